This is an optimization exercise on Yosys and OpenROAD, whose aim is small area, a short achievable clock period and few clock cycles per item, not a production implementation.
RTL that was checked went through simulation tests only; none was proved equivalent to the original.
The runs stand in the order in which they began. Some may have run side by side, so a run need not build on the results above it, and the first need not be the original design.
Some runs may be left out. An edit can pass the tests and still lose a function that they never use.
The RTL of run 30 was laid out without a check of its function.
Power figures rest on the tool's default switching activity, not on a simulated workload.

## design/flow/run.sh

```bash
#!/bin/bash
# synth_recipe.tcl (not shown) runs the flow's synth.tcl, then flattens the netlist and writes it again
# the make line also repeats each setting of config.mk as NAME=value (left out here)
make -C /OpenROAD-flow-scripts/flow DESIGN_CONFIG=/design/flow/config.mk WORK_HOME=/design/flow/orfs CLKGATE_MAP_FILE= SYNTH_SCRIPT=/design/flow/synth_recipe.tcl finish
```

## design/flow/config.mk

```make
export PLATFORM = sky130hd
export DESIGN_NAME = mulDivUnit
export DESIGN_NICKNAME = mulDivUnit
export VERILOG_FILES = /design/flow/design.v
export SDC_FILE = /design/flow/constraint.sdc
export NUM_CORES = 4
export LEC_CHECK = 0
export CAP_MARGIN = 20
export CORE_MARGIN = 2
export CORE_UTILIZATION = 40
export SLEW_MARGIN = 20
```

## design/flow/constraint.sdc

```tcl
create_clock -name core_clock -period 5.0 [get_ports {clk}]
set_input_delay 1.0000 -clock core_clock [delete_from_list [all_inputs] [get_ports {clk}]]
set_output_delay 1.0000 -clock core_clock [all_outputs]
set_load 0.01 [all_outputs]
```

## design/flow/design.v

```verilog
package mulDivOpPkg;
  typedef enum logic [2:0] {
    opMul    = 3'b000,
    opMulh   = 3'b001,
    opMulhsu = 3'b010,
    opMulhu  = 3'b011,
    opDiv    = 3'b100,
    opDivu   = 3'b101,
    opRem    = 3'b110,
    opRemu   = 3'b111
  } opCodeT;
  function automatic logic isDivOp(input logic [2:0] op);
    isDivOp = op[2];
  endfunction
  function automatic logic lOpSigned(input logic [2:0] op);
    lOpSigned = (op == 3'b001) || (op == 3'b100) || (op == 3'b110);
  endfunction
  function automatic logic rOpSigned(input logic [2:0] op);
    rOpSigned = (op == 3'b001) || (op == 3'b010) || (op == 3'b100) || (op == 3'b110);
  endfunction
  function automatic logic wantsHigh(input logic [2:0] op);
    wantsHigh = (op == 3'b001) || (op == 3'b010) || (op == 3'b011);
  endfunction
  function automatic logic wantsRemainder(input logic [2:0] op);
    wantsRemainder = (op == 3'b110) || (op == 3'b111);
  endfunction
endpackage
package mulDivCtrlPkg;
  typedef enum logic [1:0] {
    stIdle,
    stBusy,
    stOffer,
    stRelease
  } stageStateT;
  typedef enum logic [1:0] {
    kIdle,
    kRun,
    kDone
  } kernelStateT;
endpackage
`timescale 1ns/1ps
module operandPrep
#(
  parameter int dataWidth = 32
) (
  input  logic                 clk,
  input  logic                 rstN,
  input  logic                 inReq,
  output logic                 inAck,
  input  logic [2:0]           opCode,
  input  logic [dataWidth-1:0] lOp,
  input  logic [dataWidth-1:0] rOp,
  output logic                 prepReq,
  input  logic                 prepAck,
  output logic [2:0]           prepOp,
  output logic [dataWidth-1:0] magR,
  output logic [dataWidth-1:0] magL,
  output logic                 negProduct,
  output logic                 negQuot,
  output logic                 negRem,
  output logic                 divByZero,
  output logic                 divOverflow
);
  mulDivCtrlPkg::stageStateT state;
  logic capture;
  logic divOp;
  logic negR;
  logic negL;
  logic lIsZero;
  logic lIsMinusOne;
  logic rIsMostNeg;
  assign divOp = mulDivOpPkg::isDivOp(opCode);
  assign negR = mulDivOpPkg::rOpSigned(opCode) && rOp[dataWidth-1];
  assign negL = mulDivOpPkg::lOpSigned(opCode) && lOp[dataWidth-1];
  assign lIsZero = (lOp == '0);
  assign lIsMinusOne = (lOp == '1);
  assign rIsMostNeg = (rOp == {1'b1, {(dataWidth-1){1'b0}}});
  assign capture = (state == mulDivCtrlPkg::stIdle) && inReq && !inAck;
  assign prepReq = (state == mulDivCtrlPkg::stOffer);
  always_ff @(posedge clk) begin
    if (!rstN) begin
      state <= mulDivCtrlPkg::stIdle;
      inAck <= 1'b0;
    end else begin
      if (capture) begin
        inAck <= 1'b1;
      end else if (!inReq) begin
        inAck <= 1'b0;
      end
      case (state)
        mulDivCtrlPkg::stIdle: begin
          if (capture) begin
            state <= mulDivCtrlPkg::stOffer;
          end
        end
        mulDivCtrlPkg::stOffer: begin
          if (prepAck) begin
            state <= mulDivCtrlPkg::stRelease;
          end
        end
        mulDivCtrlPkg::stRelease: begin
          if (!prepAck) begin
            state <= mulDivCtrlPkg::stIdle;
          end
        end
        default: state <= mulDivCtrlPkg::stIdle;
      endcase
    end
  end
  always_ff @(posedge clk) begin
    if (capture) begin
      prepOp <= opCode;
      magR <= negR ? -rOp : rOp;
      magL <= negL ? -lOp : lOp;
      negProduct <= !divOp && (negR ^ negL);
      negQuot <= divOp && (negR ^ negL);
      negRem <= divOp && negR;
      divByZero <= divOp && lIsZero;
      divOverflow <= divOp && mulDivOpPkg::lOpSigned(opCode) && lIsMinusOne && rIsMostNeg;
    end
  end
endmodule
`timescale 1ns/1ps
module iterKernel
#(
  parameter int dataWidth = 32
) (
  input  logic                 clk,
  input  logic                 rstN,
  input  logic                 prepReq,
  output logic                 prepAck,
  input  logic [2:0]           prepOp,
  input  logic [dataWidth-1:0] magR,
  input  logic [dataWidth-1:0] magL,
  input  logic                 negProduct,
  input  logic                 negQuot,
  input  logic                 negRem,
  input  logic                 divByZero,
  input  logic                 divOverflow,
  output logic                 kernReq,
  input  logic                 kernAck,
  output logic [2:0]           kernOp,
  output logic [dataWidth-1:0] prodHi,
  output logic [dataWidth-1:0] prodLo,
  output logic [dataWidth-1:0] quotient,
  output logic [dataWidth-1:0] remainder,
  output logic [dataWidth-1:0] origR,
  output logic                 negProductOut,
  output logic                 negQuotOut,
  output logic                 negRemOut,
  output logic                 divByZeroOut,
  output logic                 divOverflowOut
);
  localparam int cntWidth = $clog2(dataWidth);
  localparam logic [cntWidth-1:0] lastStep = cntWidth'(dataWidth - 1);
  mulDivCtrlPkg::kernelStateT kState;
  mulDivCtrlPkg::stageStateT ackState;
  logic [cntWidth-1:0] stepCnt;
  logic capture;
  logic [dataWidth-1:0] opndReg;
  logic [dataWidth-1:0] accReg;
  logic [dataWidth-1:0] shReg;
  logic [dataWidth-1:0] addend;
  logic [dataWidth:0] addSum;
  logic [dataWidth:0] trial;
  assign capture = (kState == mulDivCtrlPkg::kIdle) && (ackState == mulDivCtrlPkg::stIdle) && prepReq;
  assign prepAck = (ackState == mulDivCtrlPkg::stBusy);
  assign kernReq = (kState == mulDivCtrlPkg::kDone);
  assign addend = shReg[0] ? opndReg : '0;
  assign addSum = {1'b0, accReg} + {1'b0, addend};
  assign trial = {accReg, shReg[dataWidth-1]} - {1'b0, opndReg};
  always_ff @(posedge clk) begin
    if (!rstN) begin
      kState <= mulDivCtrlPkg::kIdle;
      ackState <= mulDivCtrlPkg::stIdle;
      stepCnt <= '0;
    end else begin
      case (ackState)
        mulDivCtrlPkg::stIdle: begin
          if (capture) begin
            ackState <= mulDivCtrlPkg::stBusy;
          end
        end
        mulDivCtrlPkg::stBusy: begin
          if (!prepReq) begin
            ackState <= mulDivCtrlPkg::stIdle;
          end
        end
        default: ackState <= mulDivCtrlPkg::stIdle;
      endcase
      case (kState)
        mulDivCtrlPkg::kIdle: begin
          if (capture) begin
            kState <= mulDivCtrlPkg::kRun;
            stepCnt <= '0;
          end
        end
        mulDivCtrlPkg::kRun: begin
          stepCnt <= stepCnt + 1'b1;
          if (stepCnt == lastStep) begin
            kState <= mulDivCtrlPkg::kDone;
          end
        end
        mulDivCtrlPkg::kDone: begin
          if (kernAck) begin
            kState <= mulDivCtrlPkg::kIdle;
          end
        end
        default: kState <= mulDivCtrlPkg::kIdle;
      endcase
    end
  end
  always_ff @(posedge clk) begin
    if (capture) begin
      kernOp <= prepOp;
      origR <= magR;
      accReg <= '0;
      if (mulDivOpPkg::isDivOp(prepOp)) begin
        opndReg <= magL;
        shReg <= magR;
      end else begin
        opndReg <= magR;
        shReg <= magL;
      end
      negProductOut <= negProduct;
      negQuotOut <= negQuot;
      negRemOut <= negRem;
      divByZeroOut <= divByZero;
      divOverflowOut <= divOverflow;
    end else if (kState == mulDivCtrlPkg::kRun) begin
      if (mulDivOpPkg::isDivOp(kernOp)) begin
        if (trial[dataWidth]) begin
          accReg <= {accReg[dataWidth-2:0], shReg[dataWidth-1]};
        end else begin
          accReg <= trial[dataWidth-1:0];
        end
        shReg <= {shReg[dataWidth-2:0], !trial[dataWidth]};
      end else begin
        accReg <= addSum[dataWidth:1];
        shReg <= {addSum[0], shReg[dataWidth-1:1]};
      end
    end
  end
  assign prodHi = accReg;
  assign remainder = accReg;
  assign prodLo = shReg;
  assign quotient = shReg;
endmodule
`timescale 1ns/1ps
module resultSelect
#(
  parameter int dataWidth = 32
) (
  input  logic                 clk,
  input  logic                 rstN,
  input  logic                 kernReq,
  output logic                 kernAck,
  input  logic [2:0]           kernOp,
  input  logic [dataWidth-1:0] prodHi,
  input  logic [dataWidth-1:0] prodLo,
  input  logic [dataWidth-1:0] quotient,
  input  logic [dataWidth-1:0] remainder,
  input  logic [dataWidth-1:0] origR,
  input  logic                 negProduct,
  input  logic                 negQuot,
  input  logic                 negRem,
  input  logic                 divByZero,
  input  logic                 divOverflow,
  output logic                 outReq,
  input  logic                 outAck,
  output logic [dataWidth-1:0] result,
  output logic                 divByZeroOut,
  output logic                 divOverflowOut
);
  mulDivCtrlPkg::stageStateT state;
  logic capture;
  logic [2:0] capOp;
  logic [dataWidth-1:0] capHi;
  logic [dataWidth-1:0] capLo;
  logic [dataWidth-1:0] capOrigR;
  logic capNegProduct;
  logic capNegQuot;
  logic capNegRem;
  logic capDivByZero;
  logic capDivOverflow;
  logic [2*dataWidth-1:0] product;
  logic [2*dataWidth-1:0] productFix;
  logic [dataWidth-1:0] quotFix;
  logic [dataWidth-1:0] remFix;
  logic [dataWidth-1:0] dividend;
  logic [dataWidth-1:0] word;
  assign capture = (state == mulDivCtrlPkg::stIdle) && kernReq && !kernAck;
  assign outReq = (state == mulDivCtrlPkg::stOffer);
  assign product = {capHi, capLo};
  assign productFix = capNegProduct ? -product : product;
  assign quotFix = capNegQuot ? -capLo : capLo;
  assign remFix = capNegRem ? -capHi : capHi;
  assign dividend = capNegRem ? -capOrigR : capOrigR;
  always_comb begin
    if (mulDivOpPkg::wantsHigh(capOp)) begin
      word = productFix[2*dataWidth-1:dataWidth];
    end else if (!mulDivOpPkg::isDivOp(capOp)) begin
      word = productFix[dataWidth-1:0];
    end else if (mulDivOpPkg::wantsRemainder(capOp)) begin
      if (capDivByZero) begin
        word = dividend;
      end else if (capDivOverflow) begin
        word = '0;
      end else begin
        word = remFix;
      end
    end else begin
      if (capDivByZero) begin
        word = '1;
      end else if (capDivOverflow) begin
        word = dividend;
      end else begin
        word = quotFix;
      end
    end
  end
  always_ff @(posedge clk) begin
    if (!rstN) begin
      state <= mulDivCtrlPkg::stIdle;
      kernAck <= 1'b0;
    end else begin
      if (capture) begin
        kernAck <= 1'b1;
      end else if (!kernReq) begin
        kernAck <= 1'b0;
      end
      case (state)
        mulDivCtrlPkg::stIdle: begin
          if (capture) begin
            state <= mulDivCtrlPkg::stBusy;
          end
        end
        mulDivCtrlPkg::stBusy: state <= mulDivCtrlPkg::stOffer;
        mulDivCtrlPkg::stOffer: begin
          if (outAck) begin
            state <= mulDivCtrlPkg::stRelease;
          end
        end
        mulDivCtrlPkg::stRelease: begin
          if (!outAck) begin
            state <= mulDivCtrlPkg::stIdle;
          end
        end
        default: state <= mulDivCtrlPkg::stIdle;
      endcase
    end
  end
  always_ff @(posedge clk) begin
    if (capture) begin
      capOp <= kernOp;
      capHi <= mulDivOpPkg::isDivOp(kernOp) ? remainder : prodHi;
      capLo <= mulDivOpPkg::isDivOp(kernOp) ? quotient : prodLo;
      capOrigR <= origR;
      capNegProduct <= negProduct;
      capNegQuot <= negQuot;
      capNegRem <= negRem;
      capDivByZero <= divByZero;
      capDivOverflow <= divOverflow;
    end
    if (state == mulDivCtrlPkg::stBusy) begin
      result <= word;
      divByZeroOut <= capDivByZero;
      divOverflowOut <= capDivOverflow;
    end
  end
endmodule
`timescale 1ns/1ps
module mulDivUnit
#(
  parameter int dataWidth = 32
) (
  input  logic                 clk,
  input  logic                 rstN,
  input  logic                 inReq,
  output logic                 inAck,
  input  logic [2:0]           opCode,
  input  logic [dataWidth-1:0] lOp,
  input  logic [dataWidth-1:0] rOp,
  output logic                 outReq,
  input  logic                 outAck,
  output logic [dataWidth-1:0] result,
  output logic                 divByZero,
  output logic                 divOverflow
);
  logic prepReq;
  logic prepAck;
  logic [2:0] prepOp;
  logic [dataWidth-1:0] magR;
  logic [dataWidth-1:0] magL;
  logic prepNegProduct;
  logic prepNegQuot;
  logic prepNegRem;
  logic prepDivByZero;
  logic prepDivOverflow;
  logic kernReq;
  logic kernAck;
  logic [2:0] kernOp;
  logic [dataWidth-1:0] prodHi;
  logic [dataWidth-1:0] prodLo;
  logic [dataWidth-1:0] quotient;
  logic [dataWidth-1:0] remainder;
  logic [dataWidth-1:0] origR;
  logic kernNegProduct;
  logic kernNegQuot;
  logic kernNegRem;
  logic kernDivByZero;
  logic kernDivOverflow;
  operandPrep #(.dataWidth(dataWidth)) u0Prep (
    .clk(clk), .rstN(rstN), .inReq(inReq), .inAck(inAck), .opCode(opCode),
    .lOp(lOp), .rOp(rOp), .prepReq(prepReq), .prepAck(prepAck), .prepOp(prepOp),
    .magR(magR), .magL(magL), .negProduct(prepNegProduct), .negQuot(prepNegQuot),
    .negRem(prepNegRem), .divByZero(prepDivByZero), .divOverflow(prepDivOverflow)
  );
  iterKernel #(.dataWidth(dataWidth)) u1Kernel (
    .clk(clk), .rstN(rstN), .prepReq(prepReq), .prepAck(prepAck), .prepOp(prepOp),
    .magR(magR), .magL(magL), .negProduct(prepNegProduct), .negQuot(prepNegQuot),
    .negRem(prepNegRem), .divByZero(prepDivByZero), .divOverflow(prepDivOverflow),
    .kernReq(kernReq), .kernAck(kernAck), .kernOp(kernOp), .prodHi(prodHi),
    .prodLo(prodLo), .quotient(quotient), .remainder(remainder), .origR(origR),
    .negProductOut(kernNegProduct), .negQuotOut(kernNegQuot), .negRemOut(kernNegRem),
    .divByZeroOut(kernDivByZero), .divOverflowOut(kernDivOverflow)
  );
  resultSelect #(.dataWidth(dataWidth)) u2Result (
    .clk(clk), .rstN(rstN), .kernReq(kernReq), .kernAck(kernAck), .kernOp(kernOp),
    .prodHi(prodHi), .prodLo(prodLo), .quotient(quotient), .remainder(remainder),
    .origR(origR), .negProduct(kernNegProduct), .negQuot(kernNegQuot),
    .negRem(kernNegRem), .divByZero(kernDivByZero), .divOverflow(kernDivOverflow),
    .outReq(outReq), .outAck(outAck), .result(result), .divByZeroOut(divByZero),
    .divOverflowOut(divOverflow)
  );
endmodule
```

==> summary.txt, run 1 <==
outcome=finished clean; # Post-CTS Setup Buffers=0; Slew headroom=26.7%; yosys synthesis warning count=3; metal2 WL=31800 um; top post-synthesis cells by count=edfxtp_1, nand2_1, o21ai_0; root buf cell=clkbuf_16; number of global-route vias before repair=roughly 17000; post-route cell area=25700 um2; HP Class=flip-flop to flip-flop; deepest clock path buffer count=3; core area=55300 um2; post-route insts no fill=3105; CTS Hold Bufs=0; Met1 Routed Length=33500 um; H-tree levels=2; filler instances=5127; All-Layer GR Usage=24.9%; crit path max-delay cell type=edfxtp_1; Final nets=2477; initial antenna violation count=0; Die W=241 um; Setup crit end kind=flip-flop; CP required=5.45 ns; EDFF count, synth=314; Port Buf Inserts=106; std cell rows=86; clock-pin slew on the worst setup and hold paths=0.06 ns; Max Cap Viol=0; drt wl/cell=23.3 um; Hold WS=between 0.4 and 0.5 ns; fin. max-slew vios=0; # DRC=0; Final Hold Fails=0; Top Metal Used=met4; fin crit share=84.6%; Placed Cells=between 3000 and 4000; Async SR Flop Fraction=0%; detailed-route vias per instance=~5.8; worst skew pair latency=0.57 ns; RSZ-0062 raised after global routing=no; Critical Path Fanout Max=31; total power=10.8 mW; Area growth syn-to-layout=14.5%; Routed Antenna Nets=0; peak supply drop=0.257 mV; IO Pins=107; CP peak stage delay=roughly 0.43 ns; Lkg Pwr=9.33 nW; largest net degree at the start of global routing=97; starting density of the core=40.6%; Post-Syn Instances=2247; final global-route overflow total=0; Placer Congestion=1.01; First-pass DRT Iterations=5; setup TNS=0 ns; first-pass GRT wire length=108000 um; post-synth cell types=82; fmax=236 MHz; worst path buffer plus inverter count=1; startpoint types=flip-flop; top-count cell post-synth=edfxtp_1; share of cells above drive strength 1=~7.3%; register area share after synthesis=46.1%; Clock Sinks=360; Syn Nets=between 2000 and 2500; Synth Register Bits=360; crit path cell chain=buf_4, and2_1, fa_1, a21o_1, a221oi_1, a211oi_1, a41oi_1, o21ai_0, a31o_2, a21oi_1, o21ai_0, xnor2_1, a221oi_1; Tmin final=4.23 ns; Vias=18100; number of gates resized after CTS=0; TritonCTS clock tree=built; critical path's top delay family=compound AO/OA/AOI/OAI gates; ANT cells=0; Clock Skews=0.0301 ns; die height=roughly 240 um; Setup CP Type=flip-flop to flip-flop; worst slew pin tran=1.10 ns; hpwl dp=around 56000 um; synthesized cell area=22400 um2; WL met3=5070 um; First DRT Iteration DRCs=between 1000 and 1500; leading area contributor after synthesis=edfxtp_1; power density cells=421 nW/um2; dominant synthesized flop cell=edfxtp_1; Setup violations, final=0; Area contributors post-synth=edfxtp_1, xor2_1, xnor2_1; Routed Wire Length=just over 70000 um; total CTS buffers=40; DP Area=24400 um2; crit path DAT=4.68 ns; Avg Cell Area, Syn=between 9 and 10 um2; Die ar.=roughly 58000 um2; Yosys top cell area share=42.0%
state kept, by name, indices dropped and copies added, names as in the netlist, 32 cells and up:
name,count
u2Result.result,32
u0Prep.magL,32
u2Result.capOrigR,32
u1Kernel.origR,32
u1Kernel.shReg,32
u1Kernel.accReg,32
u0Prep.magR,32
u2Result.capLo,32
u1Kernel.opndReg,32
u2Result.capHi,32
kinds of logic after synthesis:
logic type | count (synthesis) | synth area share [%]
AO/OA/AOI/OAI | 632 | 17.7
XOR/XNOR | 255 | 9.95
adder cells (fa/ha/maj) | 78 | 4.42
buffers and inverters | 181 | 3.11
flip-flops | 360 | 46.1
multiplexers | 84 | 3.94
AND/OR/NAND/NOR | 657 | 14.7
power breakdown:
group / internal (mW) / switching, mW / total, mW / leakage (nW)
clock: 1.72 / 1.23 / 2.94 / 0.630
sequential: 3.75 / 0.494 / 4.24 / 3.28
combinational: 1.46 / 2.17 / 3.62 / 5.42
cell type report:
class | count | area [um2] | share of cell area (%)
Tap cell | 748 | 936 | 3.64
Inverter | 70 | 263 | 1.02
Timing Repair Buffer | 150 | 1420 | 5.51
Clock buffer | 55 | 1110 | 4.31
Multi-Input combinational cell | 1706 | 11400 | 44.5
Sequential cell | 360 | 10300 | 40.3
Clock inverter | 16 | 191 | 0.745
cells in the final DEF (no fill, tap or decap), types with 40 or more instances in the layout:
master / n
a211oi_1: 62
a21oi_1: 166
and2_1: 40
buf_4: 42
clkbuf_16: 41
clkdlybuf4s50_1: 106
dfxtp_1: 46
edfxtp_1: 314
ha_1: 76
inv_1: 68
mux2i_1: 50
nand2_1: 215
nor2_1: 118
nor2b_1: 49
nor3_1: 41
o21ai_0: 169
xnor2_1: 125
xor2_1: 130
layer usage:
metal / GRT usage, % / vias to the layer above
li1: - / 8536
met1: 36.5 / 8729
met2: 38.5 / 733
met3: 3.25 / 114
met4: 7.39 / 0
met5: 0 / -
per-stage QoR:
stage / worst slack [ns] / utilization (%)
after floorplan: 1.03 / -
after global placement: 0.859 / 44.1
after detailed placement: 0.809 / 44.1
after CTS: 0.764 / 46.5
after global routing: 0.378 / 46.5
final: 0.769 / 46.5
final timing paths:
kind,from,cells past startpoint,slack (ns),to
setup / recovery,u1Kernel.shReg[0],13,0.77,u1Kernel.accReg[27]
hold / removal,u1Kernel.origR[4],0,0.41,u2Result.capOrigR[4]
setup reg to reg,u1Kernel.shReg[0],13,0.77,u1Kernel.accReg[27]
hold reg to reg,u1Kernel.origR[4],0,0.41,u2Result.capOrigR[4]
Testbench counts, summed over its fixed seeds: cycles 71,696, items 2,048.
==> run 2: changes to the inputs <==
==> design/flow/design.v (replaced) <==
package mulDivOpPkg;
  typedef enum logic [2:0] {
    opMul    = 3'b000,
    opMulh   = 3'b001,
    opMulhsu = 3'b010,
    opMulhu  = 3'b011,
    opDiv    = 3'b100,
    opDivu   = 3'b101,
    opRem    = 3'b110,
    opRemu   = 3'b111
  } opCodeT;
  function automatic logic isDivOp(input logic [2:0] op);
    isDivOp = op[2];
  endfunction
  function automatic logic lOpSigned(input logic [2:0] op);
    lOpSigned = (op == 3'b001) || (op == 3'b100) || (op == 3'b110);
  endfunction
  function automatic logic rOpSigned(input logic [2:0] op);
    rOpSigned = (op == 3'b001) || (op == 3'b010) || (op == 3'b100) || (op == 3'b110);
  endfunction
  function automatic logic wantsHigh(input logic [2:0] op);
    wantsHigh = (op == 3'b001) || (op == 3'b010) || (op == 3'b011);
  endfunction
  function automatic logic wantsRemainder(input logic [2:0] op);
    wantsRemainder = (op == 3'b110) || (op == 3'b111);
  endfunction
endpackage
package mulDivCtrlPkg;
  typedef enum logic [1:0] {
    stIdle,
    stBusy,
    stOffer,
    stRelease
  } stageStateT;
  typedef enum logic [1:0] {
    kIdle,
    kRun,
    kDone
  } kernelStateT;
endpackage
`timescale 1ns/1ps
module mulDivUnit
#(
  parameter int dataWidth = 32
) (
  input  logic                 clk,
  input  logic                 rstN,
  input  logic                 inReq,
  output logic                 inAck,
  input  logic [2:0]           opCode,
  input  logic [dataWidth-1:0] lOp,
  input  logic [dataWidth-1:0] rOp,
  output logic                 outReq,
  input  logic                 outAck,
  output logic [dataWidth-1:0] result,
  output logic                 divByZero,
  output logic                 divOverflow
);
  localparam int W = 37;
  localparam logic [2:0] sIdle   = 3'd0;
  localparam logic [2:0] sMul    = 3'd1;
  localparam logic [2:0] sDPrep  = 3'd2;
  localparam logic [2:0] sDAlign = 3'd3;
  localparam logic [2:0] sDIter  = 3'd4;
  localparam logic [2:0] sDFin   = 3'd5;
  logic [2:0] state;
  logic oAckQ;
  logic [2:0] op;
  logic [33:0] A;       
  logic [W-1:0] H;      
  logic [31:0] L;       
  logic bm1;            
  logic [5:0] cnt;      
  logic [5:0] itc;      
  logic negRes;
  logic dzR;
  logic ovR;
  logic isIdle, isMul, isDPrep, isDAlign, isDIter, isDFin;
  assign isIdle   = (state == sIdle);
  assign isMul    = (state == sMul);
  assign isDPrep  = (state == sDPrep);
  assign isDAlign = (state == sDAlign);
  assign isDIter  = (state == sDIter);
  assign isDFin   = (state == sDFin);
  logic itcZero;
  assign itcZero = (itc == 6'd0);
  logic lastMul, lastU, finishing, outFree, loadPorts, capture;
  assign lastMul = isMul && itcZero;
  assign lastU = lastMul && (op == 3'd3);
  assign finishing = lastMul || isDFin;
  assign outFree = !outReq && !oAckQ;
  assign loadPorts = isIdle || (finishing && outFree);
  assign capture = loadPorts && inReq && !inAck;
  logic negD;
  assign negD = A[33];
  logic [3:0] mb;
  assign mb = lastU ? 4'b0000 : L[3:0];
  logic d0one, d0two, d0neg, d1one, d1two, d1neg;
  assign d0one = mb[0] ^ bm1;
  assign d0two = (mb[1] & ~mb[0] & ~bm1) | (~mb[1] & mb[0] & bm1);
  assign d0neg = mb[1];
  assign d1one = mb[2] ^ mb[1];
  assign d1two = (mb[3] & ~mb[2] & ~mb[1]) | (~mb[3] & mb[2] & mb[1]);
  assign d1neg = mb[3];
  logic [W-1:0] aExt, a2Ext;
  assign aExt = {{(W-34){A[33]}}, A};
  assign a2Ext = {aExt[W-2:0], 1'b0};
  logic sel1, sel2, neg1;
  assign sel1 = isMul ? d0one : isDIter;
  assign sel2 = isMul && d0two;
  assign neg1 = isMul ? d0neg : (isDIter && !negD);
  logic [W-1:0] in0, in1, in2, pp1;
  assign in1 = ((sel1 ? aExt : '0) | (sel2 ? a2Ext : '0)) ^ {W{neg1}};
  assign pp1 = ((d1one ? aExt : '0) | (d1two ? a2Ext : '0)) ^ {W{d1neg}};
  assign in2 = isMul ? {pp1[W-3:0], d1neg, d1neg} : '0;
  logic divSigned, negN, inv0;
  assign divSigned = (op == 3'd4) || (op == 3'd6);
  assign negN = divSigned && L[31];
  assign inv0 = (isDPrep && negN) || (isDFin && negRes);
  logic [W-1:0] src0;
  always_comb begin
    if (isMul || isDIter) src0 = H;
    else if (isDFin && op[1]) src0 = H;
    else if (isDPrep || isDFin) src0 = {{(W-32){1'b0}}, L};
    else src0 = '0;
  end
  assign in0 = src0 ^ {W{inv0}};
  logic c0, cin;
  assign c0 = (isMul && d0neg) || (isDIter && !negD) || inv0;
  assign cin = isMul && d1neg;
  logic [W-1:0] csaS, csaC, sum;
  assign csaS = in0 ^ in1 ^ in2;
  assign csaC = {(in0[W-2:0] & in1[W-2:0]) | (in0[W-2:0] & in2[W-2:0]) | (in1[W-2:0] & in2[W-2:0]), c0};
  logic [W:0] sumX;
  assign sumX = {csaS, 1'b1} + {csaC, cin};
  assign sum = sumX[W:1];
  logic q;
  assign q = !sum[W-1];
  function automatic logic [5:0] bitLen(input logic [31:0] v);
    bitLen = 6'd0;
    for (int i = 0; i < 32; i++) begin
      if (v[i]) bitLen = 6'(i + 1);
    end
  endfunction
  logic [31:0] lzR, lzL;
  assign lzR = negN ? ~L : L;
  assign lzL = negD ? ~A[31:0] : A[31:0];
  logic [6:0] sh;
  assign sh = {1'b0, bitLen(lzR)} + {6'd0, negN} - {1'b0, bitLen(lzL)};
  logic dzV, ovV;
  assign dzV = (A[31:0] == 32'd0);
  assign ovV = divSigned && (L == 32'h80000000) && (A[31:0] == 32'hffffffff);
  logic [31:0] mulRes;
  always_comb begin
    if (op == 3'd0) mulRes = {sum[3:0], L[31:4]};
    else if (op == 3'd3) mulRes = sum[31:0];
    else mulRes = sum[35:4];
  end
  logic cntLast;
  assign cntLast = (cnt[5:2] != 4'd0) ? (cnt == 6'd4) : (cnt == 6'd1);
  always_ff @(posedge clk) begin
    if (!rstN) begin
      state <= sIdle;
      inAck <= 1'b0;
      outReq <= 1'b0;
      oAckQ <= 1'b0;
    end else begin
      oAckQ <= outAck;
      if (capture) begin
        inAck <= 1'b1;
      end else if (!inReq) begin
        inAck <= 1'b0;
      end
      if (finishing && outFree) begin
        outReq <= 1'b1;
      end else if (outAck) begin
        outReq <= 1'b0;
      end
      if (loadPorts) begin
        if (capture) state <= opCode[2] ? sDPrep : sMul;
        else state <= sIdle;
      end else if (isDPrep) begin
        if (dzV || sh[6]) state <= sDFin;
        else if (sh == 7'd0) state <= sDIter;
        else state <= sDAlign;
      end else if (isDAlign) begin
        if (cntLast) state <= sDIter;
      end else if (isDIter) begin
        if (itcZero) state <= sDFin;
      end
    end
  end
  always_ff @(posedge clk) begin
    if (finishing && outFree) begin
      result <= isMul ? mulRes : sum[31:0];
      divByZero <= dzR;
      divOverflow <= ovR;
    end
    if (loadPorts) begin
      op <= opCode;
      A <= {{2{mulDivOpPkg::lOpSigned(opCode) && lOp[31]}}, lOp};
      L <= rOp;
      H <= '0;
      bm1 <= 1'b0;
      itc <= (opCode == 3'd3) ? 6'd8 : 6'd7;
      dzR <= 1'b0;
      ovR <= 1'b0;
    end else if (isMul) begin
      if (!itcZero) begin
        H <= {{4{sum[W-1]}}, sum[W-1:4]};
        L <= {sum[3:0], L[31:4]};
        bm1 <= L[3];
        itc <= itc - 6'd1;
      end
    end else if (isDPrep) begin
      H <= {{(W-32){1'b0}}, sum[31:0]};
      L <= dzV ? 32'hffffffff : 32'd0;
      cnt <= sh[5:0];
      itc <= sh[5:0];
      negRes <= op[1] ? negN : ((negN ^ negD) && !dzV);
      dzR <= dzV;
      ovR <= ovV;
    end else if (isDAlign) begin
      if (cnt[5:2] != 4'd0) begin
        A <= {A[29:0], 4'd0};
        cnt <= cnt - 6'd4;
      end else begin
        A <= {A[32:0], 1'b0};
        cnt <= cnt - 6'd1;
      end
    end else if (isDIter) begin
      if (q) H <= sum;
      L <= {L[30:0], q};
      A <= {A[33], A[33:1]};
      itc <= itc - 6'd1;
    end
  end
endmodule
==> summary.txt, run 2 <==
outcome=complete, but fails checks; Blocking Checks=negative setup slack; WL met3=4070 um (-20%); Port Buf Inserts=106 (unchanged); EDFF count, synth=116 (-63%); Clock Skews=0.0156 ns (-0.0144 ns); first-pass GRT wire length=89600 um (-17%); total CTS buffers=17 (-57%); metal2 WL=26000 um (-18%); Syn Nets=2115 (-12%); hpwl dp=43200 um (-23%); RSZ-0062 raised after global routing=yes; worst skew pair latency=0.47 ns (-0.10 ns); crit path DAT=5.89 ns (+1.21 ns); Biggest register=H; share of cells above drive strength 1=23.4% (+16 points); First-pass DRT Iterations=6 (+1); TritonCTS clock tree=built; post-synth cell types=83 (+1.2%); Final nets=2402 (-3.0%); crit path max-delay cell type=fa_1; Avg Cell Area, Syn=7.97 um2 (-20%); Top Metal Used=met4; drt wl/cell=20.8 um (-11%); IO Pins=107 (unchanged); startpoint types=flip-flop; deepest clock path buffer count=2 (-1); largest net degree at the start of global routing=140 (+44%); fin. max-slew vios=0 (unchanged); H-tree levels=4 (+2); Vias=16200 (-11%); leading cell type in the layout, fill and taps excluded=buf_4; core area=38600 um2 (-30%); Placer Congestion=0.962 (-4.8%); Routed Wire Length=57500 um (-20%); # DRC=0 (unchanged); commonest non-fill, non-tap cells in the layout=buf_4, nand2_1, a21oi_1; leading area contributor after synthesis=edfxtp_1; worst slew pin tran=1.13 ns (+0.0297 ns); Top Registers=H x37, A x34; detailed-route vias per instance=5.84 (about the same); number of global-route vias before repair=15500 (-8.5%); Area contributors post-synth=edfxtp_1, nand2_1, dfxtp_1; die height=201 um (-16%); starting density of the core=40.4% (-0.21 points); Die ar.=40500 um2 (-30%); Critical Path Fanout Max=32 (+3.2%); initial antenna violation count=1 (+1); register area share after synthesis=28.3% (-18 points); std cell rows=72 (-16%); fin crit share=111% (+27 points); Routed Antenna Nets=0 (unchanged); Final Hold Fails=0 (unchanged); root buf cell=clkbuf_16; Async SR Flop Fraction=0% (unchanged); top-count cell post-synth=nand2_1; Synth Register Bits=162 (-55%); fmax=180 MHz (-24%); Die W=201 um (-16%); Clock Sinks=162 (-55%); Slew headroom=24.3% (-2.4 points); First DRT Iteration DRCs=1492 (+2.8%); Max Cap Viol=0 (unchanged); top post-synthesis cells by count=nand2_1, clkbuf_1, a21oi_1; setup TNS=-27.22 ns (-27.22 ns); dominant synthesized flop cell=edfxtp_1; Largest register FFs=37; Setup violations, final=65 (+65); final global-route overflow total=0 (unchanged); synthesized cell area=15600 um2 (-31%); All-Layer GR Usage=28.0% (+3.1 points); CP required=5.33 ns (-0.12 ns); ANT cells=0 (unchanged); Yosys top cell area share=22.4% (-20 points); Met1 Routed Length=25800 um (-23%); Area growth syn-to-layout=32.1%; Post-Syn Instances=1952 (-13%); Tmin final=5.56 ns (+1.33 ns); setup ws final=-0.565 ns (-1.33 ns); Setup crit end kind=flip-flop; yosys synthesis warning count=1 (-2); HP Class=flip-flop to flip-flop; CP peak stage delay=0.46 ns (+0.03 ns); Setup CP Type=flip-flop to flip-flop; clock-pin slew on the worst setup and hold paths=0.07 ns (about the same)
==> run 2: layout make-up <==
type	count	area [um2]
multi-input combinational	1494	10700
timing repair buffer	451	3800
inverter	113	427
tap	518	648
clock buffer	17	425
clock inverter	15	161
sequential	162	4400
fill	3681	18000
==> run 2: metal layers <==
layer / global-route usage [%] / vias to the layer above
met4: 8.48 / 0
met2: 45.1 / 669
met3: 4.39 / 104
met1: 38.8 / 7782
met5: 0 / -
li1: - / 7619
==> run 2: timing repair <==
item,in CTS,in global routing
endpoints found under the setup margin,70,77
resized for setup,67,58
pin swaps,24,31
setup buffers,5,8
hold buffers,0,0
==> run 2: logic make-up (layout without fill, tap and decap cells) <==
logic type | after synthesis | in the layout | share of synthesized area [%]
XOR/XNOR | 166 | 166 | 9.34
adder cells (fa/ha/maj) | 92 | 92 | 9.18
AO/OA/AOI/OAI | 631 | 631 | 27.4
buffers and inverters | 296 | 596 | 7.46
AND/OR/NAND/NOR | 593 | 593 | 17.5
flip-flops | 162 | 162 | 28.3
multiplexers | 12 | 12 | 0.780
==> run 2: final timing paths <==
kind	startpoint	end	slack [ns]	cells past startpoint
worst min-delay path	ovR	divOverflow	0.43	0
worst min register to register	ovR	divOverflow	0.43	0
worst max register to register	itc[0]	H[19]	-0.56	25
worst max-delay path	itc[0]	H[19]	-0.56	25
==> run 2: stage by stage <==
stage               utilization [%]  hold slack, ns  cells  cell area [um2]  setup WS, ns
floorplan                         -           0.409   1952            15700        -0.373
global placement               50.0           0.411   2726            19300        -0.908
detailed placement             50.1           0.425   2726            19300        -0.945
CTS                            52.5           0.428   2762            20200        -0.528
global route                   53.3           0.453   2770            20600        -0.862
finish                         53.3           0.429   2770            20600        -0.565
==> run 2: critical path: cells and delay by family (launching register included) <==
kind,cells,cell delay [ns]
flip-flops,1,0.40
adder cells (fa/ha/maj),3,0.90
AND/OR/NAND/NOR,2,0.45
XOR/XNOR,3,0.57
AO/OA/AOI/OAI,11,2.22
buffers and inverters,6,0.86
Testbench counts for the RTL of run 2, summed over its fixed seeds: cycles 17,300, items 2,048.
Power of run 2 is not shown: the default activity estimate is doubtful for this run.
==> run 3: changes to the inputs <==
==> design/flow/design.v (replaced) <==
package mulDivOpPkg;
  typedef enum logic [2:0] {
    opMul    = 3'b000,
    opMulh   = 3'b001,
    opMulhsu = 3'b010,
    opMulhu  = 3'b011,
    opDiv    = 3'b100,
    opDivu   = 3'b101,
    opRem    = 3'b110,
    opRemu   = 3'b111
  } opCodeT;
  function automatic logic isDivOp(input logic [2:0] op);
    isDivOp = op[2];
  endfunction
  function automatic logic lOpSigned(input logic [2:0] op);
    lOpSigned = (op == 3'b001) || (op == 3'b100) || (op == 3'b110);
  endfunction
  function automatic logic rOpSigned(input logic [2:0] op);
    rOpSigned = (op == 3'b001) || (op == 3'b010) || (op == 3'b100) || (op == 3'b110);
  endfunction
  function automatic logic wantsHigh(input logic [2:0] op);
    wantsHigh = (op == 3'b001) || (op == 3'b010) || (op == 3'b011);
  endfunction
  function automatic logic wantsRemainder(input logic [2:0] op);
    wantsRemainder = (op == 3'b110) || (op == 3'b111);
  endfunction
endpackage
package mulDivCtrlPkg;
  typedef enum logic [1:0] {
    stIdle,
    stBusy,
    stOffer,
    stRelease
  } stageStateT;
  typedef enum logic [1:0] {
    kIdle,
    kRun,
    kDone
  } kernelStateT;
endpackage
`timescale 1ns/1ps
module mulDivUnit
#(
  parameter int dataWidth = 32
) (
  input  logic                 clk,
  input  logic                 rstN,
  input  logic                 inReq,
  output logic                 inAck,
  input  logic [2:0]           opCode,
  input  logic [dataWidth-1:0] lOp,
  input  logic [dataWidth-1:0] rOp,
  output logic                 outReq,
  input  logic                 outAck,
  output logic [dataWidth-1:0] result,
  output logic                 divByZero,
  output logic                 divOverflow
);
  localparam int W = 37;
  logic sMul, sAl, sIt, sFin;
  logic oAckQ;
  logic [2:0] op;
  logic [33:0] A;       
  logic [W-1:0] H;      
  logic [31:0] L;       
  logic bm1;            
  logic uMask;          
  logic off;            
  logic [5:0] cnt;      
  logic [5:0] itc;      
  logic zf;             
  logic negRes;
  logic dzR;
  logic ovR;
  logic isIdle;
  assign isIdle = !(sMul || sAl || sIt || sFin);
  logic lastMul, lastIt, finishing, outFree, loadPorts, capture;
  assign lastMul = sMul && zf;
  assign lastIt = sIt && zf && !negRes;
  assign finishing = lastMul || lastIt || sFin;
  assign outFree = !outReq && !oAckQ;
  assign loadPorts = isIdle || (finishing && outFree);
  assign capture = loadPorts && inReq && !inAck;
  logic negD;
  assign negD = A[33];
  logic [3:0] mb;
  assign mb = uMask ? 4'b0000 : L[3:0];
  logic d0one, d0two, d0neg, d1one, d1two, d1neg;
  assign d0one = mb[0] ^ bm1;
  assign d0two = (mb[1] & ~mb[0] & ~bm1) | (~mb[1] & mb[0] & bm1);
  assign d0neg = mb[1];
  assign d1one = mb[2] ^ mb[1];
  assign d1two = (mb[3] & ~mb[2] & ~mb[1]) | (~mb[3] & mb[2] & mb[1]);
  assign d1neg = mb[3];
  logic [W-1:0] aExt, a2Ext;
  assign aExt = {{(W-34){A[33]}}, A};
  assign a2Ext = {aExt[W-2:0], 1'b0};
  logic sel1, sel2, neg1;
  assign sel1 = sMul ? d0one : sIt;
  assign sel2 = sMul && d0two;
  assign neg1 = sMul ? d0neg : (sIt && !negD);
  logic [W-1:0] in0, in1, in2, pp1;
  assign in1 = ((sel1 ? aExt : '0) | (sel2 ? a2Ext : '0)) ^ {W{neg1}};
  assign pp1 = ((d1one ? aExt : '0) | (d1two ? a2Ext : '0)) ^ {W{d1neg}};
  assign in2 = sMul ? {pp1[W-3:0], d1neg, d1neg} : '0;
  logic inv0;
  assign inv0 = sFin && negRes;
  logic [W-1:0] src0;
  always_comb begin
    if (sMul || sIt) src0 = H;
    else if (op[1]) src0 = H;
    else src0 = {{(W-32){1'b0}}, L};
  end
  assign in0 = src0 ^ {W{inv0}};
  logic c0, cin;
  assign c0 = (sMul && d0neg) || (sIt && !negD) || (inv0 && !(op[1] && off));
  assign cin = (sMul && d1neg) || (sIt && off);
  logic [W-1:0] csaS, csaC, sum;
  assign csaS = in0 ^ in1 ^ in2;
  assign csaC = {(in0[W-2:0] & in1[W-2:0]) | (in0[W-2:0] & in2[W-2:0]) | (in1[W-2:0] & in2[W-2:0]), c0};
  logic [W:0] sumX;
  assign sumX = {csaS, 1'b1} + {csaC, cin};
  assign sum = sumX[W:1];
  logic q;
  assign q = !sum[W-1];
  function automatic logic [5:0] bitLen(input logic [31:0] v);
    bitLen = 6'd0;
    for (int i = 0; i < 32; i++) begin
      if (v[i]) bitLen = 6'(i + 1);
    end
  endfunction
  logic divOpP, divSgnP, negNP, negDP, dzP, ovP;
  assign divOpP = opCode[2];
  assign divSgnP = (opCode == 3'd4) || (opCode == 3'd6);
  assign negNP = divSgnP && rOp[31];
  assign negDP = divSgnP && lOp[31];
  assign dzP = (lOp == 32'd0);
  assign ovP = divSgnP && (rOp == 32'h80000000) && (lOp == 32'hffffffff);
  logic [6:0] sh;
  assign sh = {1'b0, bitLen(negNP ? ~rOp : rOp)} + {6'd0, negNP}
            - {1'b0, bitLen(negDP ? ~lOp : lOp)};
  logic [31:0] mulRes, divRes;
  always_comb begin
    if (op == 3'd0) mulRes = {sum[3:0], L[31:4]};
    else if (op == 3'd3) mulRes = sum[31:0];
    else mulRes = sum[35:4];
  end
  always_comb begin
    if (sFin) divRes = sum[31:0];
    else if (!op[1]) divRes = {L[30:0], q};
    else if (q) divRes = sum[31:0];
    else divRes = H[31:0];
  end
  logic cntBig, cntLast;
  assign cntBig = (cnt[5:2] != 4'd0);
  assign cntLast = cntBig ? (cnt == 6'd4) : (cnt == 6'd1);
  always_ff @(posedge clk) begin
    if (!rstN) begin
      sMul <= 1'b0;
      sAl <= 1'b0;
      sIt <= 1'b0;
      sFin <= 1'b0;
      inAck <= 1'b0;
      outReq <= 1'b0;
      oAckQ <= 1'b0;
    end else begin
      oAckQ <= outAck;
      if (capture) begin
        inAck <= 1'b1;
      end else if (!inReq) begin
        inAck <= 1'b0;
      end
      if (finishing && outFree) begin
        outReq <= 1'b1;
      end else if (outAck) begin
        outReq <= 1'b0;
      end
      if (loadPorts) begin
        sMul <= capture && !divOpP;
        sFin <= capture && divOpP && (dzP || sh[6]);
        sIt <= capture && divOpP && !dzP && (sh == 7'd0);
        sAl <= capture && divOpP && !dzP && !sh[6] && (sh != 7'd0);
      end else if (sAl) begin
        if (cntLast) begin
          sAl <= 1'b0;
          sIt <= 1'b1;
        end
      end else if (sIt && !lastIt) begin
        if (zf) begin
          sIt <= 1'b0;
          sFin <= 1'b1;
        end
      end
    end
  end
  always_ff @(posedge clk) begin
    if (finishing && outFree) begin
      result <= sMul ? mulRes : divRes;
      divByZero <= dzR;
      divOverflow <= ovR;
    end
    if (loadPorts) begin
      op <= opCode;
      A <= {{2{mulDivOpPkg::lOpSigned(opCode) && lOp[31]}}, lOp};
      L <= !divOpP ? rOp : (dzP ? 32'hffffffff : 32'd0);
      H <= !divOpP ? '0 : {{(W-32){1'b0}}, negNP ? ~rOp : rOp};
      off <= divOpP && negNP;
      bm1 <= 1'b0;
      uMask <= 1'b0;
      cnt <= sh[5:0];
      itc <= !divOpP ? ((opCode == 3'd3) ? 6'd8 : 6'd7) : sh[5:0];
      zf <= divOpP && (sh == 7'd0);
      negRes <= opCode[1] ? negNP : ((negNP ^ negDP) && !dzP);
      dzR <= divOpP && dzP;
      ovR <= ovP;
    end else if (sMul) begin
      if (!zf) begin
        H <= {{4{sum[W-1]}}, sum[W-1:4]};
        L <= {sum[3:0], L[31:4]};
        bm1 <= L[3];
        itc <= itc - 6'd1;
        zf <= (itc == 6'd1);
        uMask <= (itc == 6'd1) && (op == 3'd3);
      end
    end else if (sAl) begin
      if (cntBig) begin
        A <= {A[29:0], 4'd0};
        cnt <= cnt - 6'd4;
      end else begin
        A <= {A[32:0], 1'b0};
        cnt <= cnt - 6'd1;
      end
    end else if (sIt && !lastIt) begin
      if (q) begin
        H <= sum;
        off <= 1'b0;
      end
      L <= {L[30:0], q};
      A <= {A[33], A[33:1]};
      itc <= itc - 6'd1;
      zf <= (itc == 6'd1);
    end
  end
endmodule
==> summary.txt, run 3 <==
fmax=191 MHz (+6.5%); Port Buf Inserts=106 (unchanged); initial antenna violation count=0 (-1); # DRC=0 (unchanged); top-count cell post-synth=nand2_1; ANT cells=0 (unchanged); crit path DAT=5.48 ns (-0.41 ns); Setup crit end kind=flip-flop; number of global-route vias before repair=19000 (+22%); First-pass DRT Iterations=7 (+1); met3 usage=7.57% (+3.2 points); Syn Nets=2341 (+11%); post-route cell area=24800 um2 (+21%); Max Cap Viol=0 (unchanged); Post-Syn Instances=2177 (+12%); deepest clock path buffer count=2 (unchanged); fin. max-slew vios=0 (unchanged); Tmin final=5.23 ns (-0.337 ns); Yosys top cell area share=26.4% (+4.0 points); CP dominant cell by count=buf_4; total CTS buffers=17 (unchanged); starting density of the core=40.5% (+0.15 points); GRT busiest layer=met2; IO Pins=107 (unchanged); yosys synthesis warning count=1 (unchanged); Slew headroom=27.3% (+3.0 points); hpwl dp=58100 um (+34%); GR Util met1=42.7% (+3.9 points); leading cell type in the layout, fill and taps excluded=buf_4; RSZ-0062 raised after global routing=yes; met2 global-route usage=48.7% (+3.6 points); setup ws final=-0.227 ns (+0.337 ns); top post-synthesis cells by count=nand2_1, a21oi_1, xnor2_1; CP required=5.25 ns (-0.08 ns); DP Area=22900 um2 (+18%); drt wl/cell=23.6 um (+14%); Critical Path Fanout Max=7 (-78%); detailed-route vias per instance=6.04 (+3.4%); outcome=complete, but fails checks; commonest non-fill, non-tap cells in the layout=buf_4, nand2_1, a21oi_1; Largest register FFs=37 (unchanged); Biggest register=H; crit path max-delay cell type=fa_1; share of cells above drive strength 1=27.4% (+4.0 points); Setup CP Type=flip-flop to flip-flop; H-tree levels=4 (unchanged); Async SR Flop Fraction=0% (unchanged); Synth Register Bits=166 (+2.5%); die height=215 um (+7.0%); dominant synthesized flop cell=edfxtp_1; Clock Sinks=166 (+2.5%); core area=44100 um2 (+14%); synthesized cell area=17900 um2 (+15%); register area share after synthesis=27.4% (-0.92 points); TritonCTS clock tree=built; first-pass GRT wire length=115000 um (+28%); Top Registers=H x37, A x34; worst slew pin tran=1.09 ns (-0.0395 ns); EDFF count, synth=157 (+35%); Placer Congestion=0.998 (+3.7%); largest net degree at the start of global routing=83 (-41%); final global-route overflow total=0 (unchanged); Avg Cell Area, Syn=8.21 um2 (+3.0%); Area contributors post-synth=edfxtp_1, xnor2_1, a21oi_1; Final nets=2799 (+17%); Vias=19600 (+21%); worst skew pair latency=0.47 ns (about the same); clock-pin slew on the worst setup and hold paths=0.08 ns (about the same); HP Class=flip-flop to flip-flop; Setup violations, final=74 (+14%); std cell rows=77 (+6.9%); Blocking Checks=negative setup slack; Routed Wire Length=76600 um (+33%); Final Hold Fails=0 (unchanged); Area growth syn-to-layout=38.6%; Hold Startpoint=dzR; worst r2r src=L[1]; leading area contributor after synthesis=edfxtp_1; Routed Antenna Nets=0 (unchanged); First DRT Iteration DRCs=2537 (+70%); Die W=215 um (+7.0%); post-synth cell types=90 (+8.4%); Worst setup startpoint=L[1]; CP peak stage delay=0.55 ns (+0.09 ns); root buf cell=clkbuf_16; Clock Skews=0.0127 ns (-0.00298 ns); All-Layer GR Usage=32.4% (+4.4 points); DP Worst Slack=-0.831 ns (+0.114 ns); Die ar.=46400 um2 (+15%); fin crit share=105% (-6.7 points); startpoint types=flip-flop
## run 3: final cells by class
| cell class | instances | area [um2] |
|---|---|---|
| Sequential cell | 166 | 4900 |
| Clock inverter | 15 | 160 |
| Tap cell | 592 | 741 |
| Clock buffer | 17 | 425 |
| Timing Repair Buffer | 608 | 5250 |
| Multi-Input combinational cell | 1720 | 12900 |
| Fill cell | 4105 | 19300 |
| Inverter | 122 | 460 |
## run 3: kinds of logic (layout without fill, tap and decap cells)
group / Yosys count / count (layout) / share of synthesized area, %
compound gates: 718 / 718 / 26.8
simple gates: 634 / 635 / 17.1
buf+inv: 292 / 762 / 6.44
xor+xnor: 181 / 181 / 8.94
flops: 166 / 166 / 27.4
fa+ha+maj: 93 / 93 / 8.10
mux: 93 / 93 / 5.23
## run 3: routing by layer
metal | vias to the layer above | wire [um]
met5 | - | 0
met4 | 0 | 4740
met3 | 168 | 7640
met2 | 997 | 33100
met1 | 9447 | 31100
li1 | 8957 | -
## run 3: through the flow
| stage | util [%] | TNS [ns] | hold WS, ns | cells |
|---|---|---|---|---|
| floorplan | - | 0 | 0.400 | 2177 |
| global placement | 51.8 | -27.82 | 0.423 | 3179 |
| detailed placement | 51.8 | -34.39 | 0.407 | 3179 |
| CTS | 55.1 | -1.94 | 0.436 | 3230 |
| global route | 56.2 | -24.46 | 0.448 | 3240 |
| finish | 56.2 | -9.99 | 0.432 | 3240 |
## run 3: worst paths after layout
path | to | slack, ns | cells past startpoint
setup / recovery | result[22] | -0.23 | 26
setup reg to reg | result[22] | -0.23 | 26
hold reg to reg | divByZero | 0.43 | 0
hold / removal | divByZero | 0.43 | 0
## run 3: what timing repair did
action | in CTS | in global routing
hold buffers | 0 | 0
setup buffers | 23 | 10
gates resized for setup | 120 | 82
hold endpoints to repair | 0 | 0
gates cloned | 5 | 1
endpoints found under the setup margin | 99 | 103
pin swaps | 72 | 32
## run 3: worst max-delay path, delay by kind of cell, from the launching register on
family | cells | cell delay, ns
compound gates | 10 | 1.78
xor+xnor | 2 | 0.33
fa+ha+maj | 2 | 0.78
buf+inv | 8 | 1.07
flops | 1 | 0.48
simple gates | 4 | 0.57
Testbench counts for the RTL of run 3, summed over its fixed seeds: cycles 16,616, items 2,048.
Power of run 3 is left out: the tool's default activity adds up to more than one toggle a clock period on the data nets, which glitch-free logic cannot reach.
==> run 4: changes to the inputs <==
==> design/flow/design.v (replaced) <==
package mulDivOpPkg;
  typedef enum logic [2:0] {
    opMul    = 3'b000,
    opMulh   = 3'b001,
    opMulhsu = 3'b010,
    opMulhu  = 3'b011,
    opDiv    = 3'b100,
    opDivu   = 3'b101,
    opRem    = 3'b110,
    opRemu   = 3'b111
  } opCodeT;
  function automatic logic isDivOp(input logic [2:0] op);
    isDivOp = op[2];
  endfunction
  function automatic logic lOpSigned(input logic [2:0] op);
    lOpSigned = (op == 3'b001) || (op == 3'b100) || (op == 3'b110);
  endfunction
  function automatic logic rOpSigned(input logic [2:0] op);
    rOpSigned = (op == 3'b001) || (op == 3'b010) || (op == 3'b100) || (op == 3'b110);
  endfunction
  function automatic logic wantsHigh(input logic [2:0] op);
    wantsHigh = (op == 3'b001) || (op == 3'b010) || (op == 3'b011);
  endfunction
  function automatic logic wantsRemainder(input logic [2:0] op);
    wantsRemainder = (op == 3'b110) || (op == 3'b111);
  endfunction
endpackage
package mulDivCtrlPkg;
  typedef enum logic [1:0] {
    stIdle,
    stBusy,
    stOffer,
    stRelease
  } stageStateT;
  typedef enum logic [1:0] {
    kIdle,
    kRun,
    kDone
  } kernelStateT;
endpackage
`timescale 1ns/1ps
module mulDivUnit
#(
  parameter int dataWidth = 32
) (
  input  logic                 clk,
  input  logic                 rstN,
  input  logic                 inReq,
  output logic                 inAck,
  input  logic [2:0]           opCode,
  input  logic [dataWidth-1:0] lOp,
  input  logic [dataWidth-1:0] rOp,
  output logic                 outReq,
  input  logic                 outAck,
  output logic [dataWidth-1:0] result,
  output logic                 divByZero,
  output logic                 divOverflow
);
  localparam int W = 37;
  logic sMul, sPrep, sAl, sIt, sFin;
  logic oAckQ;
  logic [2:0] op;
  logic [33:0] A;       
  logic [W-1:0] H;      
  logic [31:0] L;       
  logic off;            
  logic [5:0] cnt;      
  logic [5:0] itc;      
  logic zf;             
  logic negRes;
  logic dzR;
  logic ovR;
  logic b0one, b0two, b0neg, b1one, b1two, b1neg;
  logic isIdle;
  assign isIdle = !(sMul || sPrep || sAl || sIt || sFin);
  logic lastMul, lastIt, finishing, outFree, loadPorts, capture;
  assign lastMul = sMul && zf;
  assign lastIt = sIt && zf && !op[1] && !negRes;
  assign finishing = lastMul || lastIt || sFin;
  assign outFree = !outReq && !oAckQ;
  assign loadPorts = isIdle || (finishing && outFree);
  assign capture = loadPorts && inReq && !inAck;
  logic negD;
  assign negD = A[33];
  logic [W-1:0] aExt, a2Ext;
  assign aExt = {{(W-34){A[33]}}, A};
  assign a2Ext = {aExt[W-2:0], 1'b0};
  logic [W-1:0] in0, in1, in2, pp1;
  assign in1 = ((b0one ? aExt : '0) | (b0two ? a2Ext : '0)) ^ {W{b0neg}};
  assign pp1 = ((b1one ? aExt : '0) | (b1two ? a2Ext : '0)) ^ {W{b1neg}};
  assign in2 = {pp1[W-3:0], b1neg, b1neg};
  logic inv0;
  assign inv0 = sFin && negRes;
  assign in0 = ((sFin && !op[1]) ? {{(W-32){1'b0}}, L} : H) ^ {W{inv0}};
  logic c0, cin;
  assign c0 = b0neg;
  assign cin = b1neg || (sIt && off) || (inv0 && !(op[1] && off));
  logic [W-1:0] csaS, csaC, sum;
  assign csaS = in0 ^ in1 ^ in2;
  assign csaC = {(in0[W-2:0] & in1[W-2:0]) | (in0[W-2:0] & in2[W-2:0]) | (in1[W-2:0] & in2[W-2:0]), c0};
  logic [W:0] sumX;
  assign sumX = {csaS, 1'b1} + {csaC, cin};
  assign sum = sumX[W:1];
  logic q;
  assign q = !sum[W-1];
  function automatic logic [2:0] booth(input logic [2:0] b);
    booth[2] = b[1] ^ b[0];
    booth[1] = (b[2] & ~b[1] & ~b[0]) | (~b[2] & b[1] & b[0]);
    booth[0] = b[2];
  endfunction
  function automatic logic [5:0] clz32(input logic [31:0] v);
    logic [15:0] v2;
    logic [15:0] c2;
    logic [7:0] v4;
    logic [15:0] c4;
    logic [3:0] v8;
    logic [11:0] c8;
    logic [1:0] v16;
    logic [7:0] c16;
    for (int i = 0; i < 16; i++) begin
      v2[i] = v[2*i+1] | v[2*i];
      c2[i] = !v[2*i+1];
    end
    for (int i = 0; i < 8; i++) begin
      v4[i] = v2[2*i+1] | v2[2*i];
      c4[2*i+:2] = v2[2*i+1] ? {1'b0, c2[2*i+1]} : {1'b1, c2[2*i]};
    end
    for (int i = 0; i < 4; i++) begin
      v8[i] = v4[2*i+1] | v4[2*i];
      c8[3*i+:3] = v4[2*i+1] ? {1'b0, c4[4*i+2+:2]} : {1'b1, c4[4*i+:2]};
    end
    for (int i = 0; i < 2; i++) begin
      v16[i] = v8[2*i+1] | v8[2*i];
      c16[4*i+:4] = v8[2*i+1] ? {1'b0, c8[6*i+3+:3]} : {1'b1, c8[6*i+:3]};
    end
    if (v16[1]) clz32 = {2'b00, c16[7:4]};
    else if (v16[0]) clz32 = {2'b01, c16[3:0]};
    else clz32 = 6'd32;
  endfunction
  logic [6:0] sh;
  assign sh = {1'b0, clz32(negD ? ~A[31:0] : A[31:0])} + {6'd0, off}
            - {1'b0, clz32(H[31:0])};
  logic dzV, ovV;
  assign dzV = (A[31:0] == 32'd0);
  assign ovV = off && (H[31:0] == 32'h7fffffff) && (A[31:0] == 32'hffffffff);
  logic divOpP, negNP;
  assign divOpP = opCode[2];
  assign negNP = ((opCode == 3'd4) || (opCode == 3'd6)) && rOp[31];
  logic [31:0] res;
  always_comb begin
    if (sIt) res = {L[30:0], q};
    else if (sFin || (op == 3'd3)) res = sum[31:0];
    else if (op == 3'd0) res = {sum[3:0], L[31:4]};
    else res = sum[35:4];
  end
  logic cntBig, cntLast;
  assign cntBig = (cnt[5:2] != 4'd0);
  assign cntLast = cntBig ? (cnt == 6'd4) : (cnt == 6'd1);
  always_ff @(posedge clk) begin
    if (!rstN) begin
      sMul <= 1'b0;
      sPrep <= 1'b0;
      sAl <= 1'b0;
      sIt <= 1'b0;
      sFin <= 1'b0;
      inAck <= 1'b0;
      outReq <= 1'b0;
      oAckQ <= 1'b0;
    end else begin
      oAckQ <= outAck;
      if (capture) begin
        inAck <= 1'b1;
      end else if (!inReq) begin
        inAck <= 1'b0;
      end
      if (finishing && outFree) begin
        outReq <= 1'b1;
      end else if (outAck) begin
        outReq <= 1'b0;
      end
      if (loadPorts) begin
        sMul <= capture && !divOpP;
        sPrep <= capture && divOpP;
        sAl <= 1'b0;
        sIt <= 1'b0;
        sFin <= 1'b0;
      end else if (sPrep) begin
        sPrep <= 1'b0;
        sFin <= dzV || sh[6];
        sIt <= !dzV && (sh == 7'd0);
        sAl <= !dzV && !sh[6] && (sh != 7'd0);
      end else if (sAl) begin
        if (cntLast) begin
          sAl <= 1'b0;
          sIt <= 1'b1;
        end
      end else if (sIt && !lastIt) begin
        if (zf) begin
          sIt <= 1'b0;
          sFin <= 1'b1;
        end
      end
    end
  end
  always_ff @(posedge clk) begin
    if (finishing && outFree) begin
      result <= res;
      divByZero <= dzR;
      divOverflow <= ovR;
    end
    if (loadPorts) begin
      op <= opCode;
      A <= {{2{mulDivOpPkg::lOpSigned(opCode) && lOp[31]}}, lOp};
      L <= rOp;
      H <= !divOpP ? '0 : {{(W-32){1'b0}}, negNP ? ~rOp : rOp};
      off <= divOpP && negNP;
      itc <= (opCode == 3'd3) ? 6'd8 : 6'd7;
      zf <= 1'b0;
      dzR <= 1'b0;
      ovR <= 1'b0;
      {b0one, b0two, b0neg} <= booth({rOp[1:0], 1'b0});
      {b1one, b1two, b1neg} <= booth(rOp[3:1]);
    end else if (sMul) begin
      if (!zf) begin
        H <= {{4{sum[W-1]}}, sum[W-1:4]};
        L <= {sum[3:0], L[31:4]};
        itc <= itc - 6'd1;
        zf <= (itc == 6'd1);
        if ((itc == 6'd1) && (op == 3'd3)) begin
          {b0one, b0two, b0neg} <= booth({2'b00, L[3]});
          {b1one, b1two, b1neg} <= 3'b000;
        end else begin
          {b0one, b0two, b0neg} <= booth(L[5:3]);
          {b1one, b1two, b1neg} <= booth(L[7:5]);
        end
      end
    end else if (sPrep) begin
      L <= dzV ? 32'hffffffff : 32'd0;
      cnt <= sh[5:0];
      itc <= sh[5:0];
      zf <= (sh == 7'd0);
      negRes <= op[1] ? off : ((off ^ negD) && !dzV);
      dzR <= dzV;
      ovR <= ovV;
      {b0one, b0two, b0neg} <= {!dzV && (sh == 7'd0), 1'b0, !negD};
      {b1one, b1two, b1neg} <= 3'b000;
    end else if (sAl) begin
      if (cntBig) begin
        A <= {A[29:0], 4'd0};
        cnt <= cnt - 6'd4;
      end else begin
        A <= {A[32:0], 1'b0};
        cnt <= cnt - 6'd1;
      end
      b0one <= cntLast;
    end else if (sIt && !lastIt) begin
      H <= sum;
      off <= 1'b0;
      L <= {L[30:0], q};
      itc <= itc - 6'd1;
      zf <= (itc == 6'd1);
      if (zf) begin
        b0one <= op[1] && !q;
        b0neg <= negD ^ negRes;
      end else begin
        A <= {A[33], A[33:1]};
        b0neg <= q ^ negD;
      end
    end
  end
endmodule
--- a/design/flow/config.mk
+++ b/design/flow/config.mk
@@ -6,6 +6,8 @@
 export NUM_CORES = 4
 export LEC_CHECK = 0
+export ABC_CLOCK_PERIOD_IN_PS = 3000
 export CAP_MARGIN = 20
 export CORE_MARGIN = 2
 export CORE_UTILIZATION = 40
+export SETUP_SLACK_MARGIN = 1.5
 export SLEW_MARGIN = 20
==> summary.txt, run 4 <==
std cell rows=74 (-3.9%); Setup violations, final=0 (-100%); worst slew pin tran=1.07 ns (-0.0206 ns); hold path depth=0 (unchanged); ANT cells=0 (unchanged); Async SR Flop Fraction=0% (unchanged); Area growth syn-to-layout=35.3%; Largest register FFs=37 (unchanged); fin. max-slew vios=0 (unchanged); Critical Path Fanout Max=7 (unchanged); Final nets=2384 (-15%); clock-pin slew on the worst setup and hold paths=0.07 ns (about the same); Slew headroom=28.7% (+1.4 points); R2R setup slack=0.50 ns (+0.72 ns); All-Layer GR Usage=30.9% (-1.5 points); Setup CP Type=flip-flop to flip-flop; Clock Skews=0.0186 ns (+0.00599 ns); number of global-route vias before repair=16200 (-15%); EDFF count, synth=160 (+1.9%); yosys synthesis warning count=1 (unchanged); simple-gate area share of the yosys netlist=19.2% (+2.1 points); CP required=5.33 ns (+0.08 ns); Die W=207 um (-3.9%); detailed-route vias per instance=6.18 (+2.3%); xor-xnor portion of the synthesized cell area=10.1% (+1.1 points); Port Buf Inserts=106 (unchanged); Syn Nets=2193 (-6.3%); Top Registers=H x37, A x34; worst skew pair latency=0.50 ns (+0.03 ns); main combinational cell family by area after synthesis=compound AO/OA/AOI/OAI gates; Avg Cell Area, Syn=8.13 um2 (-1.0%); CTS Hold Bufs=0 (unchanged); largest net degree at the start of global routing=76 (-8.4%); starting density of the core=40.5% (about the same); Synth Register Bits=171 (+3.0%); Routed Antenna Nets=0 (unchanged); HP Class=flip-flop to flip-flop; outcome=finished clean; final global-route overflow total=0 (unchanged); CP dominant cell by count=buf_6; deepest clock path buffer count=2 (unchanged); reg2reg end=b0neg; Post-Syn Instances=2029 (-6.8%); Yosys top cell area share=29.1% (+2.8 points); Reg2Reg Depth=19 (-27%); top post-synthesis cells by count=nand2_1, nor2_1, edfxtp_1, o21ai_0, clkbuf_1; startpoint types=flip-flop; register area share after synthesis=30.5% (+3.1 points); total CTS buffers=17 (unchanged); First DRT Iteration DRCs=2037 (-20%); crit path DAT=4.83 ns (-0.65 ns); Hold Startpoint=ovR; Placer Congestion=1.01 (+1.4%); multi-input logic area=12500 um2 (-3.1%); RSZ-0062 raised after global routing=yes; synthesized cell area=16500 um2 (-7.7%); Vias=17100 (-13%); TritonCTS clock tree=built; post-synth cell types=92 (+2.2%); leading area contributor after synthesis=edfxtp_1; First-pass DRT Iterations=6 (-1); post-synthesis adder-cell area fraction=8.78% (+0.68 points); IO Pins=107 (unchanged); Biggest register=H; drt wl/cell=24.5 um (+3.7%); mux share of post-synthesis cell area=2.50% (-2.7 points); Max Cap Viol=0 (unchanged); number of cells on the critical path=19 (-27%); critical path's top delay family=compound AO/OA/AOI/OAI gates; H-tree levels=4 (unchanged); Setup crit end kind=flip-flop; crit path max-delay cell type=fa_1; die height=207 um (-3.9%); dominant synthesized flop cell=edfxtp_1; # DRC=0 (unchanged); Clock Sinks=171 (+3.0%); fmax=222 MHz (+16%); commonest non-fill, non-tap cells in the layout=nand2_1, buf_4, nor2_1; Die ar.=42900 um2 (-7.6%); Final Hold Fails=0 (unchanged); Area contributors post-synth=edfxtp_1, xor2_1, nand2_1; setup TNS=0 ns (+9.99 ns); filler instances=3751 (-8.6%); core area=40700 um2 (-7.7%); Worst Hold Endpoint=divOverflow; fin crit share=90.1% (-14 points); top-count cell post-synth=nand2_1; worst r2r src=op[1]; first-pass GRT wire length=101000 um (-12%); root buf cell=clkbuf_16; worst path buffer plus inverter count=5 (-3); compound-cell area share of the yosys netlist=22.6% (-4.2 points); Tmin final=4.50 ns (-0.724 ns); share of cells above drive strength 1=25.5% (-1.9 points); initial antenna violation count=2 (+2); CP peak stage delay=0.47 ns (-0.08 ns); crit path cell chain=nor2b_4, buf_6, buf_16, buf_8, mux2i_2, xor2_1, fa_1, ha_4, buf_6, nand4_4, nor3_2, nand2_1, o221ai_4, a21oi_4, o21bai_4, buf_12, xor2_4, a21boi_1, o211ai_1; FF/Latch Area=5030 um2 (+2.7%); leading cell type in the layout, fill and taps excluded=nand2_1; hpwl dp=48500 um (-17%); Routed Wire Length=67800 um (-11%)
==> run 4: kinds of logic (layout without fill, tap and decap cells) <==
kind of cell / count (synthesis) / after routing
flops: 171 / 171
fa+ha+maj: 93 / 93
simple gates: 697 / 697
mux: 40 / 40
buf+inv: 267 / 471
compound gates: 571 / 571
xor+xnor: 190 / 190
==> run 4: worst max-delay path by stage <==
stage               startpoint          to  slack (ns)
finish                   op[1]       b0neg        0.50
global route             op[1]   result[0]        0.37
CTS                      op[1]  result[29]        0.64
detailed placement        sFin  result[25]        0.08
global placement          sFin  result[25]        0.02
floorplan                op[1]  result[25]        1.06
==> run 4: metal layers <==
layer / part of all wire, % / vias up / global-route usage (%)
li1: - / 7642 / -
met3: 9.1 / 188 / 5.69
met2: 45 / 952 / 46.9
met4: 4.5 / 2 / 14.6
met5: 0.019 / - / 0
met1: 41 / 8292 / 42.5
==> run 4: final cells by class <==
cell class	count	area share (%)
Tap cell	532	2.98
Inverter	91	1.57
Timing Repair Buffer	348	14.6
Sequential cell	171	22.5
Clock inverter	13	0.544
Multi-Input combinational cell	1591	55.8
Clock buffer	19	1.94
==> run 4: what timing repair did <==
action	4_1_cts	5_1_grt
gates resized for setup	258	101
hold endpoints to repair	0	0
cloned	2	0
setup endpoints to repair	113	152
setup buffers	112	37
pin swaps	77	58
==> run 4: worst register-to-register path, stage by stage, from the launching register on <==
cell	delay (ns)
edfxtp_1	0.44
nor2b_4	0.23
buf_6	0.14
buf_16	0.12
buf_8	0.12
mux2i_2	0.23
xor2_1	0.23
fa_1	0.47
ha_4	0.32
buf_6	0.11
nand4_4	0.13
nor3_2	0.23
nand2_1	0.13
o221ai_4	0.24
a21oi_4	0.16
o21bai_4	0.31
buf_12	0.15
xor2_4	0.27
a21boi_1	0.12
o211ai_1	0.19
==> run 4: stage by stage <==
stage	hold slack [ns]	util [%]	setup slack (ns)	instances	instance area, um2
floorplan	0.409	-	1.06	2029	16900
global placement	0.416	45.8	0.0163	2580	18600
CTS	0.444	52.8	0.642	2728	21500
detailed placement	0.426	45.9	0.0765	2582	18700
finish	0.446	54.8	0.497	2765	22300
global route	0.450	54.8	0.370	2765	22300
Testbench counts for the RTL of run 4, summed over its fixed seeds: cycles 17,171, items 2,048.
Power of run 4 is left out for the same reason.
==> run 5: changes to the inputs <==
--- a/design/flow/config.mk
+++ b/design/flow/config.mk
@@ -6,8 +6,8 @@
 export NUM_CORES = 4
 export LEC_CHECK = 0
-export ABC_CLOCK_PERIOD_IN_PS = 3000
+export ABC_CLOCK_PERIOD_IN_PS = 4000
 export CAP_MARGIN = 20
 export CORE_MARGIN = 2
 export CORE_UTILIZATION = 40
-export SETUP_SLACK_MARGIN = 1.5
+export SETUP_SLACK_MARGIN = 0.5
 export SLEW_MARGIN = 20
==> summary.txt, run 5 <==
TritonCTS clock tree=built; Synth Register Bits=171 (unchanged); fmax=223 MHz (+0.30%); die height=207 um (unchanged); Setup crit end kind=flip-flop; initial antenna violation count=2 (unchanged); Clock Skews=0.0187 ns (+0.0000144 ns); Async SR Flop Fraction=0% (unchanged); starting density of the core=40.5% (unchanged); drt wl/cell=24.4 um (-0.30%); Die W=207 um (unchanged); leading cell type in the layout, fill and taps excluded=nand2_1; startpoint types=flip-flop; top post-synthesis cells by count=nand2_1, nor2_1, edfxtp_1, o21ai_0, clkbuf_1; Routed Wire Length=65000 um (-4.2%); share of cells above drive strength 1=13.9% (-12 points); IO Pins=107 (unchanged); DP Worst Slack=0.0614 ns (-0.0151 ns); setup TNS=0 ns (unchanged); # DRC=0 (unchanged); Top Registers=H x37, A x34; fin crit share=89.8% (-0.27 points); GRT busiest layer=met2; Area contributors post-synth=edfxtp_1, xor2_1, nand2_1; EDFF count, synth=160 (unchanged); first-pass GRT wire length=97300 um (-4.0%); reg2reg end=result[22]; Area growth syn-to-layout=20.2%; Hold Startpoint=dzR; leading area contributor after synthesis=edfxtp_1; Post-Syn Instances=2029 (unchanged); Biggest register=H; worst slew pin tran=1.03 ns (-0.0358 ns); core area=40700 um2 (unchanged); setup ws final=0.510 ns (+0.0136 ns); Reg2Reg Depth=14 (-5); Routed Antenna Nets=0 (unchanged); Worst Hold Endpoint=divByZero; worst skew pair latency=0.50 ns (about the same); met3 usage=5.93% (+0.24 points); deepest clock path buffer count=2 (unchanged); First-pass DRT Iterations=9 (+3); synthesized cell area=16500 um2 (unchanged); Setup violations, final=0 (unchanged); fin. max-slew vios=0 (unchanged); crit path DAT=4.70 ns (-0.13 ns); Die ar.=42900 um2 (unchanged); Tmin final=4.49 ns (-0.0136 ns); total CTS buffers=17 (unchanged); HP Class=flip-flop to flip-flop; hpwl dp=48100 um (-0.75%); number of global-route vias before repair=15200 (-5.9%); Largest register FFs=37 (unchanged); root buf cell=clkbuf_16; RSZ-0062 raised after global routing=yes; Yosys top cell area share=29.1% (unchanged); Final Hold Fails=0 (unchanged); Port Buf Inserts=106 (unchanged); Final nets=2276 (-4.5%); Critical Path Fanout Max=9 (+2); met2 global-route usage=44.7% (-2.2 points); Avg Cell Area, Syn=8.13 um2 (unchanged); Slew headroom=31.1% (+2.4 points); outcome=finished clean; Clock Sinks=171 (unchanged); yosys synthesis warning count=1 (unchanged); largest net degree at the start of global routing=76 (unchanged); std cell rows=74 (unchanged); hold path depth=0 (unchanged); CP required=5.21 ns (-0.12 ns); clock-pin slew on the worst setup and hold paths=0.07 ns (about the same); R2R setup slack=0.51 ns (about the same); Max Cap Viol=0 (unchanged); register area share after synthesis=30.5% (unchanged); Syn Nets=2193 (unchanged); H-tree levels=4 (unchanged); First DRT Iteration DRCs=2202 (+8.1%); detailed-route vias per instance=6.15 (-0.35%); All-Layer GR Usage=29.7% (-1.2 points); top-count cell post-synth=nand2_1; CTS Hold Bufs=0 (unchanged); Setup CP Type=flip-flop to flip-flop; post-synth cell types=92 (unchanged); filler instances=3988 (+6.3%); worst r2r src=op[1]; commonest non-fill, non-tap cells in the layout=nand2_1, nor2_1, edfxtp_1; GR Util met1=42.2% (-0.23 points); Vias=16400 (-4.2%); Placer Congestion=0.980 (-3.1%); dominant synthesized flop cell=edfxtp_1; final global-route overflow total=0 (unchanged)
-- run 5: cell counts after synthesis --
Identical to the previous run, type by type.
-- run 5: layer usage --
metal,vias to the layer above,share of wire (%)
li1,7416,-
met1,7974,44
met2,853,44
met3,110,9.0
met4,4,3.4
met5,-,0.042
-- run 5: stage by stage --
step | std cells | util (%) | hold slack, ns | area (um2)
2_1_floorplan | 2029 | - | 0.409 | 16500
3_3_place_gp | 2578 | 44.8 | 0.428 | 18300
3_5_place_dp | 2579 | 44.9 | 0.430 | 18300
4_1_cts | 2631 | 46.9 | 0.446 | 19100
5_1_grt | 2657 | 48.7 | 0.460 | 19800
6_report | 2658 | 48.7 | 0.447 | 19800
-- run 5: worst max-delay path by stage --
| stage | start | end | slack (ns) | cells past startpoint |
|---|---|---|---|---|
| after floorplan | op[1] | result[25] | 0.55 | 17 |
| after global placement | op[1] | result[22] | 0.11 | 15 |
| after detailed placement | op[1] | H[26] | 0.06 | 15 |
| after CTS | sFin | result[21] | 0.47 | 16 |
| after global routing | op[1] | b0one | 0.43 | 16 |
| final | op[1] | result[22] | 0.51 | 14 |
-- run 5: critical path, stage by stage, from the launching register on --
cell      delay [ns]
edfxtp_1        0.43
nor2b_4         0.20
buf_6           0.19
mux2i_1         0.28
xor2_1          0.25
fa_1            0.46
ha_2            0.44
nand2_1         0.18
nor4_2          0.29
a21oi_2         0.16
a31o_2          0.30
o21ai_4         0.19
xnor2_2         0.17
a21o_1          0.21
a222oi_1        0.46
-- run 5: final cells by class --
cell class,count,area (um2),share of cell area [%]
multi-input combinational,1591,11000,55.6
timing repair buffer,240,2190,11.0
antenna,1,2.50,0.0126
clock inverter,13,141,0.713
tap,532,666,3.36
clock buffer,19,433,2.18
sequential,171,5030,25.4
inverter,91,344,1.74
-- run 5: timing repair --
| action | CTS | global route |
|---|---|---|
| resized for setup | 15 | 111 |
| endpoints found under the setup margin | 46 | 53 |
| setup buffers | 20 | 25 |
| cloned | 0 | 1 |
| pin swaps | 1 | 23 |
-- run 5: cells by family (layout without fill, tap and decap cells) --
family / after synthesis / count (layout) / share of synthesized area, %
xor gates and xnor gates: 190 / 190 / 10.1
AOI/OAI and AO/OA: 571 / 571 / 22.6
and+or+nand+nor: 697 / 697 / 19.2
buffers and inverters: 267 / 363 / 6.38
other: 0 / 1 / 0
muxes: 40 / 40 / 2.50
DFF: 171 / 171 / 30.5
adders and majority gates: 93 / 93 / 8.78
Power of run 5 is left out for the same reason.
==> run 6: changes to the inputs <==
--- a/design/flow/config.mk
+++ b/design/flow/config.mk
@@ -6,8 +6,8 @@
 export NUM_CORES = 4
 export LEC_CHECK = 0
-export ABC_CLOCK_PERIOD_IN_PS = 4000
+export ABC_AREA = 1
 export CAP_MARGIN = 20
 export CORE_MARGIN = 2
 export CORE_UTILIZATION = 40
-export SETUP_SLACK_MARGIN = 0.5
+export SETUP_SLACK_MARGIN = 0.3
 export SLEW_MARGIN = 20
==> summary.txt, run 6 <==
filler instances=4163 (+4.4%); Post-Syn Instances=2302 (+13%); Final Hold Fails=0 (unchanged); post-route insts no fill=2925 (+10%); deepest clock path buffer count=2 (unchanged); CP required=5.22 ns (about the same); final global-route overflow total=0 (unchanged); commonest non-fill, non-tap cells in the layout=nand2_1, inv_1, nor2_1; share of cells above drive strength 1=4.93% (-8.9 points); worst slew pin tran=0.975 ns (-0.0583 ns); detailed-route vias per instance=5.75 (-6.6%); TritonCTS clock tree=built; # DRC=0 (unchanged); Async SR Flop Fraction=0% (unchanged); core area=40600 um2 (-0.23%); Synth Register Bits=171 (unchanged); leading cell type in the layout, fill and taps excluded=nand2_1; die height=206 um (-0.31%); Area growth syn-to-layout=14.5%; Area contributors post-synth=edfxtp_1, nand2_1, inv_1; top-count cell post-synth=nand2_1; post-synthesis adder-cell area fraction=8.84% (+0.056 points); drt wl/cell=22.0 um (-10%); Port Buf Inserts=106 (unchanged); post-synth cell types=55 (-40%); clock-pin slew on the worst setup and hold paths=0.08 ns (about the same); HP Class=flip-flop to flip-flop; EDFF count, synth=160 (unchanged); IO Pins=107 (unchanged); number of global-route vias before repair=16000 (+4.7%); dominant synthesized flop cell=edfxtp_1; Avg Cell Area, Syn=7.12 um2 (-12%); H-tree levels=4 (unchanged); First DRT Iteration DRCs=1781 (-19%); Largest register FFs=37 (unchanged); first-pass GRT wire length=97300 um (about the same); compound-cell area share of the yosys netlist=20.8% (-1.9 points); worst skew pair latency=0.47 ns (-0.03 ns); largest net degree at the start of global routing=69 (-9.2%); total CTS buffers=17 (unchanged); Final nets=2543 (+12%); mux share of post-synthesis cell area=0.122% (-2.4 points); Die ar.=42600 um2 (-0.63%); Yosys top cell area share=29.3% (+0.19 points); xor-xnor portion of the synthesized cell area=7.10% (-3.0 points); crit path DAT=4.72 ns (+0.02 ns); All-Layer GR Usage=30.5% (+0.84 points); Slew headroom=34.4% (+3.3 points); multi-input logic area=9820 um2 (-11%); First-pass DRT Iterations=6 (-3); Routed Antenna Nets=0 (unchanged); Vias=16800 (+2.8%); starting density of the core=40.3% (-0.17 points); Placer Congestion=0.978 (-0.24%); simple-gate area share of the yosys netlist=22.7% (+3.6 points); Biggest register=H; fmax=222 MHz (-0.38%); setup TNS=0 ns (unchanged); hpwl dp=49500 um (+2.8%); yosys synthesis warning count=1 (unchanged); Top Registers=H x37, A x34; outcome=finished clean; Tmin final=4.51 ns (+0.0170 ns); fin crit share=90.1% (+0.34 points); Placed Cells=2888 (+12%); register area share after synthesis=30.7% (+0.20 points); std cell rows=74 (unchanged); main combinational cell family by area after synthesis=simple AND/OR/NAND/NOR gates; Setup crit end kind=flip-flop; FF/Latch Area=5020 um2 (about the same); Critical Path Fanout Max=11 (+2); initial antenna violation count=1 (-1); Clock Sinks=171 (unchanged); Setup violations, final=0 (unchanged); startpoint types=flip-flop; fin. max-slew vios=0 (unchanged); Syn Nets=2466 (+12%); Setup CP Type=flip-flop to flip-flop; Die W=206 um (-0.31%); RSZ-0062 raised after global routing=yes; leading area contributor after synthesis=edfxtp_1; Max Cap Viol=0 (unchanged); Clock Skews=0.0157 ns (-0.00298 ns); Routed Wire Length=64300 um (-1.0%); root buf cell=clkbuf_16; top post-synthesis cells by count=nand2_1, inv_1, nor2_1; synthesized cell area=16400 um2 (-0.64%)
[run 6: worst max-delay path: stages, from the launching register on]
cell	delay [ns]
edfxtp_1	0.41
buf_4	0.21
nor2_1	0.14
o21ai_0	0.16
nor4_1	0.71
nand2_1	0.20
nor3_1	0.30
a211oi_1	0.09
ha_1	0.34
ha_1	0.36
a21oi_1	0.18
nand2_1	0.11
a21oi_1	0.16
o21bai_1	0.09
xor2_1	0.33
nor2_1	0.12
nand2_1	0.10
nand2_1	0.05
nand2_1	0.06
nand2_1	0.06
nand2_1	0.06
nand2_1	0.05
[run 6: worst paths after layout]
path | startpoint | endpoint | slack, ns | depth (start not counted)
worst max-delay path | A[33] | b0one | 0.49 | 21
worst min-delay path | dzR | divByZero | 0.44 | 0
worst max register to register | A[33] | b0one | 0.49 | 21
worst min register to register | dzR | divByZero | 0.44 | 0
[run 6: cells by family after synthesis]
| kind of cell | after synthesis |
|---|---|
| AND/OR/NAND/NOR | 914 |
| AO/OA/AOI/OAI | 576 |
| buffers and inverters | 414 |
| flip-flops | 171 |
| XOR/XNOR | 132 |
| adder cells (fa/ha/maj) | 93 |
| multiplexers | 2 |
[run 6: area by class of cell]
type | count | share of cell area, %
multi-input cells | 1717 | 52.3
flip-flops and latches | 171 | 26.8
repair buffers | 161 | 7.92
inverters | 311 | 6.25
well taps | 532 | 3.55
clock buffers | 17 | 2.27
clock inverters | 15 | 0.927
diodes | 1 | 0.0133
[run 6: layer usage]
metal	vias to the layer above	track usage (%)	part of all wire, %	wire length, um
li1	7941	-	-	-
met1	7948	42.5	43	27800
met2	802	47.9	45	29200
met3	128	3.63	7.3	4690
met4	0	12.7	4.0	2580
met5	-	0	0	0
[run 6: metrics by stage]
step | worst slack, ns | utilization (%) | hold slack (ns) | area (um2)
finish | 0.493 | 46.2 | 0.435 | 18800
global route | 0.215 | 46.2 | 0.446 | 18800
CTS | 0.429 | 46.1 | 0.436 | 18700
detailed placement | 0.237 | 44.6 | 0.416 | 18100
global placement | 0.328 | 44.6 | 0.417 | 18100
floorplan | 0.880 | - | 0.409 | 16400
[run 6: timing repair]
action | CTS | global route
hold endpoints to repair | 0 | 0
endpoints found under the setup margin | 1 | 24
gates cloned | 0 | 0
resized for setup | 0 | 12
hold buffers | 0 | 0
setup buffers | 1 | 3
Power of run 6 is left out for the same reason.
==> run 7: changes to the inputs <==
--- a/design/flow/config.mk
+++ b/design/flow/config.mk
@@ -6,8 +6,9 @@
 export NUM_CORES = 4
 export LEC_CHECK = 0
-export ABC_AREA = 1
+export ABC_CLOCK_PERIOD_IN_PS = 4000
 export CAP_MARGIN = 20
 export CORE_MARGIN = 2
-export CORE_UTILIZATION = 40
-export SETUP_SLACK_MARGIN = 0.3
+export CORE_UTILIZATION = 60
+export PLACE_DENSITY = 0.75
+export SETUP_SLACK_MARGIN = 0.5
 export SLEW_MARGIN = 20
==> summary.txt, run 7 <==
outcome=finished clean; Tmin final=4.46 ns (-0.0466 ns); largest net degree at the start of global routing=77 (+12%); CTS Hold Bufs=0 (unchanged); startpoint types=flip-flop; Setup crit end kind=flip-flop; CP required=5.19 ns (-0.03 ns); EDFF count, synth=160 (unchanged); Clock Skews=0.0225 ns (+0.00685 ns); root buf cell=clkbuf_16; Avg Cell Area, Syn=8.13 um2 (+14%); ANT cells=0 (-1); post-route insts no fill=2475 (-15%); post-synth cell types=92 (+67%); HP Class=flip-flop to flip-flop; multi-input logic area=11000 um2 (+12%); FF/Latch Area=5030 um2 (about the same); Die W=170 um (-18%); Top Registers=H x37, A x34; Final Hold Fails=0 (unchanged); Yosys top cell area share=29.1% (-0.19 points); Routed Wire Length=60300 um (-6.2%); hpwl dp=43400 um (-12%); clock-pin slew on the worst setup and hold paths=0.08 ns (about the same); RSZ-0062 raised after global routing=yes; initial antenna violation count=1 (unchanged); yosys synthesis warning count=1 (unchanged); Setup CP Type=flip-flop to flip-flop; # DRC=0 (unchanged); worst skew pair latency=0.45 ns (-0.02 ns); Final nets=2285 (-10%); TritonCTS clock tree=built; H-tree levels=4 (unchanged); leading cell type in the layout, fill and taps excluded=nand2_1; First DRT Iteration DRCs=2816 (+58%); fin crit share=89.2% (-0.93 points); Max Cap Viol=0 (unchanged); number of global-route vias before repair=14900 (-6.5%); worst slew pin tran=1.11 ns (+0.132 ns); Die ar.=28800 um2 (-32%); first-pass GRT wire length=88400 um (-9.1%); Placer Congestion=1.05 (+7.6%); Routed Antenna Nets=0 (unchanged); First-pass DRT Iterations=8 (+2); Area growth syn-to-layout=19.0%; starting density of the core=61.2% (+21 points); std cell rows=60 (-19%); Post-Syn Instances=2029 (-12%); Syn Nets=2193 (-11%); Synth Register Bits=171 (unchanged); die height=170 um (-18%); All-Layer GR Usage=40.2% (+9.7 points); register area share after synthesis=30.5% (-0.20 points); deepest clock path buffer count=2 (unchanged); Largest register FFs=37 (unchanged); Slew headroom=25.9% (-8.5 points); Clock Sinks=171 (unchanged); detailed-route vias per instance=6.77 (+18%); Area contributors post-synth=edfxtp_1, xor2_1, nand2_1; IO Pins=107 (unchanged); Vias=16800 (-0.37%); core area=27000 um2 (-34%); fin. max-slew vios=0 (unchanged); Critical Path Fanout Max=8 (-3); drt wl/cell=24.4 um (+11%); synthesized cell area=16500 um2 (+0.64%); leading area contributor after synthesis=edfxtp_1; top-count cell post-synth=nand2_1; final global-route overflow total=0 (unchanged); setup TNS=0 ns (unchanged); Placed Cells=2375 (-18%); Biggest register=H; crit path DAT=4.65 ns (-0.07 ns); fmax=224 MHz (+1.0%); top post-synthesis cells by count=nand2_1, nor2_1, edfxtp_1, o21ai_0, clkbuf_1; filler instances=2084 (-50%); share of cells above drive strength 1=14.0% (+9.0 points); Async SR Flop Fraction=0% (unchanged); commonest non-fill, non-tap cells in the layout=nand2_1, nor2_1, edfxtp_1; Port Buf Inserts=106 (unchanged); dominant synthesized flop cell=edfxtp_1; total CTS buffers=17 (unchanged); Setup violations, final=0 (unchanged)
run 7: cell types whose count changed in the layout (fill, tap and decap cells not counted), moves of 25 or more:
cell,delta
a2111oi_0,+30
and3_1,+35
buf_4,+75
inv_1,-213
nand2_1,-256
nand3_1,-25
nor2_1,-41
o21ai_0,-54
o22ai_1,-69
xnor2_1,+59
run 7: worst max-delay path, stage by stage (launching register included):
cell	delay, ns
edfxtp_1	0.47
nor2b_4	0.17
buf_12	0.14
clkbuf_16	0.19
mux2i_1	0.23
xor2_1	0.21
fa_1	0.45
ha_2	0.32
a21o_1	0.17
a31o_2	0.26
a31oi_1	0.35
o21a_1	0.24
nand2_1	0.07
o211ai_1	0.29
o21ai_0	0.22
o21ai_0	0.43
run 7: cells by family (layout without fill, tap and decap cells):
kind of cell	after synthesis	count (layout)	synth area share (%)
AOI/OAI and AO/OA	571	571	22.6
xor gates and xnor gates	190	190	10.1
adders and majority gates	93	93	8.78
buffers and inverters	267	372	6.38
DFF	171	171	30.5
muxes	40	40	2.50
and+or+nand+nor	697	697	19.2
run 7: through the flow:
step	hold slack, ns	setup slack (ns)	util (%)	instance area (um2)
floorplan	0.409	0.550	-	16500
global placement	0.421	0.295	66.6	18000
detailed placement	0.419	0.258	66.6	18000
CTS	0.440	0.468	69.1	18600
global route	0.465	0.403	72.9	19600
finish	0.440	0.540	72.9	19600
run 7: repair_timing:
| item | CTS | global route |
|---|---|---|
| endpoints found under the setup margin | 20 | 56 |
| pin swaps | 2 | 15 |
| setup buffers | 3 | 60 |
| hold endpoints to repair | 0 | 0 |
| resized for setup | 11 | 103 |
| cloned | 0 | 4 |
run 7: final timing paths:
check / from / end / slack [ns] / depth (start not counted)
min reg2reg: dzR / divByZero / 0.44 / 0
max: op[1] / result[8] / 0.54 / 15
min: dzR / divByZero / 0.44 / 0
max reg2reg: op[1] / result[8] / 0.54 / 15
run 7: layout make-up:
| cell class | count | area share, % |
|---|---|---|
| tap | 341 | 2.17 |
| clock inverter | 14 | 0.726 |
| inverter | 91 | 1.75 |
| clock buffer | 18 | 2.19 |
| sequential | 171 | 25.6 |
| multi-input combinational | 1591 | 55.9 |
| timing repair buffer | 249 | 11.7 |
run 7: layer usage:
metal	vias up	GRT usage, %	wire [um]
met5	-	0	11
met4	2	15.8	3250
li1	7453	-	-
met1	7844	56.6	23500
met2	1247	61.1	26100
met3	210	8.37	7460
Power of run 7 is left out for the same reason.
==> run 8: changes to the inputs <==
--- a/design/flow/design.v
+++ b/design/flow/design.v
@@ -58,11 +58,17 @@
 );
   localparam int W = 37;
-  logic sMul, sPrep, sAl, sIt, sFin;
+  localparam logic [31:0] kBias = 32'haaaaaaac;
+  logic sMul, sMulF, sPrep, sAl, sIt, sCor, sFin;
   logic oAckQ;
   logic [2:0] op;
   logic [33:0] A;       
   logic [W-1:0] H;      
+  logic [W-1:0] C;      
   logic [31:0] L;       
+  logic k;              
+  logic b0one, b0two, b0neg, b1one, b1two, b1neg;
+  logic xL, xInv, yA, yInv;
   logic off;            
+  logic [5:0] clzA, clzH;
   logic [5:0] cnt;      
   logic [5:0] itc;      
@@ -71,11 +77,10 @@
   logic dzR;
   logic ovR;
-  logic b0one, b0two, b0neg, b1one, b1two, b1neg;
   logic isIdle;
-  assign isIdle = !(sMul || sPrep || sAl || sIt || sFin);
-  logic lastMul, lastIt, finishing, outFree, loadPorts, capture;
-  assign lastMul = sMul && zf;
+  assign isIdle = !(sMul || sMulF || sPrep || sAl || sIt || sCor || sFin);
+  logic lastLo, lastIt, finishing, outFree, loadPorts, capture;
+  assign lastLo = sMul && zf && (op == 3'd0);
   assign lastIt = sIt && zf && !op[1] && !negRes;
-  assign finishing = lastMul || lastIt || sFin;
+  assign finishing = lastLo || lastIt || sMulF || sFin;
   assign outFree = !outReq && !oAckQ;
   assign loadPorts = isIdle || (finishing && outFree);
@@ -83,25 +88,23 @@
   logic negD;
   assign negD = A[33];
-  logic [W-1:0] aExt, a2Ext;
-  assign aExt = {{(W-34){A[33]}}, A};
-  assign a2Ext = {aExt[W-2:0], 1'b0};
-  logic [W-1:0] in0, in1, in2, pp1;
-  assign in1 = ((b0one ? aExt : '0) | (b0two ? a2Ext : '0)) ^ {W{b0neg}};
-  assign pp1 = ((b1one ? aExt : '0) | (b1two ? a2Ext : '0)) ^ {W{b1neg}};
-  assign in2 = {pp1[W-3:0], b1neg, b1neg};
-  logic inv0;
-  assign inv0 = sFin && negRes;
-  assign in0 = ((sFin && !op[1]) ? {{(W-32){1'b0}}, L} : H) ^ {W{inv0}};
-  logic c0, cin;
-  assign c0 = b0neg;
-  assign cin = b1neg || (sIt && off) || (inv0 && !(op[1] && off));
-  logic [W-1:0] csaS, csaC, sum;
-  assign csaS = in0 ^ in1 ^ in2;
-  assign csaC = {(in0[W-2:0] & in1[W-2:0]) | (in0[W-2:0] & in2[W-2:0]) | (in1[W-2:0] & in2[W-2:0]), c0};
-  logic [W:0] sumX;
-  assign sumX = {csaS, 1'b1} + {csaC, cin};
-  assign sum = sumX[W:1];
-  logic q;
-  assign q = !sum[W-1];
+  logic [34:0] a35;
+  assign a35 = {A[33], A};
+  function automatic logic [34:0] ppRow(input logic [34:0] a, input logic one,
+                                         input logic two, input logic neg);
+    ppRow = (((one ? a : 35'd0) | (two ? {a[33:0], 1'b0} : 35'd0)) ^ {35{neg}})
+            ^ {1'b1, 34'd0};
+  endfunction
+  logic [34:0] p0, p1;
+  assign p0 = ppRow(a35, b0one, b0two, b0neg);
+  assign p1 = ppRow(a35, b1one, b1two, b1neg);
+  logic [W-1:0] r0, r1, s1, c1, s2, c2;
+  assign r0 = {2'b00, p0};
+  assign r1 = {p1, b1neg, b1neg};
+  assign s1 = H ^ C ^ r0;
+  assign c1 = {(H[W-2:0] & C[W-2:0]) | (H[W-2:0] & r0[W-2:0]) | (C[W-2:0] & r0[W-2:0]), b0neg};
+  assign s2 = s1 ^ c1 ^ r1;
+  assign c2 = {(s1[W-2:0] & c1[W-2:0]) | (s1[W-2:0] & r1[W-2:0]) | (c1[W-2:0] & r1[W-2:0]), b1neg};
+  logic [4:0] lo;
+  assign lo = {1'b0, s2[3:0]} + {1'b0, c2[3:0]} + {4'd0, k};
   function automatic logic [2:0] booth(input logic [2:0] b);
     booth[2] = b[1] ^ b[0];
@@ -109,4 +112,20 @@
     booth[0] = b[2];
   endfunction
+  logic [31:0] sq, cq;
+  assign sq = H[31:0] ^ C[31:0] ^ kBias;
+  assign cq = (H[31:0] & C[31:0]) | (H[31:0] & kBias) | (C[31:0] & kBias);
+  logic [W-1:0] xOp, yOp;
+  logic cin;
+  assign xOp = sMulF ? {{(W-32){1'b0}}, sq}
+                     : ((xL ? {{(W-32){1'b0}}, L} : H) ^ {W{xInv}});
+  assign yOp = sMulF ? {{(W-33){1'b0}}, cq, 1'b0}
+                     : (yA ? ({{(W-34){A[33]}}, A} ^ {W{yInv}}) : '0);
+  assign cin = sMulF ? k : ((yA && yInv) || (sPrep && off) || xInv);
+  logic [W:0] sumX;
+  logic [W-1:0] sum;
+  assign sumX = {xOp, 1'b1} + {yOp, cin};
+  assign sum = sumX[W:1];
+  logic q;
+  assign q = !sum[W-1];
   function automatic logic [5:0] clz32(input logic [31:0] v);
     logic [15:0] v2;
@@ -138,19 +157,19 @@
     else clz32 = 6'd32;
   endfunction
+  logic divOpP, negNP, negDP;
+  assign divOpP = opCode[2];
+  assign negNP = ((opCode == 3'd4) || (opCode == 3'd6)) && rOp[31];
+  assign negDP = ((opCode == 3'd4) || (opCode == 3'd6)) && lOp[31];
   logic [6:0] sh;
-  assign sh = {1'b0, clz32(negD ? ~A[31:0] : A[31:0])} + {6'd0, off}
-            - {1'b0, clz32(H[31:0])};
-  logic dzV, ovV;
+  assign sh = {1'b0, clzA} - {1'b0, clzH} + {6'd0, off};
+  logic dzV, ovV, negResV;
   assign dzV = (A[31:0] == 32'd0);
   assign ovV = off && (H[31:0] == 32'h7fffffff) && (A[31:0] == 32'hffffffff);
-  logic divOpP, negNP;
-  assign divOpP = opCode[2];
-  assign negNP = ((opCode == 3'd4) || (opCode == 3'd6)) && rOp[31];
+  assign negResV = op[1] ? off : ((off ^ negD) && !dzV);
   logic [31:0] res;
   always_comb begin
-    if (sIt) res = {L[30:0], q};
-    else if (sFin || (op == 3'd3)) res = sum[31:0];
-    else if (op == 3'd0) res = {sum[3:0], L[31:4]};
-    else res = sum[35:4];
+    if (sMul) res = {lo[3:0], L[31:4]};
+    else if (sIt) res = {L[30:0], q};
+    else res = sum[31:0];
   end
   logic cntBig, cntLast;
@@ -160,7 +179,9 @@
     if (!rstN) begin
       sMul <= 1'b0;
+      sMulF <= 1'b0;
       sPrep <= 1'b0;
       sAl <= 1'b0;
       sIt <= 1'b0;
+      sCor <= 1'b0;
       sFin <= 1'b0;
       inAck <= 1'b0;
@@ -182,7 +203,14 @@
         sMul <= capture && !divOpP;
         sPrep <= capture && divOpP;
+        sMulF <= 1'b0;
         sAl <= 1'b0;
         sIt <= 1'b0;
+        sCor <= 1'b0;
         sFin <= 1'b0;
+      end else if (sMul && !lastLo) begin
+        if (zf) begin
+          sMul <= 1'b0;
+          sMulF <= 1'b1;
+        end
       end else if (sPrep) begin
         sPrep <= 1'b0;
@@ -198,6 +226,10 @@
         if (zf) begin
           sIt <= 1'b0;
-          sFin <= 1'b1;
+          sCor <= op[1] && !q;
+          sFin <= !(op[1] && !q);
         end
+      end else if (sCor) begin
+        sCor <= 1'b0;
+        sFin <= 1'b1;
       end
     end
@@ -214,35 +246,51 @@
       L <= rOp;
       H <= !divOpP ? '0 : {{(W-32){1'b0}}, negNP ? ~rOp : rOp};
+      C <= '0;
+      k <= 1'b0;
       off <= divOpP && negNP;
+      clzA <= clz32(negDP ? ~lOp : lOp);
+      clzH <= clz32(negNP ? ~rOp : rOp);
       itc <= (opCode == 3'd3) ? 6'd8 : 6'd7;
       zf <= 1'b0;
       dzR <= 1'b0;
       ovR <= 1'b0;
+      xL <= 1'b0;
+      xInv <= 1'b0;
+      yA <= 1'b0;
+      yInv <= 1'b0;
       {b0one, b0two, b0neg} <= booth({rOp[1:0], 1'b0});
       {b1one, b1two, b1neg} <= booth(rOp[3:1]);
-    end else if (sMul) begin
-      if (!zf) begin
-        H <= {{4{sum[W-1]}}, sum[W-1:4]};
-        L <= {sum[3:0], L[31:4]};
-        itc <= itc - 6'd1;
-        zf <= (itc == 6'd1);
-        if ((itc == 6'd1) && (op == 3'd3)) begin
-          {b0one, b0two, b0neg} <= booth({2'b00, L[3]});
-          {b1one, b1two, b1neg} <= 3'b000;
-        end else begin
-          {b0one, b0two, b0neg} <= booth(L[5:3]);
-          {b1one, b1two, b1neg} <= booth(L[7:5]);
-        end
+    end else if (sMul && !lastLo) begin
+      if (zf && (op == 3'd3)) begin
+        H <= s2;
+        C <= c2;
+      end else begin
+        H <= {4'd0, s2[W-1:4]};
+        C <= {4'd0, c2[W-1:4]};
+        L <= {lo[3:0], L[31:4]};
+        k <= lo[4];
+      end
+      itc <= itc - 6'd1;
+      zf <= (itc == 6'd1);
+      if ((itc == 6'd1) && (op == 3'd3)) begin
+        {b0one, b0two, b0neg} <= booth({2'b00, L[3]});
+        {b1one, b1two, b1neg} <= 3'b000;
+      end else begin
+        {b0one, b0two, b0neg} <= booth(L[5:3]);
+        {b1one, b1two, b1neg} <= booth(L[7:5]);
       end
     end else if (sPrep) begin
+      H <= sum;
       L <= dzV ? 32'hffffffff : 32'd0;
       cnt <= sh[5:0];
       itc <= sh[5:0];
       zf <= (sh == 7'd0);
-      negRes <= op[1] ? off : ((off ^ negD) && !dzV);
+      negRes <= negResV;
       dzR <= dzV;
       ovR <= ovV;
-      {b0one, b0two, b0neg} <= {!dzV && (sh == 7'd0), 1'b0, !negD};
-      {b1one, b1two, b1neg} <= 3'b000;
+      yA <= !dzV && !sh[6];
+      yInv <= !negD;
+      xL <= (dzV || sh[6]) && !op[1];
+      xInv <= (dzV || sh[6]) && negResV;
     end else if (sAl) begin
       if (cntBig) begin
@@ -253,18 +301,22 @@
         cnt <= cnt - 6'd1;
       end
-      b0one <= cntLast;
     end else if (sIt && !lastIt) begin
       H <= sum;
-      off <= 1'b0;
       L <= {L[30:0], q};
       itc <= itc - 6'd1;
       zf <= (itc == 6'd1);
       if (zf) begin
-        b0one <= op[1] && !q;
-        b0neg <= negD ^ negRes;
+        yA <= op[1] && !q;
+        yInv <= negD;
+        xL <= !op[1];
+        xInv <= negRes && !(op[1] && !q);
       end else begin
         A <= {A[33], A[33:1]};
-        b0neg <= q ^ negD;
-      end
+        yInv <= q ^ negD;
+      end
+    end else if (sCor) begin
+      H <= sum;
+      yA <= 1'b0;
+      xInv <= negRes;
     end
   end
==> design/flow/config.mk (replaced) <==
export PLATFORM = sky130hd
export DESIGN_NAME = mulDivUnit
export DESIGN_NICKNAME = mulDivUnit
export VERILOG_FILES = /design/flow/design.v
export SDC_FILE = /design/flow/constraint.sdc
export NUM_CORES = 4
export LEC_CHECK = 0
export ABC_CLOCK_PERIOD_IN_PS = 3000
export CAP_MARGIN = 20
export CORE_MARGIN = 2
export CORE_UTILIZATION = 40
export SETUP_SLACK_MARGIN = 1.5
export SLEW_MARGIN = 20
==> summary.txt, run 8 <==
First-pass DRT Iterations=9 (+1); Async SR Flop Fraction=0% (unchanged); total CTS buffers=29 (+12); post-synthesis adder-cell area fraction=12.5% (+3.7 points); yosys synthesis warning count=1 (unchanged); filler instances=4954 (+140%); main combinational cell family by area after synthesis=compound AO/OA/AOI/OAI gates; RSZ-0062 raised after global routing=yes; Reg2Reg Depth=15 (unchanged); HP Class=flip-flop to flip-flop; TritonCTS clock tree=built; final global-route overflow total=0 (unchanged); Clock Sinks=227 (+33%); fin util=48.7% (-24 points); leading cell type in the layout, fill and taps excluded=nand2_1; post-synth cell types=79 (-14%); Yosys top cell area share=24.6% (-4.6 points); fin crit share=75.9% (-13 points); hpwl dp=63600 um (+47%); worst path buffer plus inverter count=2 (unchanged); Max Cap Viol=0 (unchanged); Avg Cell Area, Syn=8.26 um2 (+1.6%); Setup violations, final=0 (unchanged); EDFF count, synth=172 (+7.5%); Slew headroom=31.3% (+5.4 points); drt wl/cell=26.2 um (+7.3%); Final nets=2874 (+26%); ANT cells=0 (unchanged); Port Buf Inserts=106 (unchanged); DP Area=22800 um2 (+27%); # DRC=0 (unchanged); Tmin final=3.79 ns (-0.666 ns); IO Pins=107 (unchanged); dominant synthesized flop cell=edfxtp_1; share of cells above drive strength 1=14.0% (+0.031 points); hold path depth=0 (unchanged); DP Worst Slack=0.552 ns (+0.294 ns); commonest non-fill, non-tap cells in the layout=nand2_1, nor2_1, edfxtp_1, xnor2_1, o21ai_0; top post-synthesis cells by count=nand2_1, nor2_1, xnor2_1; R2R setup slack=1.21 ns (+0.67 ns); Synth Register Bits=227 (+33%); deepest clock path buffer count=3 (+1); Placer Congestion=1.05 (about the same); initial antenna violation count=1 (unchanged); multi-input logic area=14400 um2 (+31%); startpoint types=flip-flop; fin. max-slew vios=0 (unchanged); power density cells=382 nW/um2; compound-cell area share of the yosys netlist=21.6% (-0.99 points); peak supply drop=0.268 mV; Area contributors post-synth=edfxtp_1, xnor2_1, fa_1; Setup CP Type=flip-flop to flip-flop; Worst Hold Endpoint=divOverflow; Top Registers=C x37, H x37, A x34; std cell rows=84 (+40%); leading area contributor after synthesis=edfxtp_1; clock-pin slew on the worst setup and hold paths=0.07 ns (about the same); Die W=233 um (+37%); xor-xnor portion of the synthesized cell area=9.46% (-0.63 points); crit path max-delay cell type=dfxtp_4; Final Hold Fails=0 (unchanged); top-count cell post-synth=nand2_1; root buf cell=clkbuf_16; setup ws final=1.21 ns (+0.666 ns); worst slew pin tran=1.03 ns (-0.0809 ns); setup TNS=0 ns (unchanged); reg2reg end=result[29]; mux share of post-synthesis cell area=3.21% (+0.70 points); crit path DAT=4.11 ns (-0.54 ns); fmax=264 MHz (+18%); CP peak stage delay=0.47 ns (about the same); Clock Skews=0.0317 ns (+0.00915 ns); synthesized cell area=21000 um2 (+27%); outcome=finished clean; worst r2r src=xL; All-Layer GR Usage=31.5% (-8.7 points); die height=233 um (+37%); first-pass GRT wire length=129000 um (+46%); largest net degree at the start of global routing=78 (+1.3%); starting density of the core=40.3% (-21 points); Setup crit end kind=flip-flop; FF/Latch Area=6280 um2 (+25%); worst skew pair latency=0.60 ns (+0.15 ns); core area=52200 um2 (+94%); detailed-route vias per instance=6.31 (-6.8%); Die ar.=54400 um2 (+89%); CP required=5.31 ns (+0.12 ns); Hold Startpoint=ovR; Routed Wire Length=87500 um (+45%); Area growth syn-to-layout=21.0%; register area share after synthesis=29.8% (-0.66 points); crit path cell chain=buf_6, mux2i_2, xor2_1, o21ai_2, fa_2, a21o_1, a221oi_4, o211ai_1, a21oi_2, buf_12, o31ai_4, a41oi_4, xnor2_4, o21a_1, a21oi_1; number of global-route vias before repair=19800 (+33%); Lkg Pwr=9.52 nW; simple-gate area share of the yosys netlist=17.5% (-1.7 points); Syn Nets=2782 (+27%); Vias=21100 (+26%); Routed Antenna Nets=0 (unchanged); Post-Syn Instances=2545 (+25%); post-route cell area=25400 um2 (+30%); H-tree levels=1 (-3); Critical Path Fanout Max=8 (unchanged); First DRT Iteration DRCs=2743 (-2.6%); critical path's top delay family=compound AO/OA/AOI/OAI gates
## run 8: cell types whose count changed after synthesis, sizes merged, moves of 29 or more
cell,delta
a311oi,+29
clkbuf,+41
dfxtp,+44
fa,+36
ha,+37
mux2i,+31
nand2,+139
o21ai,+45
xnor2,+110
xor2,-73
## run 8: cells by family after synthesis
| group | count (synthesis) |
|---|---|
| AOI/OAI and AO/OA | 701 |
| xor gates and xnor gates | 227 |
| adders and majority gates | 166 |
| buffers and inverters | 322 |
| DFF | 227 |
| muxes | 67 |
| and+or+nand+nor | 835 |
## run 8: worst max path at each step
| stage | from | to | depth (start not counted) |
|---|---|---|---|
| 2_1_floorplan | op[1] | H[0] | 8 |
| 3_3_place_gp | opCode[0] | clzH[2] | 10 |
| 3_5_place_dp | opCode[0] | clzH[2] | 10 |
| 4_1_cts | xL | result[29] | 15 |
| 5_1_grt | xL | result[29] | 15 |
| 6_report | xL | result[29] | 15 |
## run 8: routing by layer
layer,global-route usage (%),vias to the layer above,wire [um]
met5,0,-,0
met4,16.9,0,5820
met3,6.67,307,9200
met2,48.4,1318,38400
met1,41.5,10200,34100
li1,-,9285,-
## run 8: timing repair
action	CTS	global route
setup buffers	42	49
resized for setup	93	120
gates cloned	1	0
endpoints found under the setup margin	137	163
pin swaps	39	66
hold buffers	0	0
## run 8: where the power goes
part / switching [mW] / internal, mW
Clock: 0.944 / 1.27
Sequential: 0.449 / 2.32
Combinational: 2.91 / 1.84
## run 8: layout make-up
class	instances	area share [%]
multi-input combinational	1996	56.6
clock inverter	18	0.851
sequential	227	24.7
clock buffer	34	2.93
timing repair buffer	279	9.98
tap	688	3.38
inverter	104	1.58
## run 8: metrics by stage
| step | total power [mW] | hold WS, ns | std cells |
|---|---|---|---|
| floorplan | 5.26 | 0.409 | 2545 |
| global placement | 7.05 | 0.432 | 3202 |
| detailed placement | 7.08 | 0.421 | 3202 |
| CTS | 9.43 | 0.445 | 3297 |
| global route | 10.1 | 0.457 | 3346 |
| finish | 9.73 | 0.443 | 3346 |
Testbench counts for the RTL of run 8, summed over its fixed seeds: cycles 18,109, items 2,048.
==> run 9: changes to the inputs <==
--- a/design/flow/config.mk
+++ b/design/flow/config.mk
@@ -6,8 +6,8 @@
 export NUM_CORES = 4
 export LEC_CHECK = 0
-export ABC_CLOCK_PERIOD_IN_PS = 3000
+export ABC_CLOCK_PERIOD_IN_PS = 3500
 export CAP_MARGIN = 20
 export CORE_MARGIN = 2
 export CORE_UTILIZATION = 40
-export SETUP_SLACK_MARGIN = 1.5
+export SETUP_SLACK_MARGIN = 1.0
 export SLEW_MARGIN = 20
==> summary.txt, run 9 <==
outcome=finished clean; crit path max-delay cell type=edfxtp_1; IO Pins=107 (unchanged); Post-Syn Instances=2545 (unchanged); Area growth syn-to-layout=14.4%; Tmin final=3.91 ns (+0.118 ns); Area contributors post-synth=edfxtp_1, xnor2_1, fa_1; Max Cap Viol=0 (unchanged); Placer Congestion=1.02 (-3.1%); post-route insts no fill=3261 (-2.5%); RSZ-0062 raised after global routing=yes; post-route cell area=24000 um2 (-5.5%); critical path's top delay family=adder cells; Routed Antenna Nets=0 (unchanged); leading area contributor after synthesis=edfxtp_1; total power=9.48 mW (-2.5%); worst skew pair latency=0.59 ns (about the same); startpoint types=flip-flop; starting density of the core=40.3% (unchanged); root buf cell=clkbuf_16; First-pass DRT Iterations=6 (-3); core area=52200 um2 (unchanged); worst slew pin tran=1.14 ns (+0.118 ns); All-Layer GR Usage=30.7% (-0.79 points); CP peak stage delay=0.94 ns (+0.47 ns); Vias=20500 (-2.9%); Lkg Pwr=8.92 nW (-6.3%); first-pass GRT wire length=125000 um (-2.9%); Die W=233 um (unchanged); top-count cell post-synth=nand2_1; Async SR Flop Fraction=0% (unchanged); drt wl/cell=26.2 um (+0.12%); yosys synthesis warning count=1 (unchanged); DP Worst Slack=0.362 ns (-0.190 ns); fin. max-slew vios=0 (unchanged); Die ar.=54400 um2 (unchanged); top post-synthesis cells by count=nand2_1, nor2_1, xnor2_1; CP dominant cell by count=fa_1; Routed Wire Length=85400 um (-2.4%); share of cells above drive strength 1=7.70% (-6.3 points); post-synth cell types=79 (unchanged); crit path cell chain=a22oi_1, xor2_1, fa_1, inv_1, fa_1, inv_1, fa_1, nor2_1, a311oi_1, o21ai_1; Hold WS=0.433 ns (-0.00975 ns); detailed-route vias per instance=6.28 (-0.42%); CTS Hold Bufs=0 (unchanged); total CTS buffers=29 (unchanged); deepest clock path buffer count=3 (unchanged); Yosys top cell area share=24.6% (unchanged); peak supply drop=0.265 mV (-0.93%); dominant synthesized flop cell=edfxtp_1; Port Buf Inserts=106 (unchanged); hpwl dp=63300 um (-0.53%); DP Area=22800 um2 (-0.18%); power density cells=394 nW/um2 (+3.1%); Synth Register Bits=227 (unchanged); commonest non-fill, non-tap cells in the layout=nand2_1, nor2_1, xnor2_1; Avg Cell Area, Syn=8.26 um2 (unchanged); worst path buffer plus inverter count=2 (unchanged); Final Hold Fails=0 (unchanged); Syn Nets=2782 (unchanged); filler instances=5101 (+3.0%); ANT cells=0 (unchanged); Clock Skews=0.0350 ns (+0.00328 ns); crit path DAT=4.24 ns (+0.13 ns); TritonCTS clock tree=built; die height=233 um (unchanged); H-tree levels=1 (unchanged); synthesized cell area=21000 um2 (unchanged); # DRC=0 (unchanged); Placed Cells=3195 (-0.22%); setup ws final=1.09 ns (-0.118 ns); clock-pin slew on the worst setup and hold paths=0.06 ns (about the same); number of global-route vias before repair=19400 (-2.2%); fin util=46.0% (-2.7 points); Setup crit end kind=flip-flop; HP Class=flip-flop to flip-flop; std cell rows=84 (unchanged); Setup violations, final=0 (unchanged); fin crit share=78.2% (+2.4 points); setup TNS=0 ns (unchanged); Setup CP Type=flip-flop to flip-flop; final global-route overflow total=0 (unchanged); Top Registers=C x37, H x37, A x34; leading cell type in the layout, fill and taps excluded=nand2_1; Critical Path Fanout Max=17 (+9); largest net degree at the start of global routing=97 (+24%); Final nets=2787 (-3.0%); initial antenna violation count=1 (unchanged); EDFF count, synth=172 (unchanged); Clock Sinks=227 (unchanged); CP required=5.33 ns (+0.02 ns); Slew headroom=23.7% (-7.6 points); register area share after synthesis=29.8% (unchanged); fmax=256 MHz (-3.0%); First DRT Iteration DRCs=2465 (-10%)
## run 9: cell types whose count changed in the layout (fill, tap and decap cells not counted), moves of 7 or more
cell	delta
o21ai_0	+22
a21oi_2	-10
o21ai_1	-13
mux2i_1	+7
ha_1	+7
buf_6	-16
xnor2_1	+10
a21oi_1	+15
xnor2_2	-8
buf_4	-66
ha_2	-7
## run 9: cell families after synthesis
group,Yosys count,share of synthesized area (%)
fa+ha+maj,166,12.5
mux,67,3.21
buf+inv,322,5.87
simple gates,835,17.5
xor+xnor,227,9.46
compound gates,701,21.6
flops,227,29.8
## run 9: final cells by class
type | count | area [um2] | area share, %
multi-input combinational | 1996 | 13700 | 57.1
sequential | 227 | 6280 | 26.1
timing repair buffer | 192 | 1790 | 7.46
tap | 688 | 861 | 3.58
clock buffer | 42 | 858 | 3.57
inverter | 104 | 395 | 1.64
clock inverter | 12 | 131 | 0.546
## run 9: path summary, 6_finish.rpt
kind                            slack (ns)        end   from  cells after the start
worst max-delay path                  1.09      L[29]  b0one                     10
worst min-delay path                  0.43  divByZero    dzR                      0
worst max register to register        1.09      L[29]  b0one                     10
worst min register to register        0.43  divByZero    dzR                      0
## run 9: repair_timing
action                                 CTS  global route
cloned                                   0             1
resized for setup                        6            29
pin swaps                                0             8
setup endpoints to repair               29            30
endpoints found under the hold margin    0             0
setup buffers                            0            10
## run 9: report_power, final
part           switching (mW)  internal, mW  total, mW
sequential              0.470          2.32       2.79
clock                   0.913          1.30       2.21
combinational            2.79          1.70       4.48
## run 9: routing by layer
metal  wire length [um]  global-route usage (%)  vias to the layer above  share of wire [%]
met3               8210                    4.52                      279                9.6
met4               5900                    17.8                        0                6.9
met5                  0                       0                        -                  0
li1                   -                       -                     9114                  -
met2              38300                    48.3                     1254                 45
met1              32900                    40.3                     9848                 39
==> run 10: changes to the inputs <==
==> design/flow/design.v (replaced) <==
package mulDivOpPkg;
  typedef enum logic [2:0] {
    opMul    = 3'b000,
    opMulh   = 3'b001,
    opMulhsu = 3'b010,
    opMulhu  = 3'b011,
    opDiv    = 3'b100,
    opDivu   = 3'b101,
    opRem    = 3'b110,
    opRemu   = 3'b111
  } opCodeT;
  function automatic logic isDivOp(input logic [2:0] op);
    isDivOp = op[2];
  endfunction
  function automatic logic lOpSigned(input logic [2:0] op);
    lOpSigned = (op == 3'b001) || (op == 3'b100) || (op == 3'b110);
  endfunction
  function automatic logic rOpSigned(input logic [2:0] op);
    rOpSigned = (op == 3'b001) || (op == 3'b010) || (op == 3'b100) || (op == 3'b110);
  endfunction
  function automatic logic wantsHigh(input logic [2:0] op);
    wantsHigh = (op == 3'b001) || (op == 3'b010) || (op == 3'b011);
  endfunction
  function automatic logic wantsRemainder(input logic [2:0] op);
    wantsRemainder = (op == 3'b110) || (op == 3'b111);
  endfunction
endpackage
package mulDivCtrlPkg;
  typedef enum logic [1:0] {
    stIdle,
    stBusy,
    stOffer,
    stRelease
  } stageStateT;
  typedef enum logic [1:0] {
    kIdle,
    kRun,
    kDone
  } kernelStateT;
endpackage
`timescale 1ns/1ps
module mulDivUnit
#(
  parameter int dataWidth = 32
) (
  input  logic                 clk,
  input  logic                 rstN,
  input  logic                 inReq,
  output logic                 inAck,
  input  logic [2:0]           opCode,
  input  logic [dataWidth-1:0] lOp,
  input  logic [dataWidth-1:0] rOp,
  output logic                 outReq,
  input  logic                 outAck,
  output logic [dataWidth-1:0] result,
  output logic                 divByZero,
  output logic                 divOverflow
);
  localparam int W = 37;
  logic sMul, sPrep, sAl, sIt, sFin;
  logic oAckQ;
  logic [2:0] op;
  logic [33:0] A;       
  logic [W-1:0] H;      
  logic [31:0] L;       
  logic off;            
  logic [5:0] cnt;      
  logic [5:0] clzA, clzH;  
  logic [5:0] itc;      
  logic zf;             
  logic negRes;
  logic dzR;
  logic ovR;
  logic b0one, b0two, b0neg, b1one, b1two, b1neg;
  logic dzV, ovV;
  logic [6:0] sh;
  logic isIdle;
  assign isIdle = !(sMul || sPrep || sAl || sIt || sFin);
  logic lastMul, lastIt, prepFin, finishing, outFree, loadPorts, capture;
  assign lastMul = sMul && zf;
  assign lastIt = sIt && zf && !op[1] && !negRes;
  assign prepFin = sPrep && (dzV || sh[6]);
  assign finishing = lastMul || lastIt || sFin || prepFin;
  assign outFree = !outReq && !oAckQ;
  assign loadPorts = isIdle || (finishing && outFree);
  assign capture = loadPorts && inReq && !inAck;
  logic negD;
  assign negD = A[33];
  logic [W-1:0] aExt, a2Ext;
  assign aExt = {{(W-34){A[33]}}, A};
  assign a2Ext = {aExt[W-2:0], 1'b0};
  logic [W-1:0] in0, in1, in2, pp1;
  assign in1 = ((b0one ? aExt : '0) | (b0two ? a2Ext : '0)) ^ {W{b0neg}};
  assign pp1 = ((b1one ? aExt : '0) | (b1two ? a2Ext : '0)) ^ {W{b1neg}};
  assign in2 = {pp1[W-3:0], b1neg, b1neg};
  logic inv0;
  assign inv0 = sFin && negRes;
  assign in0 = ((sFin && !op[1]) ? {{(W-32){1'b0}}, L} : H) ^ {W{inv0}};
  logic c0, cin;
  assign c0 = b0neg;
  assign cin = b1neg || (sIt && off) || (inv0 && !(op[1] && off));
  logic [W-1:0] csaS, csaC, sum;
  assign csaS = in0 ^ in1 ^ in2;
  assign csaC = {(in0[W-2:0] & in1[W-2:0]) | (in0[W-2:0] & in2[W-2:0]) | (in1[W-2:0] & in2[W-2:0]), c0};
  logic [W:0] sumX;
  assign sumX = {csaS, 1'b1} + {csaC, cin};
  assign sum = sumX[W:1];
  logic q;
  assign q = !sum[W-1];
  function automatic logic [2:0] booth(input logic [2:0] b);
    booth[2] = b[1] ^ b[0];
    booth[1] = (b[2] & ~b[1] & ~b[0]) | (~b[2] & b[1] & b[0]);
    booth[0] = b[2];
  endfunction
  function automatic logic [5:0] clz32(input logic [31:0] v);
    logic [15:0] v2;
    logic [15:0] c2;
    logic [7:0] v4;
    logic [15:0] c4;
    logic [3:0] v8;
    logic [11:0] c8;
    logic [1:0] v16;
    logic [7:0] c16;
    for (int i = 0; i < 16; i++) begin
      v2[i] = v[2*i+1] | v[2*i];
      c2[i] = !v[2*i+1];
    end
    for (int i = 0; i < 8; i++) begin
      v4[i] = v2[2*i+1] | v2[2*i];
      c4[2*i+:2] = v2[2*i+1] ? {1'b0, c2[2*i+1]} : {1'b1, c2[2*i]};
    end
    for (int i = 0; i < 4; i++) begin
      v8[i] = v4[2*i+1] | v4[2*i];
      c8[3*i+:3] = v4[2*i+1] ? {1'b0, c4[4*i+2+:2]} : {1'b1, c4[4*i+:2]};
    end
    for (int i = 0; i < 2; i++) begin
      v16[i] = v8[2*i+1] | v8[2*i];
      c16[4*i+:4] = v8[2*i+1] ? {1'b0, c8[6*i+3+:3]} : {1'b1, c8[6*i+:3]};
    end
    if (v16[1]) clz32 = {2'b00, c16[7:4]};
    else if (v16[0]) clz32 = {2'b01, c16[3:0]};
    else clz32 = 6'd32;
  endfunction
  assign sh = {1'b0, clzA} - {1'b0, clzH} + {6'd0, off};
  logic [3:0] amt0;
  assign amt0 = (sh >= 7'd8) ? 4'd8 : ((sh >= 7'd4) ? 4'd4 : 4'd1);
  assign dzV = (A[31:0] == 32'd0);
  assign ovV = off && (H[31:0] == 32'h7fffffff) && (A[31:0] == 32'hffffffff);
  logic divOpP, negNP, negDP;
  assign divOpP = opCode[2];
  assign negNP = ((opCode == 3'd4) || (opCode == 3'd6)) && rOp[31];
  assign negDP = ((opCode == 3'd4) || (opCode == 3'd6)) && lOp[31];
  logic [31:0] res;
  always_comb begin
    if (sPrep) res = op[1] ? L : {32{dzV}};
    else if (sIt) res = {L[30:0], q};
    else if (sFin || (op == 3'd3)) res = sum[31:0];
    else if (op == 3'd0) res = {sum[3:0], L[31:4]};
    else res = sum[35:4];
  end
  logic [3:0] amt;
  logic cntLast;
  assign amt = (cnt >= 6'd8) ? 4'd8 : ((cnt >= 6'd4) ? 4'd4 : 4'd1);
  assign cntLast = (cnt == {2'b00, amt});
  always_ff @(posedge clk) begin
    if (!rstN) begin
      sMul <= 1'b0;
      sPrep <= 1'b0;
      sAl <= 1'b0;
      sIt <= 1'b0;
      sFin <= 1'b0;
      inAck <= 1'b0;
      outReq <= 1'b0;
      oAckQ <= 1'b0;
    end else begin
      oAckQ <= outAck;
      if (capture) begin
        inAck <= 1'b1;
      end else if (!inReq) begin
        inAck <= 1'b0;
      end
      if (finishing && outFree) begin
        outReq <= 1'b1;
      end else if (outAck) begin
        outReq <= 1'b0;
      end
      if (loadPorts) begin
        sMul <= capture && !divOpP;
        sPrep <= capture && divOpP;
        sAl <= 1'b0;
        sIt <= 1'b0;
        sFin <= 1'b0;
      end else if (sPrep && !prepFin) begin
        sPrep <= 1'b0;
        sIt <= (sh == 7'd0) || (sh == {3'b000, amt0});
        sAl <= (sh != 7'd0) && (sh != {3'b000, amt0});
      end else if (sAl) begin
        if (cntLast) begin
          sAl <= 1'b0;
          sIt <= 1'b1;
        end
      end else if (sIt && !lastIt) begin
        if (zf) begin
          sIt <= 1'b0;
          sFin <= 1'b1;
        end
      end
    end
  end
  always_ff @(posedge clk) begin
    if (finishing && outFree) begin
      result <= res;
      divByZero <= sPrep ? dzV : dzR;
      divOverflow <= sPrep ? ovV : ovR;
    end
    if (loadPorts) begin
      op <= opCode;
      A <= {{2{mulDivOpPkg::lOpSigned(opCode) && lOp[31]}}, lOp};
      L <= rOp;
      H <= !divOpP ? '0 : {{(W-32){1'b0}}, negNP ? ~rOp : rOp};
      off <= divOpP && negNP;
      itc <= (opCode == 3'd3) ? 6'd8 : 6'd7;
      zf <= 1'b0;
      clzA <= clz32(negDP ? ~lOp : lOp);
      clzH <= clz32(negNP ? ~rOp : rOp);
      dzR <= 1'b0;
      ovR <= 1'b0;
      {b0one, b0two, b0neg} <= booth({rOp[1:0], 1'b0});
      {b1one, b1two, b1neg} <= booth(rOp[3:1]);
    end else if (sMul) begin
      if (!zf) begin
        H <= {{4{sum[W-1]}}, sum[W-1:4]};
        L <= {sum[3:0], L[31:4]};
        itc <= itc - 6'd1;
        zf <= (itc == 6'd1);
        if ((itc == 6'd1) && (op == 3'd3)) begin
          {b0one, b0two, b0neg} <= booth({2'b00, L[3]});
          {b1one, b1two, b1neg} <= 3'b000;
        end else begin
          {b0one, b0two, b0neg} <= booth(L[5:3]);
          {b1one, b1two, b1neg} <= booth(L[7:5]);
        end
      end
    end else if (sPrep && !prepFin) begin
      L <= 32'd0;
      if (sh != 7'd0) begin
        A <= A << amt0;
      end
      cnt <= sh[5:0] - {2'b00, amt0};
      itc <= sh[5:0];
      zf <= (sh == 7'd0);
      negRes <= op[1] ? off : (off ^ negD);
      dzR <= dzV;
      ovR <= ovV;
      {b0one, b0two, b0neg} <= {(sh == 7'd0) || (sh == {3'b000, amt0}), 1'b0, !negD};
      {b1one, b1two, b1neg} <= 3'b000;
    end else if (sAl) begin
      A <= A << amt;
      cnt <= cnt - {2'b00, amt};
      b0one <= cntLast;
    end else if (sIt && !lastIt) begin
      H <= sum;
      off <= 1'b0;
      L <= {L[30:0], q};
      itc <= itc - 6'd1;
      zf <= (itc == 6'd1);
      if (zf) begin
        b0one <= op[1] && !q;
        b0neg <= negD ^ negRes;
      end else begin
        A <= {A[33], A[33:1]};
        b0neg <= q ^ negD;
      end
    end
  end
endmodule
--- a/design/flow/config.mk
+++ b/design/flow/config.mk
@@ -6,8 +6,7 @@
 export NUM_CORES = 4
 export LEC_CHECK = 0
-export ABC_CLOCK_PERIOD_IN_PS = 3500
+export ABC_AREA = 1
 export CAP_MARGIN = 20
 export CORE_MARGIN = 2
 export CORE_UTILIZATION = 40
-export SETUP_SLACK_MARGIN = 1.0
 export SLEW_MARGIN = 20
==> summary.txt, run 10 <==
hpwl dp=64300 um (+1.6%); filler instances=4789 (-6.1%); Area growth syn-to-layout=14.1%; number of global-route vias before repair=19200 (-1.1%); post-route cell area=21500 um2 (-10%); share of cells above drive strength 1=6.70% (-1.0 points); core area=46600 um2 (-11%); ANT cells=0 (unchanged); setup TNS=0 ns (unchanged); dominant synthesized flop cell=edfxtp_1; clock-pin slew on the worst setup and hold paths=0.08 ns (+0.02 ns); # DRC=0 (unchanged); crit path cell chain=inv_1, nand2_2, buf_12, buf_4, o21ai_0, buf_4, xor2_1, fa_1, inv_1, ha_1, a21oi_1, o21ai_0, a21oi_1, nand3_1, xor2_1, buf_4, o21ai_0, o211ai_1, nand2_1, o21ai_0; drt wl/cell=23.4 um (-11%); Vias=20300 (-1.0%); Routed Wire Length=81600 um (-4.4%); Final Hold Fails=0 (unchanged); DP Area=20900 um2 (-8.0%); synthesized cell area=18900 um2 (-10%); yosys synthesis warning count=1 (unchanged); Syn Nets=2936 (+5.5%); worst r2r src=op[1]; reg2reg end=result[15]; total CTS buffers=17 (-41%); worst skew pair latency=0.49 ns (-0.10 ns); number of gates resized after CTS=0 (-6); Post-Syn Instances=2769 (+8.8%); Setup crit end kind=flip-flop; Yosys top cell area share=27.3% (+2.8 points); TritonCTS clock tree=built; Setup CP Type=flip-flop to flip-flop; detailed-route vias per instance=5.81 (-7.5%); worst slew pin tran=1.03 ns (-0.117 ns); die height=221 um (-5.1%); root buf cell=clkbuf_16; Clock Sinks=183 (-19%); worst path buffer plus inverter count=6 (+4); leading cell type in the layout, fill and taps excluded=nand2_1; Placer Congestion=1.06 (+4.2%); Area contributors post-synth=edfxtp_1, nand2_1, xor2_1; R2R setup slack=0.17 ns (-0.92 ns); std cell rows=79 (-6.0%); H-tree levels=4 (+3); Port Buf Inserts=106 (unchanged); Final nets=3036 (+8.9%); Top Registers=H x37, A x34; fin crit share=96.7% (+18 points); Async SR Flop Fraction=0% (unchanged); Tmin final=4.83 ns (+0.923 ns); deepest clock path buffer count=2 (-1); Largest register FFs=37; Die ar.=49000 um2 (-10%); fin. max-slew vios=0 (unchanged); First-pass DRT Iterations=6 (unchanged); Max Cap Viol=0 (unchanged); leading area contributor after synthesis=edfxtp_1; starting density of the core=40.6% (+0.31 points); IO Pins=107 (unchanged); Critical Path Fanout Max=55 (+38); initial antenna violation count=4 (+3); top-count cell post-synth=nand2_1; CP dominant cell by count=o21ai_0; EDFF count, synth=172 (unchanged); startpoint types=flip-flop; First DRT Iteration DRCs=2809 (+14%); CP required=5.19 ns (-0.14 ns); Clock Skews=0.0264 ns (-0.00852 ns); post-synth cell types=61 (-23%); Worst setup startpoint=op[1]; outcome=finished clean; commonest non-fill, non-tap cells in the layout=nand2_1, inv_1, o21ai_0; top post-synthesis cells by count=nand2_1, inv_1, o21ai_0; critical path's top delay family=compound AO/OA/AOI/OAI gates; fmax=207 MHz (-19%); number of cells on the critical path=20 (+10); RSZ-0062 raised after global routing=no; register area share after synthesis=28.5% (-1.3 points); largest net degree at the start of global routing=56 (-42%); Die W=221 um (-5.1%); FF/Latch Area=5390 um2 (-14%); Biggest register=H; Slew headroom=31.3% (+7.5 points); All-Layer GR Usage=32.9% (+2.1 points); # Post-CTS Setup Buffers=0 (unchanged); HP Class=flip-flop to flip-flop; multi-input logic area=11600 um2 (-15%); Synth Register Bits=183 (-19%); Reg2Reg Depth=20 (+10); crit path DAT=5.02 ns (+0.78 ns); CTS Hold Bufs=0 (unchanged); CP endpoint=result[15]; CP peak stage delay=0.46 ns (-0.48 ns); final global-route overflow total=0 (unchanged); Avg Cell Area, Syn=6.82 um2 (-17%); Setup violations, final=0 (unchanged); first-pass GRT wire length=122000 um (-2.5%); Routed Antenna Nets=0 (unchanged); crit path max-delay cell type=fa_1
run 10: through the flow:
step | utilization, % | setup slack, ns | cells | hold WS [ns]
after floorplan | - | 0.348 | 2769 | 0.425
after detailed placement | 45.0 | 0.243 | 3457 | 0.440
after CTS | 46.3 | 0.218 | 3489 | 0.452
after global routing | 46.3 | 0.0132 | 3489 | 0.474
final | 46.3 | 0.166 | 3489 | 0.450
after global placement | 45.0 | 0.177 | 3457 | 0.436
run 10: worst min-delay path by stage:
| stage | from | endpoint | slack [ns] | cells after the start |
|---|---|---|---|---|
| floorplan | dzR | dzR | 0.42 | 2 |
| global placement | dzR | dzR | 0.44 | 2 |
| detailed placement | dzR | dzR | 0.44 | 2 |
| CTS | dzR | dzR | 0.45 | 2 |
| global route | dzR | dzR | 0.47 | 2 |
| finish | dzR | dzR | 0.45 | 2 |
run 10: layer usage:
metal	vias up	global-route usage [%]	share of wire, %
met2	1220	47.3	41
met5	-	0	0.032
met1	9482	46.7	43
li1	9398	-	-
met3	181	8.25	12
met4	4	13.5	4.3
run 10: cell families after synthesis:
family          Yosys count  share of synthesized area (%)
simple gates           1234                           27.4
compound gates          599                           17.7
buf+inv                 476                           10.1
flops                   183                           28.5
xor+xnor                178                           8.25
fa+ha+maj                96                           7.87
mux                       3                          0.166
run 10: worst min-delay path, delay by kind of cell, from the launching register on:
family           cells  cell delay [ns]
flip-flops           1             0.31
AND/OR/NAND/NOR      2             0.10
run 10: final cells by class:
class	count	share of cell area [%]
Multi-Input combinational cell	2110	54.0
Sequential cell	183	25.0
Inverter	346	6.04
Tap cell	607	3.52
Clock inverter	13	0.726
Timing Repair Buffer	211	8.70
Clock buffer	19	2.06
Testbench counts for the RTL of run 10, summed over its fixed seeds: cycles 16,381, items 2,048.
Power of run 10 is not shown: the default activity estimate is doubtful for this run.
==> run 11: changes to the inputs <==
--- a/design/flow/config.mk
+++ b/design/flow/config.mk
@@ -10,3 +10,4 @@
 export CORE_MARGIN = 2
 export CORE_UTILIZATION = 40
+export SETUP_SLACK_MARGIN = 0.3
 export SLEW_MARGIN = 20
==> summary.txt, run 11 <==
outcome=finished clean; DP Worst Slack=0.243 ns (unchanged); Slew headroom=31.9% (+0.65 points); first-pass GRT wire length=122000 um (about the same); std cell rows=79 (unchanged); Setup violations, final=0 (unchanged); startpoint types=flip-flop; initial antenna violation count=4 (unchanged); leading cell type in the layout, fill and taps excluded=nand2_1; multi-input logic area=11700 um2 (+0.80%); Hold Startpoint=dzR; H-tree levels=4 (unchanged); Syn Nets=2936 (unchanged); Synth Register Bits=183 (unchanged); hpwl dp=64300 um (unchanged); HP Class=flip-flop to flip-flop; Avg Cell Area, Syn=6.82 um2 (unchanged); First-pass DRT Iterations=9 (+3); total CTS buffers=17 (unchanged); worst path buffer plus inverter count=7 (+1); register area share after synthesis=28.5% (unchanged); crit path DAT=4.72 ns (-0.30 ns); met2 global-route usage=47.3% (-0.071 points); commonest non-fill, non-tap cells in the layout=nand2_1, inv_1, o21ai_0; root buf cell=clkbuf_16; CP peak stage delay=0.49 ns (+0.03 ns); final global-route overflow total=0 (unchanged); top-count cell post-synth=nand2_1; Final Hold Fails=0 (unchanged); R2R setup slack=0.46 ns (+0.29 ns); die height=221 um (unchanged); fin. max-slew vios=0 (unchanged); fmax=220 MHz (+6.5%); worst r2r src=op[1]; setup TNS=0 ns (unchanged); leading area contributor after synthesis=edfxtp_1; # DRC=0 (unchanged); largest net degree at the start of global routing=56 (unchanged); critical path's top delay family=simple AND/OR/NAND/NOR gates; drt wl/cell=23.4 um (about the same); met3 usage=8.03% (-0.21 points); Final nets=3037 (+0.033%); GR Util met1=46.9% (+0.18 points); Biggest register=H; Clock Sinks=183 (unchanged); post-synth cell types=61 (unchanged); Largest register FFs=37 (unchanged); Critical Path Fanout Max=55 (unchanged); clock-pin slew on the worst setup and hold paths=0.08 ns (about the same); All-Layer GR Usage=32.9% (about the same); Vias=20200 (-0.20%); Async SR Flop Fraction=0% (unchanged); Reg2Reg Depth=23 (+15%); GRT busiest layer=met2; yosys synthesis warning count=1 (unchanged); Max Cap Viol=0 (unchanged); number of global-route vias before repair=19200 (-0.026%); Clock Skews=0.0323 ns (+0.00588 ns); core area=46600 um2 (unchanged); CP required=5.18 ns (about the same); First DRT Iteration DRCs=2832 (+0.82%); Worst Hold Endpoint=dzR; Die W=221 um (unchanged); Area growth syn-to-layout=14.8%; top post-synthesis cells by count=nand2_1, inv_1, o21ai_0; Die ar.=49000 um2 (unchanged); hold path depth=2 (unchanged); Routed Antenna Nets=0 (unchanged); Setup crit end kind=flip-flop; Setup CP Type=flip-flop to flip-flop; starting density of the core=40.6% (unchanged); Top Registers=H x37, A x34; share of cells above drive strength 1=7.56% (+0.86 points); crit path max-delay cell type=fa_1; dominant synthesized flop cell=edfxtp_1; Post-Syn Instances=2769 (unchanged); worst slew pin tran=1.02 ns (-0.00973 ns); Yosys top cell area share=27.3% (unchanged); EDFF count, synth=172 (unchanged); ANT cells=0 (unchanged); deepest clock path buffer count=2 (unchanged); FF/Latch Area=5390 um2 (unchanged); detailed-route vias per instance=5.80 (-0.23%); Port Buf Inserts=106 (unchanged); Tmin final=4.54 ns (-0.295 ns); reg2reg end=result[15]; crit path cell chain=inv_1, nand2_2, buf_12, buf_4, nand2_1, o21ai_0, buf_4, xor2_2, fa_1, inv_1, ha_1, nand2_1, nor2_1, inv_1, nor2_1, nand4_1, nand3_2, xor2_1, buf_4, o21ai_0, o211ai_1, nand2_1, o21ai_0; fin crit share=90.8% (-5.9 points); worst skew pair latency=0.49 ns (about the same); Routed Wire Length=81700 um (about the same); RSZ-0062 raised after global routing=yes; setup ws final=0.460 ns (+0.295 ns); IO Pins=107 (unchanged); filler instances=4781 (-0.17%); Placer Congestion=1.06 (unchanged); TritonCTS clock tree=built; Area contributors post-synth=edfxtp_1, nand2_1, xor2_1; synthesized cell area=18900 um2 (unchanged)
run 11: cell counts after synthesis:
Identical to the previous run, type by type.
run 11: what timing repair did:
| action | 4_1_cts | 5_1_grt |
|---|---|---|
| pin swaps | 0 | 0 |
| setup endpoints to repair | 1 | 37 |
| setup buffers | 0 | 1 |
| resized for setup | 1 | 31 |
| hold buffers | 0 | 0 |
run 11: kinds of logic after synthesis:
kind of cell             count (synthesis)  share of synthesized area [%]
AO/OA/AOI/OAI                          599                           17.7
adder cells (fa/ha/maj)                 96                           7.87
multiplexers                             3                          0.166
AND/OR/NAND/NOR                       1234                           27.4
flip-flops                             183                           28.5
XOR/XNOR                               178                           8.25
buffers and inverters                  476                           10.1
run 11: final cells by class:
type	count	area share, %
multi-input combinational	2110	54.1
sequential	183	24.8
timing repair buffer	212	8.77
inverter	346	6.07
tap	607	3.50
clock buffer	19	2.04
clock inverter	13	0.721
run 11: worst reg2reg max path, delay by kind of cell, from the launching register on:
kind,cells,cell delay [ns]
and+or+nand+nor,8,1.19
buffers and inverters,7,1.04
adders and majority gates,2,0.86
DFF,1,0.40
xor gates and xnor gates,2,0.27
AOI/OAI and AO/OA,4,0.48
run 11: metal layers:
| layer | part of all wire, % | routed length, um |
|---|---|---|
| met5 | 0.032 | 26 |
| met4 | 4.4 | 3570 |
| met3 | 11 | 9270 |
| met2 | 41 | 33600 |
| met1 | 43 | 35200 |
run 11: how the worst max path moves through the flow:
stage,from,endpoint,depth (start not counted)
floorplan,clzH[0],H[0],15
global placement,A[1],result[17],19
detailed placement,A[1],result[17],19
CTS,op[1],result[15],20
global route,op[1],result[11],20
finish,op[1],result[15],23
run 11: through the flow:
stage | instance area, um2 | utilization, % | hold slack [ns] | cells
6_report | 21700 | 46.6 | 0.450 | 3490
5_1_grt | 21700 | 46.6 | 0.474 | 3490
4_1_cts | 21500 | 46.3 | 0.452 | 3489
3_5_place_dp | 20900 | 45.0 | 0.440 | 3457
3_3_place_gp | 20900 | 45.0 | 0.436 | 3457
2_1_floorplan | 18900 | - | 0.425 | 2769
Power of run 11 is not shown: the default activity estimate is doubtful for this run.
==> run 12: changes to the inputs <==
==> design/flow/design.v: back to that of run 4 <==
--- a/design/flow/config.mk
+++ b/design/flow/config.mk
@@ -9,5 +9,6 @@
 export CAP_MARGIN = 20
 export CORE_MARGIN = 2
-export CORE_UTILIZATION = 40
+export CORE_UTILIZATION = 70
+export PLACE_DENSITY = 0.8
 export SETUP_SLACK_MARGIN = 0.3
 export SLEW_MARGIN = 20
==> summary.txt, run 12 <==
outcome=finished clean; Top Registers=H x37, A x34; Critical Path Fanout Max=33 (-40%); commonest non-fill, non-tap cells in the layout=nand2_1, inv_1, nor2_1; Area contributors post-synth=edfxtp_1, nand2_1, inv_1; xor-xnor portion of the synthesized cell area=7.10% (-1.2 points); leading area contributor after synthesis=edfxtp_1; Async SR Flop Fraction=0% (unchanged); Final Hold Fails=0 (unchanged); Clock Skews=0.0201 ns (-0.0122 ns); # DRC=0 (unchanged); starting density of the core=71.7% (+31 points); crit path max-delay cell type=o21ai_0; startpoint types=flip-flop; fin crit share=92.2% (+1.4 points); Die ar.=24700 um2 (-50%); Placer Congestion=1.06 (+0.34%); number of global-route vias before repair=17000 (-11%); fin util=80.7% (+34 points); compound-cell area share of the yosys netlist=20.8% (+3.0 points); post-synth cell types=55 (-9.8%); Area growth syn-to-layout=12.5%; Syn Nets=2466 (-16%); Setup crit end kind=flip-flop; drt wl/cell=22.1 um (-5.8%); IO Pins=107 (unchanged); Yosys top cell area share=29.3% (+2.0 points); synthesized cell area=16400 um2 (-13%); critical path's top delay family=compound AO/OA/AOI/OAI gates; DP Area=17700 um2 (-15%); std cell rows=55 (-30%); crit path cell chain=inv_1, nand2_4, o21ai_0, xor2_1, fa_1, inv_1, ha_1, a21oi_1, o21ai_0, a21oi_1, nand3_2, nand2_1, nand2_1, xnor2_2, nand2_1, nand3_1, a21oi_1; post-synthesis adder-cell area fraction=8.84% (+0.97 points); CP required=5.19 ns (about the same); top-count cell post-synth=nand2_1; Routed Wire Length=59400 um (-27%); clock-pin slew on the worst setup and hold paths=0.08 ns (about the same); Max Cap Viol=0 (unchanged); Post-Syn Instances=2302 (-17%); share of cells above drive strength 1=4.62% (-2.9 points); fin. max-slew vios=0 (unchanged); fmax=217 MHz (-1.5%); mux share of post-synthesis cell area=0.122% (-0.043 points); H-tree levels=4 (unchanged); Die W=157 um (-29%); post-route cell area=18400 um2 (-15%); top post-synthesis cells by count=nand2_1, inv_1, nor2_1; Port Buf Inserts=106 (unchanged); Biggest register=H; largest net degree at the start of global routing=66 (+18%); deepest clock path buffer count=2 (unchanged); Avg Cell Area, Syn=7.12 um2 (+4.4%); Largest register FFs=37 (unchanged); TritonCTS clock tree=built; CP peak stage delay=0.54 ns (+0.05 ns); crit path DAT=4.80 ns (+0.08 ns); worst slew pin tran=0.930 ns (-0.0881 ns); total CTS buffers=17 (unchanged); final global-route overflow total=0 (unchanged); CTS Hold Bufs=0 (unchanged); First-pass DRT Iterations=13 (+4); Tmin final=4.61 ns (+0.0694 ns); dominant synthesized flop cell=edfxtp_1; HP Class=flip-flop to flip-flop; Setup violations, final=0 (unchanged); root buf cell=clkbuf_16; Routed Antenna Nets=0 (unchanged); register area share after synthesis=30.7% (+2.1 points); detailed-route vias per instance=6.76 (+17%); Synth Register Bits=171 (-6.6%); simple-gate area share of the yosys netlist=22.7% (-4.6 points); setup TNS=0 ns (unchanged); first-pass GRT wire length=91300 um (-25%); Setup CP Type=flip-flop to flip-flop; Hold WS=0.446 ns (-0.00334 ns); initial antenna violation count=2 (-2); core area=22800 um2 (-51%); Final nets=2530 (-17%); worst skew pair latency=0.46 ns (-0.03 ns); RSZ-0062 raised after global routing=yes; main combinational cell family by area after synthesis=simple AND/OR/NAND/NOR gates; Clock Sinks=171 (-6.6%); worst path buffer plus inverter count=2 (-5); EDFF count, synth=160 (-7.0%); yosys synthesis warning count=1 (unchanged); Slew headroom=38.0% (+6.1 points); hpwl dp=43000 um (-33%); First DRT Iteration DRCs=3334 (+18%); leading cell type in the layout, fill and taps excluded=nand2_1; All-Layer GR Usage=48.2% (+15 points); Vias=18200 (-10%); die height=157 um (-29%)
## run 12: through the flow
step | setup WS (ns) | cells
3_5_place_dp | 0.277 | 2654
3_3_place_gp | 0.282 | 2654
5_1_grt | 0.256 | 2692
6_report | 0.391 | 2693
4_1_cts | 0.338 | 2686
2_1_floorplan | 0.880 | 2302
## run 12: worst register-to-register path: cells and delay by family, from the launching register on
family | cells | cell delay [ns]
AOI/OAI and AO/OA | 5 | 1.44
xor gates and xnor gates | 2 | 0.52
adders and majority gates | 2 | 0.84
buffers and inverters | 2 | 0.17
DFF | 1 | 0.40
and+or+nand+nor | 6 | 0.97
## run 12: worst paths after layout
kind,cells past startpoint,endpoint,slack (ns),startpoint
worst min-delay path,0,divOverflow,0.45,ovR
worst max-delay path,17,result[31],0.39,op[1]
worst max register to register,17,result[31],0.39,op[1]
worst min register to register,0,divOverflow,0.45,ovR
## run 12: what timing repair did
item                                    4_1_cts  5_1_grt
resized for setup                             3        8
pin swaps                                     0        1
hold endpoints to repair                      0        0
setup buffers                                 0        4
endpoints found under the setup margin        2       26
## run 12: kinds of logic after synthesis
group / count (synthesis)
adder cells (fa/ha/maj): 93
XOR/XNOR: 132
AO/OA/AOI/OAI: 576
AND/OR/NAND/NOR: 914
buffers and inverters: 414
flip-flops: 171
multiplexers: 2
## run 12: area by class of cell
cell class	instances	area (um2)
Clock buffer	18	439
Antenna cell	1	2.50
Timing Repair Buffer	148	1410
Sequential cell	171	5020
Clock inverter	14	146
Fill cell	1561	4400
Multi-Input combinational cell	1717	9860
Inverter	311	1170
Tap cell	313	392
## run 12: routing by layer
metal	share of wire (%)	GRT usage (%)	vias to the layer above
met1	34	59.7	8133
met5	0.020	0	-
met4	8.8	32.7	2
met2	43	73.1	1717
met3	14	14.0	457
li1	-	-	7899
Testbench counts for the RTL of run 12, summed over its fixed seeds: cycles 17,171, items 2,048.
Power of run 12 is left out: the tool's default activity adds up to more than one toggle a clock period on the data nets, which glitch-free logic cannot reach.
==> run 13: changes to the inputs <==
--- a/design/flow/design.v
+++ b/design/flow/design.v
@@ -66,4 +66,5 @@
   logic off;            
   logic [5:0] cnt;      
+  logic [5:0] clzA, clzH;  
   logic [5:0] itc;      
   logic zf;             
@@ -72,10 +73,13 @@
   logic ovR;
   logic b0one, b0two, b0neg, b1one, b1two, b1neg;
+  logic dzV, ovV;
+  logic [6:0] sh;
   logic isIdle;
   assign isIdle = !(sMul || sPrep || sAl || sIt || sFin);
-  logic lastMul, lastIt, finishing, outFree, loadPorts, capture;
+  logic lastMul, lastIt, prepFin, finishing, outFree, loadPorts, capture;
   assign lastMul = sMul && zf;
   assign lastIt = sIt && zf && !op[1] && !negRes;
-  assign finishing = lastMul || lastIt || sFin;
+  assign prepFin = 1'b0;
+  assign finishing = lastMul || lastIt || sFin || prepFin;
   assign outFree = !outReq && !oAckQ;
   assign loadPorts = isIdle || (finishing && outFree);
@@ -110,41 +114,18 @@
   endfunction
   function automatic logic [5:0] clz32(input logic [31:0] v);
-    logic [15:0] v2;
-    logic [15:0] c2;
-    logic [7:0] v4;
-    logic [15:0] c4;
-    logic [3:0] v8;
-    logic [11:0] c8;
-    logic [1:0] v16;
-    logic [7:0] c16;
-    for (int i = 0; i < 16; i++) begin
-      v2[i] = v[2*i+1] | v[2*i];
-      c2[i] = !v[2*i+1];
-    end
-    for (int i = 0; i < 8; i++) begin
-      v4[i] = v2[2*i+1] | v2[2*i];
-      c4[2*i+:2] = v2[2*i+1] ? {1'b0, c2[2*i+1]} : {1'b1, c2[2*i]};
-    end
-    for (int i = 0; i < 4; i++) begin
-      v8[i] = v4[2*i+1] | v4[2*i];
-      c8[3*i+:3] = v4[2*i+1] ? {1'b0, c4[4*i+2+:2]} : {1'b1, c4[4*i+:2]};
-    end
-    for (int i = 0; i < 2; i++) begin
-      v16[i] = v8[2*i+1] | v8[2*i];
-      c16[4*i+:4] = v8[2*i+1] ? {1'b0, c8[6*i+3+:3]} : {1'b1, c8[6*i+:3]};
-    end
-    if (v16[1]) clz32 = {2'b00, c16[7:4]};
-    else if (v16[0]) clz32 = {2'b01, c16[3:0]};
-    else clz32 = 6'd32;
-  endfunction
-  logic [6:0] sh;
-  assign sh = {1'b0, clz32(negD ? ~A[31:0] : A[31:0])} + {6'd0, off}
-            - {1'b0, clz32(H[31:0])};
-  logic dzV, ovV;
+    clz32 = 6'd32;
+    for (int i = 0; i < 32; i++) begin
+      if (v[i]) clz32 = 6'(31 - i);
+    end
+  endfunction
+  assign sh = {1'b0, clzA} - {1'b0, clzH} + {6'd0, off};
+  logic [3:0] amt0;
+  assign amt0 = (sh[6:3] != 4'd0) ? 4'd8 : (sh[2] ? 4'd4 : 4'd1);
   assign dzV = (A[31:0] == 32'd0);
   assign ovV = off && (H[31:0] == 32'h7fffffff) && (A[31:0] == 32'hffffffff);
-  logic divOpP, negNP;
+  logic divOpP, negNP, negDP;
   assign divOpP = opCode[2];
   assign negNP = ((opCode == 3'd4) || (opCode == 3'd6)) && rOp[31];
+  assign negDP = ((opCode == 3'd4) || (opCode == 3'd6)) && lOp[31];
   logic [31:0] res;
   always_comb begin
@@ -154,7 +135,8 @@
     else res = sum[35:4];
   end
-  logic cntBig, cntLast;
-  assign cntBig = (cnt[5:2] != 4'd0);
-  assign cntLast = cntBig ? (cnt == 6'd4) : (cnt == 6'd1);
+  logic [3:0] amt;
+  logic cntLast;
+  assign amt = (cnt[5:3] != 3'd0) ? 4'd8 : (cnt[2] ? 4'd4 : 4'd1);
+  assign cntLast = (cnt == {2'b00, amt});
   always_ff @(posedge clk) begin
     if (!rstN) begin
@@ -185,9 +167,9 @@
         sIt <= 1'b0;
         sFin <= 1'b0;
-      end else if (sPrep) begin
+      end else if (sPrep && !prepFin) begin
         sPrep <= 1'b0;
         sFin <= dzV || sh[6];
-        sIt <= !dzV && (sh == 7'd0);
-        sAl <= !dzV && !sh[6] && (sh != 7'd0);
+        sIt <= !dzV && !sh[6] && ((sh == 7'd0) || (sh == {3'b000, amt0}));
+        sAl <= !dzV && !sh[6] && (sh != 7'd0) && (sh != {3'b000, amt0});
       end else if (sAl) begin
         if (cntLast) begin
@@ -217,4 +199,6 @@
       itc <= (opCode == 3'd3) ? 6'd8 : 6'd7;
       zf <= 1'b0;
+      clzA <= clz32(negDP ? ~lOp : lOp);
+      clzH <= clz32(negNP ? ~rOp : rOp);
       dzR <= 1'b0;
       ovR <= 1'b0;
@@ -235,7 +219,11 @@
         end
       end
-    end else if (sPrep) begin
+    end else if (sPrep && !prepFin) begin
       L <= dzV ? 32'hffffffff : 32'd0;
-      cnt <= sh[5:0];
+      if (dzV || sh[6]) begin
+      end else if (sh[6:3] != 4'd0) A <= {A[25:0], 8'd0};
+      else if (sh[2]) A <= {A[29:0], 4'd0};
+      else if (sh[1:0] != 2'd0) A <= {A[32:0], 1'b0};
+      cnt <= sh[5:0] - {2'b00, amt0};
       itc <= sh[5:0];
       zf <= (sh == 7'd0);
@@ -243,14 +231,11 @@
       dzR <= dzV;
       ovR <= ovV;
-      {b0one, b0two, b0neg} <= {!dzV && (sh == 7'd0), 1'b0, !negD};
+      {b0one, b0two, b0neg} <= {!dzV && !sh[6] && ((sh == 7'd0) || (sh == {3'b000, amt0})), 1'b0, !negD};
       {b1one, b1two, b1neg} <= 3'b000;
     end else if (sAl) begin
-      if (cntBig) begin
-        A <= {A[29:0], 4'd0};
-        cnt <= cnt - 6'd4;
-      end else begin
-        A <= {A[32:0], 1'b0};
-        cnt <= cnt - 6'd1;
-      end
+      if (cnt[5:3] != 3'd0) A <= {A[25:0], 8'd0};
+      else if (cnt[2]) A <= {A[29:0], 4'd0};
+      else A <= {A[32:0], 1'b0};
+      cnt <= cnt - {2'b00, amt};
       b0one <= cntLast;
     end else if (sIt && !lastIt) begin
--- a/design/flow/config.mk
+++ b/design/flow/config.mk
@@ -9,6 +9,5 @@
 export CAP_MARGIN = 20
 export CORE_MARGIN = 2
-export CORE_UTILIZATION = 70
-export PLACE_DENSITY = 0.8
+export CORE_UTILIZATION = 40
 export SETUP_SLACK_MARGIN = 0.3
 export SLEW_MARGIN = 20
==> summary.txt, run 13 <==
ANT cells=0 (-1); Routed Wire Length=65300 um (+10%); Routed Antenna Nets=0 (unchanged); startpoint types=flip-flop; Placed Cells=2883 (+8.6%); Biggest register=H; Async SR Flop Fraction=0% (unchanged); Vias=17200 (-5.3%); post-route insts no fill=2923 (+8.5%); detailed-route vias per instance=5.90 (-13%); IO Pins=107 (unchanged); std cell rows=76 (+38%); Placer Congestion=0.997 (-6.4%); setup TNS=0 ns (unchanged); RSZ-0062 raised after global routing=yes; top-count cell post-synth=nand2_1; fmax=219 MHz (+1.1%); EDFF count, synth=172 (+7.5%); Syn Nets=2434 (-1.3%); Synth Register Bits=183 (+7.0%); Clock Skews=0.0198 ns (-0.000283 ns); Port Buf Inserts=106 (unchanged); hpwl dp=49600 um (+15%); Setup violations, final=0 (unchanged); Max Cap Viol=0 (unchanged); CTS Hold Bufs=0 (unchanged); Clock Sinks=183 (+7.0%); metal2 WL=30500 um (+19%); All-Layer GR Usage=29.2% (-19 points); yosys synthesis warning count=1 (unchanged); leading area contributor after synthesis=edfxtp_1; first-pass GRT wire length=99400 um (+8.8%); clock-pin slew on the worst setup and hold paths=0.08 ns (about the same); root buf cell=clkbuf_16; fin util=47.1% (-34 points); largest net degree at the start of global routing=63 (-4.5%); Die ar.=44800 um2 (+82%); Largest register FFs=37 (unchanged); Yosys top cell area share=30.0% (+0.64 points); register area share after synthesis=31.2% (+0.58 points); initial antenna violation count=1 (-1); Critical Path Fanout Max=5 (-85%); Setup CP Type=flip-flop to flip-flop; Post-Syn Instances=2269 (-1.4%); Area contributors post-synth=edfxtp_1, xor2_1, nand2_1; fin. max-slew vios=0 (unchanged); Met1 Routed Length=27000 um (+33%); Area growth syn-to-layout=16.9%; Slew headroom=42.4% (+4.4 points); First DRT Iteration DRCs=1879 (-44%); commonest non-fill, non-tap cells in the layout=nand2_1, inv_1, nor2_1; drt wl/cell=22.4 um (+1.3%); Top Metal Used=met4; HP Class=flip-flop to flip-flop; Setup crit end kind=flip-flop; Final nets=2529 (-0.040%); leading cell type in the layout, fill and taps excluded=nand2_1; share of cells above drive strength 1=8.46% (+3.8 points); Die W=212 um (+35%); First-pass DRT Iterations=5 (-8); crit path DAT=4.79 ns (about the same); fin crit share=91.2% (-0.96 points); CP required=5.23 ns (+0.04 ns); dominant synthesized flop cell=edfxtp_1; top post-synthesis cells by count=nand2_1, inv_1, nor2_1; final global-route overflow total=0 (unchanged); TritonCTS clock tree=built; core area=42800 um2 (+87%); WL met3=5380 um (-36%); starting density of the core=40.3% (-31 points); Final Hold Fails=0 (unchanged); synthesized cell area=17200 um2 (+5.2%); Top Registers=H x37, A x34; die height=212 um (+35%); worst slew pin tran=0.854 ns (-0.0759 ns); worst skew pair latency=0.48 ns (+0.02 ns); # DRC=0 (unchanged); outcome=finished clean; Avg Cell Area, Syn=7.60 um2 (+6.7%); total CTS buffers=17 (unchanged); number of global-route vias before repair=16600 (-2.6%); H-tree levels=4 (unchanged); post-synth cell types=55 (unchanged); deepest clock path buffer count=2 (unchanged); Tmin final=4.56 ns (-0.0480 ns)
## run 13: cells by family after synthesis
logic type      count (synthesis)  synth area share, %
compound gates                621                 21.7
xor+xnor                      206                 10.6
fa+ha+maj                      94                 8.48
flops                         183                 31.2
simple gates                  732                 17.5
mux                            27                 1.57
buf+inv                       406                 9.00
## run 13: final timing paths
kind / from / to / slack, ns / cells past startpoint
min reg2reg: dzR / divByZero / 0.44 / 0
max reg2reg: b0one / result[31] / 0.44 / 25
max: b0one / result[31] / 0.44 / 25
min: dzR / divByZero / 0.44 / 0
## run 13: what timing repair did
item / CTS / global route
resized for setup: 3 / 46
endpoints found under the setup margin: 7 / 29
pin swaps: 0 / 9
gates cloned: 1 / 2
setup buffers: 0 / 5
## run 13: critical path: stages (launching register included)
cell,delay (ns)
edfxtp_1,0.50
clkinvlp_4,0.23
o22ai_2,0.24
xor2_2,0.10
fa_1,0.51
inv_1,0.04
ha_1,0.33
nand2_1,0.07
nor2_1,0.12
nor2_2,0.08
o21ai_2,0.18
a21boi_2,0.11
o21ai_2,0.18
a21boi_2,0.10
o21ai_2,0.15
buf_4,0.15
nand3_1,0.06
nand2_1,0.11
inv_1,0.06
o21ai_2,0.18
a31oi_2,0.15
o21ai_2,0.20
xor2_2,0.23
nand2_1,0.08
nand2_1,0.08
a21oi_1,0.07
## run 13: metrics by stage
step	hold slack [ns]	instance area, um2	setup slack (ns)
6_report	0.444	20200	0.439
3_5_place_dp	0.427	19300	0.0527
3_3_place_gp	0.429	19300	0.0251
4_1_cts	0.445	19900	0.302
2_1_floorplan	0.409	17300	0.452
5_1_grt	0.458	20200	0.206
## run 13: layout make-up
class / instances / area, um2
Fill cell: 4295 / 22600
Clock inverter: 15 / 191
Timing Repair Buffer: 202 / 1890
Sequential cell: 183 / 5390
Multi-Input combinational cell: 1681 / 10500
Timing Repair inverter: 1 / 7.51
Clock buffer: 17 / 425
Tap cell: 546 / 683
Inverter: 278 / 1060
## run 13: layer usage
layer / track usage (%) / up-vias
met5: 0 / -
met2: 48.0 / 905
met1: 38.6 / 8215
met3: 4.73 / 128
met4: 11.4 / 0
li1: - / 8001
Testbench counts for the RTL of run 13, summed over its fixed seeds: cycles 16,382, items 2,048.
Power of run 13 is not shown: the default activity estimate is doubtful for this run.
==> run 14: changes to the inputs <==
==> design/flow/design.v: back to that of run 4 <==
==> design/flow/flow/run.sh (new file) <==
#!/bin/bash
cp standard.sh standard_sh_copy.log
export BUFFER_PORTS_ARGS="-buffer_cell sky130_fd_sc_hd__buf_2"
bash standard.sh > standard.log 2>&1
==> design/flow/standard.sh (new file) <==
#!/bin/bash
# synth_recipe.tcl (not shown) runs the flow's synth.tcl, then flattens the netlist and writes it again
# the make line also repeats each setting of config.mk as NAME=value (left out here)
make -C /OpenROAD-flow-scripts/flow DESIGN_CONFIG=/design/flow/config.mk WORK_HOME=/design/flow/orfs CLKGATE_MAP_FILE= SYNTH_SCRIPT=/design/flow/synth_recipe.tcl "${@:-finish}"
removed: design/flow/run.sh
==> summary.txt, run 14 <==
fin. max-slew vios=0 (unchanged); multi-input logic area=9820 um2 (-6.6%); top-count cell post-synth=nand2_1; Top Registers=H x37, A x34; clock-pin slew on the worst setup and hold paths=0.08 ns (about the same); hold path depth=0 (unchanged); Placed Cells=2889 (+0.21%); crit path max-delay cell type=nor4_1; largest net degree at the start of global routing=57 (-9.5%); All-Layer GR Usage=30.0% (+0.80 points); Critical Path Fanout Max=11 (+6); TritonCTS clock tree=built; register area share after synthesis=30.7% (-0.58 points); setup ws final=0.543 ns (+0.105 ns); Syn Nets=2466 (+1.3%); Reg2Reg Depth=21 (-16%); Biggest register=H; Post-Syn Instances=2302 (+1.5%); setup TNS=0 ns (unchanged); die height=206 um (-2.5%); post-synth cell types=55 (unchanged); DP Worst Slack=0.393 ns (+0.340 ns); ANT cells=0 (unchanged); Setup violations, final=0 (unchanged); initial antenna violation count=2 (+1); hpwl dp=49500 um (-0.24%); post-route insts no fill=2924 (+0.034%); Vias=16700 (-3.1%); number of global-route vias before repair=15700 (-5.5%); EDFF count, synth=160 (-7.0%); outcome=finished clean; Setup crit end kind=flip-flop; Die ar.=42600 um2 (-4.8%); Final Hold Fails=0 (unchanged); filler instances=4205 (-2.1%); yosys synthesis warning count=1 (unchanged); # DRC=0 (unchanged); H-tree levels=4 (unchanged); leading cell type in the layout, fill and taps excluded=nand2_1; Avg Cell Area, Syn=7.12 um2 (-6.3%); Largest register FFs=37 (unchanged); deepest clock path buffer count=2 (unchanged); Routed Wire Length=64000 um (-2.1%); Synth Register Bits=171 (-6.6%); CTS Hold Bufs=0 (unchanged); Clock Skews=0.0132 ns (-0.00662 ns); leading area contributor after synthesis=edfxtp_1; Port Buf Inserts=106 (unchanged); CP dominant cell by count=nand2_1; crit path DAT=4.69 ns (-0.10 ns); Clock Sinks=171 (-6.6%); First DRT Iteration DRCs=1848 (-1.6%); Async SR Flop Fraction=0% (unchanged); Routed Antenna Nets=0 (unchanged); Final nets=2543 (+0.55%); core area=40600 um2 (-5.0%); Die W=206 um (-2.5%); CP required=5.23 ns (about the same); worst skew pair latency=0.48 ns (about the same); Tmin final=4.46 ns (-0.105 ns); Yosys top cell area share=29.3% (-0.64 points); fin crit share=89.1% (-2.1 points); Max Cap Viol=0 (unchanged); synthesized cell area=16400 um2 (-4.9%); Area growth syn-to-layout=11.1%; worst slew pin tran=0.925 ns (+0.0711 ns); share of cells above drive strength 1=9.36% (+0.91 points); RSZ-0062 raised after global routing=yes; CP peak stage delay=0.51 ns (about the same); HP Class=flip-flop to flip-flop; dominant synthesized flop cell=edfxtp_1; std cell rows=74 (-2.6%); Setup CP Type=flip-flop to flip-flop; fmax=224 MHz (+2.3%); first-pass GRT wire length=95300 um (-4.1%); starting density of the core=40.3% (about the same); drt wl/cell=21.9 um (-2.1%); Placer Congestion=1.01 (+1.1%); total CTS buffers=17 (unchanged); Slew headroom=37.8% (-4.6 points); Area contributors post-synth=edfxtp_1, nand2_1, inv_1; root buf cell=clkbuf_16; FF/Latch Area=5020 um2 (-6.7%); crit path cell chain=buf_4, nor2_1, o21ai_0, nor4_1, nand2_1, nor3_1, a211oi_1, ha_1, ha_1, a21oi_1, nand2_1, a21oi_1, o21bai_1, xor2_1, nor2_1, nand2_1, nand2_1, nand2_1, nand2_1, nand2_1, nand2_1; commonest non-fill, non-tap cells in the layout=nand2_1, inv_1, nor2_1; First-pass DRT Iterations=6 (+1); startpoint types=flip-flop; final global-route overflow total=0 (unchanged); top post-synthesis cells by count=nand2_1, inv_1, nor2_1; detailed-route vias per instance=5.72 (-3.2%); IO Pins=107 (unchanged)
[run 14: changes by cell type in the layout (fill, tap and decap cells not counted), moves of 20 or more]
cell             before  now
buf_4                87   54
a31oi_1              69   22
a22oi_1              21   51
nand3_1              40   89
buf_2                 0  106
a21oi_1             171  122
o21ai_0             138  207
inv_1               261  302
mux2i_1              25    2
xor2_1              179  123
nand2_1             386  506
o211ai_1             61   36
clkdlybuf4s50_1     106    0
nor2_1              215  235
[run 14: final timing paths]
check | from | endpoint | slack [ns]
hold reg to reg | dzR | divByZero | 0.44
hold / removal | dzR | divByZero | 0.44
setup reg to reg | A[33] | b0one | 0.54
setup / recovery | A[33] | b0one | 0.54
[run 14: kinds of logic after synthesis]
| group | share of synthesized area, % |
|---|---|
| AND/OR/NAND/NOR | 22.7 |
| multiplexers | 0.122 |
| XOR/XNOR | 7.10 |
| flip-flops | 30.7 |
| buffers and inverters | 9.79 |
| adder cells (fa/ha/maj) | 8.84 |
| AO/OA/AOI/OAI | 20.8 |
[run 14: per-layer routing]
metal  wire length (um)  track usage [%]  vias to the layer above  part of all wire (%)
met5                 32                0                        -                 0.050
met1              27900             41.3                     7894                    44
met4               2480             12.3                        2                   3.9
met3               4270             3.55                      124                   6.7
met2              29300             47.8                      757                    46
li1                   -                -                     7934                     -
[run 14: what timing repair did]
action                                  CTS  global route
endpoints found under the setup margin    0             9
setup buffers                             0             3
resized for setup                         0             4
[run 14: cell type report]
type,instances,area share (%)
multi-input combinational,1717,53.9
sequential,171,27.6
inverter,311,6.43
timing repair buffer,161,5.25
tap,532,3.66
clock buffer,17,2.34
clock inverter,15,0.804
[run 14: worst max-delay path, delay by kind of cell, from the launching register on]
kind	cells	cell delay, ns
and+or+nand+nor	12	1.83
adders and majority gates	2	0.69
AOI/OAI and AO/OA	5	0.71
DFF	1	0.43
xor gates and xnor gates	1	0.34
buffers and inverters	1	0.21
[run 14: per-stage QoR]
| stage | utilization, % | instance area (um2) | hold WS, ns |
|---|---|---|---|
| 6_report | 44.8 | 18200 | 0.437 |
| 3_5_place_dp | 43.3 | 17600 | 0.420 |
| 4_1_cts | 44.7 | 18200 | 0.439 |
| 3_3_place_gp | 43.3 | 17600 | 0.419 |
| 5_1_grt | 44.8 | 18200 | 0.448 |
| 2_1_floorplan | - | 16400 | 0.409 |
Testbench counts for the RTL of run 14, summed over its fixed seeds: cycles 17,171, items 2,048.
Power of run 14 is left out: the tool's default activity adds up to more than one toggle a clock period on the data nets, which glitch-free logic cannot reach.
==> run 15: changes to the inputs <==
--- a/design/flow/design.v
+++ b/design/flow/design.v
@@ -66,4 +66,5 @@
   logic off;            
   logic [5:0] cnt;      
+  logic [5:0] clzA, clzH;  
   logic [5:0] itc;      
   logic zf;             
@@ -110,41 +111,18 @@
   endfunction
   function automatic logic [5:0] clz32(input logic [31:0] v);
-    logic [15:0] v2;
-    logic [15:0] c2;
-    logic [7:0] v4;
-    logic [15:0] c4;
-    logic [3:0] v8;
-    logic [11:0] c8;
-    logic [1:0] v16;
-    logic [7:0] c16;
-    for (int i = 0; i < 16; i++) begin
-      v2[i] = v[2*i+1] | v[2*i];
-      c2[i] = !v[2*i+1];
-    end
-    for (int i = 0; i < 8; i++) begin
-      v4[i] = v2[2*i+1] | v2[2*i];
-      c4[2*i+:2] = v2[2*i+1] ? {1'b0, c2[2*i+1]} : {1'b1, c2[2*i]};
-    end
-    for (int i = 0; i < 4; i++) begin
-      v8[i] = v4[2*i+1] | v4[2*i];
-      c8[3*i+:3] = v4[2*i+1] ? {1'b0, c4[4*i+2+:2]} : {1'b1, c4[4*i+:2]};
-    end
-    for (int i = 0; i < 2; i++) begin
-      v16[i] = v8[2*i+1] | v8[2*i];
-      c16[4*i+:4] = v8[2*i+1] ? {1'b0, c8[6*i+3+:3]} : {1'b1, c8[6*i+:3]};
-    end
-    if (v16[1]) clz32 = {2'b00, c16[7:4]};
-    else if (v16[0]) clz32 = {2'b01, c16[3:0]};
-    else clz32 = 6'd32;
+    clz32 = 6'd32;
+    for (int i = 0; i < 32; i++) begin
+      if (v[i]) clz32 = 6'(31 - i);
+    end
   endfunction
   logic [6:0] sh;
-  assign sh = {1'b0, clz32(negD ? ~A[31:0] : A[31:0])} + {6'd0, off}
-            - {1'b0, clz32(H[31:0])};
+  assign sh = {1'b0, clzA} + {6'd0, off} - {1'b0, clzH};
   logic dzV, ovV;
   assign dzV = (A[31:0] == 32'd0);
   assign ovV = off && (H[31:0] == 32'h7fffffff) && (A[31:0] == 32'hffffffff);
-  logic divOpP, negNP;
+  logic divOpP, negNP, negDP;
   assign divOpP = opCode[2];
   assign negNP = ((opCode == 3'd4) || (opCode == 3'd6)) && rOp[31];
+  assign negDP = ((opCode == 3'd4) || (opCode == 3'd6)) && lOp[31];
   logic [31:0] res;
   always_comb begin
@@ -217,4 +195,6 @@
       itc <= (opCode == 3'd3) ? 6'd8 : 6'd7;
       zf <= 1'b0;
+      clzA <= clz32(negDP ? ~lOp : lOp);
+      clzH <= clz32(negNP ? ~rOp : rOp);
       dzR <= 1'b0;
       ovR <= 1'b0;
==> summary.txt, run 15 <==
metal2 WL=25300 um (-14%); WL met3=5370 um (+26%); xor-xnor portion of the synthesized cell area=11.8% (+4.7 points); CTS Hold Bufs=0 (unchanged); Setup CP Type=flip-flop to flip-flop; main combinational cell family by area after synthesis=compound AO/OA/AOI/OAI gates; top-count cell post-synth=nand2_1; TritonCTS clock tree=built; Placer Congestion=0.990 (-1.7%); post-synth cell types=56 (+1.8%); H-tree levels=4 (unchanged); number of global-route vias before repair=14600 (-6.9%); fin. max-slew vios=0 (unchanged); simple-gate area share of the yosys netlist=16.8% (-5.9 points); startpoint types=flip-flop; multi-input logic area=9510 um2 (-3.2%); fin crit share=90.1% (+1.0 points); deepest clock path buffer count=2 (unchanged); crit path DAT=4.69 ns (about the same); detailed-route vias per instance=5.83 (+2.1%); CP peak stage delay=0.55 ns (+0.04 ns); fmax=222 MHz (-1.1%); Max Cap Viol=0 (unchanged); worst skew pair latency=0.49 ns (about the same); outcome=finished clean; Die ar.=41900 um2 (-1.6%); core area=39700 um2 (-2.3%); largest net degree at the start of global routing=65 (+14%); Final Hold Fails=0 (unchanged); first-pass GRT wire length=90300 um (-5.2%); EDFF count, synth=172 (+7.5%); Area growth syn-to-layout=13.2%; FF/Latch Area=5390 um2 (+7.2%); total CTS buffers=17 (unchanged); Top Registers=H x37, A x34; drt wl/cell=22.2 um (+1.5%); mux share of post-synthesis cell area=0.434% (+0.31 points); starting density of the core=40.6% (+0.26 points); Port Buf Inserts=106 (unchanged); clock-pin slew on the worst setup and hold paths=0.08 ns (about the same); Routed Antenna Nets=0 (unchanged); yosys synthesis warning count=1 (unchanged); All-Layer GR Usage=28.5% (-1.5 points); Biggest register=H; Post-Syn Instances=2036 (-12%); fin util=45.9% (+1.1 points); root buf cell=clkbuf_16; Syn Nets=2200 (-11%); post-synthesis adder-cell area fraction=8.98% (+0.14 points); hpwl dp=45800 um (-7.5%); Tmin final=4.51 ns (+0.0502 ns); HP Class=flip-flop to flip-flop; Async SR Flop Fraction=0% (unchanged); Area contributors post-synth=edfxtp_1, xor2_1, nand2_1; compound-cell area share of the yosys netlist=19.7% (-1.0 points); setup TNS=0 ns (unchanged); Met1 Routed Length=26700 um (-4.1%); Clock Sinks=183 (+7.0%); Largest register FFs=37 (unchanged); commonest non-fill, non-tap cells in the layout=nand2_1, inv_1, xor2_1; worst slew pin tran=1.05 ns (+0.124 ns); leading area contributor after synthesis=edfxtp_1; dominant synthesized flop cell=edfxtp_1; register area share after synthesis=33.4% (+2.7 points); Clock Skews=0.0165 ns (+0.00330 ns); std cell rows=73 (-1.4%); leading cell type in the layout, fill and taps excluded=nand2_1; First-pass DRT Iterations=6 (unchanged); crit path max-delay cell type=fa_1; RSZ-0062 raised after global routing=yes; Critical Path Fanout Max=12 (+1); CP dominant cell by count=nand2_1; final global-route overflow total=0 (unchanged); synthesized cell area=16100 um2 (-1.6%); Final nets=2296 (-9.7%); Routed Wire Length=59300 um (-7.3%); First DRT Iteration DRCs=1837 (-0.60%); # DRC=0 (unchanged); die height=205 um (-0.79%); filler instances=4018 (-4.4%); Yosys top cell area share=32.0% (+2.7 points); CP required=5.18 ns (-0.05 ns); Slew headroom=29.3% (-8.4 points); top post-synthesis cells by count=nand2_1, inv_1, xor2_1; Vias=15600 (-6.7%); Synth Register Bits=183 (+7.0%); IO Pins=107 (unchanged); Top Metal Used=met4; Setup crit end kind=flip-flop; share of cells above drive strength 1=13.4% (+4.1 points); Avg Cell Area, Syn=7.92 um2 (+11%); Die W=205 um (-0.79%); Setup violations, final=0 (unchanged); initial antenna violation count=0 (-2)
==> run 15: cell count changes after synthesis, moves of 16 or more <==
cell / before / now
buf_2: 33 / 8
nor2_1: 240 / 158
inv_1: 302 / 263
nand3_1: 89 / 35
nand2_1: 508 / 362
xor2_1: 123 / 191
a31oi_1: 22 / 38
o21ai_0: 208 / 143
==> run 15: logic make-up after synthesis <==
kind of cell             after synthesis
AND/OR/NAND/NOR                      647
AO/OA/AOI/OAI                        522
buffers and inverters                370
XOR/XNOR                             214
flip-flops                           183
adder cells (fa/ha/maj)               93
multiplexers                           7
==> run 15: cell type report <==
class | count | share of cell area (%)
Antenna cell | 1 | 0.0137
Sequential cell | 183 | 29.5
Multi-Input combinational cell | 1483 | 52.1
Clock inverter | 8 | 0.322
Tap cell | 525 | 3.60
Timing Repair Buffer | 174 | 6.03
Clock buffer | 24 | 2.76
Inverter | 273 | 5.69
==> run 15: metrics by stage <==
step	setup slack, ns	hold slack [ns]	cells	instance area [um2]
after global placement	0.0901	0.416	2627	17400
after floorplan	0.505	0.409	2036	16100
after CTS	0.333	0.439	2661	18000
final	0.493	0.443	2671	18300
after global routing	0.219	0.453	2670	18300
after detailed placement	0.0292	0.421	2627	17400
==> run 15: worst paths after layout <==
kind | slack, ns | start | cells after the start | endpoint
worst min-delay path | 0.44 | dzR | 0 | divByZero
worst max-delay path | 0.49 | b1one | 29 | result[17]
worst min register to register | 0.44 | dzR | 0 | divByZero
worst max register to register | 0.49 | b1one | 29 | result[17]
==> run 15: repair_timing <==
action	4_1_cts	5_1_grt
endpoints found under the setup margin	7	27
pin swaps	1	13
gates resized for setup	9	39
setup buffers	2	8
hold endpoints to repair	0	0
==> run 15: routing by layer <==
metal  vias up  global-route usage (%)
met4         0                    10.0
met3       103                    4.76
met2       798                    42.0
met1      7510                    41.9
li1       7173                       -
met5         -                       0
==> run 15: critical path, delay by kind of cell (launching register included) <==
kind,cells,cell delay [ns]
simple gates,15,1.16
buf+inv,5,0.60
xor+xnor,2,0.40
flops,1,0.46
fa+ha+maj,2,0.87
compound gates,5,0.70
Testbench counts for the RTL of run 15, summed over its fixed seeds: cycles 17,171, items 2,048.
Power of run 15 is not shown: the default activity estimate is doubtful for this run.
==> run 16: changes to the inputs <==
==> design/flow/flow/run.sh (replaced) <==
#!/bin/bash
cp standard.sh standard_sh_copy.log
export BUFFER_PORTS_ARGS="-buffer_cell sky130_fd_sc_hd__buf_1"
bash standard.sh > standard.log 2>&1
==> summary.txt, run 16 <==
outcome=finished clean; root buf cell=clkbuf_16; leading area contributor after synthesis=edfxtp_1; simple-gate area share of the yosys netlist=16.8% (unchanged); compound-cell area share of the yosys netlist=19.7% (unchanged); total CTS buffers=17 (unchanged); Top Registers=H x37, A x34; Die W=205 um (unchanged); Avg Cell Area, Syn=7.92 um2 (unchanged); hpwl dp=45500 um (-0.57%); fin. max-slew vios=0 (unchanged); Setup crit end kind=flip-flop; Routed Wire Length=59700 um (+0.72%); Largest register FFs=37 (unchanged); top post-synthesis cells by count=nand2_1, inv_1, xor2_1; commonest non-fill, non-tap cells in the layout=nand2_1, inv_1, xor2_1; synthesized cell area=16100 um2 (unchanged); Post-Syn Instances=2036 (unchanged); filler instances=3985 (-0.82%); Setup violations, final=0 (unchanged); Clock Skews=0.0138 ns (-0.00268 ns); Critical Path Fanout Max=16 (+4); initial antenna violation count=1 (+1); register area share after synthesis=33.4% (unchanged); post-route insts no fill=2664 (-0.26%); # DRC=0 (unchanged); Clock Sinks=183 (unchanged); worst slew pin tran=1.05 ns (-0.00164 ns); worst skew pair latency=0.48 ns (about the same); IO Pins=107 (unchanged); largest net degree at the start of global routing=65 (unchanged); fmax=220 MHz (-1.1%); Biggest register=H; CTS Hold Bufs=0 (unchanged); std cell rows=73 (unchanged); dominant synthesized flop cell=edfxtp_1; Vias=15600 (+0.019%); yosys synthesis warning count=1 (unchanged); clock-pin slew on the worst setup and hold paths=0.08 ns (about the same); crit path DAT=4.78 ns (+0.09 ns); top-count cell post-synth=nand2_1; Syn Nets=2200 (unchanged); core area=39700 um2 (unchanged); RSZ-0062 raised after global routing=yes; TritonCTS clock tree=built; All-Layer GR Usage=28.2% (-0.30 points); Max Cap Viol=0 (unchanged); multi-input logic area=9500 um2 (about the same); Die ar.=41900 um2 (unchanged); hold path depth=0 (unchanged); Yosys top cell area share=32.0% (unchanged); Final Hold Fails=0 (unchanged); starting density of the core=40.6% (unchanged); First DRT Iteration DRCs=2035 (+11%); post-synthesis adder-cell area fraction=8.98% (unchanged); H-tree levels=4 (unchanged); FF/Latch Area=5390 um2 (unchanged); HP Class=flip-flop to flip-flop; CP required=5.23 ns (+0.05 ns); Routed Antenna Nets=0 (unchanged); Reg2Reg Depth=23 (-21%); Slew headroom=29.8% (+0.42 points); First-pass DRT Iterations=6 (unchanged); ANT cells=0 (-1); mux share of post-synthesis cell area=0.434% (unchanged); Placer Congestion=0.968 (-2.2%); post-synth cell types=56 (unchanged); Area contributors post-synth=edfxtp_1, xor2_1, nand2_1; Area growth syn-to-layout=12.7%; Synth Register Bits=183 (unchanged); number of global-route vias before repair=14800 (+0.88%); share of cells above drive strength 1=8.13% (-5.3 points); EDFF count, synth=172 (unchanged); die height=205 um (unchanged); drt wl/cell=22.4 um (+0.99%); leading cell type in the layout, fill and taps excluded=nand2_1; fin crit share=91.1% (+0.96 points); detailed-route vias per instance=5.85 (+0.28%); Tmin final=4.55 ns (+0.0481 ns); startpoint types=flip-flop; first-pass GRT wire length=89100 um (-1.4%); final global-route overflow total=0 (unchanged); Setup CP Type=flip-flop to flip-flop; Port Buf Inserts=106 (unchanged); setup TNS=0 ns (unchanged); Placed Cells=2620 (-0.27%); Hold WS=0.449 ns (+0.00678 ns); main combinational cell family by area after synthesis=compound AO/OA/AOI/OAI gates; Async SR Flop Fraction=0% (unchanged); Final nets=2290 (-0.26%); deepest clock path buffer count=2 (unchanged); xor-xnor portion of the synthesized cell area=11.8% (unchanged)
-- run 16: cell counts after synthesis --
Identical to the previous run, type by type.
-- run 16: cell type report --
| type | count | share of cell area, % |
|---|---|---|
| clock buffer | 20 | 2.64 |
| clock inverter | 12 | 0.688 |
| inverter | 273 | 5.68 |
| multi-input combinational | 1483 | 52.2 |
| sequential | 183 | 29.6 |
| tap | 525 | 3.61 |
| timing repair buffer | 167 | 5.50 |
| timing repair inverter | 1 | 0.0275 |
-- run 16: path summary, 6_finish.rpt --
check / end / slack [ns] / from
setup / recovery: result[31] / 0.45 / b1one
hold reg to reg: divOverflow / 0.45 / ovR
hold / removal: divOverflow / 0.45 / ovR
setup reg to reg: result[31] / 0.45 / b1one
-- run 16: routing by layer --
metal	up-vias	share of wire (%)	global-route usage, %
li1	7146	-	-
met1	7493	44	41.4
met2	844	43	41.9
met3	102	9.5	4.96
met4	2	2.9	9.16
met5	-	0.022	0
-- run 16: cell families after synthesis --
group | Yosys count
multiplexers | 7
AND/OR/NAND/NOR | 647
XOR/XNOR | 214
AO/OA/AOI/OAI | 522
buffers and inverters | 370
flip-flops | 183
adder cells (fa/ha/maj) | 93
-- run 16: stage by stage --
step / util, % / cell area (um2) / setup WS (ns)
finish: 45.8 / 18200 / 0.445
global route: 45.8 / 18200 / 0.202
CTS: 45.0 / 17900 / 0.380
detailed placement: 43.5 / 17300 / 0.412
global placement: 43.5 / 17300 / 0.436
floorplan: - / 16100 / 0.505
-- run 16: timing repair --
action / 4_1_cts / 5_1_grt
setup buffers: 0 / 8
endpoints found under the setup margin: 0 / 33
gates resized for setup: 0 / 34
-- run 16: worst max-delay path, stage by stage (launching register included) --
cell and delay (ns):
edfxtp_1 0.44, clkinvlp_4 0.21, buf_12 0.20, o22ai_1 0.21, xor2_1 0.29, fa_1 0.45, inv_1 0.08, ha_1 0.28
a21oi_1 0.24, nor2_1 0.06, a211oi_1 0.31, nor3_1 0.08, a211oi_1 0.23, nand2_2 0.14, nand3_1 0.11, nand2_2 0.07
a31oi_2 0.23, o21ai_2 0.12, xor2_2 0.20, nand2_1 0.07, o211ai_1 0.08, o21ai_1 0.09, nand2_1 0.06, nand2_1 0.06
Power of run 16 is not shown: the default activity estimate is doubtful for this run.
==> run 17: changes to the inputs <==
--- a/design/flow/design.v
+++ b/design/flow/design.v
@@ -62,7 +62,8 @@
   logic [2:0] op;
   logic [33:0] A;       
-  logic [W-1:0] H;      
+  logic [33:0] H;       
   logic [31:0] L;       
-  logic off;            
+  logic negN;           
+  logic offR;           
   logic [5:0] cnt;      
   logic [5:0] clzA, clzH;  
@@ -91,10 +92,8 @@
   assign pp1 = ((b1one ? aExt : '0) | (b1two ? a2Ext : '0)) ^ {W{b1neg}};
   assign in2 = {pp1[W-3:0], b1neg, b1neg};
-  logic inv0;
-  assign inv0 = sFin && negRes;
-  assign in0 = ((sFin && !op[1]) ? {{(W-32){1'b0}}, L} : H) ^ {W{inv0}};
+  assign in0 = {{(W-34){H[33]}}, H};
   logic c0, cin;
   assign c0 = b0neg;
-  assign cin = b1neg || (sIt && off) || (inv0 && !(op[1] && off));
+  assign cin = (sMul && b1neg) || (sFin && op[1] && offR);
   logic [W-1:0] csaS, csaC, sum;
   assign csaS = in0 ^ in1 ^ in2;
@@ -104,5 +103,5 @@
   assign sum = sumX[W:1];
   logic q;
-  assign q = !sum[W-1];
+  assign q = sum[W-1] ^ !negN;
   function automatic logic [2:0] booth(input logic [2:0] b);
     booth[2] = b[1] ^ b[0];
@@ -117,8 +116,8 @@
   endfunction
   logic [6:0] sh;
-  assign sh = {1'b0, clzA} + {6'd0, off} - {1'b0, clzH};
+  assign sh = {1'b0, clzA} + {6'd0, negN} - {1'b0, clzH};
   logic dzV, ovV;
-  assign dzV = (A[31:0] == 32'd0);
-  assign ovV = off && (H[31:0] == 32'h7fffffff) && (A[31:0] == 32'hffffffff);
+  assign dzV = clzA[5] && !negD;
+  assign ovV = negN && negD && clzA[5] && (H[30:0] == 31'd0);
   logic divOpP, negNP, negDP;
   assign divOpP = opCode[2];
@@ -191,6 +190,7 @@
       A <= {{2{mulDivOpPkg::lOpSigned(opCode) && lOp[31]}}, lOp};
       L <= rOp;
-      H <= !divOpP ? '0 : {{(W-32){1'b0}}, negNP ? ~rOp : rOp};
-      off <= divOpP && negNP;
+      H <= !divOpP ? '0 : {{2{negNP}}, rOp};
+      negN <= divOpP && negNP;
+      offR <= 1'b0;
       itc <= (opCode == 3'd3) ? 6'd8 : 6'd7;
       zf <= 1'b0;
@@ -203,5 +203,5 @@
     end else if (sMul) begin
       if (!zf) begin
-        H <= {{4{sum[W-1]}}, sum[W-1:4]};
+        H <= {sum[W-1], sum[W-1:4]};
         L <= {sum[3:0], L[31:4]};
         itc <= itc - 6'd1;
@@ -216,13 +216,22 @@
       end
     end else if (sPrep) begin
-      L <= dzV ? 32'hffffffff : 32'd0;
+      L <= 32'd0;
       cnt <= sh[5:0];
       itc <= sh[5:0];
       zf <= (sh == 7'd0);
-      negRes <= op[1] ? off : ((off ^ negD) && !dzV);
+      negRes <= op[1] ? negN : (negN ^ negD);
       dzR <= dzV;
       ovR <= ovV;
-      {b0one, b0two, b0neg} <= {!dzV && (sh == 7'd0), 1'b0, !negD};
-      {b1one, b1two, b1neg} <= 3'b000;
+      if (dzV || sh[6]) begin
+        if (!op[1]) begin
+          A <= {34{dzV}};
+          H <= '0;
+        end
+        {b0one, b0two, b0neg} <= {!op[1], 1'b0, 1'b0};
+        {b1one, b1two, b1neg} <= 3'b000;
+      end else begin
+        {b0one, b0two, b0neg} <= {(sh == 7'd0), 1'b0, !(negN ^ negD)};
+        {b1one, b1two, b1neg} <= {1'b0, 1'b0, negN};
+      end
     end else if (sAl) begin
       if (cntBig) begin
@@ -235,15 +244,22 @@
       b0one <= cntLast;
     end else if (sIt && !lastIt) begin
-      H <= sum;
-      off <= 1'b0;
       L <= {L[30:0], q};
+      offR <= negN;
+      {b1one, b1two, b1neg} <= 3'b000;
       itc <= itc - 6'd1;
       zf <= (itc == 6'd1);
-      if (zf) begin
-        b0one <= op[1] && !q;
-        b0neg <= negD ^ negRes;
+      if (zf && !op[1]) begin
+        A <= {2'b00, L[30:0], q};
+        H <= '0;
+        {b0one, b0two, b0neg} <= 3'b101;
       end else begin
-        A <= {A[33], A[33:1]};
-        b0neg <= q ^ negD;
+        H <= sum[33:0];
+        if (zf) begin
+          b0one <= !q;
+          b0neg <= negN ^ negD;
+        end else begin
+          A <= {A[33], A[33:1]};
+          b0neg <= !((negN ? q : !q) ^ negD);
+        end
       end
     end
==> design/flow/flow/run.sh (replaced) <==
#!/bin/bash
cp standard.sh standard_sh_copy.log
export BUFFER_PORTS_ARGS="-buffer_cell sky130_fd_sc_hd__buf_2"
bash standard.sh > standard.log 2>&1
==> summary.txt, run 17 <==
IO Pins=107 (unchanged); first-pass GRT wire length=87300 um (-2.0%); CP dominant cell by count=nand2_1; setup TNS=0 ns (unchanged); post-synth cell types=65 (+16%); detailed-route vias per instance=5.90 (+0.78%); fmax=218 MHz (-0.50%); share of cells above drive strength 1=17.6% (+9.4 points); Setup CP Type=flip-flop to flip-flop; Yosys top cell area share=32.9% (+0.84 points); crit path max-delay cell type=fa_1; crit path DAT=4.78 ns (about the same); worst slew pin tran=1.00 ns (-0.0437 ns); CP peak stage delay=0.60 ns (+0.15 ns); Max Cap Viol=0 (unchanged); Reg2Reg Depth=26 (+13%); final global-route overflow total=0 (unchanged); H-tree levels=4 (unchanged); dominant synthesized flop cell=edfxtp_1; RSZ-0062 raised after global routing=yes; HP Class=flip-flop to flip-flop; Die W=200 um (-2.1%); starting density of the core=40.8% (+0.22 points); Slew headroom=33.0% (+3.3 points); EDFF count, synth=169 (-1.7%); TritonCTS clock tree=built; register area share after synthesis=34.4% (+1.0 points); worst skew pair latency=0.47 ns (about the same); Placer Congestion=1.01 (+4.1%); total CTS buffers=17 (unchanged); deepest clock path buffer count=2 (unchanged); Syn Nets=2099 (-4.6%); outcome=finished clean; number of global-route vias before repair=14000 (-4.9%); Async SR Flop Fraction=0% (unchanged); Top Registers=A x34, H x34; CTS Hold Bufs=0 (unchanged); Post-Syn Instances=1933 (-5.1%); Tmin final=4.58 ns (+0.0230 ns); First DRT Iteration DRCs=1920 (-5.7%); Area growth syn-to-layout=18.5%; hold path depth=0 (unchanged); top post-synthesis cells by count=nand2_1, inv_1, edfxtp_1; Final nets=2207 (-3.6%); Port Buf Inserts=106 (unchanged); Clock Sinks=181 (-1.1%); startpoint types=flip-flop; # DRC=0 (unchanged); hpwl dp=45400 um (-0.27%); filler instances=3731 (-6.4%); drt wl/cell=23.2 um (+3.5%); clock-pin slew on the worst setup and hold paths=0.08 ns (about the same); Setup crit end kind=flip-flop; Die ar.=40200 um2 (-4.2%); core area=37800 um2 (-4.8%); Vias=15100 (-2.9%); die height=200 um (-2.1%); Routed Wire Length=59500 um (-0.27%); root buf cell=clkbuf_16; top-count cell post-synth=nand2_1; Synth Register Bits=181 (-1.1%); Avg Cell Area, Syn=7.99 um2 (+0.86%); fin crit share=91.6% (+0.46 points); leading cell type in the layout, fill and taps excluded=nand2_1; Setup violations, final=0 (unchanged); yosys synthesis warning count=1 (unchanged); Clock Skews=0.0166 ns (+0.00284 ns); Area contributors post-synth=edfxtp_1, nand2_1, xor2_1; CP required=5.20 ns (-0.03 ns); All-Layer GR Usage=28.6% (+0.31 points); Routed Antenna Nets=0 (unchanged); initial antenna violation count=3 (+2); commonest non-fill, non-tap cells in the layout=nand2_1, inv_1, edfxtp_1; First-pass DRT Iterations=9 (+3); std cell rows=71 (-2.7%); synthesized cell area=15400 um2 (-4.2%); largest net degree at the start of global routing=63 (-3.1%); Critical Path Fanout Max=7 (-9); leading area contributor after synthesis=edfxtp_1; fin. max-slew vios=0 (unchanged); Final Hold Fails=0 (unchanged)
## run 17: through the flow
| stage | hold slack [ns] | worst slack, ns | std cells | util [%] | cell area [um2] |
|---|---|---|---|---|---|
| 3_3_place_gp | 0.438 | -0.310 | 2501 | 44.0 | 16700 |
| 6_report | 0.462 | 0.422 | 2567 | 48.4 | 18300 |
| 4_1_cts | 0.463 | 0.286 | 2537 | 45.8 | 17300 |
| 3_5_place_dp | 0.446 | -0.231 | 2501 | 44.0 | 16700 |
| 2_1_floorplan | 0.409 | 0.636 | 1933 | - | 15500 |
| 5_1_grt | 0.470 | 0.211 | 2565 | 48.4 | 18300 |
## run 17: critical path, delay by kind of cell, from the launching register on
family | cells | cell delay (ns)
adders and majority gates | 2 | 0.83
buffers and inverters | 4 | 0.59
DFF | 1 | 0.57
AOI/OAI and AO/OA | 9 | 1.30
and+or+nand+nor | 9 | 0.73
xor gates and xnor gates | 2 | 0.28
## run 17: final timing paths
path / endpoint / from / slack, ns
hold reg to reg: divByZero / dzR / 0.46
setup / recovery: result[29] / b1one / 0.42
hold / removal: divByZero / dzR / 0.46
setup reg to reg: result[29] / b1one / 0.42
## run 17: cell families after synthesis
kind of cell / synth area share (%)
flops: 34.4
xor+xnor: 9.69
simple gates: 17.1
buf+inv: 8.70
fa+ha+maj: 9.54
compound gates: 20.5
## run 17: cell type report
class                      instances  area [um2]  share of cell area [%]
tap                              511         639                    3.49
multi-input combinational       1413        9640                    52.6
clock buffer                      17         425                    2.32
timing repair inverter             2        12.5                  0.0684
sequential                       181        5320                    29.0
antenna                            2        5.00                  0.0273
timing repair buffer             184        1200                    6.58
inverter                         242         918                    5.02
clock inverter                    15         149                   0.813
## run 17: repair_timing
| action | 4_1_cts | 5_1_grt |
|---|---|---|
| pin swaps | 3 | 57 |
| setup buffers | 3 | 25 |
| endpoints found under the setup margin | 35 | 29 |
| gates resized for setup | 15 | 131 |
| hold endpoints to repair | 0 | 0 |
| gates cloned | 1 | 2 |
## run 17: per-layer routing
| metal | GRT usage, % | wire length (um) | vias to the layer above |
|---|---|---|---|
| met5 | 0 | 9 | - |
| met1 | 40.6 | 25700 | 7218 |
| li1 | - | - | 6935 |
| met3 | 5.15 | 5800 | 96 |
| met4 | 8.60 | 1490 | 2 |
| met2 | 44.3 | 26500 | 885 |
Testbench counts for the RTL of run 17, summed over its fixed seeds: cycles 17,171, items 2,048.
Power of run 17 is left out: the tool's default activity adds up to more than one toggle a clock period on the data nets, which glitch-free logic cannot reach.
==> run 18: changes to the inputs <==
--- a/design/flow/design.v
+++ b/design/flow/design.v
@@ -99,7 +99,19 @@
   assign csaS = in0 ^ in1 ^ in2;
   assign csaC = {(in0[W-2:0] & in1[W-2:0]) | (in0[W-2:0] & in2[W-2:0]) | (in1[W-2:0] & in2[W-2:0]), c0};
-  logic [W:0] sumX;
-  assign sumX = {csaS, 1'b1} + {csaC, cin};
-  assign sum = sumX[W:1];
+  logic [W:0] pg, pp, gg;
+  always_comb begin
+    pg = {csaS & csaC, cin};
+    pp = {csaS ^ csaC, 1'b0};
+    gg = pg;
+    for (int l = 0; l < 6; l++) begin
+      for (int i = W; i >= 0; i--) begin
+        if (((i >> l) & 1) == 1) begin
+          gg[i] = gg[i] | (pp[i] & gg[((i >> l) << l) - 1]);
+          pp[i] = pp[i] & pp[((i >> l) << l) - 1];
+        end
+      end
+    end
+  end
+  assign sum = (csaS ^ csaC) ^ gg[W-1:0];
   logic q;
   assign q = sum[W-1] ^ !negN;
==> summary.txt, run 18 <==
Avg Cell Area, Syn=8.31 um2 (+4.0%); deepest clock path buffer count=2 (unchanged); fin util=46.0% (-2.4 points); CP peak stage delay=0.52 ns (-0.08 ns); hold path depth=0 (unchanged); Placer Congestion=0.957 (-5.0%); clock-pin slew on the worst setup and hold paths=0.08 ns (about the same); Area growth syn-to-layout=13.4%; die height=197 um (-1.9%); top post-synthesis cells by count=nand2_1, inv_1, edfxtp_1; largest net degree at the start of global routing=63 (unchanged); All-Layer GR Usage=27.0% (-1.6 points); leading area contributor after synthesis=edfxtp_1; worst r2r src=A[1]; Post-Syn Instances=1789 (-7.4%); Reg2Reg Depth=22 (-15%); Setup violations, final=0 (unchanged); Die W=197 um (-1.9%); final global-route overflow total=0 (unchanged); Top Registers=A x34, H x34; Routed Antenna Nets=0 (unchanged); TritonCTS clock tree=built; multi-input logic area=8460 um2 (-12%); number of global-route vias before repair=13200 (-6.3%); fin crit share=90.4% (-1.1 points); critical path's top delay family=adder cells; worst skew pair latency=0.45 ns (-0.02 ns); core area=36600 um2 (-3.3%); RSZ-0062 raised after global routing=yes; post-route insts no fill=2354 (-8.3%); Setup crit end kind=flip-flop; initial antenna violation count=3 (unchanged); drt wl/cell=22.4 um (-3.5%); register area share after synthesis=35.8% (+1.4 points); crit path cell chain=inv_1, o22ai_2, xnor2_2, fa_1, inv_1, ha_1, nand2_1, nand2_1, a21oi_2, o21ai_2, nand2_2, nand2_2, nand2_2, nand2_2, a21boi_4, o21ai_4, buf_4, fa_1, xnor2_2, a21oi_1, o21ai_0, a31oi_1; Max Cap Viol=0 (unchanged); CTS Hold Bufs=0 (unchanged); total CTS buffers=17 (unchanged); setup TNS=0 ns (unchanged); post-synth cell types=55 (-15%); Async SR Flop Fraction=0% (unchanged); CP dominant cell by count=nand2_2; ANT cells=0 (-2); Final nets=2043 (-7.4%); crit path max-delay cell type=fa_1; crit path DAT=4.69 ns (-0.09 ns); Clock Sinks=181 (unchanged); Synth Register Bits=181 (unchanged); Slew headroom=28.0% (-5.0 points); first-pass GRT wire length=79000 um (-9.5%); dominant synthesized flop cell=edfxtp_1; Final Hold Fails=0 (unchanged); Vias=13900 (-8.5%); outcome=finished clean; commonest non-fill, non-tap cells in the layout=nand2_1, inv_1, edfxtp_1; H-tree levels=4 (unchanged); Hold Startpoint=ovR; Placed Cells=2304 (-7.9%); FF/Latch Area=5320 um2 (unchanged); Routed Wire Length=52700 um (-11%); hpwl dp=40000 um (-12%); First DRT Iteration DRCs=1874 (-2.4%); worst path buffer plus inverter count=3 (-1); worst slew pin tran=1.08 ns (+0.0724 ns); Syn Nets=1959 (-6.7%); yosys synthesis warning count=1 (unchanged); Critical Path Fanout Max=5 (-2); Die ar.=38700 um2 (-3.7%); reg2reg end=result[12]; CP required=5.17 ns (-0.03 ns); fin. max-slew vios=0 (unchanged); synthesized cell area=14900 um2 (-3.8%); share of cells above drive strength 1=13.4% (-4.2 points); Setup CP Type=flip-flop to flip-flop; IO Pins=107 (unchanged); Tmin final=4.52 ns (-0.0561 ns); fmax=221 MHz (+1.2%); filler instances=3631 (-2.7%); R2R setup slack=0.48 ns (+0.06 ns); Area contributors post-synth=edfxtp_1, xor2_1, nand2_1; EDFF count, synth=169 (unchanged); detailed-route vias per instance=5.89 (-0.19%); Clock Skews=0.0164 ns (-0.000260 ns); HP Class=flip-flop to flip-flop; First-pass DRT Iterations=6 (-3); Yosys top cell area share=34.2% (+1.3 points); Worst Hold Endpoint=divOverflow; starting density of the core=40.6% (-0.22 points); Port Buf Inserts=106 (unchanged); # DRC=0 (unchanged); startpoint types=flip-flop; leading cell type in the layout, fill and taps excluded=nand2_1; root buf cell=clkbuf_16; std cell rows=70 (-1.4%); top-count cell post-synth=nand2_1
[run 18: cell count changes in the layout (fill, tap and decap cells not counted), moves of 11 or more]
cell      before  now
buf_4         71   46
nor2_1       149  131
nand2_1      368  303
xor2_2        15    2
a22oi_1        6   37
o21ai_0       77  109
ha_1          37   53
a21oi_1      111  100
o211ai_1      23    9
ha_4          20    3
o22ai_1       80   68
[run 18: metrics by stage]
stage          instance area (um2)  setup WS [ns]  hold WS, ns
2_1_floorplan                14900          0.481        0.409
3_3_place_gp                 15900          0.504        0.414
3_5_place_dp                 15900          0.428        0.426
4_1_cts                      16500          0.417        0.443
5_1_grt                      16800          0.287        0.457
6_report                     16800          0.478        0.439
[run 18: cells by family after synthesis]
kind of cell	Yosys count	share of synthesized area, %
AO/OA/AOI/OAI	490	21.0
adder cells (fa/ha/maj)	99	10.5
XOR/XNOR	154	9.20
AND/OR/NAND/NOR	537	14.9
flip-flops	181	35.8
buffers and inverters	328	8.64
[run 18: worst register-to-register path: cells and delay by family, from the launching register on]
| family | cells | cell delay [ns] |
|---|---|---|
| adder cells (fa/ha/maj) | 3 | 1.24 |
| AO/OA/AOI/OAI | 8 | 1.17 |
| XOR/XNOR | 2 | 0.53 |
| flip-flops | 1 | 0.44 |
| buffers and inverters | 3 | 0.43 |
| AND/OR/NAND/NOR | 6 | 0.40 |
[run 18: worst max path at each step]
stage                from          to  slack, ns  cells after the start
detailed placement  b0one  result[28]       0.43                     24
floorplan           b0neg       H[32]       0.48                     23
global placement    b0one  result[12]       0.50                     22
global route        b0one  result[27]       0.29                     24
finish               A[1]  result[12]       0.48                     22
CTS                 b0one  result[28]       0.42                     24
[run 18: what timing repair did]
action,CTS,global route
endpoints found under the setup margin,0,17
setup buffers,0,15
resized for setup,0,26
[run 18: area by class of cell]
cell class / instances / area share, %
inverter: 234 / 5.26
clock buffer: 19 / 2.57
tap: 468 / 3.48
timing repair inverter: 1 / 0.0446
timing repair buffer: 158 / 5.97
sequential: 181 / 31.6
multi-input combinational: 1280 / 50.2
clock inverter: 13 / 0.891
[run 18: metal layers]
metal | part of all wire [%] | GRT usage, % | up-vias | wire [um]
met2 | 42 | 38.3 | 749 | 22000
li1 | - | - | 6420 | -
met1 | 46 | 41.3 | 6597 | 24100
met5 | 0.034 | 0 | - | 18
met4 | 2.5 | 7.38 | 4 | 1330
met3 | 9.9 | 5.48 | 84 | 5200
Testbench counts for the RTL of run 18, summed over its fixed seeds: cycles 17,171, items 2,048.
Power of run 18 is not shown: the default activity estimate is doubtful for this run.
==> run 19: changes to the inputs <==
--- a/design/flow/config.mk
+++ b/design/flow/config.mk
@@ -10,4 +10,4 @@
 export CORE_MARGIN = 2
 export CORE_UTILIZATION = 40
-export SETUP_SLACK_MARGIN = 0.3
+export SETUP_SLACK_MARGIN = 0.1
 export SLEW_MARGIN = 20
==> summary.txt, run 19 <==
outcome=finished clean; Hold WS=0.433 ns (-0.00589 ns); Final Hold Fails=0 (unchanged); Final nets=2025 (-0.88%); synthesized cell area=14900 um2 (unchanged); fmax=217 MHz (-2.1%); fin. max-slew vios=0 (unchanged); core area=36600 um2 (unchanged); Routed Wire Length=51800 um (-1.7%); total CTS buffers=17 (unchanged); Die W=197 um (unchanged); All-Layer GR Usage=26.6% (-0.41 points); post-route cell area=16500 um2 (-2.0%); Placer Congestion=0.984 (+2.8%); Setup violations, final=0 (unchanged); Slew headroom=29.1% (+1.0 points); Tmin final=4.62 ns (+0.0954 ns); Async SR Flop Fraction=0% (unchanged); first-pass GRT wire length=77800 um (-1.5%); Area contributors post-synth=edfxtp_1, xor2_1, nand2_1; crit path max-delay cell type=fa_1; leading area contributor after synthesis=edfxtp_1; EDFF count, synth=169 (unchanged); initial antenna violation count=0 (-3); DP Area=15900 um2 (about the same); top-count cell post-synth=nand2_1; startpoint types=flip-flop; yosys synthesis warning count=1 (unchanged); RSZ-0062 raised after global routing=no; crit path cell chain=inv_1, buf_12, o22ai_2, xnor2_1, fa_1, inv_1, ha_1, nand2_1, nand2_1, a21oi_2, o21ai_2, nand2_2, nand2_2, nand2_2, nand2_2, a21boi_4, o21ai_4, fa_1, xnor2_1, a21oi_1, o21ai_0, a31oi_1; filler instances=3694 (+1.7%); H-tree levels=4 (unchanged); First-pass DRT Iterations=5 (-1); hpwl dp=39900 um (-0.33%); First DRT Iteration DRCs=1801 (-3.9%); crit path DAT=4.79 ns (+0.10 ns); Setup CP Type=flip-flop to flip-flop; Avg Cell Area, Syn=8.31 um2 (unchanged); Placed Cells=2303 (-0.043%); HP Class=flip-flop to flip-flop; top post-synthesis cells by count=nand2_1, inv_1, edfxtp_1; root buf cell=clkbuf_16; Syn Nets=1959 (unchanged); TritonCTS clock tree=built; Die ar.=38700 um2 (unchanged); worst slew pin tran=1.06 ns (-0.0157 ns); detailed-route vias per instance=5.92 (+0.65%); post-synth cell types=55 (unchanged); Vias=13800 (-0.079%); Synth Register Bits=181 (unchanged); clock-pin slew on the worst setup and hold paths=0.08 ns (about the same); setup TNS=0 ns (unchanged); Critical Path Fanout Max=33 (+28); final global-route overflow total=0 (unchanged); deepest clock path buffer count=2 (unchanged); starting density of the core=40.6% (unchanged); register area share after synthesis=35.8% (unchanged); Max Cap Viol=0 (unchanged); share of cells above drive strength 1=11.4% (-2.0 points); Routed Antenna Nets=0 (unchanged); # DRC=0 (unchanged); CP peak stage delay=0.55 ns (+0.03 ns); drt wl/cell=22.2 um (-0.95%); Top Registers=A x34, H x34; Clock Skews=0.0170 ns (+0.000625 ns); fin crit share=92.3% (+1.9 points); leading cell type in the layout, fill and taps excluded=nand2_1; IO Pins=107 (unchanged); Port Buf Inserts=106 (unchanged); Post-Syn Instances=1789 (unchanged); worst skew pair latency=0.46 ns (about the same); post-route insts no fill=2337 (-0.72%); dominant synthesized flop cell=edfxtp_1; Setup crit end kind=flip-flop; commonest non-fill, non-tap cells in the layout=nand2_1, inv_1, edfxtp_1; CP dominant cell by count=nand2_2; Area growth syn-to-layout=11.1%; number of global-route vias before repair=12900 (-1.6%); CP required=5.17 ns (about the same); die height=197 um (unchanged); largest net degree at the start of global routing=63 (unchanged); std cell rows=70 (unchanged); Clock Sinks=181 (unchanged); Yosys top cell area share=34.2% (unchanged)
[run 19: cell types whose count changed in the layout (fill, tap and decap cells not counted), sizes merged, moves of 2 or more]
| cell | before | now |
|---|---|---|
| buf | 156 | 141 |
| inv | 233 | 239 |
| clkbuf | 21 | 18 |
| clkinvlp | 6 | 3 |
| bufinv | 2 | 0 |
[run 19: cell families after synthesis]
family / after synthesis / share of synthesized area (%)
AND/OR/NAND/NOR: 537 / 14.9
XOR/XNOR: 154 / 9.20
flip-flops: 181 / 35.8
AO/OA/AOI/OAI: 490 / 21.0
buffers and inverters: 328 / 8.64
adder cells (fa/ha/maj): 99 / 10.5
[run 19: path summary, 6_finish.rpt]
| path | startpoint | end | slack (ns) | cells past startpoint |
|---|---|---|---|---|
| max | b0one | result[12] | 0.38 | 22 |
| min | dzR | divByZero | 0.43 | 0 |
| max reg2reg | b0one | result[12] | 0.38 | 22 |
| min reg2reg | dzR | divByZero | 0.43 | 0 |
[run 19: repair_timing]
item                       4_1_cts  5_1_grt
setup endpoints to repair        0        2
hold buffers                     0        0
setup buffers                    0        0
resized for setup                0        1
[run 19: critical path, delay by kind of cell, from the launching register on]
kind | cells | cell delay (ns)
flops | 1 | 0.41
simple gates | 6 | 0.41
compound gates | 8 | 1.15
buf+inv | 3 | 0.35
xor+xnor | 2 | 0.71
fa+ha+maj | 3 | 1.27
[run 19: through the flow]
step | setup slack, ns | util (%)
global route | 0.132 | 45.1
finish | 0.383 | 45.1
global placement | 0.456 | 43.5
CTS | 0.361 | 45.0
floorplan | 0.293 | -
detailed placement | 0.364 | 43.5
[run 19: layout make-up]
class                      count  area (um2)  share of cell area, %
multi-input combinational   1280        8330                   50.5
timing repair buffer         141         851                   5.15
tap                          468         586                   3.55
inverter                     234         878                   5.32
clock buffer                  18         429                   2.60
clock inverter                14         115                  0.697
sequential                   181        5320                   32.2
antenna                        1        2.50                 0.0152
[run 19: metal layers]
layer	up-vias	track usage [%]	wire length, um
met5	-	0	0
met4	0	5.01	730
met3	52	4.69	5130
met2	759	40.1	22100
met1	6648	40.1	23900
li1	6384	-	-
Power of run 19 is not shown: the default activity estimate is doubtful for this run.
==> run 20: changes to the inputs <==
--- a/design/flow/config.mk
+++ b/design/flow/config.mk
@@ -10,4 +10,4 @@
 export CORE_MARGIN = 2
 export CORE_UTILIZATION = 40
-export SETUP_SLACK_MARGIN = 0.1
+export SETUP_SLACK_MARGIN = 0.6
 export SLEW_MARGIN = 20
==> summary.txt, run 20 <==
Final nets=2063 (+1.9%); ANT cells=0 (-1); die height=197 um (unchanged); Port Buf Inserts=106 (unchanged); core area=36600 um2 (unchanged); FF/Latch Area=5320 um2 (unchanged); critical path's top delay family=compound AO/OA/AOI/OAI gates; number of global-route vias before repair=13100 (+0.89%); Synth Register Bits=181 (unchanged); Setup crit end kind=flip-flop; CTS Hold Bufs=0 (unchanged); fmax=225 MHz (+3.8%); worst slew pin tran=1.04 ns (-0.0204 ns); largest net degree at the start of global routing=63 (unchanged); outcome=finished clean; deepest clock path buffer count=2 (unchanged); Clock Sinks=181 (unchanged); Setup violations, final=0 (unchanged); CP peak stage delay=0.50 ns (-0.05 ns); Critical Path Fanout Max=6 (-82%); crit path max-delay cell type=fa_2; yosys synthesis warning count=1 (unchanged); Die ar.=38700 um2 (unchanged); first-pass GRT wire length=78100 um (+0.35%); First DRT Iteration DRCs=1742 (-3.3%); Post-Syn Instances=1789 (unchanged); crit path cell chain=clkinvlp_4, buf_4, o22ai_1, xor2_1, fa_1, ha_4, a21oi_1, inv_1, nand2_1, a21oi_1, nor2_1, a21boi_4, o21ai_4, a21oi_4, o21ai_4, fa_2, inv_2, nor2_1, o221ai_1, o21ai_0; Tmin final=4.45 ns (-0.169 ns); Die W=197 um (unchanged); drt wl/cell=22.3 um (+0.41%); register area share after synthesis=35.8% (unchanged); top-count cell post-synth=nand2_1; leading cell type in the layout, fill and taps excluded=nand2_1; detailed-route vias per instance=5.91 (-0.16%); multi-input logic area=8680 um2 (+4.1%); IO Pins=107 (unchanged); Final Hold Fails=0 (unchanged); total CTS buffers=17 (unchanged); Syn Nets=1959 (unchanged); crit path DAT=4.64 ns (-0.15 ns); H-tree levels=4 (unchanged); worst path buffer plus inverter count=4 (+1); synthesized cell area=14900 um2 (unchanged); Setup CP Type=flip-flop to flip-flop; Clock Skews=0.0142 ns (-0.00283 ns); dominant synthesized flop cell=edfxtp_1; final global-route overflow total=0 (unchanged); fin crit share=89.0% (-3.4 points); clock-pin slew on the worst setup and hold paths=0.08 ns (about the same); startpoint types=flip-flop; initial antenna violation count=1 (+1); share of cells above drive strength 1=16.6% (+5.2 points); Avg Cell Area, Syn=8.31 um2 (unchanged); worst skew pair latency=0.48 ns (+0.02 ns); CP required=5.19 ns (+0.02 ns); hpwl dp=39700 um (-0.51%); Top Registers=A x34, H x34; Yosys top cell area share=34.2% (unchanged); Slew headroom=30.4% (+1.4 points); EDFF count, synth=169 (unchanged); Area growth syn-to-layout=15.8%; commonest non-fill, non-tap cells in the layout=nand2_1, inv_1, edfxtp_1; top post-synthesis cells by count=nand2_1, inv_1, edfxtp_1; Async SR Flop Fraction=0% (unchanged); Vias=14000 (+1.4%); TritonCTS clock tree=built; Area contributors post-synth=edfxtp_1, xor2_1, nand2_1; HP Class=flip-flop to flip-flop; post-synth cell types=55 (unchanged); First-pass DRT Iterations=6 (+1); All-Layer GR Usage=26.8% (+0.18 points); fin. max-slew vios=0 (unchanged); setup TNS=0 ns (unchanged); RSZ-0062 raised after global routing=yes; leading area contributor after synthesis=edfxtp_1; Routed Antenna Nets=0 (unchanged); Routed Wire Length=52900 um (+2.0%); Max Cap Viol=0 (unchanged); std cell rows=70 (unchanged); filler instances=3546 (-4.0%); Placer Congestion=0.932 (-5.3%); # DRC=0 (unchanged); starting density of the core=40.6% (unchanged); root buf cell=clkbuf_16
[run 20: final timing paths]
check                           start     endpoint  slack, ns  cells past startpoint
worst max-delay path            b1one   result[27]       0.55                     20
worst min-delay path              ovR  divOverflow       0.44                      0
worst max register to register  b1one   result[27]       0.55                     20
worst min register to register    ovR  divOverflow       0.44                      0
[run 20: worst reg2reg max path, delay by kind of cell, from the launching register on]
family | cells | cell delay (ns)
xor gates and xnor gates | 1 | 0.25
adders and majority gates | 3 | 1.27
AOI/OAI and AO/OA | 9 | 1.45
DFF | 1 | 0.45
buffers and inverters | 4 | 0.60
and+or+nand+nor | 3 | 0.16
[run 20: cells by family after synthesis]
| logic type | count (synthesis) | synth area share [%] |
|---|---|---|
| AOI/OAI and AO/OA | 490 | 21.0 |
| and+or+nand+nor | 537 | 14.9 |
| adders and majority gates | 99 | 10.5 |
| DFF | 181 | 35.8 |
| buffers and inverters | 328 | 8.64 |
| xor gates and xnor gates | 154 | 9.20 |
[run 20: final cells by class]
cell class / instances / area share (%)
Multi-Input combinational cell: 1280 / 50.4
Sequential cell: 181 / 30.9
Timing Repair Buffer: 177 / 6.88
Inverter: 234 / 5.16
Tap cell: 468 / 3.40
Clock buffer: 17 / 2.47
Clock inverter: 15 / 0.684
Timing Repair inverter: 2 / 0.0727
[run 20: repair_timing]
action | 4_1_cts | 5_1_grt
setup buffers | 9 | 26
resized for setup | 11 | 76
endpoints found under the hold margin | 0 | 0
gates cloned | 2 | 2
pin swaps | 5 | 41
endpoints found under the setup margin | 18 | 45
[run 20: metal layers]
layer | part of all wire [%] | global-route usage, % | vias to the layer above
met3 | 8.8 | 4.77 | 91
met4 | 2.4 | 6.79 | 0
li1 | - | - | 6468
met1 | 46 | 40.4 | 6796
met2 | 43 | 39.4 | 684
met5 | 0 | 0 | -
[run 20: metrics by stage]
stage,std cells,hold slack (ns),cell area [um2],worst slack [ns],utilization (%)
floorplan,1789,0.409,14900,0.655,-
global placement,2303,0.414,15900,0.458,43.5
detailed placement,2303,0.423,15900,0.384,43.5
CTS,2346,0.445,16700,0.582,45.6
global route,2374,0.469,17200,0.372,47.0
finish,2374,0.439,17200,0.552,47.0
Power of run 20 is not shown: the default activity estimate is doubtful for this run.
==> run 21: changes to the inputs <==
--- a/design/flow/config.mk
+++ b/design/flow/config.mk
@@ -6,8 +6,8 @@
 export NUM_CORES = 4
 export LEC_CHECK = 0
-export ABC_AREA = 1
+export ABC_CLOCK_PERIOD_IN_PS = 4000
 export CAP_MARGIN = 20
 export CORE_MARGIN = 2
 export CORE_UTILIZATION = 40
-export SETUP_SLACK_MARGIN = 0.6
+export SETUP_SLACK_MARGIN = 0.5
 export SLEW_MARGIN = 20
==> summary.txt, run 21 <==
outcome=finished clean; fin util=46.1% (-0.85 points); core area=38600 um2 (+5.6%); Post-Syn Instances=1853 (+3.6%); worst skew pair latency=0.47 ns (about the same); RSZ-0062 raised after global routing=yes; final global-route overflow total=0 (unchanged); IO Pins=107 (unchanged); worst path buffer plus inverter count=3 (-1); Avg Cell Area, Syn=8.45 um2 (+1.7%); Synth Register Bits=181 (unchanged); dominant synthesized flop cell=edfxtp_1; first-pass GRT wire length=89500 um (+15%); ANT cells=0 (unchanged); First-pass DRT Iterations=5 (-1); Top Registers=A x34, H x34; critical path's top delay family=adder cells; die height=202 um (+2.6%); Met1 Routed Length=24200 um (-0.53%); Setup crit end kind=flip-flop; register area share after synthesis=34.0% (-1.8 points); post-route cell area=17800 um2 (+3.7%); First DRT Iteration DRCs=1838 (+5.5%); Area contributors post-synth=edfxtp_1, nand2_1, a21oi_1; synthesized cell area=15700 um2 (+5.3%); share of cells above drive strength 1=15.1% (-1.6 points); top post-synthesis cells by count=nand2_1, a21oi_1, edfxtp_1; leading area contributor after synthesis=edfxtp_1; drt wl/cell=24.4 um (+9.7%); leading cell type in the layout, fill and taps excluded=nand2_1; largest net degree at the start of global routing=57 (-9.5%); top-count cell post-synth=nand2_1; Final Hold Fails=0 (unchanged); Routed Antenna Nets=0 (unchanged); clock-pin slew on the worst setup and hold paths=0.09 ns (about the same); Final nets=2074 (+0.53%); Vias=15200 (+8.3%); CP peak stage delay=0.56 ns (+0.06 ns); Max Cap Viol=0 (unchanged); deepest clock path buffer count=2 (unchanged); H-tree levels=4 (unchanged); hpwl dp=44600 um (+12%); startpoint types=flip-flop; setup TNS=0 ns (unchanged); # DRC=0 (unchanged); Placer Congestion=0.953 (+2.3%); commonest non-fill, non-tap cells in the layout=nand2_1, a21oi_1, edfxtp_1; total CTS buffers=17 (unchanged); Routed Wire Length=59500 um (+13%); DP Worst Slack=0.171 ns (-0.213 ns); yosys synthesis warning count=1 (unchanged); Die ar.=40700 um2 (+5.2%); crit path max-delay cell type=edfxtp_1; DP Area=16800 um2 (+5.1%); Slew headroom=25.9% (-4.5 points); Area growth syn-to-layout=13.9%; Critical Path Fanout Max=8 (+2); Top Metal Used=met4; detailed-route vias per instance=6.24 (+5.6%); starting density of the core=40.5% (-0.083 points); fmax=228 MHz (+1.6%); EDFF count, synth=169 (unchanged); initial antenna violation count=1 (unchanged); metal2 WL=27300 um (+21%); fin. max-slew vios=0 (unchanged); Setup violations, final=0 (unchanged); All-Layer GR Usage=28.9% (+2.2 points); fin crit share=87.6% (-1.4 points); root buf cell=clkbuf_16; TritonCTS clock tree=built; WL met3=5080 um (+9.2%); Port Buf Inserts=106 (unchanged); filler instances=3841 (+8.3%); post-synth cell types=82 (+49%); Syn Nets=2023 (+3.3%); Clock Sinks=181 (unchanged); Die W=202 um (+2.6%); Tmin final=4.38 ns (-0.0694 ns); crit path DAT=4.61 ns (-0.03 ns); setup ws final=0.621 ns (+0.0694 ns); worst slew pin tran=1.11 ns (+0.0706 ns); Yosys top cell area share=32.4% (-1.7 points); crit path cell chain=buf_4, buf_4, a22oi_2, xnor2_2, fa_2, ha_1, o21a_1, o21ai_2, or3_1, a21boi_2, nor2_1, inv_1, fa_1, xnor2_2, nand2_1, o211ai_1, o21ai_0, mux2_2; std cell rows=72 (+2.9%); HP Class=flip-flop to flip-flop; Clock Skews=0.0195 ns (+0.00537 ns); Async SR Flop Fraction=0% (unchanged); Setup CP Type=flip-flop to flip-flop; number of global-route vias before repair=14300 (+9.8%); CP required=5.23 ns (+0.04 ns)
-- run 21: changes by cell type after synthesis, sizes merged, moves of 41 or more --
cell	delta
inv	-169
xor2	-129
a21oi	+93
xnor2	+87
a22oi	+70
o22ai	-66
clkbuf	+53
nor3	+53
nand2	-48
o221ai	-47
a31oi	-41
-- run 21: routing by layer --
layer | track usage, % | vias to the layer above
li1 | - | 6910
met1 | 38.7 | 7352
met2 | 45.4 | 812
met3 | 4.93 | 127
met4 | 14.4 | 0
met5 | 0 | -
-- run 21: final timing paths --
check	startpoint	end	slack, ns	cells past startpoint
max	b1two	result[12]	0.62	18
min	dzR	divByZero	0.44	0
max reg2reg	b1two	result[12]	0.62	18
min reg2reg	dzR	divByZero	0.44	0
-- run 21: cell type report --
class,instances,area [um2],share of cell area [%]
Multi-Input combinational cell,1471,9980,55.9
Sequential cell,181,5320,29.8
Timing Repair Buffer,170,1090,6.12
Tap cell,518,648,3.63
Clock buffer,20,457,2.56
Inverter,63,236,1.33
Clock inverter,12,108,0.603
-- run 21: cell families (layout without fill, tap and decap cells) --
family | Yosys count | after routing | synth area share (%)
and+or+nand+nor | 649 | 649 | 18.9
AOI/OAI and AO/OA | 598 | 598 | 25.0
buffers and inverters | 201 | 265 | 4.91
DFF | 181 | 181 | 34.0
xor gates and xnor gates | 113 | 113 | 6.42
adders and majority gates | 99 | 99 | 9.98
muxes | 12 | 12 | 0.807
-- run 21: timing repair --
action                     CTS  global route
setup endpoints to repair   17            32
gates cloned                 0             1
pin swaps                    2            23
gates resized for setup     13            52
setup buffers                8             6
hold buffers                 0             0
hold endpoints to repair     0             0
-- run 21: stage by stage --
step	instances	hold slack, ns
after detailed placement	2387	0.420
after floorplan	1853	0.408
after CTS	2427	0.442
after global placement	2387	0.413
after global routing	2435	0.454
final	2435	0.442
-- run 21: worst register-to-register path: stages (launching register included) --
cell and delay, ns:
edfxtp_1 0.56, buf_4 0.22, buf_4 0.13, a22oi_2 0.15, xnor2_2 0.16, fa_2 0.47, ha_1 0.33, o21a_1 0.14
o21ai_2 0.20, or3_1 0.22, a21boi_2 0.09, nor2_1 0.09, inv_1 0.07, fa_1 0.47, xnor2_2 0.30, nand2_1 0.09
o211ai_1 0.10, o21ai_0 0.10, mux2_2 0.28
Power of run 21 is not shown: default switching activity piles up to over one toggle a cycle in this logic, so the estimate is an artifact.
==> run 22: changes to the inputs <==
--- a/design/flow/config.mk
+++ b/design/flow/config.mk
@@ -6,8 +6,9 @@
 export NUM_CORES = 4
 export LEC_CHECK = 0
-export ABC_CLOCK_PERIOD_IN_PS = 4000
+export ABC_AREA = 1
 export CAP_MARGIN = 20
 export CORE_MARGIN = 2
 export CORE_UTILIZATION = 40
-export SETUP_SLACK_MARGIN = 0.5
+export CTS_BUF_LIST = sky130_fd_sc_hd__clkbuf_8
+export SETUP_SLACK_MARGIN = 0.3
 export SLEW_MARGIN = 20
==> summary.txt, run 22 <==
outcome=finished clean; Post-Syn Instances=1789 (-3.5%); First DRT Iteration DRCs=1865 (+1.5%); Area growth syn-to-layout=12.2%; Die W=197 um (-2.5%); Final Hold Fails=0 (unchanged); crit path DAT=4.72 ns (+0.11 ns); GR Util met1=41.1% (+2.4 points); die height=197 um (-2.5%); Area contributors post-synth=edfxtp_1, xor2_1, nand2_1; post-synth cell types=55 (-33%); number of global-route vias before repair=13200 (-8.2%); worst slew pin tran=1.11 ns (-0.00101 ns); commonest non-fill, non-tap cells in the layout=nand2_1, inv_1, edfxtp_1; Setup CP Type=flip-flop to flip-flop; first-pass GRT wire length=78800 um (-12%); Avg Cell Area, Syn=8.31 um2 (-1.7%); CP required=5.25 ns (+0.02 ns); Tmin final=4.46 ns (+0.0831 ns); Clock Skews=0.0170 ns (-0.00255 ns); largest net degree at the start of global routing=63 (+11%); ANT cells=0 (unchanged); Slew headroom=25.8% (-0.13 points); DP Worst Slack=0.428 ns (+0.257 ns); Reg2Reg Depth=27 (+9); fin. max-slew vios=0 (unchanged); final global-route overflow total=0 (unchanged); hold path depth=0 (unchanged); startpoint types=flip-flop; Port Buf Inserts=106 (unchanged); synthesized cell area=14900 um2 (-5.1%); dominant synthesized flop cell=edfxtp_1; leading cell type in the layout, fill and taps excluded=nand2_1; Setup crit end kind=flip-flop; Max Cap Viol=0 (unchanged); std cell rows=70 (-2.8%); Async SR Flop Fraction=0% (unchanged); IO Pins=107 (unchanged); Hold WS=0.443 ns (+0.000664 ns); All-Layer GR Usage=27.0% (-2.0 points); detailed-route vias per instance=5.89 (-5.6%); hpwl dp=40000 um (-10%); Worst Hold Endpoint=divOverflow; worst skew pair latency=0.49 ns (+0.02 ns); GRT busiest layer=met1; Critical Path Fanout Max=5 (-3); fin crit share=89.2% (+1.7 points); Routed Antenna Nets=0 (unchanged); met2 global-route usage=38.3% (-7.1 points); leading area contributor after synthesis=edfxtp_1; Syn Nets=1959 (-3.2%); Final nets=2043 (-1.5%); HP Class=flip-flop to flip-flop; H-tree levels=4 (unchanged); Synth Register Bits=181 (unchanged); starting density of the core=40.6% (+0.083 points); core area=36600 um2 (-5.3%); fmax=224 MHz (-1.9%); worst r2r src=b1one; Placer Congestion=0.957 (+0.43%); clock-pin slew on the worst setup and hold paths=0.10 ns (about the same); Die ar.=38700 um2 (-5.0%); deepest clock path buffer count=2 (unchanged); First-pass DRT Iterations=6 (+1); Hold Startpoint=ovR; EDFF count, synth=169 (unchanged); TritonCTS clock tree=built; register area share after synthesis=35.8% (+1.8 points); top post-synthesis cells by count=nand2_1, inv_1, edfxtp_1; top-count cell post-synth=nand2_1; drt wl/cell=22.4 um (-8.5%); Setup violations, final=0 (unchanged); Vias=13900 (-8.8%); fin util=45.6% (-0.59 points); Top Registers=A x34, H x34; share of cells above drive strength 1=13.8% (-1.3 points); setup ws final=0.538 ns (-0.0831 ns); root buf cell=clkbuf_8; Routed Wire Length=52600 um (-12%); total CTS buffers=17 (unchanged); Yosys top cell area share=34.2% (+1.7 points); R2R setup slack=0.54 ns (-0.08 ns); met3 usage=5.89% (+0.95 points); # DRC=0 (unchanged); reg2reg end=b0one; yosys synthesis warning count=1 (unchanged); initial antenna violation count=3 (+2); RSZ-0062 raised after global routing=yes; Clock Sinks=181 (unchanged); setup TNS=0 ns (unchanged)
[run 22: cell count changes after synthesis, moves of 21 or more]
cell,before,now
xor2_1,12,140
inv_1,63,227
o221ai_1,17,64
clkbuf_1,118,66
a21o_1,21,0
a22oi_1,107,37
a31oi_1,13,55
o22ai_1,6,72
nor3_1,67,14
xnor2_1,100,13
nand2_1,265,305
a21oi_1,197,102
[run 22: critical path, cell delays in order, from the launching register on]
cell and delay, ns:
edfxtp_1 0.50, clkinvlp_4 0.25, buf_4 0.19, o22ai_1 0.20
xor2_1 0.24, fa_1 0.50, ha_4 0.26, a21oi_1 0.12
inv_1 0.06, nand2_1 0.05, a21oi_1 0.05, nor2_1 0.08
inv_1 0.07, a221oi_2 0.22, inv_1 0.12, a21oi_4 0.20
o21ai_2 0.11, nand2_1 0.08, nand2_1 0.07, or2_1 0.22
nand2_2 0.12, inv_2 0.06, nand2_2 0.10, nand4_1 0.09
o211ai_1 0.09, nand2_1 0.07, nand2_1 0.05, nand2_1 0.05
[run 22: layout make-up]
class / count / area, um2
clock buffer: 17 / 234
clock inverter: 15 / 158
fill: 3659 / 19900
inverter: 234 / 886
multi-input combinational: 1280 / 8490
sequential: 181 / 5320
tap: 468 / 586
timing repair buffer: 158 / 1000
timing repair inverter: 1 / 5.00
[run 22: through the flow]
step | area (um2) | std cells
after global placement | 15900 | 2304
final | 16700 | 2354
after global routing | 16700 | 2354
after CTS | 16300 | 2336
after detailed placement | 15900 | 2304
after floorplan | 14900 | 1789
[run 22: worst max path at each step]
| stage | to | from |
|---|---|---|
| after floorplan | H[32] | b0neg |
| after global placement | result[12] | b0one |
| after detailed placement | result[28] | b0one |
| after CTS | result[28] | b0one |
| after global routing | result[27] | b1one |
| final | b0one | b1one |
[run 22: kinds of logic (layout without fill, tap and decap cells)]
kind of cell	Yosys count	after routing	share of synthesized area (%)
compound gates	490	490	21.0
xor+xnor	154	154	9.20
fa+ha+maj	99	99	10.5
simple gates	537	537	14.9
flops	181	181	35.8
buf+inv	328	425	8.64
[run 22: layer usage]
metal | wire, um | part of all wire (%)
met5 | 18 | 0.034
met4 | 1340 | 2.5
met3 | 5180 | 9.8
met2 | 21900 | 42
met1 | 24200 | 46
[run 22: what timing repair did]
| item | in CTS | in global routing |
|---|---|---|
| hold buffers | 0 | 0 |
| setup buffers | 0 | 15 |
| endpoints found under the setup margin | 0 | 18 |
| resized for setup | 0 | 33 |
Power of run 22 is not shown: the default activity estimate is doubtful for this run.
==> run 23: changes to the inputs <==
--- a/design/flow/design.v
+++ b/design/flow/design.v
@@ -59,5 +59,4 @@
   localparam int W = 37;
   logic sMul, sPrep, sAl, sIt, sFin;
-  logic oAckQ;
   logic [2:0] op;
   logic [33:0] A;       
@@ -80,5 +79,5 @@
   assign lastIt = sIt && zf && !op[1] && !negRes;
   assign finishing = lastMul || lastIt || sFin;
-  assign outFree = !outReq && !oAckQ;
+  assign outFree = !outReq && !outAck;
   assign loadPorts = isIdle || (finishing && outFree);
   assign capture = loadPorts && inReq && !inAck;
@@ -155,7 +154,5 @@
       inAck <= 1'b0;
       outReq <= 1'b0;
-      oAckQ <= 1'b0;
     end else begin
-      oAckQ <= outAck;
       if (capture) begin
         inAck <= 1'b1;
==> summary.txt, run 23 <==
Async SR Flop Fraction=0% (unchanged); largest net degree at the start of global routing=66 (+4.8%); fin. max-slew vios=0 (unchanged); HP Class=flip-flop to flip-flop; leading area contributor after synthesis=edfxtp_1; H-tree levels=4 (unchanged); post-route cell area=16600 um2 (-0.75%); Area growth syn-to-layout=11.3%; RSZ-0062 raised after global routing=yes; die height=197 um (about the same); Top Registers=A x34, H x34; outcome=finished clean; register area share after synthesis=35.6% (-0.16 points); post-synth cell types=59 (+7.3%); Port Buf Inserts=106 (unchanged); number of global-route vias before repair=12900 (-1.7%); clock-pin slew on the worst setup and hold paths=0.10 ns (about the same); initial antenna violation count=2 (-1); share of cells above drive strength 1=12.4% (-1.4 points); crit path max-delay cell type=fa_1; Yosys top cell area share=34.1% (about the same); Max Cap Viol=0 (unchanged); Final nets=2042 (-0.049%); CP peak stage delay=0.59 ns (+0.09 ns); fmax=221 MHz (-1.5%); root buf cell=clkbuf_8; Setup CP Type=flip-flop to flip-flop; Routed Wire Length=52100 um (-0.98%); dominant synthesized flop cell=edfxtp_1; Avg Cell Area, Syn=8.26 um2 (-0.59%); FF/Latch Area=5300 um2 (-0.38%); worst skew pair latency=0.50 ns (about the same); top-count cell post-synth=nand2_1; std cell rows=70 (unchanged); Die ar.=38700 um2 (about the same); top post-synthesis cells by count=nand2_1, inv_1, edfxtp_1; core area=36600 um2 (unchanged); # DRC=0 (unchanged); Routed Antenna Nets=0 (unchanged); Clock Skews=0.0232 ns (+0.00621 ns); First-pass DRT Iterations=6 (unchanged); CTS Hold Bufs=0 (unchanged); yosys synthesis warning count=1 (unchanged); Setup violations, final=0 (unchanged); CP dominant cell by count=nand2_1; total CTS buffers=17 (unchanged); worst slew pin tran=1.12 ns (+0.0136 ns); All-Layer GR Usage=26.5% (-0.44 points); filler instances=3620 (-1.1%); Die W=197 um (about the same); startpoint types=flip-flop; Setup crit end kind=flip-flop; TritonCTS clock tree=built; Final Hold Fails=0 (unchanged); crit path cell chain=clkinvlp_4, o22ai_4, xnor2_2, fa_1, inv_1, ha_1, nand2_1, nand2_1, a21oi_2, o21ai_2, nand2_1, nand2_2, nand2_1, nand2_2, a21boi_4, o21ai_4, buf_4, fa_1, xnor2_2, a21oi_1, o21ai_0, a31oi_1; Area contributors post-synth=edfxtp_1, xor2_1, nand2_1; IO Pins=107 (unchanged); Placer Congestion=0.976 (+2.0%); Clock Sinks=180 (-0.55%); CP required=5.23 ns (-0.02 ns); Tmin final=4.53 ns (+0.0662 ns); Critical Path Fanout Max=7 (+2); leading cell type in the layout, fill and taps excluded=nand2_1; commonest non-fill, non-tap cells in the layout=nand2_1, inv_1, edfxtp_1; Vias=13900 (+0.050%); synthesized cell area=14900 um2 (about the same); first-pass GRT wire length=77500 um (-1.8%); Slew headroom=25.1% (-0.71 points); final global-route overflow total=0 (unchanged); crit path DAT=4.76 ns (+0.04 ns); detailed-route vias per instance=5.89 (about the same); Syn Nets=1971 (+0.61%); hpwl dp=39900 um (-0.38%); First DRT Iteration DRCs=2101 (+13%); DP Area=15900 um2 (-0.41%); multi-input logic area=8460 um2 (-0.40%); starting density of the core=40.6% (about the same); EDFF count, synth=169 (unchanged); fin crit share=90.6% (+1.3 points); setup TNS=0 ns (unchanged); R2R setup slack=0.47 ns (-0.07 ns); deepest clock path buffer count=2 (unchanged); drt wl/cell=22.1 um (-1.0%); Post-Syn Instances=1801 (+0.67%); Synth Register Bits=180 (-0.55%)
run 23: cell types whose count changed in the layout (fill, tap and decap cells not counted), sizes merged, moves of 3 or more:
| cell | delta |
|---|---|
| a21oi | +9 |
| a31oi | -4 |
| buf | -7 |
| clkbuf | -3 |
| inv | +4 |
| nand3 | -6 |
| nor3 | +3 |
| o21ai | +16 |
| o32ai | -3 |
run 23: what timing repair did:
item / in CTS / in global routing
setup buffers: 0 / 15
endpoints found under the hold margin: 0 / 0
resized for setup: 0 / 27
setup endpoints to repair: 0 / 33
run 23: path summary, 6_finish.rpt:
path | from | end | cells past startpoint
worst max register to register | b0two | result[12] | 22
worst min register to register | dzR | divByZero | 0
worst min-delay path | dzR | divByZero | 0
worst max-delay path | b0two | result[12] | 22
run 23: logic make-up (layout without fill, tap and decap cells):
| group | after synthesis | in the layout | share of synthesized area (%) |
|---|---|---|---|
| xor+xnor | 155 | 155 | 9.26 |
| buf+inv | 332 | 416 | 8.82 |
| compound gates | 499 | 499 | 21.0 |
| fa+ha+maj | 99 | 99 | 10.5 |
| simple gates | 536 | 536 | 14.8 |
| other cells | 0 | 2 | 0 |
| flops | 180 | 180 | 35.6 |
run 23: metrics by stage:
stage,utilization [%],setup WS [ns],std cells,hold WS [ns]
after floorplan,-,0.470,1801,0.409
after global placement,43.3,0.499,2305,0.421
after detailed placement,43.4,0.379,2306,0.417
after CTS,44.5,0.373,2338,0.440
after global routing,45.2,0.205,2353,0.458
final,45.2,0.472,2355,0.439
run 23: critical path: cells and delay by family, from the launching register on:
kind	cells	cell delay [ns]
fa+ha+maj	3	1.32
compound gates	8	1.14
xor+xnor	2	0.52
simple gates	6	0.43
buf+inv	3	0.42
flops	1	0.42
run 23: layer usage:
metal | vias to the layer above | wire length, um | track usage (%)
met5 | - | 13 | 0
met4 | 2 | 826 | 5.99
met3 | 51 | 5000 | 5.48
met2 | 747 | 21500 | 38.1
met1 | 6659 | 24800 | 40.6
li1 | 6415 | - | -
run 23: cell type report:
class / instances / share of cell area, %
inverters: 236 / 5.41
flip-flops and latches: 180 / 32.0
well taps: 468 / 3.54
multi-input cells: 1289 / 51.1
clock buffers: 17 / 1.41
diodes: 2 / 0.0302
repair buffers: 148 / 5.58
clock inverters: 15 / 0.945
Testbench counts for the RTL of run 23, summed over its fixed seeds: cycles 16,685, items 2,048.
Power of run 23 is not shown: the default activity estimate is doubtful for this run.
==> run 24: changes to the inputs <==
--- a/design/flow/config.mk
+++ b/design/flow/config.mk
@@ -10,5 +10,4 @@
 export CORE_MARGIN = 2
 export CORE_UTILIZATION = 40
-export CTS_BUF_LIST = sky130_fd_sc_hd__clkbuf_8
 export SETUP_SLACK_MARGIN = 0.3
 export SLEW_MARGIN = 20
==> summary.txt, run 24 <==
top-count cell post-synth=nand2_1; TritonCTS clock tree=built; top post-synthesis cells by count=nand2_1, inv_1, edfxtp_1; Vias=13900 (+0.27%); setup TNS=0 ns (unchanged); detailed-route vias per instance=5.90 (+0.14%); fin util=45.8% (+0.61 points); Placer Congestion=0.976 (unchanged); Setup crit end kind=flip-flop; Setup violations, final=0 (unchanged); startpoint types=flip-flop; All-Layer GR Usage=26.6% (+0.056 points); commonest non-fill, non-tap cells in the layout=nand2_1, inv_1, edfxtp_1; EDFF count, synth=169 (unchanged); Final nets=2046 (+0.20%); Max Cap Viol=0 (unchanged); leading cell type in the layout, fill and taps excluded=nand2_1; Die W=197 um (unchanged); die height=197 um (unchanged); DP Area=15900 um2 (unchanged); Routed Antenna Nets=0 (unchanged); fin crit share=90.1% (-0.47 points); core area=36600 um2 (unchanged); Syn Nets=1971 (unchanged); hpwl dp=39900 um (unchanged); Die ar.=38700 um2 (unchanged); post-route cell area=16800 um2 (+1.3%); clock-pin slew on the worst setup and hold paths=0.08 ns (-0.02 ns); total CTS buffers=17 (unchanged); register area share after synthesis=35.6% (unchanged); Yosys top cell area share=34.1% (unchanged); Clock Sinks=180 (unchanged); root buf cell=clkbuf_16; number of global-route vias before repair=12900 (unchanged); yosys synthesis warning count=1 (unchanged); CTS Hold Bufs=0 (unchanged); final global-route overflow total=0 (unchanged); post-synth cell types=59 (unchanged); Clock Skews=0.00890 ns (-0.0143 ns); Top Registers=A x34, H x34; crit path DAT=4.68 ns (-0.08 ns); Port Buf Inserts=106 (unchanged); worst skew pair latency=0.45 ns (-0.05 ns); HP Class=flip-flop to flip-flop; First-pass DRT Iterations=6 (unchanged); H-tree levels=4 (unchanged); IO Pins=107 (unchanged); Critical Path Fanout Max=7 (unchanged); CP required=5.17 ns (-0.06 ns); initial antenna violation count=2 (unchanged); First DRT Iteration DRCs=2000 (-4.8%); dominant synthesized flop cell=edfxtp_1; fin. max-slew vios=0 (unchanged); Synth Register Bits=180 (unchanged); Area contributors post-synth=edfxtp_1, xor2_1, nand2_1; Routed Wire Length=52300 um (+0.39%); first-pass GRT wire length=77600 um (+0.21%); Slew headroom=26.3% (+1.3 points); std cell rows=70 (unchanged); deepest clock path buffer count=2 (unchanged); Post-Syn Instances=1801 (unchanged); Final Hold Fails=0 (unchanged); RSZ-0062 raised after global routing=yes; largest net degree at the start of global routing=66 (unchanged); # DRC=0 (unchanged); synthesized cell area=14900 um2 (unchanged); Tmin final=4.50 ns (-0.0236 ns); Setup CP Type=flip-flop to flip-flop; starting density of the core=40.6% (unchanged); Hold WS=0.431 ns (-0.00798 ns); leading area contributor after synthesis=edfxtp_1; Area growth syn-to-layout=12.8%; Avg Cell Area, Syn=8.26 um2 (unchanged); fmax=222 MHz (+0.52%); drt wl/cell=22.2 um (+0.26%); share of cells above drive strength 1=12.6% (+0.24 points); worst slew pin tran=1.10 ns (-0.0193 ns); outcome=finished clean; Async SR Flop Fraction=0% (unchanged)
run 24: routing by layer:
layer | vias to the layer above | routed length, um | part of all wire, % | track usage [%]
met5 | - | 13 | 0.025 | 0
li1 | 6423 | - | - | -
met4 | 2 | 858 | 1.6 | 5.96
met1 | 6660 | 24100 | 46 | 40.4
met2 | 766 | 21700 | 41 | 38.2
met3 | 60 | 5700 | 11 | 5.85
run 24: area by class of cell:
class | count | area [um2]
well taps | 468 | 586
multi-input cells | 1289 | 8460
fillers | 3590 | 19800
clock inverters | 13 | 149
flip-flops and latches | 180 | 5300
inverters | 236 | 900
clock buffers | 19 | 433
diodes | 1 | 2.50
repair buffers | 152 | 953
run 24: path summary, 6_finish.rpt:
| check | from | end | slack (ns) | depth (start not counted) |
|---|---|---|---|---|
| worst max-delay path | b0two | result[27] | 0.50 | 23 |
| worst min-delay path | dzR | divByZero | 0.43 | 0 |
| worst max register to register | b0two | result[27] | 0.50 | 23 |
| worst min register to register | dzR | divByZero | 0.43 | 0 |
run 24: timing repair:
action / CTS / global route
gates resized for setup: 0 / 28
setup endpoints to repair: 0 / 33
setup buffers: 0 / 19
run 24: stage by stage:
step,setup slack [ns],std cells
2_1_floorplan,0.470,1801
3_3_place_gp,0.499,2305
3_5_place_dp,0.379,2306
4_1_cts,0.375,2338
5_1_grt,0.191,2357
6_report,0.496,2358
run 24: cell families after synthesis:
kind of cell | share of synthesized area [%]
buffers and inverters | 8.82
AO/OA/AOI/OAI | 21.0
adder cells (fa/ha/maj) | 10.5
AND/OR/NAND/NOR | 14.8
XOR/XNOR | 9.26
flip-flops | 35.6
run 24: critical path: stages (launching register included):
cell and delay (ns):
edfxtp_1 0.41, clkinvlp_4 0.20, o22ai_4 0.21, xnor2_2 0.11, fa_1 0.59, inv_1 0.06
ha_1 0.27, nand2_1 0.06, nand2_1 0.06, a21oi_2 0.20, o21ai_2 0.07, nand2_1 0.09
nand2_2 0.06, nand2_1 0.07, nand2_2 0.09, a21boi_4 0.21, o21ai_4 0.11, a21oi_4 0.24
o21ai_2 0.12, fa_2 0.53, inv_2 0.10, nor2_1 0.05, o221ai_1 0.20, o21ai_0 0.12
Power of run 24 is not shown: the default activity estimate is doubtful for this run.
==> run 25: changes to the inputs <==
--- a/design/flow/config.mk
+++ b/design/flow/config.mk
@@ -10,4 +10,5 @@
 export CORE_MARGIN = 2
 export CORE_UTILIZATION = 40
+export CTS_BUF_LIST = sky130_fd_sc_hd__clkbuf_8 sky130_fd_sc_hd__clkbuf_16
 export SETUP_SLACK_MARGIN = 0.3
 export SLEW_MARGIN = 20
==> summary.txt, run 25 <==
final global-route overflow total=0 (unchanged); Final nets=2046 (unchanged); All-Layer GR Usage=26.6% (about the same); H-tree levels=4 (unchanged); Setup violations, final=0 (unchanged); HP Class=flip-flop to flip-flop; Top Registers=A x34, H x34; first-pass GRT wire length=77600 um (about the same); Routed Antenna Nets=0 (unchanged); Final Hold Fails=0 (unchanged); detailed-route vias per instance=5.90 (about the same); hold path depth=0 (unchanged); TritonCTS clock tree=built; core area=36600 um2 (unchanged); Async SR Flop Fraction=0% (unchanged); Critical Path Fanout Max=7 (unchanged); Clock Skews=0.0110 ns (+0.00210 ns); top post-synthesis cells by count=nand2_1, inv_1, edfxtp_1; Placer Congestion=0.976 (unchanged); Setup crit end kind=flip-flop; Placed Cells=2306 (unchanged); Vias=13900 (-0.014%); First DRT Iteration DRCs=1960 (-2.0%); share of cells above drive strength 1=12.6% (unchanged); Max Cap Viol=0 (unchanged); post-route insts no fill=2358 (unchanged); Die W=197 um (unchanged); RSZ-0062 raised after global routing=yes; Worst Hold Endpoint=divByZero; leading area contributor after synthesis=edfxtp_1; Port Buf Inserts=106 (unchanged); CP required=5.17 ns (about the same); commonest non-fill, non-tap cells in the layout=nand2_1, inv_1, edfxtp_1; Routed Wire Length=52200 um (-0.21%); crit path DAT=4.68 ns (about the same); CTS Hold Bufs=0 (unchanged); Reg2Reg Depth=22 (-4.3%); outcome=finished clean; Hold Startpoint=dzR; Area growth syn-to-layout=12.8% (unchanged); startpoint types=flip-flop; post-synth cell types=59 (unchanged); drt wl/cell=22.1 um (-0.21%); clock-pin slew on the worst setup and hold paths=0.08 ns (about the same); std cell rows=70 (unchanged); IO Pins=107 (unchanged); R2R setup slack=0.49 ns (about the same); register area share after synthesis=35.6% (unchanged); root buf cell=clkbuf_16; leading cell type in the layout, fill and taps excluded=nand2_1; starting density of the core=40.6% (unchanged); Slew headroom=26.7% (+0.33 points); synthesized cell area=14900 um2 (unchanged); metal2 WL=21600 um (-0.50%); Syn Nets=1971 (unchanged); Yosys top cell area share=34.1% (unchanged); Setup CP Type=flip-flop to flip-flop; Avg Cell Area, Syn=8.26 um2 (unchanged); fin. max-slew vios=0 (unchanged); die height=197 um (unchanged); setup TNS=0 ns (unchanged); deepest clock path buffer count=2 (unchanged); fin crit share=90.1% (about the same); First-pass DRT Iterations=6 (unchanged); Top Metal Used=met5; # DRC=0 (unchanged); Synth Register Bits=180 (unchanged); EDFF count, synth=169 (unchanged); initial antenna violation count=2 (unchanged); Clock Sinks=180 (unchanged); Tmin final=4.51 ns (+0.00169 ns); worst r2r src=b0two; WL met3=5710 um (+0.14%); Die ar.=38700 um2 (unchanged); largest net degree at the start of global routing=66 (unchanged); dominant synthesized flop cell=edfxtp_1; worst slew pin tran=1.10 ns (-0.00498 ns); top-count cell post-synth=nand2_1; total CTS buffers=17 (unchanged); yosys synthesis warning count=1 (unchanged); reg2reg end=result[12]; Area contributors post-synth=edfxtp_1, xor2_1, nand2_1; hpwl dp=39900 um (unchanged); Post-Syn Instances=1801 (unchanged); worst skew pair latency=0.45 ns (about the same); Met1 Routed Length=24100 um (-0.13%); fmax=222 MHz (about the same); number of global-route vias before repair=12900 (+0.046%)
-- run 25: cell type report --
type	instances	area, um2
clock buffers	17	425
flip-flops and latches	180	5300
clock inverters	15	156
fillers	3590	19800
diodes	1	2.50
repair buffers	152	953
inverters	236	900
well taps	468	586
multi-input cells	1289	8460
-- run 25: critical path: stages, from the launching register on --
cell        delay [ns]
edfxtp_1          0.41
clkinvlp_4        0.20
o22ai_4           0.21
xnor2_2           0.12
fa_1              0.59
inv_1             0.06
ha_1              0.27
nand2_1           0.06
nand2_1           0.06
a21oi_2           0.20
o21ai_2           0.07
nand2_1           0.09
nand2_2           0.06
nand2_1           0.07
nand2_2           0.09
a21boi_4          0.21
o21ai_4           0.11
buf_4             0.16
fa_1              0.46
xnor2_2           0.39
a21oi_1           0.12
o21ai_0           0.10
a31oi_1           0.11
-- run 25: kinds of logic after synthesis --
logic type      after synthesis  synth area share (%)
compound gates              499                  21.0
xor+xnor                    155                  9.26
fa+ha+maj                    99                  10.5
buf+inv                     332                  8.82
flops                       180                  35.6
simple gates                536                  14.8
-- run 25: timing repair --
item,CTS,global route
setup buffers,0,19
endpoints found under the setup margin,0,33
gates resized for setup,0,28
-- run 25: through the flow --
| stage | utilization (%) | area (um2) | worst slack [ns] | hold slack, ns |
|---|---|---|---|---|
| after CTS | 45.0 | 16500 | 0.375 | 0.433 |
| after global placement | 43.3 | 15900 | 0.499 | 0.421 |
| after floorplan | - | 14900 | 0.470 | 0.409 |
| after global routing | 45.8 | 16800 | 0.192 | 0.450 |
| final | 45.8 | 16800 | 0.494 | 0.436 |
| after detailed placement | 43.4 | 15900 | 0.379 | 0.417 |
-- run 25: layer usage --
layer / global-route usage [%] / up-vias
li1: - / 6419
met1: 40.4 / 6642
met2: 38.2 / 789
met3: 5.85 / 57
met4: 5.96 / 2
met5: 0 / -
-- run 25: worst max-delay path by stage --
stage,start,to,slack (ns),cells past startpoint
final,b0two,result[12],0.49,22
after global routing,b0one,result[25],0.19,28
after global placement,b0one,result[28],0.50,23
after detailed placement,b0one,result[28],0.38,23
after floorplan,b0neg,result[27],0.47,23
after CTS,b0one,result[28],0.38,23
Power of run 25 is not shown: the default activity estimate is doubtful for this run.
==> run 26: changes to the inputs <==
--- a/design/flow/design.v
+++ b/design/flow/design.v
@@ -58,5 +58,5 @@
 );
   localparam int W = 37;
-  logic sMul, sPrep, sAl, sIt, sFin;
+  logic sMul, sPrep, sIt, sFin;
   logic [2:0] op;
   logic [33:0] A;       
@@ -65,5 +65,4 @@
   logic negN;           
   logic offR;           
-  logic [5:0] cnt;      
   logic [5:0] clzA, clzH;  
   logic [5:0] itc;      
@@ -74,5 +73,5 @@
   logic b0one, b0two, b0neg, b1one, b1two, b1neg;
   logic isIdle;
-  assign isIdle = !(sMul || sPrep || sAl || sIt || sFin);
+  assign isIdle = !(sMul || sPrep || sIt || sFin);
   logic lastMul, lastIt, finishing, outFree, loadPorts, capture;
   assign lastMul = sMul && zf;
@@ -142,12 +141,18 @@
     else res = sum[35:4];
   end
-  logic cntBig, cntLast;
-  assign cntBig = (cnt[5:2] != 4'd0);
-  assign cntLast = cntBig ? (cnt == 6'd4) : (cnt == 6'd1);
+  logic [33:0] aAl;
+  always_comb begin
+    aAl = A;
+    if (sh[0]) aAl = {aAl[32:0], 1'b0};
+    if (sh[1]) aAl = {aAl[31:0], 2'b00};
+    if (sh[2]) aAl = {aAl[29:0], 4'h0};
+    if (sh[3]) aAl = {aAl[25:0], 8'h00};
+    if (sh[4]) aAl = {aAl[17:0], 16'h0000};
+    if (sh[5]) aAl = {aAl[1:0], 32'h00000000};
+  end
   always_ff @(posedge clk) begin
     if (!rstN) begin
       sMul <= 1'b0;
       sPrep <= 1'b0;
-      sAl <= 1'b0;
       sIt <= 1'b0;
       sFin <= 1'b0;
@@ -168,5 +173,4 @@
         sMul <= capture && !divOpP;
         sPrep <= capture && divOpP;
-        sAl <= 1'b0;
         sIt <= 1'b0;
         sFin <= 1'b0;
@@ -174,11 +178,5 @@
         sPrep <= 1'b0;
         sFin <= dzV || sh[6];
-        sIt <= !dzV && (sh == 7'd0);
-        sAl <= !dzV && !sh[6] && (sh != 7'd0);
-      end else if (sAl) begin
-        if (cntLast) begin
-          sAl <= 1'b0;
-          sIt <= 1'b1;
-        end
+        sIt <= !dzV && !sh[6];
       end else if (sIt && !lastIt) begin
         if (zf) begin
@@ -226,5 +224,4 @@
     end else if (sPrep) begin
       L <= 32'd0;
-      cnt <= sh[5:0];
       itc <= sh[5:0];
       zf <= (sh == 7'd0);
@@ -240,16 +237,8 @@
         {b1one, b1two, b1neg} <= 3'b000;
       end else begin
-        {b0one, b0two, b0neg} <= {(sh == 7'd0), 1'b0, !(negN ^ negD)};
+        A <= aAl;
+        {b0one, b0two, b0neg} <= {1'b1, 1'b0, !(negN ^ negD)};
         {b1one, b1two, b1neg} <= {1'b0, 1'b0, negN};
       end
-    end else if (sAl) begin
-      if (cntBig) begin
-        A <= {A[29:0], 4'd0};
-        cnt <= cnt - 6'd4;
-      end else begin
-        A <= {A[32:0], 1'b0};
-        cnt <= cnt - 6'd1;
-      end
-      b0one <= cntLast;
     end else if (sIt && !lastIt) begin
       L <= {L[30:0], q};
--- a/design/flow/config.mk
+++ b/design/flow/config.mk
@@ -10,5 +10,5 @@
 export CORE_MARGIN = 2
 export CORE_UTILIZATION = 40
-export CTS_BUF_LIST = sky130_fd_sc_hd__clkbuf_8 sky130_fd_sc_hd__clkbuf_16
+export CTS_BUF_LIST = sky130_fd_sc_hd__clkbuf_8
 export SETUP_SLACK_MARGIN = 0.3
 export SLEW_MARGIN = 20
==> summary.txt, run 26 <==
Setup violations, final=0 (unchanged); Synth Register Bits=173 (-3.9%); Critical Path Fanout Max=29 (+22); root buf cell=clkbuf_8; All-Layer GR Usage=29.5% (+2.9 points); CP dominant cell by count=nand2_2; H-tree levels=4 (unchanged); Port Buf Inserts=106 (unchanged); detailed-route vias per instance=5.93 (+0.54%); startpoint types=flip-flop; core area=38800 um2 (+6.1%); starting density of the core=40.7% (+0.098 points); Final nets=2259 (+10%); Placer Congestion=0.970 (-0.55%); crit path DAT=4.70 ns (+0.02 ns); Clock Sinks=173 (-3.9%); Avg Cell Area, Syn=7.71 um2 (-6.6%); First-pass DRT Iterations=7 (+1); Routed Antenna Nets=0 (unchanged); RSZ-0062 raised after global routing=yes; IO Pins=107 (unchanged); critical path's top delay family=adder cells; Setup CP Type=flip-flop to flip-flop; CP required=5.24 ns (+0.07 ns); fmax=224 MHz (+0.97%); post-route insts no fill=2626 (+11%); largest net degree at the start of global routing=69 (+4.5%); deepest clock path buffer count=2 (unchanged); fin. max-slew vios=0 (unchanged); synthesized cell area=15800 um2 (+6.3%); Setup crit end kind=flip-flop; register area share after synthesis=32.2% (-3.4 points); worst path buffer plus inverter count=2 (-1); share of cells above drive strength 1=10.8% (-1.8 points); Syn Nets=2215 (+12%); crit path max-delay cell type=fa_1; Routed Wire Length=61500 um (+18%); Async SR Flop Fraction=0% (unchanged); # DRC=0 (unchanged); CTS Hold Bufs=0 (unchanged); Die W=203 um (+3.0%); Area contributors post-synth=edfxtp_1, nand2_1, xor2_1; Top Registers=A x34, H x34; total CTS buffers=17 (unchanged); fin crit share=89.3% (-0.86 points); Tmin final=4.46 ns (-0.0432 ns); final global-route overflow total=0 (unchanged); drt wl/cell=23.4 um (+5.8%); commonest non-fill, non-tap cells in the layout=nand2_1, o21ai_0, inv_1; CP peak stage delay=0.47 ns (-0.12 ns); initial antenna violation count=1 (-1); Post-Syn Instances=2050 (+14%); hpwl dp=47900 um (+20%); setup TNS=0 ns (unchanged); number of global-route vias before repair=14400 (+11%); top-count cell post-synth=nand2_1; Die ar.=41100 um2 (+6.2%); Placed Cells=2592 (+12%); Vias=15600 (+12%); clock-pin slew on the worst setup and hold paths=0.11 ns (+0.03 ns); Slew headroom=29.1% (+2.4 points); std cell rows=72 (+2.9%); first-pass GRT wire length=89900 um (+16%); Max Cap Viol=0 (unchanged); yosys synthesis warning count=1 (unchanged); die height=203 um (+3.0%); First DRT Iteration DRCs=2173 (+11%); EDFF count, synth=163 (-3.6%); HP Class=flip-flop to flip-flop; Yosys top cell area share=31.0% (-3.2 points); top post-synthesis cells by count=nand2_1, o21ai_0, inv_1; crit path cell chain=inv_1, buf_4, o22ai_1, xor2_1, fa_1, ha_1, a21oi_1, nor3_1, a211oi_1, nand2_2, nand2_2, nand2_2, a21oi_4, o21ai_2, fa_1, xnor2_2, a21oi_1, o21ai_0, a31oi_1; leading cell type in the layout, fill and taps excluded=nand2_1; Area growth syn-to-layout=9.29%; TritonCTS clock tree=built; dominant synthesized flop cell=edfxtp_1; worst slew pin tran=1.05 ns (-0.0444 ns); Clock Skews=0.0203 ns (+0.00926 ns); post-synth cell types=57 (-3.4%); worst skew pair latency=0.51 ns (+0.06 ns); outcome=finished clean; Final Hold Fails=0 (unchanged); leading area contributor after synthesis=edfxtp_1
[run 26: kinds of logic (layout without fill, tap and decap cells)]
kind of cell / after synthesis / count (layout) / share of synthesized area [%]
flops: 173 / 173 / 32.2
buf+inv: 342 / 399 / 8.44
mux: 19 / 19 / 1.20
other cells: 0 / 1 / 0
simple gates: 704 / 704 / 18.3
compound gates: 566 / 566 / 21.8
fa+ha+maj: 94 / 94 / 9.48
xor+xnor: 152 / 152 / 8.54
[run 26: what timing repair did]
item | in CTS | in global routing
resized for setup | 0 | 6
setup buffers | 0 | 1
setup endpoints to repair | 0 | 8
[run 26: metal layers]
metal | track usage [%] | wire length (um) | vias to the layer above | part of all wire [%]
met5 | 0 | 0 | - | 0
met1 | 40.7 | 25600 | 7410 | 42
met3 | 5.38 | 6030 | 110 | 9.8
li1 | - | - | 7173 | -
met4 | 11.3 | 2420 | 0 | 3.9
met2 | 45.8 | 27500 | 881 | 45
[run 26: final cells by class]
cell class                 count  area (um2)
fill                        3997       21600
multi-input combinational   1535        9460
sequential                   173        5090
timing repair buffer         145         840
inverter                     222         833
tap                          518         648
clock buffer                  17         234
clock inverter                15         163
antenna                        1        2.50
[run 26: per-stage QoR]
step | utilization (%) | instance area (um2) | setup slack, ns | hold WS, ns
after floorplan | - | 15800 | 0.392 | 0.409
after CTS | 44.4 | 17200 | 0.541 | 0.453
after global placement | 43.4 | 16800 | 0.539 | 0.425
final | 44.5 | 17300 | 0.537 | 0.459
after global routing | 44.5 | 17300 | 0.278 | 0.462
after detailed placement | 43.4 | 16800 | 0.550 | 0.418
[run 26: worst paths after layout]
check                            from         end  slack [ns]  cells after the start
worst max-delay path            b0two  result[28]        0.54                     19
worst min-delay path              dzR   divByZero        0.46                      0
worst max register to register  b0two  result[28]        0.54                     19
worst min register to register    dzR   divByZero        0.46                      0
[run 26: worst register-to-register path: cells and delay by family, from the launching register on]
kind	cells	cell delay, ns
adders and majority gates	3	1.28
AOI/OAI and AO/OA	8	1.24
buffers and inverters	2	0.46
xor gates and xnor gates	2	0.42
and+or+nand+nor	4	0.41
DFF	1	0.40
Testbench counts for the RTL of run 26, summed over its fixed seeds: cycles 15,179, items 2,048.
Power of run 26 is not shown: the default activity estimate is doubtful for this run.
==> run 27: changes to the inputs <==
--- a/design/flow/config.mk
+++ b/design/flow/config.mk
@@ -10,5 +10,4 @@
 export CORE_MARGIN = 2
 export CORE_UTILIZATION = 40
-export CTS_BUF_LIST = sky130_fd_sc_hd__clkbuf_8
 export SETUP_SLACK_MARGIN = 0.3
 export SLEW_MARGIN = 20
==> summary.txt, run 27 <==
starting density of the core=40.7% (unchanged); Port Buf Inserts=106 (unchanged); std cell rows=72 (unchanged); fin. max-slew vios=0 (unchanged); GRT busiest layer=met2; first-pass GRT wire length=89900 um (about the same); Clock Sinks=173 (unchanged); total CTS buffers=17 (unchanged); met3 usage=6.04% (+0.66 points); leading cell type in the layout, fill and taps excluded=nand2_1; Vias=15500 (-0.58%); Worst setup startpoint=b0two; Slew headroom=37.8% (+8.7 points); Setup crit end kind=flip-flop; CP endpoint=result[28]; H-tree levels=4 (unchanged); clock-pin slew on the worst setup and hold paths=0.08 ns (-0.03 ns); First-pass DRT Iterations=6 (-1); fin crit share=89.1% (-0.11 points); Critical Path Fanout Max=29 (unchanged); number of global-route vias before repair=14400 (+0.24%); Clock Skews=0.0137 ns (-0.00660 ns); Routed Antenna Nets=0 (unchanged); CTS Hold Bufs=0 (unchanged); Avg Cell Area, Syn=7.71 um2 (unchanged); Async SR Flop Fraction=0% (unchanged); leading area contributor after synthesis=edfxtp_1; ANT cells=0 (-1); CP dominant cell by count=nand2_2; top-count cell post-synth=nand2_1; setup ws final=0.543 ns (+0.00543 ns); TritonCTS clock tree=built; # DRC=0 (unchanged); fmax=224 MHz (+0.12%); synthesized cell area=15800 um2 (unchanged); crit path max-delay cell type=fa_1; Setup CP Type=flip-flop to flip-flop; RSZ-0062 raised after global routing=yes; Final Hold Fails=0 (unchanged); worst path buffer plus inverter count=2 (unchanged); crit path cell chain=inv_1, buf_4, o22ai_1, xor2_1, fa_1, ha_1, a21oi_1, nor3_1, a211oi_1, nand2_2, nand2_2, nand2_2, a21oi_4, o21ai_2, fa_1, xnor2_2, a21oi_1, o21ai_0, a31oi_1; commonest non-fill, non-tap cells in the layout=nand2_1, o21ai_0, inv_1; CP peak stage delay=0.48 ns (about the same); outcome=finished clean; worst r2r src=b0two; CP required=5.19 ns (-0.05 ns); met2 global-route usage=46.0% (+0.16 points); Final nets=2260 (+0.044%); number of cells on the critical path=19 (unchanged); largest net degree at the start of global routing=69 (unchanged); crit path DAT=4.64 ns (-0.06 ns); yosys synthesis warning count=1 (unchanged); Area contributors post-synth=edfxtp_1, nand2_1, xor2_1; multi-input logic area=9470 um2 (about the same); First DRT Iteration DRCs=2148 (-1.2%); final global-route overflow total=0 (unchanged); register area share after synthesis=32.2% (unchanged); hpwl dp=47900 um (unchanged); GR Util met1=40.4% (-0.38 points); drt wl/cell=23.4 um (-0.11%); Yosys top cell area share=31.0% (unchanged); startpoint types=flip-flop; reg2reg end=result[28]; All-Layer GR Usage=29.5% (+0.048 points); setup TNS=0 ns (unchanged); Routed Wire Length=61500 um (-0.11%); IO Pins=107 (unchanged); EDFF count, synth=163 (unchanged); Die ar.=41100 um2 (unchanged); core area=38800 um2 (unchanged); Tmin final=4.46 ns (-0.00543 ns); initial antenna violation count=1 (unchanged); Post-Syn Instances=2050 (unchanged); deepest clock path buffer count=2 (unchanged); Die W=203 um (unchanged); die height=203 um (unchanged); Placer Congestion=0.970 (unchanged); Reg2Reg Depth=19 (unchanged); Max Cap Viol=0 (unchanged); DP Worst Slack=0.550 ns (unchanged); filler instances=3958 (-0.98%); dominant synthesized flop cell=edfxtp_1; top post-synthesis cells by count=nand2_1, o21ai_0, inv_1; critical path's top delay family=adder cells; worst skew pair latency=0.46 ns (-0.05 ns); R2R setup slack=0.54 ns (about the same); detailed-route vias per instance=5.90 (-0.58%); share of cells above drive strength 1=10.9% (+0.090 points); Setup violations, final=0 (unchanged); FF/Latch Area=5090 um2 (unchanged); HP Class=flip-flop to flip-flop; worst slew pin tran=0.932 ns (-0.122 ns); Synth Register Bits=173 (unchanged); post-synth cell types=57 (unchanged); Top Registers=A x34, H x34; Syn Nets=2215 (unchanged); root buf cell=clkbuf_16; Area growth syn-to-layout=10.6%
## run 27: cell counts after synthesis
No cell type changed its count.
## run 27: what timing repair did
item	in CTS	in global routing
gates resized for setup	0	7
endpoints found under the setup margin	0	7
setup buffers	0	2
## run 27: cell families after synthesis
logic type / Yosys count / share of synthesized area (%)
AO/OA/AOI/OAI: 566 / 21.8
XOR/XNOR: 152 / 8.54
multiplexers: 19 / 1.20
flip-flops: 173 / 32.2
adder cells (fa/ha/maj): 94 / 9.48
AND/OR/NAND/NOR: 704 / 18.3
buffers and inverters: 342 / 8.44
## run 27: cell type report
cell class	count	share of cell area, %
clock inverters	15	0.930
flip-flops and latches	173	29.1
well taps	518	3.71
clock buffers	17	2.43
repair buffers	146	4.87
inverters	222	4.77
multi-input cells	1535	54.2
## run 27: stage by stage
step	std cells	area [um2]	hold slack (ns)	util (%)
after floorplan	2050	15800	0.409	-
after detailed placement	2592	16800	0.418	43.4
after CTS	2624	17400	0.446	44.9
after global placement	2592	16800	0.425	43.4
final	2626	17500	0.453	45.0
after global routing	2626	17500	0.452	45.0
## run 27: layer usage
metal | routed length [um] | up-vias
met2 | 27400 | 790
met1 | 26000 | 7417
met4 | 2410 | 0
li1 | - | 7171
met3 | 5700 | 106
met5 | 0 | -
## run 27: worst min-delay path by stage
| stage | start | endpoint | slack (ns) | depth (start not counted) |
|---|---|---|---|---|
| after global placement | dzR | divByZero | 0.42 | 0 |
| final | ovR | divOverflow | 0.45 | 0 |
| after global routing | dzR | divByZero | 0.45 | 0 |
| after detailed placement | dzR | divByZero | 0.42 | 0 |
| after floorplan | dzR | divByZero | 0.41 | 0 |
| after CTS | dzR | divByZero | 0.45 | 0 |
Power of run 27 is not shown: the default activity estimate is doubtful for this run.
==> run 28: changes to the inputs <==
--- a/design/flow/design.v
+++ b/design/flow/design.v
@@ -66,5 +66,5 @@
   logic offR;           
   logic [5:0] clzA, clzH;  
-  logic [5:0] itc;      
+  logic [4:0] itc;      
   logic zf;             
   logic negRes;
@@ -141,13 +141,14 @@
     else res = sum[35:4];
   end
+  logic [4:0] shC;
+  assign shC = sh[4:0] | {5{sh[5]}};
   logic [33:0] aAl;
   always_comb begin
     aAl = A;
-    if (sh[0]) aAl = {aAl[32:0], 1'b0};
-    if (sh[1]) aAl = {aAl[31:0], 2'b00};
-    if (sh[2]) aAl = {aAl[29:0], 4'h0};
-    if (sh[3]) aAl = {aAl[25:0], 8'h00};
-    if (sh[4]) aAl = {aAl[17:0], 16'h0000};
-    if (sh[5]) aAl = {aAl[1:0], 32'h00000000};
+    if (shC[0]) aAl = {aAl[32:0], 1'b0};
+    if (shC[1]) aAl = {aAl[31:0], 2'b00};
+    if (shC[2]) aAl = {aAl[29:0], 4'h0};
+    if (shC[3]) aAl = {aAl[25:0], 8'h00};
+    if (shC[4]) aAl = {aAl[17:0], 16'h0000};
   end
   always_ff @(posedge clk) begin
@@ -200,5 +201,5 @@
       negN <= divOpP && negNP;
       offR <= 1'b0;
-      itc <= (opCode == 3'd3) ? 6'd8 : 6'd7;
+      itc <= (opCode == 3'd3) ? 5'd8 : 5'd7;
       zf <= 1'b0;
       clzA <= clz32(negDP ? ~lOp : lOp);
@@ -212,7 +213,7 @@
         H <= {sum[W-1], sum[W-1:4]};
         L <= {sum[3:0], L[31:4]};
-        itc <= itc - 6'd1;
-        zf <= (itc == 6'd1);
-        if ((itc == 6'd1) && (op == 3'd3)) begin
+        itc <= itc - 5'd1;
+        zf <= (itc == 5'd1);
+        if ((itc == 5'd1) && (op == 3'd3)) begin
           {b0one, b0two, b0neg} <= booth({2'b00, L[3]});
           {b1one, b1two, b1neg} <= 3'b000;
@@ -224,5 +225,5 @@
     end else if (sPrep) begin
       L <= 32'd0;
-      itc <= sh[5:0];
+      itc <= shC;
       zf <= (sh == 7'd0);
       negRes <= op[1] ? negN : (negN ^ negD);
@@ -245,6 +246,6 @@
       offR <= negN;
       {b1one, b1two, b1neg} <= 3'b000;
-      itc <= itc - 6'd1;
-      zf <= (itc == 6'd1);
+      itc <= itc - 5'd1;
+      zf <= (itc == 5'd1);
       if (zf && !op[1]) begin
         A <= {2'b00, L[30:0], q};
--- a/design/flow/config.mk
+++ b/design/flow/config.mk
@@ -10,4 +10,5 @@
 export CORE_MARGIN = 2
 export CORE_UTILIZATION = 40
+export CTS_BUF_LIST = sky130_fd_sc_hd__clkbuf_8
 export SETUP_SLACK_MARGIN = 0.3
 export SLEW_MARGIN = 20
==> summary.txt, run 28 <==
Routed Wire Length=60300 um (-1.9%); Final Hold Fails=0 (unchanged); Area contributors post-synth=edfxtp_1, nand2_1, xor2_1; CP peak stage delay=0.45 ns (-0.03 ns); Die ar.=40600 um2 (-1.2%); Setup crit end kind=flip-flop; total CTS buffers=17 (unchanged); TritonCTS clock tree=built; crit path DAT=4.78 ns (+0.14 ns); largest net degree at the start of global routing=70 (+1.4%); Setup violations, final=0 (unchanged); HP Class=flip-flop to flip-flop; RSZ-0062 raised after global routing=yes; hpwl dp=47000 um (-1.8%); Tmin final=4.53 ns (+0.0767 ns); die height=202 um (-0.62%); Routed Antenna Nets=0 (unchanged); fmax=221 MHz (-1.7%); startpoint types=flip-flop; fin. max-slew vios=0 (unchanged); top-count cell post-synth=nand2_1; ANT cells=0 (unchanged); post-synth cell types=57 (unchanged); worst path buffer plus inverter count=4 (+2); register area share after synthesis=32.4% (+0.22 points); Vias=15300 (-0.93%); dominant synthesized flop cell=edfxtp_1; crit path max-delay cell type=fa_1; R2R setup slack=0.47 ns (-0.08 ns); critical path's top delay family=compound AO/OA/AOI/OAI gates; final global-route overflow total=0 (unchanged); detailed-route vias per instance=5.96 (+1.2%); met2 global-route usage=45.6% (-0.42 points); Placer Congestion=0.951 (-2.0%); CP required=5.25 ns (+0.06 ns); post-route cell area=17200 um2 (-1.8%); outcome=finished clean; core area=38600 um2 (-0.70%); starting density of the core=40.5% (-0.23 points); GRT busiest layer=met2; GR Util met1=40.7% (+0.28 points); crit path cell chain=inv_2, buf_4, o22ai_1, xor2_1, fa_1, ha_1, a21oi_2, o21ai_2, nand2_1, nand2_1, nand2_1, nand2_2, a21boi_4, o21ai_4, buf_4, fa_1, xnor2_1, buf_4, o21ai_0, o221ai_1, o21ai_0; Final nets=2207 (-2.3%); Area growth syn-to-layout=10.0%; H-tree levels=4 (unchanged); reg2reg end=result[12]; setup TNS=0 ns (unchanged); Setup CP Type=flip-flop to flip-flop; share of cells above drive strength 1=11.3% (+0.43 points); Clock Sinks=172 (-0.58%); filler instances=3981 (+0.58%); Port Buf Inserts=106 (unchanged); Post-Syn Instances=1982 (-3.3%); clock-pin slew on the worst setup and hold paths=0.10 ns (+0.02 ns); Avg Cell Area, Syn=7.88 um2 (+2.1%); IO Pins=107 (unchanged); std cell rows=72 (unchanged); hold path depth=0 (unchanged); leading cell type in the layout, fill and taps excluded=nand2_1; first-pass GRT wire length=89600 um (-0.41%); Clock Skews=0.0158 ns (+0.00219 ns); Top Registers=A x34, H x34; # DRC=0 (unchanged); Async SR Flop Fraction=0% (unchanged); Max Cap Viol=0 (unchanged); commonest non-fill, non-tap cells in the layout=nand2_1, inv_1, o21ai_0; root buf cell=clkbuf_8; Critical Path Fanout Max=5 (-83%); fin crit share=90.7% (+1.5 points); Hold WS=0.440 ns (-0.0133 ns); drt wl/cell=23.5 um (+0.17%); Yosys top cell area share=31.2% (+0.20 points); CTS Hold Bufs=0 (unchanged); First-pass DRT Iterations=8 (+2); initial antenna violation count=2 (+1); Reg2Reg Depth=21 (+2); First DRT Iteration DRCs=2170 (+1.0%); number of global-route vias before repair=14600 (+0.91%); Hold Startpoint=dzR; met3 usage=6.33% (+0.30 points); worst skew pair latency=0.54 ns (+0.08 ns); Die W=202 um (-0.62%); deepest clock path buffer count=2 (unchanged); top post-synthesis cells by count=nand2_1, inv_1, o21ai_0; yosys synthesis warning count=1 (unchanged); Synth Register Bits=172 (-0.58%); worst r2r src=A[1]; EDFF count, synth=162 (-0.61%); DP Area=16700 um2 (-0.74%); leading area contributor after synthesis=edfxtp_1; Worst Hold Endpoint=divByZero; Syn Nets=2147 (-3.1%); worst slew pin tran=0.921 ns (-0.0113 ns); Slew headroom=38.5% (+0.76 points); All-Layer GR Usage=29.4% (-0.16 points); synthesized cell area=15600 um2 (-1.3%)
## run 28: changes by cell type after synthesis, moves of 7 or more
cell,delta
a22o_1,-7
a21oi_1,-8
nand3_1,-11
buf_1,-11
o21ai_1,+47
o221ai_1,+9
o211ai_1,+10
nand2_1,-107
nor2_1,+26
o21ai_0,-45
a22oi_1,+16
inv_1,+15
o2111ai_1,-13
## run 28: how the worst max path moves through the flow
| stage | startpoint | to | slack (ns) | depth (start not counted) |
|---|---|---|---|---|
| 2_1_floorplan | b0neg | result[28] | 0.46 | 23 |
| 3_3_place_gp | b0one | b0neg | 0.50 | 26 |
| 3_5_place_dp | b1one | b0neg | 0.38 | 25 |
| 4_1_cts | b1one | b0neg | 0.34 | 25 |
| 5_1_grt | b1one | b0neg | 0.27 | 25 |
| 6_report | A[1] | result[12] | 0.47 | 21 |
## run 28: routing by layer
metal | wire, um | vias up
li1 | - | 7024
met1 | 25500 | 7350
met2 | 26900 | 851
met3 | 6170 | 111
met4 | 1760 | 4
met5 | 19 | -
## run 28: layout make-up
class / instances / area (um2) / share of cell area (%)
clock buffer: 17 / 234 / 1.36
clock inverter: 14 / 120 / 0.699
inverter: 236 / 886 / 5.16
multi-input combinational: 1462 / 9270 / 54.0
sequential: 172 / 5060 / 29.5
tap: 518 / 648 / 3.77
timing repair buffer: 153 / 952 / 5.54
## run 28: worst reg2reg max path: stages (launching register included)
cell	delay (ns)
edfxtp_1	0.39
inv_2	0.08
buf_4	0.15
o22ai_1	0.22
xor2_1	0.20
fa_1	0.45
ha_1	0.33
a21oi_2	0.21
o21ai_2	0.07
nand2_1	0.08
nand2_1	0.08
nand2_1	0.08
nand2_2	0.09
a21boi_4	0.21
o21ai_4	0.12
buf_4	0.17
fa_1	0.43
xnor2_1	0.26
buf_4	0.21
o21ai_0	0.08
o221ai_1	0.18
o21ai_0	0.16
## run 28: stage by stage
stage / std cells / utilization [%] / setup slack [ns]
5_1_grt: 2572 / 44.5 / 0.265
3_3_place_gp: 2537 / 43.3 / 0.502
4_1_cts: 2568 / 44.3 / 0.344
6_report: 2572 / 44.5 / 0.466
3_5_place_dp: 2537 / 43.3 / 0.377
2_1_floorplan: 1982 / - / 0.457
## run 28: what timing repair did
item / CTS / global route
setup buffers: 0 / 4
resized for setup: 0 / 20
endpoints found under the setup margin: 0 / 34
## run 28: kinds of logic (layout without fill, tap and decap cells)
kind of cell / count (synthesis) / after routing / share of synthesized area, %
AND/OR/NAND/NOR: 610 / 610 / 16.0
AO/OA/AOI/OAI: 581 / 581 / 22.9
buffers and inverters: 348 / 420 / 8.73
flip-flops: 172 / 172 / 32.4
XOR/XNOR: 152 / 152 / 8.70
adder cells (fa/ha/maj): 94 / 94 / 9.60
multiplexers: 25 / 25 / 1.60
Testbench counts for the RTL of run 28, summed over its fixed seeds: cycles 15,179, items 2,048.
Power of run 28 is not shown: the default activity estimate is doubtful for this run.
==> run 29: changes to the inputs <==
--- a/design/flow/config.mk
+++ b/design/flow/config.mk
@@ -10,5 +10,4 @@
 export CORE_MARGIN = 2
 export CORE_UTILIZATION = 40
-export CTS_BUF_LIST = sky130_fd_sc_hd__clkbuf_8
 export SETUP_SLACK_MARGIN = 0.3
 export SLEW_MARGIN = 20
==> summary.txt, run 29 <==
outcome=finished clean; First-pass DRT Iterations=6 (-2); Final Hold Fails=0 (unchanged); Setup CP Type=flip-flop to flip-flop; Placer Congestion=0.951 (unchanged); post-route insts no fill=2573 (+0.039%); total CTS buffers=17 (unchanged); commonest non-fill, non-tap cells in the layout=nand2_1, inv_1, o21ai_0; hpwl dp=47000 um (unchanged); Die ar.=40600 um2 (unchanged); yosys synthesis warning count=1 (unchanged); EDFF count, synth=162 (unchanged); Max Cap Viol=0 (unchanged); HP Class=flip-flop to flip-flop; number of global-route vias before repair=14600 (+0.47%); Port Buf Inserts=106 (unchanged); std cell rows=72 (unchanged); Setup violations, final=0 (unchanged); register area share after synthesis=32.4% (unchanged); DP Worst Slack=0.377 ns (unchanged); share of cells above drive strength 1=11.3% (unchanged); Tmin final=4.52 ns (-0.0137 ns); fin. max-slew vios=0 (unchanged); initial antenna violation count=4 (+2); Top Registers=A x34, H x34; # DRC=0 (unchanged); TritonCTS clock tree=built; root buf cell=clkbuf_16; crit path DAT=4.70 ns (-0.08 ns); largest net degree at the start of global routing=70 (unchanged); hold path depth=0 (unchanged); Placed Cells=2537 (unchanged); startpoint types=flip-flop; leading area contributor after synthesis=edfxtp_1; top-count cell post-synth=nand2_1; setup ws final=0.480 ns (+0.0137 ns); Setup crit end kind=flip-flop; CP required=5.18 ns (-0.07 ns); metal2 WL=26900 um (about the same); Synth Register Bits=172 (unchanged); Met1 Routed Length=25900 um (+1.4%); worst slew pin tran=0.892 ns (-0.0293 ns); core area=38600 um2 (unchanged); deepest clock path buffer count=2 (unchanged); Vias=15200 (-0.64%); synthesized cell area=15600 um2 (unchanged); Yosys top cell area share=31.2% (unchanged); starting density of the core=40.5% (unchanged); Routed Antenna Nets=0 (unchanged); top post-synthesis cells by count=nand2_1, inv_1, o21ai_0; drt wl/cell=23.4 um (-0.25%); dominant synthesized flop cell=edfxtp_1; die height=202 um (unchanged); leading cell type in the layout, fill and taps excluded=nand2_1; Final nets=2207 (unchanged); setup TNS=0 ns (unchanged); Die W=202 um (unchanged); fmax=221 MHz (+0.30%); clock-pin slew on the worst setup and hold paths=0.07 ns (-0.03 ns); WL met3=5580 um (-9.7%); Syn Nets=2147 (unchanged); Area growth syn-to-layout=11.3%; post-synth cell types=57 (unchanged); first-pass GRT wire length=89600 um (about the same); Post-Syn Instances=1982 (unchanged); Routed Wire Length=60200 um (-0.21%); filler instances=3952 (-0.73%); Reg2Reg Depth=21 (unchanged); Async SR Flop Fraction=0% (unchanged); Clock Skews=0.0122 ns (-0.00361 ns); First DRT Iteration DRCs=2241 (+3.3%); final global-route overflow total=0 (unchanged); Top Metal Used=met5; worst skew pair latency=0.47 ns (-0.07 ns); H-tree levels=4 (unchanged); Clock Sinks=172 (unchanged); Avg Cell Area, Syn=7.88 um2 (unchanged); Critical Path Fanout Max=5 (unchanged); Area contributors post-synth=edfxtp_1, nand2_1, xor2_1; detailed-route vias per instance=5.92 (-0.68%); RSZ-0062 raised after global routing=yes; fin crit share=90.4% (-0.27 points); IO Pins=107 (unchanged); All-Layer GR Usage=29.4% (+0.050 points); Slew headroom=40.5% (+2.0 points)
## run 29: worst paths after layout
path	startpoint	endpoint	slack, ns
worst min register to register	dzR	divByZero	0.43
worst max register to register	A[1]	result[12]	0.48
worst max-delay path	A[1]	result[12]	0.48
worst min-delay path	dzR	divByZero	0.43
## run 29: metal layers
metal	track usage, %	up-vias
met5	0	-
met3	4.86	105
met2	45.4	822
met4	11.5	2
met1	41.2	7286
li1	-	7027
## run 29: repair_timing
item | 4_1_cts | 5_1_grt
endpoints found under the setup margin | 0 | 33
hold buffers | 0 | 0
setup buffers | 0 | 4
gates resized for setup | 0 | 20
## run 29: metrics by stage
stage	hold slack, ns	instance area, um2	util (%)
floorplan	0.409	15600	-
global placement	0.423	16700	43.3
detailed placement	0.420	16700	43.3
CTS	0.436	17300	44.8
global route	0.440	17400	45.0
finish	0.435	17400	45.0
## run 29: area by class of cell
type                            count  area (um2)  share of cell area (%)
Multi-Input combinational cell   1462        9270                    53.4
Inverter                          236         886                    5.10
Timing Repair Buffer              153         952                    5.48
Tap cell                          518         648                    3.73
Clock buffer                       17         425                    2.45
Antenna cell                        1        2.50                  0.0144
Clock inverter                     14         120                   0.692
Sequential cell                   172        5060                    29.2
## run 29: logic make-up after synthesis
| logic type | Yosys count | share of synthesized area [%] |
|---|---|---|
| adders and majority gates | 94 | 9.60 |
| xor gates and xnor gates | 152 | 8.70 |
| DFF | 172 | 32.4 |
| buffers and inverters | 348 | 8.73 |
| muxes | 25 | 1.60 |
| and+or+nand+nor | 610 | 16.0 |
| AOI/OAI and AO/OA | 581 | 22.9 |
## run 29: critical path, cell delays in order, from the launching register on
cell and delay (ns):
edfxtp_1 0.38, inv_2 0.08, buf_4 0.15, o22ai_1 0.22, xor2_1 0.20, fa_1 0.45, ha_1 0.33, a21oi_2 0.21
o21ai_2 0.08, nand2_1 0.08, nand2_1 0.08, nand2_1 0.08, nand2_2 0.09, a21boi_4 0.21, o21ai_4 0.12, buf_4 0.17
fa_1 0.43, xnor2_1 0.25, buf_4 0.21, o21ai_0 0.08, o221ai_1 0.18, o21ai_0 0.16
Power of run 29 is not shown: the default activity estimate is doubtful for this run.
==> run 30: changes to the inputs <==
--- a/design/flow/design.v
+++ b/design/flow/design.v
@@ -190,5 +190,5 @@
   always_ff @(posedge clk) begin
     if (finishing && outFree) begin
-      result <= res;
+      result <= sum[31:0];
       divByZero <= dzR;
       divOverflow <= ovR;
--- a/design/flow/config.mk
+++ b/design/flow/config.mk
@@ -10,4 +10,5 @@
 export CORE_MARGIN = 2
 export CORE_UTILIZATION = 40
+export CTS_BUF_LIST = sky130_fd_sc_hd__clkbuf_8
 export SETUP_SLACK_MARGIN = 0.3
 export SLEW_MARGIN = 20
==> summary.txt, run 30 <==
outcome=finished clean; top post-synthesis cells by count=nand2_1, inv_1, edfxtp_1; Vias=13300 (-13%); core area=35700 um2 (-7.3%); initial antenna violation count=2 (-2); Area growth syn-to-layout=10.5%; number of global-route vias before repair=12700 (-13%); Post-Syn Instances=1741 (-12%); main combinational cell family by area after synthesis=compound AO/OA/AOI/OAI gates; HP Class=flip-flop to flip-flop; fmax=224 MHz (+1.3%); CTS Hold Bufs=0 (unchanged); commonest non-fill, non-tap cells in the layout=nand2_1, inv_1, edfxtp_1; H-tree levels=4 (unchanged); Area contributors post-synth=edfxtp_1, xor2_1, nand2_1; Setup CP Type=flip-flop to flip-flop; # Post-CTS Setup Buffers=0 (unchanged); fin crit share=89.2% (-1.2 points); Hold Startpoint=dzR; startpoint types=flip-flop; hpwl dp=41500 um (-12%); Die ar.=37900 um2 (-6.6%); leading area contributor after synthesis=edfxtp_1; Placer Congestion=0.992 (+4.3%); Met1 Routed Length=22000 um (-15%); deepest clock path buffer count=2 (unchanged); worst skew pair latency=0.53 ns (+0.06 ns); drt wl/cell=22.7 um (-3.0%); # DRC=0 (unchanged); largest net degree at the start of global routing=37 (-47%); post-synthesis adder-cell area fraction=10.3% (+0.69 points); All-Layer GR Usage=27.2% (-2.2 points); Avg Cell Area, Syn=8.36 um2 (+6.2%); Worst setup startpoint=b0one; IO Pins=107 (unchanged); final global-route overflow total=0 (unchanged); First-pass DRT Iterations=5 (-1); Max Cap Viol=0 (unchanged); CP required=5.29 ns (+0.11 ns); Clock Sinks=172 (unchanged); Slew headroom=29.3% (-11 points); DP Worst Slack=0.584 ns (+0.207 ns); compound-cell area share of the yosys netlist=19.7% (-3.2 points); Routed Antenna Nets=0 (unchanged); Yosys top cell area share=33.4% (+2.2 points); root buf cell=clkbuf_8; detailed-route vias per instance=5.77 (-2.5%); worst slew pin tran=1.06 ns (+0.165 ns); Clock Skews=0.0254 ns (+0.0132 ns); dominant synthesized flop cell=edfxtp_1; WL met3=5000 um (-10%); setup TNS=0 ns (unchanged); number of gates resized after CTS=0 (unchanged); Setup violations, final=0 (unchanged); Die W=195 um (-3.3%); Async SR Flop Fraction=0% (unchanged); Setup crit end kind=flip-flop; setup ws final=0.539 ns (+0.0592 ns); die height=195 um (-3.3%); Top Metal Used=met4; metal2 WL=22000 um (-18%); yosys synthesis warning count=1 (unchanged); xor-xnor portion of the synthesized cell area=10.0% (+1.3 points); mux share of post-synthesis cell area=1.51% (-0.091 points); crit path DAT=4.76 ns (+0.06 ns); simple-gate area share of the yosys netlist=15.3% (-0.72 points); Top Registers=A x34, H x34; std cell rows=69 (-4.2%); register area share after synthesis=34.8% (+2.3 points); Routed Wire Length=52300 um (-13%); clock-pin slew on the worst setup and hold paths=0.11 ns (+0.04 ns); leading cell type in the layout, fill and taps excluded=nand2_1; share of cells above drive strength 1=12.7% (+1.4 points); EDFF count, synth=162 (unchanged); first-pass GRT wire length=77000 um (-14%); RSZ-0062 raised after global routing=yes; First DRT Iteration DRCs=1668 (-26%); total CTS buffers=17 (unchanged); Synth Register Bits=172 (unchanged); worst r2r src=b0one; top-count cell post-synth=nand2_1; Final Hold Fails=0 (unchanged); Syn Nets=1906 (-11%); Critical Path Fanout Max=18 (+13); Tmin final=4.46 ns (-0.0592 ns); filler instances=3610 (-8.7%); starting density of the core=40.7% (+0.26 points); post-synth cell types=55 (-3.5%); fin. max-slew vios=0 (unchanged); TritonCTS clock tree=built; Port Buf Inserts=106 (unchanged); synthesized cell area=14600 um2 (-6.7%); Final nets=1996 (-9.6%)
-- run 30: metal layers --
layer	track usage, %	vias to the layer above
met4	16.7	0
met1	35.8	6263
li1	-	6257
met2	39.8	656
met3	7.37	139
met5	0	-
-- run 30: final timing paths --
check | depth (start not counted) | end | slack [ns]
max | 23 | b0one | 0.54
min | 0 | divByZero | 0.46
max reg2reg | 23 | b0one | 0.54
min reg2reg | 0 | divByZero | 0.46
-- run 30: logic make-up (layout without fill, tap and decap cells) --
family	after synthesis	after routing
multiplexers	22	22
other	0	1
flip-flops	172	172
adder cells (fa/ha/maj)	94	94
AO/OA/AOI/OAI	451	451
buffers and inverters	311	413
XOR/XNOR	164	164
AND/OR/NAND/NOR	527	528
-- run 30: worst max-delay path: stages, from the launching register on --
cell	delay (ns)
edfxtp_1	0.42
inv_1	0.17
buf_4	0.26
o22ai_1	0.11
xor2_1	0.19
fa_1	0.45
ha_1	0.35
a21oi_1	0.22
o21ai_0	0.11
a21oi_1	0.16
a21boi_4	0.26
o21ai_2	0.12
a21oi_4	0.26
o21ai_2	0.13
a21oi_2	0.15
nor2_1	0.07
or2_4	0.24
clkinv_2	0.06
nand2_4	0.05
nand2_4	0.08
xor2_2	0.17
nand2_1	0.07
nand2_1	0.06
nand2_1	0.05
-- run 30: stage by stage --
stage          utilization, %  instances  cell area [um2]  hold WS, ns
6_report                 45.0       2306            16100        0.461
3_3_place_gp             43.9       2272            15700        0.439
5_1_grt                  45.0       2305            16100        0.471
4_1_cts                  44.9       2304            16100        0.458
3_5_place_dp             43.9       2272            15700        0.425
2_1_floorplan               -       1741            14600        0.409
-- run 30: final cells by class --
cell class / instances / area, um2 / share of cell area [%]
diodes: 1 / 2.50 / 0.0155
clock buffers: 17 / 234 / 1.45
clock inverters: 15 / 138 / 0.855
inverters: 229 / 865 / 5.37
multi-input cells: 1259 / 8340 / 51.8
flip-flops and latches: 172 / 5060 / 31.5
well taps: 461 / 577 / 3.58
repair buffers: 152 / 880 / 5.46
Power of run 30 is not shown: the default activity estimate is doubtful for this run.
==> run 31: changes to the inputs <==
--- a/design/flow/design.v
+++ b/design/flow/design.v
@@ -190,5 +190,5 @@
   always_ff @(posedge clk) begin
     if (finishing && outFree) begin
-      result <= sum[31:0];
+      result <= res;
       divByZero <= dzR;
       divOverflow <= ovR;
--- a/design/flow/config.mk
+++ b/design/flow/config.mk
@@ -11,4 +11,5 @@
 export CORE_UTILIZATION = 40
 export CTS_BUF_LIST = sky130_fd_sc_hd__clkbuf_8
+export GPL_TIMING_DRIVEN = 0
 export SETUP_SLACK_MARGIN = 0.3
 export SLEW_MARGIN = 20
==> summary.txt, run 31 <==
Area growth syn-to-layout=14.8%; deepest clock path buffer count=2 (unchanged); Reg2Reg Depth=20 (-13%); Routed Wire Length=70000 um (+34%); metal2 WL=32600 um (+48%); Placed Cells=2612 (+15%); post-route cell area=17900 um2 (+11%); number of global-route vias before repair=15400 (+22%); die height=202 um (+3.5%); synthesized cell area=15600 um2 (+7.2%); Area contributors post-synth=edfxtp_1, nand2_1, xor2_1; dominant synthesized flop cell=edfxtp_1; commonest non-fill, non-tap cells in the layout=nand2_1, inv_1, edfxtp_1; Die W=202 um (+3.5%); EDFF count, synth=162 (unchanged); Setup crit end kind=flip-flop; TritonCTS clock tree=built; xor-xnor portion of the synthesized cell area=8.70% (-1.3 points); startpoint types=flip-flop; Placer Congestion=0.991 (about the same); WL met3=5530 um (+11%); Setup CP Type=flip-flop to flip-flop; Hold WS=0.452 ns (-0.00927 ns); CTS Hold Bufs=0 (unchanged); worst skew pair latency=0.54 ns (about the same); R2R setup slack=0.36 ns (-0.18 ns); top post-synthesis cells by count=nand2_1, inv_1, o21ai_0; Yosys top cell area share=31.2% (-2.2 points); Top Metal Used=met5; top-count cell post-synth=nand2_1; CP endpoint=result[28]; All-Layer GR Usage=34.0% (+6.8 points); final global-route overflow total=0 (unchanged); HP Class=flip-flop to flip-flop; Async SR Flop Fraction=0% (unchanged); post-synthesis adder-cell area fraction=9.60% (-0.69 points); total CTS buffers=17 (unchanged); register area share after synthesis=32.4% (-2.3 points); yosys synthesis warning count=1 (unchanged); largest net degree at the start of global routing=32 (-14%); Max Cap Viol=0 (unchanged); clock-pin slew on the worst setup and hold paths=0.10 ns (about the same); hpwl dp=57500 um (+38%); First DRT Iteration DRCs=1793 (+7.5%); initial antenna violation count=2 (unchanged); Vias=15900 (+19%); main combinational cell family by area after synthesis=compound AO/OA/AOI/OAI gates; drt wl/cell=26.3 um (+16%); crit path DAT=4.91 ns (+0.15 ns); detailed-route vias per instance=5.96 (+3.2%); CP required=5.27 ns (-0.02 ns); RSZ-0062 raised after global routing=yes; Top Registers=A x34, H x34; Final nets=2300 (+15%); Critical Path Fanout Max=5 (-13); # DRC=0 (unchanged); first-pass GRT wire length=101000 um (+31%); Clock Skews=0.0250 ns (-0.000483 ns); Setup violations, final=0 (unchanged); leading cell type in the layout, fill and taps excluded=nand2_1; fin. max-slew vios=0 (unchanged); leading area contributor after synthesis=edfxtp_1; post-route insts no fill=2666 (+16%); CP peak stage delay=0.60 ns (+0.15 ns); mux share of post-synthesis cell area=1.60% (+0.091 points); crit path cell chain=inv_4, clkbuf_16, buf_6, o22ai_1, xor2_1, fa_1, ha_4, a21oi_2, nor3_1, a211oi_2, o21ai_1, a21oi_1, o21bai_2, a21oi_4, o21ai_4, fa_2, xnor2_4, o211ai_1, o211ai_1, o21ai_1; outcome=finished clean; Post-Syn Instances=1982 (+14%); ANT cells=0 (-1); Avg Cell Area, Syn=7.88 um2 (-5.8%); IO Pins=107 (unchanged); Final Hold Fails=0 (unchanged); starting density of the core=40.5% (-0.26 points); compound-cell area share of the yosys netlist=22.9% (+3.2 points); simple-gate area share of the yosys netlist=16.0% (+0.72 points); worst slew pin tran=1.05 ns (-0.0103 ns); Met1 Routed Length=28100 um (+28%); share of cells above drive strength 1=14.2% (+1.4 points); fin crit share=92.8% (+3.5 points); Routed Antenna Nets=0 (unchanged); Port Buf Inserts=106 (unchanged); Synth Register Bits=172 (unchanged); setup TNS=0 ns (unchanged); reg2reg end=result[28]; fmax=216 MHz (-3.8%); Syn Nets=2147 (+13%); Worst setup startpoint=b0two; core area=38600 um2 (+7.9%); H-tree levels=4 (unchanged); Tmin final=4.64 ns (+0.177 ns); Clock Sinks=172 (unchanged); std cell rows=72 (+4.3%); worst r2r src=b0two; DP Area=16900 um2 (+8.0%); crit path max-delay cell type=fa_1; First-pass DRT Iterations=6 (+1); Die ar.=40600 um2 (+7.1%); root buf cell=clkbuf_8; post-synth cell types=57 (+3.6%); Slew headroom=30.0% (+0.66 points)
-- run 31: cell types whose count changed after synthesis, moves of 19 or more --
cell      change
nand2_1      +55
a22oi_1      +40
o21ai_0      +75
o221ai_1     -19
clkbuf_1     +27
nor2_1       +32
-- run 31: timing repair --
action,CTS,global route
setup buffers,16,6
resized for setup,66,74
endpoints found under the hold margin,0,0
endpoints found under the setup margin,62,44
pin swaps,18,32
-- run 31: worst min-delay path by stage --
stage,startpoint,to,slack (ns),cells past startpoint
final,dzR,divByZero,0.45,0
after global routing,dzR,divByZero,0.46,0
after CTS,ovR,divOverflow,0.45,0
after detailed placement,ovR,divOverflow,0.42,0
after global placement,dzR,divByZero,0.41,0
after floorplan,dzR,divByZero,0.41,0
-- run 31: critical path: cells and delay by family (launching register included) --
| kind | cells | cell delay, ns |
|---|---|---|
| compound gates | 11 | 1.60 |
| xor+xnor | 2 | 0.44 |
| fa+ha+maj | 3 | 1.28 |
| buf+inv | 3 | 0.46 |
| flops | 1 | 0.50 |
| simple gates | 1 | 0.07 |
-- run 31: per-layer routing --
| metal | up-vias | track usage (%) |
|---|---|---|
| met5 | - | 0 |
| met4 | 4 | 17.2 |
| met3 | 164 | 5.93 |
| met2 | 857 | 56.1 |
| met1 | 7651 | 43.0 |
| li1 | 7213 | - |
-- run 31: cell families (layout without fill, tap and decap cells) --
kind of cell               after synthesis  in the layout
and+or+nand+nor                        610            610
AOI/OAI and AO/OA                      581            581
buffers and inverters                  348            514
DFF                                    172            172
xor gates and xnor gates               152            152
adders and majority gates               94             94
muxes                                   25             25
-- run 31: area by class of cell --
| type | count | area [um2] |
|---|---|---|
| fill | 3968 | 20600 |
| timing repair buffer | 134 | 828 |
| tap | 518 | 648 |
| multi-input combinational | 1462 | 9530 |
| sequential | 172 | 5060 |
| buffer | 112 | 591 |
| clock buffer | 17 | 234 |
| inverter | 236 | 893 |
| clock inverter | 15 | 138 |
-- run 31: through the flow --
stage	utilization, %	worst slack, ns
5_1_grt	46.5	0.202
6_report	46.5	0.362
2_1_floorplan	-	0.457
3_3_place_gp	43.6	-1.83
3_5_place_dp	43.9	-1.05
4_1_cts	45.8	0.260
Testbench counts for the RTL of run 31, summed over its fixed seeds: cycles 15,179, items 2,048.
Power of run 31 is not shown: the default activity estimate is doubtful for this run.
==> run 32: changes to the inputs <==
--- a/design/flow/config.mk
+++ b/design/flow/config.mk
@@ -9,7 +9,6 @@
 export CAP_MARGIN = 20
 export CORE_MARGIN = 2
-export CORE_UTILIZATION = 40
+export CORE_UTILIZATION = 50
 export CTS_BUF_LIST = sky130_fd_sc_hd__clkbuf_8
-export GPL_TIMING_DRIVEN = 0
 export SETUP_SLACK_MARGIN = 0.3
 export SLEW_MARGIN = 20
==> summary.txt, run 32 <==
std cell rows=64 (-11%); initial antenna violation count=0 (-2); share of cells above drive strength 1=13.3% (-0.85 points); root buf cell=clkbuf_8; Hold Startpoint=ovR; post-synth cell types=57 (unchanged); Die ar.=32600 um2 (-20%); Setup violations, final=0 (unchanged); starting density of the core=50.9% (+10 points); Worst setup startpoint=b1one; hpwl dp=48400 um (-16%); worst r2r src=b1one; IO Pins=107 (unchanged); Clock Sinks=172 (unchanged); fin crit share=91.2% (-1.6 points); Critical Path Fanout Max=6 (+1); HP Class=flip-flop to flip-flop; Yosys top cell area share=31.2% (unchanged); First DRT Iteration DRCs=2521 (+41%); Routed Antenna Nets=0 (unchanged); top-count cell post-synth=nand2_1; First-pass DRT Iterations=7 (+1); CP dominant cell by count=o21ai_0; crit path DAT=4.79 ns (-0.12 ns); DP Area=16600 um2 (-2.2%); deepest clock path buffer count=2 (unchanged); outcome=finished clean; detailed-route vias per instance=6.29 (+5.6%); Final Hold Fails=0 (unchanged); Setup crit end kind=flip-flop; # DRC=0 (unchanged); All-Layer GR Usage=36.7% (+2.7 points); Placer Congestion=0.991 (about the same); filler instances=2895 (-27%); Area contributors post-synth=edfxtp_1, nand2_1, xor2_1; Synth Register Bits=172 (unchanged); Avg Cell Area, Syn=7.88 um2 (unchanged); Final nets=2226 (-3.2%); core area=30700 um2 (-20%); Max Cap Viol=0 (unchanged); drt wl/cell=24.9 um (-5.1%); H-tree levels=4 (unchanged); synthesized cell area=15600 um2 (unchanged); die height=181 um (-10%); largest net degree at the start of global routing=60 (+88%); fmax=219 MHz (+1.7%); fin. max-slew vios=0 (unchanged); total CTS buffers=17 (unchanged); CP required=5.23 ns (-0.04 ns); EDFF count, synth=162 (unchanged); TritonCTS clock tree=built; FF/Latch Area=5060 um2 (unchanged); crit path cell chain=clkinvlp_4, buf_12, clkbuf_2, o22ai_2, xor2_1, fa_1, ha_4, a21oi_2, nor3_1, a211oi_2, o21ai_0, a21oi_1, o21bai_2, a21oi_4, o21ai_2, nand2_1, nand2_1, a21o_1, xnor2_2, inv_2, o21ai_0, o21ai_0, nand2_1, o21ai_0; Vias=15600 (-2.1%); first-pass GRT wire length=89500 um (-11%); Setup CP Type=flip-flop to flip-flop; leading area contributor after synthesis=edfxtp_1; Post-Syn Instances=1982 (unchanged); final global-route overflow total=0 (unchanged); worst slew pin tran=0.894 ns (-0.152 ns); Async SR Flop Fraction=0% (unchanged); Syn Nets=2147 (unchanged); register area share after synthesis=32.4% (unchanged); Area growth syn-to-layout=11.1%; startpoint types=flip-flop; Slew headroom=40.3% (+10 points); dominant synthesized flop cell=edfxtp_1; yosys synthesis warning count=1 (unchanged); Clock Skews=0.0204 ns (-0.00456 ns); number of global-route vias before repair=14000 (-9.2%); Tmin final=4.56 ns (-0.0783 ns); Die W=181 um (-10%); crit path max-delay cell type=fa_1; setup TNS=0 ns (unchanged); worst skew pair latency=0.52 ns (-0.02 ns); clock-pin slew on the worst setup and hold paths=0.11 ns (about the same); commonest non-fill, non-tap cells in the layout=nand2_1, inv_1, o21ai_0; RSZ-0062 raised after global routing=yes; Port Buf Inserts=106 (unchanged); Top Registers=A x34, H x34; top post-synthesis cells by count=nand2_1, inv_1, o21ai_0; Routed Wire Length=61600 um (-12%); CP peak stage delay=0.48 ns (-0.12 ns); post-route cell area=17300 um2 (-3.3%); multi-input logic area=9400 um2 (-1.3%); leading cell type in the layout, fill and taps excluded=nand2_1
==> run 32: metal layers <==
layer,track usage (%),vias to the layer above,wire length (um)
li1,-,7075,-
met4,12.3,0,2130
met3,8.45,121,6910
met1,53.0,7381,25700
met2,54.2,976,26900
met5,0,-,0
==> run 32: final timing paths <==
path                  to  slack, ns  cells past startpoint
max           result[24]       0.44                     24
min          divOverflow       0.47                      0
max reg2reg   result[24]       0.44                     24
min reg2reg  divOverflow       0.47                      0
==> run 32: layout make-up <==
cell class	instances	share of cell area, %
clock buffer	17	1.35
clock inverter	15	0.931
tap	396	2.86
antenna	1	0.0144
timing repair buffer	172	6.26
sequential	172	29.2
multi-input combinational	1462	54.2
inverter	236	5.15
==> run 32: cells by family after synthesis <==
| logic type | after synthesis | synth area share, % |
|---|---|---|
| buf+inv | 348 | 8.73 |
| compound gates | 581 | 22.9 |
| fa+ha+maj | 94 | 9.60 |
| xor+xnor | 152 | 8.70 |
| mux | 25 | 1.60 |
| flops | 172 | 32.4 |
| simple gates | 610 | 16.0 |
==> run 32: stage by stage <==
step / utilization, % / worst slack [ns] / cells / hold slack, ns
after floorplan: - / 0.457 / 1982 / 0.409
after global placement: 54.0 / 0.354 / 2418 / 0.447
after detailed placement: 54.1 / 0.406 / 2419 / 0.453
after CTS: 55.3 / 0.360 / 2451 / 0.475
after global routing: 56.5 / 0.237 / 2470 / 0.482
final: 56.5 / 0.440 / 2471 / 0.468
==> run 32: worst max-delay path: cells and delay by family, from the launching register on <==
kind | cells | cell delay, ns
flops | 1 | 0.44
simple gates | 4 | 0.28
buf+inv | 4 | 0.70
fa+ha+maj | 2 | 0.73
xor+xnor | 2 | 0.36
compound gates | 12 | 1.75
==> run 32: what timing repair did <==
item                       4_1_cts  5_1_grt
resized for setup                0       48
setup endpoints to repair        0       37
setup buffers                    0       19
hold buffers                     0        0
Power of run 32 is not shown: the default activity estimate is doubtful for this run.
==> run 33: changes to the inputs <==
--- a/design/flow/config.mk
+++ b/design/flow/config.mk
@@ -7,8 +7,8 @@
 export LEC_CHECK = 0
 export ABC_AREA = 1
-export CAP_MARGIN = 20
+export CAP_MARGIN = 5
 export CORE_MARGIN = 2
-export CORE_UTILIZATION = 50
+export CORE_UTILIZATION = 40
 export CTS_BUF_LIST = sky130_fd_sc_hd__clkbuf_8
 export SETUP_SLACK_MARGIN = 0.3
-export SLEW_MARGIN = 20
+export SLEW_MARGIN = 5
==> summary.txt, run 33 <==
top-count cell post-synth=nand2_1; Setup violations, final=0 (unchanged); simple-gate area share of the yosys netlist=16.0% (unchanged); Area contributors post-synth=edfxtp_1, nand2_1, xor2_1; CP required=5.25 ns (+0.02 ns); fin. max-slew vios=0 (unchanged); Area growth syn-to-layout=10.0%; Routed Wire Length=60300 um (-2.1%); leading area contributor after synthesis=edfxtp_1; Top Registers=A x34, H x34; mux share of post-synthesis cell area=1.60% (unchanged); Port Buf Inserts=106 (unchanged); share of cells above drive strength 1=11.3% (-2.0 points); Vias=15300 (-1.4%); Critical Path Fanout Max=5 (-1); total CTS buffers=17 (unchanged); post-route cell area=17200 um2 (-0.96%); Yosys top cell area share=31.2% (unchanged); EDFF count, synth=162 (unchanged); multi-input logic area=9270 um2 (-1.4%); worst skew pair latency=0.54 ns (+0.02 ns); Die ar.=40600 um2 (+24%); die height=202 um (+12%); worst slew pin tran=0.921 ns (+0.0266 ns); main combinational cell family by area after synthesis=compound AO/OA/AOI/OAI gates; Tmin final=4.53 ns (-0.0259 ns); deepest clock path buffer count=2 (unchanged); filler instances=3981 (+38%); Setup CP Type=flip-flop to flip-flop; hpwl dp=47000 um (-2.7%); drt wl/cell=23.5 um (-5.9%); commonest non-fill, non-tap cells in the layout=nand2_1, inv_1, o21ai_0; First DRT Iteration DRCs=2170 (-14%); Slew headroom=38.5% (-1.8 points); startpoint types=flip-flop; # DRC=0 (unchanged); register area share after synthesis=32.4% (unchanged); crit path DAT=4.78 ns (about the same); CTS Hold Bufs=0 (unchanged); fin crit share=90.7% (-0.52 points); detailed-route vias per instance=5.96 (-5.2%); First-pass DRT Iterations=8 (+1); HP Class=flip-flop to flip-flop; initial antenna violation count=2 (+2); Final nets=2207 (-0.85%); post-synth cell types=57 (unchanged); Final Hold Fails=0 (unchanged); DP Area=16700 um2 (+0.82%); IO Pins=107 (unchanged); std cell rows=72 (+13%); All-Layer GR Usage=29.4% (-7.4 points); Syn Nets=2147 (unchanged); synthesized cell area=15600 um2 (unchanged); Reg2Reg Depth=21 (-13%); RSZ-0062 raised after global routing=yes; Clock Skews=0.0158 ns (-0.00455 ns); ANT cells=0 (-1); Routed Antenna Nets=0 (unchanged); H-tree levels=4 (unchanged); first-pass GRT wire length=89600 um (about the same); Setup crit end kind=flip-flop; TritonCTS clock tree=built; fmax=221 MHz (+0.57%); core area=38600 um2 (+26%); root buf cell=clkbuf_8; Placer Congestion=0.951 (-4.0%); setup TNS=0 ns (unchanged); leading cell type in the layout, fill and taps excluded=nand2_1; Die W=202 um (+12%); Async SR Flop Fraction=0% (unchanged); largest net degree at the start of global routing=70 (+17%); final global-route overflow total=0 (unchanged); Post-Syn Instances=1982 (unchanged); yosys synthesis warning count=1 (unchanged); hold path depth=0 (unchanged); xor-xnor portion of the synthesized cell area=8.70% (unchanged); Max Cap Viol=0 (unchanged); starting density of the core=40.5% (-10 points); clock-pin slew on the worst setup and hold paths=0.10 ns (about the same); compound-cell area share of the yosys netlist=22.9% (unchanged); post-synthesis adder-cell area fraction=9.60% (unchanged); outcome=finished clean; number of global-route vias before repair=14600 (+3.7%); Avg Cell Area, Syn=7.88 um2 (unchanged); Clock Sinks=172 (unchanged); FF/Latch Area=5060 um2 (unchanged); setup ws final=0.466 ns (+0.0259 ns); top post-synthesis cells by count=nand2_1, inv_1, o21ai_0; DP Worst Slack=0.377 ns (-0.0297 ns); dominant synthesized flop cell=edfxtp_1; Synth Register Bits=172 (unchanged)
[run 33: cell counts after synthesis]
No cell type changed its count.
[run 33: worst max-delay path, cell delays in order (launching register included)]
cell and delay [ns]:
edfxtp_1 0.39, inv_2 0.08, buf_4 0.15, o22ai_1 0.22, xor2_1 0.20, fa_1 0.45
ha_1 0.33, a21oi_2 0.21, o21ai_2 0.07, nand2_1 0.08, nand2_1 0.08, nand2_1 0.08
nand2_2 0.09, a21boi_4 0.21, o21ai_4 0.12, buf_4 0.17, fa_1 0.43, xnor2_1 0.26
buf_4 0.21, o21ai_0 0.08, o221ai_1 0.18, o21ai_0 0.16
[run 33: kinds of logic (layout without fill, tap and decap cells)]
kind of cell    count (synthesis)  count (layout)
simple gates                  610             610
compound gates                581             581
buf+inv                       348             420
flops                         172             172
xor+xnor                      152             152
fa+ha+maj                      94              94
mux                            25              25
[run 33: cell type report]
cell class	count	area share, %
clock buffers	17	1.36
clock inverters	14	0.699
inverters	236	5.16
multi-input cells	1462	54.0
flip-flops and latches	172	29.5
well taps	518	3.77
repair buffers	153	5.54
[run 33: path summary, 6_finish.rpt]
check	start	to	slack [ns]
setup reg to reg	A[1]	result[12]	0.47
hold / removal	dzR	divByZero	0.44
setup / recovery	A[1]	result[12]	0.47
hold reg to reg	dzR	divByZero	0.44
[run 33: what timing repair did]
action	in CTS	in global routing
hold endpoints to repair	0	0
gates resized for setup	0	20
setup buffers	0	4
setup endpoints to repair	0	34
[run 33: stage by stage]
stage               util [%]  cells  hold slack [ns]
global placement        43.3   2537            0.423
CTS                     44.3   2568            0.442
floorplan                  -   1982            0.409
finish                  44.5   2572            0.440
global route            44.5   2572            0.447
detailed placement      43.3   2537            0.420
[run 33: per-layer routing]
metal	track usage, %	part of all wire, %	up-vias
met4	9.72	2.9	4
met5	0	0.032	-
met2	45.6	45	851
li1	-	-	7024
met3	6.33	10	111
met1	40.7	42	7350
Power of run 33 is not shown: the default activity estimate is doubtful for this run.
==> run 34: changes to the inputs <==
--- a/design/flow/config.mk
+++ b/design/flow/config.mk
@@ -7,8 +7,9 @@
 export LEC_CHECK = 0
 export ABC_AREA = 1
-export CAP_MARGIN = 5
+export CAP_MARGIN = 20
 export CORE_MARGIN = 2
 export CORE_UTILIZATION = 40
 export CTS_BUF_LIST = sky130_fd_sc_hd__clkbuf_8
 export SETUP_SLACK_MARGIN = 0.3
-export SLEW_MARGIN = 5
+export SLEW_MARGIN = 20
+export TNS_END_PERCENT = 5
==> summary.txt, run 34 <==
outcome=finished clean; All-Layer GR Usage=29.1% (-0.28 points); fin. max-slew vios=0 (unchanged); synthesized cell area=15600 um2 (unchanged); Max Cap Viol=0 (unchanged); Setup crit end kind=flip-flop; IO Pins=107 (unchanged); share of cells above drive strength 1=11.6% (+0.34 points); Tmin final=4.51 ns (-0.0240 ns); ANT cells=0 (unchanged); deepest clock path buffer count=2 (unchanged); top post-synthesis cells by count=nand2_1, inv_1, o21ai_0; Hold Startpoint=ovR; Yosys top cell area share=31.2% (unchanged); final global-route overflow total=0 (unchanged); post-synth cell types=57 (unchanged); TritonCTS clock tree=built; R2R setup slack=0.49 ns (+0.02 ns); reg2reg end=result[28]; Port Buf Inserts=106 (unchanged); Avg Cell Area, Syn=7.88 um2 (unchanged); hold path depth=0 (unchanged); Async SR Flop Fraction=0% (unchanged); HP Class=flip-flop to flip-flop; Slew headroom=41.2% (+2.6 points); worst skew pair latency=0.53 ns (about the same); CTS Hold Bufs=0 (unchanged); Final Hold Fails=0 (unchanged); worst r2r src=b0one; Clock Skews=0.0193 ns (+0.00341 ns); Critical Path Fanout Max=32 (+27); Setup violations, final=0 (unchanged); Routed Wire Length=60000 um (-0.54%); largest net degree at the start of global routing=68 (-2.9%); starting density of the core=40.5% (unchanged); Vias=15300 (-0.42%); Die ar.=40600 um2 (unchanged); fin crit share=90.2% (-0.48 points); commonest non-fill, non-tap cells in the layout=nand2_1, inv_1, o21ai_0; initial antenna violation count=1 (-1); core area=38600 um2 (unchanged); clock-pin slew on the worst setup and hold paths=0.10 ns (about the same); EDFF count, synth=162 (unchanged); drt wl/cell=23.3 um (-0.85%); Clock Sinks=172 (unchanged); leading area contributor after synthesis=edfxtp_1; worst slew pin tran=0.882 ns (-0.0395 ns); First-pass DRT Iterations=5 (-3); Post-Syn Instances=1982 (unchanged); Area contributors post-synth=edfxtp_1, nand2_1, xor2_1; Reg2Reg Depth=22 (+4.8%); top-count cell post-synth=nand2_1; Setup CP Type=flip-flop to flip-flop; die height=202 um (unchanged); post-route cell area=17300 um2 (+0.76%); DP Area=16700 um2 (+0.16%); dominant synthesized flop cell=edfxtp_1; Synth Register Bits=172 (unchanged); RSZ-0062 raised after global routing=yes; fmax=222 MHz (+0.53%); Top Registers=A x34, H x34; std cell rows=72 (unchanged); hpwl dp=47100 um (about the same); crit path DAT=4.76 ns (-0.02 ns); Final nets=2214 (+0.32%); setup TNS=0 ns (unchanged); detailed-route vias per instance=5.92 (-0.73%); # DRC=0 (unchanged); Placer Congestion=0.979 (+3.0%); Area growth syn-to-layout=10.9%; yosys synthesis warning count=1 (unchanged); root buf cell=clkbuf_8; register area share after synthesis=32.4% (unchanged); number of global-route vias before repair=14300 (-1.7%); Worst Hold Endpoint=divOverflow; H-tree levels=4 (unchanged); total CTS buffers=17 (unchanged); Syn Nets=2147 (unchanged); CP required=5.25 ns (about the same); startpoint types=flip-flop; first-pass GRT wire length=89000 um (-0.62%); Die W=202 um (unchanged); leading cell type in the layout, fill and taps excluded=nand2_1; Routed Antenna Nets=0 (unchanged); First DRT Iteration DRCs=2007 (-7.5%)
[run 34: worst max-delay path: stages (launching register included)]
cell      delay [ns]
edfxtp_1        0.44
inv_1           0.15
buf_12          0.19
o22ai_1         0.10
xor2_1          0.26
fa_1            0.47
ha_1            0.32
a21oi_2         0.22
o21ai_2         0.08
nand2_1         0.08
nand2_1         0.08
nand2_1         0.08
nand2_2         0.09
a21boi_4        0.20
o21ai_4         0.11
a21oi_4         0.19
o21ai_2         0.11
fa_1            0.45
xnor2_1         0.15
buf_4           0.16
o211ai_1        0.08
o211ai_1        0.10
o21ai_0         0.11
[run 34: cell families after synthesis]
logic type,share of synthesized area (%)
muxes,1.60
buffers and inverters,8.73
AOI/OAI and AO/OA,22.9
DFF,32.4
xor gates and xnor gates,8.70
adders and majority gates,9.60
and+or+nand+nor,16.0
[run 34: final cells by class]
| class | instances | area (um2) |
|---|---|---|
| clock buffers | 17 | 234 |
| clock inverters | 15 | 205 |
| fillers | 3974 | 21300 |
| inverters | 236 | 890 |
| multi-input cells | 1462 | 9270 |
| flip-flops and latches | 172 | 5060 |
| well taps | 518 | 648 |
| repair buffers | 159 | 990 |
| repair inverters | 1 | 5.00 |
[run 34: stage by stage]
step                setup slack, ns  cells  hold slack (ns)  utilization (%)
global route                  0.240   2580            0.470             44.9
detailed placement            0.371   2539            0.423             43.4
global placement              0.469   2539            0.419             43.4
CTS                           0.369   2571            0.457             44.6
floorplan                   0.00587   1982            0.409                -
finish                        0.490   2580            0.449             44.9
[run 34: how the worst max path moves through the flow]
stage | startpoint | slack [ns] | to
floorplan | outAck | 0.006 | A[0]
global placement | b0two | 0.47 | result[28]
detailed placement | b0two | 0.37 | result[28]
CTS | b0two | 0.37 | result[28]
global route | clzH[2] | 0.24 | A[31]
finish | b0one | 0.49 | result[28]
[run 34: metal layers]
metal	up-vias	GRT usage (%)	part of all wire, %
li1	7042	-	-
met1	7353	41.3	44
met2	782	45.9	45
met3	96	4.78	8.3
met4	2	7.62	2.3
met5	-	0	0.022
[run 34: what timing repair did]
action,in CTS,in global routing
endpoints found under the setup margin,0,34
resized for setup,0,13
setup buffers,0,8
Power of run 34 is not shown: the default activity estimate is doubtful for this run.

-- port drivers added, routing unchanged --
In the flow no input, the clock included, has a driving cell. The finished layouts below were timed again as built, in two steps.
Step 1 (the two cells are an assumption about what drives the block):
set clk [get_ports {clk}]
set_driving_cell -lib_cell sky130_fd_sc_hd__clkbuf_16 $clk
set_driving_cell -lib_cell sky130_fd_sc_hd__buf_2 [delete_from_list [all_inputs] $clk]
Step 2 moves the port delays by t, midway between the first and last clock arrival at a register: inputs arrive t later, outputs are due t later. That takes back most of the time a late clock gives input paths.
a / b / c = ideal ports / drivers / drivers and shift; a / b = the first two.
run | t, ns | setup WS [ns] | worst hold slack (ns) | worst slew at a driven data input, ns | cell pins on the clock port's net
run 1 | 0.611 | 0.769 / 0.769 / 0.769 | 0.412 / 0.412 / 0.412 | 0.04 | 1
run 2 | 0.516 | -0.565 / -0.565 / -0.565 | 0.429 / 0.429 / 0.429 | 0.05 | 1
run 3 | 0.518 | -0.227 / -0.227 / -0.464 | 0.432 / 0.432 / 0.432 | 0.05 | 1
run 4 | 0.542 | 0.497 / 0.497 / 0.497 | 0.446 / 0.446 / 0.446 | 0.05 | 1
run 5 | 0.544 | 0.510 / 0.510 / 0.510 | 0.447 / 0.447 / 0.447 | 0.07 | 1
run 6 | 0.513 | 0.493 / 0.493 / 0.493 | 0.435 / 0.435 / 0.435 | 0.05 | 1
run 7 | 0.487 | 0.540 / 0.540 / 0.540 | 0.440 / 0.440 / 0.440 | 0.05 | 1
run 8 | 0.648 | 1.206 / 1.206 / 1.028 | 0.443 / 0.443 / 0.443 | 0.06 | 1
run 9 | 0.637 | 1.089 / 1.089 / 0.579 | 0.433 / 0.433 / 0.433 | 0.05 | 1
run 10 | 0.527 | 0.166 / 0.166 / 0.166 | 0.450 / 0.450 / 0.450 | 0.05 | 1
run 11 | 0.525 | 0.460 / 0.460 / 0.460 | 0.450 / 0.450 / 0.450 | 0.05 | 1
run 12 | 0.510 | 0.391 / 0.391 / 0.391 | 0.446 / 0.446 / 0.446 | 0.06 | 1
run 13 | 0.527 | 0.439 / 0.439 / 0.256 | 0.444 / 0.444 / 0.444 | 0.05 | 1
run 14 | 0.524 | 0.543 / 0.543 / 0.543 | 0.437 / 0.437 / 0.437 | 0.05 | 1
run 15 | 0.535 | 0.493 / 0.493 / 0.493 | 0.443 / 0.443 / 0.443 | 0.06 | 1
run 16 | 0.525 | 0.445 / 0.445 / 0.445 | 0.449 / 0.449 / 0.449 | 0.06 | 1
run 17 | 0.510 | 0.422 / 0.422 / 0.422 | 0.462 / 0.462 / 0.462 | 0.05 | 1
run 18 | 0.499 | 0.478 / 0.478 / 0.478 | 0.439 / 0.439 / 0.439 | 0.05 | 1
run 19 | 0.499 | 0.383 / 0.383 / 0.383 | 0.433 / 0.433 / 0.433 | 0.05 | 1
run 20 | 0.524 | 0.552 / 0.552 / 0.552 | 0.439 / 0.439 / 0.439 | 0.05 | 1
run 21 | 0.516 | 0.621 / 0.621 / 0.621 | 0.442 / 0.442 / 0.442 | 0.05 | 1
run 22 | 0.538 | 0.538 / 0.538 / 0.538 | 0.443 / 0.443 / 0.443 | 0.05 | 1
run 23 | 0.540 | 0.472 / 0.472 / 0.472 | 0.439 / 0.439 / 0.439 | 0.05 | 1
run 24 | 0.496 | 0.496 / 0.496 / 0.496 | 0.431 / 0.431 / 0.431 | 0.05 | 1
run 25 | 0.498 | 0.494 / 0.494 / 0.494 | 0.436 / 0.436 / 0.436 | 0.05 | 1
run 26 | 0.551 | 0.537 / 0.537 / 0.537 | 0.459 / 0.459 / 0.459 | 0.04 | 1
run 27 | 0.500 | 0.543 / 0.543 / 0.543 | 0.453 / 0.453 / 0.453 | 0.04 | 1
run 28 | 0.576 | 0.466 / 0.466 / 0.466 | 0.440 / 0.440 / 0.440 | 0.04 | 1
run 29 | 0.518 | 0.480 / 0.480 / 0.480 | 0.435 / 0.435 / 0.435 | 0.04 | 1
run 30 | 0.561 | 0.539 / 0.539 / 0.539 | 0.461 / 0.461 / 0.461 | 0.04 | 1
run 31 | 0.581 | 0.362 / 0.362 / 0.362 | 0.452 / 0.452 / 0.452 | 0.05 | 1
run 32 | 0.559 | 0.440 / 0.440 / 0.440 | 0.468 / 0.468 / 0.468 | 0.04 | 1
run 33 | 0.576 | 0.466 / 0.466 / 0.466 | 0.440 / 0.440 / 0.440 | 0.04 | 1
run 34 | 0.569 | 0.490 / 0.490 / 0.490 | 0.449 / 0.449 / 0.449 | 0.04 | 1
For run 9, which loses most, drivers alone change the setup slack by 0.000 ns; drivers and shift together by -0.510 ns.
